Context: an optimization exercise on an open-source flow, tuned for small area and a short achievable clock period. The choices shown serve that exercise and are no tape-out recipe.
At most, simulation tests tie the RTL to the original design; equivalence was not proved.
The runs stand in the order in which they began. Some may have run side by side, so a run need not build on the results above it, and the first need not be the original design.
The series may have gaps, and a smaller design here may also do less where the tests do not look.
The RTL of runs 2 to 13, 16, 20, 28 and 32 was laid out without a check of its function.
Power figures rest on the tool's default switching activity, not on a simulated workload.

==> flow/design.v <==
package note_pkg;
  localparam int DEF_SPAWN_Y = 0;
  localparam int DEF_HIT_Y   = 420;
  localparam int DEF_HIT_WIN = 16;
  localparam int DEF_LANES   = 4;
  localparam int DEF_LANE_W  = 2;
  localparam int DEF_POS_W   = 10;
  typedef enum logic {
    IDLE  = 1'b0,
    ALLOC = 1'b1
  } alloc_state_e;
  typedef struct packed {
    logic                  valid;
    logic [DEF_LANE_W-1:0] lane;
    logic [DEF_POS_W-1:0]  pos;
  } note_slot_t;
endpackage
module note_slot_pick #(
  parameter  int N  = 40,
  localparam int IW = (N > 1) ? $clog2(N) : 1
) (
  input  logic [N-1:0]  mask_i,
  output logic [IW-1:0] idx_o,
  output logic          found_o
);
  always_comb begin
    idx_o   = '0;
    found_o = 1'b0;
    for (int i = N - 1; i >= 0; i--) begin
      if (mask_i[i]) begin
        idx_o   = IW'(i);
        found_o = 1'b1;
      end
    end
  end
endmodule
module note_lane_scroller #(
  parameter  int LANES   = note_pkg::DEF_LANES,
  parameter  int SLOTS   = 40,
  parameter  int POS_W   = note_pkg::DEF_POS_W,
  parameter  int SPEED_W = 4,
  parameter  int SPAWN_Y = note_pkg::DEF_SPAWN_Y,
  parameter  int HIT_Y   = note_pkg::DEF_HIT_Y,
  parameter  int HIT_WIN = note_pkg::DEF_HIT_WIN,
  localparam int IDX_W   = $clog2(SLOTS),
  localparam int LANE_W  = $clog2(LANES),
  localparam int CNT_W   = $clog2(SLOTS + 1)
) (
  input  logic               clock,
  input  logic               reset_n,
  input  logic               tick,
  input  logic [SPEED_W-1:0] speed,
  input  logic               chart_valid,
  input  logic [LANES-1:0]   chart_lanes,
  output logic               chart_ready,
  input  logic [LANES-1:0]   strum,
  output logic [LANES-1:0]   hit,
  output logic [LANES-1:0]   miss,
  output logic [LANES-1:0]   bad_strum,
  input  logic [IDX_W-1:0]   rd_idx,
  output logic               rd_valid,
  output logic [LANE_W-1:0]  rd_lane,
  output logic [POS_W-1:0]   rd_pos,
  output logic [CNT_W-1:0]   active_count,
  output logic               overflow
);
  localparam logic [POS_W:0]   WIN_LO    = (POS_W+1)'(HIT_Y - HIT_WIN);
  localparam logic [POS_W:0]   WIN_HI    = (POS_W+1)'(HIT_Y + HIT_WIN);
  localparam logic [POS_W-1:0] SPAWN_POS = POS_W'(SPAWN_Y);
  logic [SLOTS-1:0]             sv_q, sv_d;
  logic [SLOTS-1:0][LANE_W-1:0] sl_q, sl_d;
  logic [SLOTS-1:0][POS_W-1:0]  sp_q, sp_d;
  logic                         rd_slot_valid, rdv_q;
  logic [LANE_W-1:0]            rd_slot_lane, rdl_q;
  logic [POS_W-1:0]             rd_slot_pos, rdp_q;
  note_pkg::alloc_state_e state_q, state_d;
  logic [LANES-1:0] pend_q, pend_d;
  logic [LANES-1:0] hit_q, hit_d;
  logic [LANES-1:0] miss_q, miss_d;
  logic [LANES-1:0] bad_q, bad_d;
  logic [CNT_W-1:0] cnt_q, cnt_d;
  logic             ovf_q, ovf_d;
  logic [SLOTS-1:0]  free_mask;
  logic [IDX_W-1:0]  free_idx;
  logic              free_found;
  logic [LANE_W-1:0] pend_lane;
  logic              pend_found;
  logic              alloc_we;
  logic [SLOTS-1:0]  cand      [LANES];
  logic [SLOTS-1:0]  best_mask [LANES];
  logic [POS_W-1:0]  best_pos  [LANES];
  logic [IDX_W-1:0]  pick_idx  [LANES];
  logic              pick_found[LANES];
  logic [SLOTS-1:0]  strum_free;
  logic [POS_W:0]    pos_sum   [SLOTS];
  logic [POS_W-1:0]  moved_pos [SLOTS];
  always_comb begin
    for (int s = 0; s < SLOTS; s++) begin
      free_mask[s] = ~sv_q[s];
    end
  end
  note_slot_pick #(.N(SLOTS)) u_free_pick (
    .mask_i  (free_mask),
    .idx_o   (free_idx),
    .found_o (free_found)
  );
  note_slot_pick #(.N(LANES)) u_pend_pick (
    .mask_i  (pend_q),
    .idx_o   (pend_lane),
    .found_o (pend_found)
  );
  always_comb begin
    for (int l = 0; l < LANES; l++) begin
      cand[l]      = '0;
      best_mask[l] = '0;
      best_pos[l]  = '0;
    end
    for (int l = 0; l < LANES; l++) begin
      for (int s = 0; s < SLOTS; s++) begin
        cand[l][s] = sv_q[s] && (sl_q[s] == LANE_W'(l)) &&
                     ({1'b0, sp_q[s]} >= WIN_LO) && ({1'b0, sp_q[s]} <= WIN_HI);
        if (cand[l][s] && (sp_q[s] > best_pos[l])) begin
          best_pos[l] = sp_q[s];
        end
      end
      for (int s = 0; s < SLOTS; s++) begin
        best_mask[l][s] = cand[l][s] && (sp_q[s] == best_pos[l]);
      end
    end
  end
  for (genvar l = 0; l < LANES; l++) begin : g_strum_pick
    note_slot_pick #(.N(SLOTS)) u_strum_pick (
      .mask_i  (best_mask[l]),
      .idx_o   (pick_idx[l]),
      .found_o (pick_found[l])
    );
  end
  always_comb begin
    for (int s = 0; s < SLOTS; s++) begin
      pos_sum[s]   = {1'b0, sp_q[s]} + (POS_W+1)'(speed);
      moved_pos[s] = pos_sum[s][POS_W] ? {POS_W{1'b1}} : pos_sum[s][POS_W-1:0];
    end
  end
  always_comb begin
    strum_free = '0;
    hit_d      = '0;
    bad_d      = '0;
    for (int l = 0; l < LANES; l++) begin
      if (strum[l]) begin
        if (pick_found[l]) begin
          hit_d[l] = 1'b1;
        end else begin
          bad_d[l] = 1'b1;
        end
      end
      for (int s = 0; s < SLOTS; s++) begin
        if (strum[l] && pick_found[l] && (pick_idx[l] == IDX_W'(s))) begin
          strum_free[s] = 1'b1;
        end
      end
    end
  end
  assign alloc_we = (state_q == note_pkg::ALLOC) && pend_found && free_found;
  always_comb begin
    state_d = state_q;
    pend_d  = pend_q;
    ovf_d   = ovf_q;
    miss_d  = '0;
    cnt_d   = '0;
    sv_d    = sv_q;
    sl_d    = sl_q;
    sp_d    = sp_q;
    for (int s = 0; s < SLOTS; s++) begin
      if (strum_free[s]) begin
        sv_d[s] = 1'b0;
        sl_d[s] = '0;
        sp_d[s] = '0;
      end else if (tick && sv_q[s]) begin
        if ({1'b0, moved_pos[s]} > WIN_HI) begin
          sv_d[s]         = 1'b0;
          sl_d[s]         = '0;
          sp_d[s]         = '0;
          miss_d[sl_q[s]] = 1'b1;
        end else begin
          sp_d[s] = moved_pos[s];
        end
      end
    end
    for (int s = 0; s < SLOTS; s++) begin
      if (alloc_we && (free_idx == IDX_W'(s))) begin
        sv_d[s] = 1'b1;
        sl_d[s] = pend_lane;
        sp_d[s] = SPAWN_POS;
      end
    end
    case (state_q)
      note_pkg::IDLE: begin
        if (chart_valid && (chart_lanes != '0)) begin
          pend_d  = chart_lanes;
          state_d = note_pkg::ALLOC;
        end
      end
      note_pkg::ALLOC: begin
        if (pend_found) begin
          if (!free_found) begin
            ovf_d = 1'b1;
          end
          pend_d = pend_q & ~(LANES'(1) << pend_lane);
        end
        if (pend_d == '0) begin
          state_d = note_pkg::IDLE;
        end
      end
      default: state_d = note_pkg::IDLE;
    endcase
    for (int s = 0; s < SLOTS; s++) begin
      cnt_d = cnt_d + CNT_W'(sv_d[s]);
    end
  end
  always_comb begin
    rd_slot_valid = 1'b0;
    rd_slot_lane  = '0;
    rd_slot_pos   = '0;
    for (int s = 0; s < SLOTS; s++) begin
      if (rd_idx == IDX_W'(s)) begin
        rd_slot_valid = sv_q[s];
        rd_slot_lane  = sl_q[s];
        rd_slot_pos   = sp_q[s];
      end
    end
  end
  always_ff @(posedge clock or negedge reset_n) begin
    if (!reset_n) begin
      state_q <= note_pkg::IDLE;
      pend_q  <= '0;
      hit_q   <= '0;
      miss_q  <= '0;
      bad_q   <= '0;
      cnt_q   <= '0;
      ovf_q   <= 1'b0;
      rdv_q   <= 1'b0;
      rdl_q   <= '0;
      rdp_q   <= '0;
      sv_q    <= '0;
      sl_q    <= '0;
      sp_q    <= '0;
    end else begin
      state_q <= state_d;
      pend_q  <= pend_d;
      hit_q   <= hit_d;
      miss_q  <= miss_d;
      bad_q   <= bad_d;
      cnt_q   <= cnt_d;
      ovf_q   <= ovf_d;
      rdv_q   <= rd_slot_valid;
      rdl_q   <= rd_slot_lane;
      rdp_q   <= rd_slot_pos;
      sv_q    <= sv_d;
      sl_q    <= sl_d;
      sp_q    <= sp_d;
    end
  end
  assign chart_ready  = (state_q == note_pkg::IDLE);
  assign hit          = hit_q;
  assign miss         = miss_q;
  assign bad_strum    = bad_q;
  assign rd_valid     = rdv_q;
  assign rd_lane      = rdl_q;
  assign rd_pos       = rdp_q;
  assign active_count = cnt_q;
  assign overflow     = ovf_q;
endmodule
==> flow/run.sh <==
#!/bin/bash
# synth_recipe.tcl (not shown) runs the flow's synth.tcl, then flattens the netlist and writes it again
# the make line also repeats each setting of config.mk as NAME=value (left out here)
make -C /OpenROAD-flow-scripts/flow DESIGN_CONFIG=/design/flow/config.mk WORK_HOME=/design/flow/orfs CLKGATE_MAP_FILE= SYNTH_SCRIPT=/design/flow/synth_recipe.tcl finish
==> flow/config.mk <==
export PLATFORM = sky130hd
export DESIGN_NAME = note_lane_scroller
export DESIGN_NICKNAME = note_lane_scroller
export VERILOG_FILES = /design/flow/design.v
export SDC_FILE = /design/flow/constraint.sdc
export NUM_CORES = 8
export LEC_CHECK = 0
export CAP_MARGIN = 20
export CORE_MARGIN = 2
export CORE_UTILIZATION = 25
export SLEW_MARGIN = 20
==> flow/constraint.sdc <==
create_clock -name core_clock -period 95.0 [get_ports {clock}]
set_input_delay 19.0000 -clock core_clock [delete_from_list [all_inputs] [get_ports {clock}]]
set_output_delay 19.0000 -clock core_clock [all_outputs]
set_load 0.01 [all_outputs]
==> report_table.html, run 1 <==
<table>
<tr><th>Metric</th><th>Value</th></tr>
<tr><th colspan="2">Timing</th></tr>
<tr><td>Final clock skew</td><td>0.0846 ns</td></tr>
<tr><td>Transition at the pin with the smallest max-transition slack</td><td>1.23 ns</td></tr>
<tr><td>Final clock period utilization by the worst path</td><td>94.5%</td></tr>
<tr><td>Relative slew margins</td><td>17.7%</td></tr>
<tr><td>Setup Viol. Count Final</td><td>0</td></tr>
<tr><td>Slew Viols, Final</td><td>0</td></tr>
<tr><td>Maximum achievable frequency</td><td>11.1 MHz</td></tr>
<tr><td>Total negative slack</td><td>0 ns</td></tr>
<tr><td>Final critical delay including setup and external delays</td><td>89.81 ns</td></tr>
<tr><td>Endpoints failing hold</td><td>0</td></tr>
<tr><th colspan="2">Power</th></tr>
<tr><td>Logic gate share of total power</td><td>74.4%</td></tr>
<tr><td>Switching share of total power</td><td>57.2%</td></tr>
<tr><td>Relative contribution of sequential cells to total power</td><td>13.7%</td></tr>
<tr><td>PwrDens</td><td>24.2 mW/mm²</td></tr>
<tr><td>Clock share of power</td><td>11.9%</td></tr>
<tr><td>Int Power</td><td>1.49 mW</td></tr>
<tr><td>Leak Pwr</td><td>61.3 nW</td></tr>
<tr><td>Switching power</td><td>1.99 mW</td></tr>
<tr><td>Worst voltage drop across the vdd grid</td><td>0.0640 mV</td></tr>
<tr><th colspan="2">Clock network</th></tr>
<tr><td>Number of H-tree levels</td><td>3</td></tr>
<tr><td>Clock net sink count</td><td>557</td></tr>
<tr><td>Bufs on Longest Clock Path</td><td>4</td></tr>
<tr><td>Root buf cell</td><td>clkbuf_16</td></tr>
<tr><td>Hold buffer count at cts</td><td>0</td></tr>
<tr><td>Clock-pin slew on the worst setup and hold paths</td><td>0.06 ns</td></tr>
<tr><td>CTS tree</td><td>built</td></tr>
<tr><td>Number of buffers created by CTS</td><td>97</td></tr>
<tr><td>Later-pin clock latency in the skew report</td><td>0.94 ns</td></tr>
<tr><th colspan="2">Drt</th></tr>
<tr><td>Number of routed nets with antenna violations</td><td>0</td></tr>
<tr><td>Number of vias per cell after detailed routing</td><td>5.99</td></tr>
<tr><td>Via count of the routed design</td><td>147000</td></tr>
<tr><td>Per-cell routed wire length</td><td>34.6 µm</td></tr>
<tr><td>Iteration-0 DRC count of the detailed router</td><td>20300</td></tr>
<tr><td>Residual DRC</td><td>0</td></tr>
<tr><td>Routed wire length</td><td>849000 µm</td></tr>
<tr><td>Number of search-and-repair iterations in the first detailed-routing pass</td><td>9</td></tr>
<tr><th colspan="2">Yosys</th></tr>
<tr><td>Number of different library cells in the post-synthesis netlist</td><td>148</td></tr>
<tr><td>Share of the synthesized area in the top cell type</td><td>16.4%</td></tr>
<tr><td>Biggest area contributors in the synthesized netlist</td><td>ha_1, dfrtp_1, xnor2_1</td></tr>
<tr><td>Synth async-reset ratio</td><td>100%</td></tr>
<tr><td>Average size of a mapped cell</td><td>7.16 µm²</td></tr>
<tr><td>Number of synthesized flops with an enable pin</td><td>0</td></tr>
<tr><td>Post-Syn Area</td><td>0.121 mm²</td></tr>
<tr><td>Cell count after synthesis</td><td>16900</td></tr>
<tr><td>Sequential fraction of the synthesis area</td><td>11.5%</td></tr>
<tr><td>Number of flip-flops and latches in the synthesized netlist</td><td>557</td></tr>
<tr><td>Most frequently used flop master after synthesis</td><td>dfrtp_1</td></tr>
<tr><td>Leading area contributor after synthesis</td><td>ha_1</td></tr>
<tr><td>Number of warning messages in the yosys log</td><td>15</td></tr>
<tr><th colspan="2">Die</th></tr>
<tr><td>Effective utilization at floorplan</td><td>25.1%</td></tr>
<tr><td>Die outline area</td><td>0.489 mm²</td></tr>
<tr><td>Placement Rows</td><td>255</td></tr>
<tr><td>Die W</td><td>699 µm</td></tr>
<tr><td>Die span in y</td><td>699 µm</td></tr>
<tr><td>Number of top-level pins</td><td>55</td></tr>
<tr><td>Total core area</td><td>0.482 mm²</td></tr>
<tr><th colspan="2">Layout</th></tr>
<tr><td>Relative area change from synthesis to final layout</td><td>19.3%</td></tr>
<tr><td>Number of nets in the final layout</td><td>19600</td></tr>
<tr><td>Final Core Density</td><td>29.9%</td></tr>
<tr><td>Proportion of layout cells with a drive suffix above 1</td><td>13.9%</td></tr>
<tr><th colspan="2">Worst hold path</th></tr>
<tr><td>Launch instance of the worst min-delay path</td><td>sp_q[332]</td></tr>
<tr><td>Hold WC Path Type</td><td>reg2reg</td></tr>
<tr><td>Hold EP</td><td>sp_q[332]</td></tr>
<tr><td>Number of cells traversed by the worst hold path</td><td>2</td></tr>
<tr><th colspan="2">GRT</th></tr>
<tr><td>Number of global-route vias before repair</td><td>134000</td></tr>
<tr><td>Residual overflow from global routing</td><td>0</td></tr>
<tr><td>Global-route usage over all layers</td><td>33.0%</td></tr>
<tr><td>Global-route wire length before repair</td><td>1140000 µm</td></tr>
<tr><td>Maximum number of pins on one net before global-route repair</td><td>81</td></tr>
<tr><td>Antenna violations before repair</td><td>117</td></tr>
<tr><th colspan="2">Placed design</th></tr>
<tr><td>Routability Congestion</td><td>1.11</td></tr>
<tr><td>Half-perimeter wire length after detailed placement</td><td>691000 µm</td></tr>
<tr><td>Port-buffer cells</td><td>54</td></tr>
<tr><th colspan="2">Outcome</th></tr>
<tr><td>Status</td><td>finished clean</td></tr>
<tr><th colspan="2">Worst setup path</th></tr>
<tr><td>Crit Reg-Reg Endpoint</td><td>cnt_q[5]</td></tr>
<tr><td>Max stage delay on crit path</td><td>0.65 ns</td></tr>
<tr><td>Number of cells traversed by the worst register-to-register path</td><td>406</td></tr>
<tr><td>Start-to-end type of the worst setup path</td><td>reg2reg</td></tr>
<tr><td>Cell with the biggest individual delay on the critical path</td><td>dfrtp_1</td></tr>
<tr><td>Number of buffer and inverter instances along the worst setup path</td><td>35</td></tr>
<tr><td>Start of the worst register-to-register path</td><td>sp_q[7]</td></tr>
<tr><td>Highest fanout seen on the critical path</td><td>19</td></tr>
<tr><td>Minimum setup slack among reg-to-reg paths</td><td>5.19 ns</td></tr>
<tr><td>Startpoint Class</td><td>flop</td></tr>
<tr><td>Cell family with most CP delay</td><td>compound AO/OA/AOI/OAI gates</td></tr>
<tr><td>Critical path endpoint category</td><td>flop</td></tr>
<tr><td>Most prevalent standard cell on the critical path</td><td>ha_1</td></tr>
<tr><td>CP required</td><td>95.82 ns</td></tr>
<tr><td>Crit path arrival time</td><td>90.63 ns</td></tr>
<tr><th colspan="2">Job</th></tr>
<tr><td>Max-cap violations</td><td>0</td></tr>
</table>
worst register-to-register path: cells and delay by family (launching register included):
| kind | cells | cell delay [ns] |
|---|---|---|
| adder cells (fa/ha/maj) | 51 | 16.57 |
| flip-flops | 1 | 0.65 |
| buffers and inverters | 35 | 5.38 |
| multiplexers | 14 | 5.00 |
| XOR/XNOR | 1 | 0.12 |
| AND/OR/NAND/NOR | 160 | 30.00 |
| AO/OA/AOI/OAI | 145 | 31.99 |
cells in the final DEF, fill, tap and decap left out, types with 109 or more instances in the layout:
| cell | n |
|---|---|
| ha_1 | 1587 |
| nand2_1 | 1584 |
| buf_4 | 1534 |
| nor2_1 | 1421 |
| a21oi_1 | 1271 |
| xnor2_1 | 1024 |
| o21ai_0 | 980 |
| inv_1 | 811 |
| nand3_1 | 556 |
| dfrtp_1 | 542 |
| nor3_1 | 458 |
| nand4_1 | 443 |
| nor2b_1 | 441 |
| conb_1 | 312 |
| and2_1 | 304 |
| a21o_1 | 300 |
| nand2b_1 | 262 |
| mux2i_1 | 241 |
| o22ai_1 | 216 |
| mux2_2 | 215 |
| o21ai_1 | 198 |
| a22oi_1 | 168 |
| nor4_1 | 160 |
| and3_1 | 160 |
| a31oi_1 | 150 |
| o211ai_1 | 149 |
| a211oi_1 | 141 |
| xor2_1 | 109 |
cells by family (layout without fill, tap and decap cells):
family                   count (synthesis)  after routing  share of synthesized area [%]
multiplexers                           508            508                           4.51
flip-flops                             557            557                           11.5
AO/OA/AOI/OAI                         4757           4757                           25.6
buffers and inverters                 1872           2715                           6.09
XOR/XNOR                              1135           1135                           8.24
adder cells (fa/ha/maj)               1690           1690                           17.9
other                                    1            370                        0.00310
AND/OR/NAND/NOR                       6361           6362                           26.2
cell usage after synthesis (all sizes together), types with 311 or more instances:
master,count
a21oi,1323
dfrtp,557
xnor2,1026
nor3,480
nand2,1602
ha,1587
nor2,1451
nand4,444
nor2b,443
o21ai,1196
clkbuf,726
nand3,560
and2,311
inv,848
per-layer routing:
layer	routed length, µm	global-route usage (%)	vias up
met3	90300	9.00	2416
met2	347000	48.6	9124
met1	345000	42.3	71600
li1	-	-	63600
met4	66800	21.1	74
met5	611	0	-
power by group through the flow:
stage	combinational [mW]	sequential (mW)	clock, mW
after global placement	2.46	0.466	0
after floorplan	1.56	0.401	0
final	2.59	0.477	0.415
worst max-delay path by stage:
stage | start | end | slack [ns] | cells past startpoint
after floorplan | sp_q[6] | cnt_q[4] | 12.00 | 526
after global placement | sp_q[5] | cnt_q[4] | 2.99 | 527
final | sp_q[7] | cnt_q[5] | 5.19 | 406
flip-flops by register name, summed over array words and instances, names as in the netlist:
register  flops
bad_q         4
cnt_q         6
hit_q         4
miss_q        4
ovf_q         1
pend_q        4
rdl_q         2
rdp_q        10
rdv_q         1
sl_q         80
sp_q        400
state_q       1
sv_q         40
area by class of cell:
| cell class | count | area, µm² |
|---|---|---|
| Fill cell | 52500 | 338000 |
| Timing Repair Buffer | 1639 | 13100 |
| Multi-Input combinational cell | 14800 | 102000 |
| Antenna cell | 58 | 145 |
| Tap cell | 6425 | 8040 |
| Clock inverter | 46 | 722 |
| Inverter | 904 | 3400 |
| Clock buffer | 126 | 2700 |
| Sequential cell | 557 | 14000 |
repair_timing:
action,in CTS,in global routing
gates resized for setup,0,192
endpoints found under the setup margin,0,530
setup buffers,0,44
per-stage QoR:
stage / worst slack (ns) / area [µm²] / hold WS, ns / cells / power, mW
3_3_place_gp: 2.99 / 139000 / 0.516 / 24200 / 2.93
2_1_floorplan: 12.00 / 122000 / 0.512 / 17200 / 1.96
3_5_place_dp: 1.54 / 139000 / 0.526 / 24200 / 2.95
5_1_grt: -0.299 / 144000 / 0.547 / 24500 / 3.67
6_report: 5.19 / 144000 / 0.531 / 24500 / 3.48
4_1_cts: 1.37 / 143000 / 0.540 / 24400 / 3.37
==> run 2: changes to the inputs <==
==> flow/design.v (replaced) <==
package note_pkg;
  localparam int DEF_SPAWN_Y = 0;
  localparam int DEF_HIT_Y   = 420;
  localparam int DEF_HIT_WIN = 16;
  localparam int DEF_LANES   = 4;
  localparam int DEF_LANE_W  = 2;
  localparam int DEF_POS_W   = 10;
endpackage
module note_slot_pick #(
  parameter int N = 40
) (
  input  logic [N-1:0] mask_i,
  output logic [N-1:0] onehot_o,
  output logic         found_o
);
  logic [N:0] seen;
  always_comb begin
    seen[0] = 1'b0;
    for (int i = 0; i < N; i++) begin
      onehot_o[i] = mask_i[i] & ~seen[i];
      seen[i+1]   = seen[i] | mask_i[i];
    end
    found_o = seen[N];
  end
endmodule
module note_lane_scroller #(
  parameter  int LANES   = note_pkg::DEF_LANES,
  parameter  int SLOTS   = 40,
  parameter  int POS_W   = note_pkg::DEF_POS_W,
  parameter  int SPEED_W = 4,
  parameter  int SPAWN_Y = note_pkg::DEF_SPAWN_Y,
  parameter  int HIT_Y   = note_pkg::DEF_HIT_Y,
  parameter  int HIT_WIN = note_pkg::DEF_HIT_WIN,
  localparam int IDX_W   = $clog2(SLOTS),
  localparam int LANE_W  = $clog2(LANES),
  localparam int CNT_W   = $clog2(SLOTS + 1)
) (
  input  logic               clock,
  input  logic               reset_n,
  input  logic               tick,
  input  logic [SPEED_W-1:0] speed,
  input  logic               chart_valid,
  input  logic [LANES-1:0]   chart_lanes,
  output logic               chart_ready,
  input  logic [LANES-1:0]   strum,
  output logic [LANES-1:0]   hit,
  output logic [LANES-1:0]   miss,
  output logic [LANES-1:0]   bad_strum,
  input  logic [IDX_W-1:0]   rd_idx,
  output logic               rd_valid,
  output logic [LANE_W-1:0]  rd_lane,
  output logic [POS_W-1:0]   rd_pos,
  output logic [CNT_W-1:0]   active_count,
  output logic               overflow
);
  localparam int PW = 9;                        
  localparam logic [PW-1:0] WIN_LO = PW'(HIT_Y - HIT_WIN);
  localparam logic [PW-1:0] WIN_HI = PW'(HIT_Y + HIT_WIN);
  localparam int KW = 6;                        
  logic [SLOTS-1:0]             sv_q;
  logic [SLOTS-1:0][LANE_W-1:0] sl_q;
  logic [SLOTS-1:0][PW-1:0]     sp_q;
  logic [SLOTS-1:0]             sv_d;
  logic [SLOTS-1:0][LANE_W-1:0] sl_d;
  logic [SLOTS-1:0][PW-1:0]     sp_d;
  logic             ready_q;
  logic [LANES-1:0] pend_q;
  logic [LANES-1:0] hit_q, miss_q, bad_q;
  logic [CNT_W-1:0] cnt_q;
  logic             ovf_q;
  logic             rdv_q;
  logic [LANE_W-1:0] rdl_q;
  logic [PW-1:0]    rdp_q;
  logic [SLOTS-1:0] inwin;
  logic [SLOTS-1:0] alive [LANES];
  logic [SLOTS-1:0] win   [LANES];
  logic [LANES-1:0] found;
  logic [SLOTS-1:0] strum_free;
  always_comb begin
    for (int s = 0; s < SLOTS; s++) begin
      inwin[s] = sv_q[s] && (sp_q[s] >= WIN_LO);
    end
    for (int l = 0; l < LANES; l++) begin
      for (int s = 0; s < SLOTS; s++) begin
        alive[l][s] = inwin[s] && (sl_q[s] == LANE_W'(l));
      end
      found[l] = |alive[l];
      for (int b = KW - 1; b >= 0; b--) begin
        logic [SLOTS-1:0] hasb;
        for (int s = 0; s < SLOTS; s++) hasb[s] = sp_q[s][b];
        if (|(alive[l] & hasb)) alive[l] = alive[l] & hasb;
      end
    end
  end
  for (genvar l = 0; l < LANES; l++) begin : g_pick
    logic unused_found;
    note_slot_pick #(.N(SLOTS)) u_pick (
      .mask_i   (alive[l]),
      .onehot_o (win[l]),
      .found_o  (unused_found)
    );
  end
  always_comb begin
    for (int s = 0; s < SLOTS; s++) begin
      strum_free[s] = 1'b0;
      for (int l = 0; l < LANES; l++) strum_free[s] = strum_free[s] | (strum[l] & win[l][s]);
    end
  end
  logic [SLOTS-1:0] free_oh;
  logic             free_found;
  logic [LANES-1:0] pend_oh;
  logic             pend_found;
  logic [LANE_W-1:0] pend_lane;
  logic             alloc_we;
  note_slot_pick #(.N(SLOTS)) u_free (
    .mask_i   (~sv_q),
    .onehot_o (free_oh),
    .found_o  (free_found)
  );
  note_slot_pick #(.N(LANES)) u_pend (
    .mask_i   (pend_q),
    .onehot_o (pend_oh),
    .found_o  (pend_found)
  );
  always_comb begin
    pend_lane = '0;
    for (int l = 0; l < LANES; l++) if (pend_oh[l]) pend_lane = pend_lane | LANE_W'(l);
  end
  assign alloc_we = !ready_q && free_found;
  logic [PW-1:0]    step;
  logic [PW-1:0]    sum   [SLOTS];
  logic [SLOTS-1:0] gone;
  logic [LANES-1:0] miss_d;
  assign step = tick ? PW'(speed) : '0;
  always_comb begin
    miss_d = '0;
    for (int s = 0; s < SLOTS; s++) begin
      sum[s]  = sp_q[s] + step;
      gone[s] = sv_q[s] && !strum_free[s] && (sum[s] > WIN_HI);
      if (gone[s]) miss_d[sl_q[s]] = 1'b1;
      sv_d[s] = (sv_q[s] && !strum_free[s] && !gone[s]) || (alloc_we && free_oh[s]);
      sp_d[s] = (alloc_we && free_oh[s]) ? PW'(SPAWN_Y) : sum[s];
      sl_d[s] = (alloc_we && free_oh[s]) ? pend_lane : sl_q[s];
    end
  end
  logic [CNT_W-1:0] cnt_d;
  always_comb begin
    cnt_d = '0;
    for (int s = 0; s < SLOTS; s++) cnt_d = cnt_d + CNT_W'(sv_d[s]);
  end
  logic              rdv_d;
  logic [LANE_W-1:0] rdl_d;
  logic [PW-1:0]     rdp_d;
  always_comb begin
    rdv_d = 1'b0;
    rdl_d = '0;
    rdp_d = '0;
    for (int s = 0; s < SLOTS; s++) begin
      if (rd_idx == IDX_W'(s)) begin
        rdv_d = sv_q[s];
        rdl_d = sl_q[s];
        rdp_d = sp_q[s];
      end
    end
  end
  always_ff @(posedge clock or negedge reset_n) begin
    if (!reset_n) begin
      sv_q    <= '0;
      ready_q <= 1'b1;
      pend_q  <= '0;
      hit_q   <= '0;
      miss_q  <= '0;
      bad_q   <= '0;
      cnt_q   <= '0;
      ovf_q   <= 1'b0;
      rdv_q   <= 1'b0;
    end else begin
      sv_q   <= sv_d;
      hit_q  <= strum & found;
      bad_q  <= strum & ~found;
      miss_q <= miss_d;
      cnt_q  <= cnt_d;
      rdv_q  <= rdv_d;
      if (ready_q) begin
        if (chart_valid && (chart_lanes != '0)) begin
          pend_q  <= chart_lanes;
          ready_q <= 1'b0;
        end
      end else begin
        if (!free_found) ovf_q <= 1'b1;
        pend_q <= pend_q & ~pend_oh;
        if ((pend_q & ~pend_oh) == '0) ready_q <= 1'b1;
      end
    end
  end
  always_ff @(posedge clock) begin
    sl_q  <= sl_d;
    sp_q  <= sp_d;
    rdl_q <= rdl_d;
    rdp_q <= rdp_d;
  end
  assign chart_ready  = ready_q;
  assign hit          = hit_q;
  assign miss         = miss_q;
  assign bad_strum    = bad_q;
  assign rd_valid     = rdv_q;
  assign rd_lane      = rdl_q;
  assign rd_pos       = {1'b0, rdp_q};
  assign active_count = cnt_q;
  assign overflow     = ovf_q;
endmodule
==> run 2 against run 1 <==
The flow now stops in global routing (5_1_grt). Synthesized area is 40% lower. Synthesized cell count is 38% lower.
==> report_table.html, run 2 <==
<table>
<tr><th>Metric</th><th>Value</th></tr>
<tr><th colspan="2">Placed design</th></tr>
<tr><td>Half-perimeter wire length after detailed placement</td><td>1050000 µm</td></tr>
<tr><td>Routability Congestion</td><td>1.49</td></tr>
<tr><td>Port-buffer cells</td><td>53</td></tr>
<tr><td>Post-placement cell area</td><td>0.0856 mm²</td></tr>
<tr><th colspan="2">Die</th></tr>
<tr><td>Number of top-level pins</td><td>55</td></tr>
<tr><td>Effective utilization at floorplan</td><td>25.1%</td></tr>
<tr><td>Die span in y</td><td>541 µm</td></tr>
<tr><td>Die W</td><td>541 µm</td></tr>
<tr><td>Placement Rows</td><td>197</td></tr>
<tr><th colspan="2">Clock network</th></tr>
<tr><td>Clock net sink count</td><td>516</td></tr>
<tr><td>Setup Fix Bufs, Post-CTS</td><td>0</td></tr>
<tr><td>Hold buffer count at cts</td><td>0</td></tr>
<tr><td>Post-CTS Resized</td><td>0</td></tr>
<tr><td>Number of buffers created by CTS</td><td>73</td></tr>
<tr><td>Root buf cell</td><td>clkbuf_16</td></tr>
<tr><td>Bufs on Longest Clock Path</td><td>4</td></tr>
<tr><td>Number of H-tree levels</td><td>3</td></tr>
<tr><th colspan="2">GRT</th></tr>
<tr><td>Residual overflow from global routing</td><td>9052</td></tr>
<tr><td>Number of global-route vias before repair</td><td>150000</td></tr>
<tr><td>Maximum number of pins on one net before global-route repair</td><td>95</td></tr>
<tr><td>Global-route usage over all layers</td><td>95.6%</td></tr>
<tr><td>Global-route wire length before repair</td><td>1920000 µm</td></tr>
<tr><th colspan="2">Outcome</th></tr>
<tr><td>Status</td><td>did not finish</td></tr>
<tr><td>Failed at</td><td>global routing (5_1_grt)</td></tr>
<tr><td>Run-stopping error</td><td>[ERROR GRT-0116] Global routing finished with congestion. Check the congestion regions in the DRC Viewer.</td></tr>
<tr><th colspan="2">Yosys</th></tr>
<tr><td>Biggest area contributors in the synthesized netlist</td><td>dfxtp_1, nor2_1, o21ai_0</td></tr>
<tr><td>Average size of a mapped cell</td><td>6.92 µm²</td></tr>
<tr><td>Top-count cell post-synth</td><td>nor2_1</td></tr>
<tr><td>Most frequently used flop master after synthesis</td><td>dfxtp_1</td></tr>
<tr><td>Commonest cells in the netlist</td><td>nor2_1, nand2_1, clkbuf_1, o21ai_0, a21oi_1</td></tr>
<tr><td>Number of flip-flops and latches in the synthesized netlist</td><td>516</td></tr>
<tr><td>Cell count after synthesis</td><td>10400</td></tr>
<tr><td>Sequential fraction of the synthesis area</td><td>15.9%</td></tr>
<tr><td>Post-Syn Area</td><td>0.0722 mm²</td></tr>
<tr><td>Leading area contributor after synthesis</td><td>dfxtp_1</td></tr>
<tr><td>Number of warning messages in the yosys log</td><td>8</td></tr>
<tr><td>Share of the synthesized area in the top cell type</td><td>10.3%</td></tr>
<tr><td>Synth async-reset ratio</td><td>12.6%</td></tr>
<tr><td>Number of synthesized flops with an enable pin</td><td>80</td></tr>
<tr><td>Number of different library cells in the post-synthesis netlist</td><td>128</td></tr>
</table>
[run 2: kinds of logic after synthesis]
kind of cell,after synthesis,share of synthesized area [%]
simple gates,4405,31.1
compound gates,3655,36.4
buf+inv,1277,7.08
flops,516,15.9
xor+xnor,249,3.02
fa+ha+maj,246,4.99
mux,79,1.52
other cells,1,0.00520
[run 2: how the worst max path moves through the flow]
stage                         from  endpoint  slack (ns)  cells past startpoint
after floorplan           speed[1]  cnt_q[4]       66.96                     32
after global placement        tick  cnt_q[4]       65.97                     35
after detailed placement      tick  cnt_q[4]       65.97                     35
after CTS                     tick  cnt_q[4]       66.76                     35
[run 2: through the flow]
stage                     setup WS, ns  std cells
after floorplan                  66.96      10400
after global placement           65.97      14600
after detailed placement         65.97      14600
after CTS                        66.76      14800
[run 2: per-layer routing]
layer / GRT usage, % / GRT overflow
met1: 95.0 / 1352
met2: 103 / 4242
met3: 90.7 / 1344
met4: 93.6 / 1954
met5: 78.0 / 160
==> run 3: changes to the inputs <==
--- a/flow/design.v
+++ b/flow/design.v
@@ -60,29 +60,22 @@
   logic [SLOTS-1:0]             sv_q;
   logic [SLOTS-1:0][LANE_W-1:0] sl_q;
   logic [SLOTS-1:0][PW-1:0]     sp_q;
-  logic [SLOTS-1:0]             sv_d;
-  logic [SLOTS-1:0][LANE_W-1:0] sl_d;
-  logic [SLOTS-1:0][PW-1:0]     sp_d;
-  logic             ready_q;
-  logic [LANES-1:0] pend_q;
-  logic [LANES-1:0] hit_q, miss_q, bad_q;
-  logic [CNT_W-1:0] cnt_q;
-  logic             ovf_q;
-  logic             rdv_q;
+  logic              ready_q;
+  logic [LANES-1:0]  pend_q;
+  logic [LANES-1:0]  hit_q, miss_q, bad_q;
+  logic [CNT_W-1:0]  cnt_q;
+  logic              ovf_q;
+  logic              rdv_q;
   logic [LANE_W-1:0] rdl_q;
-  logic [PW-1:0]    rdp_q;
-  logic [SLOTS-1:0] inwin;
+  logic [PW-1:0]     rdp_q;
   logic [SLOTS-1:0] alive [LANES];
   logic [SLOTS-1:0] win   [LANES];
   logic [LANES-1:0] found;
   logic [SLOTS-1:0] strum_free;
   always_comb begin
-    for (int s = 0; s < SLOTS; s++) begin
-      inwin[s] = sv_q[s] && (sp_q[s] >= WIN_LO);
-    end
     for (int l = 0; l < LANES; l++) begin
       for (int s = 0; s < SLOTS; s++) begin
-        alive[l][s] = inwin[s] && (sl_q[s] == LANE_W'(l));
+        alive[l][s] = sv_q[s] && (sp_q[s] >= WIN_LO) && (sl_q[s] == LANE_W'(l));
       end
       found[l] = |alive[l];
       for (int b = KW - 1; b >= 0; b--) begin
@@ -106,12 +99,12 @@
       for (int l = 0; l < LANES; l++) strum_free[s] = strum_free[s] | (strum[l] & win[l][s]);
     end
   end
-  logic [SLOTS-1:0] free_oh;
-  logic             free_found;
-  logic [LANES-1:0] pend_oh;
-  logic             pend_found;
+  logic [SLOTS-1:0]  free_oh;
+  logic              free_found;
+  logic [LANES-1:0]  pend_oh;
+  logic              pend_found;
   logic [LANE_W-1:0] pend_lane;
-  logic             alloc_we;
+  logic [SLOTS-1:0]  alloc;
   note_slot_pick #(.N(SLOTS)) u_free (
     .mask_i   (~sv_q),
     .onehot_o (free_oh),
@@ -126,21 +119,24 @@
     pend_lane = '0;
     for (int l = 0; l < LANES; l++) if (pend_oh[l]) pend_lane = pend_lane | LANE_W'(l);
   end
-  assign alloc_we = !ready_q && free_found;
+  assign alloc = ready_q ? '0 : free_oh;
+  logic [SLOTS-1:0] over, gone, sv_d;
+  logic [LANES-1:0] miss_d;
   logic [PW-1:0]    step;
-  logic [PW-1:0]    sum   [SLOTS];
-  logic [SLOTS-1:0] gone;
-  logic [LANES-1:0] miss_d;
   assign step = tick ? PW'(speed) : '0;
   always_comb begin
     miss_d = '0;
     for (int s = 0; s < SLOTS; s++) begin
-      sum[s]  = sp_q[s] + step;
-      gone[s] = sv_q[s] && !strum_free[s] && (sum[s] > WIN_HI);
+      over[s] = tick && (sp_q[s][8:5] == 4'b1101) && ({1'b0, sp_q[s][4:0]} + 6'(speed) >= 6'd21);
+      gone[s] = sv_q[s] && !strum_free[s] && over[s];
       if (gone[s]) miss_d[sl_q[s]] = 1'b1;
-      sv_d[s] = (sv_q[s] && !strum_free[s] && !gone[s]) || (alloc_we && free_oh[s]);
-      sp_d[s] = (alloc_we && free_oh[s]) ? PW'(SPAWN_Y) : sum[s];
-      sl_d[s] = (alloc_we && free_oh[s]) ? pend_lane : sl_q[s];
+      sv_d[s] = (sv_q[s] && !strum_free[s] && !over[s]) || alloc[s];
+    end
+  end
+  always_ff @(posedge clock) begin
+    for (int s = 0; s < SLOTS; s++) begin
+      sp_q[s] <= alloc[s] ? PW'(SPAWN_Y) : sp_q[s] + step;
+      if (alloc[s]) sl_q[s] <= pend_lane;
     end
   end
   logic [CNT_W-1:0] cnt_d;
@@ -157,9 +153,9 @@
     rdp_d = '0;
     for (int s = 0; s < SLOTS; s++) begin
       if (rd_idx == IDX_W'(s)) begin
-        rdv_d = sv_q[s];
-        rdl_d = sl_q[s];
-        rdp_d = sp_q[s];
+        rdv_d = rdv_d | sv_q[s];
+        rdl_d = rdl_d | sl_q[s];
+        rdp_d = rdp_d | sp_q[s];
       end
     end
   end
@@ -194,8 +190,6 @@
     end
   end
   always_ff @(posedge clock) begin
-    sl_q  <= sl_d;
-    sp_q  <= sp_d;
     rdl_q <= rdl_d;
     rdp_q <= rdp_d;
   end
--- a/flow/config.mk
+++ b/flow/config.mk
@@ -5,7 +5,9 @@
 export SDC_FILE = /design/flow/constraint.sdc
 export NUM_CORES = 8
 export LEC_CHECK = 0
+export ABC_AREA = 1
 export CAP_MARGIN = 20
 export CORE_MARGIN = 2
-export CORE_UTILIZATION = 25
+export CORE_UTILIZATION = 15
+export PLACE_DENSITY = 0.35
 export SLEW_MARGIN = 20
==> run 3 against run 2 <==
Now clean on timing, DRC and antenna. Synthesized cell count rose by 0.51%. Synthesized area fell by 13%.
==> report_table.html, run 3 <==
<table>
<tr><th>Metric</th><th>Value</th></tr>
<tr><th colspan="2">Worst setup path</th></tr>
<tr><td>Crit path arrival time</td><td>27.27 ns</td></tr>
<tr><td>Max stage delay on crit path</td><td>0.98 ns</td></tr>
<tr><td>Crit Reg-Reg Endpoint</td><td>cnt_q[4]</td></tr>
<tr><td>Startpoint Class</td><td>flop</td></tr>
<tr><td>Critical path endpoint category</td><td>flop</td></tr>
<tr><td>Most prevalent standard cell on the critical path</td><td>nand2_1</td></tr>
<tr><td>Start-to-end type of the worst setup path</td><td>reg2reg</td></tr>
<tr><td>Cell with the biggest individual delay on the critical path</td><td>nor2_1</td></tr>
<tr><td>Highest fanout seen on the critical path</td><td>38</td></tr>
<tr><td>Crit path capture</td><td>cnt_q[4]</td></tr>
<tr><td>CP required</td><td>95.60 ns</td></tr>
<tr><td>Start of the worst register-to-register path</td><td>sp_q[155]</td></tr>
<tr><td>Minimum setup slack among reg-to-reg paths</td><td>68.33 ns</td></tr>
<tr><td>Worst setup path startpoint</td><td>sp_q[155]</td></tr>
<tr><td>Number of cells traversed by the worst register-to-register path</td><td>84</td></tr>
<tr><th colspan="2">Timing</th></tr>
<tr><td>Final critical delay including setup and external delays</td><td>26.67 ns</td></tr>
<tr><td>Final clock skew</td><td>0.0576 ns</td></tr>
<tr><td>Maximum achievable frequency</td><td>37.5 MHz</td></tr>
<tr><td>Total negative slack</td><td>0 ns</td></tr>
<tr><td>Slew Viols, Final</td><td>0</td></tr>
<tr><td>Final clock period utilization by the worst path</td><td>28.1%</td></tr>
<tr><td>Transition at the pin with the smallest max-transition slack</td><td>1.34 ns</td></tr>
<tr><td>Endpoints failing hold</td><td>0</td></tr>
<tr><td>Setup repair after global routing missed its margin</td><td>false</td></tr>
<tr><td>Setup Viol. Count Final</td><td>0</td></tr>
<tr><td>Relative slew margins</td><td>10.6%</td></tr>
<tr><th colspan="2">Placed design</th></tr>
<tr><td>Routability Congestion</td><td>1.07</td></tr>
<tr><td>Half-perimeter wire length after detailed placement</td><td>398000 µm</td></tr>
<tr><td>Port-buffer cells</td><td>53</td></tr>
<tr><th colspan="2">Layout</th></tr>
<tr><td>Number of nets in the final layout</td><td>11000</td></tr>
<tr><td>Biggest registers after layout</td><td>sp_q: 360 flops, sl_q: 80 flops, sv_q: 40 flops</td></tr>
<tr><td>Register Area</td><td>0.0115 mm²</td></tr>
<tr><td>Combined area of the multi-input logic cells</td><td>0.0443 mm²</td></tr>
<tr><td>Number of flip-flops under the largest register name</td><td>360</td></tr>
<tr><td>Proportion of layout cells with a drive suffix above 1</td><td>7.68%</td></tr>
<tr><td>Relative area change from synthesis to final layout</td><td>15.8%</td></tr>
<tr><td>Final Core Density</td><td>17.5%</td></tr>
<tr><td>Commonest cells after routing, fill and taps aside</td><td>nand2_1, inv_1, nand3_1, nor2_1, o21ai_0</td></tr>
<tr><td>Fillers</td><td>48700</td></tr>
<tr><td>Top reg by flops</td><td>sp_q</td></tr>
<tr><td>Most common cell after layout, fill and taps aside</td><td>nand2_1</td></tr>
<tr><th colspan="2">Yosys</th></tr>
<tr><td>Number of warning messages in the yosys log</td><td>6</td></tr>
<tr><td>Commonest cells in the netlist</td><td>nand2_1, inv_1, nand3_1, nor2_1, o21ai_0</td></tr>
<tr><td>Post-Syn Area</td><td>0.0628 mm²</td></tr>
<tr><td>Leading area contributor after synthesis</td><td>nand2_1</td></tr>
<tr><td>Top-count cell post-synth</td><td>nand2_1</td></tr>
<tr><td>Cell count after synthesis</td><td>10500</td></tr>
<tr><td>Share of the synthesized area in the top cell type</td><td>17.5%</td></tr>
<tr><td>Sequential fraction of the synthesis area</td><td>18.2%</td></tr>
<tr><td>Number of different library cells in the post-synthesis netlist</td><td>79</td></tr>
<tr><td>Biggest area contributors in the synthesized netlist</td><td>nand2_1, dfxtp_1, nand3_1</td></tr>
<tr><td>Number of synthesized flops with an enable pin</td><td>80</td></tr>
<tr><td>Most frequently used flop master after synthesis</td><td>dfxtp_1</td></tr>
<tr><td>Synth async-reset ratio</td><td>12.6%</td></tr>
<tr><td>Average size of a mapped cell</td><td>6.00 µm²</td></tr>
<tr><td>Number of flip-flops and latches in the synthesized netlist</td><td>516</td></tr>
<tr><th colspan="2">Job</th></tr>
<tr><td>Max-cap violations</td><td>0</td></tr>
<tr><th colspan="2">Clock network</th></tr>
<tr><td>Clock-pin slew on the worst setup and hold paths</td><td>0.06 ns</td></tr>
<tr><td>Number of H-tree levels</td><td>3</td></tr>
<tr><td>Setup Fix Bufs, Post-CTS</td><td>0</td></tr>
<tr><td>Hold buffer count at cts</td><td>0</td></tr>
<tr><td>Later-pin clock latency in the skew report</td><td>0.75 ns</td></tr>
<tr><td>Post-CTS Resized</td><td>0</td></tr>
<tr><td>Root buf cell</td><td>clkbuf_16</td></tr>
<tr><td>Bufs on Longest Clock Path</td><td>3</td></tr>
<tr><td>Clock net sink count</td><td>516</td></tr>
<tr><td>Number of buffers created by CTS</td><td>75</td></tr>
<tr><td>CTS tree</td><td>built</td></tr>
<tr><th colspan="2">Drt</th></tr>
<tr><td>Number of routed nets with antenna violations</td><td>0</td></tr>
<tr><td>Number of search-and-repair iterations in the first detailed-routing pass</td><td>7</td></tr>
<tr><td>Via count of the routed design</td><td>77000</td></tr>
<tr><td>Routed wire length</td><td>489000 µm</td></tr>
<tr><td>Per-cell routed wire length</td><td>30.3 µm</td></tr>
<tr><td>WL met2</td><td>204000 µm</td></tr>
<tr><td>Uppermost signal routing layer after detailed routing</td><td>met5</td></tr>
<tr><td>M1 WL</td><td>200000 µm</td></tr>
<tr><td>Met3 WL</td><td>40700 µm</td></tr>
<tr><td>Iteration-0 DRC count of the detailed router</td><td>9567</td></tr>
<tr><td>Residual DRC</td><td>0</td></tr>
<tr><td>Number of vias per cell after detailed routing</td><td>4.77</td></tr>
<tr><th colspan="2">Die</th></tr>
<tr><td>Die span in y</td><td>651 µm</td></tr>
<tr><td>Number of top-level pins</td><td>55</td></tr>
<tr><td>Placement Rows</td><td>237</td></tr>
<tr><td>Die outline area</td><td>0.424 mm²</td></tr>
<tr><td>Die W</td><td>651 µm</td></tr>
<tr><td>Total core area</td><td>0.417 mm²</td></tr>
<tr><td>Effective utilization at floorplan</td><td>15.1%</td></tr>
<tr><th colspan="2">GRT</th></tr>
<tr><td>Residual overflow from global routing</td><td>0</td></tr>
<tr><td>Global-route usage over all layers</td><td>22.2%</td></tr>
<tr><td>Global-route wire length before repair</td><td>645000 µm</td></tr>
<tr><td>Antenna violations before repair</td><td>63</td></tr>
<tr><td>Maximum number of pins on one net before global-route repair</td><td>42</td></tr>
<tr><td>Number of global-route vias before repair</td><td>72100</td></tr>
<tr><th colspan="2">Worst hold path</th></tr>
<tr><td>Hold WC Path Type</td><td>reg2reg</td></tr>
<tr><th colspan="2">Outcome</th></tr>
<tr><td>Status</td><td>finished clean</td></tr>
</table>
==> run 3: cell count changes after synthesis, moves of 154 or more <==
cell and delta:
nand2_1 +2131, inv_1 +937, nand3_1 +778, clkbuf_1 -640, nor3_1 -321, nor2b_1 -261, o211ai_1 -196, nand2b_1 -188
nand4_1 +172, a21oi_1 -161, ha_1 +160, o21a_1 -154, o22ai_1 -154
==> run 3: worst max-delay path: cells and delay by family (launching register included) <==
| family | cells | cell delay [ns] |
|---|---|---|
| buffers and inverters | 9 | 3.33 |
| XOR/XNOR | 1 | 0.15 |
| AO/OA/AOI/OAI | 7 | 2.54 |
| AND/OR/NAND/NOR | 59 | 15.50 |
| adder cells (fa/ha/maj) | 8 | 3.85 |
| flip-flops | 1 | 0.73 |
==> run 3: per-layer routing <==
layer	global-route usage, %	up-vias
li1	-	34900
met1	27.8	37000
met2	33.5	3949
met3	4.61	1143
met4	16.7	12
met5	0	-
==> run 3: how the worst min path moves through the flow <==
stage / endpoint / from / depth (start not counted)
3_5_place_dp: sp_q[178] / sp_q[178] / 2
6_report: sp_q[88] / sp_q[88] / 2
2_1_floorplan: sp_q[98] / sp_q[98] / 1
3_3_place_gp: sp_q[61] / sp_q[61] / 2
5_1_grt: ovf_q / ovf_q / 1
4_1_cts: sp_q[178] / sp_q[178] / 2
==> run 3: logic make-up (layout without fill, tap and decap cells) <==
kind of cell	Yosys count	after routing	synth area share (%)
flip-flops	516	516	18.2
buffers and inverters	1687	1825	11.8
adder cells (fa/ha/maj)	442	442	10.1
AND/OR/NAND/NOR	6321	6321	45.1
AO/OA/AOI/OAI	1277	1277	11.5
other	1	34	0.00597
XOR/XNOR	237	237	3.30
==> run 3: final cells by class <==
class / instances / area share, %
sequential: 516 / 15.7
multi-input combinational: 8278 / 60.8
antenna: 33 / 0.113
inverter: 1349 / 6.96
timing repair buffer: 341 / 3.68
clock buffer: 108 / 2.97
clock inverter: 27 / 0.275
tap: 5497 / 9.45
==> run 3: through the flow <==
stage	cells	area [µm²]	worst slack [ns]	hold WS [ns]
after floorplan	10500	62800	69.78	0.444
after detailed placement	16000	70300	67.90	0.497
after CTS	16100	72700	68.65	0.506
after global placement	16000	70300	67.88	0.491
final	16100	72800	68.33	0.511
after global routing	16100	72700	68.36	0.533
Power of run 3 is left out: the tool's default activity adds up to more than one toggle a clock period on the data nets, which glitch-free logic cannot reach.
==> run 4: changes to the inputs <==
--- a/flow/design.v
+++ b/flow/design.v
@@ -53,10 +53,8 @@
   output logic [CNT_W-1:0]   active_count,
   output logic               overflow
 );
-  localparam int PW = 9;                        
-  localparam logic [PW-1:0] WIN_LO = PW'(HIT_Y - HIT_WIN);
-  localparam logic [PW-1:0] WIN_HI = PW'(HIT_Y + HIT_WIN);
-  localparam int KW = 6;                        
+  localparam int PW = 9;
+  localparam int KW = 6;
   logic [SLOTS-1:0]             sv_q;
   logic [SLOTS-1:0][LANE_W-1:0] sl_q;
   logic [SLOTS-1:0][PW-1:0]     sp_q;
@@ -68,20 +66,28 @@
   logic              rdv_q;
   logic [LANE_W-1:0] rdl_q;
   logic [PW-1:0]     rdp_q;
+  logic [SLOTS-1:0]        inwin;
+  logic [SLOTS-1:0][3:0]   lane_oh;
+  always_comb begin
+    for (int s = 0; s < SLOTS; s++) begin
+      inwin[s]   = sv_q[s] & sp_q[s][8] & sp_q[s][7] &
+                   (sp_q[s][5] | (sp_q[s][4] & (sp_q[s][3] | sp_q[s][2])));
+      lane_oh[s] = 4'(1) << sl_q[s];
+    end
+  end
   logic [SLOTS-1:0] alive [LANES];
   logic [SLOTS-1:0] win   [LANES];
   logic [LANES-1:0] found;
   logic [SLOTS-1:0] strum_free;
   always_comb begin
     for (int l = 0; l < LANES; l++) begin
-      for (int s = 0; s < SLOTS; s++) begin
-        alive[l][s] = sv_q[s] && (sp_q[s] >= WIN_LO) && (sl_q[s] == LANE_W'(l));
-      end
+      for (int s = 0; s < SLOTS; s++) alive[l][s] = inwin[s] & lane_oh[s][l];
       found[l] = |alive[l];
       for (int b = KW - 1; b >= 0; b--) begin
-        logic [SLOTS-1:0] hasb;
-        for (int s = 0; s < SLOTS; s++) hasb[s] = sp_q[s][b];
-        if (|(alive[l] & hasb)) alive[l] = alive[l] & hasb;
+        logic any;
+        any = 1'b0;
+        for (int s = 0; s < SLOTS; s++) any = any | (alive[l][s] & sp_q[s][b]);
+        for (int s = 0; s < SLOTS; s++) alive[l][s] = alive[l][s] & (sp_q[s][b] | ~any);
       end
     end
   end
@@ -115,34 +121,41 @@
     .onehot_o (pend_oh),
     .found_o  (pend_found)
   );
-  always_comb begin
-    pend_lane = '0;
-    for (int l = 0; l < LANES; l++) if (pend_oh[l]) pend_lane = pend_lane | LANE_W'(l);
-  end
-  assign alloc = ready_q ? '0 : free_oh;
-  logic [SLOTS-1:0] over, gone, sv_d;
-  logic [LANES-1:0] miss_d;
-  logic [PW-1:0]    step;
-  assign step = tick ? PW'(speed) : '0;
-  always_comb begin
-    miss_d = '0;
-    for (int s = 0; s < SLOTS; s++) begin
-      over[s] = tick && (sp_q[s][8:5] == 4'b1101) && ({1'b0, sp_q[s][4:0]} + 6'(speed) >= 6'd21);
-      gone[s] = sv_q[s] && !strum_free[s] && over[s];
-      if (gone[s]) miss_d[sl_q[s]] = 1'b1;
-      sv_d[s] = (sv_q[s] && !strum_free[s] && !over[s]) || alloc[s];
+  assign pend_lane = {pend_oh[3] | pend_oh[2], pend_oh[3] | pend_oh[1]};
+  assign alloc     = ready_q ? '0 : free_oh;
+  logic [3:0]        step;
+  logic [SLOTS-1:0]  over;
+  logic [SLOTS-1:0]  sv_d;
+  logic [LANES-1:0]  miss_d;
+  logic [LANES-1:0]  anyover;
+  logic [SLOTS-1:0][4:0] lo;
+  assign step = tick ? speed : '0;
+  always_comb begin
+    miss_d  = '0;
+    anyover = '0;
+    for (int s = 0; s < SLOTS; s++) begin
+      lo[s]   = {1'b0, sp_q[s][3:0]} + {1'b0, step};
+      over[s] = sv_q[s] & (((sp_q[s][8:4] == 5'd27) & (lo[s] >= 5'd5)) |
+                           ((sp_q[s][8:4] == 5'd26) & (lo[s] >= 5'd21)));
+      miss_d  = miss_d  | ({4{over[s] & ~strum_free[s]}} & lane_oh[s]);
+      anyover = anyover | ({4{over[s]}} & lane_oh[s]);
+      sv_d[s] = (sv_q[s] & ~strum_free[s] & ~over[s]) | alloc[s];
     end
   end
   always_ff @(posedge clock) begin
     for (int s = 0; s < SLOTS; s++) begin
-      sp_q[s] <= alloc[s] ? PW'(SPAWN_Y) : sp_q[s] + step;
+      sp_q[s] <= alloc[s] ? PW'(SPAWN_Y) : {sp_q[s][8:4] + 5'(lo[s][4]), lo[s][3:0]};
       if (alloc[s]) sl_q[s] <= pend_lane;
     end
   end
-  logic [CNT_W-1:0] cnt_d;
-  always_comb begin
-    cnt_d = '0;
-    for (int s = 0; s < SLOTS; s++) cnt_d = cnt_d + CNT_W'(sv_d[s]);
+  logic [CNT_W-1:0] n_over;
+  logic [2:0]       n_hit;
+  logic [LANES-1:0] hit_keep;
+  always_comb begin
+    n_over = '0;
+    for (int s = 0; s < SLOTS; s++) n_over = n_over + CNT_W'(over[s]);
+    hit_keep = strum & found & ~anyover;
+    n_hit    = 3'(hit_keep[0]) + 3'(hit_keep[1]) + 3'(hit_keep[2]) + 3'(hit_keep[3]);
   end
   logic              rdv_d;
   logic [LANE_W-1:0] rdl_d;
@@ -175,7 +188,7 @@
       hit_q  <= strum & found;
       bad_q  <= strum & ~found;
       miss_q <= miss_d;
-      cnt_q  <= cnt_d;
+      cnt_q  <= cnt_q + CNT_W'(!ready_q && free_found) - n_over - CNT_W'(n_hit);
       rdv_q  <= rdv_d;
       if (ready_q) begin
         if (chart_valid && (chart_lanes != '0)) begin
==> flow/flow/run.sh (new file) <==
#!/bin/bash
# Layout flow: the standard ORFS flow, with a synthesis script that maps the logic for area
# (ABC "map -a", no Yosys full-adder extraction). Registers are mapped exactly as in the standard
# synthesis. Each step's full output goes to a log file in this folder.
set -euo pipefail
HERE=$(pwd)
FLOWDIR=$HERE/flow
sed -e "s|SYNTH_SCRIPT=[^ ]*|SYNTH_SCRIPT=$FLOWDIR/synth.tcl|" standard.sh > own_synth.sh
export CUSTOM_ABC_SCRIPT=$FLOWDIR/abc_area.script
bash own_synth.sh synth > flow_synth.log 2>&1
bash standard.sh > flow_layout.log 2>&1
==> flow/flow/abc_area.script (new file) <==
strash; dch; map -a; topo; stime -c; buffer -c; upsize -c; dnsize -c
==> flow/flow/synth.tcl (new file) <==
proc synth {args} { yosys synth -nofsm -noshare {*}$args }
# Map combinational logic for area: use our own ABC script in place of the one ORFS picks.
proc abc {args} {
  set i [lsearch -exact $args -script]
  if { $i >= 0 } { lset args [expr {$i + 1}] $::env(CUSTOM_ABC_SCRIPT) }
  yosys abc {*}$args
}
# Leave adders to ABC instead of Yosys's full/half-adder cell extraction.
proc extract_fa {args} { }
source $::env(SCRIPTS_DIR)/synth.tcl
# left out here: clear keep_hierarchy, flatten, clean up, hide names made inside functions, write 1_2_yosys.v
==> flow/standard.sh (new file) <==
#!/bin/bash
# synth_recipe.tcl (not shown) runs the flow's synth.tcl, then flattens the netlist and writes it again
# the make line also repeats each setting of config.mk as NAME=value (left out here)
make -C /OpenROAD-flow-scripts/flow DESIGN_CONFIG=/design/flow/config.mk WORK_HOME=/design/flow/orfs CLKGATE_MAP_FILE= SYNTH_SCRIPT=/design/flow/synth_recipe.tcl "${@:-finish}"
--- a/flow/config.mk
+++ b/flow/config.mk
@@ -5,7 +5,6 @@
 export SDC_FILE = /design/flow/constraint.sdc
 export NUM_CORES = 8
 export LEC_CHECK = 0
-export ABC_AREA = 1
 export CAP_MARGIN = 20
 export CORE_MARGIN = 2
 export CORE_UTILIZATION = 15
removed: flow/run.sh
==> run 4 against run 3 <==
Non-clock buffer count is 46 higher. Still clean. Highest routed layer unchanged. Synthesized cell count is 29% lower. Synthesized area is 26% lower. Utilization is 0.79 points higher. Register-to-register slack better by 1.2 ns. Count of clock-buffer cells in the layout is 6 higher. Critical path type is now in2reg. Fmax is 9.2% lower. Critical path depth is 38 lower.
==> report_table.html, run 4 <==
<table>
<tr><th>Metric</th><th>Value</th></tr>
<tr><th colspan="2">GRT</th></tr>
<tr><td>Global-route usage over all layers</td><td>31.1%</td></tr>
<tr><td>Maximum number of pins on one net before global-route repair</td><td>41</td></tr>
<tr><td>Antenna violations before repair</td><td>87</td></tr>
<tr><td>Global-route wire length before repair</td><td>638000 µm</td></tr>
<tr><td>Residual overflow from global routing</td><td>0</td></tr>
<tr><td>Number of global-route vias before repair</td><td>59300</td></tr>
<tr><th colspan="2">Timing</th></tr>
<tr><td>Final clock period utilization by the worst path</td><td>30.9%</td></tr>
<tr><td>Final critical delay including setup and external delays</td><td>29.38 ns</td></tr>
<tr><td>Total negative slack</td><td>0 ns</td></tr>
<tr><td>Setup Viol. Count Final</td><td>0</td></tr>
<tr><td>Slew Viols, Final</td><td>0</td></tr>
<tr><td>Maximum achievable frequency</td><td>34.0 MHz</td></tr>
<tr><td>Final clock skew</td><td>0.0799 ns</td></tr>
<tr><td>Endpoints failing hold</td><td>0</td></tr>
<tr><td>Transition at the pin with the smallest max-transition slack</td><td>1.40 ns</td></tr>
<tr><td>Setup repair after global routing missed its margin</td><td>false</td></tr>
<tr><td>Relative slew margins</td><td>6.44%</td></tr>
<tr><th colspan="2">Yosys</th></tr>
<tr><td>Leading area contributor after synthesis</td><td>dfxtp_1</td></tr>
<tr><td>Commonest cells in the netlist</td><td>nor2_1, inv_1, nand2_1, o21ai_0, a21oi_1</td></tr>
<tr><td>Sequential fraction of the synthesis area</td><td>24.6%</td></tr>
<tr><td>Post-Syn Area</td><td>0.0465 mm²</td></tr>
<tr><td>Number of synthesized flops with an enable pin</td><td>80</td></tr>
<tr><td>Most frequently used flop master after synthesis</td><td>dfxtp_1</td></tr>
<tr><td>Number of different library cells in the post-synthesis netlist</td><td>101</td></tr>
<tr><td>Biggest area contributors in the synthesized netlist</td><td>dfxtp_1, nor2_1, inv_1</td></tr>
<tr><td>Cell count after synthesis</td><td>7442</td></tr>
<tr><td>Top-count cell post-synth</td><td>nor2_1</td></tr>
<tr><td>Synth async-reset ratio</td><td>12.6%</td></tr>
<tr><td>Number of flip-flops and latches in the synthesized netlist</td><td>516</td></tr>
<tr><td>Number of warning messages in the yosys log</td><td>6</td></tr>
<tr><td>Share of the synthesized area in the top cell type</td><td>16.0%</td></tr>
<tr><td>Average size of a mapped cell</td><td>6.25 µm²</td></tr>
<tr><th colspan="2">Worst setup path</th></tr>
<tr><td>Highest fanout seen on the critical path</td><td>33</td></tr>
<tr><td>CP required</td><td>95.60 ns</td></tr>
<tr><td>Critical path endpoint category</td><td>flop</td></tr>
<tr><td>Startpoint Class</td><td>input pin</td></tr>
<tr><td>Number of buffer and inverter instances along the worst setup path</td><td>5</td></tr>
<tr><td>Crit path arrival time</td><td>29.98 ns</td></tr>
<tr><td>Cell family with most CP delay</td><td>simple AND/OR/NAND/NOR gates</td></tr>
<tr><td>Most prevalent standard cell on the critical path</td><td>nand2_1</td></tr>
<tr><td>Max stage delay on crit path</td><td>0.62 ns</td></tr>
<tr><td>Start-to-end type of the worst setup path</td><td>in2reg</td></tr>
<tr><td>Cell with the biggest individual delay on the critical path</td><td>nand2_1</td></tr>
<tr><th colspan="2">Layout</th></tr>
<tr><td>Number of flip-flops under the largest register name</td><td>360</td></tr>
<tr><td>Proportion of layout cells with a drive suffix above 1</td><td>9.93%</td></tr>
<tr><td>Top reg by flops</td><td>sp_q</td></tr>
<tr><td>Final Core Density</td><td>18.2%</td></tr>
<tr><td>Number of nets in the final layout</td><td>7659</td></tr>
<tr><td>Biggest registers after layout</td><td>sp_q: 360 flops, sl_q: 80 flops, sv_q: 40 flops</td></tr>
<tr><td>Relative area change from synthesis to final layout</td><td>21.1%</td></tr>
<tr><td>Most common cell after layout, fill and taps aside</td><td>nor2_1</td></tr>
<tr><td>Commonest cells after routing, fill and taps aside</td><td>nor2_1, inv_1, nand2_1, o21ai_0, a21oi_1</td></tr>
<tr><th colspan="2">Placed design</th></tr>
<tr><td>Half-perimeter wire length after detailed placement</td><td>437000 µm</td></tr>
<tr><td>Port-buffer cells</td><td>53</td></tr>
<tr><td>Routability Congestion</td><td>1.08</td></tr>
<tr><th colspan="2">Power</th></tr>
<tr><td>PwrDens</td><td>34.5 mW/mm²</td></tr>
<tr><td>Leak Pwr</td><td>24.1 nW</td></tr>
<tr><td>Worst voltage drop across the vdd grid</td><td>0.0400 mV</td></tr>
<tr><th colspan="2">Die</th></tr>
<tr><td>Total core area</td><td>0.309 mm²</td></tr>
<tr><td>Placement Rows</td><td>204</td></tr>
<tr><td>Die W</td><td>561 µm</td></tr>
<tr><td>Effective utilization at floorplan</td><td>15.1%</td></tr>
<tr><td>Die span in y</td><td>561 µm</td></tr>
<tr><td>Number of top-level pins</td><td>55</td></tr>
<tr><td>Die outline area</td><td>0.314 mm²</td></tr>
<tr><th colspan="2">Clock network</th></tr>
<tr><td>Clock-pin slew on the worst setup and hold paths</td><td>0.06 ns</td></tr>
<tr><td>Number of H-tree levels</td><td>3</td></tr>
<tr><td>Bufs on Longest Clock Path</td><td>3</td></tr>
<tr><td>Clock net sink count</td><td>516</td></tr>
<tr><td>Setup Fix Bufs, Post-CTS</td><td>0</td></tr>
<tr><td>Root buf cell</td><td>clkbuf_16</td></tr>
<tr><td>Later-pin clock latency in the skew report</td><td>0.79 ns</td></tr>
<tr><td>Post-CTS Resized</td><td>0</td></tr>
<tr><td>Number of buffers created by CTS</td><td>80</td></tr>
<tr><td>Hold buffer count at cts</td><td>0</td></tr>
<tr><td>CTS tree</td><td>built</td></tr>
<tr><th colspan="2">Outcome</th></tr>
<tr><td>Status</td><td>finished clean</td></tr>
<tr><th colspan="2">Drt</th></tr>
<tr><td>Number of vias per cell after detailed routing</td><td>5.39</td></tr>
<tr><td>Number of routed nets with antenna violations</td><td>0</td></tr>
<tr><td>Via count of the routed design</td><td>63900</td></tr>
<tr><td>Routed wire length</td><td>510000 µm</td></tr>
<tr><td>Number of search-and-repair iterations in the first detailed-routing pass</td><td>8</td></tr>
<tr><td>Iteration-0 DRC count of the detailed router</td><td>9421</td></tr>
<tr><td>Per-cell routed wire length</td><td>43.0 µm</td></tr>
<tr><td>Residual DRC</td><td>0</td></tr>
<tr><th colspan="2">Worst hold path</th></tr>
<tr><td>Hold WC Path Type</td><td>reg2reg</td></tr>
<tr><th colspan="2">Job</th></tr>
<tr><td>Max-cap violations</td><td>0</td></tr>
</table>
==> run 4: power breakdown <==
part | switching, mW | internal (mW)
clock network | 0.140 | 0.183
registers | 0.172 | 0.324
logic | 0.842 | 0.283
total | 1.15 | 0.790
==> run 4: cell families (layout without fill, tap and decap cells) <==
group / count (synthesis) / after routing / synth area share, %
AND/OR/NAND/NOR: 3067 / 3067 / 28.6
AO/OA/AOI/OAI: 2275 / 2275 / 30.4
buffers and inverters: 1390 / 1651 / 12.8
flip-flops: 516 / 516 / 24.6
XOR/XNOR: 191 / 191 / 3.60
adder cells (fa/ha/maj): 2 / 2 / 0.0431
other: 1 / 36 / 0.00807
==> run 4: area by class of cell <==
class	count	area [µm²]
sequential	516	11500
clock inverter	34	428
antenna	35	87.6
timing repair buffer	387	3030
inverter	1116	4240
multi-input combinational	5536	29600
tap	4120	5150
fill	35700	252000
clock buffer	114	2280
==> run 4: per-stage QoR <==
stage	hold WS, ns	total power, mW	instance area, µm²	cells	worst slack [ns]
floorplan	0.427	1.01	46500	7442	69.45
global placement	0.444	1.59	53300	11700	64.90
detailed placement	0.447	1.57	53500	11700	65.12
CTS	0.455	1.90	56200	11800	65.86
global route	0.476	2.00	56200	11800	65.12
finish	0.449	1.94	56300	11900	65.62
==> run 4: worst paths after layout <==
path,from,end,slack [ns],cells after the start
setup / recovery,tick,cnt_q[5],65.62,46
hold / removal,sp_q[161],sp_q[161],0.45,1
setup reg to reg,sp_q[248],miss_q[0],69.56,83
hold reg to reg,sp_q[161],sp_q[161],0.45,1
max in group asynchronous,reset_n,sv_q[8],75.54,2
min in group asynchronous,reset_n,sv_q[39],18.26,1
==> run 4: per-layer routing <==
metal	track usage, %	vias to the layer above	share of wire (%)
li1	-	26200	-
met1	41.4	32700	43
met2	45.1	4079	41
met3	7.73	826	9.2
met4	17.9	34	6.8
met5	0	-	0.086
==> run 5: changes to the inputs <==
--- a/flow/design.v
+++ b/flow/design.v
@@ -13,15 +13,72 @@
   output logic [N-1:0] onehot_o,
   output logic         found_o
 );
-  logic [N:0] seen;
-  always_comb begin
-    seen[0] = 1'b0;
-    for (int i = 0; i < N; i++) begin
-      onehot_o[i] = mask_i[i] & ~seen[i];
-      seen[i+1]   = seen[i] | mask_i[i];
-    end
-    found_o = seen[N];
-  end
+  localparam int G  = 8;
+  localparam int NG = (N + G - 1) / G;
+  logic [NG*G-1:0] m;
+  logic [NG*G-1:0] seen;      
+  logic [NG-1:0]   gany;
+  logic [NG:0]     gseen;
+  always_comb begin
+    m = '0;
+    m[N-1:0] = mask_i;
+    for (int g = 0; g < NG; g++) gany[g] = |m[g*G +: G];
+    gseen[0] = 1'b0;
+    for (int g = 0; g < NG; g++) gseen[g+1] = gseen[g] | gany[g];
+    for (int g = 0; g < NG; g++) begin
+      logic run;
+      run = 1'b0;
+      for (int i = 0; i < G; i++) begin
+        seen[g*G+i] = gseen[g] | run;
+        run = run | m[g*G+i];
+      end
+    end
+    for (int i = 0; i < N; i++) onehot_o[i] = mask_i[i] & ~seen[i];
+    found_o = gseen[NG];
+  end
+endmodule
+module note_popcount20 (
+  input  logic [19:0] x,
+  output logic [4:0] y
+);
+  logic t1, t2, t3, t4, t5, t6, t7, t8, t9, t10, t11, t12, t13, t14, t15, t16, t17, t18, t19, t20, t21, t22, t23, t24, t25, t26, t27, t28, t29, t30, t31, t32, t33, t34, t35, t36;
+  assign t1 = x[0] ^ x[1] ^ x[2];
+  assign t2 = (x[0] & x[1]) | (x[0] & x[2]) | (x[1] & x[2]);
+  assign t3 = x[3] ^ x[4] ^ x[5];
+  assign t4 = (x[3] & x[4]) | (x[3] & x[5]) | (x[4] & x[5]);
+  assign t5 = x[6] ^ x[7] ^ x[8];
+  assign t6 = (x[6] & x[7]) | (x[6] & x[8]) | (x[7] & x[8]);
+  assign t7 = x[9] ^ x[10] ^ x[11];
+  assign t8 = (x[9] & x[10]) | (x[9] & x[11]) | (x[10] & x[11]);
+  assign t9 = x[12] ^ x[13] ^ x[14];
+  assign t10 = (x[12] & x[13]) | (x[12] & x[14]) | (x[13] & x[14]);
+  assign t11 = x[15] ^ x[16] ^ x[17];
+  assign t12 = (x[15] & x[16]) | (x[15] & x[17]) | (x[16] & x[17]);
+  assign t13 = x[18] ^ x[19];
+  assign t14 = x[18] & x[19];
+  assign t15 = t1 ^ t3 ^ t5;
+  assign t16 = (t1 & t3) | (t1 & t5) | (t3 & t5);
+  assign t17 = t7 ^ t9 ^ t11;
+  assign t18 = (t7 & t9) | (t7 & t11) | (t9 & t11);
+  assign t19 = t2 ^ t4 ^ t6;
+  assign t20 = (t2 & t4) | (t2 & t6) | (t4 & t6);
+  assign t21 = t8 ^ t10 ^ t12;
+  assign t22 = (t8 & t10) | (t8 & t12) | (t10 & t12);
+  assign t23 = t15 ^ t17 ^ t13;
+  assign t24 = (t15 & t17) | (t15 & t13) | (t17 & t13);
+  assign t25 = t16 ^ t18 ^ t19;
+  assign t26 = (t16 & t18) | (t16 & t19) | (t18 & t19);
+  assign t27 = t21 ^ t14;
+  assign t28 = t21 & t14;
+  assign t29 = t24 ^ t25 ^ t27;
+  assign t30 = (t24 & t25) | (t24 & t27) | (t25 & t27);
+  assign t31 = t26 ^ t28 ^ t20;
+  assign t32 = (t26 & t28) | (t26 & t20) | (t28 & t20);
+  assign t33 = t30 ^ t31 ^ t22;
+  assign t34 = (t30 & t31) | (t30 & t22) | (t31 & t22);
+  assign t35 = t34 ^ t32;
+  assign t36 = t34 & t32;
+  assign y = {t36, t35, t33, t29, t23};
 endmodule
 module note_lane_scroller #(
   parameter  int LANES   = note_pkg::DEF_LANES,
@@ -53,21 +110,24 @@
   output logic [CNT_W-1:0]   active_count,
   output logic               overflow
 );
-  localparam int PW = 9;
-  localparam int KW = 6;
+  localparam int PW     = 9;
+  localparam int CG     = 2;                    
+  localparam int GS     = SLOTS / CG;
+  localparam int GW     = $clog2(GS + 1);
   logic [SLOTS-1:0]             sv_q;
   logic [SLOTS-1:0][LANE_W-1:0] sl_q;
   logic [SLOTS-1:0][PW-1:0]     sp_q;
   logic              ready_q;
   logic [LANES-1:0]  pend_q;
   logic [LANES-1:0]  hit_q, miss_q, bad_q;
-  logic [CNT_W-1:0]  cnt_q;
+  logic [CNT_W-1:0]  base_q;
+  logic [CG-1:0][GW-1:0] gone_q;
   logic              ovf_q;
   logic              rdv_q;
   logic [LANE_W-1:0] rdl_q;
   logic [PW-1:0]     rdp_q;
-  logic [SLOTS-1:0]        inwin;
-  logic [SLOTS-1:0][3:0]   lane_oh;
+  logic [SLOTS-1:0]      inwin;
+  logic [SLOTS-1:0][3:0] lane_oh;
   always_comb begin
     for (int s = 0; s < SLOTS; s++) begin
       inwin[s]   = sv_q[s] & sp_q[s][8] & sp_q[s][7] &
@@ -75,29 +135,58 @@
       lane_oh[s] = 4'(1) << sl_q[s];
     end
   end
-  logic [SLOTS-1:0] alive [LANES];
-  logic [SLOTS-1:0] win   [LANES];
-  logic [LANES-1:0] found;
-  logic [SLOTS-1:0] strum_free;
+  localparam int NQ = 4;
+  localparam int QS = SLOTS / NQ;
+  logic [SLOTS-1:0]      alive [LANES];
+  logic [SLOTS-1:0]      win   [LANES];
+  logic [LANES-1:0]      found;
+  logic [SLOTS-1:0]      strum_free;
+  logic [NQ-1:0][5:0]    qmax  [LANES];
+  logic [NQ-1:0]         qany  [LANES];
+  logic [NQ-1:0]         qsel  [LANES];
   always_comb begin
     for (int l = 0; l < LANES; l++) begin
       for (int s = 0; s < SLOTS; s++) alive[l][s] = inwin[s] & lane_oh[s][l];
       found[l] = |alive[l];
-      for (int b = KW - 1; b >= 0; b--) begin
-        logic any;
-        any = 1'b0;
-        for (int s = 0; s < SLOTS; s++) any = any | (alive[l][s] & sp_q[s][b]);
-        for (int s = 0; s < SLOTS; s++) alive[l][s] = alive[l][s] & (sp_q[s][b] | ~any);
+      for (int q = 0; q < NQ; q++) begin
+        qany[l][q] = |alive[l][q*QS +: QS];
+        for (int b = 5; b >= 0; b--) begin
+          logic any;
+          any = 1'b0;
+          for (int i = 0; i < QS; i++) any = any | (alive[l][q*QS+i] & sp_q[q*QS+i][b]);
+          qmax[l][q][b] = any;
+          for (int i = 0; i < QS; i++) alive[l][q*QS+i] = alive[l][q*QS+i] & (sp_q[q*QS+i][b] | ~any);
+        end
+      end
+      begin
+        logic b01, b23, bfin;
+        logic [5:0] m01, m23;
+        logic a01, a23;
+        b01  = qany[l][1] & (~qany[l][0] | (qmax[l][1] > qmax[l][0]));
+        m01  = b01 ? qmax[l][1] : qmax[l][0];
+        a01  = qany[l][0] | qany[l][1];
+        b23  = qany[l][3] & (~qany[l][2] | (qmax[l][3] > qmax[l][2]));
+        m23  = b23 ? qmax[l][3] : qmax[l][2];
+        a23  = qany[l][2] | qany[l][3];
+        bfin = a23 & (~a01 | (m23 > m01));
+        qsel[l][0] = ~bfin & ~b01;
+        qsel[l][1] = ~bfin &  b01;
+        qsel[l][2] =  bfin & ~b23;
+        qsel[l][3] =  bfin &  b23;
       end
     end
   end
   for (genvar l = 0; l < LANES; l++) begin : g_pick
-    logic unused_found;
-    note_slot_pick #(.N(SLOTS)) u_pick (
-      .mask_i   (alive[l]),
-      .onehot_o (win[l]),
-      .found_o  (unused_found)
-    );
+    for (genvar q = 0; q < NQ; q++) begin : g_q
+      logic unused_found;
+      logic [QS-1:0] oh;
+      note_slot_pick #(.N(QS)) u_pick (
+        .mask_i   (alive[l][q*QS +: QS]),
+        .onehot_o (oh),
+        .found_o  (unused_found)
+      );
+      assign win[l][q*QS +: QS] = oh & {QS{qsel[l][q]}};
+    end
   end
   always_comb begin
     for (int s = 0; s < SLOTS; s++) begin
@@ -130,16 +219,22 @@
   logic [LANES-1:0]  anyover;
   logic [SLOTS-1:0][4:0] lo;
   assign step = tick ? speed : '0;
-  always_comb begin
-    miss_d  = '0;
-    anyover = '0;
+  logic [SLOTS-1:0] over_l [LANES];
+  logic [SLOTS-1:0] gone_l [LANES];
+  always_comb begin
     for (int s = 0; s < SLOTS; s++) begin
       lo[s]   = {1'b0, sp_q[s][3:0]} + {1'b0, step};
       over[s] = sv_q[s] & (((sp_q[s][8:4] == 5'd27) & (lo[s] >= 5'd5)) |
                            ((sp_q[s][8:4] == 5'd26) & (lo[s] >= 5'd21)));
-      miss_d  = miss_d  | ({4{over[s] & ~strum_free[s]}} & lane_oh[s]);
-      anyover = anyover | ({4{over[s]}} & lane_oh[s]);
       sv_d[s] = (sv_q[s] & ~strum_free[s] & ~over[s]) | alloc[s];
+    end
+    for (int l = 0; l < LANES; l++) begin
+      for (int s = 0; s < SLOTS; s++) begin
+        over_l[l][s] = over[s] & lane_oh[s][l];
+        gone_l[l][s] = over[s] & lane_oh[s][l] & ~strum_free[s];
+      end
+      anyover[l] = |over_l[l];
+      miss_d[l]  = |gone_l[l];
     end
   end
   always_ff @(posedge clock) begin
@@ -148,14 +243,29 @@
       if (alloc[s]) sl_q[s] <= pend_lane;
     end
   end
-  logic [CNT_W-1:0] n_over;
-  logic [2:0]       n_hit;
-  logic [LANES-1:0] hit_keep;
-  always_comb begin
-    n_over = '0;
-    for (int s = 0; s < SLOTS; s++) n_over = n_over + CNT_W'(over[s]);
-    hit_keep = strum & found & ~anyover;
-    n_hit    = 3'(hit_keep[0]) + 3'(hit_keep[1]) + 3'(hit_keep[2]) + 3'(hit_keep[3]);
+  logic [CG-1:0][GW-1:0] gone_d;
+  logic [CNT_W-1:0]      count_now;
+  logic [CNT_W-1:0]      count_ins;
+  logic [LANES-1:0]      hit_keep;
+  logic [CNT_W-1:0]      base_d;
+  for (genvar g = 0; g < CG; g++) begin : g_gone
+    note_popcount20 u_pc (
+      .x (over[g*GS +: GS]),
+      .y (gone_d[g])
+    );
+  end
+  always_comb begin
+    count_now = base_q;
+    for (int g = 0; g < CG; g++) count_now = count_now - CNT_W'(gone_q[g]);
+    count_ins = count_now + CNT_W'(!ready_q && free_found);
+    hit_keep  = strum & found & ~anyover;
+    case (hit_keep)
+      4'b0000:                                     base_d = count_ins;
+      4'b0001, 4'b0010, 4'b0100, 4'b1000:          base_d = count_ins - CNT_W'(1);
+      4'b0111, 4'b1011, 4'b1101, 4'b1110:          base_d = count_ins - CNT_W'(3);
+      4'b1111:                                     base_d = count_ins - CNT_W'(4);
+      default:                                     base_d = count_ins - CNT_W'(2);
+    endcase
   end
   logic              rdv_d;
   logic [LANE_W-1:0] rdl_d;
@@ -180,7 +290,8 @@
       hit_q   <= '0;
       miss_q  <= '0;
       bad_q   <= '0;
-      cnt_q   <= '0;
+      base_q  <= '0;
+      gone_q  <= '0;
       ovf_q   <= 1'b0;
       rdv_q   <= 1'b0;
     end else begin
@@ -188,7 +299,8 @@
       hit_q  <= strum & found;
       bad_q  <= strum & ~found;
       miss_q <= miss_d;
-      cnt_q  <= cnt_q + CNT_W'(!ready_q && free_found) - n_over - CNT_W'(n_hit);
+      base_q <= base_d;
+      gone_q <= gone_d;
       rdv_q  <= rdv_d;
       if (ready_q) begin
         if (chart_valid && (chart_lanes != '0)) begin
@@ -213,6 +325,6 @@
   assign rd_valid     = rdv_q;
   assign rd_lane      = rdl_q;
   assign rd_pos       = {1'b0, rdp_q};
-  assign active_count = cnt_q;
+  assign active_count = count_now;
   assign overflow     = ovf_q;
 endmodule
==> flow/flow/abc_area.script (replaced) <==
strash; dch; map -a
--- a/flow/config.mk
+++ b/flow/config.mk
@@ -7,6 +7,6 @@
 export LEC_CHECK = 0
 export CAP_MARGIN = 20
 export CORE_MARGIN = 2
-export CORE_UTILIZATION = 15
-export PLACE_DENSITY = 0.35
+export CORE_UTILIZATION = 30
+export PLACE_DENSITY = 0.5
 export SLEW_MARGIN = 20
==> run 5 against run 4 <==
Fmax increased by 11%. Utilization increased by 17 points. Combinational power decreased by 17%. Largest cell class unchanged. Critical path type unchanged.
==> report_table.html, run 5 <==
<table>
<tr><th>Metric</th><th>Value</th></tr>
<tr><th colspan="2">Outcome</th></tr>
<tr><td>Status</td><td>finished clean</td></tr>
<tr><th colspan="2">Clock network</th></tr>
<tr><td>Setup Fix Bufs, Post-CTS</td><td>0</td></tr>
<tr><td>Clock-pin slew on the worst setup and hold paths</td><td>0.06 ns</td></tr>
<tr><td>CTS tree</td><td>built</td></tr>
<tr><td>Root buf cell</td><td>clkbuf_16</td></tr>
<tr><td>Number of H-tree levels</td><td>3</td></tr>
<tr><td>Clock net sink count</td><td>526</td></tr>
<tr><td>Later-pin clock latency in the skew report</td><td>0.70 ns</td></tr>
<tr><td>Bufs on Longest Clock Path</td><td>3</td></tr>
<tr><td>Number of buffers created by CTS</td><td>72</td></tr>
<tr><td>Hold buffer count at cts</td><td>0</td></tr>
<tr><td>Post-CTS Resized</td><td>0</td></tr>
<tr><th colspan="2">Die</th></tr>
<tr><td>Die W</td><td>398 µm</td></tr>
<tr><td>Effective utilization at floorplan</td><td>30.2%</td></tr>
<tr><td>Number of top-level pins</td><td>55</td></tr>
<tr><td>Die outline area</td><td>0.158 mm²</td></tr>
<tr><td>Die span in y</td><td>398 µm</td></tr>
<tr><td>Placement Rows</td><td>144</td></tr>
<tr><td>Total core area</td><td>0.154 mm²</td></tr>
<tr><th colspan="2">Power</th></tr>
<tr><td>Worst voltage drop across the vdd grid</td><td>0.0229 mV</td></tr>
<tr><td>Overall power after layout</td><td>1.76 mW</td></tr>
<tr><td>PwrDens</td><td>32.7 mW/mm²</td></tr>
<tr><td>Leak Pwr</td><td>19.5 nW</td></tr>
<tr><th colspan="2">GRT</th></tr>
<tr><td>Maximum number of pins on one net before global-route repair</td><td>41</td></tr>
<tr><td>Number of global-route vias before repair</td><td>56600</td></tr>
<tr><td>Global-route wire length before repair</td><td>475000 µm</td></tr>
<tr><td>Residual overflow from global routing</td><td>0</td></tr>
<tr><td>Global-route usage over all layers</td><td>43.3%</td></tr>
<tr><td>Antenna violations before repair</td><td>21</td></tr>
<tr><th colspan="2">Yosys</th></tr>
<tr><td>Synthesized-area fraction occupied by ao, oa, aoi and oai cells</td><td>30.6%</td></tr>
<tr><td>Number of synthesized flops with an enable pin</td><td>80</td></tr>
<tr><td>Cell count after synthesis</td><td>7740</td></tr>
<tr><td>Post-synthesis adder-cell area fraction</td><td>0.0215%</td></tr>
<tr><td>Leading area contributor after synthesis</td><td>dfxtp_1</td></tr>
<tr><td>Top-count cell post-synth</td><td>nor2_1</td></tr>
<tr><td>Simple-gate share of the synthesized area</td><td>30.6%</td></tr>
<tr><td>Number of warning messages in the yosys log</td><td>18</td></tr>
<tr><td>Number of different library cells in the post-synthesis netlist</td><td>56</td></tr>
<tr><td>Xor/xnor cell area share of the yosys netlist</td><td>3.29%</td></tr>
<tr><td>Most frequently used flop master after synthesis</td><td>dfxtp_1</td></tr>
<tr><td>Largest family of logic cells by synthesized area</td><td>compound AO/OA/AOI/OAI gates</td></tr>
<tr><td>Biggest area contributors in the synthesized netlist</td><td>dfxtp_1, nor2_1, clkinv_1</td></tr>
<tr><td>Commonest cells in the netlist</td><td>nor2_1, clkinv_1, o21ai_0, nand2_1, a21oi_1</td></tr>
<tr><td>Fraction of synthesized area in multiplexers</td><td>0%</td></tr>
<tr><td>Post-Syn Area</td><td>0.0466 mm²</td></tr>
<tr><td>Share of the synthesized area in the top cell type</td><td>15.9%</td></tr>
<tr><td>Number of flip-flops and latches in the synthesized netlist</td><td>526</td></tr>
<tr><td>Synth async-reset ratio</td><td>14.3%</td></tr>
<tr><td>Sequential fraction of the synthesis area</td><td>25.1%</td></tr>
<tr><td>Average size of a mapped cell</td><td>6.02 µm²</td></tr>
<tr><th colspan="2">Worst setup path</th></tr>
<tr><td>CP required</td><td>95.58 ns</td></tr>
<tr><td>Highest fanout seen on the critical path</td><td>12</td></tr>
<tr><td>Start of the worst register-to-register path</td><td>sp_q[120]</td></tr>
<tr><td>Max stage delay on crit path</td><td>0.84 ns</td></tr>
<tr><td>Crit Reg-Reg Endpoint</td><td>miss_q[2]</td></tr>
<tr><td>Minimum setup slack among reg-to-reg paths</td><td>76.51 ns</td></tr>
<tr><td>Crit path arrival time</td><td>26.97 ns</td></tr>
<tr><td>Cell with the biggest individual delay on the critical path</td><td>clkdlybuf4s50_1</td></tr>
<tr><td>Number of cells traversed by the worst register-to-register path</td><td>60</td></tr>
<tr><td>Start-to-end type of the worst setup path</td><td>in2reg</td></tr>
<tr><td>Critical path endpoint category</td><td>flop</td></tr>
<tr><td>Startpoint Class</td><td>input pin</td></tr>
<tr><th colspan="2">Timing</th></tr>
<tr><td>Min setup slack post-route</td><td>68.61 ns</td></tr>
<tr><td>Final critical delay including setup and external delays</td><td>26.39 ns</td></tr>
<tr><td>Final clock period utilization by the worst path</td><td>27.8%</td></tr>
<tr><td>Relative slew margins</td><td>15.6%</td></tr>
<tr><td>Transition at the pin with the smallest max-transition slack</td><td>1.26 ns</td></tr>
<tr><td>Maximum achievable frequency</td><td>37.9 MHz</td></tr>
<tr><td>Setup Viol. Count Final</td><td>0</td></tr>
<tr><td>Slew Viols, Final</td><td>0</td></tr>
<tr><td>Total negative slack</td><td>0 ns</td></tr>
<tr><td>Endpoints failing hold</td><td>0</td></tr>
<tr><td>Final clock skew</td><td>0.0248 ns</td></tr>
<tr><td>Setup repair after global routing missed its margin</td><td>false</td></tr>
<tr><th colspan="2">Placed design</th></tr>
<tr><td>Routability Congestion</td><td>1.11</td></tr>
<tr><td>Placed Instances</td><td>10000</td></tr>
<tr><td>Post-placement cell area</td><td>0.0512 mm²</td></tr>
<tr><td>Port-buffer cells</td><td>53</td></tr>
<tr><td>Half-perimeter wire length after detailed placement</td><td>298000 µm</td></tr>
<tr><td>Setup slack at placement</td><td>68.48 ns</td></tr>
<tr><th colspan="2">Layout</th></tr>
<tr><td>Final cell count without fillers</td><td>10200</td></tr>
<tr><td>Biggest registers after layout</td><td>sp_q: 360 flops, sl_q: 80 flops, sv_q: 40 flops</td></tr>
<tr><td>Most common cell after layout, fill and taps aside</td><td>nor2_1</td></tr>
<tr><td>Relative area change from synthesis to final layout</td><td>15.3%</td></tr>
<tr><td>Top reg by flops</td><td>sp_q</td></tr>
<tr><td>Final design instance area without fill</td><td>0.0537 mm²</td></tr>
<tr><td>Commonest cells after routing, fill and taps aside</td><td>nor2_1, clkinv_1, o21ai_0, nand2_1, a21oi_1</td></tr>
<tr><td>Number of nets in the final layout</td><td>8078</td></tr>
<tr><td>Proportion of layout cells with a drive suffix above 1</td><td>5.15%</td></tr>
<tr><td>Number of flip-flops under the largest register name</td><td>360</td></tr>
<tr><td>Fillers</td><td>17300</td></tr>
<tr><th colspan="2">Drt</th></tr>
<tr><td>Number of routed nets with antenna violations</td><td>0</td></tr>
<tr><td>Per-cell routed wire length</td><td>35.1 µm</td></tr>
<tr><td>Iteration-0 DRC count of the detailed router</td><td>10100</td></tr>
<tr><td>Residual DRC</td><td>0</td></tr>
<tr><td>Number of vias per cell after detailed routing</td><td>6.24</td></tr>
<tr><td>Number of search-and-repair iterations in the first detailed-routing pass</td><td>8</td></tr>
<tr><td>Routed wire length</td><td>356000 µm</td></tr>
<tr><td>Via count of the routed design</td><td>63400</td></tr>
<tr><th colspan="2">Job</th></tr>
<tr><td>Max-cap violations</td><td>0</td></tr>
<tr><th colspan="2">Worst hold path</th></tr>
<tr><td>Hold WC Path Type</td><td>reg2reg</td></tr>
<tr><td>Launch instance of the worst min-delay path</td><td>ovf_q</td></tr>
<tr><td>Number of cells traversed by the worst hold path</td><td>1</td></tr>
<tr><td>Hold EP</td><td>ovf_q</td></tr>
</table>
[run 5: stage by stage]
stage	hold WS (ns)	utilization, %
2_1_floorplan	0.447	-
3_3_place_gp	0.446	33.2
3_5_place_dp	0.457	33.2
4_1_cts	0.468	34.8
5_1_grt	0.484	34.9
6_report	0.462	34.9
[run 5: final cells by class]
cell class	instances	area [µm²]	share of cell area, %
Timing Repair Buffer	243	1950	3.63
Antenna cell	4	10.0	0.0186
Tap cell	2044	2560	4.76
Inverter	1271	4770	8.88
Sequential cell	526	11700	21.8
Multi-Input combinational cell	5942	30200	56.3
Clock buffer	108	2150	4.01
Clock inverter	22	327	0.608
[run 5: report_power, final]
part           total [mW]  internal (mW)  leakage (nW)  switching, mW
sequential          0.527          0.328          4.78          0.200
combinational       0.933          0.220          13.5          0.713
clock               0.298          0.176          1.21          0.122
[run 5: cells by family (layout without fill, tap and decap cells)]
logic type | after synthesis | after routing
fa+ha+maj | 1 | 1
simple gates | 3400 | 3400
other cells | 1 | 5
flops | 526 | 526
buf+inv | 1272 | 1644
compound gates | 2365 | 2365
xor+xnor | 175 | 175
[run 5: metal layers]
layer / vias to the layer above / track usage [%] / routed length, µm
li1: 27700 / - / -
met1: 30500 / 61.0 / 155000
met2: 4333 / 59.7 / 138000
met3: 785 / 11.8 / 42100
met4: 24 / 21.7 / 21500
met5: - / 0 / 147
[run 5: critical path: cells and delay by family]
| family | cells | cell delay (ns) |
|---|---|---|
| and+or+nand+nor | 2 | 0.89 |
| AOI/OAI and AO/OA | 39 | 6.22 |
| buffers and inverters | 1 | 0.84 |
[run 5: worst max path at each step]
| stage | start | slack (ns) | to |
|---|---|---|---|
| 2_1_floorplan | speed[0] | 70.64 | gone_q[8] |
| 3_3_place_gp | tick | 68.44 | base_q[5] |
| 3_5_place_dp | rd_idx[1] | 68.48 | rdp_q[7] |
| 4_1_cts | rd_idx[1] | 69.23 | rdp_q[7] |
| 5_1_grt | rd_idx[1] | 68.31 | rdv_q |
| 6_report | rd_idx[1] | 68.61 | rdv_q |
==> run 6: changes to the inputs <==
--- a/flow/config.mk
+++ b/flow/config.mk
@@ -8,5 +8,8 @@
 export CAP_MARGIN = 20
 export CORE_MARGIN = 2
 export CORE_UTILIZATION = 30
+export CTS_BUF_LIST = sky130_fd_sc_hd__clkbuf_8
+export CTS_CLUSTER_SIZE = 30
+export GPL_TIMING_DRIVEN = 0
 export PLACE_DENSITY = 0.5
 export SLEW_MARGIN = 20
==> run 6 against run 5 <==
Still clean. Global-route usage shrank 2.6 points. Via count shrank 2.0%. Clock skew grew 0.044 ns. Sequential power grew 5.1%. First-iteration DRC count shrank 8.0%. Routed wire length shrank 6.1%. Largest power group unchanged. Highest routed layer unchanged.
==> report_table.html, run 6 <==
<table>
<tr><th>Metric</th><th>Value</th></tr>
<tr><th colspan="2">Worst hold path</th></tr>
<tr><td>Hold WC Path Type</td><td>reg2reg</td></tr>
<tr><td>Hold EP</td><td>sp_q[179]</td></tr>
<tr><td>Number of cells traversed by the worst hold path</td><td>2</td></tr>
<tr><td>Launch instance of the worst min-delay path</td><td>sp_q[179]</td></tr>
<tr><th colspan="2">Drt</th></tr>
<tr><td>Routed wire length</td><td>334000 µm</td></tr>
<tr><td>Via count of the routed design</td><td>62100</td></tr>
<tr><td>Number of search-and-repair iterations in the first detailed-routing pass</td><td>6</td></tr>
<tr><td>Iteration-0 DRC count of the detailed router</td><td>9305</td></tr>
<tr><td>Number of routed nets with antenna violations</td><td>0</td></tr>
<tr><td>Number of vias per cell after detailed routing</td><td>6.15</td></tr>
<tr><td>Per-cell routed wire length</td><td>33.1 µm</td></tr>
<tr><td>Residual DRC</td><td>0</td></tr>
<tr><th colspan="2">Worst setup path</th></tr>
<tr><td>Start-to-end type of the worst setup path</td><td>in2reg</td></tr>
<tr><td>Start of the worst register-to-register path</td><td>sp_q[318]</td></tr>
<tr><td>Cell with the biggest individual delay on the critical path</td><td>clkdlybuf4s50_1</td></tr>
<tr><td>Highest fanout seen on the critical path</td><td>9</td></tr>
<tr><td>Minimum setup slack among reg-to-reg paths</td><td>76.10 ns</td></tr>
<tr><td>Crit path arrival time</td><td>28.18 ns</td></tr>
<tr><td>Startpoint Class</td><td>input pin</td></tr>
<tr><td>CP required</td><td>95.69 ns</td></tr>
<tr><td>Crit Reg-Reg Endpoint</td><td>miss_q[2]</td></tr>
<tr><td>Max stage delay on crit path</td><td>0.75 ns</td></tr>
<tr><td>Critical path endpoint category</td><td>flop</td></tr>
<tr><td>Number of cells traversed by the worst register-to-register path</td><td>54</td></tr>
<tr><th colspan="2">Layout</th></tr>
<tr><td>Number of flip-flops under the largest register name</td><td>360</td></tr>
<tr><td>Proportion of layout cells with a drive suffix above 1</td><td>4.74%</td></tr>
<tr><td>Biggest registers after layout</td><td>sp_q: 360 flops, sl_q: 80 flops, sv_q: 40 flops</td></tr>
<tr><td>Commonest cells after routing, fill and taps aside</td><td>nor2_1, clkinv_1, o21ai_0, nand2_1, a21oi_1</td></tr>
<tr><td>Final design instance area without fill</td><td>0.0529 mm²</td></tr>
<tr><td>Final cell count without fillers</td><td>10100</td></tr>
<tr><td>Number of nets in the final layout</td><td>7976</td></tr>
<tr><td>Relative area change from synthesis to final layout</td><td>13.5%</td></tr>
<tr><td>Top reg by flops</td><td>sp_q</td></tr>
<tr><td>Most common cell after layout, fill and taps aside</td><td>nor2_1</td></tr>
<tr><td>Final Core Density</td><td>34.3%</td></tr>
<tr><th colspan="2">Timing</th></tr>
<tr><td>Slew Viols, Final</td><td>0</td></tr>
<tr><td>Setup repair after global routing missed its margin</td><td>false</td></tr>
<tr><td>Final critical delay including setup and external delays</td><td>27.49 ns</td></tr>
<tr><td>Maximum achievable frequency</td><td>36.4 MHz</td></tr>
<tr><td>Relative slew margins</td><td>10.9%</td></tr>
<tr><td>Setup Viol. Count Final</td><td>0</td></tr>
<tr><td>Endpoints failing hold</td><td>0</td></tr>
<tr><td>Final clock period utilization by the worst path</td><td>28.9%</td></tr>
<tr><td>Total negative slack</td><td>0 ns</td></tr>
<tr><td>Transition at the pin with the smallest max-transition slack</td><td>1.32 ns</td></tr>
<tr><td>Min setup slack post-route</td><td>67.51 ns</td></tr>
<tr><td>Worst slack on hold paths</td><td>0.472 ns</td></tr>
<tr><td>Final clock skew</td><td>0.0690 ns</td></tr>
<tr><th colspan="2">Die</th></tr>
<tr><td>Number of top-level pins</td><td>55</td></tr>
<tr><td>Placement Rows</td><td>144</td></tr>
<tr><td>Die span in y</td><td>398 µm</td></tr>
<tr><td>Effective utilization at floorplan</td><td>30.2%</td></tr>
<tr><td>Total core area</td><td>0.154 mm²</td></tr>
<tr><td>Die W</td><td>398 µm</td></tr>
<tr><td>Die outline area</td><td>0.158 mm²</td></tr>
<tr><th colspan="2">GRT</th></tr>
<tr><td>Global-route usage over all layers</td><td>40.7%</td></tr>
<tr><td>Antenna violations before repair</td><td>25</td></tr>
<tr><td>Met2 GRT Util</td><td>57.0%</td></tr>
<tr><td>Residual overflow from global routing</td><td>0</td></tr>
<tr><td>Global-route wire length before repair</td><td>451000 µm</td></tr>
<tr><td>Maximum number of pins on one net before global-route repair</td><td>47</td></tr>
<tr><td>Layer with the highest usage after global routing</td><td>met1</td></tr>
<tr><td>Number of global-route vias before repair</td><td>56300</td></tr>
<tr><td>Met1 Resource Use GR</td><td>57.6%</td></tr>
<tr><td>M3 GR Usage</td><td>10.3%</td></tr>
<tr><th colspan="2">Power</th></tr>
<tr><td>Switching share of total power</td><td>59.7%</td></tr>
<tr><td>Leak Pwr</td><td>19.0 nW</td></tr>
<tr><td>Clock share of power</td><td>14.8%</td></tr>
<tr><td>Overall power after layout</td><td>1.63 mW</td></tr>
<tr><td>Logic gate share of total power</td><td>51.1%</td></tr>
<tr><td>Worst voltage drop across the vdd grid</td><td>0.0194 mV</td></tr>
<tr><td>PwrDens</td><td>30.8 mW/mm²</td></tr>
<tr><td>Switching power</td><td>0.972 mW</td></tr>
<tr><td>Relative contribution of sequential cells to total power</td><td>34.1%</td></tr>
<tr><td>Int Power</td><td>0.656 mW</td></tr>
<tr><th colspan="2">Clock network</th></tr>
<tr><td>CTS tree</td><td>built</td></tr>
<tr><td>Clock-pin slew on the worst setup and hold paths</td><td>0.07 ns</td></tr>
<tr><td>Root buf cell</td><td>clkbuf_8</td></tr>
<tr><td>Setup Fix Bufs, Post-CTS</td><td>0</td></tr>
<tr><td>Clock net sink count</td><td>526</td></tr>
<tr><td>Later-pin clock latency in the skew report</td><td>0.89 ns</td></tr>
<tr><td>Bufs on Longest Clock Path</td><td>3</td></tr>
<tr><td>Number of buffers created by CTS</td><td>102</td></tr>
<tr><td>Post-CTS Resized</td><td>0</td></tr>
<tr><td>Number of H-tree levels</td><td>3</td></tr>
<tr><td>Hold buffer count at cts</td><td>0</td></tr>
<tr><th colspan="2">Yosys</th></tr>
<tr><td>Top-count cell post-synth</td><td>nor2_1</td></tr>
<tr><td>Share of the synthesized area in the top cell type</td><td>15.9%</td></tr>
<tr><td>Average size of a mapped cell</td><td>6.02 µm²</td></tr>
<tr><td>Cell count after synthesis</td><td>7740</td></tr>
<tr><td>Number of synthesized flops with an enable pin</td><td>80</td></tr>
<tr><td>Leading area contributor after synthesis</td><td>dfxtp_1</td></tr>
<tr><td>Commonest cells in the netlist</td><td>nor2_1, clkinv_1, o21ai_0, nand2_1, a21oi_1</td></tr>
<tr><td>Number of different library cells in the post-synthesis netlist</td><td>56</td></tr>
<tr><td>Number of flip-flops and latches in the synthesized netlist</td><td>526</td></tr>
<tr><td>Biggest area contributors in the synthesized netlist</td><td>dfxtp_1, nor2_1, clkinv_1</td></tr>
<tr><td>Post-Syn Area</td><td>0.0466 mm²</td></tr>
<tr><td>Sequential fraction of the synthesis area</td><td>25.1%</td></tr>
<tr><td>Most frequently used flop master after synthesis</td><td>dfxtp_1</td></tr>
<tr><td>Number of warning messages in the yosys log</td><td>18</td></tr>
<tr><td>Synth async-reset ratio</td><td>14.3%</td></tr>
<tr><th colspan="2">Placed design</th></tr>
<tr><td>Routability Congestion</td><td>1.09</td></tr>
<tr><td>Port-buffer cells</td><td>53</td></tr>
<tr><td>Placed Instances</td><td>9894</td></tr>
<tr><td>Post-placement cell area</td><td>0.0508 mm²</td></tr>
<tr><td>Setup slack at placement</td><td>66.91 ns</td></tr>
<tr><td>Half-perimeter wire length after detailed placement</td><td>278000 µm</td></tr>
<tr><th colspan="2">Job</th></tr>
<tr><td>Max-cap violations</td><td>0</td></tr>
<tr><th colspan="2">Outcome</th></tr>
<tr><td>Status</td><td>finished clean</td></tr>
</table>
run 6: cell counts after synthesis:
Identical to the previous run, type by type.
run 6: critical path: cells and delay by family:
kind	cells	cell delay, ns
AOI/OAI and AO/OA	39	7.04
buffers and inverters	3	1.57
and+or+nand+nor	2	0.54
run 6: how the worst max path moves through the flow:
stage | cells past startpoint | slack [ns] | startpoint | end
after floorplan | 21 | 70.64 | speed[0] | gone_q[8]
after global placement | 24 | 63.51 | tick | base_q[5]
after detailed placement | 44 | 66.91 | rd_idx[4] | rdp_q[7]
after CTS | 44 | 67.84 | rd_idx[4] | rdp_q[7]
after global routing | 44 | 67.13 | rd_idx[4] | rdp_q[7]
final | 44 | 67.51 | rd_idx[4] | rdp_q[7]
run 6: logic make-up after synthesis:
group                      synth area share [%]
AOI/OAI and AO/OA                          30.6
other                                   0.00805
buffers and inverters                      10.3
and+or+nand+nor                            30.6
adders and majority gates                0.0215
DFF                                        25.1
xor gates and xnor gates                   3.29
run 6: power groups by stage:
| stage | Clock, mW | Combinational (mW) | Sequential (mW) |
|---|---|---|---|
| 5_1_grt | 0.253 | 0.881 | 0.553 |
| 3_5_place_dp | 0 | 0.799 | 0.542 |
| 3_3_place_gp | 0 | 0.776 | 0.547 |
| 6_report | 0.242 | 0.832 | 0.554 |
| 4_1_cts | 0.245 | 0.802 | 0.539 |
| 2_1_floorplan | 0 | 0.462 | 0.428 |
run 6: layout make-up:
type	instances	area [µm²]
Antenna cell	9	22.5
Buffer	1	7.51
Clock buffer	113	1560
Clock inverter	75	475
Fill cell	17400	101000
Inverter	1271	4790
Multi-Input combinational cell	5942	30500
Sequential cell	526	11700
Tap cell	2044	2560
Timing Repair Buffer	110	1220
run 6: metal layers:
metal,vias to the layer above,wire length (µm)
met5,-,91
li1,27500,-
met4,14,18400
met2,3909,132000
met1,30000,148000
met3,669,36800
==> run 7: changes to the inputs <==
--- a/flow/design.v
+++ b/flow/design.v
@@ -216,10 +216,8 @@
   logic [SLOTS-1:0]  over;
   logic [SLOTS-1:0]  sv_d;
   logic [LANES-1:0]  miss_d;
-  logic [LANES-1:0]  anyover;
   logic [SLOTS-1:0][4:0] lo;
   assign step = tick ? speed : '0;
-  logic [SLOTS-1:0] over_l [LANES];
   logic [SLOTS-1:0] gone_l [LANES];
   always_comb begin
     for (int s = 0; s < SLOTS; s++) begin
@@ -230,10 +228,8 @@
     end
     for (int l = 0; l < LANES; l++) begin
       for (int s = 0; s < SLOTS; s++) begin
-        over_l[l][s] = over[s] & lane_oh[s][l];
         gone_l[l][s] = over[s] & lane_oh[s][l] & ~strum_free[s];
       end
-      anyover[l] = |over_l[l];
       miss_d[l]  = |gone_l[l];
     end
   end
@@ -243,43 +239,38 @@
       if (alloc[s]) sl_q[s] <= pend_lane;
     end
   end
+  logic [SLOTS-1:0]      removed;
   logic [CG-1:0][GW-1:0] gone_d;
   logic [CNT_W-1:0]      count_now;
-  logic [CNT_W-1:0]      count_ins;
-  logic [LANES-1:0]      hit_keep;
   logic [CNT_W-1:0]      base_d;
+  assign removed = over | (sv_q & strum_free);
   for (genvar g = 0; g < CG; g++) begin : g_gone
     note_popcount20 u_pc (
-      .x (over[g*GS +: GS]),
+      .x (removed[g*GS +: GS]),
       .y (gone_d[g])
     );
   end
   always_comb begin
     count_now = base_q;
     for (int g = 0; g < CG; g++) count_now = count_now - CNT_W'(gone_q[g]);
-    count_ins = count_now + CNT_W'(!ready_q && free_found);
-    hit_keep  = strum & found & ~anyover;
-    case (hit_keep)
-      4'b0000:                                     base_d = count_ins;
-      4'b0001, 4'b0010, 4'b0100, 4'b1000:          base_d = count_ins - CNT_W'(1);
-      4'b0111, 4'b1011, 4'b1101, 4'b1110:          base_d = count_ins - CNT_W'(3);
-      4'b1111:                                     base_d = count_ins - CNT_W'(4);
-      default:                                     base_d = count_ins - CNT_W'(2);
-    endcase
+    base_d = count_now + CNT_W'(!ready_q && free_found);
   end
+  logic [SLOTS-1:0]  rsel;
   logic              rdv_d;
   logic [LANE_W-1:0] rdl_d;
   logic [PW-1:0]     rdp_d;
   always_comb begin
-    rdv_d = 1'b0;
-    rdl_d = '0;
-    rdp_d = '0;
-    for (int s = 0; s < SLOTS; s++) begin
-      if (rd_idx == IDX_W'(s)) begin
-        rdv_d = rdv_d | sv_q[s];
-        rdl_d = rdl_d | sl_q[s];
-        rdp_d = rdp_d | sp_q[s];
-      end
+    for (int s = 0; s < SLOTS; s++) rsel[s] = (rd_idx == IDX_W'(s));
+    rdv_d = |(rsel & sv_q);
+    for (int b = 0; b < LANE_W; b++) begin
+      logic [SLOTS-1:0] col;
+      for (int s = 0; s < SLOTS; s++) col[s] = rsel[s] & sl_q[s][b];
+      rdl_d[b] = |col;
+    end
+    for (int b = 0; b < PW; b++) begin
+      logic [SLOTS-1:0] col;
+      for (int s = 0; s < SLOTS; s++) col[s] = rsel[s] & sp_q[s][b];
+      rdp_d[b] = |col;
     end
   end
   always_ff @(posedge clock or negedge reset_n) begin
==> run 7 against run 6 <==
Still clean. Routed wire length shrank 16%. Die area shrank 2.9%. Clock power grew 2%. Utilization grew 0.14 points. Hold slack lost 0.0068 ns. Non-clock buffer count grew 7. Register-to-register slack gained 0.26 ns. Critical path depth shrank 18. Highest routed layer unchanged.
==> report_table.html, run 7 <==
<table>
<tr><th>Metric</th><th>Value</th></tr>
<tr><th colspan="2">Die</th></tr>
<tr><td>Placement Rows</td><td>142</td></tr>
<tr><td>Die outline area</td><td>0.154 mm²</td></tr>
<tr><td>Number of top-level pins</td><td>55</td></tr>
<tr><td>Total core area</td><td>0.150 mm²</td></tr>
<tr><td>Die span in y</td><td>392 µm</td></tr>
<tr><td>Effective utilization at floorplan</td><td>30.2%</td></tr>
<tr><td>Die W</td><td>392 µm</td></tr>
<tr><th colspan="2">Worst hold path</th></tr>
<tr><td>Hold WC Path Type</td><td>reg2reg</td></tr>
<tr><td>Launch instance of the worst min-delay path</td><td>ovf_q</td></tr>
<tr><th colspan="2">Yosys</th></tr>
<tr><td>Commonest cells in the netlist</td><td>nor2_1, clkinv_1, nand2_1, o21ai_0, a21oi_1</td></tr>
<tr><td>Sequential fraction of the synthesis area</td><td>25.9%</td></tr>
<tr><td>Leading area contributor after synthesis</td><td>dfxtp_1</td></tr>
<tr><td>Post-synthesis adder-cell area fraction</td><td>0.0221%</td></tr>
<tr><td>Number of different library cells in the post-synthesis netlist</td><td>54</td></tr>
<tr><td>Number of warning messages in the yosys log</td><td>16</td></tr>
<tr><td>Share of the synthesized area in the top cell type</td><td>16.4%</td></tr>
<tr><td>Synthesized-area fraction occupied by ao, oa, aoi and oai cells</td><td>30.7%</td></tr>
<tr><td>Largest family of logic cells by synthesized area</td><td>compound AO/OA/AOI/OAI gates</td></tr>
<tr><td>Xor/xnor cell area share of the yosys netlist</td><td>3.58%</td></tr>
<tr><td>Cell count after synthesis</td><td>7342</td></tr>
<tr><td>Biggest area contributors in the synthesized netlist</td><td>dfxtp_1, nor2_1, clkinv_1</td></tr>
<tr><td>Synth async-reset ratio</td><td>14.3%</td></tr>
<tr><td>Simple-gate share of the synthesized area</td><td>29.9%</td></tr>
<tr><td>Most frequently used flop master after synthesis</td><td>dfxtp_1</td></tr>
<tr><td>Top-count cell post-synth</td><td>nor2_1</td></tr>
<tr><td>Number of synthesized flops with an enable pin</td><td>80</td></tr>
<tr><td>Number of flip-flops and latches in the synthesized netlist</td><td>526</td></tr>
<tr><td>Fraction of synthesized area in multiplexers</td><td>0%</td></tr>
<tr><td>Post-Syn Area</td><td>0.0452 mm²</td></tr>
<tr><td>Average size of a mapped cell</td><td>6.16 µm²</td></tr>
<tr><th colspan="2">Layout</th></tr>
<tr><td>Number of flip-flops under the largest register name</td><td>360</td></tr>
<tr><td>Proportion of layout cells with a drive suffix above 1</td><td>5.05%</td></tr>
<tr><td>Top reg by flops</td><td>sp_q</td></tr>
<tr><td>Relative area change from synthesis to final layout</td><td>14.2%</td></tr>
<tr><td>Most common cell after layout, fill and taps aside</td><td>nor2_1</td></tr>
<tr><td>Fillers</td><td>16800</td></tr>
<tr><td>Number of nets in the final layout</td><td>7585</td></tr>
<tr><td>Biggest registers after layout</td><td>sp_q: 360 flops, sl_q: 80 flops, sv_q: 40 flops</td></tr>
<tr><td>Commonest cells after routing, fill and taps aside</td><td>nor2_1, clkinv_1, nand2_1, o21ai_0, a21oi_1</td></tr>
<tr><th colspan="2">Clock network</th></tr>
<tr><td>Number of buffers created by CTS</td><td>102</td></tr>
<tr><td>Setup Fix Bufs, Post-CTS</td><td>0</td></tr>
<tr><td>Clock net sink count</td><td>526</td></tr>
<tr><td>Later-pin clock latency in the skew report</td><td>0.90 ns</td></tr>
<tr><td>CTS tree</td><td>built</td></tr>
<tr><td>Number of H-tree levels</td><td>3</td></tr>
<tr><td>Post-CTS Resized</td><td>0</td></tr>
<tr><td>Root buf cell</td><td>clkbuf_8</td></tr>
<tr><td>Bufs on Longest Clock Path</td><td>3</td></tr>
<tr><td>Clock-pin slew on the worst setup and hold paths</td><td>0.06 ns</td></tr>
<tr><td>Hold buffer count at cts</td><td>0</td></tr>
<tr><th colspan="2">Placed design</th></tr>
<tr><td>Half-perimeter wire length after detailed placement</td><td>234000 µm</td></tr>
<tr><td>Routability Congestion</td><td>1.04</td></tr>
<tr><td>Setup slack at placement</td><td>68.88 ns</td></tr>
<tr><td>Port-buffer cells</td><td>53</td></tr>
<tr><th colspan="2">Drt</th></tr>
<tr><td>Number of search-and-repair iterations in the first detailed-routing pass</td><td>9</td></tr>
<tr><td>Via count of the routed design</td><td>58300</td></tr>
<tr><td>Number of routed nets with antenna violations</td><td>0</td></tr>
<tr><td>Residual DRC</td><td>0</td></tr>
<tr><td>Routed wire length</td><td>282000 µm</td></tr>
<tr><td>Number of vias per cell after detailed routing</td><td>6.02</td></tr>
<tr><td>Per-cell routed wire length</td><td>29.1 µm</td></tr>
<tr><td>Iteration-0 DRC count of the detailed router</td><td>7431</td></tr>
<tr><th colspan="2">Timing</th></tr>
<tr><td>Total negative slack</td><td>0 ns</td></tr>
<tr><td>Slew Viols, Final</td><td>0</td></tr>
<tr><td>Maximum achievable frequency</td><td>39.1 MHz</td></tr>
<tr><td>Endpoints failing hold</td><td>0</td></tr>
<tr><td>Setup repair after global routing missed its margin</td><td>false</td></tr>
<tr><td>Relative slew margins</td><td>11.6%</td></tr>
<tr><td>Final clock period utilization by the worst path</td><td>26.9%</td></tr>
<tr><td>Transition at the pin with the smallest max-transition slack</td><td>1.32 ns</td></tr>
<tr><td>Final clock skew</td><td>0.0554 ns</td></tr>
<tr><td>Final critical delay including setup and external delays</td><td>25.54 ns</td></tr>
<tr><td>Setup Viol. Count Final</td><td>0</td></tr>
<tr><td>Min setup slack post-route</td><td>69.46 ns</td></tr>
<tr><th colspan="2">GRT</th></tr>
<tr><td>Maximum number of pins on one net before global-route repair</td><td>53</td></tr>
<tr><td>Number of global-route vias before repair</td><td>53900</td></tr>
<tr><td>Residual overflow from global routing</td><td>0</td></tr>
<tr><td>Global-route usage over all layers</td><td>35.7%</td></tr>
<tr><td>Global-route wire length before repair</td><td>394000 µm</td></tr>
<tr><td>Antenna violations before repair</td><td>22</td></tr>
<tr><th colspan="2">Worst setup path</th></tr>
<tr><td>Minimum setup slack among reg-to-reg paths</td><td>76.36 ns</td></tr>
<tr><td>Highest fanout seen on the critical path</td><td>45</td></tr>
<tr><td>Crit Reg-Reg Endpoint</td><td>gone_q[9]</td></tr>
<tr><td>Worst setup path startpoint</td><td>tick</td></tr>
<tr><td>Critical path endpoint category</td><td>flop</td></tr>
<tr><td>Start of the worst register-to-register path</td><td>sp_q[185]</td></tr>
<tr><td>Number of cells traversed by the worst register-to-register path</td><td>64</td></tr>
<tr><td>CP required</td><td>95.68 ns</td></tr>
<tr><td>Crit path arrival time</td><td>26.22 ns</td></tr>
<tr><td>Startpoint Class</td><td>input pin</td></tr>
<tr><td>Start-to-end type of the worst setup path</td><td>in2reg</td></tr>
<tr><td>Crit path capture</td><td>gone_q[9]</td></tr>
<tr><th colspan="2">Job</th></tr>
<tr><td>Max-cap violations</td><td>0</td></tr>
<tr><th colspan="2">Power</th></tr>
<tr><td>PwrDens</td><td>26.8 mW/mm²</td></tr>
<tr><td>Worst voltage drop across the vdd grid</td><td>0.0177 mV</td></tr>
<tr><td>Leak Pwr</td><td>18.7 nW</td></tr>
<tr><th colspan="2">Outcome</th></tr>
<tr><td>Status</td><td>finished clean</td></tr>
</table>
[run 7: changes by cell type after synthesis, sizes merged, moves of 71 or more]
cell,previous run,this run
o22ai,132,203
a22oi,144,248
clkinv,1271,1188
o21ai,828,643
a21oi,692,567
nand2,817,736
nor2,1730,1652
[run 7: worst min-delay path by stage]
stage                           end  slack [ns]  cells after the start
after floorplan           sp_q[295]        0.46                      1
after global placement        ovf_q        0.45                      1
after detailed placement      ovf_q        0.45                      1
after CTS                     ovf_q        0.47                      1
after global routing          ovf_q        0.51                      1
final                         ovf_q        0.47                      1
[run 7: critical path, cell delays in order]
cell and delay (ns):
clkdlybuf4s50_1 0.69, nand2_4 0.32, clkinv_4 0.59, nor2_1 0.12
nor4_1 0.45, nor3_1 0.14, nor3_1 0.27, nor3_1 0.10
or4_2 0.55, a31oi_1 0.21, nor2_1 0.11, clkinv_1 0.08
nor2_1 0.05, nor2_1 0.11, xor2_1 0.66, or2_2 0.24
nand2_1 0.06, xor2_1 0.16, or2_2 0.30, nand2_1 0.06
nand2_1 0.06, or2_2 0.28, a21boi_0 0.35, nand2_1 0.09
a21oi_1 0.91, nor2_1 0.16
[run 7: area by class of cell]
cell class	instances	area, µm²	share of cell area [%]
flip-flops and latches	526	11700	22.7
clock inverters	73	484	0.938
repair buffers	117	1220	2.36
clock buffers	119	1640	3.17
multi-input cells	5627	29500	57.2
well taps	2016	2520	4.89
inverters	1188	4480	8.68
plain buffers	1	7.51	0.0145
diodes	18	45.0	0.0873
[run 7: stage by stage]
step | hold WS [ns] | cells | total power [mW] | utilization (%) | cell area, µm²
global placement | 0.446 | 9411 | 1.09 | 32.2 | 48300
detailed placement | 0.451 | 9475 | 1.11 | 33.0 | 49400
CTS | 0.472 | 9667 | 1.36 | 34.4 | 51500
floorplan | 0.459 | 7342 | 0.800 | - | 45200
finish | 0.466 | 9685 | 1.38 | 34.5 | 51600
global route | 0.513 | 9678 | 1.46 | 34.4 | 51600
[run 7: cells by family (layout without fill, tap and decap cells)]
family / count (synthesis) / after routing
AO/OA/AOI/OAI: 2236 / 2236
adder cells (fa/ha/maj): 1 / 1
XOR/XNOR: 185 / 185
buffers and inverters: 1189 / 1498
other: 1 / 19
AND/OR/NAND/NOR: 3204 / 3204
flip-flops: 526 / 526
[run 7: routing by layer]
layer / vias to the layer above / GRT usage, % / wire length (µm)
li1: 26300 / - / -
met1: 28400 / 49.2 / 124000
met2: 3071 / 52.0 / 115000
met3: 574 / 7.89 / 27000
met4: 14 / 17.5 / 15900
met5: - / 0 / 88
[run 7: where the power goes]
| part | switching, mW | internal (mW) | total (mW) |
|---|---|---|---|
| Combinational | 0.453 | 0.174 | 0.628 |
| Sequential | 0.184 | 0.325 | 0.509 |
| Clock | 0.116 | 0.131 | 0.246 |
==> run 8: changes to the inputs <==
--- a/flow/config.mk
+++ b/flow/config.mk
@@ -7,9 +7,9 @@
 export LEC_CHECK = 0
 export CAP_MARGIN = 20
 export CORE_MARGIN = 2
-export CORE_UTILIZATION = 30
+export CORE_UTILIZATION = 45
 export CTS_BUF_LIST = sky130_fd_sc_hd__clkbuf_8
 export CTS_CLUSTER_SIZE = 30
 export GPL_TIMING_DRIVEN = 0
-export PLACE_DENSITY = 0.5
+export PLACE_DENSITY = 0.6
 export SLEW_MARGIN = 20
==> run 8 against run 7 <==
Register-to-register slack better by 0.26 ns. Global-route usage rose by 12 points. Utilization rose by 16 points. Clock skew fell by 0.0063 ns. Largest power group unchanged. Critical path depth stayed put. Worst setup slack improved by 0.085 ns. Synthesized cell count unchanged. Clock power shrank 12%. Die area fell by 33%. Highest routed layer unchanged. Final cell count shrank 7.8%. Count of clock-buffer cells in the layout is 7 lower.
==> report_table.html, run 8 <==
<table>
<tr><th>Metric</th><th>Value</th></tr>
<tr><th colspan="2">Worst setup path</th></tr>
<tr><td>Highest fanout seen on the critical path</td><td>45</td></tr>
<tr><td>Crit path arrival time</td><td>26.10 ns</td></tr>
<tr><td>Cell with the biggest individual delay on the critical path</td><td>a21oi_1</td></tr>
<tr><td>Cell family with most CP delay</td><td>simple AND/OR/NAND/NOR gates</td></tr>
<tr><td>Start-to-end type of the worst setup path</td><td>in2reg</td></tr>
<tr><td>Critical path endpoint category</td><td>flop</td></tr>
<tr><td>Max stage delay on crit path</td><td>0.82 ns</td></tr>
<tr><td>Startpoint Class</td><td>input pin</td></tr>
<tr><td>Most prevalent standard cell on the critical path</td><td>nor2_1</td></tr>
<tr><td>CP required</td><td>95.65 ns</td></tr>
<tr><td>Number of buffer and inverter instances along the worst setup path</td><td>3</td></tr>
<tr><th colspan="2">Drt</th></tr>
<tr><td>Residual DRC</td><td>0</td></tr>
<tr><td>Per-cell routed wire length</td><td>28.9 µm</td></tr>
<tr><td>Number of search-and-repair iterations in the first detailed-routing pass</td><td>7</td></tr>
<tr><td>Iteration-0 DRC count of the detailed router</td><td>9335</td></tr>
<tr><td>Number of routed nets with antenna violations</td><td>0</td></tr>
<tr><td>Number of vias per cell after detailed routing</td><td>6.66</td></tr>
<tr><td>Routed wire length</td><td>258000 µm</td></tr>
<tr><td>Via count of the routed design</td><td>59500</td></tr>
<tr><th colspan="2">Layout</th></tr>
<tr><td>Fillers</td><td>10300</td></tr>
<tr><td>Proportion of layout cells with a drive suffix above 1</td><td>4.72%</td></tr>
<tr><td>Register Area</td><td>0.0117 mm²</td></tr>
<tr><td>Final design instance area without fill</td><td>0.0503 mm²</td></tr>
<tr><td>Number of flip-flops under the largest register name</td><td>360</td></tr>
<tr><td>Commonest cells after routing, fill and taps aside</td><td>nor2_1, clkinv_1, nand2_1, o21ai_0, a21oi_1</td></tr>
<tr><td>Final Core Density</td><td>50.3%</td></tr>
<tr><td>Final cell count without fillers</td><td>8928</td></tr>
<tr><td>Combined area of the multi-input logic cells</td><td>0.0294 mm²</td></tr>
<tr><td>Number of nets in the final layout</td><td>7563</td></tr>
<tr><td>Top reg by flops</td><td>sp_q</td></tr>
<tr><td>Relative area change from synthesis to final layout</td><td>11.2%</td></tr>
<tr><td>Most common cell after layout, fill and taps aside</td><td>nor2_1</td></tr>
<tr><td>Biggest registers after layout</td><td>sp_q: 360 flops, sl_q: 80 flops, sv_q: 40 flops</td></tr>
<tr><th colspan="2">Timing</th></tr>
<tr><td>Endpoints failing hold</td><td>0</td></tr>
<tr><td>Setup Viol. Count Final</td><td>0</td></tr>
<tr><td>Setup repair after global routing missed its margin</td><td>false</td></tr>
<tr><td>Maximum achievable frequency</td><td>39.3 MHz</td></tr>
<tr><td>Final clock skew</td><td>0.0490 ns</td></tr>
<tr><td>Min setup slack post-route</td><td>69.54 ns</td></tr>
<tr><td>Relative slew margins</td><td>5.63%</td></tr>
<tr><td>Total negative slack</td><td>0 ns</td></tr>
<tr><td>Transition at the pin with the smallest max-transition slack</td><td>1.41 ns</td></tr>
<tr><td>Final critical delay including setup and external delays</td><td>25.46 ns</td></tr>
<tr><td>Worst slack on hold paths</td><td>0.460 ns</td></tr>
<tr><td>Slew Viols, Final</td><td>0</td></tr>
<tr><td>Final clock period utilization by the worst path</td><td>26.8%</td></tr>
<tr><th colspan="2">Clock network</th></tr>
<tr><td>Post-CTS Resized</td><td>0</td></tr>
<tr><td>Hold buffer count at cts</td><td>0</td></tr>
<tr><td>Clock-pin slew on the worst setup and hold paths</td><td>0.06 ns</td></tr>
<tr><td>Number of buffers created by CTS</td><td>93</td></tr>
<tr><td>Number of H-tree levels</td><td>3</td></tr>
<tr><td>Setup Fix Bufs, Post-CTS</td><td>0</td></tr>
<tr><td>CTS tree</td><td>built</td></tr>
<tr><td>Root buf cell</td><td>clkbuf_8</td></tr>
<tr><td>Later-pin clock latency in the skew report</td><td>0.83 ns</td></tr>
<tr><td>Bufs on Longest Clock Path</td><td>3</td></tr>
<tr><td>Clock net sink count</td><td>526</td></tr>
<tr><th colspan="2">Worst hold path</th></tr>
<tr><td>Hold WC Path Type</td><td>reg2reg</td></tr>
<tr><th colspan="2">Yosys</th></tr>
<tr><td>Biggest area contributors in the synthesized netlist</td><td>dfxtp_1, nor2_1, clkinv_1</td></tr>
<tr><td>Post-Syn Area</td><td>0.0452 mm²</td></tr>
<tr><td>Share of the synthesized area in the top cell type</td><td>16.4%</td></tr>
<tr><td>Number of synthesized flops with an enable pin</td><td>80</td></tr>
<tr><td>Number of flip-flops and latches in the synthesized netlist</td><td>526</td></tr>
<tr><td>Cell count after synthesis</td><td>7342</td></tr>
<tr><td>Leading area contributor after synthesis</td><td>dfxtp_1</td></tr>
<tr><td>Number of different library cells in the post-synthesis netlist</td><td>54</td></tr>
<tr><td>Average size of a mapped cell</td><td>6.16 µm²</td></tr>
<tr><td>Most frequently used flop master after synthesis</td><td>dfxtp_1</td></tr>
<tr><td>Number of warning messages in the yosys log</td><td>16</td></tr>
<tr><td>Commonest cells in the netlist</td><td>nor2_1, clkinv_1, nand2_1, o21ai_0, a21oi_1</td></tr>
<tr><td>Top-count cell post-synth</td><td>nor2_1</td></tr>
<tr><td>Sequential fraction of the synthesis area</td><td>25.9%</td></tr>
<tr><td>Synth async-reset ratio</td><td>14.3%</td></tr>
<tr><th colspan="2">Job</th></tr>
<tr><td>Max-cap violations</td><td>0</td></tr>
<tr><th colspan="2">GRT</th></tr>
<tr><td>Global-route wire length before repair</td><td>363000 µm</td></tr>
<tr><td>Global-route usage over all layers</td><td>48.1%</td></tr>
<tr><td>Maximum number of pins on one net before global-route repair</td><td>50</td></tr>
<tr><td>Number of global-route vias before repair</td><td>53700</td></tr>
<tr><td>Residual overflow from global routing</td><td>0</td></tr>
<tr><td>Antenna violations before repair</td><td>13</td></tr>
<tr><th colspan="2">Power</th></tr>
<tr><td>Worst voltage drop across the vdd grid</td><td>0.0276 mV</td></tr>
<tr><td>PwrDens</td><td>26.7 mW/mm²</td></tr>
<tr><td>Leak Pwr</td><td>18.4 nW</td></tr>
<tr><td>Overall power after layout</td><td>1.34 mW</td></tr>
<tr><th colspan="2">Placed design</th></tr>
<tr><td>Placed Instances</td><td>8743</td></tr>
<tr><td>Post-placement cell area</td><td>0.0484 mm²</td></tr>
<tr><td>Port-buffer cells</td><td>53</td></tr>
<tr><td>Setup slack at placement</td><td>69.02 ns</td></tr>
<tr><td>Half-perimeter wire length after detailed placement</td><td>211000 µm</td></tr>
<tr><td>Routability Congestion</td><td>1.09</td></tr>
<tr><th colspan="2">Die</th></tr>
<tr><td>Die outline area</td><td>0.103 mm²</td></tr>
<tr><td>Total core area</td><td>0.0999 mm²</td></tr>
<tr><td>Die span in y</td><td>321 µm</td></tr>
<tr><td>Effective utilization at floorplan</td><td>45.3%</td></tr>
<tr><td>Placement Rows</td><td>116</td></tr>
<tr><td>Number of top-level pins</td><td>55</td></tr>
<tr><td>Die W</td><td>321 µm</td></tr>
<tr><th colspan="2">Outcome</th></tr>
<tr><td>Status</td><td>finished clean</td></tr>
</table>
==> run 8: routing by layer <==
| metal | share of wire (%) | up-vias | routed length [µm] | global-route usage (%) |
|---|---|---|---|---|
| met1 | 39 | 27900 | 100000 | 62.8 |
| li1 | - | 26300 | - | - |
| met4 | 8.1 | 8 | 20900 | 31.7 |
| met5 | 0.019 | - | 50 | 0 |
| met2 | 38 | 4429 | 98400 | 66.0 |
| met3 | 15 | 905 | 38700 | 17.5 |
==> run 8: worst paths after layout <==
| path | startpoint | to | slack (ns) | depth (start not counted) |
|---|---|---|---|---|
| max reg2reg | sp_q[173] | gone_q[9] | 76.62 | 66 |
| min | ovf_q | ovf_q | 0.46 | 1 |
| max | tick | gone_q[9] | 69.54 | 26 |
| max in group asynchronous | reset_n | ready_q | 76.18 | 2 |
| min reg2reg | ovf_q | ovf_q | 0.46 | 1 |
| min in group asynchronous | reset_n | sv_q[15] | 18.05 | 1 |
==> run 8: where the power goes <==
group / leakage, nW / total [mW] / switching [mW] / internal [mW]
clock: 1.06 / 0.217 / 0.110 / 0.108
sequential: 4.81 / 0.513 / 0.188 / 0.325
combinational: 12.6 / 0.611 / 0.439 / 0.173
total: 18.4 / 1.34 / 0.736 / 0.605
==> run 8: cell type report <==
class	instances	share of cell area, %
Antenna cell	8	0.0398
Buffer	1	0.0149
Clock buffer	112	3.07
Clock inverter	64	0.632
Inverter	1188	8.91
Multi-Input combinational cell	5627	58.6
Sequential cell	526	23.3
Tap cell	1298	3.23
Timing Repair Buffer	104	2.21
==> run 8: kinds of logic (layout without fill, tap and decap cells) <==
group | Yosys count | in the layout | synth area share (%)
and+or+nand+nor | 3204 | 3204 | 29.9
AOI/OAI and AO/OA | 2236 | 2236 | 30.7
buffers and inverters | 1189 | 1469 | 9.88
DFF | 526 | 526 | 25.9
xor gates and xnor gates | 185 | 185 | 3.58
adders and majority gates | 1 | 1 | 0.0221
other | 1 | 9 | 0.00830
==> run 9: changes to the inputs <==
==> flow/flow/run.sh (replaced) <==
#!/bin/bash
# Layout flow: the standard ORFS flow with three changes:
#  - synthesis maps the logic for area (ABC "map -a", no Yosys full-adder extraction); registers
#    are mapped exactly as in the standard synthesis;
#  - ports are buffered with sky130_fd_sc_hd__buf_2;
#  - the resizer's setup repair works toward a setup margin (flow/margin.txt), so that it
#    shortens the paths that set the achieved clock period. The clock and constraints are the standard flow's.
# Each step's full output goes to a log file in this folder.
set -euo pipefail
HERE=$(pwd)
FLOWDIR=$HERE/flow
MARGIN=$(cat $FLOWDIR/margin.txt)
sed -e "s|SYNTH_SCRIPT=[^ ]*|SYNTH_SCRIPT=$FLOWDIR/synth.tcl|" standard.sh > own_synth.sh
sed -e "s|\"\${@:-finish}\"|SETUP_SLACK_MARGIN=$MARGIN BUFFER_PORTS_ARGS=\"-buffer_cell sky130_fd_sc_hd__buf_2\" \"\${@:-finish}\"|" standard.sh > own_layout.sh
export CUSTOM_ABC_SCRIPT=$FLOWDIR/abc_area.script
bash own_synth.sh synth > flow_synth.log 2>&1
bash own_layout.sh > flow_layout.log 2>&1
==> flow/flow/margin.txt (new file) <==
72
--- a/flow/config.mk
+++ b/flow/config.mk
@@ -7,9 +7,9 @@
 export LEC_CHECK = 0
 export CAP_MARGIN = 20
 export CORE_MARGIN = 2
-export CORE_UTILIZATION = 45
+export CORE_UTILIZATION = 30
 export CTS_BUF_LIST = sky130_fd_sc_hd__clkbuf_8
 export CTS_CLUSTER_SIZE = 30
 export GPL_TIMING_DRIVEN = 0
-export PLACE_DENSITY = 0.6
+export PLACE_DENSITY = 0.5
 export SLEW_MARGIN = 20
==> run 9 against run 8 <==
Synthesized cell count unchanged. Final cell count up 9.0%. Clock power up about 20%. Hold slack better by 0.0023 ns. Register-to-register slack worse by 0.50 ns. Still clean. First-iteration DRC count down 21%.
==> report_table.html, run 9 <==
<table>
<tr><th>Metric</th><th>Value</th></tr>
<tr><th colspan="2">Outcome</th></tr>
<tr><td>Status</td><td>finished clean</td></tr>
<tr><th colspan="2">Worst setup path</th></tr>
<tr><td>Start-to-end type of the worst setup path</td><td>in2reg</td></tr>
<tr><td>Cell family with most CP delay</td><td>simple AND/OR/NAND/NOR gates</td></tr>
<tr><td>Highest fanout seen on the critical path</td><td>20</td></tr>
<tr><td>Most prevalent standard cell on the critical path</td><td>nand2_1</td></tr>
<tr><td>Start of the worst register-to-register path</td><td>sp_q[310]</td></tr>
<tr><td>Max stage delay on crit path</td><td>0.33 ns</td></tr>
<tr><td>Critical path endpoint category</td><td>flop</td></tr>
<tr><td>Number of buffer and inverter instances along the worst setup path</td><td>4</td></tr>
<tr><td>Startpoint Class</td><td>input pin</td></tr>
<tr><td>Minimum setup slack among reg-to-reg paths</td><td>76.12 ns</td></tr>
<tr><td>CP required</td><td>95.79 ns</td></tr>
<tr><td>Crit path arrival time</td><td>23.64 ns</td></tr>
<tr><td>Cell with the biggest individual delay on the critical path</td><td>or2_2</td></tr>
<tr><td>Worst setup path startpoint</td><td>tick</td></tr>
<tr><th colspan="2">Clock network</th></tr>
<tr><td>Number of buffers created by CTS</td><td>106</td></tr>
<tr><td>Bufs on Longest Clock Path</td><td>3</td></tr>
<tr><td>Clock net sink count</td><td>526</td></tr>
<tr><td>Hold buffer count at cts</td><td>0</td></tr>
<tr><td>Later-pin clock latency in the skew report</td><td>0.91 ns</td></tr>
<tr><td>Clock-pin slew on the worst setup and hold paths</td><td>0.06 ns</td></tr>
<tr><td>CTS tree</td><td>built</td></tr>
<tr><td>Root buf cell</td><td>clkbuf_8</td></tr>
<tr><td>Number of H-tree levels</td><td>3</td></tr>
<tr><th colspan="2">Timing</th></tr>
<tr><td>Setup repair after global routing missed its margin</td><td>false</td></tr>
<tr><td>Final critical delay including setup and external delays</td><td>22.85 ns</td></tr>
<tr><td>Maximum achievable frequency</td><td>43.8 MHz</td></tr>
<tr><td>Slew Viols, Final</td><td>0</td></tr>
<tr><td>Total negative slack</td><td>0 ns</td></tr>
<tr><td>Relative slew margins</td><td>16.7%</td></tr>
<tr><td>Min setup slack post-route</td><td>72.15 ns</td></tr>
<tr><td>Transition at the pin with the smallest max-transition slack</td><td>1.25 ns</td></tr>
<tr><td>Endpoints failing hold</td><td>0</td></tr>
<tr><td>Final clock period utilization by the worst path</td><td>24.1%</td></tr>
<tr><td>Final clock skew</td><td>0.0637 ns</td></tr>
<tr><td>Setup Viol. Count Final</td><td>0</td></tr>
<tr><th colspan="2">Layout</th></tr>
<tr><td>Most common cell after layout, fill and taps aside</td><td>nor2_1</td></tr>
<tr><td>Final cell count without fillers</td><td>9734</td></tr>
<tr><td>Proportion of layout cells with a drive suffix above 1</td><td>8.07%</td></tr>
<tr><td>Relative area change from synthesis to final layout</td><td>16.9%</td></tr>
<tr><td>Biggest registers after layout</td><td>sp_q: 360 flops, sl_q: 80 flops, sv_q: 40 flops</td></tr>
<tr><td>Top reg by flops</td><td>sp_q</td></tr>
<tr><td>Number of flip-flops under the largest register name</td><td>360</td></tr>
<tr><td>Final Core Density</td><td>35.3%</td></tr>
<tr><td>Fillers</td><td>16800</td></tr>
<tr><td>Number of nets in the final layout</td><td>7641</td></tr>
<tr><td>Commonest cells after routing, fill and taps aside</td><td>nor2_1, clkinv_1, nand2_1, o21ai_0, a21oi_1</td></tr>
<tr><th colspan="2">Placed design</th></tr>
<tr><td>Routability Congestion</td><td>1.07</td></tr>
<tr><td>Port-buffer cells</td><td>53</td></tr>
<tr><td>Setup slack at placement</td><td>68.98 ns</td></tr>
<tr><td>Placed Instances</td><td>9476</td></tr>
<tr><td>Half-perimeter wire length after detailed placement</td><td>256000 µm</td></tr>
<tr><th colspan="2">Drt</th></tr>
<tr><td>Met3 WL</td><td>34100 µm</td></tr>
<tr><td>Number of search-and-repair iterations in the first detailed-routing pass</td><td>7</td></tr>
<tr><td>Per-cell routed wire length</td><td>32.7 µm</td></tr>
<tr><td>Uppermost signal routing layer after detailed routing</td><td>met5</td></tr>
<tr><td>Residual DRC</td><td>0</td></tr>
<tr><td>WL met2</td><td>131000 µm</td></tr>
<tr><td>Number of vias per cell after detailed routing</td><td>6.08</td></tr>
<tr><td>Iteration-0 DRC count of the detailed router</td><td>7372</td></tr>
<tr><td>Number of routed nets with antenna violations</td><td>0</td></tr>
<tr><td>M1 WL</td><td>128000 µm</td></tr>
<tr><td>Routed wire length</td><td>319000 µm</td></tr>
<tr><td>Via count of the routed design</td><td>59100</td></tr>
<tr><th colspan="2">Die</th></tr>
<tr><td>Effective utilization at floorplan</td><td>30.2%</td></tr>
<tr><td>Die outline area</td><td>0.154 mm²</td></tr>
<tr><td>Die span in y</td><td>392 µm</td></tr>
<tr><td>Placement Rows</td><td>142</td></tr>
<tr><td>Die W</td><td>392 µm</td></tr>
<tr><td>Total core area</td><td>0.150 mm²</td></tr>
<tr><td>Number of top-level pins</td><td>55</td></tr>
<tr><th colspan="2">GRT</th></tr>
<tr><td>Global-route wire length before repair</td><td>430000 µm</td></tr>
<tr><td>Maximum number of pins on one net before global-route repair</td><td>55</td></tr>
<tr><td>Antenna violations before repair</td><td>26</td></tr>
<tr><td>Residual overflow from global routing</td><td>0</td></tr>
<tr><td>Global-route usage over all layers</td><td>40.0%</td></tr>
<tr><td>Number of global-route vias before repair</td><td>54700</td></tr>
<tr><th colspan="2">Yosys</th></tr>
<tr><td>Biggest area contributors in the synthesized netlist</td><td>dfxtp_1, nor2_1, clkinv_1</td></tr>
<tr><td>Top-count cell post-synth</td><td>nor2_1</td></tr>
<tr><td>Number of flip-flops and latches in the synthesized netlist</td><td>526</td></tr>
<tr><td>Commonest cells in the netlist</td><td>nor2_1, clkinv_1, nand2_1, o21ai_0, a21oi_1</td></tr>
<tr><td>Number of synthesized flops with an enable pin</td><td>80</td></tr>
<tr><td>Post-Syn Area</td><td>0.0452 mm²</td></tr>
<tr><td>Average size of a mapped cell</td><td>6.16 µm²</td></tr>
<tr><td>Leading area contributor after synthesis</td><td>dfxtp_1</td></tr>
<tr><td>Number of different library cells in the post-synthesis netlist</td><td>54</td></tr>
<tr><td>Synth async-reset ratio</td><td>14.3%</td></tr>
<tr><td>Cell count after synthesis</td><td>7342</td></tr>
<tr><td>Share of the synthesized area in the top cell type</td><td>16.4%</td></tr>
<tr><td>Most frequently used flop master after synthesis</td><td>dfxtp_1</td></tr>
<tr><td>Sequential fraction of the synthesis area</td><td>25.9%</td></tr>
<tr><td>Number of warning messages in the yosys log</td><td>16</td></tr>
<tr><th colspan="2">Power</th></tr>
<tr><td>Overall power after layout</td><td>1.43 mW</td></tr>
<tr><td>Worst voltage drop across the vdd grid</td><td>0.0189 mV</td></tr>
<tr><td>PwrDens</td><td>27.0 mW/mm²</td></tr>
<tr><td>Leak Pwr</td><td>19.3 nW</td></tr>
<tr><th colspan="2">Job</th></tr>
<tr><td>Max-cap violations</td><td>0</td></tr>
<tr><th colspan="2">Worst hold path</th></tr>
<tr><td>Hold WC Path Type</td><td>reg2reg</td></tr>
<tr><td>Launch instance of the worst min-delay path</td><td>ovf_q</td></tr>
</table>
-- run 9: cell count changes in the layout (fill, tap and decap cells not counted), moves of 19 or more --
| cell | previous run | this run |
|---|---|---|
| buf_4 | 17 | 76 |
| clkdlybuf4s50_1 | 50 | 0 |
| a21oi_1 | 566 | 545 |
| nor2_2 | 15 | 56 |
| buf_2 | 10 | 51 |
| nor2_1 | 1637 | 1591 |
| a21oi_2 | 0 | 19 |
| clkbuf_8 | 112 | 131 |
-- run 9: metrics by stage --
step / area, µm² / hold WS (ns)
after floorplan: 45300 / 0.459
after global placement: 48100 / 0.445
after detailed placement: 49200 / 0.443
after CTS: 52100 / 0.459
after global routing: 52900 / 0.497
final: 52900 / 0.462
-- run 9: worst paths after layout --
check	end	cells past startpoint
min in group asynchronous	sv_q[15]	1
setup reg to reg	miss_q[0]	59
hold reg to reg	ovf_q	1
max in group asynchronous	ready_q	2
setup / recovery	gone_q[8]	27
hold / removal	ovf_q	1
-- run 9: worst reg2reg max path: cells and delay by family, from the launching register on --
family	cells	cell delay [ns]
AOI/OAI and AO/OA	25	6.68
and+or+nand+nor	21	6.99
buffers and inverters	13	4.03
DFF	1	0.96
-- run 9: report_power, final --
part / total, mW / leakage (nW) / internal, mW / switching (mW)
registers: 0.512 / 4.81 / 0.325 / 0.187
clock network: 0.261 / 1.32 / 0.138 / 0.123
logic: 0.656 / 13.1 / 0.176 / 0.481
total: 1.43 / 19.3 / 0.639 / 0.790
-- run 9: per-layer routing --
layer	up-vias	GRT usage (%)
met4	14	25.4
met3	706	10.5
met5	-	0
met1	28700	51.3
li1	26400	-
met2	3291	59.3
-- run 9: timing repair --
item,CTS,global route
pin swaps,7,14
setup buffers,14,22
gates resized for setup,61,115
cloned,11,2
endpoints found under the setup margin,14,9
-- run 9: cells by family (layout without fill, tap and decap cells) --
group | Yosys count | count (layout) | share of synthesized area [%]
buf+inv | 1189 | 1549 | 9.88
simple gates | 3204 | 3213 | 29.9
xor+xnor | 185 | 185 | 3.58
compound gates | 2236 | 2236 | 30.7
fa+ha+maj | 1 | 1 | 0.0221
flops | 526 | 526 | 25.9
other cells | 1 | 8 | 0.00830
-- run 9: cell type report --
class                   instances  area, µm²  area share [%]
well taps                    2016       2520            4.77
multi-input cells            5636      30300            57.4
repair buffers                156       1370            2.59
diodes                          7       17.5          0.0331
flip-flops and latches        526      11700            22.2
inverters                    1188       4600            8.69
plain buffers                   1       7.51          0.0142
clock buffers                 131       1800            3.41
clock inverters                69        457           0.864
repair inverters                4       58.8           0.111
==> run 10: changes to the inputs <==
==> flow/flow/margin.txt (replaced) <==
74
==> run 10 against run 9 <==
Still clean on timing, DRC and antenna. Fmax grew 1.3%. Non-clock buffer count increased by 186. Critical path depth grew 1. Global-route usage fell by 1.8 points. Via count increased by 1.7%. Synthesized cell count is the same. Final cell count up 1.8%. Combinational power increased by 8.8%. Synthesized area unchanged. Power is 2.0% higher. Hold slack better by 0.0020 ns. Critical path type unchanged. Largest cell class unchanged. Highest routed layer unchanged.
==> report_table.html, run 10 <==
<table>
<tr><th>Metric</th><th>Value</th></tr>
<tr><th colspan="2">Worst setup path</th></tr>
<tr><td>Startpoint Class</td><td>input pin</td></tr>
<tr><td>Cell family with most CP delay</td><td>simple AND/OR/NAND/NOR gates</td></tr>
<tr><td>Critical path endpoint category</td><td>flop</td></tr>
<tr><td>Crit path arrival time</td><td>23.35 ns</td></tr>
<tr><td>Start-to-end type of the worst setup path</td><td>in2reg</td></tr>
<tr><td>CP required</td><td>95.79 ns</td></tr>
<tr><td>Cell with the biggest individual delay on the critical path</td><td>xor2_4</td></tr>
<tr><td>Max stage delay on crit path</td><td>0.32 ns</td></tr>
<tr><td>Highest fanout seen on the critical path</td><td>7</td></tr>
<tr><td>Number of buffer and inverter instances along the worst setup path</td><td>5</td></tr>
<tr><th colspan="2">Yosys</th></tr>
<tr><td>Number of warning messages in the yosys log</td><td>16</td></tr>
<tr><td>Post-synthesis adder-cell area fraction</td><td>0.0221%</td></tr>
<tr><td>Simple-gate share of the synthesized area</td><td>29.9%</td></tr>
<tr><td>Post-Syn Area</td><td>0.0452 mm²</td></tr>
<tr><td>Fraction of synthesized area in multiplexers</td><td>0%</td></tr>
<tr><td>Number of flip-flops and latches in the synthesized netlist</td><td>526</td></tr>
<tr><td>Synth async-reset ratio</td><td>14.3%</td></tr>
<tr><td>Xor/xnor cell area share of the yosys netlist</td><td>3.58%</td></tr>
<tr><td>Number of different library cells in the post-synthesis netlist</td><td>54</td></tr>
<tr><td>Biggest area contributors in the synthesized netlist</td><td>dfxtp_1, nor2_1, clkinv_1</td></tr>
<tr><td>Average size of a mapped cell</td><td>6.16 µm²</td></tr>
<tr><td>Synthesized-area fraction occupied by ao, oa, aoi and oai cells</td><td>30.7%</td></tr>
<tr><td>Number of synthesized flops with an enable pin</td><td>80</td></tr>
<tr><td>Cell count after synthesis</td><td>7342</td></tr>
<tr><td>Top-count cell post-synth</td><td>nor2_1</td></tr>
<tr><td>Leading area contributor after synthesis</td><td>dfxtp_1</td></tr>
<tr><td>Commonest cells in the netlist</td><td>nor2_1, clkinv_1, nand2_1, o21ai_0, a21oi_1</td></tr>
<tr><td>Most frequently used flop master after synthesis</td><td>dfxtp_1</td></tr>
<tr><td>Largest family of logic cells by synthesized area</td><td>compound AO/OA/AOI/OAI gates</td></tr>
<tr><td>Share of the synthesized area in the top cell type</td><td>16.4%</td></tr>
<tr><td>Sequential fraction of the synthesis area</td><td>25.9%</td></tr>
<tr><th colspan="2">Power</th></tr>
<tr><td>Leak Pwr</td><td>20.8 nW</td></tr>
<tr><td>Int Power</td><td>0.657 mW</td></tr>
<tr><td>Logic gate share of total power</td><td>49.0%</td></tr>
<tr><td>Relative contribution of sequential cells to total power</td><td>34.8%</td></tr>
<tr><td>PwrDens</td><td>25.7 mW/mm²</td></tr>
<tr><td>Switching power</td><td>0.801 mW</td></tr>
<tr><td>Clock share of power</td><td>16.2%</td></tr>
<tr><td>Worst voltage drop across the vdd grid</td><td>0.0165 mV</td></tr>
<tr><td>Switching share of total power</td><td>55.0%</td></tr>
<tr><th colspan="2">Timing</th></tr>
<tr><td>Min setup slack post-route</td><td>72.44 ns</td></tr>
<tr><td>Slew Viols, Final</td><td>0</td></tr>
<tr><td>Setup repair after global routing missed its margin</td><td>true</td></tr>
<tr><td>Transition at the pin with the smallest max-transition slack</td><td>1.29 ns</td></tr>
<tr><td>Setup Viol. Count Final</td><td>0</td></tr>
<tr><td>Maximum achievable frequency</td><td>44.3 MHz</td></tr>
<tr><td>Relative slew margins</td><td>12.9%</td></tr>
<tr><td>Final critical delay including setup and external delays</td><td>22.56 ns</td></tr>
<tr><td>Endpoints failing hold</td><td>0</td></tr>
<tr><td>Final clock period utilization by the worst path</td><td>23.8%</td></tr>
<tr><td>Total negative slack</td><td>0 ns</td></tr>
<tr><td>Final clock skew</td><td>0.0734 ns</td></tr>
<tr><th colspan="2">Die</th></tr>
<tr><td>Number of top-level pins</td><td>55</td></tr>
<tr><td>Placement Rows</td><td>142</td></tr>
<tr><td>Die W</td><td>392 µm</td></tr>
<tr><td>Die span in y</td><td>392 µm</td></tr>
<tr><td>Effective utilization at floorplan</td><td>30.2%</td></tr>
<tr><td>Die outline area</td><td>0.154 mm²</td></tr>
<tr><td>Total core area</td><td>0.150 mm²</td></tr>
<tr><th colspan="2">GRT</th></tr>
<tr><td>Antenna violations before repair</td><td>22</td></tr>
<tr><td>Maximum number of pins on one net before global-route repair</td><td>51</td></tr>
<tr><td>Global-route usage over all layers</td><td>38.2%</td></tr>
<tr><td>Global-route wire length before repair</td><td>416000 µm</td></tr>
<tr><td>Residual overflow from global routing</td><td>0</td></tr>
<tr><td>Number of global-route vias before repair</td><td>55700</td></tr>
<tr><th colspan="2">Clock network</th></tr>
<tr><td>Number of H-tree levels</td><td>3</td></tr>
<tr><td>Root buf cell</td><td>clkbuf_8</td></tr>
<tr><td>Hold buffer count at cts</td><td>0</td></tr>
<tr><td>Bufs on Longest Clock Path</td><td>3</td></tr>
<tr><td>Number of buffers created by CTS</td><td>102</td></tr>
<tr><td>Clock net sink count</td><td>526</td></tr>
<tr><td>Later-pin clock latency in the skew report</td><td>0.90 ns</td></tr>
<tr><td>Clock-pin slew on the worst setup and hold paths</td><td>0.06 ns</td></tr>
<tr><td>CTS tree</td><td>built</td></tr>
<tr><th colspan="2">Drt</th></tr>
<tr><td>Iteration-0 DRC count of the detailed router</td><td>7827</td></tr>
<tr><td>Routed wire length</td><td>303000 µm</td></tr>
<tr><td>Residual DRC</td><td>0</td></tr>
<tr><td>Number of routed nets with antenna violations</td><td>0</td></tr>
<tr><td>Number of vias per cell after detailed routing</td><td>6.07</td></tr>
<tr><td>Per-cell routed wire length</td><td>30.5 µm</td></tr>
<tr><td>Via count of the routed design</td><td>60200</td></tr>
<tr><td>Number of search-and-repair iterations in the first detailed-routing pass</td><td>6</td></tr>
<tr><th colspan="2">Layout</th></tr>
<tr><td>Most common cell after layout, fill and taps aside</td><td>nor2_1</td></tr>
<tr><td>Final design instance area without fill</td><td>0.0567 mm²</td></tr>
<tr><td>Number of flip-flops under the largest register name</td><td>360</td></tr>
<tr><td>Proportion of layout cells with a drive suffix above 1</td><td>14.8%</td></tr>
<tr><td>Commonest cells after routing, fill and taps aside</td><td>nor2_1, clkinv_1, nand2_1, o21ai_0, a21oi_1</td></tr>
<tr><td>Final Core Density</td><td>37.9%</td></tr>
<tr><td>Number of nets in the final layout</td><td>7826</td></tr>
<tr><td>Relative area change from synthesis to final layout</td><td>25.5%</td></tr>
<tr><td>Top reg by flops</td><td>sp_q</td></tr>
<tr><td>Biggest registers after layout</td><td>sp_q: 360 flops, sl_q: 80 flops, sv_q: 40 flops</td></tr>
<tr><th colspan="2">Placed design</th></tr>
<tr><td>Half-perimeter wire length after detailed placement</td><td>234000 µm</td></tr>
<tr><td>Setup slack at placement</td><td>69.71 ns</td></tr>
<tr><td>Routability Congestion</td><td>1.06</td></tr>
<tr><td>Post-placement cell area</td><td>0.0494 mm²</td></tr>
<tr><td>Port-buffer cells</td><td>53</td></tr>
<tr><th colspan="2">Worst hold path</th></tr>
<tr><td>Hold WC Path Type</td><td>reg2reg</td></tr>
<tr><th colspan="2">Outcome</th></tr>
<tr><td>Status</td><td>finished clean</td></tr>
<tr><th colspan="2">Job</th></tr>
<tr><td>Max-cap violations</td><td>0</td></tr>
</table>
[run 10: layout make-up]
class	count	area, µm²
Antenna cell	9	22.5
Buffer	1	7.51
Clock buffer	117	1610
Clock inverter	71	400
Fill cell	16500	93000
Inverter	1188	4660
Multi-Input combinational cell	5637	32400
Sequential cell	526	11700
Tap cell	2016	2520
Timing Repair Buffer	342	3220
Timing Repair inverter	6	166
[run 10: metal layers]
| metal | up-vias | share of wire (%) | wire, µm | global-route usage [%] |
|---|---|---|---|---|
| met5 | - | 0.034 | 104 | 0 |
| met4 | 14 | 6.7 | 20300 | 22.8 |
| met3 | 683 | 11 | 33000 | 10.1 |
| met2 | 3397 | 40 | 123000 | 54.5 |
| met1 | 29400 | 42 | 127000 | 51.1 |
| li1 | 26700 | - | - | - |
[run 10: power by group through the flow]
stage	registers [mW]	clock network [mW]	logic, mW
3_3_place_gp	0.502	0	0.583
5_1_grt	0.512	0.251	0.764
2_1_floorplan	0.420	0	0.385
6_report	0.508	0.236	0.714
3_5_place_dp	0.497	0	0.605
4_1_cts	0.493	0.242	0.670
[run 10: worst paths after layout]
kind / from / to / cells past startpoint / slack (ns)
max: tick / gone_q[8] / 28 / 72.44
max reg2reg: sp_q[211] / gone_q[8] / 60 / 76.70
min: ovf_q / ovf_q / 1 / 0.46
min reg2reg: ovf_q / ovf_q / 1 / 0.46
max in group asynchronous: reset_n / ready_q / 2 / 76.14
min in group asynchronous: reset_n / sv_q[16] / 1 / 18.04
[run 10: logic make-up (layout without fill, tap and decap cells)]
kind of cell / Yosys count / in the layout
AOI/OAI and AO/OA: 2236 / 2236
xor gates and xnor gates: 185 / 185
adders and majority gates: 1 / 1
buffers and inverters: 1189 / 1725
DFF: 526 / 526
other: 1 / 10
and+or+nand+nor: 3204 / 3214
[run 10: metrics by stage]
stage | cells | power [mW] | hold slack (ns)
after floorplan | 7342 | 0.805 | 0.459
after global placement | 9411 | 1.09 | 0.442
after detailed placement | 9474 | 1.10 | 0.443
after CTS | 9842 | 1.41 | 0.467
after global routing | 9906 | 1.53 | 0.491
final | 9913 | 1.46 | 0.464
[run 10: timing repair]
| item | 4_1_cts | 5_1_grt |
|---|---|---|
| resized for setup | 493 | 219 |
| setup buffers | 162 | 61 |
| pin swaps | 138 | 142 |
| setup endpoints to repair | 178 | 56 |
| gates cloned | 18 | 0 |
==> run 11: changes to the inputs <==
--- a/flow/design.v
+++ b/flow/design.v
@@ -80,6 +80,63 @@
   assign t36 = t34 & t32;
   assign y = {t36, t35, t33, t29, t23};
 endmodule
+module note_late (
+  input  logic              tick,
+  input  logic [3:0]        speed,
+  input  logic [3:0]        strum,
+  input  logic [5:0]        rd_idx,
+  input  logic [39:0]       sv,         
+  input  logic [39:0][1:0]  sl,         
+  input  logic [39:0][8:0]  sp,         
+  input  logic [39:0][3:0]  lane_oh,    
+  input  logic [39:0]       win_any,    
+  input  logic [39:0]       alloc,      
+  output logic [39:0]       sv_d,
+  output logic [39:0][8:0]  sp_d,
+  output logic [1:0][4:0]   gone,       
+  output logic [3:0]        miss_d,
+  output logic              rdv_d,
+  output logic [1:0]        rdl_d,
+  output logic [8:0]        rdp_d
+);
+  logic [3:0]  step;
+  logic [39:0] over, sf, removed;
+  assign step = tick ? speed : 4'd0;
+  always_comb begin
+    for (int s = 0; s < 40; s++) begin
+      logic [4:0] lo;
+      lo       = {1'b0, sp[s][3:0]} + {1'b0, step};
+      over[s]  = sv[s] & (((sp[s][8:4] == 5'd27) & (lo >= 5'd5)) |
+                          ((sp[s][8:4] == 5'd26) & (lo >= 5'd21)));
+      sf[s]    = sv[s] & win_any[s] & |(strum & lane_oh[s]);
+      removed[s] = over[s] | sf[s];
+      sv_d[s]  = (sv[s] & ~removed[s]) | alloc[s];
+      sp_d[s]  = alloc[s] ? 9'd0 : {sp[s][8:4] + 5'(lo[4]), lo[3:0]};
+    end
+    for (int l = 0; l < 4; l++) begin
+      logic [39:0] g;
+      for (int s = 0; s < 40; s++) g[s] = over[s] & ~sf[s] & lane_oh[s][l];
+      miss_d[l] = |g;
+    end
+  end
+  note_popcount20 u_pc0 (.x (removed[19:0]),  .y (gone[0]));
+  note_popcount20 u_pc1 (.x (removed[39:20]), .y (gone[1]));
+  logic [39:0] rsel;
+  always_comb begin
+    for (int s = 0; s < 40; s++) rsel[s] = (rd_idx == 6'(s));
+    rdv_d = |(rsel & sv);
+    for (int b = 0; b < 2; b++) begin
+      logic [39:0] col;
+      for (int s = 0; s < 40; s++) col[s] = rsel[s] & sl[s][b];
+      rdl_d[b] = |col;
+    end
+    for (int b = 0; b < 9; b++) begin
+      logic [39:0] col;
+      for (int s = 0; s < 40; s++) col[s] = rsel[s] & sp[s][b];
+      rdp_d[b] = |col;
+    end
+  end
+endmodule
 module note_lane_scroller #(
   parameter  int LANES   = note_pkg::DEF_LANES,
   parameter  int SLOTS   = 40,
@@ -140,7 +197,6 @@
   logic [SLOTS-1:0]      alive [LANES];
   logic [SLOTS-1:0]      win   [LANES];
   logic [LANES-1:0]      found;
-  logic [SLOTS-1:0]      strum_free;
   logic [NQ-1:0][5:0]    qmax  [LANES];
   logic [NQ-1:0]         qany  [LANES];
   logic [NQ-1:0]         qsel  [LANES];
@@ -188,12 +244,6 @@
       assign win[l][q*QS +: QS] = oh & {QS{qsel[l][q]}};
     end
   end
-  always_comb begin
-    for (int s = 0; s < SLOTS; s++) begin
-      strum_free[s] = 1'b0;
-      for (int l = 0; l < LANES; l++) strum_free[s] = strum_free[s] | (strum[l] & win[l][s]);
-    end
-  end
   logic [SLOTS-1:0]  free_oh;
   logic              free_found;
   logic [LANES-1:0]  pend_oh;
@@ -212,67 +262,52 @@
   );
   assign pend_lane = {pend_oh[3] | pend_oh[2], pend_oh[3] | pend_oh[1]};
   assign alloc     = ready_q ? '0 : free_oh;
-  logic [3:0]        step;
-  logic [SLOTS-1:0]  over;
-  logic [SLOTS-1:0]  sv_d;
-  logic [LANES-1:0]  miss_d;
-  logic [SLOTS-1:0][4:0] lo;
-  assign step = tick ? speed : '0;
-  logic [SLOTS-1:0] gone_l [LANES];
+  logic [SLOTS-1:0]          sv_d;
+  logic [SLOTS-1:0][PW-1:0]  sp_d;
+  logic [LANES-1:0]          miss_d;
+  logic [CG-1:0][GW-1:0]     gone_d;
+  logic [SLOTS-1:0]          win_any;
+  logic                      rdv_d;
+  logic [LANE_W-1:0]         rdl_d;
+  logic [PW-1:0]             rdp_d;
   always_comb begin
     for (int s = 0; s < SLOTS; s++) begin
-      lo[s]   = {1'b0, sp_q[s][3:0]} + {1'b0, step};
-      over[s] = sv_q[s] & (((sp_q[s][8:4] == 5'd27) & (lo[s] >= 5'd5)) |
-                           ((sp_q[s][8:4] == 5'd26) & (lo[s] >= 5'd21)));
-      sv_d[s] = (sv_q[s] & ~strum_free[s] & ~over[s]) | alloc[s];
-    end
-    for (int l = 0; l < LANES; l++) begin
-      for (int s = 0; s < SLOTS; s++) begin
-        gone_l[l][s] = over[s] & lane_oh[s][l] & ~strum_free[s];
-      end
-      miss_d[l]  = |gone_l[l];
+      win_any[s] = 1'b0;
+      for (int l = 0; l < LANES; l++) win_any[s] = win_any[s] | win[l][s];
     end
   end
+  note_late u_late (
+    .tick    (tick),
+    .speed   (speed),
+    .strum   (strum),
+    .rd_idx  (rd_idx),
+    .sv      (sv_q),
+    .sl      (sl_q),
+    .sp      (sp_q),
+    .lane_oh (lane_oh),
+    .win_any (win_any),
+    .alloc   (alloc),
+    .sv_d    (sv_d),
+    .sp_d    (sp_d),
+    .gone    (gone_d),
+    .miss_d  (miss_d),
+    .rdv_d   (rdv_d),
+    .rdl_d   (rdl_d),
+    .rdp_d   (rdp_d)
+  );
   always_ff @(posedge clock) begin
     for (int s = 0; s < SLOTS; s++) begin
-      sp_q[s] <= alloc[s] ? PW'(SPAWN_Y) : {sp_q[s][8:4] + 5'(lo[s][4]), lo[s][3:0]};
+      sp_q[s] <= sp_d[s];
       if (alloc[s]) sl_q[s] <= pend_lane;
     end
   end
-  logic [SLOTS-1:0]      removed;
-  logic [CG-1:0][GW-1:0] gone_d;
   logic [CNT_W-1:0]      count_now;
   logic [CNT_W-1:0]      base_d;
-  assign removed = over | (sv_q & strum_free);
-  for (genvar g = 0; g < CG; g++) begin : g_gone
-    note_popcount20 u_pc (
-      .x (removed[g*GS +: GS]),
-      .y (gone_d[g])
-    );
-  end
   always_comb begin
     count_now = base_q;
     for (int g = 0; g < CG; g++) count_now = count_now - CNT_W'(gone_q[g]);
     base_d = count_now + CNT_W'(!ready_q && free_found);
   end
-  logic [SLOTS-1:0]  rsel;
-  logic              rdv_d;
-  logic [LANE_W-1:0] rdl_d;
-  logic [PW-1:0]     rdp_d;
-  always_comb begin
-    for (int s = 0; s < SLOTS; s++) rsel[s] = (rd_idx == IDX_W'(s));
-    rdv_d = |(rsel & sv_q);
-    for (int b = 0; b < LANE_W; b++) begin
-      logic [SLOTS-1:0] col;
-      for (int s = 0; s < SLOTS; s++) col[s] = rsel[s] & sl_q[s][b];
-      rdl_d[b] = |col;
-    end
-    for (int b = 0; b < PW; b++) begin
-      logic [SLOTS-1:0] col;
-      for (int s = 0; s < SLOTS; s++) col[s] = rsel[s] & sp_q[s][b];
-      rdp_d[b] = |col;
-    end
-  end
   always_ff @(posedge clock or negedge reset_n) begin
     if (!reset_n) begin
       sv_q    <= '0;
--- a/flow/flow/run.sh
+++ b/flow/flow/run.sh
@@ -1,6 +1,7 @@
 #!/bin/bash
 # Layout flow: the standard ORFS flow with three changes:
-#  - synthesis maps the logic for area (ABC "map -a", no Yosys full-adder extraction); registers
+#  - synthesis maps the logic for area (ABC "map -a", no Yosys full-adder extraction), except the
+#    module note_late (logic after the late inputs), which is mapped for delay; registers
 #    are mapped exactly as in the standard synthesis;
 #  - ports are buffered with sky130_fd_sc_hd__buf_2;
 #  - the resizer's setup repair works toward a setup margin (flow/margin.txt), so that it
@@ -13,5 +14,6 @@
 sed -e "s|SYNTH_SCRIPT=[^ ]*|SYNTH_SCRIPT=$FLOWDIR/synth.tcl|" standard.sh > own_synth.sh
 sed -e "s|\"\${@:-finish}\"|SETUP_SLACK_MARGIN=$MARGIN BUFFER_PORTS_ARGS=\"-buffer_cell sky130_fd_sc_hd__buf_2\" \"\${@:-finish}\"|" standard.sh > own_layout.sh
 export CUSTOM_ABC_SCRIPT=$FLOWDIR/abc_area.script
+export CUSTOM_ABC_SCRIPT_LATE=$FLOWDIR/abc_late.script
 bash own_synth.sh synth > flow_synth.log 2>&1
 bash own_layout.sh > flow_layout.log 2>&1
==> flow/flow/abc_late.script (new file) <==
strash; dch; map
==> flow/flow/margin.txt (replaced) <==
72
==> flow/flow/synth.tcl (replaced) <==
# The standard flow's synthesis script (synth_recipe.tcl) with the logic mapped for area: ABC runs our own
# script, Yosys's full/half-adder extraction is skipped, and the combinational module note_late
# (the logic after the late inputs) is kept apart until mapping and mapped with a delay script.
# Registers are all in the top module and are mapped exactly as in the standard synthesis.
proc synth {args} {
  if { ![info exists ::late_kept] } {
    set ::late_kept 1
    catch { yosys setattr -mod -set keep_hierarchy 1 note_late }
  }
  yosys synth -nofsm -noshare {*}$args
}
proc abc {args} {
  set i [lsearch -exact $args -script]
  set top_args $args
  set late_args $args
  if { $i >= 0 } {
    lset top_args [expr {$i + 1}] $::env(CUSTOM_ABC_SCRIPT)
    lset late_args [expr {$i + 1}] $::env(CUSTOM_ABC_SCRIPT_LATE)
  }
  yosys abc {*}$top_args $::env(DESIGN_NAME)
  catch { yosys abc {*}$late_args note_late }
}
proc extract_fa {args} { }
source $::env(SCRIPTS_DIR)/synth.tcl
# left out here: clear keep_hierarchy, flatten, clean up, hide names made inside functions, write 1_2_yosys.v
--- a/flow/config.mk
+++ b/flow/config.mk
@@ -7,9 +7,9 @@
 export LEC_CHECK = 0
 export CAP_MARGIN = 20
 export CORE_MARGIN = 2
-export CORE_UTILIZATION = 30
+export CORE_UTILIZATION = 45
 export CTS_BUF_LIST = sky130_fd_sc_hd__clkbuf_8
 export CTS_CLUSTER_SIZE = 30
 export GPL_TIMING_DRIVEN = 0
-export PLACE_DENSITY = 0.5
+export PLACE_DENSITY = 0.6
 export SLEW_MARGIN = 20
==> run 11 against run 10 <==
Highest routed layer unchanged. Routed wire length fell by 1.2%. Still clean. First-iteration DRC count increased by 30%. Worst setup slack worse by 0.69 ns. Largest power group unchanged.
==> report_table.html, run 11 <==
<table>
<tr><th>Metric</th><th>Value</th></tr>
<tr><th colspan="2">Timing</th></tr>
<tr><td>Final clock skew</td><td>0.0664 ns</td></tr>
<tr><td>Endpoints failing hold</td><td>0</td></tr>
<tr><td>Final clock period utilization by the worst path</td><td>24.5%</td></tr>
<tr><td>Min setup slack post-route</td><td>71.75 ns</td></tr>
<tr><td>Maximum achievable frequency</td><td>43.0 MHz</td></tr>
<tr><td>Slew Viols, Final</td><td>0</td></tr>
<tr><td>Setup Viol. Count Final</td><td>0</td></tr>
<tr><td>Relative slew margins</td><td>10.8%</td></tr>
<tr><td>Final critical delay including setup and external delays</td><td>23.25 ns</td></tr>
<tr><td>Total negative slack</td><td>0 ns</td></tr>
<tr><td>Worst slack on hold paths</td><td>0.478 ns</td></tr>
<tr><td>Transition at the pin with the smallest max-transition slack</td><td>1.32 ns</td></tr>
<tr><td>Setup repair after global routing missed its margin</td><td>false</td></tr>
<tr><th colspan="2">Drt</th></tr>
<tr><td>Residual DRC</td><td>0</td></tr>
<tr><td>Iteration-0 DRC count of the detailed router</td><td>10200</td></tr>
<tr><td>Routed wire length</td><td>299000 µm</td></tr>
<tr><td>Via count of the routed design</td><td>68200</td></tr>
<tr><td>Number of routed nets with antenna violations</td><td>0</td></tr>
<tr><td>Per-cell routed wire length</td><td>29.9 µm</td></tr>
<tr><td>Number of search-and-repair iterations in the first detailed-routing pass</td><td>9</td></tr>
<tr><td>Number of vias per cell after detailed routing</td><td>6.80</td></tr>
<tr><th colspan="2">Clock network</th></tr>
<tr><td>Clock net sink count</td><td>526</td></tr>
<tr><td>Root buf cell</td><td>clkbuf_8</td></tr>
<tr><td>Bufs on Longest Clock Path</td><td>3</td></tr>
<tr><td>Number of buffers created by CTS</td><td>97</td></tr>
<tr><td>CTS tree</td><td>built</td></tr>
<tr><td>Clock-pin slew on the worst setup and hold paths</td><td>0.06 ns</td></tr>
<tr><td>Hold buffer count at cts</td><td>0</td></tr>
<tr><td>Number of H-tree levels</td><td>3</td></tr>
<tr><td>Later-pin clock latency in the skew report</td><td>0.87 ns</td></tr>
<tr><th colspan="2">Worst setup path</th></tr>
<tr><td>CP required</td><td>95.56 ns</td></tr>
<tr><td>Highest fanout seen on the critical path</td><td>47</td></tr>
<tr><td>Critical path endpoint category</td><td>flop</td></tr>
<tr><td>Start-to-end type of the worst setup path</td><td>in2reg</td></tr>
<tr><td>Startpoint Class</td><td>input pin</td></tr>
<tr><td>Crit path arrival time</td><td>23.81 ns</td></tr>
<tr><td>Crit Reg-Reg Endpoint</td><td>gone_q[3]</td></tr>
<tr><td>Start of the worst register-to-register path</td><td>sp_q[86]</td></tr>
<tr><td>Number of cells traversed by the worst register-to-register path</td><td>64</td></tr>
<tr><td>Worst setup path startpoint</td><td>speed[2]</td></tr>
<tr><td>Minimum setup slack among reg-to-reg paths</td><td>76.42 ns</td></tr>
<tr><th colspan="2">GRT</th></tr>
<tr><td>Antenna violations before repair</td><td>22</td></tr>
<tr><td>Global-route usage over all layers</td><td>50.6%</td></tr>
<tr><td>Residual overflow from global routing</td><td>0</td></tr>
<tr><td>Number of global-route vias before repair</td><td>61300</td></tr>
<tr><td>Maximum number of pins on one net before global-route repair</td><td>60</td></tr>
<tr><td>Global-route wire length before repair</td><td>417000 µm</td></tr>
<tr><th colspan="2">Yosys</th></tr>
<tr><td>Share of the synthesized area in the top cell type</td><td>14.9%</td></tr>
<tr><td>Leading area contributor after synthesis</td><td>dfxtp_1</td></tr>
<tr><td>Top-count cell post-synth</td><td>nand2_1</td></tr>
<tr><td>Most frequently used flop master after synthesis</td><td>dfxtp_1</td></tr>
<tr><td>Sequential fraction of the synthesis area</td><td>23.5%</td></tr>
<tr><td>Synth async-reset ratio</td><td>14.3%</td></tr>
<tr><td>Number of different library cells in the post-synthesis netlist</td><td>57</td></tr>
<tr><td>Number of synthesized flops with an enable pin</td><td>80</td></tr>
<tr><td>Commonest cells in the netlist</td><td>nand2_1, clkinv_1, nor2_1, o21ai_0, a21oi_1</td></tr>
<tr><td>Post-Syn Area</td><td>0.0499 mm²</td></tr>
<tr><td>Cell count after synthesis</td><td>8234</td></tr>
<tr><td>Number of flip-flops and latches in the synthesized netlist</td><td>526</td></tr>
<tr><td>Biggest area contributors in the synthesized netlist</td><td>dfxtp_1, nand2_1, clkinv_1</td></tr>
<tr><td>Number of warning messages in the yosys log</td><td>15</td></tr>
<tr><td>Average size of a mapped cell</td><td>6.06 µm²</td></tr>
<tr><th colspan="2">Worst hold path</th></tr>
<tr><td>Hold EP</td><td>ovf_q</td></tr>
<tr><td>Hold WC Path Type</td><td>reg2reg</td></tr>
<tr><td>Number of cells traversed by the worst hold path</td><td>1</td></tr>
<tr><td>Launch instance of the worst min-delay path</td><td>ovf_q</td></tr>
<tr><th colspan="2">Layout</th></tr>
<tr><td>Relative area change from synthesis to final layout</td><td>11.5%</td></tr>
<tr><td>Fillers</td><td>11500</td></tr>
<tr><td>Biggest registers after layout</td><td>sp_q: 360 flops, sl_q: 80 flops, sv_q: 40 flops</td></tr>
<tr><td>Number of nets in the final layout</td><td>8460</td></tr>
<tr><td>Final Core Density</td><td>50.5%</td></tr>
<tr><td>Commonest cells after routing, fill and taps aside</td><td>nand2_1, clkinv_1, nor2_1, o21ai_0, a21oi_1</td></tr>
<tr><td>Top reg by flops</td><td>sp_q</td></tr>
<tr><td>Final cell count without fillers</td><td>10000</td></tr>
<tr><td>Final design instance area without fill</td><td>0.0556 mm²</td></tr>
<tr><td>Proportion of layout cells with a drive suffix above 1</td><td>5.82%</td></tr>
<tr><td>Most common cell after layout, fill and taps aside</td><td>nand2_1</td></tr>
<tr><td>Number of flip-flops under the largest register name</td><td>360</td></tr>
<tr><th colspan="2">Die</th></tr>
<tr><td>Placement Rows</td><td>122</td></tr>
<tr><td>Die span in y</td><td>337 µm</td></tr>
<tr><td>Number of top-level pins</td><td>55</td></tr>
<tr><td>Effective utilization at floorplan</td><td>45.2%</td></tr>
<tr><td>Die outline area</td><td>0.113 mm²</td></tr>
<tr><td>Die W</td><td>337 µm</td></tr>
<tr><td>Total core area</td><td>0.110 mm²</td></tr>
<tr><th colspan="2">Placed design</th></tr>
<tr><td>Placed Instances</td><td>9814</td></tr>
<tr><td>Half-perimeter wire length after detailed placement</td><td>240000 µm</td></tr>
<tr><td>Port-buffer cells</td><td>53</td></tr>
<tr><td>Post-placement cell area</td><td>0.0529 mm²</td></tr>
<tr><td>Routability Congestion</td><td>1.16</td></tr>
<tr><td>Setup slack at placement</td><td>70.03 ns</td></tr>
<tr><th colspan="2">Power</th></tr>
<tr><td>Worst voltage drop across the vdd grid</td><td>0.0272 mV</td></tr>
<tr><td>Leak Pwr</td><td>21.4 nW</td></tr>
<tr><td>PwrDens</td><td>35.5 mW/mm²</td></tr>
<tr><td>Overall power after layout</td><td>1.97 mW</td></tr>
<tr><th colspan="2">Job</th></tr>
<tr><td>Max-cap violations</td><td>0</td></tr>
<tr><th colspan="2">Outcome</th></tr>
<tr><td>Status</td><td>finished clean</td></tr>
</table>
==> run 11: worst max-delay path by stage <==
stage,slack (ns),depth (start not counted),to
final,71.75,17,miss_q[2]
after global routing,72.00,22,gone_q[9]
after CTS,72.01,20,gone_q[7]
after detailed placement,70.03,20,gone_q[4]
after global placement,63.57,19,gone_q[4]
after floorplan,72.09,16,gone_q[2]
==> run 11: area by class of cell <==
type	instances	area, µm²	share of cell area, %
well taps	1488	1860	3.35
clock buffers	118	1620	2.92
diodes	7	17.5	0.0315
plain buffers	11	82.6	0.149
repair buffers	103	993	1.79
inverters	1285	4830	8.69
flip-flops and latches	526	11700	21.1
clock inverters	66	614	1.10
multi-input cells	6414	33900	60.9
==> run 11: report_power, final <==
group / switching (mW) / internal [mW]
registers: 0.267 / 0.331
logic: 0.835 / 0.278
clock network: 0.122 / 0.142
==> run 11: modules after synthesis, one instance, submodules excluded <==
module              area [µm²]  cells inside
note_lane_scroller       30200          4261
note_late                19600          3973
==> run 11: cell families (layout without fill, tap and decap cells) <==
logic type	Yosys count	after routing	synth area share, %
compound gates	2784	2784	34.5
xor+xnor	42	42	0.808
fa+ha+maj	3	3	0.0602
buf+inv	1296	1583	9.84
flops	526	526	23.5
other cells	1	8	0.00752
simple gates	3582	3584	31.3
==> run 11: worst max-delay path, cell delays in order <==
cell,delay [ns]
buf_6,0.29
buf_16,0.27
nand2_8,0.26
buf_16,0.27
nand2_1,0.16
nand2_1,0.09
o211ai_1,0.12
nand2_1,0.09
nand2_1,0.08
nand4_1,0.17
nand2_1,0.14
nor2_1,0.22
a22o_2,0.33
a221oi_1,0.33
nand3_1,0.32
a2111oi_0,0.84
nand4_1,0.54
==> run 11: metal layers <==
layer | vias to the layer above | GRT usage [%] | part of all wire (%)
met4 | 8 | 46.8 | 11
met2 | 5202 | 74.7 | 41
li1 | 30100 | - | -
met3 | 1414 | 15.6 | 13
met5 | - | 0 | 0.016
met1 | 31400 | 58.3 | 35
==> run 11: repair_timing <==
action / CTS / global route
gates resized for setup: 18 / 37
pin swaps: 2 / 6
cloned: 2 / 3
setup buffers: 1 / 5
endpoints found under the setup margin: 11 / 10
==> run 12: changes to the inputs <==
==> flow/flow/margin.txt (replaced) <==
73.5
==> run 12 against run 11 <==
Count of clock-buffer cells in the layout grew 5. Utilization grew 4.2 points. Sequential power is essentially flat. Power grew 4.6%. Sequential cell count is the same. Register-to-register slack gained 1.1 ns. Routed wire length grew 8.1%. Non-clock buffer count grew 158. Synthesized cell count is the same. Clock skew grew 0.063 ns. Via count grew 3.4%. First-iteration DRC count grew 15%. Largest cell class unchanged. Largest power group unchanged. Highest routed layer unchanged.
==> report_table.html, run 12 <==
<table>
<tr><th>Metric</th><th>Value</th></tr>
<tr><th colspan="2">Worst setup path</th></tr>
<tr><td>Crit path arrival time</td><td>22.85 ns</td></tr>
<tr><td>Cell family with most CP delay</td><td>compound AO/OA/AOI/OAI gates</td></tr>
<tr><td>Minimum setup slack among reg-to-reg paths</td><td>77.57 ns</td></tr>
<tr><td>Most prevalent standard cell on the critical path</td><td>nand3_2</td></tr>
<tr><td>Highest fanout seen on the critical path</td><td>8</td></tr>
<tr><td>Worst setup path startpoint</td><td>tick</td></tr>
<tr><td>Number of buffer and inverter instances along the worst setup path</td><td>6</td></tr>
<tr><td>Critical path endpoint category</td><td>flop</td></tr>
<tr><td>CP required</td><td>95.78 ns</td></tr>
<tr><td>Start-to-end type of the worst setup path</td><td>in2reg</td></tr>
<tr><td>Number of cells traversed by the worst register-to-register path</td><td>61</td></tr>
<tr><td>Startpoint Class</td><td>input pin</td></tr>
<tr><td>CP Cell Sequence</td><td>buf_16 &gt; buf_16 &gt; buf_16 &gt; nand3_2 &gt; o211ai_1 &gt; nand2_1 &gt; nand2_1 &gt; o2111ai_2 &gt; a21oi_2 &gt; buf_4 &gt; o21ai_2 &gt; o2bb2ai_2 &gt; nand4_1 &gt; nand3_2 &gt; nand3_2 &gt; buf_4 &gt; o2bb2ai_2 &gt; nand3_1 &gt; nand3_2 &gt; o21ai_1 &gt; a21oi_2 &gt; buf_4</td></tr>
<tr><td>Crit path capture</td><td>gone_q[9]</td></tr>
<tr><td>Cell with the biggest individual delay on the critical path</td><td>a21oi_2</td></tr>
<tr><td>Cell count along the critical path</td><td>22</td></tr>
<tr><td>Start of the worst register-to-register path</td><td>sp_q[174]</td></tr>
<tr><td>Max stage delay on crit path</td><td>0.35 ns</td></tr>
<tr><td>Crit Reg-Reg Endpoint</td><td>gone_q[9]</td></tr>
<tr><th colspan="2">Timing</th></tr>
<tr><td>Endpoints failing hold</td><td>0</td></tr>
<tr><td>Transition at the pin with the smallest max-transition slack</td><td>1.32 ns</td></tr>
<tr><td>Total negative slack</td><td>0 ns</td></tr>
<tr><td>Setup repair after global routing missed its margin</td><td>true</td></tr>
<tr><td>Final clock skew</td><td>0.130 ns</td></tr>
<tr><td>Slew Viols, Final</td><td>0</td></tr>
<tr><td>Final critical delay including setup and external delays</td><td>22.07 ns</td></tr>
<tr><td>Maximum achievable frequency</td><td>45.3 MHz</td></tr>
<tr><td>Final clock period utilization by the worst path</td><td>23.2%</td></tr>
<tr><td>Relative slew margins</td><td>10.9%</td></tr>
<tr><td>Setup Viol. Count Final</td><td>0</td></tr>
<tr><th colspan="2">Layout</th></tr>
<tr><td>Register Area</td><td>0.0117 mm²</td></tr>
<tr><td>Commonest cells after routing, fill and taps aside</td><td>nand2_1, clkinv_1, nor2_1, o21ai_0, a21oi_1</td></tr>
<tr><td>Top reg by flops</td><td>sp_q</td></tr>
<tr><td>Combined area of the multi-input logic cells</td><td>0.0364 mm²</td></tr>
<tr><td>Number of nets in the final layout</td><td>8635</td></tr>
<tr><td>Biggest registers after layout</td><td>sp_q: 360 flops, sl_q: 80 flops, sv_q: 40 flops</td></tr>
<tr><td>Number of flip-flops under the largest register name</td><td>360</td></tr>
<tr><td>Most common cell after layout, fill and taps aside</td><td>nand2_1</td></tr>
<tr><td>Relative area change from synthesis to final layout</td><td>20.9%</td></tr>
<tr><td>Final design instance area without fill</td><td>0.0603 mm²</td></tr>
<tr><td>Fillers</td><td>11000</td></tr>
<tr><td>Proportion of layout cells with a drive suffix above 1</td><td>11.7%</td></tr>
<tr><th colspan="2">Placed design</th></tr>
<tr><td>Half-perimeter wire length after detailed placement</td><td>234000 µm</td></tr>
<tr><td>Post-placement cell area</td><td>0.0531 mm²</td></tr>
<tr><td>Routability Congestion</td><td>1.16</td></tr>
<tr><td>Port-buffer cells</td><td>53</td></tr>
<tr><th colspan="2">Yosys</th></tr>
<tr><td>Average size of a mapped cell</td><td>6.06 µm²</td></tr>
<tr><td>Number of flip-flops and latches in the synthesized netlist</td><td>526</td></tr>
<tr><td>Post-Syn Area</td><td>0.0499 mm²</td></tr>
<tr><td>Leading area contributor after synthesis</td><td>dfxtp_1</td></tr>
<tr><td>Biggest area contributors in the synthesized netlist</td><td>dfxtp_1, nand2_1, clkinv_1</td></tr>
<tr><td>Share of the synthesized area in the top cell type</td><td>14.9%</td></tr>
<tr><td>Most frequently used flop master after synthesis</td><td>dfxtp_1</td></tr>
<tr><td>Number of synthesized flops with an enable pin</td><td>80</td></tr>
<tr><td>Sequential fraction of the synthesis area</td><td>23.5%</td></tr>
<tr><td>Number of different library cells in the post-synthesis netlist</td><td>57</td></tr>
<tr><td>Synth async-reset ratio</td><td>14.3%</td></tr>
<tr><td>Cell count after synthesis</td><td>8234</td></tr>
<tr><td>Number of warning messages in the yosys log</td><td>15</td></tr>
<tr><td>Commonest cells in the netlist</td><td>nand2_1, clkinv_1, nor2_1, o21ai_0, a21oi_1</td></tr>
<tr><td>Top-count cell post-synth</td><td>nand2_1</td></tr>
<tr><th colspan="2">Drt</th></tr>
<tr><td>Number of routed nets with antenna violations</td><td>0</td></tr>
<tr><td>Number of vias per cell after detailed routing</td><td>6.91</td></tr>
<tr><td>Iteration-0 DRC count of the detailed router</td><td>11700</td></tr>
<tr><td>Routed wire length</td><td>323000 µm</td></tr>
<tr><td>Via count of the routed design</td><td>70400</td></tr>
<tr><td>Per-cell routed wire length</td><td>31.7 µm</td></tr>
<tr><td>Number of search-and-repair iterations in the first detailed-routing pass</td><td>11</td></tr>
<tr><td>Residual DRC</td><td>0</td></tr>
<tr><th colspan="2">Die</th></tr>
<tr><td>Number of top-level pins</td><td>55</td></tr>
<tr><td>Die outline area</td><td>0.113 mm²</td></tr>
<tr><td>Die W</td><td>337 µm</td></tr>
<tr><td>Die span in y</td><td>337 µm</td></tr>
<tr><td>Total core area</td><td>0.110 mm²</td></tr>
<tr><td>Effective utilization at floorplan</td><td>45.2%</td></tr>
<tr><td>Placement Rows</td><td>122</td></tr>
<tr><th colspan="2">Power</th></tr>
<tr><td>PwrDens</td><td>34.3 mW/mm²</td></tr>
<tr><td>Relative contribution of sequential cells to total power</td><td>29.1%</td></tr>
<tr><td>Logic gate share of total power</td><td>58.1%</td></tr>
<tr><td>Switching power</td><td>1.27 mW</td></tr>
<tr><td>Clock share of power</td><td>12.8%</td></tr>
<tr><td>Switching share of total power</td><td>61.6%</td></tr>
<tr><td>Leak Pwr</td><td>23.2 nW</td></tr>
<tr><td>Int Power</td><td>0.793 mW</td></tr>
<tr><td>Worst voltage drop across the vdd grid</td><td>0.0272 mV</td></tr>
<tr><th colspan="2">GRT</th></tr>
<tr><td>Residual overflow from global routing</td><td>0</td></tr>
<tr><td>Global-route wire length before repair</td><td>442000 µm</td></tr>
<tr><td>Antenna violations before repair</td><td>29</td></tr>
<tr><td>Global-route usage over all layers</td><td>54.2%</td></tr>
<tr><td>Number of global-route vias before repair</td><td>62500</td></tr>
<tr><td>Maximum number of pins on one net before global-route repair</td><td>57</td></tr>
<tr><th colspan="2">Clock network</th></tr>
<tr><td>Number of H-tree levels</td><td>3</td></tr>
<tr><td>CTS tree</td><td>built</td></tr>
<tr><td>Clock net sink count</td><td>526</td></tr>
<tr><td>Clock-pin slew on the worst setup and hold paths</td><td>0.06 ns</td></tr>
<tr><td>Later-pin clock latency in the skew report</td><td>0.92 ns</td></tr>
<tr><td>Number of buffers created by CTS</td><td>99</td></tr>
<tr><td>Bufs on Longest Clock Path</td><td>3</td></tr>
<tr><td>Root buf cell</td><td>clkbuf_8</td></tr>
<tr><th colspan="2">Outcome</th></tr>
<tr><td>Status</td><td>finished clean</td></tr>
<tr><th colspan="2">Worst hold path</th></tr>
<tr><td>Hold WC Path Type</td><td>reg2reg</td></tr>
<tr><th colspan="2">Job</th></tr>
<tr><td>Max-cap violations</td><td>0</td></tr>
</table>
run 12: cell type report:
class	count	area share [%]
diodes	15	0.0623
flip-flops and latches	526	19.4
repair inverters	2	0.0996
clock inverters	63	0.940
repair buffers	261	4.98
multi-input cells	6427	60.4
well taps	1488	3.09
clock buffers	123	2.81
inverters	1285	8.08
plain buffers	11	0.149
run 12: worst min-delay path by stage:
stage	from	endpoint	slack, ns	cells after the start
6_report	sp_q[233]	sp_q[233]	0.49	2
5_1_grt	ovf_q	ovf_q	0.52	1
4_1_cts	ovf_q	ovf_q	0.48	1
3_5_place_dp	ovf_q	ovf_q	0.46	1
3_3_place_gp	ovf_q	ovf_q	0.45	1
2_1_floorplan	sp_q[35]	sp_q[35]	0.45	2
run 12: modules after synthesis (local to each module, per instance):
module	flops+latches	cells inside	area, µm²	times used
note_lane_scroller	526	4261	30200	1
note_late	0	3973	19600	1
run 12: through the flow:
| stage | setup slack [ns] | hold WS (ns) | utilization [%] | instances | total power [mW] |
|---|---|---|---|---|---|
| floorplan | 73.37 | 0.453 | - | 8234 | 1.11 |
| global placement | 66.26 | 0.454 | 47.4 | 9775 | 1.57 |
| detailed placement | 70.27 | 0.461 | 48.2 | 9816 | 1.60 |
| CTS | 73.09 | 0.483 | 53.2 | 10100 | 1.92 |
| global route | 72.93 | 0.517 | 54.7 | 10200 | 2.12 |
| finish | 72.93 | 0.493 | 54.7 | 10200 | 2.06 |
run 12: cell families after synthesis:
family / share of synthesized area (%)
flops: 23.5
fa+ha+maj: 0.0602
xor+xnor: 0.808
compound gates: 34.5
buf+inv: 9.84
simple gates: 31.3
other cells: 0.00752
run 12: repair_timing:
action,in CTS,in global routing
resized for setup,372,219
hold buffers,0,0
endpoints found under the hold margin,0,0
setup buffers,93,53
cloned,33,4
endpoints found under the setup margin,34,27
pin swaps,89,95
run 12: per-layer routing:
layer,part of all wire [%],vias up,track usage (%)
met1,33,32400,60.6
li1,-,30500,-
met2,39,5779,77.0
met5,0.12,-,1.23
met3,15,1820,22.1
met4,12,30,52.3
run 12: worst reg2reg max path, delay by kind of cell (launching register included):
kind	cells	cell delay, ns
and+or+nand+nor	27	7.46
DFF	1	0.49
AOI/OAI and AO/OA	23	5.94
buffers and inverters	11	3.49
run 12: power groups by stage:
stage | combinational [mW] | sequential, mW | clock [mW]
6_report | 1.20 | 0.601 | 0.264
5_1_grt | 1.26 | 0.595 | 0.271
4_1_cts | 1.09 | 0.570 | 0.260
3_5_place_dp | 1.03 | 0.574 | 0
3_3_place_gp | 1.00 | 0.572 | 0
2_1_floorplan | 0.650 | 0.456 | 0
==> run 13: changes to the inputs <==
--- a/flow/design.v
+++ b/flow/design.v
@@ -80,63 +80,6 @@
   assign t36 = t34 & t32;
   assign y = {t36, t35, t33, t29, t23};
 endmodule
-module note_late (
-  input  logic              tick,
-  input  logic [3:0]        speed,
-  input  logic [3:0]        strum,
-  input  logic [5:0]        rd_idx,
-  input  logic [39:0]       sv,         
-  input  logic [39:0][1:0]  sl,         
-  input  logic [39:0][8:0]  sp,         
-  input  logic [39:0][3:0]  lane_oh,    
-  input  logic [39:0]       win_any,    
-  input  logic [39:0]       alloc,      
-  output logic [39:0]       sv_d,
-  output logic [39:0][8:0]  sp_d,
-  output logic [1:0][4:0]   gone,       
-  output logic [3:0]        miss_d,
-  output logic              rdv_d,
-  output logic [1:0]        rdl_d,
-  output logic [8:0]        rdp_d
-);
-  logic [3:0]  step;
-  logic [39:0] over, sf, removed;
-  assign step = tick ? speed : 4'd0;
-  always_comb begin
-    for (int s = 0; s < 40; s++) begin
-      logic [4:0] lo;
-      lo       = {1'b0, sp[s][3:0]} + {1'b0, step};
-      over[s]  = sv[s] & (((sp[s][8:4] == 5'd27) & (lo >= 5'd5)) |
-                          ((sp[s][8:4] == 5'd26) & (lo >= 5'd21)));
-      sf[s]    = sv[s] & win_any[s] & |(strum & lane_oh[s]);
-      removed[s] = over[s] | sf[s];
-      sv_d[s]  = (sv[s] & ~removed[s]) | alloc[s];
-      sp_d[s]  = alloc[s] ? 9'd0 : {sp[s][8:4] + 5'(lo[4]), lo[3:0]};
-    end
-    for (int l = 0; l < 4; l++) begin
-      logic [39:0] g;
-      for (int s = 0; s < 40; s++) g[s] = over[s] & ~sf[s] & lane_oh[s][l];
-      miss_d[l] = |g;
-    end
-  end
-  note_popcount20 u_pc0 (.x (removed[19:0]),  .y (gone[0]));
-  note_popcount20 u_pc1 (.x (removed[39:20]), .y (gone[1]));
-  logic [39:0] rsel;
-  always_comb begin
-    for (int s = 0; s < 40; s++) rsel[s] = (rd_idx == 6'(s));
-    rdv_d = |(rsel & sv);
-    for (int b = 0; b < 2; b++) begin
-      logic [39:0] col;
-      for (int s = 0; s < 40; s++) col[s] = rsel[s] & sl[s][b];
-      rdl_d[b] = |col;
-    end
-    for (int b = 0; b < 9; b++) begin
-      logic [39:0] col;
-      for (int s = 0; s < 40; s++) col[s] = rsel[s] & sp[s][b];
-      rdp_d[b] = |col;
-    end
-  end
-endmodule
 module note_lane_scroller #(
   parameter  int LANES   = note_pkg::DEF_LANES,
   parameter  int SLOTS   = 40,
@@ -168,6 +111,7 @@
   output logic               overflow
 );
   localparam int PW     = 9;
+  localparam logic [8:0] P_OFS = 9'd11;
   localparam int CG     = 2;                    
   localparam int GS     = SLOTS / CG;
   localparam int GW     = $clog2(GS + 1);
@@ -188,7 +132,7 @@
   always_comb begin
     for (int s = 0; s < SLOTS; s++) begin
       inwin[s]   = sv_q[s] & sp_q[s][8] & sp_q[s][7] &
-                   (sp_q[s][5] | (sp_q[s][4] & (sp_q[s][3] | sp_q[s][2])));
+                   (sp_q[s][5] | (sp_q[s][4] & sp_q[s][3] & sp_q[s][2] & sp_q[s][1] & sp_q[s][0]));
       lane_oh[s] = 4'(1) << sl_q[s];
     end
   end
@@ -197,6 +141,7 @@
   logic [SLOTS-1:0]      alive [LANES];
   logic [SLOTS-1:0]      win   [LANES];
   logic [LANES-1:0]      found;
+  logic [SLOTS-1:0]      strum_free;
   logic [NQ-1:0][5:0]    qmax  [LANES];
   logic [NQ-1:0]         qany  [LANES];
   logic [NQ-1:0]         qsel  [LANES];
@@ -244,6 +189,12 @@
       assign win[l][q*QS +: QS] = oh & {QS{qsel[l][q]}};
     end
   end
+  always_comb begin
+    for (int s = 0; s < SLOTS; s++) begin
+      strum_free[s] = 1'b0;
+      for (int l = 0; l < LANES; l++) strum_free[s] = strum_free[s] | (strum[l] & win[l][s]);
+    end
+  end
   logic [SLOTS-1:0]  free_oh;
   logic              free_found;
   logic [LANES-1:0]  pend_oh;
@@ -262,52 +213,66 @@
   );
   assign pend_lane = {pend_oh[3] | pend_oh[2], pend_oh[3] | pend_oh[1]};
   assign alloc     = ready_q ? '0 : free_oh;
-  logic [SLOTS-1:0]          sv_d;
-  logic [SLOTS-1:0][PW-1:0]  sp_d;
-  logic [LANES-1:0]          miss_d;
-  logic [CG-1:0][GW-1:0]     gone_d;
-  logic [SLOTS-1:0]          win_any;
-  logic                      rdv_d;
-  logic [LANE_W-1:0]         rdl_d;
-  logic [PW-1:0]             rdp_d;
+  logic [3:0]        step;
+  logic [SLOTS-1:0]  over;
+  logic [SLOTS-1:0]  sv_d;
+  logic [LANES-1:0]  miss_d;
+  logic [SLOTS-1:0][4:0] lo;
+  assign step = tick ? speed : '0;
+  logic [SLOTS-1:0] gone_l [LANES];
   always_comb begin
     for (int s = 0; s < SLOTS; s++) begin
-      win_any[s] = 1'b0;
-      for (int l = 0; l < LANES; l++) win_any[s] = win_any[s] | win[l][s];
+      lo[s]   = {1'b0, sp_q[s][3:0]} + {1'b0, step};
+      over[s] = sv_q[s] & (sp_q[s][8:4] == 5'd27) & lo[s][4];
+      sv_d[s] = (sv_q[s] & ~strum_free[s] & ~over[s]) | alloc[s];
+    end
+    for (int l = 0; l < LANES; l++) begin
+      for (int s = 0; s < SLOTS; s++) begin
+        gone_l[l][s] = over[s] & lane_oh[s][l] & ~strum_free[s];
+      end
+      miss_d[l]  = |gone_l[l];
     end
   end
-  note_late u_late (
-    .tick    (tick),
-    .speed   (speed),
-    .strum   (strum),
-    .rd_idx  (rd_idx),
-    .sv      (sv_q),
-    .sl      (sl_q),
-    .sp      (sp_q),
-    .lane_oh (lane_oh),
-    .win_any (win_any),
-    .alloc   (alloc),
-    .sv_d    (sv_d),
-    .sp_d    (sp_d),
-    .gone    (gone_d),
-    .miss_d  (miss_d),
-    .rdv_d   (rdv_d),
-    .rdl_d   (rdl_d),
-    .rdp_d   (rdp_d)
-  );
   always_ff @(posedge clock) begin
     for (int s = 0; s < SLOTS; s++) begin
-      sp_q[s] <= sp_d[s];
+      sp_q[s] <= alloc[s] ? PW'(SPAWN_Y) + P_OFS : {sp_q[s][8:4] + 5'(lo[s][4]), lo[s][3:0]};
       if (alloc[s]) sl_q[s] <= pend_lane;
     end
   end
+  logic [SLOTS-1:0]      removed;
+  logic [CG-1:0][GW-1:0] gone_d;
   logic [CNT_W-1:0]      count_now;
   logic [CNT_W-1:0]      base_d;
+  assign removed = over | (sv_q & strum_free);
+  for (genvar g = 0; g < CG; g++) begin : g_gone
+    note_popcount20 u_pc (
+      .x (removed[g*GS +: GS]),
+      .y (gone_d[g])
+    );
+  end
   always_comb begin
     count_now = base_q;
     for (int g = 0; g < CG; g++) count_now = count_now - CNT_W'(gone_q[g]);
     base_d = count_now + CNT_W'(!ready_q && free_found);
   end
+  logic [SLOTS-1:0]  rsel;
+  logic              rdv_d;
+  logic [LANE_W-1:0] rdl_d;
+  logic [PW-1:0]     rdp_d;
+  always_comb begin
+    for (int s = 0; s < SLOTS; s++) rsel[s] = (rd_idx == IDX_W'(s));
+    rdv_d = |(rsel & sv_q);
+    for (int b = 0; b < LANE_W; b++) begin
+      logic [SLOTS-1:0] col;
+      for (int s = 0; s < SLOTS; s++) col[s] = rsel[s] & sl_q[s][b];
+      rdl_d[b] = |col;
+    end
+    for (int b = 0; b < PW; b++) begin
+      logic [SLOTS-1:0] col;
+      for (int s = 0; s < SLOTS; s++) col[s] = rsel[s] & sp_q[s][b];
+      rdp_d[b] = |col;
+    end
+  end
   always_ff @(posedge clock or negedge reset_n) begin
     if (!reset_n) begin
       sv_q    <= '0;
@@ -350,7 +315,7 @@
   assign bad_strum    = bad_q;
   assign rd_valid     = rdv_q;
   assign rd_lane      = rdl_q;
-  assign rd_pos       = {1'b0, rdp_q};
+  assign rd_pos       = {1'b0, rdp_q - P_OFS};
   assign active_count = count_now;
   assign overflow     = ovf_q;
 endmodule
==> flow/flow/run.sh (replaced) <==
#!/bin/bash
# Layout flow: the standard ORFS flow with three changes:
#  - synthesis maps the logic for area (ABC "map -a", no Yosys full-adder extraction); registers
#    are mapped exactly as in the standard synthesis;
#  - ports are buffered with sky130_fd_sc_hd__buf_2;
#  - the resizer's setup repair works toward a setup margin (flow/margin.txt), so that it
#    shortens the paths that set the achieved clock period. The clock and constraints are the standard flow's.
# Each step's full output goes to a log file in this folder.
set -euo pipefail
HERE=$(pwd)
FLOWDIR=$HERE/flow
MARGIN=$(cat $FLOWDIR/margin.txt)
sed -e "s|SYNTH_SCRIPT=[^ ]*|SYNTH_SCRIPT=$FLOWDIR/synth.tcl|" standard.sh > own_synth.sh
sed -e "s|\"\${@:-finish}\"|SETUP_SLACK_MARGIN=$MARGIN BUFFER_PORTS_ARGS=\"-buffer_cell sky130_fd_sc_hd__buf_2\" \"\${@:-finish}\"|" standard.sh > own_layout.sh
export CUSTOM_ABC_SCRIPT=$FLOWDIR/abc_area.script
bash own_synth.sh synth > flow_synth.log 2>&1
bash own_layout.sh > flow_layout.log 2>&1
==> flow/flow/margin.txt (replaced) <==
72
==> flow/flow/synth.tcl (replaced) <==
proc synth {args} { yosys synth -nofsm -noshare {*}$args }
# Map combinational logic for area: use our own ABC script in place of the one ORFS picks.
proc abc {args} {
  set i [lsearch -exact $args -script]
  if { $i >= 0 } { lset args [expr {$i + 1}] $::env(CUSTOM_ABC_SCRIPT) }
  yosys abc {*}$args
}
# Leave adders to ABC instead of Yosys's full/half-adder cell extraction.
proc extract_fa {args} { }
source $::env(SCRIPTS_DIR)/synth.tcl
# left out here: clear keep_hierarchy, flatten, clean up, hide names made inside functions, write 1_2_yosys.v
removed: flow/flow/abc_late.script
==> run 13 against run 12 <==
Still clean. Global-route usage shrank 3.3 points. Sequential cell count is the same. Die area shrank 10%. Worst setup slack lost 1.1 ns. Critical path depth shrank 12. Register-to-register slack lost 1.4 ns. Highest routed layer unchanged.
==> report_table.html, run 13 <==
<table>
<tr><th>Metric</th><th>Value</th></tr>
<tr><th colspan="2">Timing</th></tr>
<tr><td>Total negative slack</td><td>0 ns</td></tr>
<tr><td>Slew Viols, Final</td><td>0</td></tr>
<tr><td>Final clock period utilization by the worst path</td><td>24.4%</td></tr>
<tr><td>Maximum achievable frequency</td><td>43.2 MHz</td></tr>
<tr><td>Transition at the pin with the smallest max-transition slack</td><td>1.35 ns</td></tr>
<tr><td>Endpoints failing hold</td><td>0</td></tr>
<tr><td>Setup Viol. Count Final</td><td>0</td></tr>
<tr><td>Relative slew margins</td><td>9.10%</td></tr>
<tr><td>Final critical delay including setup and external delays</td><td>23.17 ns</td></tr>
<tr><td>Setup repair after global routing missed its margin</td><td>false</td></tr>
<tr><td>Final clock skew</td><td>0.0433 ns</td></tr>
<tr><th colspan="2">Yosys</th></tr>
<tr><td>Commonest cells in the netlist</td><td>nor2_1, clkinv_1, o21ai_0, nand2_1, a21oi_1</td></tr>
<tr><td>Number of warning messages in the yosys log</td><td>16</td></tr>
<tr><td>Top-count cell post-synth</td><td>nor2_1</td></tr>
<tr><td>Most frequently used flop master after synthesis</td><td>dfxtp_1</td></tr>
<tr><td>Average size of a mapped cell</td><td>6.17 µm²</td></tr>
<tr><td>Number of flip-flops and latches in the synthesized netlist</td><td>526</td></tr>
<tr><td>Leading area contributor after synthesis</td><td>dfxtp_1</td></tr>
<tr><td>Share of the synthesized area in the top cell type</td><td>16.6%</td></tr>
<tr><td>Number of different library cells in the post-synthesis netlist</td><td>50</td></tr>
<tr><td>Biggest area contributors in the synthesized netlist</td><td>dfxtp_1, nor2_1, clkinv_1</td></tr>
<tr><td>Sequential fraction of the synthesis area</td><td>26.2%</td></tr>
<tr><td>Number of synthesized flops with an enable pin</td><td>80</td></tr>
<tr><td>Cell count after synthesis</td><td>7244</td></tr>
<tr><td>Post-Syn Area</td><td>0.0447 mm²</td></tr>
<tr><td>Synth async-reset ratio</td><td>14.3%</td></tr>
<tr><th colspan="2">Drt</th></tr>
<tr><td>Iteration-0 DRC count of the detailed router</td><td>9856</td></tr>
<tr><td>Number of search-and-repair iterations in the first detailed-routing pass</td><td>9</td></tr>
<tr><td>Number of routed nets with antenna violations</td><td>0</td></tr>
<tr><td>Via count of the routed design</td><td>60200</td></tr>
<tr><td>Number of vias per cell after detailed routing</td><td>6.79</td></tr>
<tr><td>Residual DRC</td><td>0</td></tr>
<tr><td>Per-cell routed wire length</td><td>30.7 µm</td></tr>
<tr><td>Routed wire length</td><td>273000 µm</td></tr>
<tr><th colspan="2">Die</th></tr>
<tr><td>Die outline area</td><td>0.102 mm²</td></tr>
<tr><td>Total core area</td><td>0.0984 mm²</td></tr>
<tr><td>Die W</td><td>319 µm</td></tr>
<tr><td>Number of top-level pins</td><td>55</td></tr>
<tr><td>Placement Rows</td><td>115</td></tr>
<tr><td>Effective utilization at floorplan</td><td>45.4%</td></tr>
<tr><td>Die span in y</td><td>319 µm</td></tr>
<tr><th colspan="2">GRT</th></tr>
<tr><td>Residual overflow from global routing</td><td>0</td></tr>
<tr><td>Global-route wire length before repair</td><td>374000 µm</td></tr>
<tr><td>Antenna violations before repair</td><td>15</td></tr>
<tr><td>Global-route usage over all layers</td><td>50.8%</td></tr>
<tr><td>Maximum number of pins on one net before global-route repair</td><td>51</td></tr>
<tr><td>Number of global-route vias before repair</td><td>53500</td></tr>
<tr><th colspan="2">Worst hold path</th></tr>
<tr><td>Hold WC Path Type</td><td>reg2reg</td></tr>
<tr><th colspan="2">Power</th></tr>
<tr><td>PwrDens</td><td>35.7 mW/mm²</td></tr>
<tr><td>Worst voltage drop across the vdd grid</td><td>0.0394 mV</td></tr>
<tr><td>Leak Pwr</td><td>18.8 nW</td></tr>
<tr><th colspan="2">Clock network</th></tr>
<tr><td>Bufs on Longest Clock Path</td><td>3</td></tr>
<tr><td>Root buf cell</td><td>clkbuf_8</td></tr>
<tr><td>Number of buffers created by CTS</td><td>98</td></tr>
<tr><td>Clock net sink count</td><td>526</td></tr>
<tr><td>Clock-pin slew on the worst setup and hold paths</td><td>0.06 ns</td></tr>
<tr><td>CTS tree</td><td>built</td></tr>
<tr><td>Later-pin clock latency in the skew report</td><td>0.86 ns</td></tr>
<tr><td>Hold buffer count at cts</td><td>0</td></tr>
<tr><td>Number of H-tree levels</td><td>3</td></tr>
<tr><th colspan="2">Worst setup path</th></tr>
<tr><td>CP Cell Sequence</td><td>clkbuf_4 &gt; clkinv_4 &gt; a2111oi_0 &gt; nand4_1 &gt; nand3_1 &gt; clkinv_1 &gt; a311oi_1 &gt; nand4_1 &gt; a2111oi_2 &gt; nand4_1</td></tr>
<tr><td>Cell with the biggest individual delay on the critical path</td><td>a2111oi_2</td></tr>
<tr><td>Crit path arrival time</td><td>23.66 ns</td></tr>
<tr><td>Start-to-end type of the worst setup path</td><td>in2reg</td></tr>
<tr><td>Max stage delay on crit path</td><td>0.76 ns</td></tr>
<tr><td>Highest fanout seen on the critical path</td><td>20</td></tr>
<tr><td>Startpoint Class</td><td>input pin</td></tr>
<tr><td>Critical path endpoint category</td><td>flop</td></tr>
<tr><td>CP required</td><td>95.49 ns</td></tr>
<tr><td>Most prevalent standard cell on the critical path</td><td>nand4_1</td></tr>
<tr><th colspan="2">Layout</th></tr>
<tr><td>Top reg by flops</td><td>sp_q</td></tr>
<tr><td>Proportion of layout cells with a drive suffix above 1</td><td>7.47%</td></tr>
<tr><td>Commonest cells after routing, fill and taps aside</td><td>nor2_1, clkinv_1, o21ai_0, nand2_1, a21oi_1</td></tr>
<tr><td>Final cell count without fillers</td><td>8866</td></tr>
<tr><td>Most common cell after layout, fill and taps aside</td><td>nor2_1</td></tr>
<tr><td>Biggest registers after layout</td><td>sp_q: 360 flops, sl_q: 80 flops, sv_q: 40 flops</td></tr>
<tr><td>Relative area change from synthesis to final layout</td><td>14.8%</td></tr>
<tr><td>Number of nets in the final layout</td><td>7502</td></tr>
<tr><td>Number of flip-flops under the largest register name</td><td>360</td></tr>
<tr><th colspan="2">Placed design</th></tr>
<tr><td>Placed Instances</td><td>8601</td></tr>
<tr><td>Port-buffer cells</td><td>53</td></tr>
<tr><td>Routability Congestion</td><td>1.12</td></tr>
<tr><td>Half-perimeter wire length after detailed placement</td><td>211000 µm</td></tr>
<tr><th colspan="2">Job</th></tr>
<tr><td>Max-cap violations</td><td>0</td></tr>
<tr><th colspan="2">Outcome</th></tr>
<tr><td>Status</td><td>finished clean</td></tr>
</table>
[run 13: changes by cell type after synthesis, sizes merged, moves of 87 or more]
cell,delta
nand2,-633
nor3,+259
nor2,+304
a22oi,-113
o21ai,-133
nand4,-126
xor2,+87
a21oi,-218
nand3,-284
[run 13: final cells by class]
type / instances / area (µm²)
Clock inverter: 61 / 469
Timing Repair Buffer: 124 / 1140
Clock buffer: 124 / 1710
Tap cell: 1287 / 1610
Multi-Input combinational cell: 5489 / 29800
Fill cell: 10200 / 47100
Inverter: 1235 / 4760
Buffer: 1 / 7.51
Timing Repair inverter: 5 / 109
Antenna cell: 14 / 35.0
Sequential cell: 526 / 11700
[run 13: final timing paths]
path,start,endpoint,slack [ns],cells past startpoint
max,strum[2],miss_q[2],71.83,10
min,sp_q[89],sp_q[89],0.47,2
max reg2reg,sp_q[243],miss_q[2],76.16,56
min reg2reg,sp_q[89],sp_q[89],0.47,2
max in group asynchronous,reset_n,sv_q[25],76.24,2
min in group asynchronous,reset_n,sv_q[4],18.05,1
[run 13: cell families after synthesis]
logic type,after synthesis,share of synthesized area (%)
xor gates and xnor gates,157,3.07
buffers and inverters,1236,10.4
and+or+nand+nor,3075,29.5
adders and majority gates,1,0.0224
AOI/OAI and AO/OA,2248,30.9
DFF,526,26.2
other,1,0.00838
[run 13: power breakdown]
group / total (mW) / internal [mW] / switching (mW)
Combinational: 1.05 / 0.253 / 0.793
Sequential: 0.537 / 0.332 / 0.206
Clock: 0.252 / 0.135 / 0.117
Total: 1.83 / 0.719 / 1.12
[run 13: stage by stage]
stage	power [mW]	utilization, %	hold WS (ns)	cell area [µm²]	setup WS, ns
floorplan	1.02	-	0.444	44800	72.01
global placement	1.44	47.4	0.443	46700	68.22
detailed placement	1.45	47.9	0.461	47100	69.21
CTS	1.72	51.0	0.470	50200	72.00
global route	1.89	52.1	0.497	51300	71.90
finish	1.83	52.1	0.467	51300	71.83
[run 13: metal layers]
| metal | routed length, µm | GRT usage (%) | part of all wire, % |
|---|---|---|---|
| met5 | 98 | 0.473 | 0.036 |
| met2 | 101000 | 66.4 | 37 |
| met3 | 45800 | 23.4 | 17 |
| met4 | 23900 | 36.4 | 8.8 |
| met1 | 102000 | 64.8 | 37 |
[run 13: timing repair]
action | 4_1_cts | 5_1_grt
resized for setup | 106 | 173
pin swaps | 16 | 57
setup buffers | 17 | 36
gates cloned | 12 | 1
setup endpoints to repair | 14 | 12
hold endpoints to repair | 0 | 0
[run 13: worst max-delay path, delay by kind of cell]
kind	cells	cell delay [ns]
AND/OR/NAND/NOR	4	1.51
AO/OA/AOI/OAI	3	1.84
buffers and inverters	3	1.27
==> run 14: changes to the inputs <==
==> flow/design.v (replaced) <==
package note_pkg;
  localparam int DEF_SPAWN_Y = 0;
  localparam int DEF_HIT_Y   = 420;
  localparam int DEF_HIT_WIN = 16;
  localparam int DEF_LANES   = 4;
  localparam int DEF_LANE_W  = 2;
  localparam int DEF_POS_W   = 10;
endpackage
module note_slot_pick #(
  parameter int N = 40
) (
  input  logic [N-1:0] mask_i,
  output logic [N-1:0] onehot_o,
  output logic         found_o
);
  assign onehot_o = mask_i & (~mask_i + N'(1));
  assign found_o  = |mask_i;
endmodule
module note_popcount20 (
  input  logic [19:0] x,
  output logic [4:0] y
);
  logic t1, t2, t3, t4, t5, t6, t7, t8, t9, t10, t11, t12, t13, t14, t15, t16, t17, t18, t19, t20, t21, t22, t23, t24, t25, t26, t27, t28, t29, t30, t31, t32, t33, t34, t35, t36;
  assign t1 = x[0] ^ x[1] ^ x[2];
  assign t2 = (x[0] & x[1]) | (x[0] & x[2]) | (x[1] & x[2]);
  assign t3 = x[3] ^ x[4] ^ x[5];
  assign t4 = (x[3] & x[4]) | (x[3] & x[5]) | (x[4] & x[5]);
  assign t5 = x[6] ^ x[7] ^ x[8];
  assign t6 = (x[6] & x[7]) | (x[6] & x[8]) | (x[7] & x[8]);
  assign t7 = x[9] ^ x[10] ^ x[11];
  assign t8 = (x[9] & x[10]) | (x[9] & x[11]) | (x[10] & x[11]);
  assign t9 = x[12] ^ x[13] ^ x[14];
  assign t10 = (x[12] & x[13]) | (x[12] & x[14]) | (x[13] & x[14]);
  assign t11 = x[15] ^ x[16] ^ x[17];
  assign t12 = (x[15] & x[16]) | (x[15] & x[17]) | (x[16] & x[17]);
  assign t13 = x[18] ^ x[19];
  assign t14 = x[18] & x[19];
  assign t15 = t1 ^ t3 ^ t5;
  assign t16 = (t1 & t3) | (t1 & t5) | (t3 & t5);
  assign t17 = t7 ^ t9 ^ t11;
  assign t18 = (t7 & t9) | (t7 & t11) | (t9 & t11);
  assign t19 = t2 ^ t4 ^ t6;
  assign t20 = (t2 & t4) | (t2 & t6) | (t4 & t6);
  assign t21 = t8 ^ t10 ^ t12;
  assign t22 = (t8 & t10) | (t8 & t12) | (t10 & t12);
  assign t23 = t15 ^ t17 ^ t13;
  assign t24 = (t15 & t17) | (t15 & t13) | (t17 & t13);
  assign t25 = t16 ^ t18 ^ t19;
  assign t26 = (t16 & t18) | (t16 & t19) | (t18 & t19);
  assign t27 = t21 ^ t14;
  assign t28 = t21 & t14;
  assign t29 = t24 ^ t25 ^ t27;
  assign t30 = (t24 & t25) | (t24 & t27) | (t25 & t27);
  assign t31 = t26 ^ t28 ^ t20;
  assign t32 = (t26 & t28) | (t26 & t20) | (t28 & t20);
  assign t33 = t30 ^ t31 ^ t22;
  assign t34 = (t30 & t31) | (t30 & t22) | (t31 & t22);
  assign t35 = t34 ^ t32;
  assign t36 = t34 & t32;
  assign y = {t36, t35, t33, t29, t23};
endmodule
module note_lane_scroller #(
  parameter  int LANES   = note_pkg::DEF_LANES,
  parameter  int SLOTS   = 40,
  parameter  int POS_W   = note_pkg::DEF_POS_W,
  parameter  int SPEED_W = 4,
  parameter  int SPAWN_Y = note_pkg::DEF_SPAWN_Y,
  parameter  int HIT_Y   = note_pkg::DEF_HIT_Y,
  parameter  int HIT_WIN = note_pkg::DEF_HIT_WIN,
  localparam int IDX_W   = $clog2(SLOTS),
  localparam int LANE_W  = $clog2(LANES),
  localparam int CNT_W   = $clog2(SLOTS + 1)
) (
  input  logic               clock,
  input  logic               reset_n,
  input  logic               tick,
  input  logic [SPEED_W-1:0] speed,
  input  logic               chart_valid,
  input  logic [LANES-1:0]   chart_lanes,
  output logic               chart_ready,
  input  logic [LANES-1:0]   strum,
  output logic [LANES-1:0]   hit,
  output logic [LANES-1:0]   miss,
  output logic [LANES-1:0]   bad_strum,
  input  logic [IDX_W-1:0]   rd_idx,
  output logic               rd_valid,
  output logic [LANE_W-1:0]  rd_lane,
  output logic [POS_W-1:0]   rd_pos,
  output logic [CNT_W-1:0]   active_count,
  output logic               overflow
);
  localparam int PW = 9;
  localparam logic [PW-1:0] P_OFS   = 9'd11;
  localparam logic [PW-1:0] P_SPAWN = PW'(SPAWN_Y) + P_OFS;
  localparam int NQ = 4;                        
  localparam int QS = SLOTS / NQ;
  localparam int CG = 2;                        
  localparam int GS = SLOTS / CG;
  localparam int GW = $clog2(GS + 1);
  typedef logic [SLOTS-1:0] plane_t;
  plane_t              sv_q;                    
  plane_t [LANE_W-1:0] sl_q;                    
  plane_t [PW-1:0]     sp_q;                    
  logic                ready_q;
  logic [LANES-1:0]    pend_q;
  logic [LANES-1:0]    hit_q, miss_q, bad_q;
  logic [CNT_W-1:0]    base_q;
  logic [CG-1:0][GW-1:0] gone_q;
  logic                ovf_q;
  logic                rdv_q;
  logic [LANE_W-1:0]   rdl_q;
  logic [PW-1:0]       rdp_q;
  plane_t          inwin;                       
  plane_t          zone;                        
  plane_t [3:0]    lane_oh;                     
  assign inwin = sv_q & sp_q[8] & sp_q[7] &
                 (sp_q[5] | (sp_q[4] & sp_q[3] & sp_q[2] & sp_q[1] & sp_q[0]));
  assign zone  = sp_q[8] & sp_q[7] & ~sp_q[6] & sp_q[5] & sp_q[4];
  assign lane_oh[0] = ~sl_q[1] & ~sl_q[0];
  assign lane_oh[1] = ~sl_q[1] &  sl_q[0];
  assign lane_oh[2] =  sl_q[1] & ~sl_q[0];
  assign lane_oh[3] =  sl_q[1] &  sl_q[0];
  plane_t                win;                   
  logic [LANES-1:0]      found;
  plane_t                cand  [LANES];
  logic [NQ-1:0][QS-1:0] alive [LANES][7];      
  logic [NQ-1:0][5:0]    qmax  [LANES];
  logic [NQ-1:0]         qany  [LANES];
  logic [NQ-1:0][QS-1:0] qpick [LANES];
  logic [NQ-1:0]         qsel  [LANES];
  logic [5:0]            lmax  [LANES];       
  always_comb begin
    for (int l = 0; l < LANES; l++) begin
      cand[l]     = inwin & lane_oh[l];
      found[l]    = |cand[l];
      alive[l][0] = cand[l];
      for (int q = 0; q < NQ; q++) begin
        qany[l][q] = |alive[l][0][q];
        for (int i = 0; i < 6; i++) begin
          qmax[l][q][5-i]     = |(alive[l][i][q] & sp_q[5-i][q*QS +: QS]);
          alive[l][i+1][q]    = alive[l][i][q] & (sp_q[5-i][q*QS +: QS] | {QS{~qmax[l][q][5-i]}});
        end
        qpick[l][q] = alive[l][6][q] & (~alive[l][6][q] + QS'(1));
      end
    end
  end
  always_comb begin
    win = '0;
    for (int l = 0; l < LANES; l++) begin
      logic b01, b23, bfin, a01, a23;
      logic [5:0] m01, m23;
      b01  = qany[l][1] & (~qany[l][0] | (qmax[l][1] > qmax[l][0]));
      m01  = b01 ? qmax[l][1] : qmax[l][0];
      a01  = qany[l][0] | qany[l][1];
      b23  = qany[l][3] & (~qany[l][2] | (qmax[l][3] > qmax[l][2]));
      m23  = b23 ? qmax[l][3] : qmax[l][2];
      a23  = qany[l][2] | qany[l][3];
      bfin = a23 & (~a01 | (m23 > m01));
      qsel[l] = {bfin & b23, bfin & ~b23, ~bfin & b01, ~bfin & ~b01};
      lmax[l] = bfin ? m23 : m01;
      for (int q = 0; q < NQ; q++) win[q*QS +: QS] = win[q*QS +: QS] | (qpick[l][q] & {QS{qsel[l][q]}});
    end
  end
  plane_t            free_oh;
  logic              free_found;
  logic [LANES-1:0]  pend_oh;
  logic              pend_found;
  logic [LANE_W-1:0] pend_lane;
  plane_t            alloc;
  note_slot_pick #(.N(SLOTS)) u_free (
    .mask_i   (~sv_q),
    .onehot_o (free_oh),
    .found_o  (free_found)
  );
  note_slot_pick #(.N(LANES)) u_pend (
    .mask_i   (pend_q),
    .onehot_o (pend_oh),
    .found_o  (pend_found)
  );
  assign pend_lane = {pend_oh[3] | pend_oh[2], pend_oh[3] | pend_oh[1]};
  assign alloc     = ready_q ? '0 : free_oh;
  logic [3:0]      step;
  plane_t [PW:0]   carry;
  plane_t [PW-1:0] sum;
  plane_t          over;                        
  plane_t          hit_sel;                     
  plane_t          strummed;
  plane_t          sv_d;
  plane_t [PW-1:0] sp_d;
  plane_t [PW-1:0] step_pl;                   
  assign step = tick ? speed : '0;
  always_comb for (int b = 0; b < PW; b++) step_pl[b] = (b < 4) ? {SLOTS{step[b % 4]}} : '0;
  always_comb begin
    carry[0] = '0;
    for (int b = 0; b < PW; b++) begin
      sum[b]     = sp_q[b] ^ step_pl[b] ^ carry[b];
      carry[b+1] = (sp_q[b] & step_pl[b]) | (sp_q[b] & carry[b]) | (step_pl[b] & carry[b]);
    end
    over     = sv_q & zone & carry[4];
    hit_sel  = ({SLOTS{strum[0]}} & lane_oh[0]) | ({SLOTS{strum[1]}} & lane_oh[1]) |
               ({SLOTS{strum[2]}} & lane_oh[2]) | ({SLOTS{strum[3]}} & lane_oh[3]);
    strummed = win & hit_sel;
    sv_d     = (sv_q & ~over & ~strummed) | alloc;
    for (int b = 0; b < PW; b++) sp_d[b] = P_SPAWN[b] ? (sum[b] | alloc) : (sum[b] & ~alloc);
  end
  logic [LANES-1:0]       over_any, over_other, miss_d, hit_keep;
  logic [2:0]             n_hit;
  logic [CG-1:0][GW-1:0]  gone_d;
  logic [CNT_W-1:0]       count_now, base_d;
  always_comb begin
    for (int l = 0; l < LANES; l++) begin
      over_any[l]   = found[l] & (lmax[l][5:4] == 2'b11) & ((5'(lmax[l][3:0]) + 5'(step)) >= 5'd16);
      over_other[l] = |(over & lane_oh[l] & ~win);
      miss_d[l]     = strum[l] ? over_other[l] : over_any[l];
    end
    hit_keep = strum & found & ~over_any;
    n_hit    = 3'(hit_keep[0]) + 3'(hit_keep[1]) + 3'(hit_keep[2]) + 3'(hit_keep[3]);
  end
  for (genvar g = 0; g < CG; g++) begin : g_gone
    note_popcount20 u_pc (
      .x (over[g*GS +: GS]),
      .y (gone_d[g])
    );
  end
  always_comb begin
    count_now = base_q;
    for (int g = 0; g < CG; g++) count_now = count_now - CNT_W'(gone_q[g]);
    base_d = count_now + CNT_W'(!ready_q && free_found) - CNT_W'(n_hit);
  end
  plane_t            rsel;
  logic              rdv_d;
  logic [LANE_W-1:0] rdl_d;
  logic [PW-1:0]     rdp_d;
  always_comb begin
    rsel  = (IDX_W'(rd_idx) < IDX_W'(SLOTS)) ? (plane_t'(1) << rd_idx) : '0;
    rdv_d = |(rsel & sv_q);
    for (int b = 0; b < LANE_W; b++) rdl_d[b] = |(rsel & sl_q[b]);
    for (int b = 0; b < PW; b++)     rdp_d[b] = |(rsel & sp_q[b]);
  end
  always_ff @(posedge clock or negedge reset_n) begin
    if (!reset_n) begin
      sv_q    <= '0;
      ready_q <= 1'b1;
      pend_q  <= '0;
      hit_q   <= '0;
      miss_q  <= '0;
      bad_q   <= '0;
      base_q  <= '0;
      gone_q  <= '0;
      ovf_q   <= 1'b0;
      rdv_q   <= 1'b0;
    end else begin
      sv_q   <= sv_d;
      hit_q  <= strum & found;
      bad_q  <= strum & ~found;
      miss_q <= miss_d;
      base_q <= base_d;
      gone_q <= gone_d;
      rdv_q  <= rdv_d;
      if (ready_q) begin
        if (chart_valid && (chart_lanes != '0)) begin
          pend_q  <= chart_lanes;
          ready_q <= 1'b0;
        end
      end else begin
        if (!free_found) ovf_q <= 1'b1;
        pend_q <= pend_q & ~pend_oh;
        if ((pend_q & ~pend_oh) == '0) ready_q <= 1'b1;
      end
    end
  end
  always_ff @(posedge clock) begin
    sp_q  <= sp_d;
    for (int s = 0; s < SLOTS; s++) begin
      if (alloc[s]) begin
        for (int b = 0; b < LANE_W; b++) sl_q[b][s] <= pend_lane[b];
      end
    end
    rdl_q <= rdl_d;
    rdp_q <= rdp_d;
  end
  assign chart_ready  = ready_q;
  assign hit          = hit_q;
  assign miss         = miss_q;
  assign bad_strum    = bad_q;
  assign rd_valid     = rdv_q;
  assign rd_lane      = rdl_q;
  assign rd_pos       = {1'b0, rdp_q - P_OFS};
  assign active_count = count_now;
  assign overflow     = ovf_q;
endmodule
==> run 14 against run 13 <==
Sequential power hardly changed. Critical path depth is 13 higher. Worst setup slack better by 0.076 ns. Final cell count is 4.8% higher. Synthesized area is 3.8% higher. Power is 8.8% higher.
==> report_table.html, run 14 <==
<table>
<tr><th>Metric</th><th>Value</th></tr>
<tr><th colspan="2">Yosys</th></tr>
<tr><td>Number of synthesized flops with an enable pin</td><td>80</td></tr>
<tr><td>Number of warning messages in the yosys log</td><td>8</td></tr>
<tr><td>Post-Syn Area</td><td>0.0464 mm²</td></tr>
<tr><td>Leading area contributor after synthesis</td><td>dfxtp_1</td></tr>
<tr><td>Sequential fraction of the synthesis area</td><td>25.2%</td></tr>
<tr><td>Most frequently used flop master after synthesis</td><td>dfxtp_1</td></tr>
<tr><td>Synth async-reset ratio</td><td>14.3%</td></tr>
<tr><td>Average size of a mapped cell</td><td>6.10 µm²</td></tr>
<tr><td>Top-count cell post-synth</td><td>nor2_1</td></tr>
<tr><td>Biggest area contributors in the synthesized netlist</td><td>dfxtp_1, nor2_1, clkinv_1</td></tr>
<tr><td>Commonest cells in the netlist</td><td>nor2_1, clkinv_1, o21ai_0, nand2_1, a21oi_1</td></tr>
<tr><td>Number of flip-flops and latches in the synthesized netlist</td><td>526</td></tr>
<tr><td>Share of the synthesized area in the top cell type</td><td>16.0%</td></tr>
<tr><td>Cell count after synthesis</td><td>7609</td></tr>
<tr><td>Number of different library cells in the post-synthesis netlist</td><td>56</td></tr>
<tr><th colspan="2">Job</th></tr>
<tr><td>Max-cap violations</td><td>0</td></tr>
<tr><th colspan="2">Power</th></tr>
<tr><td>Logic gate share of total power</td><td>60.1%</td></tr>
<tr><td>Overall power after layout</td><td>2.00 mW</td></tr>
<tr><td>Worst voltage drop across the vdd grid</td><td>0.0299 mV</td></tr>
<tr><td>Clock share of power</td><td>12.9%</td></tr>
<tr><td>Switching power</td><td>1.24 mW</td></tr>
<tr><td>Relative contribution of sequential cells to total power</td><td>27.0%</td></tr>
<tr><td>Switching share of total power</td><td>62.2%</td></tr>
<tr><td>PwrDens</td><td>38.1 mW/mm²</td></tr>
<tr><td>Int Power</td><td>0.754 mW</td></tr>
<tr><td>Leak Pwr</td><td>19.2 nW</td></tr>
<tr><th colspan="2">Timing</th></tr>
<tr><td>Final clock period utilization by the worst path</td><td>24.3%</td></tr>
<tr><td>Transition at the pin with the smallest max-transition slack</td><td>1.36 ns</td></tr>
<tr><td>Final clock skew</td><td>0.0726 ns</td></tr>
<tr><td>Setup repair after global routing missed its margin</td><td>true</td></tr>
<tr><td>Endpoints failing hold</td><td>0</td></tr>
<tr><td>Relative slew margins</td><td>8.44%</td></tr>
<tr><td>Final critical delay including setup and external delays</td><td>23.10 ns</td></tr>
<tr><td>Maximum achievable frequency</td><td>43.3 MHz</td></tr>
<tr><td>Total negative slack</td><td>0 ns</td></tr>
<tr><td>Slew Viols, Final</td><td>0</td></tr>
<tr><td>Setup Viol. Count Final</td><td>0</td></tr>
<tr><th colspan="2">Outcome</th></tr>
<tr><td>Status</td><td>finished clean</td></tr>
<tr><th colspan="2">Worst hold path</th></tr>
<tr><td>Hold EP</td><td>sp_q[288]</td></tr>
<tr><td>Launch instance of the worst min-delay path</td><td>sp_q[288]</td></tr>
<tr><td>Hold WC Path Type</td><td>reg2reg</td></tr>
<tr><td>Number of cells traversed by the worst hold path</td><td>1</td></tr>
<tr><th colspan="2">Worst setup path</th></tr>
<tr><td>CP required</td><td>95.65 ns</td></tr>
<tr><td>Critical path endpoint category</td><td>flop</td></tr>
<tr><td>Cell with the biggest individual delay on the critical path</td><td>nor4_2</td></tr>
<tr><td>Start-to-end type of the worst setup path</td><td>in2reg</td></tr>
<tr><td>Start of the worst register-to-register path</td><td>sp_q[66]</td></tr>
<tr><td>Minimum setup slack among reg-to-reg paths</td><td>76.31 ns</td></tr>
<tr><td>CP Cell Sequence</td><td>buf_12 &gt; nand2_8 &gt; buf_16 &gt; clkinv_8 &gt; nor2_1 &gt; o21bai_2 &gt; nand2_1 &gt; nand2_1 &gt; o21ai_0 &gt; o21ai_0 &gt; nand2_1 &gt; nor2_2 &gt; nand3_2 &gt; nor4_2 &gt; buf_2 &gt; buf_2 &gt; a22oi_1 &gt; o311ai_0 &gt; nor4_2 &gt; nand4_1 &gt; a2111oi_1 &gt; clkdlybuf4s18_2 &gt; a32oi_1</td></tr>
<tr><td>Number of cells traversed by the worst register-to-register path</td><td>55</td></tr>
<tr><td>Max stage delay on crit path</td><td>0.65 ns</td></tr>
<tr><td>Startpoint Class</td><td>input pin</td></tr>
<tr><td>Crit Reg-Reg Endpoint</td><td>miss_q[1]</td></tr>
<tr><td>Highest fanout seen on the critical path</td><td>13</td></tr>
<tr><td>Crit path arrival time</td><td>23.74 ns</td></tr>
<tr><td>Most prevalent standard cell on the critical path</td><td>nand2_1</td></tr>
<tr><th colspan="2">Die</th></tr>
<tr><td>Number of top-level pins</td><td>55</td></tr>
<tr><td>Die outline area</td><td>0.106 mm²</td></tr>
<tr><td>Placement Rows</td><td>117</td></tr>
<tr><td>Die span in y</td><td>325 µm</td></tr>
<tr><td>Die W</td><td>325 µm</td></tr>
<tr><td>Total core area</td><td>0.102 mm²</td></tr>
<tr><td>Effective utilization at floorplan</td><td>45.5%</td></tr>
<tr><th colspan="2">GRT</th></tr>
<tr><td>Global-route usage over all layers</td><td>51.7%</td></tr>
<tr><td>Maximum number of pins on one net before global-route repair</td><td>54</td></tr>
<tr><td>Residual overflow from global routing</td><td>0</td></tr>
<tr><td>Global-route wire length before repair</td><td>393000 µm</td></tr>
<tr><td>Antenna violations before repair</td><td>17</td></tr>
<tr><td>Number of global-route vias before repair</td><td>55400</td></tr>
<tr><th colspan="2">Layout</th></tr>
<tr><td>Number of nets in the final layout</td><td>7850</td></tr>
<tr><td>Commonest cells after routing, fill and taps aside</td><td>nor2_1, clkinv_1, o21ai_0, nand2_1, a21oi_1</td></tr>
<tr><td>Final Core Density</td><td>51.3%</td></tr>
<tr><td>Top reg by flops</td><td>sp_q</td></tr>
<tr><td>Relative area change from synthesis to final layout</td><td>12.8%</td></tr>
<tr><td>Most common cell after layout, fill and taps aside</td><td>nor2_1</td></tr>
<tr><td>Final cell count without fillers</td><td>9292</td></tr>
<tr><td>Proportion of layout cells with a drive suffix above 1</td><td>6.03%</td></tr>
<tr><td>Number of flip-flops under the largest register name</td><td>360</td></tr>
<tr><td>Biggest registers after layout</td><td>sp_q: 360 flops, sl_q: 80 flops, sv_q: 40 flops</td></tr>
<tr><th colspan="2">Drt</th></tr>
<tr><td>Via count of the routed design</td><td>63300</td></tr>
<tr><td>Number of routed nets with antenna violations</td><td>0</td></tr>
<tr><td>Number of search-and-repair iterations in the first detailed-routing pass</td><td>10</td></tr>
<tr><td>Per-cell routed wire length</td><td>31.1 µm</td></tr>
<tr><td>Number of vias per cell after detailed routing</td><td>6.82</td></tr>
<tr><td>Routed wire length</td><td>289000 µm</td></tr>
<tr><td>Iteration-0 DRC count of the detailed router</td><td>11300</td></tr>
<tr><td>Residual DRC</td><td>0</td></tr>
<tr><th colspan="2">Placed design</th></tr>
<tr><td>Half-perimeter wire length after detailed placement</td><td>229000 µm</td></tr>
<tr><td>Placed Instances</td><td>9069</td></tr>
<tr><td>Routability Congestion</td><td>1.20</td></tr>
<tr><td>Port-buffer cells</td><td>53</td></tr>
<tr><th colspan="2">Clock network</th></tr>
<tr><td>Clock-pin slew on the worst setup and hold paths</td><td>0.06 ns</td></tr>
<tr><td>Bufs on Longest Clock Path</td><td>3</td></tr>
<tr><td>Number of buffers created by CTS</td><td>98</td></tr>
<tr><td>Number of H-tree levels</td><td>3</td></tr>
<tr><td>Clock net sink count</td><td>526</td></tr>
<tr><td>Later-pin clock latency in the skew report</td><td>0.86 ns</td></tr>
<tr><td>Root buf cell</td><td>clkbuf_8</td></tr>
<tr><td>CTS tree</td><td>built</td></tr>
</table>
-- run 14: final cells by class --
| type | count | area [µm²] |
|---|---|---|
| antenna | 11 | 27.5 |
| buffer | 1 | 7.51 |
| clock buffer | 123 | 1690 |
| clock inverter | 62 | 514 |
| fill | 10800 | 49700 |
| inverter | 1346 | 5150 |
| multi-input combinational | 5738 | 30400 |
| sequential | 526 | 11700 |
| tap | 1368 | 1710 |
| timing repair buffer | 113 | 1050 |
| timing repair inverter | 4 | 78.8 |
-- run 14: how the worst max path moves through the flow --
stage / start / endpoint / slack (ns)
finish: tick / miss_q[1] / 71.90
global route: tick / gone_q[3] / 71.96
CTS: tick / gone_q[3] / 71.99
detailed placement: tick / gone_q[3] / 69.59
global placement: tick / miss_q[1] / 68.20
floorplan: speed[0] / gone_q[8] / 72.03
-- run 14: stage by stage --
stage / area [µm²] / setup slack, ns / hold slack, ns
final: 52400 / 71.90 / 0.483
after CTS: 51900 / 71.99 / 0.476
after global routing: 52300 / 71.96 / 0.491
after global placement: 48400 / 68.20 / 0.456
after floorplan: 46500 / 72.03 / 0.444
after detailed placement: 49200 / 69.59 / 0.464
-- run 14: power groups by stage --
stage	clock network [mW]	logic, mW	registers, mW
finish	0.258	1.20	0.539
global route	0.265	1.25	0.536
CTS	0.256	1.10	0.516
detailed placement	0	1.09	0.519
global placement	0	1.06	0.519
floorplan	0	0.679	0.436
-- run 14: metal layers --
metal	up-vias	wire length, µm	GRT usage [%]
li1	27200	-	-
met5	-	1020	4.66
met3	994	52600	27.6
met4	34	24500	35.5
met1	29700	108000	65.8
met2	5403	103000	64.9
-- run 14: cells by family (layout without fill, tap and decap cells) --
group / Yosys count / after routing / synth area share, %
AND/OR/NAND/NOR: 3141 / 3143 / 28.5
AO/OA/AOI/OAI: 2400 / 2400 / 31.7
buffers and inverters: 1347 / 1649 / 10.9
flip-flops: 526 / 526 / 25.2
XOR/XNOR: 189 / 189 / 3.57
adder cells (fa/ha/maj): 5 / 5 / 0.108
other: 1 / 12 / 0.00808
-- run 14: worst max-delay path, delay by kind of cell --
family / cells / cell delay, ns
buffers and inverters: 6 / 1.46
AND/OR/NAND/NOR: 10 / 1.82
AO/OA/AOI/OAI: 7 / 1.41
-- run 14: what timing repair did --
| action | CTS | global route |
|---|---|---|
| pin swaps | 5 | 5 |
| endpoints found under the hold margin | 0 | 0 |
| gates cloned | 7 | 1 |
| setup endpoints to repair | 18 | 14 |
| hold buffers | 0 | 0 |
| gates resized for setup | 44 | 67 |
| setup buffers | 10 | 7 |
==> run 15: changes to the inputs <==
==> flow/flow/run.sh (replaced) <==
#!/bin/bash
# Layout flow: the standard ORFS flow (standard.sh) with these changes:
#  - synthesis maps the logic for area (ABC "map -a", no Yosys full-adder extraction); registers
#    are mapped exactly as in the standard synthesis (flow/synth.tcl);
#  - ports are buffered with sky130_fd_sc_hd__buf_2;
#  - the resizer's setup repair works toward a setup margin (flow/margin.txt), so that it
#    shortens the paths that set the achieved clock period. The clock and constraints are the standard flow's;
#  - clock tree synthesis arguments come from flow/cts_args.txt.
# Each step's full output goes to a log file in this folder.
set -euo pipefail
HERE=$(pwd)
FLOWDIR=$HERE/flow
MARGIN=$(cat $FLOWDIR/margin.txt)
CTSARGS=$(cat $FLOWDIR/cts_args.txt)
sed -e "s|SYNTH_SCRIPT=[^ ]*|SYNTH_SCRIPT=$FLOWDIR/synth.tcl|" standard.sh > own_synth.sh
sed -e "s|\"\${@:-finish}\"|SETUP_SLACK_MARGIN=$MARGIN BUFFER_PORTS_ARGS=\"-buffer_cell sky130_fd_sc_hd__buf_2\" CTS_ARGS=\"$CTSARGS\" \"\${@:-finish}\"|" standard.sh > own_layout.sh
export CUSTOM_ABC_SCRIPT=$FLOWDIR/abc_area.script
bash own_synth.sh synth > flow_synth.log 2>&1
bash own_layout.sh > flow_layout.log 2>&1
==> flow/flow/cts_args.txt (new file) <==
-sink_clustering_enable -repair_clock_nets -dont_use_dummy_load -buf_list sky130_fd_sc_hd__clkbuf_8 -sink_clustering_size 14 -sink_clustering_max_diameter 100
--- a/flow/config.mk
+++ b/flow/config.mk
@@ -8,8 +8,6 @@
 export CAP_MARGIN = 20
 export CORE_MARGIN = 2
 export CORE_UTILIZATION = 45
-export CTS_BUF_LIST = sky130_fd_sc_hd__clkbuf_8
-export CTS_CLUSTER_SIZE = 30
 export GPL_TIMING_DRIVEN = 0
 export PLACE_DENSITY = 0.6
 export SLEW_MARGIN = 20
==> run 15 against run 14 <==
Die area unchanged. Worst setup slack worse by 0.093 ns. Global-route usage decreased by 0.12 points. Highest routed layer unchanged. Largest cell class unchanged. Register-to-register slack about the same. Clock power down 48%. Power decreased by 6.3%. Clock skew is 0.017 ns higher. Fmax fell by 0.40%. Critical path depth is 4 lower. Non-clock buffer count grew 8. Via count decreased by 1.0%.
==> report_table.html, run 15 <==
<table>
<tr><th>Metric</th><th>Value</th></tr>
<tr><th colspan="2">Die</th></tr>
<tr><td>Effective utilization at floorplan</td><td>45.5%</td></tr>
<tr><td>Die W</td><td>325 µm</td></tr>
<tr><td>Placement Rows</td><td>117</td></tr>
<tr><td>Die outline area</td><td>0.106 mm²</td></tr>
<tr><td>Number of top-level pins</td><td>55</td></tr>
<tr><td>Die span in y</td><td>325 µm</td></tr>
<tr><td>Total core area</td><td>0.102 mm²</td></tr>
<tr><th colspan="2">Layout</th></tr>
<tr><td>Number of flip-flops under the largest register name</td><td>360</td></tr>
<tr><td>Number of nets in the final layout</td><td>7808</td></tr>
<tr><td>Fillers</td><td>10900</td></tr>
<tr><td>Proportion of layout cells with a drive suffix above 1</td><td>4.83%</td></tr>
<tr><td>Register Area</td><td>0.0117 mm²</td></tr>
<tr><td>Combined area of the multi-input logic cells</td><td>0.0304 mm²</td></tr>
<tr><td>Final Core Density</td><td>49.8%</td></tr>
<tr><td>Final design instance area without fill</td><td>0.0508 mm²</td></tr>
<tr><td>Commonest cells after routing, fill and taps aside</td><td>nor2_1, clkinv_1, o21ai_0, nand2_1, a21oi_1</td></tr>
<tr><td>Most common cell after layout, fill and taps aside</td><td>nor2_1</td></tr>
<tr><td>Top reg by flops</td><td>sp_q</td></tr>
<tr><td>Biggest registers after layout</td><td>sp_q: 360 flops, sl_q: 80 flops, sv_q: 40 flops</td></tr>
<tr><td>Relative area change from synthesis to final layout</td><td>9.52%</td></tr>
<tr><td>Final cell count without fillers</td><td>9164</td></tr>
<tr><th colspan="2">Timing</th></tr>
<tr><td>Maximum achievable frequency</td><td>43.1 MHz</td></tr>
<tr><td>Endpoints failing hold</td><td>0</td></tr>
<tr><td>Final clock period utilization by the worst path</td><td>24.4%</td></tr>
<tr><td>Setup repair after global routing missed its margin</td><td>true</td></tr>
<tr><td>Final critical delay including setup and external delays</td><td>23.19 ns</td></tr>
<tr><td>Slew Viols, Final</td><td>0</td></tr>
<tr><td>Relative slew margins</td><td>7.67%</td></tr>
<tr><td>Transition at the pin with the smallest max-transition slack</td><td>1.37 ns</td></tr>
<tr><td>Setup Viol. Count Final</td><td>0</td></tr>
<tr><td>Final clock skew</td><td>0.0899 ns</td></tr>
<tr><td>Total negative slack</td><td>0 ns</td></tr>
<tr><th colspan="2">Clock network</th></tr>
<tr><td>Number of buffers created by CTS</td><td>47</td></tr>
<tr><td>Bufs on Longest Clock Path</td><td>3</td></tr>
<tr><td>CTS tree</td><td>built</td></tr>
<tr><td>Clock-pin slew on the worst setup and hold paths</td><td>0.11 ns</td></tr>
<tr><td>Number of H-tree levels</td><td>2</td></tr>
<tr><td>Later-pin clock latency in the skew report</td><td>0.82 ns</td></tr>
<tr><td>Root buf cell</td><td>clkbuf_8</td></tr>
<tr><td>Clock net sink count</td><td>526</td></tr>
<tr><th colspan="2">Drt</th></tr>
<tr><td>Number of search-and-repair iterations in the first detailed-routing pass</td><td>11</td></tr>
<tr><td>Residual DRC</td><td>0</td></tr>
<tr><td>Per-cell routed wire length</td><td>31.5 µm</td></tr>
<tr><td>Routed wire length</td><td>289000 µm</td></tr>
<tr><td>Iteration-0 DRC count of the detailed router</td><td>11500</td></tr>
<tr><td>Via count of the routed design</td><td>62700</td></tr>
<tr><td>Number of routed nets with antenna violations</td><td>0</td></tr>
<tr><td>Number of vias per cell after detailed routing</td><td>6.84</td></tr>
<tr><th colspan="2">Yosys</th></tr>
<tr><td>Synth async-reset ratio</td><td>14.3%</td></tr>
<tr><td>Number of warning messages in the yosys log</td><td>8</td></tr>
<tr><td>Cell count after synthesis</td><td>7609</td></tr>
<tr><td>Commonest cells in the netlist</td><td>nor2_1, clkinv_1, o21ai_0, nand2_1, a21oi_1</td></tr>
<tr><td>Share of the synthesized area in the top cell type</td><td>16.0%</td></tr>
<tr><td>Post-Syn Area</td><td>0.0464 mm²</td></tr>
<tr><td>Top-count cell post-synth</td><td>nor2_1</td></tr>
<tr><td>Biggest area contributors in the synthesized netlist</td><td>dfxtp_1, nor2_1, clkinv_1</td></tr>
<tr><td>Most frequently used flop master after synthesis</td><td>dfxtp_1</td></tr>
<tr><td>Average size of a mapped cell</td><td>6.10 µm²</td></tr>
<tr><td>Number of different library cells in the post-synthesis netlist</td><td>56</td></tr>
<tr><td>Leading area contributor after synthesis</td><td>dfxtp_1</td></tr>
<tr><td>Number of synthesized flops with an enable pin</td><td>80</td></tr>
<tr><td>Number of flip-flops and latches in the synthesized netlist</td><td>526</td></tr>
<tr><td>Sequential fraction of the synthesis area</td><td>25.2%</td></tr>
<tr><th colspan="2">Power</th></tr>
<tr><td>Leak Pwr</td><td>18.3 nW</td></tr>
<tr><td>PwrDens</td><td>36.8 mW/mm²</td></tr>
<tr><td>Worst voltage drop across the vdd grid</td><td>0.0266 mV</td></tr>
<tr><th colspan="2">Outcome</th></tr>
<tr><td>Status</td><td>finished clean</td></tr>
<tr><th colspan="2">Placed design</th></tr>
<tr><td>Half-perimeter wire length after detailed placement</td><td>229000 µm</td></tr>
<tr><td>Placed Instances</td><td>9069</td></tr>
<tr><td>Post-placement cell area</td><td>0.0492 mm²</td></tr>
<tr><td>Port-buffer cells</td><td>53</td></tr>
<tr><td>Routability Congestion</td><td>1.20</td></tr>
<tr><th colspan="2">GRT</th></tr>
<tr><td>Residual overflow from global routing</td><td>0</td></tr>
<tr><td>Antenna violations before repair</td><td>15</td></tr>
<tr><td>Maximum number of pins on one net before global-route repair</td><td>54</td></tr>
<tr><td>Global-route usage over all layers</td><td>51.5%</td></tr>
<tr><td>Number of global-route vias before repair</td><td>54800</td></tr>
<tr><td>Global-route wire length before repair</td><td>392000 µm</td></tr>
<tr><th colspan="2">Worst setup path</th></tr>
<tr><td>Highest fanout seen on the critical path</td><td>11</td></tr>
<tr><td>CP required</td><td>95.61 ns</td></tr>
<tr><td>Start-to-end type of the worst setup path</td><td>in2reg</td></tr>
<tr><td>Startpoint Class</td><td>input pin</td></tr>
<tr><td>Crit path arrival time</td><td>23.80 ns</td></tr>
<tr><td>Critical path endpoint category</td><td>flop</td></tr>
<tr><th colspan="2">Worst hold path</th></tr>
<tr><td>Hold WC Path Type</td><td>reg2reg</td></tr>
<tr><th colspan="2">Job</th></tr>
<tr><td>Max-cap violations</td><td>0</td></tr>
</table>
## run 15: power by group
| part | leakage [nW] | switching, mW | total (mW) | internal, mW |
|---|---|---|---|---|
| Clock | 0.338 | 0.0891 | 0.133 | 0.0440 |
| Sequential | 4.72 | 0.205 | 0.537 | 0.332 |
| Combinational | 13.2 | 0.918 | 1.20 | 0.282 |
| Total | 18.3 | 1.21 | 1.87 | 0.658 |
## run 15: worst max-delay path: stages
cell and delay, ns:
buf_16 0.16, nand2_8 0.11, buf_4 0.26, bufbuf_16 0.41, nor2_1 0.09, nor2_1 0.11, nor2_1 0.07, a21oi_1 0.26
nor2_1 0.07, nor2_1 0.17, nor2_1 0.09, nand2_1 0.09, clkinv_1 0.10, nand3_1 0.21, nor2_1 0.27, a32oi_1 0.84
o211ai_1 0.37, nor4_1 0.77, a41oi_1 0.29
## run 15: metrics by stage
step / power (mW) / hold WS [ns] / setup slack (ns)
finish: 1.87 / 0.493 / 71.81
detailed placement: 1.61 / 0.464 / 69.59
floorplan: 1.11 / 0.444 / 72.03
global route: 1.93 / 0.494 / 71.87
global placement: 1.58 / 0.456 / 68.20
CTS: 1.75 / 0.479 / 71.98
## run 15: final cells by class
| cell class | count | area share, % |
|---|---|---|
| plain buffers | 1 | 0.0148 |
| diodes | 12 | 0.0591 |
| clock buffers | 47 | 1.27 |
| flip-flops and latches | 526 | 23.0 |
| inverters | 1346 | 10.1 |
| repair buffers | 121 | 2.14 |
| multi-input cells | 5738 | 59.8 |
| repair inverters | 5 | 0.187 |
| well taps | 1368 | 3.37 |
## run 15: timing repair
item                                    in CTS  in global routing
pin swaps                                    4                  7
gates cloned                                 8                  1
setup buffers                               17                  7
hold buffers                                 0                  0
resized for setup                           45                 61
endpoints found under the setup margin      18                 14
## run 15: routing by layer
metal  track usage, %  wire length, µm  up-vias
li1                 -                -    27000
met3             27.3            53400      952
met4             35.4            24400       34
met5             3.99              873        -
met1             65.9           107000    29400
met2             64.8           103000     5309
## run 15: cells by family after synthesis
family                   count (synthesis)  share of synthesized area, %
other                                    1                       0.00808
AO/OA/AOI/OAI                         2400                          31.7
adder cells (fa/ha/maj)                  5                         0.108
AND/OR/NAND/NOR                       3141                          28.5
XOR/XNOR                               189                          3.57
buffers and inverters                 1347                          10.9
flip-flops                             526                          25.2
## run 15: worst paths after layout
path	from	endpoint	slack, ns	depth (start not counted)
worst max-delay path	tick	miss_q[0]	71.81	19
worst min-delay path	sp_q[348]	sp_q[348]	0.49	2
worst max register to register	sp_q[66]	miss_q[1]	76.31	56
worst min register to register	sp_q[348]	sp_q[348]	0.49	2
max in group asynchronous	reset_n	sv_q[23]	76.22	2
min in group asynchronous	reset_n	sv_q[8]	18.11	1
==> run 16: changes to the inputs <==
--- a/flow/design.v
+++ b/flow/design.v
@@ -103,7 +103,8 @@
   plane_t [PW-1:0]     sp_q;                    
   logic                ready_q;
   logic [LANES-1:0]    pend_q;
-  logic [LANES-1:0]    hit_q, miss_q, bad_q;
+  logic [LANES-1:0]    hit_q, bad_q;
+  logic [1:0][LANES-1:0] miss_q;               
   logic [CNT_W-1:0]    base_q;
   logic [CG-1:0][GW-1:0] gone_q;
   logic                ovf_q;
@@ -203,18 +204,28 @@
     sv_d     = (sv_q & ~over & ~strummed) | alloc;
     for (int b = 0; b < PW; b++) sp_d[b] = P_SPAWN[b] ? (sum[b] | alloc) : (sum[b] & ~alloc);
   end
-  logic [LANES-1:0]       over_any, over_other, miss_d, hit_keep;
-  logic [2:0]             n_hit;
+  logic [LANES-1:0]       over_any, hit_keep;
+  logic [1:0][LANES-1:0]  over_other, miss_d;
+  logic [4:0]             hit_ge;               
   logic [CG-1:0][GW-1:0]  gone_d;
   logic [CNT_W-1:0]       count_now, base_d;
   always_comb begin
     for (int l = 0; l < LANES; l++) begin
       over_any[l]   = found[l] & (lmax[l][5:4] == 2'b11) & ((5'(lmax[l][3:0]) + 5'(step)) >= 5'd16);
-      over_other[l] = |(over & lane_oh[l] & ~win);
-      miss_d[l]     = strum[l] ? over_other[l] : over_any[l];
-    end
-    hit_keep = strum & found & ~over_any;
-    n_hit    = 3'(hit_keep[0]) + 3'(hit_keep[1]) + 3'(hit_keep[2]) + 3'(hit_keep[3]);
+      for (int h = 0; h < 2; h++) begin
+        over_other[h][l] = |(over[h*(SLOTS/2) +: SLOTS/2] & lane_oh[l][h*(SLOTS/2) +: SLOTS/2] &
+                             ~win[h*(SLOTS/2) +: SLOTS/2]);
+      end
+      miss_d[0][l] = strum[l] ? over_other[0][l] : over_any[l];
+      miss_d[1][l] = strum[l] & over_other[1][l];
+    end
+    hit_keep  = strum & found & ~over_any;
+    hit_ge[0] = 1'b1;
+    hit_ge[1] = |hit_keep;
+    hit_ge[2] = (hit_keep[0] & (hit_keep[1] | hit_keep[2] | hit_keep[3])) | (hit_keep[1] & (hit_keep[2] | hit_keep[3])) |
+                (hit_keep[2] & hit_keep[3]);
+    hit_ge[3] = (hit_keep[0] & hit_keep[1] & (hit_keep[2] | hit_keep[3])) | (hit_keep[2] & hit_keep[3] & (hit_keep[0] | hit_keep[1]));
+    hit_ge[4] = &hit_keep;
   end
   for (genvar g = 0; g < CG; g++) begin : g_gone
     note_popcount20 u_pc (
@@ -225,7 +236,12 @@
   always_comb begin
     count_now = base_q;
     for (int g = 0; g < CG; g++) count_now = count_now - CNT_W'(gone_q[g]);
-    base_d = count_now + CNT_W'(!ready_q && free_found) - CNT_W'(n_hit);
+    begin
+      logic [CNT_W-1:0] c;
+      c = count_now + CNT_W'(!ready_q && free_found);
+      base_d = hit_ge[4] ? c - CNT_W'(4) : hit_ge[3] ? c - CNT_W'(3) : hit_ge[2] ? c - CNT_W'(2) :
+               hit_ge[1] ? c - CNT_W'(1) : c;
+    end
   end
   plane_t            rsel;
   logic              rdv_d;
@@ -281,7 +297,7 @@
   end
   assign chart_ready  = ready_q;
   assign hit          = hit_q;
-  assign miss         = miss_q;
+  assign miss         = miss_q[0] | miss_q[1];
   assign bad_strum    = bad_q;
   assign rd_valid     = rdv_q;
   assign rd_lane      = rdl_q;
==> flow/flow/cts_args.txt (replaced) <==
-sink_clustering_enable -repair_clock_nets -dont_use_dummy_load -buf_list sky130_fd_sc_hd__clkbuf_8 -sink_clustering_size 12 -sink_clustering_max_diameter 100
==> run 16 against run 15 <==
Still clean. Count of clock-buffer cells in the layout grew 6. Clock power grew 8%. Sequential cell count grew 4. Clock skew shrank 0.020 ns. Synthesized area grew 1.6%. Global-route usage shrank 0.53 points. Non-clock buffer count shrank 12. First-iteration DRC count grew 3.9%. Routed wire length grew 0.32%. Critical path depth shrank 1. Critical path type unchanged. Largest power group unchanged. Highest routed layer unchanged.
==> report_table.html, run 16 <==
<table>
<tr><th>Metric</th><th>Value</th></tr>
<tr><th colspan="2">Drt</th></tr>
<tr><td>Per-cell routed wire length</td><td>31.0 µm</td></tr>
<tr><td>Number of vias per cell after detailed routing</td><td>6.82</td></tr>
<tr><td>Number of routed nets with antenna violations</td><td>0</td></tr>
<tr><td>Iteration-0 DRC count of the detailed router</td><td>11900</td></tr>
<tr><td>Residual DRC</td><td>0</td></tr>
<tr><td>Number of search-and-repair iterations in the first detailed-routing pass</td><td>9</td></tr>
<tr><td>Via count of the routed design</td><td>63600</td></tr>
<tr><td>Routed wire length</td><td>290000 µm</td></tr>
<tr><th colspan="2">Worst setup path</th></tr>
<tr><td>Startpoint Class</td><td>input pin</td></tr>
<tr><td>Highest fanout seen on the critical path</td><td>12</td></tr>
<tr><td>Critical path endpoint category</td><td>flop</td></tr>
<tr><td>Start of the worst register-to-register path</td><td>sp_q[135]</td></tr>
<tr><td>Number of cells traversed by the worst register-to-register path</td><td>52</td></tr>
<tr><td>Start-to-end type of the worst setup path</td><td>in2reg</td></tr>
<tr><td>Minimum setup slack among reg-to-reg paths</td><td>76.19 ns</td></tr>
<tr><td>Crit Reg-Reg Endpoint</td><td>miss_q[3]</td></tr>
<tr><td>Crit path capture</td><td>miss_q[5]</td></tr>
<tr><td>Crit path arrival time</td><td>23.44 ns</td></tr>
<tr><td>Worst setup path startpoint</td><td>tick</td></tr>
<tr><td>CP required</td><td>95.61 ns</td></tr>
<tr><th colspan="2">Layout</th></tr>
<tr><td>Relative area change from synthesis to final layout</td><td>9.65%</td></tr>
<tr><td>Proportion of layout cells with a drive suffix above 1</td><td>4.96%</td></tr>
<tr><td>Biggest registers after layout</td><td>sp_q: 360 flops, sl_q: 80 flops, sv_q: 40 flops</td></tr>
<tr><td>Most common cell after layout, fill and taps aside</td><td>nor2_1</td></tr>
<tr><td>Number of flip-flops under the largest register name</td><td>360</td></tr>
<tr><td>Commonest cells after routing, fill and taps aside</td><td>nor2_1, clkinv_1, nand2_1, o21ai_0, a21oi_1</td></tr>
<tr><td>Top reg by flops</td><td>sp_q</td></tr>
<tr><td>Number of nets in the final layout</td><td>7960</td></tr>
<tr><th colspan="2">Yosys</th></tr>
<tr><td>Leading area contributor after synthesis</td><td>dfxtp_1</td></tr>
<tr><td>Number of synthesized flops with an enable pin</td><td>80</td></tr>
<tr><td>Share of the synthesized area in the top cell type</td><td>15.7%</td></tr>
<tr><td>Number of flip-flops and latches in the synthesized netlist</td><td>530</td></tr>
<tr><td>Sequential fraction of the synthesis area</td><td>25.0%</td></tr>
<tr><td>Average size of a mapped cell</td><td>6.07 µm²</td></tr>
<tr><td>Number of warning messages in the yosys log</td><td>8</td></tr>
<tr><td>Commonest cells in the netlist</td><td>nor2_1, clkinv_1, nand2_1, o21ai_0, a21oi_1</td></tr>
<tr><td>Post-Syn Area</td><td>0.0472 mm²</td></tr>
<tr><td>Top-count cell post-synth</td><td>nor2_1</td></tr>
<tr><td>Cell count after synthesis</td><td>7764</td></tr>
<tr><td>Most frequently used flop master after synthesis</td><td>dfxtp_1</td></tr>
<tr><td>Synth async-reset ratio</td><td>14.9%</td></tr>
<tr><td>Biggest area contributors in the synthesized netlist</td><td>dfxtp_1, nor2_1, clkinv_1</td></tr>
<tr><td>Number of different library cells in the post-synthesis netlist</td><td>59</td></tr>
<tr><th colspan="2">Timing</th></tr>
<tr><td>Transition at the pin with the smallest max-transition slack</td><td>1.35 ns</td></tr>
<tr><td>Setup repair after global routing missed its margin</td><td>true</td></tr>
<tr><td>Total negative slack</td><td>0 ns</td></tr>
<tr><td>Slew Viols, Final</td><td>0</td></tr>
<tr><td>Relative slew margins</td><td>10.2%</td></tr>
<tr><td>Setup Viol. Count Final</td><td>0</td></tr>
<tr><td>Final clock skew</td><td>0.0698 ns</td></tr>
<tr><td>Final critical delay including setup and external delays</td><td>22.83 ns</td></tr>
<tr><td>Endpoints failing hold</td><td>0</td></tr>
<tr><td>Min setup slack post-route</td><td>72.17 ns</td></tr>
<tr><td>Final clock period utilization by the worst path</td><td>24.0%</td></tr>
<tr><td>Maximum achievable frequency</td><td>43.8 MHz</td></tr>
<tr><th colspan="2">GRT</th></tr>
<tr><td>Residual overflow from global routing</td><td>0</td></tr>
<tr><td>Global-route usage over all layers</td><td>51.0%</td></tr>
<tr><td>Number of global-route vias before repair</td><td>55800</td></tr>
<tr><td>Maximum number of pins on one net before global-route repair</td><td>51</td></tr>
<tr><td>Antenna violations before repair</td><td>15</td></tr>
<tr><td>Global-route wire length before repair</td><td>395000 µm</td></tr>
<tr><th colspan="2">Clock network</th></tr>
<tr><td>Clock net sink count</td><td>530</td></tr>
<tr><td>Number of buffers created by CTS</td><td>53</td></tr>
<tr><td>Number of H-tree levels</td><td>2</td></tr>
<tr><td>Hold buffer count at cts</td><td>0</td></tr>
<tr><td>CTS tree</td><td>built</td></tr>
<tr><td>Later-pin clock latency in the skew report</td><td>0.83 ns</td></tr>
<tr><td>Bufs on Longest Clock Path</td><td>3</td></tr>
<tr><td>Clock-pin slew on the worst setup and hold paths</td><td>0.08 ns</td></tr>
<tr><td>Root buf cell</td><td>clkbuf_8</td></tr>
<tr><th colspan="2">Die</th></tr>
<tr><td>Total core area</td><td>0.104 mm²</td></tr>
<tr><td>Number of top-level pins</td><td>55</td></tr>
<tr><td>Die outline area</td><td>0.107 mm²</td></tr>
<tr><td>Placement Rows</td><td>118</td></tr>
<tr><td>Die W</td><td>328 µm</td></tr>
<tr><td>Effective utilization at floorplan</td><td>45.4%</td></tr>
<tr><td>Die span in y</td><td>328 µm</td></tr>
<tr><th colspan="2">Worst hold path</th></tr>
<tr><td>Hold WC Path Type</td><td>reg2reg</td></tr>
<tr><th colspan="2">Placed design</th></tr>
<tr><td>Routability Congestion</td><td>1.18</td></tr>
<tr><td>Port-buffer cells</td><td>53</td></tr>
<tr><td>Half-perimeter wire length after detailed placement</td><td>227000 µm</td></tr>
<tr><td>Setup slack at placement</td><td>68.68 ns</td></tr>
<tr><th colspan="2">Power</th></tr>
<tr><td>Leak Pwr</td><td>18.5 nW</td></tr>
<tr><td>PwrDens</td><td>35.5 mW/mm²</td></tr>
<tr><td>Worst voltage drop across the vdd grid</td><td>0.0379 mV</td></tr>
<tr><td>Overall power after layout</td><td>1.84 mW</td></tr>
<tr><th colspan="2">Job</th></tr>
<tr><td>Max-cap violations</td><td>0</td></tr>
<tr><th colspan="2">Outcome</th></tr>
<tr><td>Status</td><td>finished clean</td></tr>
</table>
[run 16: logic make-up (layout without fill, tap and decap cells)]
kind of cell	Yosys count	count (layout)	synth area share (%)
adders and majority gates	3	3	0.0637
buffers and inverters	1435	1600	11.4
xor gates and xnor gates	169	169	3.14
and+or+nand+nor	3215	3222	28.5
DFF	530	530	25.0
other	1	18	0.00795
AOI/OAI and AO/OA	2411	2411	31.8
[run 16: per-layer routing]
layer	wire length, µm	part of all wire (%)	GRT usage, %	vias up
li1	-	-	-	27400
met1	110000	38	67.3	29800
met2	105000	36	65.1	5445
met3	55600	19	28.1	916
met4	18300	6.3	26.4	25
met5	332	0.11	0.399	-
[run 16: cell type report]
type	count	area, µm²
flip-flops and latches	530	11800
well taps	1380	1730
repair inverters	3	52.6
repair buffers	109	1010
multi-input cells	5806	30800
fillers	11100	52100
plain buffers	1	7.51
inverters	1434	5490
diodes	17	42.5
clock buffers	53	729
[run 16: what timing repair did]
action	4_1_cts	5_1_grt
cloned	8	3
resized for setup	49	86
setup endpoints to repair	18	8
pin swaps	4	11
setup buffers	14	18
[run 16: worst min path at each step]
stage / from / to / cells after the start
floorplan: sp_q[349] / sp_q[349] / 1
CTS: sp_q[349] / sp_q[349] / 1
global route: sp_q[357] / sp_q[357] / 1
finish: sp_q[329] / sp_q[329] / 2
global placement: ovf_q / ovf_q / 1
detailed placement: sp_q[349] / sp_q[349] / 1
[run 16: power breakdown]
group          switching [mW]  leakage (nW)  internal [mW]
clock                  0.0938         0.381         0.0493
combinational           0.879          13.4          0.270
sequential              0.212          4.76          0.334
[run 16: worst max-delay path, stage by stage]
cell and delay, ns:
buf_16 0.17, buf_12 0.16, nand2_8 0.21, nor2_1 0.30, a21oi_1 0.14, nor2_1 0.10
nor2_1 0.08, o21bai_1 0.29, nand2_1 0.11, nor2_1 0.35, nand3_1 0.36, nor2_1 0.39
nand3_1 0.32, o31ai_1 0.25, a221oi_1 0.10, nand3_1 0.21, a21oi_1 0.06, a41oi_1 0.80
[run 16: metrics by stage]
step                      util (%)  area [µm²]  hold WS, ns  std cells
after global routing          49.8       51700        0.500       9318
after CTS                     49.1       50900        0.474       9294
after global placement        47.4       49200        0.438       9197
after detailed placement      47.9       49700        0.456       9219
final                         49.8       51700        0.481       9333
after floorplan                  -       47200        0.431       7764
==> run 17: changes to the inputs <==
--- a/flow/design.v
+++ b/flow/design.v
@@ -125,40 +125,33 @@
   logic [LANES-1:0]      found;
   plane_t                cand  [LANES];
   logic [NQ-1:0][QS-1:0] alive [LANES][7];      
+  logic [NQ-1:0]         qalive[LANES][7];      
   logic [NQ-1:0][5:0]    qmax  [LANES];
-  logic [NQ-1:0]         qany  [LANES];
   logic [NQ-1:0][QS-1:0] qpick [LANES];
   logic [NQ-1:0]         qsel  [LANES];
-  logic [5:0]            lmax  [LANES];       
+  logic [5:0]            lmax  [LANES];         
   always_comb begin
     for (int l = 0; l < LANES; l++) begin
       cand[l]     = inwin & lane_oh[l];
       found[l]    = |cand[l];
       alive[l][0] = cand[l];
-      for (int q = 0; q < NQ; q++) begin
-        qany[l][q] = |alive[l][0][q];
-        for (int i = 0; i < 6; i++) begin
-          qmax[l][q][5-i]     = |(alive[l][i][q] & sp_q[5-i][q*QS +: QS]);
-          alive[l][i+1][q]    = alive[l][i][q] & (sp_q[5-i][q*QS +: QS] | {QS{~qmax[l][q][5-i]}});
+      for (int q = 0; q < NQ; q++) qalive[l][0][q] = |alive[l][0][q];
+      for (int i = 0; i < 6; i++) begin
+        for (int q = 0; q < NQ; q++) begin
+          qmax[l][q][5-i]  = |(alive[l][i][q] & sp_q[5-i][q*QS +: QS]);
+          alive[l][i+1][q] = alive[l][i][q] & (sp_q[5-i][q*QS +: QS] | {QS{~qmax[l][q][5-i]}});
         end
-        qpick[l][q] = alive[l][6][q] & (~alive[l][6][q] + QS'(1));
+        lmax[l][5-i]    = |(qalive[l][i] & {qmax[l][3][5-i], qmax[l][2][5-i], qmax[l][1][5-i], qmax[l][0][5-i]});
+        qalive[l][i+1]  = qalive[l][i] & ({qmax[l][3][5-i], qmax[l][2][5-i], qmax[l][1][5-i], qmax[l][0][5-i]} |
+                                          {NQ{~lmax[l][5-i]}});
       end
+      for (int q = 0; q < NQ; q++) qpick[l][q] = alive[l][6][q] & (~alive[l][6][q] + QS'(1));
+      qsel[l] = qalive[l][6] & (~qalive[l][6] + NQ'(1));
     end
   end
   always_comb begin
     win = '0;
     for (int l = 0; l < LANES; l++) begin
-      logic b01, b23, bfin, a01, a23;
-      logic [5:0] m01, m23;
-      b01  = qany[l][1] & (~qany[l][0] | (qmax[l][1] > qmax[l][0]));
-      m01  = b01 ? qmax[l][1] : qmax[l][0];
-      a01  = qany[l][0] | qany[l][1];
-      b23  = qany[l][3] & (~qany[l][2] | (qmax[l][3] > qmax[l][2]));
-      m23  = b23 ? qmax[l][3] : qmax[l][2];
-      a23  = qany[l][2] | qany[l][3];
-      bfin = a23 & (~a01 | (m23 > m01));
-      qsel[l] = {bfin & b23, bfin & ~b23, ~bfin & b01, ~bfin & ~b01};
-      lmax[l] = bfin ? m23 : m01;
       for (int q = 0; q < NQ; q++) win[q*QS +: QS] = win[q*QS +: QS] | (qpick[l][q] & {QS{qsel[l][q]}});
     end
   end
==> flow/flow/margin.txt (replaced) <==
73
==> run 17 against run 16 <==
Utilization rose by 3.0 points. Hold slack got worse by 0.016 ns. Worst setup slack improved by 0.33 ns. Critical path depth rose by 8. Still clean. Largest power group unchanged. Final cell count barely moved. Combinational power barely moved. Clock power barely moved.
==> report_table.html, run 17 <==
<table>
<tr><th>Metric</th><th>Value</th></tr>
<tr><th colspan="2">Worst setup path</th></tr>
<tr><td>Critical path endpoint category</td><td>flop</td></tr>
<tr><td>Crit path arrival time</td><td>23.21 ns</td></tr>
<tr><td>Highest fanout seen on the critical path</td><td>8</td></tr>
<tr><td>Cell count along the critical path</td><td>26</td></tr>
<tr><td>Number of cells traversed by the worst register-to-register path</td><td>47</td></tr>
<tr><td>Number of buffer and inverter instances along the worst setup path</td><td>9</td></tr>
<tr><td>Start-to-end type of the worst setup path</td><td>in2reg</td></tr>
<tr><td>Max stage delay on crit path</td><td>0.29 ns</td></tr>
<tr><td>Cell family with most CP delay</td><td>simple AND/OR/NAND/NOR gates</td></tr>
<tr><td>Startpoint Class</td><td>input pin</td></tr>
<tr><td>CP required</td><td>95.71 ns</td></tr>
<tr><td>Cell with the biggest individual delay on the critical path</td><td>nor2_2</td></tr>
<tr><th colspan="2">Power</th></tr>
<tr><td>PwrDens</td><td>34.2 mW/mm²</td></tr>
<tr><td>Worst voltage drop across the vdd grid</td><td>0.0365 mV</td></tr>
<tr><td>Leak Pwr</td><td>19.4 nW</td></tr>
<tr><td>Overall power after layout</td><td>1.84 mW</td></tr>
<tr><th colspan="2">Clock network</th></tr>
<tr><td>Bufs on Longest Clock Path</td><td>3</td></tr>
<tr><td>Clock net sink count</td><td>530</td></tr>
<tr><td>CTS tree</td><td>built</td></tr>
<tr><td>Later-pin clock latency in the skew report</td><td>0.83 ns</td></tr>
<tr><td>Number of buffers created by CTS</td><td>52</td></tr>
<tr><td>Root buf cell</td><td>clkbuf_8</td></tr>
<tr><td>Hold buffer count at cts</td><td>0</td></tr>
<tr><td>Clock-pin slew on the worst setup and hold paths</td><td>0.08 ns</td></tr>
<tr><td>Number of H-tree levels</td><td>2</td></tr>
<tr><th colspan="2">Layout</th></tr>
<tr><td>Proportion of layout cells with a drive suffix above 1</td><td>10.3%</td></tr>
<tr><td>Top reg by flops</td><td>sp_q</td></tr>
<tr><td>Commonest cells after routing, fill and taps aside</td><td>nor2_1, clkinv_1, o21ai_0, nand2_1, a21oi_1</td></tr>
<tr><td>Relative area change from synthesis to final layout</td><td>16.3%</td></tr>
<tr><td>Number of nets in the final layout</td><td>7942</td></tr>
<tr><td>Biggest registers after layout</td><td>sp_q: 360 flops, sl_q: 80 flops, sv_q: 40 flops</td></tr>
<tr><td>Most common cell after layout, fill and taps aside</td><td>nor2_1</td></tr>
<tr><td>Number of flip-flops under the largest register name</td><td>360</td></tr>
<tr><th colspan="2">Yosys</th></tr>
<tr><td>Simple-gate share of the synthesized area</td><td>27.8%</td></tr>
<tr><td>Largest family of logic cells by synthesized area</td><td>compound AO/OA/AOI/OAI gates</td></tr>
<tr><td>Leading area contributor after synthesis</td><td>dfxtp_1</td></tr>
<tr><td>Top-count cell post-synth</td><td>nor2_1</td></tr>
<tr><td>Share of the synthesized area in the top cell type</td><td>16.0%</td></tr>
<tr><td>Post-Syn Area</td><td>0.0463 mm²</td></tr>
<tr><td>Xor/xnor cell area share of the yosys netlist</td><td>3.06%</td></tr>
<tr><td>Cell count after synthesis</td><td>7565</td></tr>
<tr><td>Most frequently used flop master after synthesis</td><td>dfxtp_1</td></tr>
<tr><td>Number of flip-flops and latches in the synthesized netlist</td><td>530</td></tr>
<tr><td>Fraction of synthesized area in multiplexers</td><td>0%</td></tr>
<tr><td>Sequential fraction of the synthesis area</td><td>25.5%</td></tr>
<tr><td>Average size of a mapped cell</td><td>6.12 µm²</td></tr>
<tr><td>Number of warning messages in the yosys log</td><td>8</td></tr>
<tr><td>Post-synthesis adder-cell area fraction</td><td>0.0216%</td></tr>
<tr><td>Synth async-reset ratio</td><td>14.9%</td></tr>
<tr><td>Commonest cells in the netlist</td><td>nor2_1, clkinv_1, o21ai_0, nand2_1, a21oi_1</td></tr>
<tr><td>Biggest area contributors in the synthesized netlist</td><td>dfxtp_1, nor2_1, clkinv_1</td></tr>
<tr><td>Number of synthesized flops with an enable pin</td><td>80</td></tr>
<tr><td>Number of different library cells in the post-synthesis netlist</td><td>56</td></tr>
<tr><td>Synthesized-area fraction occupied by ao, oa, aoi and oai cells</td><td>32.3%</td></tr>
<tr><th colspan="2">Placed design</th></tr>
<tr><td>Port-buffer cells</td><td>53</td></tr>
<tr><td>Half-perimeter wire length after detailed placement</td><td>237000 µm</td></tr>
<tr><td>Routability Congestion</td><td>1.16</td></tr>
<tr><th colspan="2">Drt</th></tr>
<tr><td>Iteration-0 DRC count of the detailed router</td><td>11200</td></tr>
<tr><td>Routed wire length</td><td>307000 µm</td></tr>
<tr><td>Via count of the routed design</td><td>64500</td></tr>
<tr><td>Per-cell routed wire length</td><td>33.0 µm</td></tr>
<tr><td>Residual DRC</td><td>0</td></tr>
<tr><td>Number of search-and-repair iterations in the first detailed-routing pass</td><td>10</td></tr>
<tr><td>Number of routed nets with antenna violations</td><td>0</td></tr>
<tr><td>Number of vias per cell after detailed routing</td><td>6.91</td></tr>
<tr><th colspan="2">Die</th></tr>
<tr><td>Number of top-level pins</td><td>55</td></tr>
<tr><td>Total core area</td><td>0.102 mm²</td></tr>
<tr><td>Effective utilization at floorplan</td><td>45.4%</td></tr>
<tr><td>Die span in y</td><td>325 µm</td></tr>
<tr><td>Placement Rows</td><td>117</td></tr>
<tr><td>Die W</td><td>325 µm</td></tr>
<tr><td>Die outline area</td><td>0.105 mm²</td></tr>
<tr><th colspan="2">Timing</th></tr>
<tr><td>Transition at the pin with the smallest max-transition slack</td><td>1.36 ns</td></tr>
<tr><td>Final clock skew</td><td>0.0325 ns</td></tr>
<tr><td>Final critical delay including setup and external delays</td><td>22.50 ns</td></tr>
<tr><td>Relative slew margins</td><td>9.00%</td></tr>
<tr><td>Setup repair after global routing missed its margin</td><td>true</td></tr>
<tr><td>Final clock period utilization by the worst path</td><td>23.7%</td></tr>
<tr><td>Setup Viol. Count Final</td><td>0</td></tr>
<tr><td>Slew Viols, Final</td><td>0</td></tr>
<tr><td>Endpoints failing hold</td><td>0</td></tr>
<tr><td>Maximum achievable frequency</td><td>44.4 MHz</td></tr>
<tr><td>Total negative slack</td><td>0 ns</td></tr>
<tr><th colspan="2">GRT</th></tr>
<tr><td>Antenna violations before repair</td><td>47</td></tr>
<tr><td>Residual overflow from global routing</td><td>0</td></tr>
<tr><td>Number of global-route vias before repair</td><td>57000</td></tr>
<tr><td>Maximum number of pins on one net before global-route repair</td><td>59</td></tr>
<tr><td>Global-route usage over all layers</td><td>55.1%</td></tr>
<tr><td>Global-route wire length before repair</td><td>418000 µm</td></tr>
<tr><th colspan="2">Job</th></tr>
<tr><td>Max-cap violations</td><td>0</td></tr>
<tr><th colspan="2">Worst hold path</th></tr>
<tr><td>Hold WC Path Type</td><td>reg2reg</td></tr>
<tr><td>Number of cells traversed by the worst hold path</td><td>1</td></tr>
<tr><th colspan="2">Outcome</th></tr>
<tr><td>Status</td><td>finished clean</td></tr>
</table>
-- run 17: cell count changes in the layout (fill, tap and decap cells not counted), sizes merged, moves of 24 or more --
cell,change
a21oi,+37
nor3,-46
buf,+184
nand3,+28
clkinv,-62
diode,+24
nand2,-110
nor2,-40
-- run 17: final cells by class --
type | instances | area (µm²)
Antenna cell | 41 | 103
Timing Repair inverter | 4 | 60.1
Buffer | 1 | 7.51
Clock buffer | 52 | 716
Multi-Input combinational cell | 5643 | 31300
Inverter | 1393 | 5410
Sequential cell | 530 | 11800
Timing Repair Buffer | 295 | 2760
Fill cell | 10600 | 48000
Tap cell | 1368 | 1710
-- run 17: path summary, 6_finish.rpt --
kind                            from   endpoint  slack, ns
setup reg to reg            sv_q[26]  miss_q[6]      77.57
hold / removal             sp_q[356]  sp_q[356]       0.47
min in group asynchronous    reset_n    sv_q[0]      18.10
hold reg to reg            sp_q[356]  sp_q[356]       0.47
setup / recovery            speed[1]  gone_q[8]      72.50
max in group asynchronous    reset_n  gone_q[0]      76.01
-- run 17: repair_timing --
item                                    CTS  global route
resized for setup                       292           201
setup buffers                           159            44
cloned                                   10             1
pin swaps                                85            96
endpoints found under the setup margin   73            33
-- run 17: kinds of logic after synthesis --
family / count (synthesis)
AOI/OAI and AO/OA: 2414
DFF: 530
other: 1
xor gates and xnor gates: 162
adders and majority gates: 1
and+or+nand+nor: 3063
buffers and inverters: 1394
-- run 17: report_power, final --
part	leakage, nW	internal (mW)	switching, mW
Clock	0.374	0.0485	0.0960
Combinational	14.3	0.284	0.863
Sequential	4.75	0.333	0.217
-- run 17: worst reg2reg max path: cells and delay by family, from the launching register on --
family	cells	cell delay, ns
AO/OA/AOI/OAI	22	7.60
buffers and inverters	7	3.18
flip-flops	1	0.59
AND/OR/NAND/NOR	18	5.98
-- run 17: metrics by stage --
| step | utilization, % | hold slack (ns) | area (µm²) | setup slack [ns] | instances |
|---|---|---|---|---|---|
| global placement | 47.5 | 0.450 | 48400 | 68.13 | 8986 |
| finish | 52.9 | 0.465 | 53900 | 72.50 | 9327 |
| CTS | 51.6 | 0.464 | 52500 | 72.60 | 9239 |
| detailed placement | 48.2 | 0.452 | 49100 | 69.39 | 9018 |
| global route | 52.8 | 0.483 | 53800 | 72.36 | 9293 |
| floorplan | - | 0.435 | 46400 | 71.63 | 7565 |
-- run 17: routing by layer --
layer	GRT usage (%)	share of wire [%]
met2	75.1	38
met3	27.1	17
met5	5.30	0.33
met4	44.3	10
met1	64.4	35
==> run 18: changes to the inputs <==
==> flow/design.v: back to that of run 14 <==
==> flow/flow/abc_area.script (replaced) <==
&get -n; &st; &dch -f; &nf -a -R 1000; &put
==> flow/flow/margin.txt (replaced) <==
72
--- a/flow/config.mk
+++ b/flow/config.mk
@@ -5,9 +5,9 @@
 export SDC_FILE = /design/flow/constraint.sdc
 export NUM_CORES = 8
 export LEC_CHECK = 0
-export CAP_MARGIN = 20
+export CAP_MARGIN = 30
 export CORE_MARGIN = 2
 export CORE_UTILIZATION = 45
 export GPL_TIMING_DRIVEN = 0
 export PLACE_DENSITY = 0.6
-export SLEW_MARGIN = 20
+export SLEW_MARGIN = 30
==> run 18 against run 17 <==
Routed wire length shrank 19%. Still clean on timing, DRC and antenna. Critical endpoint is now gone_q[2]. Final cell count shrank 21%. Fmax shrank 2.2%. Largest power group unchanged. Sequential share of layout area grew 1.3 points. Critical path type unchanged. Clock skew grew 0.032 ns. Clock power shrank 8%. Utilization shrank 2.4 points.
==> report_table.html, run 18 <==
<table>
<tr><th>Metric</th><th>Value</th></tr>
<tr><th colspan="2">Die</th></tr>
<tr><td>Total core area</td><td>0.100 mm²</td></tr>
<tr><td>Die outline area</td><td>0.103 mm²</td></tr>
<tr><td>Effective utilization at floorplan</td><td>45.4%</td></tr>
<tr><td>Die W</td><td>322 µm</td></tr>
<tr><td>Die span in y</td><td>322 µm</td></tr>
<tr><td>Number of top-level pins</td><td>55</td></tr>
<tr><td>Placement Rows</td><td>116</td></tr>
<tr><th colspan="2">Drt</th></tr>
<tr><td>Iteration-0 DRC count of the detailed router</td><td>9710</td></tr>
<tr><td>Number of vias per cell after detailed routing</td><td>7.28</td></tr>
<tr><td>Residual DRC</td><td>0</td></tr>
<tr><td>Number of search-and-repair iterations in the first detailed-routing pass</td><td>14</td></tr>
<tr><td>Per-cell routed wire length</td><td>33.6 µm</td></tr>
<tr><td>Number of routed nets with antenna violations</td><td>0</td></tr>
<tr><td>Via count of the routed design</td><td>53800</td></tr>
<tr><td>Routed wire length</td><td>249000 µm</td></tr>
<tr><th colspan="2">Yosys</th></tr>
<tr><td>Cell count after synthesis</td><td>5875</td></tr>
<tr><td>Fraction of synthesized area in multiplexers</td><td>2.74%</td></tr>
<tr><td>Simple-gate share of the synthesized area</td><td>28.9%</td></tr>
<tr><td>Most frequently used flop master after synthesis</td><td>dfxtp_1</td></tr>
<tr><td>Sequential fraction of the synthesis area</td><td>25.8%</td></tr>
<tr><td>Number of different library cells in the post-synthesis netlist</td><td>72</td></tr>
<tr><td>Number of flip-flops and latches in the synthesized netlist</td><td>526</td></tr>
<tr><td>Share of the synthesized area in the top cell type</td><td>16.4%</td></tr>
<tr><td>Commonest cells in the netlist</td><td>nand2_1, nor2_1, o21a_1, o21ai_0, dfxtp_1</td></tr>
<tr><td>Synthesized-area fraction occupied by ao, oa, aoi and oai cells</td><td>32.7%</td></tr>
<tr><td>Leading area contributor after synthesis</td><td>dfxtp_1</td></tr>
<tr><td>Largest family of logic cells by synthesized area</td><td>compound AO/OA/AOI/OAI gates</td></tr>
<tr><td>Post-Syn Area</td><td>0.0454 mm²</td></tr>
<tr><td>Xor/xnor cell area share of the yosys netlist</td><td>6.48%</td></tr>
<tr><td>Top-count cell post-synth</td><td>nand2_1</td></tr>
<tr><td>Post-synthesis adder-cell area fraction</td><td>2.18%</td></tr>
<tr><td>Biggest area contributors in the synthesized netlist</td><td>dfxtp_1, o21a_1, xnor2_1</td></tr>
<tr><td>Synth async-reset ratio</td><td>14.3%</td></tr>
<tr><td>Number of synthesized flops with an enable pin</td><td>80</td></tr>
<tr><td>Average size of a mapped cell</td><td>7.72 µm²</td></tr>
<tr><td>Number of warning messages in the yosys log</td><td>8</td></tr>
<tr><th colspan="2">Worst setup path</th></tr>
<tr><td>Crit path arrival time</td><td>23.66 ns</td></tr>
<tr><td>Highest fanout seen on the critical path</td><td>16</td></tr>
<tr><td>Max stage delay on crit path</td><td>0.40 ns</td></tr>
<tr><td>CP required</td><td>95.64 ns</td></tr>
<tr><td>Critical path endpoint category</td><td>flop</td></tr>
<tr><td>Start of the worst register-to-register path</td><td>sp_q[110]</td></tr>
<tr><td>Number of buffer and inverter instances along the worst setup path</td><td>4</td></tr>
<tr><td>Worst setup path startpoint</td><td>tick</td></tr>
<tr><td>Cell family with most CP delay</td><td>simple AND/OR/NAND/NOR gates</td></tr>
<tr><td>Start-to-end type of the worst setup path</td><td>in2reg</td></tr>
<tr><td>Startpoint Class</td><td>input pin</td></tr>
<tr><td>Cell with the biggest individual delay on the critical path</td><td>maj3_1</td></tr>
<tr><td>CP Cell Sequence</td><td>buf_12 &gt; and2_4 &gt; buf_4 &gt; buf_4 &gt; maj3_1 &gt; maj3_1 &gt; maj3_1 &gt; and3_2 &gt; nand4_1 &gt; nor2_1 &gt; o21ai_1 &gt; o21ai_0 &gt; nand2_2 &gt; nand2_1 &gt; a21oi_4 &gt; a21oi_4 &gt; buf_4 &gt; xnor2_2 &gt; xnor2_2 &gt; nor2b_1 &gt; nor2_1 &gt; xnor2_2</td></tr>
<tr><th colspan="2">Clock network</th></tr>
<tr><td>Later-pin clock latency in the skew report</td><td>0.78 ns</td></tr>
<tr><td>Number of buffers created by CTS</td><td>51</td></tr>
<tr><td>Clock-pin slew on the worst setup and hold paths</td><td>0.09 ns</td></tr>
<tr><td>Clock net sink count</td><td>526</td></tr>
<tr><td>Hold buffer count at cts</td><td>0</td></tr>
<tr><td>Root buf cell</td><td>clkbuf_8</td></tr>
<tr><td>Bufs on Longest Clock Path</td><td>3</td></tr>
<tr><td>CTS tree</td><td>built</td></tr>
<tr><td>Number of H-tree levels</td><td>2</td></tr>
<tr><th colspan="2">Power</th></tr>
<tr><td>Leak Pwr</td><td>17.8 nW</td></tr>
<tr><td>Overall power after layout</td><td>1.84 mW</td></tr>
<tr><td>PwrDens</td><td>36.4 mW/mm²</td></tr>
<tr><td>Worst voltage drop across the vdd grid</td><td>0.0276 mV</td></tr>
<tr><th colspan="2">Timing</th></tr>
<tr><td>Final clock skew</td><td>0.0641 ns</td></tr>
<tr><td>Final clock period utilization by the worst path</td><td>24.2%</td></tr>
<tr><td>Setup repair after global routing missed its margin</td><td>true</td></tr>
<tr><td>Maximum achievable frequency</td><td>43.4 MHz</td></tr>
<tr><td>Endpoints failing hold</td><td>0</td></tr>
<tr><td>Setup Viol. Count Final</td><td>0</td></tr>
<tr><td>Slew Viols, Final</td><td>0</td></tr>
<tr><td>Min setup slack post-route</td><td>71.98 ns</td></tr>
<tr><td>Worst slack on hold paths</td><td>0.460 ns</td></tr>
<tr><td>Transition at the pin with the smallest max-transition slack</td><td>1.10 ns</td></tr>
<tr><td>Relative slew margins</td><td>26.0%</td></tr>
<tr><td>Final critical delay including setup and external delays</td><td>23.02 ns</td></tr>
<tr><td>Total negative slack</td><td>0 ns</td></tr>
<tr><th colspan="2">Layout</th></tr>
<tr><td>Biggest registers after layout</td><td>sp_q: 360 flops, sl_q: 80 flops, sv_q: 40 flops</td></tr>
<tr><td>Commonest cells after routing, fill and taps aside</td><td>nand2_1, nor2_1, o21a_1, dfxtp_1, o21ai_0</td></tr>
<tr><td>Number of nets in the final layout</td><td>6114</td></tr>
<tr><td>Relative area change from synthesis to final layout</td><td>11.3%</td></tr>
<tr><td>Proportion of layout cells with a drive suffix above 1</td><td>7.77%</td></tr>
<tr><td>Top reg by flops</td><td>sp_q</td></tr>
<tr><td>Number of flip-flops under the largest register name</td><td>360</td></tr>
<tr><td>Final design instance area without fill</td><td>0.0505 mm²</td></tr>
<tr><td>Most common cell after layout, fill and taps aside</td><td>nand2_1</td></tr>
<tr><th colspan="2">GRT</th></tr>
<tr><td>Number of global-route vias before repair</td><td>47200</td></tr>
<tr><td>Residual overflow from global routing</td><td>0</td></tr>
<tr><td>Antenna violations before repair</td><td>12</td></tr>
<tr><td>Maximum number of pins on one net before global-route repair</td><td>59</td></tr>
<tr><td>Global-route usage over all layers</td><td>45.5%</td></tr>
<tr><td>Global-route wire length before repair</td><td>344000 µm</td></tr>
<tr><th colspan="2">Outcome</th></tr>
<tr><td>Status</td><td>finished clean</td></tr>
<tr><th colspan="2">Placed design</th></tr>
<tr><td>Post-placement cell area</td><td>0.0486 mm²</td></tr>
<tr><td>Routability Congestion</td><td>1.07</td></tr>
<tr><td>Port-buffer cells</td><td>53</td></tr>
<tr><td>Half-perimeter wire length after detailed placement</td><td>190000 µm</td></tr>
<tr><td>Setup slack at placement</td><td>70.14 ns</td></tr>
<tr><th colspan="2">Worst hold path</th></tr>
<tr><td>Hold WC Path Type</td><td>reg2reg</td></tr>
<tr><td>Launch instance of the worst min-delay path</td><td>ovf_q</td></tr>
<tr><th colspan="2">Job</th></tr>
<tr><td>Max-cap violations</td><td>0</td></tr>
</table>
## run 18: changes by cell type after synthesis, moves of 177 or more
| cell | change |
|---|---|
| clkinv_1 | -1253 |
| a222oi_1 | +177 |
| nor2_1 | -838 |
| a21oi_1 | -341 |
| xnor2_1 | +236 |
| o21ai_0 | -442 |
| o21a_1 | +507 |
| o22ai_1 | -187 |
## run 18: metal layers
metal	vias to the layer above	share of wire, %	GRT usage, %
met1	25600	38	58.1
met2	3918	41	67.6
met5	-	0.021	0
met4	8	8.6	30.0
li1	23400	-	-
met3	873	12	12.0
## run 18: path summary, 6_finish.rpt
kind / endpoint / slack (ns) / depth (start not counted)
setup / recovery: gone_q[2] / 71.98 / 22
hold / removal: ovf_q / 0.46 / 1
setup reg to reg: miss_q[0] / 77.82 / 45
hold reg to reg: ovf_q / 0.46 / 1
max in group asynchronous: bad_q[0] / 76.12 / 2
min in group asynchronous: miss_q[0] / 18.17 / 1
## run 18: repair_timing
| action | CTS | global route |
|---|---|---|
| gates resized for setup | 34 | 91 |
| pin swaps | 8 | 30 |
| cloned | 4 | 5 |
| setup buffers | 16 | 34 |
| setup endpoints to repair | 14 | 10 |
## run 18: power by group
group          internal (mW)  switching [mW]
registers              0.334           0.328
logic                  0.349           0.692
clock network         0.0476          0.0863
## run 18: kinds of logic after synthesis
| group | after synthesis |
|---|---|
| AND/OR/NAND/NOR | 2653 |
| AO/OA/AOI/OAI | 2045 |
| flip-flops | 526 |
| XOR/XNOR | 334 |
| buffers and inverters | 141 |
| adder cells (fa/ha/maj) | 99 |
| multiplexers | 76 |
| other | 1 |
## run 18: metrics by stage
step                util [%]  std cells
floorplan                  -       5875
global placement        47.4       7226
detailed placement      48.6       7275
CTS                     49.7       7346
global route            50.5       7390
finish                  50.5       7392
## run 18: area by class of cell
| type | count | area [µm²] |
|---|---|---|
| Multi-Input combinational cell | 5211 | 34400 |
| Sequential cell | 526 | 11700 |
| Fill cell | 9875 | 49500 |
| Clock buffer | 51 | 702 |
| Tap cell | 1298 | 1620 |
| Inverter | 140 | 526 |
| Buffer | 1 | 7.51 |
| Timing Repair Buffer | 161 | 1540 |
| Antenna cell | 4 | 10.0 |
==> run 19: changes to the inputs <==
==> flow/flow/margin.txt (replaced) <==
72.5
--- a/flow/config.mk
+++ b/flow/config.mk
@@ -7,7 +7,7 @@
 export LEC_CHECK = 0
 export CAP_MARGIN = 30
 export CORE_MARGIN = 2
-export CORE_UTILIZATION = 45
+export CORE_UTILIZATION = 55
 export GPL_TIMING_DRIVEN = 0
-export PLACE_DENSITY = 0.6
+export PLACE_DENSITY = 0.7
 export SLEW_MARGIN = 30
==> run 19 against run 18 <==
Sequential cell count did not move. Combinational power hardly changed. Critical path type unchanged. Routed wire length down 2.0%.
==> report_table.html, run 19 <==
<table>
<tr><th>Metric</th><th>Value</th></tr>
<tr><th colspan="2">Outcome</th></tr>
<tr><td>Status</td><td>finished clean</td></tr>
<tr><th colspan="2">Drt</th></tr>
<tr><td>Per-cell routed wire length</td><td>33.9 µm</td></tr>
<tr><td>Routed wire length</td><td>244000 µm</td></tr>
<tr><td>Number of routed nets with antenna violations</td><td>0</td></tr>
<tr><td>Number of search-and-repair iterations in the first detailed-routing pass</td><td>14</td></tr>
<tr><td>Number of vias per cell after detailed routing</td><td>7.73</td></tr>
<tr><td>Residual DRC</td><td>0</td></tr>
<tr><td>Iteration-0 DRC count of the detailed router</td><td>11200</td></tr>
<tr><td>Via count of the routed design</td><td>55600</td></tr>
<tr><th colspan="2">GRT</th></tr>
<tr><td>Maximum number of pins on one net before global-route repair</td><td>59</td></tr>
<tr><td>Residual overflow from global routing</td><td>0</td></tr>
<tr><td>Global-route wire length before repair</td><td>341000 µm</td></tr>
<tr><td>M3 GR Usage</td><td>19.9%</td></tr>
<tr><td>Antenna violations before repair</td><td>21</td></tr>
<tr><td>Layer with the highest usage after global routing</td><td>met2</td></tr>
<tr><td>Met2 GRT Util</td><td>78.4%</td></tr>
<tr><td>Met1 Resource Use GR</td><td>64.4%</td></tr>
<tr><td>Number of global-route vias before repair</td><td>49600</td></tr>
<tr><td>Global-route usage over all layers</td><td>53.9%</td></tr>
<tr><th colspan="2">Timing</th></tr>
<tr><td>Maximum achievable frequency</td><td>43.7 MHz</td></tr>
<tr><td>Final critical delay including setup and external delays</td><td>22.90 ns</td></tr>
<tr><td>Setup repair after global routing missed its margin</td><td>true</td></tr>
<tr><td>Total negative slack</td><td>0 ns</td></tr>
<tr><td>Endpoints failing hold</td><td>0</td></tr>
<tr><td>Final clock skew</td><td>0.0685 ns</td></tr>
<tr><td>Transition at the pin with the smallest max-transition slack</td><td>1.30 ns</td></tr>
<tr><td>Setup Viol. Count Final</td><td>0</td></tr>
<tr><td>Relative slew margins</td><td>12.3%</td></tr>
<tr><td>Slew Viols, Final</td><td>0</td></tr>
<tr><td>Final clock period utilization by the worst path</td><td>24.1%</td></tr>
<tr><th colspan="2">Yosys</th></tr>
<tr><td>Post-Syn Area</td><td>0.0454 mm²</td></tr>
<tr><td>Synth async-reset ratio</td><td>14.3%</td></tr>
<tr><td>Leading area contributor after synthesis</td><td>dfxtp_1</td></tr>
<tr><td>Number of flip-flops and latches in the synthesized netlist</td><td>526</td></tr>
<tr><td>Top-count cell post-synth</td><td>nand2_1</td></tr>
<tr><td>Cell count after synthesis</td><td>5875</td></tr>
<tr><td>Commonest cells in the netlist</td><td>nand2_1, nor2_1, o21a_1, o21ai_0, dfxtp_1</td></tr>
<tr><td>Most frequently used flop master after synthesis</td><td>dfxtp_1</td></tr>
<tr><td>Sequential fraction of the synthesis area</td><td>25.8%</td></tr>
<tr><td>Number of warning messages in the yosys log</td><td>8</td></tr>
<tr><td>Average size of a mapped cell</td><td>7.72 µm²</td></tr>
<tr><td>Biggest area contributors in the synthesized netlist</td><td>dfxtp_1, o21a_1, xnor2_1</td></tr>
<tr><td>Number of different library cells in the post-synthesis netlist</td><td>72</td></tr>
<tr><td>Share of the synthesized area in the top cell type</td><td>16.4%</td></tr>
<tr><td>Number of synthesized flops with an enable pin</td><td>80</td></tr>
<tr><th colspan="2">Worst setup path</th></tr>
<tr><td>Most prevalent standard cell on the critical path</td><td>xnor2_2</td></tr>
<tr><td>Max stage delay on crit path</td><td>0.41 ns</td></tr>
<tr><td>Start-to-end type of the worst setup path</td><td>in2reg</td></tr>
<tr><td>CP required</td><td>95.62 ns</td></tr>
<tr><td>Cell family with most CP delay</td><td>adder cells</td></tr>
<tr><td>Number of buffer and inverter instances along the worst setup path</td><td>6</td></tr>
<tr><td>Critical path endpoint category</td><td>flop</td></tr>
<tr><td>Crit path arrival time</td><td>23.51 ns</td></tr>
<tr><td>Startpoint Class</td><td>input pin</td></tr>
<tr><td>Highest fanout seen on the critical path</td><td>8</td></tr>
<tr><td>CP Cell Sequence</td><td>buf_16 &gt; and2_4 &gt; clkbuf_16 &gt; maj3_2 &gt; maj3_1 &gt; maj3_2 &gt; and3_4 &gt; nor4b_4 &gt; xnor2_2 &gt; xnor2_2 &gt; clkinv_1 &gt; maj3_2 &gt; nand2_2 &gt; a21oi_2 &gt; buf_4 &gt; xnor2_2 &gt; xnor2_2 &gt; buf_4 &gt; nor2b_4 &gt; buf_4 &gt; nor2_1 &gt; xnor2_2</td></tr>
<tr><td>Cell with the biggest individual delay on the critical path</td><td>maj3_1</td></tr>
<tr><th colspan="2">Power</th></tr>
<tr><td>Logic gate share of total power</td><td>57.0%</td></tr>
<tr><td>Worst voltage drop across the vdd grid</td><td>0.0489 mV</td></tr>
<tr><td>Int Power</td><td>0.735 mW</td></tr>
<tr><td>Switching share of total power</td><td>60.3%</td></tr>
<tr><td>Clock share of power</td><td>7.2%</td></tr>
<tr><td>Leak Pwr</td><td>18.3 nW</td></tr>
<tr><td>PwrDens</td><td>36.2 mW/mm²</td></tr>
<tr><td>Relative contribution of sequential cells to total power</td><td>35.8%</td></tr>
<tr><td>Switching power</td><td>1.12 mW</td></tr>
<tr><th colspan="2">Layout</th></tr>
<tr><td>Top reg by flops</td><td>sp_q</td></tr>
<tr><td>Proportion of layout cells with a drive suffix above 1</td><td>10.0%</td></tr>
<tr><td>Final cell count without fillers</td><td>7200</td></tr>
<tr><td>Most common cell after layout, fill and taps aside</td><td>nand2_1</td></tr>
<tr><td>Number of flip-flops under the largest register name</td><td>360</td></tr>
<tr><td>Commonest cells after routing, fill and taps aside</td><td>nand2_1, nor2_1, o21a_1, dfxtp_1, o21ai_0</td></tr>
<tr><td>Relative area change from synthesis to final layout</td><td>12.6%</td></tr>
<tr><td>Biggest registers after layout</td><td>sp_q: 360 flops, sl_q: 80 flops, sv_q: 40 flops</td></tr>
<tr><td>Number of nets in the final layout</td><td>6144</td></tr>
<tr><th colspan="2">Clock network</th></tr>
<tr><td>Clock net sink count</td><td>526</td></tr>
<tr><td>Number of buffers created by CTS</td><td>51</td></tr>
<tr><td>Hold buffer count at cts</td><td>0</td></tr>
<tr><td>Clock-pin slew on the worst setup and hold paths</td><td>0.08 ns</td></tr>
<tr><td>Later-pin clock latency in the skew report</td><td>0.80 ns</td></tr>
<tr><td>Number of H-tree levels</td><td>2</td></tr>
<tr><td>Root buf cell</td><td>clkbuf_8</td></tr>
<tr><td>Bufs on Longest Clock Path</td><td>3</td></tr>
<tr><td>CTS tree</td><td>built</td></tr>
<tr><th colspan="2">Die</th></tr>
<tr><td>Effective utilization at floorplan</td><td>55.4%</td></tr>
<tr><td>Die W</td><td>291 µm</td></tr>
<tr><td>Die span in y</td><td>291 µm</td></tr>
<tr><td>Total core area</td><td>0.0818 mm²</td></tr>
<tr><td>Number of top-level pins</td><td>55</td></tr>
<tr><td>Die outline area</td><td>0.0848 mm²</td></tr>
<tr><td>Placement Rows</td><td>105</td></tr>
<tr><th colspan="2">Placed design</th></tr>
<tr><td>Placed Instances</td><td>7045</td></tr>
<tr><td>Routability Congestion</td><td>1.16</td></tr>
<tr><td>Port-buffer cells</td><td>53</td></tr>
<tr><td>Half-perimeter wire length after detailed placement</td><td>178000 µm</td></tr>
<tr><th colspan="2">Job</th></tr>
<tr><td>Max-cap violations</td><td>0</td></tr>
<tr><th colspan="2">Worst hold path</th></tr>
<tr><td>Hold WC Path Type</td><td>reg2reg</td></tr>
</table>
[run 19: cell counts after synthesis]
No cell type changed its count.
[run 19: kinds of logic after synthesis]
group	synth area share [%]
AOI/OAI and AO/OA	32.7
xor gates and xnor gates	6.48
adders and majority gates	2.18
buffers and inverters	1.17
DFF	25.8
muxes	2.74
other	0.00827
and+or+nand+nor	28.9
[run 19: area by class of cell]
type                       count  area, µm²
fill                        7346      30800
sequential                   526      11700
multi-input combinational   5213      35000
clock buffer                  51        702
inverter                     140        526
antenna                       10       25.0
buffer                         1       7.51
timing repair buffer         189       1740
tap                         1070       1340
[run 19: repair_timing]
action	4_1_cts	5_1_grt
setup buffers	41	30
gates cloned	7	8
pin swaps	43	75
resized for setup	139	151
setup endpoints to repair	14	11
[run 19: power groups by stage]
stage                     Clock [mW]  Combinational, mW  Sequential [mW]
final                          0.134               1.06            0.663
after global routing           0.139               1.10            0.660
after CTS                      0.130              0.980            0.629
after detailed placement           0              0.964            0.631
after global placement             0              0.906            0.627
after floorplan                    0              0.636            0.504
[run 19: worst paths after layout]
check                           startpoint         to  slack, ns  depth (start not counted)
min in group asynchronous          reset_n   sv_q[16]      18.11                          1
worst min register to register       ovf_q      ovf_q       0.49                          1
max in group asynchronous          reset_n    ready_q      76.12                          2
worst min-delay path                 ovf_q      ovf_q       0.49                          1
worst max-delay path                  tick  gone_q[2]      72.10                         22
worst max register to register   sp_q[110]  miss_q[0]      78.06                         45
[run 19: stage by stage]
stage                     power, mW  hold WS [ns]  setup WS, ns  cell area (µm²)  util, %
after floorplan                1.14         0.458         72.10            45600        -
after global placement         1.53         0.441         70.06            47200     57.7
after detailed placement       1.60         0.470         70.29            48300     59.0
after CTS                      1.74         0.491         72.38            50000     61.1
after global routing           1.90         0.505         71.99            51100     62.4
final                          1.85         0.488         72.10            51100     62.4
[run 19: routing by layer]
| layer | up-vias | wire, µm |
|---|---|---|
| met4 | 18 | 25400 |
| met3 | 1446 | 38000 |
| met1 | 25600 | 82800 |
| li1 | 23500 | - |
| met5 | - | 123 |
| met2 | 5087 | 97400 |
==> run 20: changes to the inputs <==
--- a/flow/design.v
+++ b/flow/design.v
@@ -92,7 +92,7 @@
   localparam int PW = 9;
   localparam logic [PW-1:0] P_OFS   = 9'd11;
   localparam logic [PW-1:0] P_SPAWN = PW'(SPAWN_Y) + P_OFS;
-  localparam int NQ = 4;                        
+  localparam int NQ = 2;                        
   localparam int QS = SLOTS / NQ;
   localparam int CG = 2;                        
   localparam int GS = SLOTS / CG;
@@ -103,7 +103,8 @@
   plane_t [PW-1:0]     sp_q;                    
   logic                ready_q;
   logic [LANES-1:0]    pend_q;
-  logic [LANES-1:0]    hit_q, miss_q, bad_q;
+  logic [LANES-1:0]    hit_q, bad_q;
+  logic [1:0][LANES-1:0] miss_q;               
   logic [CNT_W-1:0]    base_q;
   logic [CG-1:0][GW-1:0] gone_q;
   logic                ovf_q;
@@ -124,40 +125,32 @@
   logic [LANES-1:0]      found;
   plane_t                cand  [LANES];
   logic [NQ-1:0][QS-1:0] alive [LANES][7];      
+  logic [NQ-1:0]         qalive[LANES][7];      
   logic [NQ-1:0][5:0]    qmax  [LANES];
-  logic [NQ-1:0]         qany  [LANES];
   logic [NQ-1:0][QS-1:0] qpick [LANES];
   logic [NQ-1:0]         qsel  [LANES];
-  logic [5:0]            lmax  [LANES];       
+  logic [5:0]            lmax  [LANES];         
   always_comb begin
     for (int l = 0; l < LANES; l++) begin
       cand[l]     = inwin & lane_oh[l];
       found[l]    = |cand[l];
       alive[l][0] = cand[l];
-      for (int q = 0; q < NQ; q++) begin
-        qany[l][q] = |alive[l][0][q];
-        for (int i = 0; i < 6; i++) begin
-          qmax[l][q][5-i]     = |(alive[l][i][q] & sp_q[5-i][q*QS +: QS]);
-          alive[l][i+1][q]    = alive[l][i][q] & (sp_q[5-i][q*QS +: QS] | {QS{~qmax[l][q][5-i]}});
+      for (int q = 0; q < NQ; q++) qalive[l][0][q] = |alive[l][0][q];
+      for (int i = 0; i < 6; i++) begin
+        for (int q = 0; q < NQ; q++) begin
+          qmax[l][q][5-i]  = |(alive[l][i][q] & sp_q[5-i][q*QS +: QS]);
+          alive[l][i+1][q] = alive[l][i][q] & (sp_q[5-i][q*QS +: QS] | {QS{~qmax[l][q][5-i]}});
         end
-        qpick[l][q] = alive[l][6][q] & (~alive[l][6][q] + QS'(1));
-      end
+        lmax[l][5-i]    = |(qalive[l][i] & {qmax[l][1][5-i], qmax[l][0][5-i]});
+        qalive[l][i+1]  = qalive[l][i] & ({qmax[l][1][5-i], qmax[l][0][5-i]} | {NQ{~lmax[l][5-i]}});
+      end
+      for (int q = 0; q < NQ; q++) qpick[l][q] = alive[l][6][q] & (~alive[l][6][q] + QS'(1));
+      qsel[l] = qalive[l][6] & (~qalive[l][6] + NQ'(1));
     end
   end
   always_comb begin
     win = '0;
     for (int l = 0; l < LANES; l++) begin
-      logic b01, b23, bfin, a01, a23;
-      logic [5:0] m01, m23;
-      b01  = qany[l][1] & (~qany[l][0] | (qmax[l][1] > qmax[l][0]));
-      m01  = b01 ? qmax[l][1] : qmax[l][0];
-      a01  = qany[l][0] | qany[l][1];
-      b23  = qany[l][3] & (~qany[l][2] | (qmax[l][3] > qmax[l][2]));
-      m23  = b23 ? qmax[l][3] : qmax[l][2];
-      a23  = qany[l][2] | qany[l][3];
-      bfin = a23 & (~a01 | (m23 > m01));
-      qsel[l] = {bfin & b23, bfin & ~b23, ~bfin & b01, ~bfin & ~b01};
-      lmax[l] = bfin ? m23 : m01;
       for (int q = 0; q < NQ; q++) win[q*QS +: QS] = win[q*QS +: QS] | (qpick[l][q] & {QS{qsel[l][q]}});
     end
   end
@@ -203,18 +196,28 @@
     sv_d     = (sv_q & ~over & ~strummed) | alloc;
     for (int b = 0; b < PW; b++) sp_d[b] = P_SPAWN[b] ? (sum[b] | alloc) : (sum[b] & ~alloc);
   end
-  logic [LANES-1:0]       over_any, over_other, miss_d, hit_keep;
-  logic [2:0]             n_hit;
+  logic [LANES-1:0]       over_any, hit_keep;
+  logic [1:0][LANES-1:0]  over_other, miss_d;
+  logic [4:0]             hit_ge;               
   logic [CG-1:0][GW-1:0]  gone_d;
   logic [CNT_W-1:0]       count_now, base_d;
   always_comb begin
     for (int l = 0; l < LANES; l++) begin
       over_any[l]   = found[l] & (lmax[l][5:4] == 2'b11) & ((5'(lmax[l][3:0]) + 5'(step)) >= 5'd16);
-      over_other[l] = |(over & lane_oh[l] & ~win);
-      miss_d[l]     = strum[l] ? over_other[l] : over_any[l];
-    end
-    hit_keep = strum & found & ~over_any;
-    n_hit    = 3'(hit_keep[0]) + 3'(hit_keep[1]) + 3'(hit_keep[2]) + 3'(hit_keep[3]);
+      for (int h = 0; h < 2; h++) begin
+        over_other[h][l] = |(over[h*(SLOTS/2) +: SLOTS/2] & lane_oh[l][h*(SLOTS/2) +: SLOTS/2] &
+                             ~win[h*(SLOTS/2) +: SLOTS/2]);
+      end
+      miss_d[0][l] = strum[l] ? over_other[0][l] : over_any[l];
+      miss_d[1][l] = strum[l] & over_other[1][l];
+    end
+    hit_keep  = strum & found & ~over_any;
+    hit_ge[0] = 1'b1;
+    hit_ge[1] = |hit_keep;
+    hit_ge[2] = (hit_keep[0] & (hit_keep[1] | hit_keep[2] | hit_keep[3])) | (hit_keep[1] & (hit_keep[2] | hit_keep[3])) |
+                (hit_keep[2] & hit_keep[3]);
+    hit_ge[3] = (hit_keep[0] & hit_keep[1] & (hit_keep[2] | hit_keep[3])) | (hit_keep[2] & hit_keep[3] & (hit_keep[0] | hit_keep[1]));
+    hit_ge[4] = &hit_keep;
   end
   for (genvar g = 0; g < CG; g++) begin : g_gone
     note_popcount20 u_pc (
@@ -225,7 +228,12 @@
   always_comb begin
     count_now = base_q;
     for (int g = 0; g < CG; g++) count_now = count_now - CNT_W'(gone_q[g]);
-    base_d = count_now + CNT_W'(!ready_q && free_found) - CNT_W'(n_hit);
+    begin
+      logic [CNT_W-1:0] c;
+      c = count_now + CNT_W'(!ready_q && free_found);
+      base_d = hit_ge[4] ? c - CNT_W'(4) : hit_ge[3] ? c - CNT_W'(3) : hit_ge[2] ? c - CNT_W'(2) :
+               hit_ge[1] ? c - CNT_W'(1) : c;
+    end
   end
   plane_t            rsel;
   logic              rdv_d;
@@ -281,7 +289,7 @@
   end
   assign chart_ready  = ready_q;
   assign hit          = hit_q;
-  assign miss         = miss_q;
+  assign miss         = miss_q[0] | miss_q[1];
   assign bad_strum    = bad_q;
   assign rd_valid     = rdv_q;
   assign rd_lane      = rdl_q;
==> flow/flow/margin.txt (replaced) <==
72
==> run 20 against run 19 <==
Final cell count rose by 2.3%. The layout now fails its checks (capacitance limit, slew limit). Register-to-register slack got worse by 1.3 ns. Highest routed layer unchanged. Utilization fell by 0.52 points. Die area fell by 0.42%. Synthesized area shrank 0.43%. First-iteration DRC count up 11%. Global-route usage increased by 4.0 points. Critical endpoint is now rdp_q[6]. Clock skew fell by 0.0028 ns.
==> report_table.html, run 20 <==
<table>
<tr><th>Metric</th><th>Value</th></tr>
<tr><th colspan="2">Outcome</th></tr>
<tr><td>Status</td><td>complete, but fails checks</td></tr>
<tr><td>Reasons for failing layout checks</td><td>capacitance limit, slew limit</td></tr>
<tr><th colspan="2">Layout</th></tr>
<tr><td>Number of flip-flops under the largest register name</td><td>360</td></tr>
<tr><td>Fillers</td><td>7421</td></tr>
<tr><td>Number of nets in the final layout</td><td>6297</td></tr>
<tr><td>Final Core Density</td><td>61.9%</td></tr>
<tr><td>Most common cell after layout, fill and taps aside</td><td>nand2_1</td></tr>
<tr><td>Proportion of layout cells with a drive suffix above 1</td><td>8.96%</td></tr>
<tr><td>Relative area change from synthesis to final layout</td><td>12.0%</td></tr>
<tr><td>Biggest registers after layout</td><td>sp_q: 360 flops, sl_q: 80 flops, sv_q: 40 flops</td></tr>
<tr><td>Commonest cells after routing, fill and taps aside</td><td>nand2_1, nor2_1, o21ai_0, dfxtp_1, o21a_1</td></tr>
<tr><td>Combined area of the multi-input logic cells</td><td>0.0341 mm²</td></tr>
<tr><td>Top reg by flops</td><td>sp_q</td></tr>
<tr><td>Register Area</td><td>0.0118 mm²</td></tr>
<tr><th colspan="2">Die</th></tr>
<tr><td>Placement Rows</td><td>105</td></tr>
<tr><td>Number of top-level pins</td><td>55</td></tr>
<tr><td>Die W</td><td>291 µm</td></tr>
<tr><td>Die span in y</td><td>291 µm</td></tr>
<tr><td>Effective utilization at floorplan</td><td>55.3%</td></tr>
<tr><td>Die outline area</td><td>0.0844 mm²</td></tr>
<tr><td>Total core area</td><td>0.0817 mm²</td></tr>
<tr><th colspan="2">Worst setup path</th></tr>
<tr><td>Startpoint Class</td><td>input pin</td></tr>
<tr><td>Number of cells traversed by the worst register-to-register path</td><td>55</td></tr>
<tr><td>Minimum setup slack among reg-to-reg paths</td><td>76.78 ns</td></tr>
<tr><td>Crit Reg-Reg Endpoint</td><td>miss_q[4]</td></tr>
<tr><td>Crit path capture</td><td>rdp_q[6]</td></tr>
<tr><td>Worst setup path startpoint</td><td>rd_idx[3]</td></tr>
<tr><td>Crit path arrival time</td><td>23.70 ns</td></tr>
<tr><td>Start-to-end type of the worst setup path</td><td>in2reg</td></tr>
<tr><td>Start of the worst register-to-register path</td><td>sp_q[20]</td></tr>
<tr><td>Critical path endpoint category</td><td>flop</td></tr>
<tr><td>CP required</td><td>95.34 ns</td></tr>
<tr><td>Highest fanout seen on the critical path</td><td>16</td></tr>
<tr><th colspan="2">Drt</th></tr>
<tr><td>Number of vias per cell after detailed routing</td><td>7.89</td></tr>
<tr><td>Iteration-0 DRC count of the detailed router</td><td>12400</td></tr>
<tr><td>Number of search-and-repair iterations in the first detailed-routing pass</td><td>15</td></tr>
<tr><td>Number of routed nets with antenna violations</td><td>0</td></tr>
<tr><td>Residual DRC</td><td>0</td></tr>
<tr><td>Routed wire length</td><td>255000 µm</td></tr>
<tr><td>M1 WL</td><td>80700 µm</td></tr>
<tr><td>Via count of the routed design</td><td>58100</td></tr>
<tr><td>WL met2</td><td>101000 µm</td></tr>
<tr><td>Met3 WL</td><td>40200 µm</td></tr>
<tr><td>Per-cell routed wire length</td><td>34.7 µm</td></tr>
<tr><td>Uppermost signal routing layer after detailed routing</td><td>met5</td></tr>
<tr><th colspan="2">Yosys</th></tr>
<tr><td>Number of warning messages in the yosys log</td><td>8</td></tr>
<tr><td>Commonest cells in the netlist</td><td>nand2_1, nor2_1, o21ai_0, dfxtp_1, nor3_1</td></tr>
<tr><td>Most frequently used flop master after synthesis</td><td>dfxtp_1</td></tr>
<tr><td>Synth async-reset ratio</td><td>14.9%</td></tr>
<tr><td>Number of synthesized flops with an enable pin</td><td>80</td></tr>
<tr><td>Largest family of logic cells by synthesized area</td><td>compound AO/OA/AOI/OAI gates</td></tr>
<tr><td>Simple-gate share of the synthesized area</td><td>31.3%</td></tr>
<tr><td>Leading area contributor after synthesis</td><td>dfxtp_1</td></tr>
<tr><td>Post-synthesis adder-cell area fraction</td><td>2.04%</td></tr>
<tr><td>Number of flip-flops and latches in the synthesized netlist</td><td>530</td></tr>
<tr><td>Fraction of synthesized area in multiplexers</td><td>1.84%</td></tr>
<tr><td>Post-Syn Area</td><td>0.0452 mm²</td></tr>
<tr><td>Sequential fraction of the synthesis area</td><td>26.1%</td></tr>
<tr><td>Average size of a mapped cell</td><td>7.54 µm²</td></tr>
<tr><td>Top-count cell post-synth</td><td>nand2_1</td></tr>
<tr><td>Cell count after synthesis</td><td>5990</td></tr>
<tr><td>Number of different library cells in the post-synthesis netlist</td><td>69</td></tr>
<tr><td>Biggest area contributors in the synthesized netlist</td><td>dfxtp_1, nand2_1, nor2_1</td></tr>
<tr><td>Xor/xnor cell area share of the yosys netlist</td><td>5.85%</td></tr>
<tr><td>Synthesized-area fraction occupied by ao, oa, aoi and oai cells</td><td>31.6%</td></tr>
<tr><td>Share of the synthesized area in the top cell type</td><td>16.4%</td></tr>
<tr><th colspan="2">GRT</th></tr>
<tr><td>Number of global-route vias before repair</td><td>52400</td></tr>
<tr><td>Global-route wire length before repair</td><td>366000 µm</td></tr>
<tr><td>Maximum number of pins on one net before global-route repair</td><td>59</td></tr>
<tr><td>Global-route usage over all layers</td><td>57.9%</td></tr>
<tr><td>Antenna violations before repair</td><td>24</td></tr>
<tr><td>Residual overflow from global routing</td><td>0</td></tr>
<tr><th colspan="2">Timing</th></tr>
<tr><td>Final critical delay including setup and external delays</td><td>23.36 ns</td></tr>
<tr><td>Setup repair after global routing missed its margin</td><td>true</td></tr>
<tr><td>Transition at the pin with the smallest max-transition slack</td><td>2.49 ns</td></tr>
<tr><td>Total negative slack</td><td>0 ns</td></tr>
<tr><td>Endpoints failing hold</td><td>0</td></tr>
<tr><td>Final clock skew</td><td>0.0657 ns</td></tr>
<tr><td>Maximum achievable frequency</td><td>42.8 MHz</td></tr>
<tr><td>Slew Viols, Final</td><td>2</td></tr>
<tr><td>Final clock period utilization by the worst path</td><td>24.6%</td></tr>
<tr><td>Relative slew margins</td><td>-65.9%</td></tr>
<tr><td>Setup Viol. Count Final</td><td>0</td></tr>
<tr><th colspan="2">Job</th></tr>
<tr><td>Max-cap violations</td><td>1</td></tr>
<tr><th colspan="2">Clock network</th></tr>
<tr><td>Number of H-tree levels</td><td>2</td></tr>
<tr><td>Bufs on Longest Clock Path</td><td>3</td></tr>
<tr><td>Root buf cell</td><td>clkbuf_8</td></tr>
<tr><td>Number of buffers created by CTS</td><td>51</td></tr>
<tr><td>Clock net sink count</td><td>530</td></tr>
<tr><td>Clock-pin slew on the worst setup and hold paths</td><td>0.08 ns</td></tr>
<tr><td>Later-pin clock latency in the skew report</td><td>0.74 ns</td></tr>
<tr><td>CTS tree</td><td>built</td></tr>
<tr><th colspan="2">Placed design</th></tr>
<tr><td>Routability Congestion</td><td>1.14</td></tr>
<tr><td>Port-buffer cells</td><td>53</td></tr>
<tr><td>Half-perimeter wire length after detailed placement</td><td>187000 µm</td></tr>
<tr><th colspan="2">Worst hold path</th></tr>
<tr><td>Hold WC Path Type</td><td>reg2reg</td></tr>
</table>
run 20: cell types whose count changed after synthesis, moves of 29 or more:
cell	change
a221oi_1	+29
xnor2_1	-67
nor2_1	+36
o21ai_0	+67
nand2b_1	-37
a222oi_1	-82
o21a_1	-228
nor3_1	+33
o211ai_1	+72
mux2i_1	-31
xor2_1	+33
o221a_1	+50
nand4_1	+46
nand2_1	+129
run 20: per-stage QoR:
step	instance area, µm²	worst slack [ns]	std cells	hold WS [ns]
2_1_floorplan	45400	71.88	5990	0.443
3_3_place_gp	47000	70.10	7113	0.451
3_5_place_dp	48600	70.19	7230	0.452
4_1_cts	49600	71.93	7295	0.471
5_1_grt	50500	71.80	7348	0.488
6_report	50600	71.64	7362	0.468
run 20: how the worst min path moves through the flow:
stage	cells past startpoint	startpoint	end
6_report	1	ovf_q	ovf_q
5_1_grt	1	ovf_q	ovf_q
4_1_cts	1	ovf_q	ovf_q
3_5_place_dp	1	ovf_q	ovf_q
3_3_place_gp	1	ovf_q	ovf_q
2_1_floorplan	1	sp_q[333]	sp_q[333]
run 20: critical path, stage by stage:
cell	delay (ns)
buf_2	0.24
nand4b_1	0.70
nor2_1	0.46
a222oi_1	2.06
nand4_1	0.24
nor3_1	0.38
nand4_1	0.60
run 20: area by class of cell:
cell class | count | share of cell area, %
diodes | 19 | 0.0940
flip-flops and latches | 530 | 23.4
plain buffers | 1 | 0.0148
clock buffers | 51 | 1.39
repair buffers | 229 | 4.14
well taps | 1070 | 2.65
multi-input cells | 5323 | 67.3
inverters | 139 | 1.03
run 20: timing repair:
item | CTS | global route
gates cloned | 4 | 7
pin swaps | 6 | 28
setup buffers | 10 | 32
gates resized for setup | 18 | 92
hold buffers | 0 | 0
endpoints found under the setup margin | 12 | 10
hold endpoints to repair | 0 | 0
run 20: cell families after synthesis:
logic type	count (synthesis)
compound gates	1990
xor+xnor	300
fa+ha+maj	92
buf+inv	140
flops	530
mux	38
other cells	1
simple gates	2899
run 20: metal layers:
layer / up-vias / track usage, %
met5: - / 0.113
met4: 6 / 53.8
met3: 1853 / 24.6
met2: 5657 / 83.1
met1: 26500 / 64.5
li1: 24100 / -
Power of run 20 is not shown: the default activity estimate is doubtful for this run.
==> run 21: changes to the inputs <==
==> flow/design.v: back to that of run 14 <==
==> run 21 against run 20 <==
The run now finishes clean. Critical path depth rose by 16. Via count fell by 5.8%. Utilization fell by 1.0 points. Final cell count fell by 3.0%. Die area rose by 0.42%. Largest cell class unchanged.
==> report_table.html, run 21 <==
<table>
<tr><th>Metric</th><th>Value</th></tr>
<tr><th colspan="2">Drt</th></tr>
<tr><td>Per-cell routed wire length</td><td>33.2 µm</td></tr>
<tr><td>Number of vias per cell after detailed routing</td><td>7.67</td></tr>
<tr><td>Number of routed nets with antenna violations</td><td>0</td></tr>
<tr><td>Via count of the routed design</td><td>54800</td></tr>
<tr><td>WL met2</td><td>94600 µm</td></tr>
<tr><td>Iteration-0 DRC count of the detailed router</td><td>10500</td></tr>
<tr><td>Met3 WL</td><td>35900 µm</td></tr>
<tr><td>Number of search-and-repair iterations in the first detailed-routing pass</td><td>16</td></tr>
<tr><td>M1 WL</td><td>81700 µm</td></tr>
<tr><td>Uppermost signal routing layer after detailed routing</td><td>met5</td></tr>
<tr><td>Residual DRC</td><td>0</td></tr>
<tr><td>Routed wire length</td><td>237000 µm</td></tr>
<tr><th colspan="2">Yosys</th></tr>
<tr><td>Leading area contributor after synthesis</td><td>dfxtp_1</td></tr>
<tr><td>Cell count after synthesis</td><td>5875</td></tr>
<tr><td>Synth async-reset ratio</td><td>14.3%</td></tr>
<tr><td>Top-count cell post-synth</td><td>nand2_1</td></tr>
<tr><td>Number of synthesized flops with an enable pin</td><td>80</td></tr>
<tr><td>Commonest cells in the netlist</td><td>nand2_1, nor2_1, o21a_1, o21ai_0, dfxtp_1</td></tr>
<tr><td>Post-Syn Area</td><td>0.0454 mm²</td></tr>
<tr><td>Biggest area contributors in the synthesized netlist</td><td>dfxtp_1, o21a_1, xnor2_1</td></tr>
<tr><td>Number of warning messages in the yosys log</td><td>8</td></tr>
<tr><td>Number of different library cells in the post-synthesis netlist</td><td>72</td></tr>
<tr><td>Average size of a mapped cell</td><td>7.72 µm²</td></tr>
<tr><td>Share of the synthesized area in the top cell type</td><td>16.4%</td></tr>
<tr><td>Most frequently used flop master after synthesis</td><td>dfxtp_1</td></tr>
<tr><td>Sequential fraction of the synthesis area</td><td>25.8%</td></tr>
<tr><td>Number of flip-flops and latches in the synthesized netlist</td><td>526</td></tr>
<tr><th colspan="2">Clock network</th></tr>
<tr><td>Bufs on Longest Clock Path</td><td>3</td></tr>
<tr><td>CTS tree</td><td>built</td></tr>
<tr><td>Root buf cell</td><td>clkbuf_8</td></tr>
<tr><td>Clock net sink count</td><td>526</td></tr>
<tr><td>Number of H-tree levels</td><td>2</td></tr>
<tr><td>Clock-pin slew on the worst setup and hold paths</td><td>0.08 ns</td></tr>
<tr><td>Number of buffers created by CTS</td><td>51</td></tr>
<tr><td>Later-pin clock latency in the skew report</td><td>0.79 ns</td></tr>
<tr><th colspan="2">Worst setup path</th></tr>
<tr><td>CP required</td><td>95.61 ns</td></tr>
<tr><td>Critical path endpoint category</td><td>flop</td></tr>
<tr><td>Crit path arrival time</td><td>23.70 ns</td></tr>
<tr><td>Highest fanout seen on the critical path</td><td>19</td></tr>
<tr><td>Crit Reg-Reg Endpoint</td><td>miss_q[2]</td></tr>
<tr><td>Start-to-end type of the worst setup path</td><td>in2reg</td></tr>
<tr><td>Minimum setup slack among reg-to-reg paths</td><td>78.50 ns</td></tr>
<tr><td>Start of the worst register-to-register path</td><td>sp_q[78]</td></tr>
<tr><td>Number of cells traversed by the worst register-to-register path</td><td>49</td></tr>
<tr><td>Startpoint Class</td><td>input pin</td></tr>
<tr><th colspan="2">GRT</th></tr>
<tr><td>Global-route wire length before repair</td><td>336000 µm</td></tr>
<tr><td>Number of global-route vias before repair</td><td>49000</td></tr>
<tr><td>Maximum number of pins on one net before global-route repair</td><td>59</td></tr>
<tr><td>Global-route usage over all layers</td><td>53.1%</td></tr>
<tr><td>Antenna violations before repair</td><td>15</td></tr>
<tr><td>Residual overflow from global routing</td><td>0</td></tr>
<tr><th colspan="2">Timing</th></tr>
<tr><td>Slew Viols, Final</td><td>0</td></tr>
<tr><td>Final clock skew</td><td>0.129 ns</td></tr>
<tr><td>Maximum achievable frequency</td><td>43.3 MHz</td></tr>
<tr><td>Setup repair after global routing missed its margin</td><td>true</td></tr>
<tr><td>Worst slack on hold paths</td><td>0.500 ns</td></tr>
<tr><td>Final clock period utilization by the worst path</td><td>24.3%</td></tr>
<tr><td>Transition at the pin with the smallest max-transition slack</td><td>1.22 ns</td></tr>
<tr><td>Setup Viol. Count Final</td><td>0</td></tr>
<tr><td>Relative slew margins</td><td>17.6%</td></tr>
<tr><td>Total negative slack</td><td>0 ns</td></tr>
<tr><td>Endpoints failing hold</td><td>0</td></tr>
<tr><td>Final critical delay including setup and external delays</td><td>23.08 ns</td></tr>
<tr><th colspan="2">Power</th></tr>
<tr><td>Overall power after layout</td><td>1.84 mW</td></tr>
<tr><td>PwrDens</td><td>36.8 mW/mm²</td></tr>
<tr><td>Int Power</td><td>0.726 mW</td></tr>
<tr><td>Relative contribution of sequential cells to total power</td><td>36.4%</td></tr>
<tr><td>Worst voltage drop across the vdd grid</td><td>0.0693 mV</td></tr>
<tr><td>Clock share of power</td><td>7.2%</td></tr>
<tr><td>Switching power</td><td>1.11 mW</td></tr>
<tr><td>Logic gate share of total power</td><td>56.4%</td></tr>
<tr><td>Leak Pwr</td><td>17.6 nW</td></tr>
<tr><td>Switching share of total power</td><td>60.5%</td></tr>
<tr><th colspan="2">Layout</th></tr>
<tr><td>Relative area change from synthesis to final layout</td><td>9.82%</td></tr>
<tr><td>Biggest registers after layout</td><td>sp_q: 360 flops, sl_q: 80 flops, sv_q: 40 flops</td></tr>
<tr><td>Proportion of layout cells with a drive suffix above 1</td><td>6.90%</td></tr>
<tr><td>Number of flip-flops under the largest register name</td><td>360</td></tr>
<tr><td>Commonest cells after routing, fill and taps aside</td><td>nand2_1, nor2_1, o21a_1, dfxtp_1, o21ai_0</td></tr>
<tr><td>Number of nets in the final layout</td><td>6086</td></tr>
<tr><td>Most common cell after layout, fill and taps aside</td><td>nand2_1</td></tr>
<tr><td>Top reg by flops</td><td>sp_q</td></tr>
<tr><td>Final Core Density</td><td>60.9%</td></tr>
<tr><td>Final cell count without fillers</td><td>7140</td></tr>
<tr><th colspan="2">Job</th></tr>
<tr><td>Max-cap violations</td><td>0</td></tr>
<tr><th colspan="2">Placed design</th></tr>
<tr><td>Routability Congestion</td><td>1.14</td></tr>
<tr><td>Port-buffer cells</td><td>53</td></tr>
<tr><td>Half-perimeter wire length after detailed placement</td><td>179000 µm</td></tr>
<tr><td>Placed Instances</td><td>7043</td></tr>
<tr><th colspan="2">Worst hold path</th></tr>
<tr><td>Launch instance of the worst min-delay path</td><td>ovf_q</td></tr>
<tr><td>Hold EP</td><td>ovf_q</td></tr>
<tr><td>Number of cells traversed by the worst hold path</td><td>1</td></tr>
<tr><td>Hold WC Path Type</td><td>reg2reg</td></tr>
<tr><th colspan="2">Die</th></tr>
<tr><td>Number of top-level pins</td><td>55</td></tr>
<tr><td>Placement Rows</td><td>105</td></tr>
<tr><td>Die span in y</td><td>291 µm</td></tr>
<tr><td>Total core area</td><td>0.0818 mm²</td></tr>
<tr><td>Effective utilization at floorplan</td><td>55.4%</td></tr>
<tr><td>Die outline area</td><td>0.0848 mm²</td></tr>
<tr><td>Die W</td><td>291 µm</td></tr>
<tr><th colspan="2">Outcome</th></tr>
<tr><td>Status</td><td>finished clean</td></tr>
</table>
run 21: cell families (layout without fill, tap and decap cells):
logic type,Yosys count,count (layout),share of synthesized area [%]
AO/OA/AOI/OAI,2045,2045,32.7
flip-flops,526,526,25.8
multiplexers,76,76,2.74
AND/OR/NAND/NOR,2653,2656,28.9
buffers and inverters,141,325,1.17
XOR/XNOR,334,334,6.48
other,1,9,0.00827
adder cells (fa/ha/maj),99,99,2.18
run 21: metal layers:
layer | vias up | GRT usage [%]
met5 | - | 0
li1 | 23400 | -
met2 | 4858 | 77.0
met3 | 1275 | 18.9
met4 | 12 | 41.2
met1 | 25300 | 64.0
run 21: metrics by stage:
step	instance area, µm²	worst slack, ns
3_5_place_dp	48300	70.23
2_1_floorplan	45500	72.00
3_3_place_gp	47100	70.07
6_report	49800	71.92
4_1_cts	49200	71.98
5_1_grt	49800	71.78
run 21: critical path: stages:
cell and delay [ns]:
buf_2 0.19, and2_4 0.22, buf_4 0.19, clkbuf_16 0.23, maj3_1 0.39, maj3_1 0.40
maj3_1 0.39, and3_2 0.27, nand4_1 0.23, nand2_1 0.12, nor2b_2 0.19, xnor2_1 0.17
maj3_2 0.26, nand2_2 0.09, a21oi_4 0.21, a21oi_1 0.09, nor2_1 0.14, nand2_1 0.10
a21oi_2 0.17, nor2b_4 0.17, clkinv_1 0.08, a21o_4 0.24, xor2_1 0.15
run 21: layout make-up:
| type | count | area (µm²) |
|---|---|---|
| Fill cell | 7514 | 32000 |
| Clock buffer | 51 | 702 |
| Tap cell | 1070 | 1340 |
| Timing Repair Buffer | 133 | 1250 |
| Sequential cell | 526 | 11700 |
| Multi-Input combinational cell | 5211 | 34300 |
| Inverter | 140 | 526 |
| Buffer | 1 | 7.51 |
| Antenna cell | 8 | 20.0 |
run 21: worst max path at each step:
stage / from / endpoint / depth (start not counted)
floorplan: tick / gone_q[8] / 20
global placement: tick / gone_q[8] / 20
detailed placement: tick / gone_q[8] / 21
CTS: tick / gone_q[7] / 22
global route: speed[1] / gone_q[3] / 23
finish: speed[1] / gone_q[3] / 23
run 21: repair_timing:
| item | CTS | global route |
|---|---|---|
| endpoints found under the hold margin | 0 | 0 |
| gates resized for setup | 24 | 78 |
| hold buffers | 0 | 0 |
| setup buffers | 11 | 16 |
| setup endpoints to repair | 12 | 10 |
| gates cloned | 4 | 3 |
| pin swaps | 8 | 17 |
run 21: power groups by stage:
stage	clock network, mW	logic [mW]	registers, mW
final	0.133	1.03	0.668
after global routing	0.137	1.09	0.665
after CTS	0.130	0.971	0.635
after detailed placement	0	0.964	0.639
after global placement	0	0.904	0.635
after floorplan	0	0.634	0.503
==> run 22: changes to the inputs <==
--- a/flow/config.mk
+++ b/flow/config.mk
@@ -8,6 +8,6 @@
 export CAP_MARGIN = 30
 export CORE_MARGIN = 2
 export CORE_UTILIZATION = 55
-export GPL_TIMING_DRIVEN = 0
+export GPL_TIMING_DRIVEN = 1
 export PLACE_DENSITY = 0.7
 export SLEW_MARGIN = 30
==> run 22 against run 21 <==
First-iteration DRC count increased by 0.73%. Utilization hardly changed. Clock power about the same. Still clean.
==> report_table.html, run 22 <==
<table>
<tr><th>Metric</th><th>Value</th></tr>
<tr><th colspan="2">Die</th></tr>
<tr><td>Die W</td><td>291 µm</td></tr>
<tr><td>Placement Rows</td><td>105</td></tr>
<tr><td>Die outline area</td><td>0.0848 mm²</td></tr>
<tr><td>Die span in y</td><td>291 µm</td></tr>
<tr><td>Effective utilization at floorplan</td><td>55.4%</td></tr>
<tr><td>Total core area</td><td>0.0818 mm²</td></tr>
<tr><td>Number of top-level pins</td><td>55</td></tr>
<tr><th colspan="2">Worst setup path</th></tr>
<tr><td>Start of the worst register-to-register path</td><td>sp_q[78]</td></tr>
<tr><td>Start-to-end type of the worst setup path</td><td>in2reg</td></tr>
<tr><td>Cell count along the critical path</td><td>15</td></tr>
<tr><td>Number of cells traversed by the worst register-to-register path</td><td>46</td></tr>
<tr><td>Crit path capture</td><td>miss_q[2]</td></tr>
<tr><td>Number of buffer and inverter instances along the worst setup path</td><td>2</td></tr>
<tr><td>Cell family with most CP delay</td><td>simple AND/OR/NAND/NOR gates</td></tr>
<tr><td>CP Cell Sequence</td><td>clkbuf_4 &gt; and2_4 &gt; buf_4 &gt; maj3_1 &gt; maj3_1 &gt; maj3_1 &gt; and3_1 &gt; nor3b_2 &gt; and2_0 &gt; nand3b_1 &gt; o21ai_0 &gt; a2111oi_0 &gt; nand4_1 &gt; nor4_1 &gt; a21oi_1</td></tr>
<tr><td>Startpoint Class</td><td>input pin</td></tr>
<tr><td>Crit Reg-Reg Endpoint</td><td>miss_q[0]</td></tr>
<tr><td>CP required</td><td>95.60 ns</td></tr>
<tr><td>Max stage delay on crit path</td><td>0.71 ns</td></tr>
<tr><td>Worst setup path startpoint</td><td>speed[1]</td></tr>
<tr><td>Cell with the biggest individual delay on the critical path</td><td>a2111oi_0</td></tr>
<tr><td>Critical path endpoint category</td><td>flop</td></tr>
<tr><td>Minimum setup slack among reg-to-reg paths</td><td>78.87 ns</td></tr>
<tr><td>Crit path arrival time</td><td>23.45 ns</td></tr>
<tr><td>Most prevalent standard cell on the critical path</td><td>maj3_1</td></tr>
<tr><td>Highest fanout seen on the critical path</td><td>7</td></tr>
<tr><th colspan="2">Clock network</th></tr>
<tr><td>Root buf cell</td><td>clkbuf_8</td></tr>
<tr><td>Clock net sink count</td><td>526</td></tr>
<tr><td>Bufs on Longest Clock Path</td><td>3</td></tr>
<tr><td>Clock-pin slew on the worst setup and hold paths</td><td>0.11 ns</td></tr>
<tr><td>CTS tree</td><td>built</td></tr>
<tr><td>Number of H-tree levels</td><td>2</td></tr>
<tr><td>Hold buffer count at cts</td><td>0</td></tr>
<tr><td>Number of buffers created by CTS</td><td>52</td></tr>
<tr><td>Later-pin clock latency in the skew report</td><td>0.75 ns</td></tr>
<tr><th colspan="2">Layout</th></tr>
<tr><td>Number of nets in the final layout</td><td>6194</td></tr>
<tr><td>Biggest registers after layout</td><td>sp_q: 360 flops, sl_q: 80 flops, sv_q: 40 flops</td></tr>
<tr><td>Number of flip-flops under the largest register name</td><td>360</td></tr>
<tr><td>Final Core Density</td><td>60.9%</td></tr>
<tr><td>Commonest cells after routing, fill and taps aside</td><td>nand2_1, nor2_1, o21a_1, dfxtp_1, o21ai_0</td></tr>
<tr><td>Most common cell after layout, fill and taps aside</td><td>nand2_1</td></tr>
<tr><td>Proportion of layout cells with a drive suffix above 1</td><td>7.08%</td></tr>
<tr><td>Fillers</td><td>7629</td></tr>
<tr><td>Relative area change from synthesis to final layout</td><td>9.88%</td></tr>
<tr><td>Top reg by flops</td><td>sp_q</td></tr>
<tr><th colspan="2">Yosys</th></tr>
<tr><td>Average size of a mapped cell</td><td>7.72 µm²</td></tr>
<tr><td>Biggest area contributors in the synthesized netlist</td><td>dfxtp_1, o21a_1, xnor2_1</td></tr>
<tr><td>Share of the synthesized area in the top cell type</td><td>16.4%</td></tr>
<tr><td>Cell count after synthesis</td><td>5875</td></tr>
<tr><td>Synth async-reset ratio</td><td>14.3%</td></tr>
<tr><td>Number of synthesized flops with an enable pin</td><td>80</td></tr>
<tr><td>Number of flip-flops and latches in the synthesized netlist</td><td>526</td></tr>
<tr><td>Number of different library cells in the post-synthesis netlist</td><td>72</td></tr>
<tr><td>Leading area contributor after synthesis</td><td>dfxtp_1</td></tr>
<tr><td>Most frequently used flop master after synthesis</td><td>dfxtp_1</td></tr>
<tr><td>Top-count cell post-synth</td><td>nand2_1</td></tr>
<tr><td>Commonest cells in the netlist</td><td>nand2_1, nor2_1, o21a_1, o21ai_0, dfxtp_1</td></tr>
<tr><td>Sequential fraction of the synthesis area</td><td>25.8%</td></tr>
<tr><td>Number of warning messages in the yosys log</td><td>8</td></tr>
<tr><td>Post-Syn Area</td><td>0.0454 mm²</td></tr>
<tr><th colspan="2">GRT</th></tr>
<tr><td>Residual overflow from global routing</td><td>0</td></tr>
<tr><td>Maximum number of pins on one net before global-route repair</td><td>58</td></tr>
<tr><td>Global-route usage over all layers</td><td>53.6%</td></tr>
<tr><td>Number of global-route vias before repair</td><td>49900</td></tr>
<tr><td>Global-route wire length before repair</td><td>339000 µm</td></tr>
<tr><td>Antenna violations before repair</td><td>11</td></tr>
<tr><th colspan="2">Power</th></tr>
<tr><td>Int Power</td><td>0.739 mW</td></tr>
<tr><td>Leak Pwr</td><td>17.9 nW</td></tr>
<tr><td>PwrDens</td><td>37.0 mW/mm²</td></tr>
<tr><td>Logic gate share of total power</td><td>60.6%</td></tr>
<tr><td>Relative contribution of sequential cells to total power</td><td>32.3%</td></tr>
<tr><td>Clock share of power</td><td>7.1%</td></tr>
<tr><td>Switching power</td><td>1.11 mW</td></tr>
<tr><td>Worst voltage drop across the vdd grid</td><td>0.0477 mV</td></tr>
<tr><td>Switching share of total power</td><td>60.0%</td></tr>
<tr><th colspan="2">Drt</th></tr>
<tr><td>Number of search-and-repair iterations in the first detailed-routing pass</td><td>14</td></tr>
<tr><td>Via count of the routed design</td><td>55300</td></tr>
<tr><td>Iteration-0 DRC count of the detailed router</td><td>10600</td></tr>
<tr><td>Number of vias per cell after detailed routing</td><td>7.63</td></tr>
<tr><td>Routed wire length</td><td>238000 µm</td></tr>
<tr><td>Residual DRC</td><td>0</td></tr>
<tr><td>Number of routed nets with antenna violations</td><td>0</td></tr>
<tr><td>Per-cell routed wire length</td><td>32.9 µm</td></tr>
<tr><th colspan="2">Timing</th></tr>
<tr><td>Relative slew margins</td><td>16.7%</td></tr>
<tr><td>Min setup slack post-route</td><td>72.15 ns</td></tr>
<tr><td>Transition at the pin with the smallest max-transition slack</td><td>1.24 ns</td></tr>
<tr><td>Maximum achievable frequency</td><td>43.8 MHz</td></tr>
<tr><td>Slew Viols, Final</td><td>0</td></tr>
<tr><td>Final clock period utilization by the worst path</td><td>24.1%</td></tr>
<tr><td>Setup Viol. Count Final</td><td>0</td></tr>
<tr><td>Final critical delay including setup and external delays</td><td>22.85 ns</td></tr>
<tr><td>Setup repair after global routing missed its margin</td><td>true</td></tr>
<tr><td>Final clock skew</td><td>0.0900 ns</td></tr>
<tr><td>Endpoints failing hold</td><td>0</td></tr>
<tr><td>Total negative slack</td><td>0 ns</td></tr>
<tr><th colspan="2">Outcome</th></tr>
<tr><td>Status</td><td>finished clean</td></tr>
<tr><th colspan="2">Placed design</th></tr>
<tr><td>Port-buffer cells</td><td>53</td></tr>
<tr><td>Setup slack at placement</td><td>70.08 ns</td></tr>
<tr><td>Half-perimeter wire length after detailed placement</td><td>179000 µm</td></tr>
<tr><td>Routability Congestion</td><td>1.13</td></tr>
<tr><th colspan="2">Job</th></tr>
<tr><td>Max-cap violations</td><td>0</td></tr>
<tr><th colspan="2">Worst hold path</th></tr>
<tr><td>Hold WC Path Type</td><td>reg2reg</td></tr>
</table>
-- run 22: cell counts after synthesis --
No cell type changed its count.
-- run 22: power by group through the flow --
stage               registers [mW]  clock network (mW)  logic [mW]
floorplan                    0.503                   0       0.634
global placement             0.573                   0        1.03
detailed placement           0.573                   0        1.05
CTS                          0.571               0.129        1.05
global route                 0.596               0.137        1.17
finish                       0.596               0.131        1.12
-- run 22: kinds of logic after synthesis --
| logic type | count (synthesis) | synth area share (%) |
|---|---|---|
| compound gates | 2045 | 32.7 |
| simple gates | 2653 | 28.9 |
| fa+ha+maj | 99 | 2.18 |
| xor+xnor | 334 | 6.48 |
| flops | 526 | 25.8 |
| other cells | 1 | 0.00827 |
| buf+inv | 141 | 1.17 |
| mux | 76 | 2.74 |
-- run 22: through the flow --
step           power (mW)  std cells  cell area, µm²  hold slack (ns)
3_3_place_gp         1.60       7164           48500            0.438
5_1_grt              1.90       7243           49800            0.488
4_1_cts              1.75       7224           49500            0.462
2_1_floorplan        1.14       5875           45500            0.458
6_report             1.85       7247           49800            0.459
3_5_place_dp         1.62       7166           48600            0.443
-- run 22: worst reg2reg max path: cells and delay by family (launching register included) --
| family | cells | cell delay, ns |
|---|---|---|
| and+or+nand+nor | 20 | 7.37 |
| AOI/OAI and AO/OA | 19 | 5.92 |
| muxes | 1 | 0.69 |
| adders and majority gates | 1 | 0.20 |
| DFF | 1 | 0.69 |
| buffers and inverters | 5 | 1.21 |
-- run 22: layer usage --
layer,global-route usage (%),part of all wire [%]
met4,44.3,11
met3,19.4,16
met1,63.3,34
met2,77.7,40
met5,0,0.015
-- run 22: timing repair --
item	in CTS	in global routing
endpoints found under the setup margin	12	8
pin swaps	3	12
resized for setup	20	47
gates cloned	3	3
setup buffers	3	11
-- run 22: layout make-up --
type / instances / area (µm²) / area share (%)
sequential: 526 / 11700 / 23.5
timing repair buffer: 242 / 1860 / 3.73
multi-input combinational: 5210 / 33700 / 67.6
clock buffer: 52 / 716 / 1.44
tap: 1070 / 1340 / 2.69
antenna: 7 / 17.5 / 0.0351
inverter: 140 / 526 / 1.05
-- run 22: worst min path at each step --
stage | startpoint | end | slack, ns | cells after the start
after floorplan | sp_q[274] | sp_q[274] | 0.46 | 2
after global placement | ovf_q | ovf_q | 0.44 | 1
after detailed placement | ovf_q | ovf_q | 0.44 | 1
after CTS | ovf_q | ovf_q | 0.46 | 1
after global routing | ovf_q | ovf_q | 0.49 | 1
final | ovf_q | ovf_q | 0.46 | 1
==> run 23: changes to the inputs <==
==> flow/design.v: back to that of run 17 <==
==> flow/flow/run.sh (replaced) <==
#!/bin/bash
# Layout flow: the standard ORFS flow (standard.sh) with these changes:
#  - synthesis maps the logic for area (our ABC script, flow/abc_area.script, and no Yosys
#    full-adder extraction); registers
#    are mapped exactly as in the standard synthesis (flow/synth.tcl);
#  - ports are buffered with sky130_fd_sc_hd__buf_2;
#  - the resizer's setup repair works toward a setup margin (flow/margin.txt), so that it
#    shortens the paths that set the achieved clock period. The clock and constraints are the standard flow's;
#  - clock tree synthesis arguments come from flow/cts_args.txt;
#  - further ORFS make variables come from flow/extra_make.txt.
# Each step's full output goes to a log file in this folder.
set -euo pipefail
HERE=$(pwd)
FLOWDIR=$HERE/flow
MARGIN=$(cat $FLOWDIR/margin.txt)
CTSARGS=$(cat $FLOWDIR/cts_args.txt)
sed -e "s|SYNTH_SCRIPT=[^ ]*|SYNTH_SCRIPT=$FLOWDIR/synth.tcl|" standard.sh > own_synth.sh
sed -e "s|\"\${@:-finish}\"|SETUP_SLACK_MARGIN=$MARGIN BUFFER_PORTS_ARGS=\"-buffer_cell sky130_fd_sc_hd__buf_2\" CTS_ARGS=\"$CTSARGS\" $(cat $FLOWDIR/extra_make.txt) \"\${@:-finish}\"|" standard.sh > own_layout.sh
export CUSTOM_ABC_SCRIPT=$FLOWDIR/abc_area.script
bash own_synth.sh synth > flow_synth.log 2>&1
bash own_layout.sh > flow_layout.log 2>&1
==> flow/flow/extra_make.txt (new file) <==
REMOVE_ABC_BUFFERS=1
--- a/flow/config.mk
+++ b/flow/config.mk
@@ -8,6 +8,6 @@
 export CAP_MARGIN = 30
 export CORE_MARGIN = 2
 export CORE_UTILIZATION = 55
-export GPL_TIMING_DRIVEN = 1
+export GPL_TIMING_DRIVEN = 0
 export PLACE_DENSITY = 0.7
 export SLEW_MARGIN = 30
==> run 23 against run 22 <==
Fmax fell by 0.28%. Sequential share of layout area rose by 0.19 points. Synthesized cell count fell by 1.2%. Final cell count fell by 2.1%. Largest cell class unchanged.
==> report_table.html, run 23 <==
<table>
<tr><th>Metric</th><th>Value</th></tr>
<tr><th colspan="2">Drt</th></tr>
<tr><td>Per-cell routed wire length</td><td>32.9 µm</td></tr>
<tr><td>Via count of the routed design</td><td>54800</td></tr>
<tr><td>Iteration-0 DRC count of the detailed router</td><td>10200</td></tr>
<tr><td>Number of search-and-repair iterations in the first detailed-routing pass</td><td>14</td></tr>
<tr><td>Residual DRC</td><td>0</td></tr>
<tr><td>Number of vias per cell after detailed routing</td><td>7.72</td></tr>
<tr><td>Number of routed nets with antenna violations</td><td>0</td></tr>
<tr><td>Routed wire length</td><td>234000 µm</td></tr>
<tr><th colspan="2">Outcome</th></tr>
<tr><td>Status</td><td>finished clean</td></tr>
<tr><th colspan="2">Worst setup path</th></tr>
<tr><td>Startpoint Class</td><td>input pin</td></tr>
<tr><td>Highest fanout seen on the critical path</td><td>7</td></tr>
<tr><td>CP Cell Sequence</td><td>clkbuf_4 &gt; and2_4 &gt; buf_16 &gt; buf_4 &gt; nand2_1 &gt; o21ai_1 &gt; maj3_1 &gt; maj3_1 &gt; and2_1 &gt; nand2_1 &gt; or3_1 &gt; maj3_1 &gt; xnor2_4 &gt; maj3_2 &gt; nor2_2 &gt; nand2b_1 &gt; xnor2_1 &gt; maj3_1 &gt; a211oi_2</td></tr>
<tr><td>Critical path endpoint category</td><td>flop</td></tr>
<tr><td>Most prevalent standard cell on the critical path</td><td>maj3_1</td></tr>
<tr><td>Max stage delay on crit path</td><td>0.51 ns</td></tr>
<tr><td>CP required</td><td>95.65 ns</td></tr>
<tr><td>Cell with the biggest individual delay on the critical path</td><td>maj3_1</td></tr>
<tr><td>Crit path arrival time</td><td>23.57 ns</td></tr>
<tr><td>Start-to-end type of the worst setup path</td><td>in2reg</td></tr>
<tr><th colspan="2">Worst hold path</th></tr>
<tr><td>Hold WC Path Type</td><td>reg2reg</td></tr>
<tr><th colspan="2">Die</th></tr>
<tr><td>Placement Rows</td><td>104</td></tr>
<tr><td>Number of top-level pins</td><td>55</td></tr>
<tr><td>Die W</td><td>290 µm</td></tr>
<tr><td>Effective utilization at floorplan</td><td>55.7%</td></tr>
<tr><td>Die span in y</td><td>290 µm</td></tr>
<tr><td>Total core area</td><td>0.0808 mm²</td></tr>
<tr><td>Die outline area</td><td>0.0841 mm²</td></tr>
<tr><th colspan="2">Timing</th></tr>
<tr><td>Final critical delay including setup and external delays</td><td>22.92 ns</td></tr>
<tr><td>Setup Viol. Count Final</td><td>0</td></tr>
<tr><td>Worst slack on hold paths</td><td>0.486 ns</td></tr>
<tr><td>Endpoints failing hold</td><td>0</td></tr>
<tr><td>Maximum achievable frequency</td><td>43.6 MHz</td></tr>
<tr><td>Setup repair after global routing missed its margin</td><td>false</td></tr>
<tr><td>Transition at the pin with the smallest max-transition slack</td><td>1.25 ns</td></tr>
<tr><td>Final clock skew</td><td>0.127 ns</td></tr>
<tr><td>Total negative slack</td><td>0 ns</td></tr>
<tr><td>Final clock period utilization by the worst path</td><td>24.1%</td></tr>
<tr><td>Slew Viols, Final</td><td>0</td></tr>
<tr><td>Relative slew margins</td><td>15.9%</td></tr>
<tr><th colspan="2">Clock network</th></tr>
<tr><td>Number of H-tree levels</td><td>2</td></tr>
<tr><td>Root buf cell</td><td>clkbuf_8</td></tr>
<tr><td>CTS tree</td><td>built</td></tr>
<tr><td>Number of buffers created by CTS</td><td>52</td></tr>
<tr><td>Later-pin clock latency in the skew report</td><td>0.77 ns</td></tr>
<tr><td>Clock-pin slew on the worst setup and hold paths</td><td>0.08 ns</td></tr>
<tr><td>Bufs on Longest Clock Path</td><td>3</td></tr>
<tr><td>Clock net sink count</td><td>530</td></tr>
<tr><th colspan="2">Layout</th></tr>
<tr><td>Proportion of layout cells with a drive suffix above 1</td><td>8.17%</td></tr>
<tr><td>Fillers</td><td>7293</td></tr>
<tr><td>Final design instance area without fill</td><td>0.0499 mm²</td></tr>
<tr><td>Combined area of the multi-input logic cells</td><td>0.0340 mm²</td></tr>
<tr><td>Biggest registers after layout</td><td>sp_q: 360 flops, sl_q: 80 flops, sv_q: 40 flops</td></tr>
<tr><td>Top reg by flops</td><td>sp_q</td></tr>
<tr><td>Number of flip-flops under the largest register name</td><td>360</td></tr>
<tr><td>Register Area</td><td>0.0118 mm²</td></tr>
<tr><td>Relative area change from synthesis to final layout</td><td>10.9%</td></tr>
<tr><td>Commonest cells after routing, fill and taps aside</td><td>nand2_1, o21a_1, nor2_1, dfxtp_1, a22oi_1</td></tr>
<tr><td>Most common cell after layout, fill and taps aside</td><td>nand2_1</td></tr>
<tr><td>Number of nets in the final layout</td><td>6044</td></tr>
<tr><th colspan="2">Power</th></tr>
<tr><td>Int Power</td><td>0.675 mW</td></tr>
<tr><td>Logic gate share of total power</td><td>52.3%</td></tr>
<tr><td>Switching share of total power</td><td>60.1%</td></tr>
<tr><td>Leak Pwr</td><td>17.6 nW</td></tr>
<tr><td>Switching power</td><td>1.02 mW</td></tr>
<tr><td>Worst voltage drop across the vdd grid</td><td>0.0324 mV</td></tr>
<tr><td>Clock share of power</td><td>7.9%</td></tr>
<tr><td>Relative contribution of sequential cells to total power</td><td>39.8%</td></tr>
<tr><td>PwrDens</td><td>33.9 mW/mm²</td></tr>
<tr><th colspan="2">Yosys</th></tr>
<tr><td>Sequential fraction of the synthesis area</td><td>26.2%</td></tr>
<tr><td>Share of the synthesized area in the top cell type</td><td>16.5%</td></tr>
<tr><td>Xor/xnor cell area share of the yosys netlist</td><td>5.99%</td></tr>
<tr><td>Most frequently used flop master after synthesis</td><td>dfxtp_1</td></tr>
<tr><td>Simple-gate share of the synthesized area</td><td>28.9%</td></tr>
<tr><td>Commonest cells in the netlist</td><td>nand2_1, nor2_1, o21a_1, dfxtp_1, o21ai_0</td></tr>
<tr><td>Number of warning messages in the yosys log</td><td>8</td></tr>
<tr><td>Synth async-reset ratio</td><td>14.9%</td></tr>
<tr><td>Number of different library cells in the post-synthesis netlist</td><td>67</td></tr>
<tr><td>Biggest area contributors in the synthesized netlist</td><td>dfxtp_1, o21a_1, nand2_1</td></tr>
<tr><td>Fraction of synthesized area in multiplexers</td><td>1.65%</td></tr>
<tr><td>Post-Syn Area</td><td>0.0450 mm²</td></tr>
<tr><td>Top-count cell post-synth</td><td>nand2_1</td></tr>
<tr><td>Leading area contributor after synthesis</td><td>dfxtp_1</td></tr>
<tr><td>Synthesized-area fraction occupied by ao, oa, aoi and oai cells</td><td>34.1%</td></tr>
<tr><td>Largest family of logic cells by synthesized area</td><td>compound AO/OA/AOI/OAI gates</td></tr>
<tr><td>Number of synthesized flops with an enable pin</td><td>80</td></tr>
<tr><td>Cell count after synthesis</td><td>5805</td></tr>
<tr><td>Average size of a mapped cell</td><td>7.75 µm²</td></tr>
<tr><td>Number of flip-flops and latches in the synthesized netlist</td><td>530</td></tr>
<tr><td>Post-synthesis adder-cell area fraction</td><td>2.16%</td></tr>
<tr><th colspan="2">GRT</th></tr>
<tr><td>Residual overflow from global routing</td><td>0</td></tr>
<tr><td>Maximum number of pins on one net before global-route repair</td><td>63</td></tr>
<tr><td>Global-route wire length before repair</td><td>328000 µm</td></tr>
<tr><td>Number of global-route vias before repair</td><td>48600</td></tr>
<tr><td>Antenna violations before repair</td><td>30</td></tr>
<tr><td>Global-route usage over all layers</td><td>52.1%</td></tr>
<tr><th colspan="2">Placed design</th></tr>
<tr><td>Port-buffer cells</td><td>53</td></tr>
<tr><td>Post-placement cell area</td><td>0.0477 mm²</td></tr>
<tr><td>Half-perimeter wire length after detailed placement</td><td>176000 µm</td></tr>
<tr><td>Routability Congestion</td><td>1.12</td></tr>
<tr><th colspan="2">Job</th></tr>
<tr><td>Max-cap violations</td><td>0</td></tr>
</table>
==> run 23: cell count changes after synthesis, moves of 33 or more <==
cell,change
a22oi_1,+61
nand2b_1,-34
xnor2_1,-80
a222oi_1,-48
nor2_1,-74
nand2_1,+82
xor2_1,+52
mux2i_1,-33
o21ai_0,-70
==> run 23: cell type report <==
type / instances / area share, %
inverter: 115 / 0.865
tap: 1060 / 2.66
timing repair buffer: 163 / 3.10
sequential: 530 / 23.7
clock buffer: 52 / 1.43
multi-input combinational: 5160 / 68.2
antenna: 14 / 0.0702
==> run 23: per-layer routing <==
| metal | GRT usage [%] | share of wire (%) |
|---|---|---|
| met1 | 66.8 | 36 |
| met2 | 71.0 | 38 |
| met3 | 23.1 | 18 |
| met4 | 32.4 | 7.8 |
| met5 | 0.737 | 0.098 |
==> run 23: what timing repair did <==
action / in CTS / in global routing
gates cloned: 4 / 5
gates resized for setup: 68 / 135
endpoints found under the hold margin: 0 / 0
setup endpoints to repair: 9 / 7
setup buffers: 12 / 32
hold buffers: 0 / 0
pin swaps: 13 / 41
==> run 23: final timing paths <==
kind	endpoint	slack, ns	start	cells after the start
max	gone_q[9]	72.08	tick	19
min	ovf_q	0.49	ovf_q	1
max reg2reg	miss_q[5]	80.69	sp_q[140]	44
min reg2reg	ovf_q	0.49	ovf_q	1
max in group asynchronous	sv_q[28]	76.11	reset_n	2
min in group asynchronous	sv_q[4]	18.12	reset_n	1
==> run 23: per-stage QoR <==
stage	cells	setup WS [ns]	power, mW	utilization [%]
2_1_floorplan	5804	68.84	1.04	-
3_3_place_gp	6917	64.86	1.40	57.6
3_5_place_dp	6970	70.30	1.45	59.1
4_1_cts	7038	72.01	1.59	60.6
5_1_grt	7083	71.92	1.74	61.7
6_report	7094	72.08	1.69	61.7
==> run 23: worst max-delay path, delay by kind of cell <==
kind	cells	cell delay [ns]
compound gates	2	0.49
buf+inv	3	0.49
xor+xnor	2	0.54
fa+ha+maj	5	1.71
simple gates	7	1.31
==> run 23: logic make-up (layout without fill, tap and decap cells) <==
family	count (synthesis)	after routing
simple gates	2634	2635
compound gates	2088	2088
flops	530	530
xor+xnor	306	306
buf+inv	116	330
fa+ha+maj	97	97
mux	33	33
other cells	1	15
==> run 23: power by group through the flow <==
stage	sequential [mW]	clock (mW)	combinational [mW]
4_1_cts	0.638	0.132	0.820
3_5_place_dp	0.641	0	0.812
5_1_grt	0.671	0.140	0.926
3_3_place_gp	0.637	0	0.764
6_report	0.673	0.134	0.885
2_1_floorplan	0.506	0	0.530
==> run 24: changes to the inputs <==
==> flow/flow/run.sh (replaced) <==
#!/bin/bash
# Layout flow: the standard ORFS flow (standard.sh) with these changes:
#  - synthesis maps the logic for area (ABC "map -a", no Yosys full-adder extraction); registers
#    are mapped exactly as in the standard synthesis (flow/synth.tcl);
#  - ports are buffered with sky130_fd_sc_hd__buf_2;
#  - the resizer's setup repair works toward a setup margin (flow/margin.txt), so that it
#    shortens the paths that set the achieved clock period. The clock and constraints are the standard flow's;
#  - clock tree synthesis arguments come from flow/cts_args.txt.
# Each step's full output goes to a log file in this folder.
set -euo pipefail
HERE=$(pwd)
FLOWDIR=$HERE/flow
MARGIN=$(cat $FLOWDIR/margin.txt)
CTSARGS=$(cat $FLOWDIR/cts_args.txt)
sed -e "s|SYNTH_SCRIPT=[^ ]*|SYNTH_SCRIPT=$FLOWDIR/synth.tcl|" standard.sh > own_synth.sh
sed -e "s|\"\${@:-finish}\"|SETUP_SLACK_MARGIN=$MARGIN BUFFER_PORTS_ARGS=\"-buffer_cell sky130_fd_sc_hd__buf_2\" CTS_ARGS=\"$CTSARGS\" \"\${@:-finish}\"|" standard.sh > own_layout.sh
export CUSTOM_ABC_SCRIPT=$FLOWDIR/abc_area.script
bash own_synth.sh synth > flow_synth.log 2>&1
bash own_layout.sh > flow_layout.log 2>&1
--- a/flow/config.mk
+++ b/flow/config.mk
@@ -8,6 +8,6 @@
 export CAP_MARGIN = 30
 export CORE_MARGIN = 2
 export CORE_UTILIZATION = 55
-export GPL_TIMING_DRIVEN = 0
+export GPL_TIMING_DRIVEN = 1
 export PLACE_DENSITY = 0.7
 export SLEW_MARGIN = 30
removed: flow/flow/extra_make.txt
==> run 24 against run 23 <==
Critical path depth is 1 lower. Worst setup slack better by 0.015 ns. Hold slack better by 0.025 ns. Synthesized area stayed put. Register-to-register slack worse by 0.30 ns. Still clean on timing, DRC and antenna. Combinational power is 12% higher. Sequential cell count stayed put. Synthesized cell count stayed put. Die area stayed put.
==> report_table.html, run 24 <==
<table>
<tr><th>Metric</th><th>Value</th></tr>
<tr><th colspan="2">Power</th></tr>
<tr><td>Switching power</td><td>1.04 mW</td></tr>
<tr><td>Worst voltage drop across the vdd grid</td><td>0.0324 mV</td></tr>
<tr><td>Leak Pwr</td><td>17.8 nW</td></tr>
<tr><td>Clock share of power</td><td>7.8%</td></tr>
<tr><td>Int Power</td><td>0.688 mW</td></tr>
<tr><td>Overall power after layout</td><td>1.73 mW</td></tr>
<tr><td>Switching share of total power</td><td>60.2%</td></tr>
<tr><td>Relative contribution of sequential cells to total power</td><td>35.0%</td></tr>
<tr><td>Logic gate share of total power</td><td>57.2%</td></tr>
<tr><td>PwrDens</td><td>34.7 mW/mm²</td></tr>
<tr><th colspan="2">Yosys</th></tr>
<tr><td>Number of warning messages in the yosys log</td><td>8</td></tr>
<tr><td>Share of the synthesized area in the top cell type</td><td>16.5%</td></tr>
<tr><td>Average size of a mapped cell</td><td>7.75 µm²</td></tr>
<tr><td>Number of different library cells in the post-synthesis netlist</td><td>67</td></tr>
<tr><td>Sequential fraction of the synthesis area</td><td>26.2%</td></tr>
<tr><td>Most frequently used flop master after synthesis</td><td>dfxtp_1</td></tr>
<tr><td>Biggest area contributors in the synthesized netlist</td><td>dfxtp_1, o21a_1, nand2_1</td></tr>
<tr><td>Top-count cell post-synth</td><td>nand2_1</td></tr>
<tr><td>Synth async-reset ratio</td><td>14.9%</td></tr>
<tr><td>Commonest cells in the netlist</td><td>nand2_1, nor2_1, o21a_1, dfxtp_1, o21ai_0</td></tr>
<tr><td>Cell count after synthesis</td><td>5805</td></tr>
<tr><td>Leading area contributor after synthesis</td><td>dfxtp_1</td></tr>
<tr><td>Number of flip-flops and latches in the synthesized netlist</td><td>530</td></tr>
<tr><td>Post-Syn Area</td><td>0.0450 mm²</td></tr>
<tr><td>Number of synthesized flops with an enable pin</td><td>80</td></tr>
<tr><th colspan="2">Worst setup path</th></tr>
<tr><td>Start-to-end type of the worst setup path</td><td>in2reg</td></tr>
<tr><td>Most prevalent standard cell on the critical path</td><td>maj3_2</td></tr>
<tr><td>Cell with the biggest individual delay on the critical path</td><td>buf_8</td></tr>
<tr><td>Critical path endpoint category</td><td>flop</td></tr>
<tr><td>CP Cell Sequence</td><td>clkbuf_4 &gt; and2_4 &gt; buf_8 &gt; buf_8 &gt; maj3_2 &gt; and3_4 &gt; nor4bb_4 &gt; clkinv_1 &gt; maj3_2 &gt; xnor3_2 &gt; a21boi_1 &gt; nor2_2 &gt; a21boi_2 &gt; o22a_1 &gt; nand2_1 &gt; a21o_1 &gt; maj3_2 &gt; xor2_1</td></tr>
<tr><td>Max stage delay on crit path</td><td>0.44 ns</td></tr>
<tr><td>Cell family with most CP delay</td><td>buffers and inverters</td></tr>
<tr><td>Startpoint Class</td><td>input pin</td></tr>
<tr><td>CP required</td><td>95.62 ns</td></tr>
<tr><td>Crit path arrival time</td><td>23.53 ns</td></tr>
<tr><td>Number of buffer and inverter instances along the worst setup path</td><td>4</td></tr>
<tr><td>Highest fanout seen on the critical path</td><td>41</td></tr>
<tr><th colspan="2">Timing</th></tr>
<tr><td>Transition at the pin with the smallest max-transition slack</td><td>1.23 ns</td></tr>
<tr><td>Total negative slack</td><td>0 ns</td></tr>
<tr><td>Final critical delay including setup and external delays</td><td>22.90 ns</td></tr>
<tr><td>Setup repair after global routing missed its margin</td><td>false</td></tr>
<tr><td>Slew Viols, Final</td><td>0</td></tr>
<tr><td>Worst slack on hold paths</td><td>0.511 ns</td></tr>
<tr><td>Maximum achievable frequency</td><td>43.7 MHz</td></tr>
<tr><td>Final clock period utilization by the worst path</td><td>24.1%</td></tr>
<tr><td>Final clock skew</td><td>0.0719 ns</td></tr>
<tr><td>Setup Viol. Count Final</td><td>0</td></tr>
<tr><td>Relative slew margins</td><td>17.5%</td></tr>
<tr><td>Endpoints failing hold</td><td>0</td></tr>
<tr><th colspan="2">Placed design</th></tr>
<tr><td>Half-perimeter wire length after detailed placement</td><td>182000 µm</td></tr>
<tr><td>Routability Congestion</td><td>1.12</td></tr>
<tr><td>Port-buffer cells</td><td>53</td></tr>
<tr><th colspan="2">Layout</th></tr>
<tr><td>Top reg by flops</td><td>sp_q</td></tr>
<tr><td>Most common cell after layout, fill and taps aside</td><td>nand2_1</td></tr>
<tr><td>Relative area change from synthesis to final layout</td><td>10.9%</td></tr>
<tr><td>Commonest cells after routing, fill and taps aside</td><td>nand2_1, o21a_1, nor2_1, dfxtp_1, a22oi_1</td></tr>
<tr><td>Number of flip-flops under the largest register name</td><td>360</td></tr>
<tr><td>Fillers</td><td>7257</td></tr>
<tr><td>Biggest registers after layout</td><td>sp_q: 360 flops, sl_q: 80 flops, sv_q: 40 flops</td></tr>
<tr><td>Proportion of layout cells with a drive suffix above 1</td><td>8.20%</td></tr>
<tr><td>Number of nets in the final layout</td><td>6134</td></tr>
<tr><th colspan="2">Drt</th></tr>
<tr><td>Number of routed nets with antenna violations</td><td>0</td></tr>
<tr><td>Per-cell routed wire length</td><td>33.6 µm</td></tr>
<tr><td>Via count of the routed design</td><td>56300</td></tr>
<tr><td>Number of vias per cell after detailed routing</td><td>7.84</td></tr>
<tr><td>Iteration-0 DRC count of the detailed router</td><td>11700</td></tr>
<tr><td>Number of search-and-repair iterations in the first detailed-routing pass</td><td>15</td></tr>
<tr><td>Routed wire length</td><td>242000 µm</td></tr>
<tr><td>Residual DRC</td><td>0</td></tr>
<tr><th colspan="2">Die</th></tr>
<tr><td>Die W</td><td>290 µm</td></tr>
<tr><td>Effective utilization at floorplan</td><td>55.7%</td></tr>
<tr><td>Number of top-level pins</td><td>55</td></tr>
<tr><td>Placement Rows</td><td>104</td></tr>
<tr><td>Die outline area</td><td>0.0841 mm²</td></tr>
<tr><td>Die span in y</td><td>290 µm</td></tr>
<tr><td>Total core area</td><td>0.0808 mm²</td></tr>
<tr><th colspan="2">Clock network</th></tr>
<tr><td>Root buf cell</td><td>clkbuf_8</td></tr>
<tr><td>Bufs on Longest Clock Path</td><td>3</td></tr>
<tr><td>Number of H-tree levels</td><td>2</td></tr>
<tr><td>Hold buffer count at cts</td><td>0</td></tr>
<tr><td>Clock net sink count</td><td>530</td></tr>
<tr><td>Later-pin clock latency in the skew report</td><td>0.75 ns</td></tr>
<tr><td>Clock-pin slew on the worst setup and hold paths</td><td>0.10 ns</td></tr>
<tr><td>Number of buffers created by CTS</td><td>52</td></tr>
<tr><td>CTS tree</td><td>built</td></tr>
<tr><th colspan="2">GRT</th></tr>
<tr><td>Global-route usage over all layers</td><td>53.3%</td></tr>
<tr><td>Antenna violations before repair</td><td>32</td></tr>
<tr><td>Global-route wire length before repair</td><td>336000 µm</td></tr>
<tr><td>Residual overflow from global routing</td><td>0</td></tr>
<tr><td>Maximum number of pins on one net before global-route repair</td><td>63</td></tr>
<tr><td>Number of global-route vias before repair</td><td>49700</td></tr>
<tr><th colspan="2">Job</th></tr>
<tr><td>Max-cap violations</td><td>0</td></tr>
<tr><th colspan="2">Outcome</th></tr>
<tr><td>Status</td><td>finished clean</td></tr>
<tr><th colspan="2">Worst hold path</th></tr>
<tr><td>Hold WC Path Type</td><td>reg2reg</td></tr>
</table>
## run 24: cell type report
cell class	count	area [µm²]	area share, %
Sequential cell	530	11800	23.7
Inverter	115	434	0.870
Antenna cell	10	25.0	0.0501
Clock buffer	52	716	1.43
Timing Repair Buffer	252	2050	4.11
Tap cell	1060	1330	2.66
Multi-Input combinational cell	5161	33500	67.2
## run 24: stage by stage
| step | cells | cell area, µm² | worst slack [ns] | utilization [%] |
|---|---|---|---|---|
| after global routing | 7171 | 49900 | 71.96 | 61.7 |
| after CTS | 7141 | 49200 | 72.00 | 60.9 |
| final | 7180 | 49900 | 72.10 | 61.8 |
| after detailed placement | 7088 | 48400 | 70.49 | 59.8 |
| after floorplan | 5805 | 45300 | 71.90 | - |
| after global placement | 7082 | 48200 | 70.64 | 59.7 |
## run 24: power groups by stage
stage	Sequential, mW	Combinational (mW)	Clock [mW]
floorplan	0.508	0.535	0
CTS	0.576	0.912	0.132
global route	0.603	1.02	0.139
global placement	0.577	0.889	0
finish	0.605	0.990	0.135
detailed placement	0.580	0.907	0
## run 24: worst paths after layout
check	slack (ns)	endpoint	from	depth (start not counted)
setup / recovery	72.10	gone_q[3]	tick	18
hold / removal	0.51	sp_q[339]	sp_q[339]	1
setup reg to reg	80.39	miss_q[6]	sp_q[191]	40
hold reg to reg	0.51	sp_q[339]	sp_q[339]	1
max in group asynchronous	75.69	base_q[3]	reset_n	2
min in group asynchronous	18.18	sv_q[12]	reset_n	1
## run 24: kinds of logic after synthesis
family	after synthesis	share of synthesized area, %
xor gates and xnor gates	306	5.99
and+or+nand+nor	2634	28.9
buffers and inverters	116	0.976
adders and majority gates	97	2.16
muxes	33	1.65
other	1	0.00834
AOI/OAI and AO/OA	2088	34.1
DFF	530	26.2
## run 24: what timing repair did
| item | 4_1_cts | 5_1_grt |
|---|---|---|
| pin swaps | 1 | 20 |
| setup buffers | 0 | 19 |
| resized for setup | 21 | 67 |
| cloned | 1 | 8 |
| setup endpoints to repair | 10 | 7 |
| hold endpoints to repair | 0 | 0 |
## run 24: per-layer routing
metal,wire length (µm),track usage [%],share of wire (%),vias up
li1,-,-,-,23400
met4,20300,32.9,8.4,42
met1,84400,67.4,35,26100
met2,90800,72.2,38,5451
met5,476,1.36,0.20,-
met3,45600,25.7,19,1262
==> run 25: changes to the inputs <==
--- a/flow/config.mk
+++ b/flow/config.mk
@@ -8,6 +8,6 @@
 export CAP_MARGIN = 30
 export CORE_MARGIN = 2
 export CORE_UTILIZATION = 55
-export GPL_TIMING_DRIVEN = 1
-export PLACE_DENSITY = 0.7
+export GPL_TIMING_DRIVEN = 0
+export PLACE_DENSITY = 0.62
 export SLEW_MARGIN = 30
==> run 25 against run 24 <==
Global-route usage is 1.4 points lower. Critical path depth down 1. First-iteration DRC count fell by 9.8%. Power fell by 3.0%. Synthesized area unchanged. Clock skew rose by 0.0021 ns. Fmax decreased by 0.33%. Sequential share of layout area rose by 0.12 points. Utilization down 0.30 points. Routed wire length down 4.2%. Sequential power rose by 11%. Hold slack got worse by 0.040 ns.
==> report_table.html, run 25 <==
<table>
<tr><th>Metric</th><th>Value</th></tr>
<tr><th colspan="2">Outcome</th></tr>
<tr><td>Status</td><td>finished clean</td></tr>
<tr><th colspan="2">Timing</th></tr>
<tr><td>Final clock skew</td><td>0.0741 ns</td></tr>
<tr><td>Worst slack on hold paths</td><td>0.471 ns</td></tr>
<tr><td>Transition at the pin with the smallest max-transition slack</td><td>1.41 ns</td></tr>
<tr><td>Final clock period utilization by the worst path</td><td>24.2%</td></tr>
<tr><td>Final critical delay including setup and external delays</td><td>22.98 ns</td></tr>
<tr><td>Setup repair after global routing missed its margin</td><td>false</td></tr>
<tr><td>Endpoints failing hold</td><td>0</td></tr>
<tr><td>Slew Viols, Final</td><td>0</td></tr>
<tr><td>Setup Viol. Count Final</td><td>0</td></tr>
<tr><td>Relative slew margins</td><td>5.91%</td></tr>
<tr><td>Min setup slack post-route</td><td>72.02 ns</td></tr>
<tr><td>Maximum achievable frequency</td><td>43.5 MHz</td></tr>
<tr><td>Total negative slack</td><td>0 ns</td></tr>
<tr><th colspan="2">Power</th></tr>
<tr><td>Worst voltage drop across the vdd grid</td><td>0.0313 mV</td></tr>
<tr><td>Logic gate share of total power</td><td>52.0%</td></tr>
<tr><td>Clock share of power</td><td>7.9%</td></tr>
<tr><td>PwrDens</td><td>33.8 mW/mm²</td></tr>
<tr><td>Leak Pwr</td><td>17.5 nW</td></tr>
<tr><td>Switching power</td><td>1.01 mW</td></tr>
<tr><td>Switching share of total power</td><td>60.0%</td></tr>
<tr><td>Int Power</td><td>0.671 mW</td></tr>
<tr><td>Overall power after layout</td><td>1.68 mW</td></tr>
<tr><td>Relative contribution of sequential cells to total power</td><td>40.1%</td></tr>
<tr><th colspan="2">Clock network</th></tr>
<tr><td>CTS tree</td><td>built</td></tr>
<tr><td>Number of H-tree levels</td><td>2</td></tr>
<tr><td>Root buf cell</td><td>clkbuf_8</td></tr>
<tr><td>Number of buffers created by CTS</td><td>51</td></tr>
<tr><td>Bufs on Longest Clock Path</td><td>3</td></tr>
<tr><td>Later-pin clock latency in the skew report</td><td>0.77 ns</td></tr>
<tr><td>Clock-pin slew on the worst setup and hold paths</td><td>0.08 ns</td></tr>
<tr><td>Hold buffer count at cts</td><td>0</td></tr>
<tr><td>Clock net sink count</td><td>530</td></tr>
<tr><th colspan="2">Placed design</th></tr>
<tr><td>Half-perimeter wire length after detailed placement</td><td>176000 µm</td></tr>
<tr><td>Setup slack at placement</td><td>70.64 ns</td></tr>
<tr><td>Post-placement cell area</td><td>0.0480 mm²</td></tr>
<tr><td>Port-buffer cells</td><td>53</td></tr>
<tr><td>Routability Congestion</td><td>1.11</td></tr>
<tr><td>Placed Instances</td><td>6970</td></tr>
<tr><th colspan="2">Worst setup path</th></tr>
<tr><td>Cell family with most CP delay</td><td>simple AND/OR/NAND/NOR gates</td></tr>
<tr><td>Number of buffer and inverter instances along the worst setup path</td><td>3</td></tr>
<tr><td>Crit path capture</td><td>miss_q[1]</td></tr>
<tr><td>Minimum setup slack among reg-to-reg paths</td><td>80.55 ns</td></tr>
<tr><td>Cell with the biggest individual delay on the critical path</td><td>a2111oi_2</td></tr>
<tr><td>Worst setup path startpoint</td><td>tick</td></tr>
<tr><td>CP Cell Sequence</td><td>buf_4 &gt; and2_4 &gt; buf_12 &gt; buf_4 &gt; nor2_1 &gt; o21ai_1 &gt; maj3_1 &gt; maj3_1 &gt; and3_2 &gt; nor3b_4 &gt; and2_0 &gt; nand3b_1 &gt; o21ai_0 &gt; a2111oi_2 &gt; nand4_1 &gt; nor4_1 &gt; a21oi_1</td></tr>
<tr><td>Highest fanout seen on the critical path</td><td>10</td></tr>
<tr><td>Cell count along the critical path</td><td>17</td></tr>
<tr><td>Crit path arrival time</td><td>23.55 ns</td></tr>
<tr><td>CP required</td><td>95.57 ns</td></tr>
<tr><td>Start-to-end type of the worst setup path</td><td>in2reg</td></tr>
<tr><td>Max stage delay on crit path</td><td>0.76 ns</td></tr>
<tr><td>Crit Reg-Reg Endpoint</td><td>miss_q[1]</td></tr>
<tr><td>Start of the worst register-to-register path</td><td>sp_q[190]</td></tr>
<tr><td>Number of cells traversed by the worst register-to-register path</td><td>42</td></tr>
<tr><td>Startpoint Class</td><td>input pin</td></tr>
<tr><td>Critical path endpoint category</td><td>flop</td></tr>
<tr><th colspan="2">Job</th></tr>
<tr><td>Max-cap violations</td><td>0</td></tr>
<tr><th colspan="2">GRT</th></tr>
<tr><td>Global-route usage over all layers</td><td>51.9%</td></tr>
<tr><td>Global-route wire length before repair</td><td>328000 µm</td></tr>
<tr><td>Residual overflow from global routing</td><td>0</td></tr>
<tr><td>Number of global-route vias before repair</td><td>48500</td></tr>
<tr><td>Maximum number of pins on one net before global-route repair</td><td>63</td></tr>
<tr><td>Antenna violations before repair</td><td>30</td></tr>
<tr><th colspan="2">Layout</th></tr>
<tr><td>Final cell count without fillers</td><td>7085</td></tr>
<tr><td>Final Core Density</td><td>61.5%</td></tr>
<tr><td>Final design instance area without fill</td><td>0.0497 mm²</td></tr>
<tr><td>Top reg by flops</td><td>sp_q</td></tr>
<tr><td>Biggest registers after layout</td><td>sp_q: 360 flops, sl_q: 80 flops, sv_q: 40 flops</td></tr>
<tr><td>Number of flip-flops under the largest register name</td><td>360</td></tr>
<tr><td>Number of nets in the final layout</td><td>6035</td></tr>
<tr><td>Most common cell after layout, fill and taps aside</td><td>nand2_1</td></tr>
<tr><td>Commonest cells after routing, fill and taps aside</td><td>nand2_1, o21a_1, nor2_1, dfxtp_1, a22oi_1</td></tr>
<tr><td>Relative area change from synthesis to final layout</td><td>10.4%</td></tr>
<tr><td>Fillers</td><td>7469</td></tr>
<tr><td>Proportion of layout cells with a drive suffix above 1</td><td>7.82%</td></tr>
<tr><th colspan="2">Drt</th></tr>
<tr><td>Via count of the routed design</td><td>54800</td></tr>
<tr><td>Number of vias per cell after detailed routing</td><td>7.73</td></tr>
<tr><td>Iteration-0 DRC count of the detailed router</td><td>10600</td></tr>
<tr><td>Number of search-and-repair iterations in the first detailed-routing pass</td><td>14</td></tr>
<tr><td>Routed wire length</td><td>231000 µm</td></tr>
<tr><td>Number of routed nets with antenna violations</td><td>0</td></tr>
<tr><td>Residual DRC</td><td>0</td></tr>
<tr><td>Per-cell routed wire length</td><td>32.7 µm</td></tr>
<tr><th colspan="2">Yosys</th></tr>
<tr><td>Number of flip-flops and latches in the synthesized netlist</td><td>530</td></tr>
<tr><td>Commonest cells in the netlist</td><td>nand2_1, nor2_1, o21a_1, dfxtp_1, o21ai_0</td></tr>
<tr><td>Average size of a mapped cell</td><td>7.75 µm²</td></tr>
<tr><td>Post-Syn Area</td><td>0.0450 mm²</td></tr>
<tr><td>Cell count after synthesis</td><td>5805</td></tr>
<tr><td>Most frequently used flop master after synthesis</td><td>dfxtp_1</td></tr>
<tr><td>Sequential fraction of the synthesis area</td><td>26.2%</td></tr>
<tr><td>Biggest area contributors in the synthesized netlist</td><td>dfxtp_1, o21a_1, nand2_1</td></tr>
<tr><td>Number of different library cells in the post-synthesis netlist</td><td>67</td></tr>
<tr><td>Leading area contributor after synthesis</td><td>dfxtp_1</td></tr>
<tr><td>Number of synthesized flops with an enable pin</td><td>80</td></tr>
<tr><td>Number of warning messages in the yosys log</td><td>8</td></tr>
<tr><td>Synth async-reset ratio</td><td>14.9%</td></tr>
<tr><td>Top-count cell post-synth</td><td>nand2_1</td></tr>
<tr><td>Share of the synthesized area in the top cell type</td><td>16.5%</td></tr>
<tr><th colspan="2">Die</th></tr>
<tr><td>Placement Rows</td><td>104</td></tr>
<tr><td>Die W</td><td>290 µm</td></tr>
<tr><td>Total core area</td><td>0.0808 mm²</td></tr>
<tr><td>Effective utilization at floorplan</td><td>55.7%</td></tr>
<tr><td>Die span in y</td><td>290 µm</td></tr>
<tr><td>Number of top-level pins</td><td>55</td></tr>
<tr><td>Die outline area</td><td>0.0841 mm²</td></tr>
<tr><th colspan="2">Worst hold path</th></tr>
<tr><td>Hold WC Path Type</td><td>reg2reg</td></tr>
</table>
==> run 25: cell types whose count changed in the layout (fill, tap and decap cells not counted), sizes merged <==
cell / change
clkdlybuf4s18: -1
clkinv: +1
inv: -1
bufbuf: +2
diode: +4
clkbuf: -5
buf: -96
and2: +1
==> run 25: layer usage <==
layer,global-route usage [%],up-vias,share of wire (%)
met5,0.964,-,0.13
met4,33.6,20,8.4
met3,23.7,1133,18
met2,69.8,4684,37
met1,66.4,25600,36
li1,-,23300,-
==> run 25: power by group through the flow <==
| stage | combinational, mW | sequential [mW] | clock (mW) |
|---|---|---|---|
| after floorplan | 0.535 | 0.508 | 0 |
| after global placement | 0.763 | 0.639 | 0 |
| after detailed placement | 0.808 | 0.643 | 0 |
| after CTS | 0.814 | 0.639 | 0.131 |
| after global routing | 0.915 | 0.672 | 0.138 |
| final | 0.872 | 0.673 | 0.133 |
==> run 25: kinds of logic after synthesis <==
logic type	Yosys count	synth area share (%)
simple gates	2634	28.9
compound gates	2088	34.1
flops	530	26.2
xor+xnor	306	5.99
buf+inv	116	0.976
fa+ha+maj	97	2.16
mux	33	1.65
other cells	1	0.00834
==> run 25: worst min path at each step <==
stage	startpoint	to	slack, ns	depth (start not counted)
after floorplan	sp_q[355]	sp_q[355]	0.44	2
after global placement	ovf_q	ovf_q	0.44	1
after detailed placement	ovf_q	ovf_q	0.46	1
after CTS	ovf_q	ovf_q	0.48	1
after global routing	ovf_q	ovf_q	0.50	1
final	ovf_q	ovf_q	0.47	1
==> run 25: layout make-up <==
cell class | instances | area (µm²) | area share [%]
plain buffers | 1 | 7.51 | 0.0151
clock buffers | 51 | 702 | 1.41
multi-input cells | 5162 | 33900 | 68.3
repair buffers | 152 | 1400 | 2.82
inverters | 115 | 434 | 0.874
diodes | 14 | 35.0 | 0.0705
flip-flops and latches | 530 | 11800 | 23.8
well taps | 1060 | 1330 | 2.67
==> run 25: what timing repair did <==
action / 4_1_cts / 5_1_grt
setup buffers: 9 / 28
gates resized for setup: 18 / 80
pin swaps: 7 / 25
cloned: 5 / 3
endpoints found under the setup margin: 7 / 7
==> run 26: changes to the inputs <==
--- a/flow/config.mk
+++ b/flow/config.mk
@@ -9,5 +9,5 @@
 export CORE_MARGIN = 2
 export CORE_UTILIZATION = 55
 export GPL_TIMING_DRIVEN = 0
-export PLACE_DENSITY = 0.62
+export PLACE_DENSITY = 0.7
 export SLEW_MARGIN = 30
==> run 26 against run 25 <==
Still clean on timing, DRC and antenna. Clock skew increased by 0.0052 ns. Sequential share of layout area is essentially flat. Cell area is essentially flat. Register-to-register slack improved by 0.17 ns. Global-route usage decreased by 0.12 points. Critical path depth up 2. Synthesized area stayed put. Final cell count about the same. Utilization about the same. Critical endpoint is now gone_q[9]. Largest power group unchanged.
==> report_table.html, run 26 <==
<table>
<tr><th>Metric</th><th>Value</th></tr>
<tr><th colspan="2">Timing</th></tr>
<tr><td>Final clock skew</td><td>0.0793 ns</td></tr>
<tr><td>Total negative slack</td><td>0 ns</td></tr>
<tr><td>Maximum achievable frequency</td><td>43.7 MHz</td></tr>
<tr><td>Final critical delay including setup and external delays</td><td>22.91 ns</td></tr>
<tr><td>Setup Viol. Count Final</td><td>0</td></tr>
<tr><td>Slew Viols, Final</td><td>0</td></tr>
<tr><td>Endpoints failing hold</td><td>0</td></tr>
<tr><td>Final clock period utilization by the worst path</td><td>24.1%</td></tr>
<tr><td>Relative slew margins</td><td>14.8%</td></tr>
<tr><td>Min setup slack post-route</td><td>72.09 ns</td></tr>
<tr><td>Transition at the pin with the smallest max-transition slack</td><td>1.27 ns</td></tr>
<tr><td>Setup repair after global routing missed its margin</td><td>false</td></tr>
<tr><th colspan="2">Placed design</th></tr>
<tr><td>Half-perimeter wire length after detailed placement</td><td>176000 µm</td></tr>
<tr><td>Setup slack at placement</td><td>70.76 ns</td></tr>
<tr><td>Placed Instances</td><td>6971</td></tr>
<tr><td>Routability Congestion</td><td>1.13</td></tr>
<tr><td>Port-buffer cells</td><td>53</td></tr>
<tr><th colspan="2">Worst setup path</th></tr>
<tr><td>Most prevalent standard cell on the critical path</td><td>maj3_1</td></tr>
<tr><td>Startpoint Class</td><td>input pin</td></tr>
<tr><td>Start-to-end type of the worst setup path</td><td>in2reg</td></tr>
<tr><td>CP required</td><td>95.64 ns</td></tr>
<tr><td>Critical path endpoint category</td><td>flop</td></tr>
<tr><td>Max stage delay on crit path</td><td>0.50 ns</td></tr>
<tr><td>Highest fanout seen on the critical path</td><td>17</td></tr>
<tr><td>Cell with the biggest individual delay on the critical path</td><td>maj3_1</td></tr>
<tr><td>Crit path arrival time</td><td>23.55 ns</td></tr>
<tr><td>Minimum setup slack among reg-to-reg paths</td><td>80.72 ns</td></tr>
<tr><td>CP Cell Sequence</td><td>buf_6 &gt; and2_4 &gt; clkbuf_16 &gt; nor2_1 &gt; o21ai_2 &gt; maj3_1 &gt; maj3_1 &gt; and2_1 &gt; nand2_1 &gt; or3_1 &gt; maj3_1 &gt; xnor2_2 &gt; buf_4 &gt; maj3_1 &gt; nor2_2 &gt; nand2b_1 &gt; xnor2_1 &gt; maj3_1 &gt; a211oi_1</td></tr>
<tr><th colspan="2">Drt</th></tr>
<tr><td>Number of search-and-repair iterations in the first detailed-routing pass</td><td>11</td></tr>
<tr><td>Iteration-0 DRC count of the detailed router</td><td>11100</td></tr>
<tr><td>Per-cell routed wire length</td><td>32.7 µm</td></tr>
<tr><td>Number of routed nets with antenna violations</td><td>0</td></tr>
<tr><td>Routed wire length</td><td>232000 µm</td></tr>
<tr><td>Number of vias per cell after detailed routing</td><td>7.71</td></tr>
<tr><td>Via count of the routed design</td><td>54600</td></tr>
<tr><td>Residual DRC</td><td>0</td></tr>
<tr><th colspan="2">GRT</th></tr>
<tr><td>Residual overflow from global routing</td><td>0</td></tr>
<tr><td>Maximum number of pins on one net before global-route repair</td><td>63</td></tr>
<tr><td>M3 GR Usage</td><td>25.1%</td></tr>
<tr><td>Met2 GRT Util</td><td>69.5%</td></tr>
<tr><td>Global-route usage over all layers</td><td>51.8%</td></tr>
<tr><td>Met1 Resource Use GR</td><td>65.9%</td></tr>
<tr><td>Global-route wire length before repair</td><td>326000 µm</td></tr>
<tr><td>Antenna violations before repair</td><td>20</td></tr>
<tr><td>Layer with the highest usage after global routing</td><td>met2</td></tr>
<tr><td>Number of global-route vias before repair</td><td>48100</td></tr>
<tr><th colspan="2">Yosys</th></tr>
<tr><td>Cell count after synthesis</td><td>5805</td></tr>
<tr><td>Leading area contributor after synthesis</td><td>dfxtp_1</td></tr>
<tr><td>Commonest cells in the netlist</td><td>nand2_1, nor2_1, o21a_1, dfxtp_1, o21ai_0</td></tr>
<tr><td>Average size of a mapped cell</td><td>7.75 µm²</td></tr>
<tr><td>Number of different library cells in the post-synthesis netlist</td><td>67</td></tr>
<tr><td>Number of synthesized flops with an enable pin</td><td>80</td></tr>
<tr><td>Number of warning messages in the yosys log</td><td>8</td></tr>
<tr><td>Post-Syn Area</td><td>0.0450 mm²</td></tr>
<tr><td>Number of flip-flops and latches in the synthesized netlist</td><td>530</td></tr>
<tr><td>Top-count cell post-synth</td><td>nand2_1</td></tr>
<tr><td>Sequential fraction of the synthesis area</td><td>26.2%</td></tr>
<tr><td>Synth async-reset ratio</td><td>14.9%</td></tr>
<tr><td>Share of the synthesized area in the top cell type</td><td>16.5%</td></tr>
<tr><td>Biggest area contributors in the synthesized netlist</td><td>dfxtp_1, o21a_1, nand2_1</td></tr>
<tr><td>Most frequently used flop master after synthesis</td><td>dfxtp_1</td></tr>
<tr><th colspan="2">Layout</th></tr>
<tr><td>Most common cell after layout, fill and taps aside</td><td>nand2_1</td></tr>
<tr><td>Fillers</td><td>7330</td></tr>
<tr><td>Proportion of layout cells with a drive suffix above 1</td><td>7.78%</td></tr>
<tr><td>Number of nets in the final layout</td><td>6036</td></tr>
<tr><td>Combined area of the multi-input logic cells</td><td>0.0340 mm²</td></tr>
<tr><td>Register Area</td><td>0.0118 mm²</td></tr>
<tr><td>Number of flip-flops under the largest register name</td><td>360</td></tr>
<tr><td>Relative area change from synthesis to final layout</td><td>10.4%</td></tr>
<tr><td>Biggest registers after layout</td><td>sp_q: 360 flops, sl_q: 80 flops, sv_q: 40 flops</td></tr>
<tr><td>Commonest cells after routing, fill and taps aside</td><td>nand2_1, o21a_1, nor2_1, dfxtp_1, a22oi_1</td></tr>
<tr><td>Top reg by flops</td><td>sp_q</td></tr>
<tr><td>Final cell count without fillers</td><td>7080</td></tr>
<tr><th colspan="2">Worst hold path</th></tr>
<tr><td>Hold WC Path Type</td><td>reg2reg</td></tr>
<tr><th colspan="2">Clock network</th></tr>
<tr><td>Clock net sink count</td><td>530</td></tr>
<tr><td>Root buf cell</td><td>clkbuf_8</td></tr>
<tr><td>Later-pin clock latency in the skew report</td><td>0.77 ns</td></tr>
<tr><td>Number of buffers created by CTS</td><td>52</td></tr>
<tr><td>CTS tree</td><td>built</td></tr>
<tr><td>Bufs on Longest Clock Path</td><td>3</td></tr>
<tr><td>Number of H-tree levels</td><td>2</td></tr>
<tr><td>Clock-pin slew on the worst setup and hold paths</td><td>0.08 ns</td></tr>
<tr><th colspan="2">Power</th></tr>
<tr><td>Leak Pwr</td><td>17.5 nW</td></tr>
<tr><td>PwrDens</td><td>33.8 mW/mm²</td></tr>
<tr><td>Worst voltage drop across the vdd grid</td><td>0.0305 mV</td></tr>
<tr><th colspan="2">Die</th></tr>
<tr><td>Die outline area</td><td>0.0841 mm²</td></tr>
<tr><td>Die span in y</td><td>290 µm</td></tr>
<tr><td>Effective utilization at floorplan</td><td>55.7%</td></tr>
<tr><td>Total core area</td><td>0.0808 mm²</td></tr>
<tr><td>Placement Rows</td><td>104</td></tr>
<tr><td>Die W</td><td>290 µm</td></tr>
<tr><td>Number of top-level pins</td><td>55</td></tr>
<tr><th colspan="2">Outcome</th></tr>
<tr><td>Status</td><td>finished clean</td></tr>
<tr><th colspan="2">Job</th></tr>
<tr><td>Max-cap violations</td><td>0</td></tr>
</table>
-- run 26: final cells by class --
cell class	count	area share, %
tap	1060	2.67
multi-input combinational	5161	68.3
inverter	115	0.874
sequential	530	23.8
buffer	1	0.0151
antenna	8	0.0403
timing repair buffer	153	2.83
clock buffer	52	1.44
-- run 26: what timing repair did --
action,CTS,global route
hold buffers,0,0
pin swaps,5,27
setup buffers,6,28
gates cloned,2,6
setup endpoints to repair,8,6
gates resized for setup,18,78
-- run 26: path summary, 6_finish.rpt --
| kind | start | end | depth (start not counted) |
|---|---|---|---|
| max in group asynchronous | reset_n | sv_q[17] | 2 |
| min in group asynchronous | reset_n | sv_q[4] | 1 |
| max reg2reg | sp_q[131] | miss_q[5] | 44 |
| min reg2reg | ovf_q | ovf_q | 1 |
| max | speed[1] | gone_q[9] | 19 |
| min | ovf_q | ovf_q | 1 |
-- run 26: per-layer routing --
layer | up-vias | part of all wire [%] | wire length [µm]
met2 | 4754 | 37 | 86800
met3 | 1145 | 18 | 42300
met4 | 16 | 8.3 | 19200
met1 | 25400 | 36 | 83100
li1 | 23300 | - | -
met5 | - | 0.092 | 214
-- run 26: per-stage QoR --
step	area (µm²)	hold WS (ns)	util [%]	power, mW
floorplan	45300	0.443	-	1.04
global placement	46900	0.438	58.0	1.40
detailed placement	48000	0.443	59.4	1.45
CTS	48900	0.463	60.5	1.58
global route	49700	0.512	61.5	1.73
finish	49700	0.458	61.5	1.68
-- run 26: cells by family after synthesis --
kind of cell,count (synthesis),share of synthesized area (%)
simple gates,2634,28.9
compound gates,2088,34.1
flops,530,26.2
xor+xnor,306,5.99
buf+inv,116,0.976
fa+ha+maj,97,2.16
mux,33,1.65
other cells,1,0.00834
-- run 26: critical path: cells and delay by family --
kind	cells	cell delay (ns)
AND/OR/NAND/NOR	7	1.47
XOR/XNOR	2	0.27
AO/OA/AOI/OAI	2	0.43
adder cells (fa/ha/maj)	5	1.73
buffers and inverters	3	0.62
-- run 26: power breakdown --
part	switching, mW	internal [mW]	total, mW	leakage (nW)
sequential	0.346	0.336	0.682	4.74
combinational	0.575	0.288	0.863	12.4
clock	0.0850	0.0485	0.133	0.374
==> run 27: changes to the inputs <==
--- a/flow/flow/run.sh
+++ b/flow/flow/run.sh
@@ -1,12 +1,13 @@
 #!/bin/bash
 # Layout flow: the standard ORFS flow (standard.sh) with these changes:
-#  - synthesis maps the logic for area (ABC "map -a", no Yosys full-adder extraction); registers
-#    are mapped exactly as in the standard synthesis (flow/synth.tcl);
+#  - synthesis (flow/synth.tcl) is the standard flow's synth_recipe.tcl with the logic mapped for area: ABC runs
+#    flow/abc_area.script instead of ORFS's script, and Yosys's full/half-adder extraction is
+#    skipped. Registers are mapped exactly as in the standard synthesis;
 #  - ports are buffered with sky130_fd_sc_hd__buf_2;
 #  - the resizer's setup repair works toward a setup margin (flow/margin.txt), so that it
 #    shortens the paths that set the achieved clock period. The clock and constraints are the standard flow's;
-#  - clock tree synthesis arguments come from flow/cts_args.txt.
-# Each step's full output goes to a log file in this folder.
+#  - clock tree synthesis uses the arguments in flow/cts_args.txt.
+# Each step's full output goes to a log file in this folder (flow_synth.log, flow_layout.log).
 set -euo pipefail
 HERE=$(pwd)
 FLOWDIR=$HERE/flow
--- a/flow/config.mk
+++ b/flow/config.mk
@@ -7,7 +7,7 @@
 export LEC_CHECK = 0
 export CAP_MARGIN = 30
 export CORE_MARGIN = 2
-export CORE_UTILIZATION = 55
+export CORE_UTILIZATION = 50
 export GPL_TIMING_DRIVEN = 0
 export PLACE_DENSITY = 0.7
 export SLEW_MARGIN = 30
==> run 27 against run 26 <==
Power grew 0.27%. First-iteration DRC count shrank 13%. Largest cell class unchanged. Combinational power grew 2%. Via count shrank 2.0%. Utilization shrank 6.0 points. Still clean on timing, DRC and antenna. Highest routed layer unchanged.
==> report_table.html, run 27 <==
<table>
<tr><th>Metric</th><th>Value</th></tr>
<tr><th colspan="2">Layout</th></tr>
<tr><td>Number of flip-flops under the largest register name</td><td>360</td></tr>
<tr><td>Final cell count without fillers</td><td>7182</td></tr>
<tr><td>Fillers</td><td>8567</td></tr>
<tr><td>Top reg by flops</td><td>sp_q</td></tr>
<tr><td>Commonest cells after routing, fill and taps aside</td><td>nand2_1, o21a_1, nor2_1, dfxtp_1, a22oi_1</td></tr>
<tr><td>Most common cell after layout, fill and taps aside</td><td>nand2_1</td></tr>
<tr><td>Biggest registers after layout</td><td>sp_q: 360 flops, sl_q: 80 flops, sv_q: 40 flops</td></tr>
<tr><td>Relative area change from synthesis to final layout</td><td>10.5%</td></tr>
<tr><td>Proportion of layout cells with a drive suffix above 1</td><td>7.61%</td></tr>
<tr><td>Number of nets in the final layout</td><td>6019</td></tr>
<tr><th colspan="2">GRT</th></tr>
<tr><td>Number of global-route vias before repair</td><td>47600</td></tr>
<tr><td>Antenna violations before repair</td><td>23</td></tr>
<tr><td>Maximum number of pins on one net before global-route repair</td><td>63</td></tr>
<tr><td>Global-route wire length before repair</td><td>333000 µm</td></tr>
<tr><td>Global-route usage over all layers</td><td>48.5%</td></tr>
<tr><td>Residual overflow from global routing</td><td>0</td></tr>
<tr><th colspan="2">Power</th></tr>
<tr><td>Clock share of power</td><td>8.1%</td></tr>
<tr><td>Worst voltage drop across the vdd grid</td><td>0.0305 mV</td></tr>
<tr><td>Overall power after layout</td><td>1.68 mW</td></tr>
<tr><td>Switching power</td><td>1.01 mW</td></tr>
<tr><td>Relative contribution of sequential cells to total power</td><td>39.7%</td></tr>
<tr><td>Leak Pwr</td><td>17.5 nW</td></tr>
<tr><td>Logic gate share of total power</td><td>52.2%</td></tr>
<tr><td>PwrDens</td><td>33.9 mW/mm²</td></tr>
<tr><td>Switching share of total power</td><td>59.9%</td></tr>
<tr><td>Int Power</td><td>0.674 mW</td></tr>
<tr><th colspan="2">Yosys</th></tr>
<tr><td>Share of the synthesized area in the top cell type</td><td>16.5%</td></tr>
<tr><td>Top-count cell post-synth</td><td>nand2_1</td></tr>
<tr><td>Number of different library cells in the post-synthesis netlist</td><td>67</td></tr>
<tr><td>Number of synthesized flops with an enable pin</td><td>80</td></tr>
<tr><td>Post-Syn Area</td><td>0.0450 mm²</td></tr>
<tr><td>Cell count after synthesis</td><td>5805</td></tr>
<tr><td>Biggest area contributors in the synthesized netlist</td><td>dfxtp_1, o21a_1, nand2_1</td></tr>
<tr><td>Number of flip-flops and latches in the synthesized netlist</td><td>530</td></tr>
<tr><td>Leading area contributor after synthesis</td><td>dfxtp_1</td></tr>
<tr><td>Average size of a mapped cell</td><td>7.75 µm²</td></tr>
<tr><td>Commonest cells in the netlist</td><td>nand2_1, nor2_1, o21a_1, dfxtp_1, o21ai_0</td></tr>
<tr><td>Number of warning messages in the yosys log</td><td>8</td></tr>
<tr><td>Most frequently used flop master after synthesis</td><td>dfxtp_1</td></tr>
<tr><td>Sequential fraction of the synthesis area</td><td>26.2%</td></tr>
<tr><td>Synth async-reset ratio</td><td>14.9%</td></tr>
<tr><th colspan="2">Die</th></tr>
<tr><td>Number of top-level pins</td><td>55</td></tr>
<tr><td>Die span in y</td><td>304 µm</td></tr>
<tr><td>Die outline area</td><td>0.0924 mm²</td></tr>
<tr><td>Die W</td><td>304 µm</td></tr>
<tr><td>Total core area</td><td>0.0896 mm²</td></tr>
<tr><td>Placement Rows</td><td>110</td></tr>
<tr><td>Effective utilization at floorplan</td><td>50.2%</td></tr>
<tr><th colspan="2">Drt</th></tr>
<tr><td>Routed wire length</td><td>235000 µm</td></tr>
<tr><td>Per-cell routed wire length</td><td>32.7 µm</td></tr>
<tr><td>Number of search-and-repair iterations in the first detailed-routing pass</td><td>13</td></tr>
<tr><td>Number of vias per cell after detailed routing</td><td>7.45</td></tr>
<tr><td>Residual DRC</td><td>0</td></tr>
<tr><td>Via count of the routed design</td><td>53500</td></tr>
<tr><td>Number of routed nets with antenna violations</td><td>0</td></tr>
<tr><td>Iteration-0 DRC count of the detailed router</td><td>9661</td></tr>
<tr><th colspan="2">Placed design</th></tr>
<tr><td>Placed Instances</td><td>7084</td></tr>
<tr><td>Routability Congestion</td><td>1.10</td></tr>
<tr><td>Half-perimeter wire length after detailed placement</td><td>182000 µm</td></tr>
<tr><td>Port-buffer cells</td><td>53</td></tr>
<tr><th colspan="2">Timing</th></tr>
<tr><td>Relative slew margins</td><td>20.2%</td></tr>
<tr><td>Endpoints failing hold</td><td>0</td></tr>
<tr><td>Total negative slack</td><td>0 ns</td></tr>
<tr><td>Maximum achievable frequency</td><td>43.6 MHz</td></tr>
<tr><td>Slew Viols, Final</td><td>0</td></tr>
<tr><td>Final clock period utilization by the worst path</td><td>24.1%</td></tr>
<tr><td>Final clock skew</td><td>0.0734 ns</td></tr>
<tr><td>Final critical delay including setup and external delays</td><td>22.92 ns</td></tr>
<tr><td>Transition at the pin with the smallest max-transition slack</td><td>1.19 ns</td></tr>
<tr><td>Setup repair after global routing missed its margin</td><td>true</td></tr>
<tr><td>Setup Viol. Count Final</td><td>0</td></tr>
<tr><th colspan="2">Worst setup path</th></tr>
<tr><td>Start-to-end type of the worst setup path</td><td>in2reg</td></tr>
<tr><td>Crit path arrival time</td><td>23.58 ns</td></tr>
<tr><td>Startpoint Class</td><td>input pin</td></tr>
<tr><td>CP required</td><td>95.66 ns</td></tr>
<tr><td>Critical path endpoint category</td><td>flop</td></tr>
<tr><td>Highest fanout seen on the critical path</td><td>16</td></tr>
<tr><th colspan="2">Clock network</th></tr>
<tr><td>Clock-pin slew on the worst setup and hold paths</td><td>0.09 ns</td></tr>
<tr><td>Number of H-tree levels</td><td>2</td></tr>
<tr><td>Number of buffers created by CTS</td><td>52</td></tr>
<tr><td>Bufs on Longest Clock Path</td><td>3</td></tr>
<tr><td>Later-pin clock latency in the skew report</td><td>0.80 ns</td></tr>
<tr><td>Root buf cell</td><td>clkbuf_8</td></tr>
<tr><td>Hold buffer count at cts</td><td>0</td></tr>
<tr><td>Clock net sink count</td><td>530</td></tr>
<tr><td>CTS tree</td><td>built</td></tr>
<tr><th colspan="2">Outcome</th></tr>
<tr><td>Status</td><td>finished clean</td></tr>
<tr><th colspan="2">Job</th></tr>
<tr><td>Max-cap violations</td><td>0</td></tr>
<tr><th colspan="2">Worst hold path</th></tr>
<tr><td>Hold WC Path Type</td><td>reg2reg</td></tr>
</table>
## run 27: changes by cell type in the layout (fill, tap and decap cells not counted), moves of 4 or more
| cell | previous run | this run |
|---|---|---|
| xnor2_2 | 16 | 12 |
| nor2_1 | 520 | 509 |
| nor2_2 | 48 | 60 |
| buf_4 | 62 | 47 |
| clkbuf_16 | 6 | 2 |
## run 27: power groups by stage
stage                     registers [mW]  logic [mW]  clock network [mW]
after global placement             0.640       0.780                   0
after CTS                          0.639       0.833               0.136
after global routing               0.671       0.931               0.143
after floorplan                    0.508       0.535                   0
after detailed placement           0.643       0.828                   0
final                              0.668       0.879               0.136
## run 27: worst max-delay path, cell delays in order
cell and delay, ns:
buf_6 0.15, and2_4 0.24, buf_16 0.18, buf_12 0.16, nor2_1 0.12, o21ai_1 0.13
maj3_1 0.41, maj3_1 0.41, and3_1 0.25, nor3b_4 0.19, buf_4 0.16, xnor2_4 0.15
xnor2_4 0.23, nand2_2 0.11, a21oi_4 0.26, nor2_1 0.10, nor2_2 0.21, a21boi_2 0.19
o22a_1 0.16, nand2_1 0.07, a21o_1 0.19, maj3_2 0.32, xor2_1 0.14
## run 27: stage by stage
| step | utilization [%] | hold WS, ns | instance area [µm²] | setup WS (ns) |
|---|---|---|---|---|
| 4_1_cts | 54.8 | 0.462 | 49100 | 72.00 |
| 3_5_place_dp | 53.8 | 0.446 | 48200 | 70.54 |
| 2_1_floorplan | - | 0.443 | 45300 | 71.90 |
| 6_report | 55.5 | 0.455 | 49700 | 72.08 |
| 5_1_grt | 55.5 | 0.503 | 49700 | 71.90 |
| 3_3_place_gp | 52.5 | 0.438 | 47000 | 70.09 |
## run 27: area by class of cell
cell class / instances / area, µm² / share of cell area [%]
Clock buffer: 52 / 716 / 1.44
Timing Repair Buffer: 137 / 1270 / 2.56
Buffer: 1 / 7.51 / 0.0151
Inverter: 115 / 435 / 0.876
Antenna cell: 11 / 27.5 / 0.0554
Sequential cell: 530 / 11800 / 23.8
Multi-Input combinational cell: 5160 / 34000 / 68.3
Tap cell: 1176 / 1470 / 2.96
## run 27: cells by family after synthesis
kind of cell,after synthesis,synth area share (%)
buf+inv,116,0.976
fa+ha+maj,97,2.16
other cells,1,0.00834
compound gates,2088,34.1
xor+xnor,306,5.99
mux,33,1.65
flops,530,26.2
simple gates,2634,28.9
## run 27: final timing paths
check	from	endpoint	slack, ns	cells past startpoint
max reg2reg	sp_q[172]	miss_q[5]	80.68	41
min	ovf_q	ovf_q	0.46	1
max in group asynchronous	reset_n	ready_q	76.12	2
min reg2reg	ovf_q	ovf_q	0.46	1
max	speed[1]	gone_q[3]	72.08	23
min in group asynchronous	reset_n	sv_q[2]	18.14	1
## run 27: metal layers
layer	part of all wire, %	vias up	track usage (%)
li1	-	23300	-
met1	38	25300	63.6
met2	39	4103	67.0
met3	16	838	19.1
met4	7.0	20	27.8
met5	0.054	-	0
## run 27: timing repair
| item | 4_1_cts | 5_1_grt |
|---|---|---|
| resized for setup | 16 | 70 |
| setup endpoints to repair | 8 | 6 |
| cloned | 3 | 2 |
| setup buffers | 9 | 17 |
| pin swaps | 5 | 26 |
==> run 28: changes to the inputs <==
--- a/flow/design.v
+++ b/flow/design.v
@@ -176,6 +176,7 @@
   logic [3:0]      step;
   plane_t [PW:0]   carry;
   plane_t [PW-1:0] sum;
+  plane_t [3:0]    gen, prp;                    
   plane_t          over;                        
   plane_t          hit_sel;                     
   plane_t          strummed;
@@ -186,9 +187,16 @@
   always_comb for (int b = 0; b < PW; b++) step_pl[b] = (b < 4) ? {SLOTS{step[b % 4]}} : '0;
   always_comb begin
     carry[0] = '0;
-    for (int b = 0; b < PW; b++) begin
-      sum[b]     = sp_q[b] ^ step_pl[b] ^ carry[b];
-      carry[b+1] = (sp_q[b] & step_pl[b]) | (sp_q[b] & carry[b]) | (step_pl[b] & carry[b]);
+    for (int b = 0; b < 4; b++) begin
+      gen[b] = sp_q[b] & step_pl[b];
+      prp[b] = sp_q[b] | step_pl[b];
+    end
+    for (int b = 0; b < 3; b++) carry[b+1] = gen[b] | (prp[b] & carry[b]);
+    carry[4] = gen[3] | (prp[3] & gen[2]) | (prp[3] & prp[2] & gen[1]) | (prp[3] & prp[2] & prp[1] & gen[0]);
+    for (int b = 0; b < 4; b++) sum[b] = sp_q[b] ^ step_pl[b] ^ carry[b];
+    for (int b = 4; b < PW; b++) begin
+      sum[b]     = sp_q[b] ^ carry[b];
+      carry[b+1] = sp_q[b] & carry[b];
     end
     over     = sv_q & zone & carry[4];
     hit_sel  = ({SLOTS{strum[0]}} & lane_oh[0]) | ({SLOTS{strum[1]}} & lane_oh[1]) |
--- a/flow/config.mk
+++ b/flow/config.mk
@@ -7,7 +7,7 @@
 export LEC_CHECK = 0
 export CAP_MARGIN = 30
 export CORE_MARGIN = 2
-export CORE_UTILIZATION = 50
+export CORE_UTILIZATION = 55
 export GPL_TIMING_DRIVEN = 0
 export PLACE_DENSITY = 0.7
 export SLEW_MARGIN = 30
==> run 28 against run 27 <==
Largest power group unchanged. Routed wire length hardly changed. Hold slack better by 0.043 ns. Largest cell class unchanged. Sequential share of layout area stayed put. Critical endpoint is now base_q[4].
==> report_table.html, run 28 <==
<table>
<tr><th>Metric</th><th>Value</th></tr>
<tr><th colspan="2">Yosys</th></tr>
<tr><td>Number of different library cells in the post-synthesis netlist</td><td>69</td></tr>
<tr><td>Cell count after synthesis</td><td>5857</td></tr>
<tr><td>Share of the synthesized area in the top cell type</td><td>16.4%</td></tr>
<tr><td>Biggest area contributors in the synthesized netlist</td><td>dfxtp_1, o21a_1, nand2_1</td></tr>
<tr><td>Synth async-reset ratio</td><td>14.9%</td></tr>
<tr><td>Most frequently used flop master after synthesis</td><td>dfxtp_1</td></tr>
<tr><td>Average size of a mapped cell</td><td>7.71 µm²</td></tr>
<tr><td>Post-Syn Area</td><td>0.0452 mm²</td></tr>
<tr><td>Leading area contributor after synthesis</td><td>dfxtp_1</td></tr>
<tr><td>Number of flip-flops and latches in the synthesized netlist</td><td>530</td></tr>
<tr><td>Number of warning messages in the yosys log</td><td>8</td></tr>
<tr><td>Top-count cell post-synth</td><td>nand2_1</td></tr>
<tr><td>Sequential fraction of the synthesis area</td><td>26.1%</td></tr>
<tr><td>Commonest cells in the netlist</td><td>nand2_1, nor2_1, o21a_1, dfxtp_1, a22oi_1</td></tr>
<tr><td>Number of synthesized flops with an enable pin</td><td>80</td></tr>
<tr><th colspan="2">Outcome</th></tr>
<tr><td>Status</td><td>finished clean</td></tr>
<tr><th colspan="2">Power</th></tr>
<tr><td>Leak Pwr</td><td>17.2 nW</td></tr>
<tr><td>Switching power</td><td>0.978 mW</td></tr>
<tr><td>Logic gate share of total power</td><td>50.8%</td></tr>
<tr><td>Overall power after layout</td><td>1.64 mW</td></tr>
<tr><td>PwrDens</td><td>32.9 mW/mm²</td></tr>
<tr><td>Switching share of total power</td><td>59.7%</td></tr>
<tr><td>Relative contribution of sequential cells to total power</td><td>41.0%</td></tr>
<tr><td>Worst voltage drop across the vdd grid</td><td>0.0369 mV</td></tr>
<tr><td>Int Power</td><td>0.660 mW</td></tr>
<tr><td>Clock share of power</td><td>8.1%</td></tr>
<tr><th colspan="2">Worst setup path</th></tr>
<tr><td>Critical path endpoint category</td><td>flop</td></tr>
<tr><td>Start-to-end type of the worst setup path</td><td>in2reg</td></tr>
<tr><td>Most prevalent standard cell on the critical path</td><td>o22ai_1</td></tr>
<tr><td>Start of the worst register-to-register path</td><td>sp_q[180]</td></tr>
<tr><td>Crit Reg-Reg Endpoint</td><td>miss_q[4]</td></tr>
<tr><td>CP Cell Sequence</td><td>buf_2 &gt; clkinv_1 &gt; nor2_1 &gt; nand4_1 &gt; o22ai_1 &gt; nand2_1 &gt; o22ai_1 &gt; o21ai_0</td></tr>
<tr><td>Number of cells traversed by the worst register-to-register path</td><td>41</td></tr>
<tr><td>Minimum setup slack among reg-to-reg paths</td><td>80.44 ns</td></tr>
<tr><td>Highest fanout seen on the critical path</td><td>34</td></tr>
<tr><td>Cell with the biggest individual delay on the critical path</td><td>nor2_1</td></tr>
<tr><td>Startpoint Class</td><td>input pin</td></tr>
<tr><td>Crit path arrival time</td><td>23.64 ns</td></tr>
<tr><td>CP required</td><td>95.60 ns</td></tr>
<tr><td>Max stage delay on crit path</td><td>1.00 ns</td></tr>
<tr><th colspan="2">Worst hold path</th></tr>
<tr><td>Hold WC Path Type</td><td>reg2reg</td></tr>
<tr><td>Hold EP</td><td>sp_q[337]</td></tr>
<tr><td>Number of cells traversed by the worst hold path</td><td>1</td></tr>
<tr><td>Launch instance of the worst min-delay path</td><td>sp_q[337]</td></tr>
<tr><th colspan="2">Layout</th></tr>
<tr><td>Top reg by flops</td><td>sp_q</td></tr>
<tr><td>Proportion of layout cells with a drive suffix above 1</td><td>7.13%</td></tr>
<tr><td>Number of nets in the final layout</td><td>6080</td></tr>
<tr><td>Biggest registers after layout</td><td>sp_q: 360 flops, sl_q: 80 flops, sv_q: 40 flops</td></tr>
<tr><td>Final Core Density</td><td>60.8%</td></tr>
<tr><td>Commonest cells after routing, fill and taps aside</td><td>nand2_1, o21a_1, nor2_1, dfxtp_1, a22oi_1</td></tr>
<tr><td>Number of flip-flops under the largest register name</td><td>360</td></tr>
<tr><td>Final design instance area without fill</td><td>0.0497 mm²</td></tr>
<tr><td>Relative area change from synthesis to final layout</td><td>10.0%</td></tr>
<tr><td>Most common cell after layout, fill and taps aside</td><td>nand2_1</td></tr>
<tr><th colspan="2">GRT</th></tr>
<tr><td>Number of global-route vias before repair</td><td>49700</td></tr>
<tr><td>Global-route wire length before repair</td><td>333000 µm</td></tr>
<tr><td>Maximum number of pins on one net before global-route repair</td><td>70</td></tr>
<tr><td>Antenna violations before repair</td><td>18</td></tr>
<tr><td>Residual overflow from global routing</td><td>0</td></tr>
<tr><td>Global-route usage over all layers</td><td>52.6%</td></tr>
<tr><th colspan="2">Timing</th></tr>
<tr><td>Worst slack on hold paths</td><td>0.498 ns</td></tr>
<tr><td>Setup repair after global routing missed its margin</td><td>false</td></tr>
<tr><td>Total negative slack</td><td>0 ns</td></tr>
<tr><td>Maximum achievable frequency</td><td>43.4 MHz</td></tr>
<tr><td>Setup Viol. Count Final</td><td>0</td></tr>
<tr><td>Slew Viols, Final</td><td>0</td></tr>
<tr><td>Final critical delay including setup and external delays</td><td>23.04 ns</td></tr>
<tr><td>Relative slew margins</td><td>13.5%</td></tr>
<tr><td>Final clock period utilization by the worst path</td><td>24.3%</td></tr>
<tr><td>Transition at the pin with the smallest max-transition slack</td><td>1.29 ns</td></tr>
<tr><td>Endpoints failing hold</td><td>0</td></tr>
<tr><td>Final clock skew</td><td>0.122 ns</td></tr>
<tr><th colspan="2">Clock network</th></tr>
<tr><td>Number of buffers created by CTS</td><td>52</td></tr>
<tr><td>Hold buffer count at cts</td><td>0</td></tr>
<tr><td>Later-pin clock latency in the skew report</td><td>0.80 ns</td></tr>
<tr><td>Number of H-tree levels</td><td>2</td></tr>
<tr><td>CTS tree</td><td>built</td></tr>
<tr><td>Clock-pin slew on the worst setup and hold paths</td><td>0.09 ns</td></tr>
<tr><td>Clock net sink count</td><td>530</td></tr>
<tr><td>Bufs on Longest Clock Path</td><td>3</td></tr>
<tr><td>Root buf cell</td><td>clkbuf_8</td></tr>
<tr><th colspan="2">Die</th></tr>
<tr><td>Total core area</td><td>0.0817 mm²</td></tr>
<tr><td>Number of top-level pins</td><td>55</td></tr>
<tr><td>Die span in y</td><td>291 µm</td></tr>
<tr><td>Die W</td><td>291 µm</td></tr>
<tr><td>Die outline area</td><td>0.0845 mm²</td></tr>
<tr><td>Effective utilization at floorplan</td><td>55.3%</td></tr>
<tr><td>Placement Rows</td><td>105</td></tr>
<tr><th colspan="2">Drt</th></tr>
<tr><td>Per-cell routed wire length</td><td>33.0 µm</td></tr>
<tr><td>Number of routed nets with antenna violations</td><td>0</td></tr>
<tr><td>Number of search-and-repair iterations in the first detailed-routing pass</td><td>14</td></tr>
<tr><td>Via count of the routed design</td><td>55100</td></tr>
<tr><td>Number of vias per cell after detailed routing</td><td>7.72</td></tr>
<tr><td>Iteration-0 DRC count of the detailed router</td><td>9925</td></tr>
<tr><td>Routed wire length</td><td>235000 µm</td></tr>
<tr><td>Residual DRC</td><td>0</td></tr>
<tr><th colspan="2">Placed design</th></tr>
<tr><td>Post-placement cell area</td><td>0.0482 mm²</td></tr>
<tr><td>Routability Congestion</td><td>1.10</td></tr>
<tr><td>Port-buffer cells</td><td>53</td></tr>
<tr><td>Half-perimeter wire length after detailed placement</td><td>178000 µm</td></tr>
<tr><th colspan="2">Job</th></tr>
<tr><td>Max-cap violations</td><td>0</td></tr>
</table>
==> run 28: cell types whose count changed in the layout (fill, tap and decap cells not counted), moves of 11 or more <==
cell,before,now
o21a_1,547,566
nor2_1,509,546
a21oi_2,2,20
maj3_1,77,65
or4_1,32,21
nand2_2,13,1
maj3_2,20,7
xnor2_1,199,224
a21oi_1,163,228
nand2b_1,124,83
o21ai_2,20,0
nor3_1,244,261
==> run 28: worst max-delay path by stage <==
stage | from | endpoint | slack, ns | depth (start not counted)
2_1_floorplan | tick | gone_q[3] | 71.57 | 20
3_3_place_gp | tick | gone_q[2] | 70.02 | 20
3_5_place_dp | tick | gone_q[2] | 70.24 | 22
4_1_cts | tick | gone_q[2] | 71.97 | 21
5_1_grt | speed[1] | gone_q[3] | 71.88 | 23
6_report | strum[3] | base_q[4] | 71.96 | 8
==> run 28: power by group through the flow <==
stage / Clock [mW] / Combinational [mW] / Sequential [mW]
CTS: 0.132 / 0.776 / 0.639
global route: 0.138 / 0.874 / 0.672
global placement: 0 / 0.716 / 0.639
finish: 0.133 / 0.832 / 0.672
detailed placement: 0 / 0.771 / 0.643
floorplan: 0 / 0.499 / 0.509
==> run 28: layout make-up <==
type	count	area, µm²
clock buffer	52	716
sequential	530	11800
multi-input combinational	5215	34000
antenna	9	22.5
tap	1070	1340
fill	7474	32000
timing repair buffer	145	1340
buffer	1	7.51
inverter	113	424
==> run 28: worst max-delay path: cells and delay by family <==
family / cells / cell delay [ns]
compound gates: 3 / 1.04
buf+inv: 2 / 1.77
simple gates: 3 / 1.79
==> run 28: cell families (layout without fill, tap and decap cells) <==
family	Yosys count	after routing	synth area share (%)
and+or+nand+nor	2623	2625	28.4
AOI/OAI and AO/OA	2156	2156	34.8
DFF	530	530	26.1
xor gates and xnor gates	326	326	6.32
buffers and inverters	114	311	0.955
adders and majority gates	72	72	1.60
muxes	35	35	1.74
other	1	10	0.00830
==> run 28: per-stage QoR <==
stage,worst slack (ns),instances
3_5_place_dp,70.24,7041
5_1_grt,71.88,7128
2_1_floorplan,71.57,5857
3_3_place_gp,70.02,6980
4_1_cts,71.97,7104
6_report,71.96,7135
==> run 28: repair_timing <==
item	in CTS	in global routing
setup endpoints to repair	9	7
pin swaps	8	28
setup buffers	9	16
resized for setup	22	70
cloned	2	4
==> run 28: layer usage <==
metal / vias to the layer above / part of all wire (%) / wire length, µm / track usage [%]
li1: 23400 / - / - / -
met1: 25800 / 34 / 80600 / 63.0
met2: 4721 / 40 / 92900 / 75.4
met3: 1117 / 16 / 36900 / 19.7
met4: 18 / 10 / 24500 / 42.1
met5: - / 0.048 / 113 / 0
==> run 29: changes to the inputs <==
--- a/flow/design.v
+++ b/flow/design.v
@@ -176,7 +176,6 @@
   logic [3:0]      step;
   plane_t [PW:0]   carry;
   plane_t [PW-1:0] sum;
-  plane_t [3:0]    gen, prp;                    
   plane_t          over;                        
   plane_t          hit_sel;                     
   plane_t          strummed;
@@ -187,16 +186,9 @@
   always_comb for (int b = 0; b < PW; b++) step_pl[b] = (b < 4) ? {SLOTS{step[b % 4]}} : '0;
   always_comb begin
     carry[0] = '0;
-    for (int b = 0; b < 4; b++) begin
-      gen[b] = sp_q[b] & step_pl[b];
-      prp[b] = sp_q[b] | step_pl[b];
-    end
-    for (int b = 0; b < 3; b++) carry[b+1] = gen[b] | (prp[b] & carry[b]);
-    carry[4] = gen[3] | (prp[3] & gen[2]) | (prp[3] & prp[2] & gen[1]) | (prp[3] & prp[2] & prp[1] & gen[0]);
-    for (int b = 0; b < 4; b++) sum[b] = sp_q[b] ^ step_pl[b] ^ carry[b];
-    for (int b = 4; b < PW; b++) begin
-      sum[b]     = sp_q[b] ^ carry[b];
-      carry[b+1] = sp_q[b] & carry[b];
+    for (int b = 0; b < PW; b++) begin
+      sum[b]     = sp_q[b] ^ step_pl[b] ^ carry[b];
+      carry[b+1] = (sp_q[b] & step_pl[b]) | (sp_q[b] & carry[b]) | (step_pl[b] & carry[b]);
     end
     over     = sv_q & zone & carry[4];
     hit_sel  = ({SLOTS{strum[0]}} & lane_oh[0]) | ({SLOTS{strum[1]}} & lane_oh[1]) |
--- a/flow/config.mk
+++ b/flow/config.mk
@@ -5,9 +5,9 @@
 export SDC_FILE = /design/flow/constraint.sdc
 export NUM_CORES = 8
 export LEC_CHECK = 0
-export CAP_MARGIN = 30
+export CAP_MARGIN = 25
 export CORE_MARGIN = 2
 export CORE_UTILIZATION = 55
 export GPL_TIMING_DRIVEN = 0
 export PLACE_DENSITY = 0.7
-export SLEW_MARGIN = 30
+export SLEW_MARGIN = 25
==> run 29 against run 28 <==
Count of clock-buffer cells in the layout is 1 higher. Clock power about the same. Largest power group unchanged. Highest routed layer unchanged. Synthesized area fell by 0.43%. Sequential cell count did not move.
==> report_table.html, run 29 <==
<table>
<tr><th>Metric</th><th>Value</th></tr>
<tr><th colspan="2">Worst setup path</th></tr>
<tr><td>Start-to-end type of the worst setup path</td><td>in2reg</td></tr>
<tr><td>Max stage delay on crit path</td><td>0.44 ns</td></tr>
<tr><td>Critical path endpoint category</td><td>flop</td></tr>
<tr><td>Number of cells traversed by the worst register-to-register path</td><td>42</td></tr>
<tr><td>Cell with the biggest individual delay on the critical path</td><td>maj3_2</td></tr>
<tr><td>Most prevalent standard cell on the critical path</td><td>maj3_1</td></tr>
<tr><td>Startpoint Class</td><td>input pin</td></tr>
<tr><td>CP Cell Sequence</td><td>buf_4 &gt; and2_4 &gt; buf_12 &gt; buf_12 &gt; nor2_2 &gt; o21ai_2 &gt; maj3_1 &gt; maj3_1 &gt; and2_0 &gt; nand2_1 &gt; nor3_4 &gt; xnor2_1 &gt; xnor2_1 &gt; clkinv_1 &gt; maj3_2 &gt; maj3_1 &gt; nor2_1 &gt; nand2b_1 &gt; xnor2_1 &gt; maj3_1 &gt; a211oi_1</td></tr>
<tr><td>Highest fanout seen on the critical path</td><td>9</td></tr>
<tr><td>Minimum setup slack among reg-to-reg paths</td><td>80.74 ns</td></tr>
<tr><td>Crit Reg-Reg Endpoint</td><td>miss_q[5]</td></tr>
<tr><td>Number of buffer and inverter instances along the worst setup path</td><td>4</td></tr>
<tr><td>CP required</td><td>95.60 ns</td></tr>
<tr><td>Cell family with most CP delay</td><td>adder cells</td></tr>
<tr><td>Start of the worst register-to-register path</td><td>sp_q[170]</td></tr>
<tr><td>Crit path arrival time</td><td>23.70 ns</td></tr>
<tr><th colspan="2">Yosys</th></tr>
<tr><td>Most frequently used flop master after synthesis</td><td>dfxtp_1</td></tr>
<tr><td>Number of synthesized flops with an enable pin</td><td>80</td></tr>
<tr><td>Synth async-reset ratio</td><td>14.9%</td></tr>
<tr><td>Number of different library cells in the post-synthesis netlist</td><td>67</td></tr>
<tr><td>Leading area contributor after synthesis</td><td>dfxtp_1</td></tr>
<tr><td>Biggest area contributors in the synthesized netlist</td><td>dfxtp_1, o21a_1, nand2_1</td></tr>
<tr><td>Number of flip-flops and latches in the synthesized netlist</td><td>530</td></tr>
<tr><td>Average size of a mapped cell</td><td>7.75 µm²</td></tr>
<tr><td>Share of the synthesized area in the top cell type</td><td>16.5%</td></tr>
<tr><td>Cell count after synthesis</td><td>5805</td></tr>
<tr><td>Sequential fraction of the synthesis area</td><td>26.2%</td></tr>
<tr><td>Top-count cell post-synth</td><td>nand2_1</td></tr>
<tr><td>Commonest cells in the netlist</td><td>nand2_1, nor2_1, o21a_1, dfxtp_1, o21ai_0</td></tr>
<tr><td>Post-Syn Area</td><td>0.0450 mm²</td></tr>
<tr><td>Number of warning messages in the yosys log</td><td>8</td></tr>
<tr><th colspan="2">Die</th></tr>
<tr><td>Placement Rows</td><td>104</td></tr>
<tr><td>Die W</td><td>290 µm</td></tr>
<tr><td>Effective utilization at floorplan</td><td>55.7%</td></tr>
<tr><td>Die outline area</td><td>0.0841 mm²</td></tr>
<tr><td>Die span in y</td><td>290 µm</td></tr>
<tr><td>Number of top-level pins</td><td>55</td></tr>
<tr><td>Total core area</td><td>0.0808 mm²</td></tr>
<tr><th colspan="2">Drt</th></tr>
<tr><td>Number of routed nets with antenna violations</td><td>0</td></tr>
<tr><td>Via count of the routed design</td><td>54400</td></tr>
<tr><td>Per-cell routed wire length</td><td>32.8 µm</td></tr>
<tr><td>Residual DRC</td><td>0</td></tr>
<tr><td>Routed wire length</td><td>232000 µm</td></tr>
<tr><td>Iteration-0 DRC count of the detailed router</td><td>10400</td></tr>
<tr><td>Number of search-and-repair iterations in the first detailed-routing pass</td><td>14</td></tr>
<tr><td>Number of vias per cell after detailed routing</td><td>7.70</td></tr>
<tr><th colspan="2">Layout</th></tr>
<tr><td>Number of flip-flops under the largest register name</td><td>360</td></tr>
<tr><td>Relative area change from synthesis to final layout</td><td>9.43%</td></tr>
<tr><td>Number of nets in the final layout</td><td>6012</td></tr>
<tr><td>Commonest cells after routing, fill and taps aside</td><td>nand2_1, o21a_1, nor2_1, dfxtp_1, a22oi_1</td></tr>
<tr><td>Register Area</td><td>0.0118 mm²</td></tr>
<tr><td>Final cell count without fillers</td><td>7058</td></tr>
<tr><td>Most common cell after layout, fill and taps aside</td><td>nand2_1</td></tr>
<tr><td>Final Core Density</td><td>60.9%</td></tr>
<tr><td>Proportion of layout cells with a drive suffix above 1</td><td>6.68%</td></tr>
<tr><td>Final design instance area without fill</td><td>0.0492 mm²</td></tr>
<tr><td>Fillers</td><td>7455</td></tr>
<tr><td>Combined area of the multi-input logic cells</td><td>0.0338 mm²</td></tr>
<tr><td>Top reg by flops</td><td>sp_q</td></tr>
<tr><td>Biggest registers after layout</td><td>sp_q: 360 flops, sl_q: 80 flops, sv_q: 40 flops</td></tr>
<tr><th colspan="2">Placed design</th></tr>
<tr><td>Post-placement cell area</td><td>0.0479 mm²</td></tr>
<tr><td>Setup slack at placement</td><td>70.65 ns</td></tr>
<tr><td>Routability Congestion</td><td>1.13</td></tr>
<tr><td>Port-buffer cells</td><td>53</td></tr>
<tr><td>Placed Instances</td><td>6963</td></tr>
<tr><td>Half-perimeter wire length after detailed placement</td><td>175000 µm</td></tr>
<tr><th colspan="2">Clock network</th></tr>
<tr><td>Clock-pin slew on the worst setup and hold paths</td><td>0.08 ns</td></tr>
<tr><td>Later-pin clock latency in the skew report</td><td>0.80 ns</td></tr>
<tr><td>Hold buffer count at cts</td><td>0</td></tr>
<tr><td>Bufs on Longest Clock Path</td><td>3</td></tr>
<tr><td>CTS tree</td><td>built</td></tr>
<tr><td>Root buf cell</td><td>clkbuf_8</td></tr>
<tr><td>Clock net sink count</td><td>530</td></tr>
<tr><td>Number of H-tree levels</td><td>2</td></tr>
<tr><td>Number of buffers created by CTS</td><td>53</td></tr>
<tr><th colspan="2">Worst hold path</th></tr>
<tr><td>Launch instance of the worst min-delay path</td><td>ovf_q</td></tr>
<tr><td>Hold WC Path Type</td><td>reg2reg</td></tr>
<tr><td>Number of cells traversed by the worst hold path</td><td>1</td></tr>
<tr><td>Hold EP</td><td>ovf_q</td></tr>
<tr><th colspan="2">Power</th></tr>
<tr><td>Overall power after layout</td><td>1.67 mW</td></tr>
<tr><td>Leak Pwr</td><td>17.3 nW</td></tr>
<tr><td>Worst voltage drop across the vdd grid</td><td>0.0300 mV</td></tr>
<tr><td>PwrDens</td><td>34.0 mW/mm²</td></tr>
<tr><th colspan="2">Timing</th></tr>
<tr><td>Transition at the pin with the smallest max-transition slack</td><td>1.32 ns</td></tr>
<tr><td>Total negative slack</td><td>0 ns</td></tr>
<tr><td>Final clock skew</td><td>0.140 ns</td></tr>
<tr><td>Endpoints failing hold</td><td>0</td></tr>
<tr><td>Maximum achievable frequency</td><td>43.3 MHz</td></tr>
<tr><td>Setup Viol. Count Final</td><td>0</td></tr>
<tr><td>Final critical delay including setup and external delays</td><td>23.10 ns</td></tr>
<tr><td>Relative slew margins</td><td>11.9%</td></tr>
<tr><td>Setup repair after global routing missed its margin</td><td>true</td></tr>
<tr><td>Final clock period utilization by the worst path</td><td>24.3%</td></tr>
<tr><td>Slew Viols, Final</td><td>0</td></tr>
<tr><td>Worst slack on hold paths</td><td>0.466 ns</td></tr>
<tr><td>Min setup slack post-route</td><td>71.90 ns</td></tr>
<tr><th colspan="2">Job</th></tr>
<tr><td>Max-cap violations</td><td>0</td></tr>
<tr><th colspan="2">GRT</th></tr>
<tr><td>Global-route wire length before repair</td><td>327000 µm</td></tr>
<tr><td>Maximum number of pins on one net before global-route repair</td><td>63</td></tr>
<tr><td>Global-route usage over all layers</td><td>52.0%</td></tr>
<tr><td>Number of global-route vias before repair</td><td>47900</td></tr>
<tr><td>Residual overflow from global routing</td><td>0</td></tr>
<tr><td>Antenna violations before repair</td><td>25</td></tr>
<tr><td>M3 GR Usage</td><td>25.3%</td></tr>
<tr><td>Met2 GRT Util</td><td>69.7%</td></tr>
<tr><td>Met1 Resource Use GR</td><td>65.9%</td></tr>
<tr><td>Layer with the highest usage after global routing</td><td>met2</td></tr>
<tr><th colspan="2">Outcome</th></tr>
<tr><td>Status</td><td>finished clean</td></tr>
</table>
run 29: changes by cell type after synthesis, sizes merged, moves of 11 or more:
cell,delta
or4,+11
o21ai,+24
nor3,-27
nand2,+19
o21a,-19
nor2,-28
xnor2,-26
nand2b,+41
maj3,+25
a21oi,-82
run 29: report_power, final:
group	total, mW	leakage (nW)	switching [mW]	internal [mW]
combinational	0.855	12.2	0.571	0.284
sequential	0.682	4.74	0.346	0.336
clock	0.136	0.381	0.0864	0.0493
run 29: per-layer routing:
layer	part of all wire (%)	vias up
li1	-	23300
met1	36	25200
met2	38	4720
met3	18	1132
met4	8.0	36
met5	0.28	-
run 29: area by class of cell:
| cell class | count | share of cell area [%] |
|---|---|---|
| tap | 1060 | 2.69 |
| inverter | 115 | 0.882 |
| multi-input combinational | 5164 | 68.6 |
| sequential | 530 | 24.0 |
| buffer | 1 | 0.0152 |
| clock buffer | 53 | 1.48 |
| antenna | 10 | 0.0508 |
| timing repair buffer | 125 | 2.27 |
run 29: worst register-to-register path: cells and delay by family (launching register included):
kind | cells | cell delay [ns]
AO/OA/AOI/OAI | 21 | 4.74
buffers and inverters | 1 | 0.24
AND/OR/NAND/NOR | 20 | 8.23
flip-flops | 1 | 0.83
run 29: cells by family (layout without fill, tap and decap cells):
logic type / Yosys count / after routing / share of synthesized area, %
xor gates and xnor gates: 306 / 306 / 5.99
DFF: 530 / 530 / 26.2
muxes: 33 / 33 / 1.65
adders and majority gates: 97 / 97 / 2.16
other: 1 / 11 / 0.00834
AOI/OAI and AO/OA: 2088 / 2088 / 34.1
buffers and inverters: 116 / 294 / 0.976
and+or+nand+nor: 2634 / 2639 / 28.9
run 29: worst max-delay path by stage:
stage | startpoint | end | cells past startpoint
floorplan | tick | gone_q[9] | 20
CTS | tick | gone_q[9] | 22
detailed placement | speed[1] | gone_q[9] | 21
global route | tick | gone_q[9] | 20
finish | speed[1] | gone_q[9] | 21
global placement | tick | gone_q[9] | 20
run 29: what timing repair did:
action | 4_1_cts | 5_1_grt
hold endpoints to repair | 0 | 0
setup buffers | 10 | 14
gates resized for setup | 23 | 30
cloned | 4 | 2
setup endpoints to repair | 9 | 8
pin swaps | 4 | 7
==> run 30: changes to the inputs <==
==> flow/flow/cts_args.txt (replaced) <==
-sink_clustering_enable -repair_clock_nets -dont_use_dummy_load -buf_list sky130_fd_sc_hd__clkbuf_8 -sink_clustering_size 14 -sink_clustering_max_diameter 100
==> run 30 against run 29 <==
Utilization up 0.088 points. Power down 0.38%. Worst setup slack better by 0.071 ns. Combinational power about the same. Final cell count about the same. Via count up 0.11%. Routed wire length up 0.17%. Synthesized cell count unchanged. Critical endpoint is now gone_q[3]. Highest routed layer unchanged.
==> report_table.html, run 30 <==
<table>
<tr><th>Metric</th><th>Value</th></tr>
<tr><th colspan="2">Outcome</th></tr>
<tr><td>Status</td><td>finished clean</td></tr>
<tr><th colspan="2">Yosys</th></tr>
<tr><td>Number of synthesized flops with an enable pin</td><td>80</td></tr>
<tr><td>Synth async-reset ratio</td><td>14.9%</td></tr>
<tr><td>Cell count after synthesis</td><td>5805</td></tr>
<tr><td>Leading area contributor after synthesis</td><td>dfxtp_1</td></tr>
<tr><td>Number of warning messages in the yosys log</td><td>8</td></tr>
<tr><td>Average size of a mapped cell</td><td>7.75 µm²</td></tr>
<tr><td>Top-count cell post-synth</td><td>nand2_1</td></tr>
<tr><td>Sequential fraction of the synthesis area</td><td>26.2%</td></tr>
<tr><td>Most frequently used flop master after synthesis</td><td>dfxtp_1</td></tr>
<tr><td>Number of flip-flops and latches in the synthesized netlist</td><td>530</td></tr>
<tr><td>Share of the synthesized area in the top cell type</td><td>16.5%</td></tr>
<tr><td>Post-Syn Area</td><td>0.0450 mm²</td></tr>
<tr><td>Number of different library cells in the post-synthesis netlist</td><td>67</td></tr>
<tr><td>Biggest area contributors in the synthesized netlist</td><td>dfxtp_1, o21a_1, nand2_1</td></tr>
<tr><td>Commonest cells in the netlist</td><td>nand2_1, nor2_1, o21a_1, dfxtp_1, o21ai_0</td></tr>
<tr><th colspan="2">Layout</th></tr>
<tr><td>Final cell count without fillers</td><td>7059</td></tr>
<tr><td>Most common cell after layout, fill and taps aside</td><td>nand2_1</td></tr>
<tr><td>Commonest cells after routing, fill and taps aside</td><td>nand2_1, o21a_1, nor2_1, dfxtp_1, a22oi_1</td></tr>
<tr><td>Combined area of the multi-input logic cells</td><td>0.0338 mm²</td></tr>
<tr><td>Top reg by flops</td><td>sp_q</td></tr>
<tr><td>Number of flip-flops under the largest register name</td><td>360</td></tr>
<tr><td>Fillers</td><td>7440</td></tr>
<tr><td>Relative area change from synthesis to final layout</td><td>9.59%</td></tr>
<tr><td>Proportion of layout cells with a drive suffix above 1</td><td>6.95%</td></tr>
<tr><td>Number of nets in the final layout</td><td>6013</td></tr>
<tr><td>Final Core Density</td><td>61.0%</td></tr>
<tr><td>Register Area</td><td>0.0118 mm²</td></tr>
<tr><td>Biggest registers after layout</td><td>sp_q: 360 flops, sl_q: 80 flops, sv_q: 40 flops</td></tr>
<tr><td>Final design instance area without fill</td><td>0.0493 mm²</td></tr>
<tr><th colspan="2">Timing</th></tr>
<tr><td>Transition at the pin with the smallest max-transition slack</td><td>1.25 ns</td></tr>
<tr><td>Setup Viol. Count Final</td><td>0</td></tr>
<tr><td>Maximum achievable frequency</td><td>43.4 MHz</td></tr>
<tr><td>Worst slack on hold paths</td><td>0.466 ns</td></tr>
<tr><td>Slew Viols, Final</td><td>0</td></tr>
<tr><td>Endpoints failing hold</td><td>0</td></tr>
<tr><td>Final clock skew</td><td>0.110 ns</td></tr>
<tr><td>Total negative slack</td><td>0 ns</td></tr>
<tr><td>Final critical delay including setup and external delays</td><td>23.03 ns</td></tr>
<tr><td>Relative slew margins</td><td>16.2%</td></tr>
<tr><td>Setup repair after global routing missed its margin</td><td>true</td></tr>
<tr><td>Final clock period utilization by the worst path</td><td>24.2%</td></tr>
<tr><td>Min setup slack post-route</td><td>71.97 ns</td></tr>
<tr><th colspan="2">Worst setup path</th></tr>
<tr><td>Cell with the biggest individual delay on the critical path</td><td>maj3_1</td></tr>
<tr><td>Crit Reg-Reg Endpoint</td><td>miss_q[7]</td></tr>
<tr><td>Minimum setup slack among reg-to-reg paths</td><td>80.92 ns</td></tr>
<tr><td>Start of the worst register-to-register path</td><td>sp_q[180]</td></tr>
<tr><td>CP required</td><td>95.59 ns</td></tr>
<tr><td>Max stage delay on crit path</td><td>0.42 ns</td></tr>
<tr><td>Most prevalent standard cell on the critical path</td><td>nand2_1</td></tr>
<tr><td>Start-to-end type of the worst setup path</td><td>in2reg</td></tr>
<tr><td>CP Cell Sequence</td><td>buf_4 &gt; and2_4 &gt; buf_12 &gt; clkbuf_16 &gt; nand2_1 &gt; o21ai_0 &gt; maj3_1 &gt; maj3_1 &gt; and3_1 &gt; nand2_1 &gt; xnor2_2 &gt; xnor2_2 &gt; nand2_1 &gt; a21oi_2 &gt; a21boi_1 &gt; nor2_2 &gt; a21boi_2 &gt; o22a_1 &gt; nand2_1 &gt; a21o_1 &gt; maj3_2 &gt; xor2_1</td></tr>
<tr><td>Highest fanout seen on the critical path</td><td>20</td></tr>
<tr><td>Critical path endpoint category</td><td>flop</td></tr>
<tr><td>Startpoint Class</td><td>input pin</td></tr>
<tr><td>Number of cells traversed by the worst register-to-register path</td><td>44</td></tr>
<tr><td>Crit path arrival time</td><td>23.62 ns</td></tr>
<tr><th colspan="2">Clock network</th></tr>
<tr><td>CTS tree</td><td>built</td></tr>
<tr><td>Clock-pin slew on the worst setup and hold paths</td><td>0.08 ns</td></tr>
<tr><td>Bufs on Longest Clock Path</td><td>3</td></tr>
<tr><td>Later-pin clock latency in the skew report</td><td>0.78 ns</td></tr>
<tr><td>Number of buffers created by CTS</td><td>46</td></tr>
<tr><td>Clock net sink count</td><td>530</td></tr>
<tr><td>Number of H-tree levels</td><td>2</td></tr>
<tr><td>Root buf cell</td><td>clkbuf_8</td></tr>
<tr><th colspan="2">GRT</th></tr>
<tr><td>Antenna violations before repair</td><td>20</td></tr>
<tr><td>Global-route wire length before repair</td><td>327000 µm</td></tr>
<tr><td>Maximum number of pins on one net before global-route repair</td><td>63</td></tr>
<tr><td>Number of global-route vias before repair</td><td>47900</td></tr>
<tr><td>Residual overflow from global routing</td><td>0</td></tr>
<tr><td>Global-route usage over all layers</td><td>52.0%</td></tr>
<tr><th colspan="2">Drt</th></tr>
<tr><td>Routed wire length</td><td>232000 µm</td></tr>
<tr><td>Iteration-0 DRC count of the detailed router</td><td>10500</td></tr>
<tr><td>Number of vias per cell after detailed routing</td><td>7.71</td></tr>
<tr><td>Via count of the routed design</td><td>54400</td></tr>
<tr><td>Residual DRC</td><td>0</td></tr>
<tr><td>Number of routed nets with antenna violations</td><td>0</td></tr>
<tr><td>Number of search-and-repair iterations in the first detailed-routing pass</td><td>14</td></tr>
<tr><td>Per-cell routed wire length</td><td>32.9 µm</td></tr>
<tr><th colspan="2">Die</th></tr>
<tr><td>Total core area</td><td>0.0808 mm²</td></tr>
<tr><td>Die W</td><td>290 µm</td></tr>
<tr><td>Die outline area</td><td>0.0841 mm²</td></tr>
<tr><td>Number of top-level pins</td><td>55</td></tr>
<tr><td>Die span in y</td><td>290 µm</td></tr>
<tr><td>Effective utilization at floorplan</td><td>55.7%</td></tr>
<tr><td>Placement Rows</td><td>104</td></tr>
<tr><th colspan="2">Worst hold path</th></tr>
<tr><td>Hold EP</td><td>ovf_q</td></tr>
<tr><td>Number of cells traversed by the worst hold path</td><td>1</td></tr>
<tr><td>Launch instance of the worst min-delay path</td><td>ovf_q</td></tr>
<tr><td>Hold WC Path Type</td><td>reg2reg</td></tr>
<tr><th colspan="2">Power</th></tr>
<tr><td>Overall power after layout</td><td>1.67 mW</td></tr>
<tr><td>Leak Pwr</td><td>17.4 nW</td></tr>
<tr><td>Worst voltage drop across the vdd grid</td><td>0.0279 mV</td></tr>
<tr><td>PwrDens</td><td>33.8 mW/mm²</td></tr>
<tr><th colspan="2">Job</th></tr>
<tr><td>Max-cap violations</td><td>0</td></tr>
<tr><th colspan="2">Placed design</th></tr>
<tr><td>Post-placement cell area</td><td>0.0479 mm²</td></tr>
<tr><td>Routability Congestion</td><td>1.13</td></tr>
<tr><td>Placed Instances</td><td>6963</td></tr>
<tr><td>Setup slack at placement</td><td>70.65 ns</td></tr>
<tr><td>Half-perimeter wire length after detailed placement</td><td>175000 µm</td></tr>
<tr><td>Port-buffer cells</td><td>53</td></tr>
</table>
==> run 30: cell counts after synthesis <==
Identical to the previous run, type by type.
==> run 30: cell families after synthesis <==
logic type / after synthesis / share of synthesized area, %
AO/OA/AOI/OAI: 2088 / 34.1
XOR/XNOR: 306 / 5.99
adder cells (fa/ha/maj): 97 / 2.16
buffers and inverters: 116 / 0.976
flip-flops: 530 / 26.2
multiplexers: 33 / 1.65
other: 1 / 0.00834
AND/OR/NAND/NOR: 2634 / 28.9
==> run 30: power by group <==
group          switching (mW)  total [mW]  internal (mW)
logic                   0.573       0.857          0.285
registers               0.346       0.682          0.336
clock network          0.0839       0.127         0.0431
total                    1.00        1.67          0.664
==> run 30: worst max path at each step <==
stage	endpoint	slack (ns)	from	depth (start not counted)
after floorplan	gone_q[9]	71.90	tick	20
after global placement	gone_q[9]	70.21	tick	20
after detailed placement	gone_q[9]	70.65	speed[1]	21
after CTS	gone_q[3]	72.00	tick	21
after global routing	gone_q[3]	71.82	speed[1]	22
final	gone_q[3]	71.97	speed[1]	22
==> run 30: what timing repair did <==
| item | 4_1_cts | 5_1_grt |
|---|---|---|
| gates resized for setup | 25 | 38 |
| pin swaps | 7 | 13 |
| cloned | 4 | 3 |
| setup endpoints to repair | 9 | 8 |
| setup buffers | 11 | 17 |
| hold buffers | 0 | 0 |
| hold endpoints to repair | 0 | 0 |
==> run 30: worst max-delay path, delay by kind of cell <==
kind	cells	cell delay, ns
AND/OR/NAND/NOR	7	1.16
AO/OA/AOI/OAI	6	1.16
buffers and inverters	3	0.59
XOR/XNOR	3	0.55
adder cells (fa/ha/maj)	3	1.13
==> run 30: per-layer routing <==
layer	vias to the layer above	track usage, %	wire length, µm
met2	4694	69.5	86500
met1	25300	65.7	82400
met5	-	1.47	276
met4	24	32.9	19600
met3	1165	25.7	43100
li1	23300	-	-
==> run 30: layout make-up <==
type | instances | area share [%]
plain buffers | 1 | 0.0152
clock buffers | 46 | 1.28
inverters | 115 | 0.881
multi-input cells | 5163 | 68.6
diodes | 10 | 0.0508
flip-flops and latches | 530 | 24.0
repair buffers | 134 | 2.51
well taps | 1060 | 2.69
==> run 31: changes to the inputs <==
==> flow/flow/cts_args.txt (replaced) <==
-sink_clustering_enable -repair_clock_nets -dont_use_dummy_load -buf_list sky130_fd_sc_hd__clkbuf_8 -sink_clustering_size 12 -sink_clustering_max_diameter 100
--- a/flow/config.mk
+++ b/flow/config.mk
@@ -7,7 +7,7 @@
 export LEC_CHECK = 0
 export CAP_MARGIN = 25
 export CORE_MARGIN = 2
-export CORE_UTILIZATION = 55
+export CORE_UTILIZATION = 50
 export GPL_TIMING_DRIVEN = 0
 export PLACE_DENSITY = 0.7
 export SLEW_MARGIN = 25
==> run 31 against run 30 <==
First-iteration DRC count is 6.9% lower. Final cell count up 1.6%. Count of clock-buffer cells in the layout is 6 higher. Worst setup slack better by 0.059 ns. Sequential share of layout area shrank 0.073 points. Clock skew is 0.029 ns lower. Via count down 1.4%. Synthesized cell count stayed put. Utilization shrank 5.8 points. Hold slack worse by 0.012 ns. Sequential power is 2% lower. Largest power group unchanged. Critical endpoint is now base_q[5]. Clock power rose by 7%.
==> report_table.html, run 31 <==
<table>
<tr><th>Metric</th><th>Value</th></tr>
<tr><th colspan="2">Drt</th></tr>
<tr><td>Number of routed nets with antenna violations</td><td>0</td></tr>
<tr><td>Iteration-0 DRC count of the detailed router</td><td>9775</td></tr>
<tr><td>Number of vias per cell after detailed routing</td><td>7.48</td></tr>
<tr><td>Routed wire length</td><td>237000 µm</td></tr>
<tr><td>Per-cell routed wire length</td><td>33.1 µm</td></tr>
<tr><td>Residual DRC</td><td>0</td></tr>
<tr><td>Via count of the routed design</td><td>53700</td></tr>
<tr><td>Number of search-and-repair iterations in the first detailed-routing pass</td><td>13</td></tr>
<tr><th colspan="2">Worst setup path</th></tr>
<tr><td>Start of the worst register-to-register path</td><td>sp_q[69]</td></tr>
<tr><td>Number of buffer and inverter instances along the worst setup path</td><td>2</td></tr>
<tr><td>CP Cell Sequence</td><td>buf_2 &gt; clkinv_1 &gt; nor2_1 &gt; nand4_1 &gt; o22ai_1 &gt; nand2_1 &gt; o21ai_0 &gt; o22ai_1 &gt; xnor2_1</td></tr>
<tr><td>Max stage delay on crit path</td><td>1.08 ns</td></tr>
<tr><td>Crit path arrival time</td><td>23.62 ns</td></tr>
<tr><td>Critical path endpoint category</td><td>flop</td></tr>
<tr><td>Worst setup path startpoint</td><td>strum[0]</td></tr>
<tr><td>Crit Reg-Reg Endpoint</td><td>miss_q[7]</td></tr>
<tr><td>Startpoint Class</td><td>input pin</td></tr>
<tr><td>Minimum setup slack among reg-to-reg paths</td><td>80.68 ns</td></tr>
<tr><td>Highest fanout seen on the critical path</td><td>35</td></tr>
<tr><td>Start-to-end type of the worst setup path</td><td>in2reg</td></tr>
<tr><td>Crit path capture</td><td>base_q[5]</td></tr>
<tr><td>Number of cells traversed by the worst register-to-register path</td><td>39</td></tr>
<tr><td>Most prevalent standard cell on the critical path</td><td>o22ai_1</td></tr>
<tr><td>Cell family with most CP delay</td><td>buffers and inverters</td></tr>
<tr><td>Cell count along the critical path</td><td>9</td></tr>
<tr><td>CP required</td><td>95.66 ns</td></tr>
<tr><td>Cell with the biggest individual delay on the critical path</td><td>clkinv_1</td></tr>
<tr><th colspan="2">Die</th></tr>
<tr><td>Die W</td><td>304 µm</td></tr>
<tr><td>Placement Rows</td><td>110</td></tr>
<tr><td>Die outline area</td><td>0.0924 mm²</td></tr>
<tr><td>Die span in y</td><td>304 µm</td></tr>
<tr><td>Effective utilization at floorplan</td><td>50.2%</td></tr>
<tr><td>Total core area</td><td>0.0896 mm²</td></tr>
<tr><td>Number of top-level pins</td><td>55</td></tr>
<tr><th colspan="2">Yosys</th></tr>
<tr><td>Top-count cell post-synth</td><td>nand2_1</td></tr>
<tr><td>Most frequently used flop master after synthesis</td><td>dfxtp_1</td></tr>
<tr><td>Number of flip-flops and latches in the synthesized netlist</td><td>530</td></tr>
<tr><td>Number of different library cells in the post-synthesis netlist</td><td>67</td></tr>
<tr><td>Biggest area contributors in the synthesized netlist</td><td>dfxtp_1, o21a_1, nand2_1</td></tr>
<tr><td>Post-Syn Area</td><td>0.0450 mm²</td></tr>
<tr><td>Synth async-reset ratio</td><td>14.9%</td></tr>
<tr><td>Number of warning messages in the yosys log</td><td>8</td></tr>
<tr><td>Commonest cells in the netlist</td><td>nand2_1, nor2_1, o21a_1, dfxtp_1, o21ai_0</td></tr>
<tr><td>Number of synthesized flops with an enable pin</td><td>80</td></tr>
<tr><td>Cell count after synthesis</td><td>5805</td></tr>
<tr><td>Leading area contributor after synthesis</td><td>dfxtp_1</td></tr>
<tr><td>Share of the synthesized area in the top cell type</td><td>16.5%</td></tr>
<tr><td>Sequential fraction of the synthesis area</td><td>26.2%</td></tr>
<tr><td>Average size of a mapped cell</td><td>7.75 µm²</td></tr>
<tr><th colspan="2">Timing</th></tr>
<tr><td>Slew Viols, Final</td><td>0</td></tr>
<tr><td>Final clock period utilization by the worst path</td><td>24.2%</td></tr>
<tr><td>Min setup slack post-route</td><td>72.03 ns</td></tr>
<tr><td>Transition at the pin with the smallest max-transition slack</td><td>1.31 ns</td></tr>
<tr><td>Final critical delay including setup and external delays</td><td>22.97 ns</td></tr>
<tr><td>Final clock skew</td><td>0.0810 ns</td></tr>
<tr><td>Total negative slack</td><td>0 ns</td></tr>
<tr><td>Endpoints failing hold</td><td>0</td></tr>
<tr><td>Worst slack on hold paths</td><td>0.454 ns</td></tr>
<tr><td>Setup Viol. Count Final</td><td>0</td></tr>
<tr><td>Maximum achievable frequency</td><td>43.5 MHz</td></tr>
<tr><td>Relative slew margins</td><td>11.6%</td></tr>
<tr><td>Setup repair after global routing missed its margin</td><td>true</td></tr>
<tr><th colspan="2">Layout</th></tr>
<tr><td>Final Core Density</td><td>55.2%</td></tr>
<tr><td>Fillers</td><td>8637</td></tr>
<tr><td>Proportion of layout cells with a drive suffix above 1</td><td>6.93%</td></tr>
<tr><td>Number of nets in the final layout</td><td>6012</td></tr>
<tr><td>Most common cell after layout, fill and taps aside</td><td>nand2_1</td></tr>
<tr><td>Number of flip-flops under the largest register name</td><td>360</td></tr>
<tr><td>Combined area of the multi-input logic cells</td><td>0.0338 mm²</td></tr>
<tr><td>Biggest registers after layout</td><td>sp_q: 360 flops, sl_q: 80 flops, sv_q: 40 flops</td></tr>
<tr><td>Register Area</td><td>0.0118 mm²</td></tr>
<tr><td>Commonest cells after routing, fill and taps aside</td><td>nand2_1, o21a_1, nor2_1, dfxtp_1, a22oi_1</td></tr>
<tr><td>Relative area change from synthesis to final layout</td><td>9.93%</td></tr>
<tr><td>Top reg by flops</td><td>sp_q</td></tr>
<tr><th colspan="2">Clock network</th></tr>
<tr><td>Number of H-tree levels</td><td>2</td></tr>
<tr><td>Clock-pin slew on the worst setup and hold paths</td><td>0.08 ns</td></tr>
<tr><td>Bufs on Longest Clock Path</td><td>3</td></tr>
<tr><td>Number of buffers created by CTS</td><td>52</td></tr>
<tr><td>Later-pin clock latency in the skew report</td><td>0.80 ns</td></tr>
<tr><td>CTS tree</td><td>built</td></tr>
<tr><td>Hold buffer count at cts</td><td>0</td></tr>
<tr><td>Root buf cell</td><td>clkbuf_8</td></tr>
<tr><td>Clock net sink count</td><td>530</td></tr>
<tr><th colspan="2">GRT</th></tr>
<tr><td>Maximum number of pins on one net before global-route repair</td><td>63</td></tr>
<tr><td>M3 GR Usage</td><td>18.5%</td></tr>
<tr><td>Layer with the highest usage after global routing</td><td>met2</td></tr>
<tr><td>Number of global-route vias before repair</td><td>47800</td></tr>
<tr><td>Residual overflow from global routing</td><td>0</td></tr>
<tr><td>Met2 GRT Util</td><td>67.0%</td></tr>
<tr><td>Antenna violations before repair</td><td>24</td></tr>
<tr><td>Global-route wire length before repair</td><td>332000 µm</td></tr>
<tr><td>Global-route usage over all layers</td><td>48.4%</td></tr>
<tr><td>Met1 Resource Use GR</td><td>63.7%</td></tr>
<tr><th colspan="2">Power</th></tr>
<tr><td>Worst voltage drop across the vdd grid</td><td>0.0292 mV</td></tr>
<tr><td>PwrDens</td><td>34.0 mW/mm²</td></tr>
<tr><td>Leak Pwr</td><td>17.3 nW</td></tr>
<tr><th colspan="2">Worst hold path</th></tr>
<tr><td>Hold WC Path Type</td><td>reg2reg</td></tr>
<tr><th colspan="2">Placed design</th></tr>
<tr><td>Port-buffer cells</td><td>53</td></tr>
<tr><td>Routability Congestion</td><td>1.10</td></tr>
<tr><td>Half-perimeter wire length after detailed placement</td><td>182000 µm</td></tr>
<tr><td>Setup slack at placement</td><td>70.41 ns</td></tr>
<tr><th colspan="2">Outcome</th></tr>
<tr><td>Status</td><td>finished clean</td></tr>
<tr><th colspan="2">Job</th></tr>
<tr><td>Max-cap violations</td><td>0</td></tr>
</table>
## run 31: cell counts after synthesis
No cell type changed its count.
## run 31: worst min path at each step
stage	from	end	depth (start not counted)
after floorplan	sp_q[355]	sp_q[355]	2
after global placement	ovf_q	ovf_q	1
after detailed placement	ovf_q	ovf_q	1
after CTS	ovf_q	ovf_q	1
after global routing	ovf_q	ovf_q	1
final	ovf_q	ovf_q	1
## run 31: layout make-up
class	instances	area share (%)
clock buffers	52	1.45
flip-flops and latches	530	23.9
inverters	115	0.878
diodes	9	0.0455
repair buffers	128	2.45
multi-input cells	5162	68.3
well taps	1176	2.98
plain buffers	1	0.0152
## run 31: layer usage
layer,share of wire [%],routed length (µm),up-vias
li1,-,-,23200
met1,38,89900,25400
met2,39,91700,4151
met3,16,37700,881
met4,7.5,17700,20
met5,0.053,125,-
## run 31: kinds of logic (layout without fill, tap and decap cells)
family | after synthesis | in the layout | share of synthesized area (%)
AOI/OAI and AO/OA | 2088 | 2088 | 34.1
xor gates and xnor gates | 306 | 306 | 5.99
adders and majority gates | 97 | 97 | 2.16
buffers and inverters | 116 | 296 | 0.976
DFF | 530 | 530 | 26.2
muxes | 33 | 33 | 1.65
other | 1 | 10 | 0.00834
and+or+nand+nor | 2634 | 2637 | 28.9
## run 31: what timing repair did
| action | CTS | global route |
|---|---|---|
| setup buffers | 6 | 17 |
| gates cloned | 3 | 4 |
| pin swaps | 5 | 18 |
| setup endpoints to repair | 8 | 7 |
| gates resized for setup | 12 | 53 |
## run 31: per-stage QoR
stage / cells / power (mW) / instance area [µm²]
after floorplan: 5805 / 1.04 / 45300
after global placement: 7034 / 1.42 / 47000
after detailed placement: 7081 / 1.47 / 48100
after CTS: 7142 / 1.60 / 48900
after global routing: 7167 / 1.74 / 49400
final: 7173 / 1.68 / 49500
## run 31: worst register-to-register path: cells and delay by family (launching register included)
kind / cells / cell delay, ns
buffers and inverters: 2 / 0.55
AO/OA/AOI/OAI: 20 / 5.97
AND/OR/NAND/NOR: 17 / 6.99
flip-flops: 1 / 0.66
## run 31: report_power, final
group	internal, mW	switching (mW)
registers	0.336	0.330
clock network	0.0484	0.0874
logic	0.287	0.591
==> run 32: changes to the inputs <==
--- a/flow/design.v
+++ b/flow/design.v
@@ -104,7 +104,7 @@
   logic                ready_q;
   logic [LANES-1:0]    pend_q;
   logic [LANES-1:0]    hit_q, bad_q;
-  logic [1:0][LANES-1:0] miss_q;               
+  logic [LANES-1:0]    miss_q;
   logic [CNT_W-1:0]    base_q;
   logic [CG-1:0][GW-1:0] gone_q;
   logic                ovf_q;
@@ -198,27 +198,18 @@
     for (int b = 0; b < PW; b++) sp_d[b] = P_SPAWN[b] ? (sum[b] | alloc) : (sum[b] & ~alloc);
   end
   logic [LANES-1:0]       over_any, hit_keep;
-  logic [1:0][LANES-1:0]  over_other, miss_d;
-  logic [4:0]             hit_ge;               
+  logic [LANES-1:0]       over_other, miss_d;
+  logic [2:0]             n_hit;                
   logic [CG-1:0][GW-1:0]  gone_d;
   logic [CNT_W-1:0]       count_now, base_d;
   always_comb begin
     for (int l = 0; l < LANES; l++) begin
       over_any[l]   = found[l] & (lmax[l][5:4] == 2'b11) & ((5'(lmax[l][3:0]) + 5'(step)) >= 5'd16);
-      for (int h = 0; h < 2; h++) begin
-        over_other[h][l] = |(over[h*(SLOTS/2) +: SLOTS/2] & lane_oh[l][h*(SLOTS/2) +: SLOTS/2] &
-                             ~win[h*(SLOTS/2) +: SLOTS/2]);
-      end
-      miss_d[0][l] = strum[l] ? over_other[0][l] : over_any[l];
-      miss_d[1][l] = strum[l] & over_other[1][l];
+      over_other[l] = |(over & lane_oh[l] & ~win);
+      miss_d[l]     = strum[l] ? over_other[l] : over_any[l];
     end
     hit_keep  = strum & found & ~over_any;
-    hit_ge[0] = 1'b1;
-    hit_ge[1] = |hit_keep;
-    hit_ge[2] = (hit_keep[0] & (hit_keep[1] | hit_keep[2] | hit_keep[3])) | (hit_keep[1] & (hit_keep[2] | hit_keep[3])) |
-                (hit_keep[2] & hit_keep[3]);
-    hit_ge[3] = (hit_keep[0] & hit_keep[1] & (hit_keep[2] | hit_keep[3])) | (hit_keep[2] & hit_keep[3] & (hit_keep[0] | hit_keep[1]));
-    hit_ge[4] = &hit_keep;
+    n_hit     = 3'(hit_keep[0]) + 3'(hit_keep[1]) + 3'(hit_keep[2]) + 3'(hit_keep[3]);
   end
   for (genvar g = 0; g < CG; g++) begin : g_gone
     note_popcount20 u_pc (
@@ -229,12 +220,7 @@
   always_comb begin
     count_now = base_q;
     for (int g = 0; g < CG; g++) count_now = count_now - CNT_W'(gone_q[g]);
-    begin
-      logic [CNT_W-1:0] c;
-      c = count_now + CNT_W'(!ready_q && free_found);
-      base_d = hit_ge[4] ? c - CNT_W'(4) : hit_ge[3] ? c - CNT_W'(3) : hit_ge[2] ? c - CNT_W'(2) :
-               hit_ge[1] ? c - CNT_W'(1) : c;
-    end
+    base_d = count_now + CNT_W'(!ready_q && free_found) - CNT_W'(n_hit);
   end
   plane_t            rsel;
   logic              rdv_d;
@@ -290,7 +276,7 @@
   end
   assign chart_ready  = ready_q;
   assign hit          = hit_q;
-  assign miss         = miss_q[0] | miss_q[1];
+  assign miss         = miss_q;
   assign bad_strum    = bad_q;
   assign rd_valid     = rdv_q;
   assign rd_lane      = rdl_q;
==> run 32 against run 31 <==
Routed wire length is 3.9% higher. Count of clock-buffer cells in the layout down 1. Sequential cell count decreased by 4. First-iteration DRC count grew 4.0%. Synthesized cell count is 0.69% lower. Final cell count fell by 0.52%. Still clean on timing, DRC and antenna. Worst setup slack lost 0.18 ns. Sequential share of layout area decreased by 0.089 points. Via count increased by 0.13%. Power shrank 1.9%.
==> report_table.html, run 32 <==
<table>
<tr><th>Metric</th><th>Value</th></tr>
<tr><th colspan="2">Yosys</th></tr>
<tr><td>Cell count after synthesis</td><td>5765</td></tr>
<tr><td>Post-Syn Area</td><td>0.0445 mm²</td></tr>
<tr><td>Number of flip-flops and latches in the synthesized netlist</td><td>526</td></tr>
<tr><td>Share of the synthesized area in the top cell type</td><td>16.7%</td></tr>
<tr><td>Top-count cell post-synth</td><td>nand2_1</td></tr>
<tr><td>Fraction of synthesized area in multiplexers</td><td>1.97%</td></tr>
<tr><td>Sequential fraction of the synthesis area</td><td>26.3%</td></tr>
<tr><td>Leading area contributor after synthesis</td><td>dfxtp_1</td></tr>
<tr><td>Synth async-reset ratio</td><td>14.3%</td></tr>
<tr><td>Synthesized-area fraction occupied by ao, oa, aoi and oai cells</td><td>33.4%</td></tr>
<tr><td>Most frequently used flop master after synthesis</td><td>dfxtp_1</td></tr>
<tr><td>Post-synthesis adder-cell area fraction</td><td>2.14%</td></tr>
<tr><td>Number of different library cells in the post-synthesis netlist</td><td>65</td></tr>
<tr><td>Commonest cells in the netlist</td><td>nand2_1, nor2_1, o21a_1, o21ai_0, dfxtp_1</td></tr>
<tr><td>Number of synthesized flops with an enable pin</td><td>80</td></tr>
<tr><td>Number of warning messages in the yosys log</td><td>8</td></tr>
<tr><td>Simple-gate share of the synthesized area</td><td>28.8%</td></tr>
<tr><td>Largest family of logic cells by synthesized area</td><td>compound AO/OA/AOI/OAI gates</td></tr>
<tr><td>Xor/xnor cell area share of the yosys netlist</td><td>6.26%</td></tr>
<tr><td>Average size of a mapped cell</td><td>7.72 µm²</td></tr>
<tr><td>Biggest area contributors in the synthesized netlist</td><td>dfxtp_1, o21a_1, nand2_1</td></tr>
<tr><th colspan="2">Die</th></tr>
<tr><td>Total core area</td><td>0.0882 mm²</td></tr>
<tr><td>Placement Rows</td><td>109</td></tr>
<tr><td>Effective utilization at floorplan</td><td>50.4%</td></tr>
<tr><td>Die W</td><td>302 µm</td></tr>
<tr><td>Die span in y</td><td>302 µm</td></tr>
<tr><td>Number of top-level pins</td><td>55</td></tr>
<tr><td>Die outline area</td><td>0.0914 mm²</td></tr>
<tr><th colspan="2">Timing</th></tr>
<tr><td>Transition at the pin with the smallest max-transition slack</td><td>1.22 ns</td></tr>
<tr><td>Final clock skew</td><td>0.0522 ns</td></tr>
<tr><td>Setup repair after global routing missed its margin</td><td>true</td></tr>
<tr><td>Final critical delay including setup and external delays</td><td>23.15 ns</td></tr>
<tr><td>Setup Viol. Count Final</td><td>0</td></tr>
<tr><td>Maximum achievable frequency</td><td>43.2 MHz</td></tr>
<tr><td>Total negative slack</td><td>0 ns</td></tr>
<tr><td>Slew Viols, Final</td><td>0</td></tr>
<tr><td>Relative slew margins</td><td>18.7%</td></tr>
<tr><td>Final clock period utilization by the worst path</td><td>24.4%</td></tr>
<tr><td>Worst slack on hold paths</td><td>0.504 ns</td></tr>
<tr><td>Endpoints failing hold</td><td>0</td></tr>
<tr><th colspan="2">Placed design</th></tr>
<tr><td>Routability Congestion</td><td>1.16</td></tr>
<tr><td>Half-perimeter wire length after detailed placement</td><td>189000 µm</td></tr>
<tr><td>Post-placement cell area</td><td>0.0475 mm²</td></tr>
<tr><td>Placed Instances</td><td>7033</td></tr>
<tr><td>Port-buffer cells</td><td>53</td></tr>
<tr><th colspan="2">Layout</th></tr>
<tr><td>Biggest registers after layout</td><td>sp_q: 360 flops, sl_q: 80 flops, sv_q: 40 flops</td></tr>
<tr><td>Top reg by flops</td><td>sp_q</td></tr>
<tr><td>Number of flip-flops under the largest register name</td><td>360</td></tr>
<tr><td>Most common cell after layout, fill and taps aside</td><td>nand2_1</td></tr>
<tr><td>Final cell count without fillers</td><td>7136</td></tr>
<tr><td>Number of nets in the final layout</td><td>5987</td></tr>
<tr><td>Commonest cells after routing, fill and taps aside</td><td>nand2_1, nor2_1, o21a_1, dfxtp_1, o21ai_0</td></tr>
<tr><td>Proportion of layout cells with a drive suffix above 1</td><td>7.80%</td></tr>
<tr><td>Final design instance area without fill</td><td>0.0492 mm²</td></tr>
<tr><td>Relative area change from synthesis to final layout</td><td>10.6%</td></tr>
<tr><td>Final Core Density</td><td>55.8%</td></tr>
<tr><th colspan="2">Worst setup path</th></tr>
<tr><td>Startpoint Class</td><td>input pin</td></tr>
<tr><td>CP required</td><td>95.60 ns</td></tr>
<tr><td>Start-to-end type of the worst setup path</td><td>in2reg</td></tr>
<tr><td>Critical path endpoint category</td><td>flop</td></tr>
<tr><td>Highest fanout seen on the critical path</td><td>13</td></tr>
<tr><td>Crit path arrival time</td><td>23.75 ns</td></tr>
<tr><th colspan="2">Power</th></tr>
<tr><td>Worst voltage drop across the vdd grid</td><td>0.0380 mV</td></tr>
<tr><td>PwrDens</td><td>33.5 mW/mm²</td></tr>
<tr><td>Leak Pwr</td><td>17.3 nW</td></tr>
<tr><th colspan="2">Clock network</th></tr>
<tr><td>Number of buffers created by CTS</td><td>51</td></tr>
<tr><td>Clock-pin slew on the worst setup and hold paths</td><td>0.08 ns</td></tr>
<tr><td>Root buf cell</td><td>clkbuf_8</td></tr>
<tr><td>Hold buffer count at cts</td><td>0</td></tr>
<tr><td>CTS tree</td><td>built</td></tr>
<tr><td>Clock net sink count</td><td>526</td></tr>
<tr><td>Number of H-tree levels</td><td>2</td></tr>
<tr><td>Bufs on Longest Clock Path</td><td>3</td></tr>
<tr><td>Later-pin clock latency in the skew report</td><td>0.79 ns</td></tr>
<tr><th colspan="2">Drt</th></tr>
<tr><td>Number of vias per cell after detailed routing</td><td>7.53</td></tr>
<tr><td>Residual DRC</td><td>0</td></tr>
<tr><td>Number of routed nets with antenna violations</td><td>0</td></tr>
<tr><td>Per-cell routed wire length</td><td>34.5 µm</td></tr>
<tr><td>Iteration-0 DRC count of the detailed router</td><td>10200</td></tr>
<tr><td>Number of search-and-repair iterations in the first detailed-routing pass</td><td>10</td></tr>
<tr><td>Routed wire length</td><td>246000 µm</td></tr>
<tr><td>Via count of the routed design</td><td>53700</td></tr>
<tr><th colspan="2">GRT</th></tr>
<tr><td>Number of global-route vias before repair</td><td>48500</td></tr>
<tr><td>Antenna violations before repair</td><td>22</td></tr>
<tr><td>Maximum number of pins on one net before global-route repair</td><td>45</td></tr>
<tr><td>Residual overflow from global routing</td><td>0</td></tr>
<tr><td>Global-route wire length before repair</td><td>343000 µm</td></tr>
<tr><td>Global-route usage over all layers</td><td>51.6%</td></tr>
<tr><th colspan="2">Outcome</th></tr>
<tr><td>Status</td><td>finished clean</td></tr>
<tr><th colspan="2">Job</th></tr>
<tr><td>Max-cap violations</td><td>0</td></tr>
<tr><th colspan="2">Worst hold path</th></tr>
<tr><td>Hold WC Path Type</td><td>reg2reg</td></tr>
</table>
run 32: kinds of logic after synthesis:
family,after synthesis
AND/OR/NAND/NOR,2614
AO/OA/AOI/OAI,2047
flip-flops,526
XOR/XNOR,315
buffers and inverters,128
adder cells (fa/ha/maj),95
multiplexers,39
other,1
run 32: critical path, stage by stage:
cell and delay, ns:
buf_16 0.16, and2_2 0.30, nand2_1 0.12, o21ai_1 0.14
maj3_1 0.42, maj3_1 0.47, and3_1 0.28, nand2_1 0.17
or2_0 0.60, o22ai_1 0.32, nor4_1 0.53, o211ai_1 0.35
nor4_2 0.62, a21oi_1 0.25
run 32: cell type report:
type	instances	area (µm²)
fillers	8396	39000
multi-input cells	5115	33500
flip-flops and latches	526	11700
well taps	1165	1460
repair buffers	143	1380
clock buffers	51	702
inverters	127	478
diodes	8	20.0
plain buffers	1	7.51
run 32: power breakdown:
part | leakage (nW) | switching (mW) | internal (mW)
Clock | 0.367 | 0.0834 | 0.0475
Sequential | 4.69 | 0.328 | 0.334
Combinational | 12.3 | 0.579 | 0.277
Total | 17.3 | 0.990 | 0.659
run 32: what timing repair did:
action                     CTS  global route
cloned                       6             3
setup endpoints to repair    9             9
pin swaps                   11            27
setup buffers               18            15
gates resized for setup     38            97
run 32: final timing paths:
path	start	to	depth (start not counted)	slack [ns]
worst max-delay path	tick	miss_q[1]	14	71.85
worst min-delay path	ovf_q	ovf_q	2	0.50
worst max register to register	sp_q[109]	miss_q[1]	40	79.85
worst min register to register	ovf_q	ovf_q	2	0.50
max in group asynchronous	reset_n	sv_q[4]	2	76.17
min in group asynchronous	reset_n	pend_q[3]	1	18.13
run 32: through the flow:
step	setup WS [ns]	power [mW]
after detailed placement	70.41	1.43
final	71.85	1.65
after floorplan	71.79	1.01
after CTS	71.99	1.56
after global placement	69.46	1.38
after global routing	71.91	1.70
run 32: routing by layer:
| metal | vias to the layer above | track usage, % | share of wire, % |
|---|---|---|---|
| met2 | 4410 | 73.4 | 39 |
| li1 | 23000 | - | - |
| met5 | - | 0 | 0.11 |
| met4 | 22 | 36.8 | 9.2 |
| met3 | 982 | 19.2 | 15 |
| met1 | 25300 | 64.0 | 36 |
==> run 33: changes to the inputs <==
--- a/flow/design.v
+++ b/flow/design.v
@@ -59,6 +59,29 @@
   assign t36 = t34 & t32;
   assign y = {t36, t35, t33, t29, t23};
 endmodule
+module note_popcount10 (
+  input  logic [9:0] x,
+  output logic [3:0] y
+);
+  logic t1, t2, t3, t4, t5, t6, t7, t8, t9, t10, t11, t12, t13, t14, t15, t16;
+  assign t1 = x[0] ^ x[1] ^ x[2];
+  assign t2 = (x[0] & x[1]) | (x[0] & x[2]) | (x[1] & x[2]);
+  assign t3 = x[3] ^ x[4] ^ x[5];
+  assign t4 = (x[3] & x[4]) | (x[3] & x[5]) | (x[4] & x[5]);
+  assign t5 = x[6] ^ x[7] ^ x[8];
+  assign t6 = (x[6] & x[7]) | (x[6] & x[8]) | (x[7] & x[8]);
+  assign t7 = t1 ^ t3 ^ t5;
+  assign t8 = (t1 & t3) | (t1 & t5) | (t3 & t5);
+  assign t9 = t2 ^ t4 ^ t6;
+  assign t10 = (t2 & t4) | (t2 & t6) | (t4 & t6);
+  assign t11 = t7 ^ x[9];
+  assign t12 = t7 & x[9];
+  assign t13 = t8 ^ t9 ^ t12;
+  assign t14 = (t8 & t9) | (t8 & t12) | (t9 & t12);
+  assign t15 = t10 ^ t14;
+  assign t16 = t10 & t14;
+  assign y = {t16, t15, t13, t11};
+endmodule
 module note_lane_scroller #(
   parameter  int LANES   = note_pkg::DEF_LANES,
   parameter  int SLOTS   = 40,
@@ -94,7 +117,7 @@
   localparam logic [PW-1:0] P_SPAWN = PW'(SPAWN_Y) + P_OFS;
   localparam int NQ = 4;                        
   localparam int QS = SLOTS / NQ;
-  localparam int CG = 2;                        
+  localparam int CG = 4;                        
   localparam int GS = SLOTS / CG;
   localparam int GW = $clog2(GS + 1);
   typedef logic [SLOTS-1:0] plane_t;
@@ -104,7 +127,7 @@
   logic                ready_q;
   logic [LANES-1:0]    pend_q;
   logic [LANES-1:0]    hit_q, bad_q;
-  logic [LANES-1:0]    miss_q;
+  logic [3:0][LANES-1:0] miss_q;               
   logic [CNT_W-1:0]    base_q;
   logic [CG-1:0][GW-1:0] gone_q;
   logic                ovf_q;
@@ -198,21 +221,30 @@
     for (int b = 0; b < PW; b++) sp_d[b] = P_SPAWN[b] ? (sum[b] | alloc) : (sum[b] & ~alloc);
   end
   logic [LANES-1:0]       over_any, hit_keep;
-  logic [LANES-1:0]       over_other, miss_d;
-  logic [2:0]             n_hit;                
+  logic [3:0][LANES-1:0]  over_other, miss_d;
+  logic [4:0]             hit_ge;               
   logic [CG-1:0][GW-1:0]  gone_d;
   logic [CNT_W-1:0]       count_now, base_d;
   always_comb begin
     for (int l = 0; l < LANES; l++) begin
       over_any[l]   = found[l] & (lmax[l][5:4] == 2'b11) & ((5'(lmax[l][3:0]) + 5'(step)) >= 5'd16);
-      over_other[l] = |(over & lane_oh[l] & ~win);
-      miss_d[l]     = strum[l] ? over_other[l] : over_any[l];
+      for (int h = 0; h < 4; h++) begin
+        over_other[h][l] = |(over[h*(SLOTS/4) +: SLOTS/4] & lane_oh[l][h*(SLOTS/4) +: SLOTS/4] &
+                             ~win[h*(SLOTS/4) +: SLOTS/4]);
+      end
+      miss_d[0][l] = strum[l] ? over_other[0][l] : over_any[l];
+      for (int h = 1; h < 4; h++) miss_d[h][l] = strum[l] & over_other[h][l];
     end
     hit_keep  = strum & found & ~over_any;
-    n_hit     = 3'(hit_keep[0]) + 3'(hit_keep[1]) + 3'(hit_keep[2]) + 3'(hit_keep[3]);
+    hit_ge[0] = 1'b1;
+    hit_ge[1] = |hit_keep;
+    hit_ge[2] = (hit_keep[0] & (hit_keep[1] | hit_keep[2] | hit_keep[3])) | (hit_keep[1] & (hit_keep[2] | hit_keep[3])) |
+                (hit_keep[2] & hit_keep[3]);
+    hit_ge[3] = (hit_keep[0] & hit_keep[1] & (hit_keep[2] | hit_keep[3])) | (hit_keep[2] & hit_keep[3] & (hit_keep[0] | hit_keep[1]));
+    hit_ge[4] = &hit_keep;
   end
   for (genvar g = 0; g < CG; g++) begin : g_gone
-    note_popcount20 u_pc (
+    note_popcount10 u_pc (
       .x (over[g*GS +: GS]),
       .y (gone_d[g])
     );
@@ -220,7 +252,12 @@
   always_comb begin
     count_now = base_q;
     for (int g = 0; g < CG; g++) count_now = count_now - CNT_W'(gone_q[g]);
-    base_d = count_now + CNT_W'(!ready_q && free_found) - CNT_W'(n_hit);
+    begin
+      logic [CNT_W-1:0] c;
+      c = count_now + CNT_W'(!ready_q && free_found);
+      base_d = hit_ge[4] ? c - CNT_W'(4) : hit_ge[3] ? c - CNT_W'(3) : hit_ge[2] ? c - CNT_W'(2) :
+               hit_ge[1] ? c - CNT_W'(1) : c;
+    end
   end
   plane_t            rsel;
   logic              rdv_d;
@@ -276,7 +313,7 @@
   end
   assign chart_ready  = ready_q;
   assign hit          = hit_q;
-  assign miss         = miss_q;
+  assign miss         = miss_q[0] | miss_q[1] | miss_q[2] | miss_q[3];
   assign bad_strum    = bad_q;
   assign rd_valid     = rdv_q;
   assign rd_lane      = rdl_q;
==> run 33 against run 32 <==
Still clean on timing, DRC and antenna. Final cell count increased by 0.27%. Utilization shrank 1.3 points. Synthesized area grew 2.2%. Via count shrank 2.0%. Clock skew up 0.055 ns. Hold slack got worse by 0.0099 ns. Synthesized cell count is 0.83% higher. Sequential power barely moved. Routed wire length down 8.1%. Critical endpoint is now gone_q[10].
==> report_table.html, run 33 <==
<table>
<tr><th>Metric</th><th>Value</th></tr>
<tr><th colspan="2">Drt</th></tr>
<tr><td>Via count of the routed design</td><td>52700</td></tr>
<tr><td>Residual DRC</td><td>0</td></tr>
<tr><td>Routed wire length</td><td>226000 µm</td></tr>
<tr><td>Number of routed nets with antenna violations</td><td>0</td></tr>
<tr><td>Number of search-and-repair iterations in the first detailed-routing pass</td><td>11</td></tr>
<tr><td>Per-cell routed wire length</td><td>31.6 µm</td></tr>
<tr><td>Iteration-0 DRC count of the detailed router</td><td>9114</td></tr>
<tr><td>Number of vias per cell after detailed routing</td><td>7.36</td></tr>
<tr><th colspan="2">Yosys</th></tr>
<tr><td>Synth async-reset ratio</td><td>17.1%</td></tr>
<tr><td>Simple-gate share of the synthesized area</td><td>27.9%</td></tr>
<tr><td>Synthesized-area fraction occupied by ao, oa, aoi and oai cells</td><td>34.1%</td></tr>
<tr><td>Average size of a mapped cell</td><td>7.82 µm²</td></tr>
<tr><td>Cell count after synthesis</td><td>5813</td></tr>
<tr><td>Most frequently used flop master after synthesis</td><td>dfxtp_1</td></tr>
<tr><td>Post-synthesis adder-cell area fraction</td><td>2.22%</td></tr>
<tr><td>Leading area contributor after synthesis</td><td>dfxtp_1</td></tr>
<tr><td>Post-Syn Area</td><td>0.0455 mm²</td></tr>
<tr><td>Share of the synthesized area in the top cell type</td><td>16.3%</td></tr>
<tr><td>Biggest area contributors in the synthesized netlist</td><td>dfxtp_1, o21a_1, nand2_1</td></tr>
<tr><td>Top-count cell post-synth</td><td>nand2_1</td></tr>
<tr><td>Number of different library cells in the post-synthesis netlist</td><td>68</td></tr>
<tr><td>Commonest cells in the netlist</td><td>nand2_1, o21a_1, nor2_1, dfxtp_1, o21ai_0</td></tr>
<tr><td>Number of flip-flops and latches in the synthesized netlist</td><td>544</td></tr>
<tr><td>Sequential fraction of the synthesis area</td><td>26.7%</td></tr>
<tr><td>Xor/xnor cell area share of the yosys netlist</td><td>6.45%</td></tr>
<tr><td>Fraction of synthesized area in multiplexers</td><td>1.63%</td></tr>
<tr><td>Number of warning messages in the yosys log</td><td>8</td></tr>
<tr><td>Number of synthesized flops with an enable pin</td><td>80</td></tr>
<tr><td>Largest family of logic cells by synthesized area</td><td>compound AO/OA/AOI/OAI gates</td></tr>
<tr><th colspan="2">Placed design</th></tr>
<tr><td>Setup slack at placement</td><td>70.86 ns</td></tr>
<tr><td>Port-buffer cells</td><td>53</td></tr>
<tr><td>Post-placement cell area</td><td>0.0481 mm²</td></tr>
<tr><td>Routability Congestion</td><td>1.07</td></tr>
<tr><td>Half-perimeter wire length after detailed placement</td><td>177000 µm</td></tr>
<tr><th colspan="2">Die</th></tr>
<tr><td>Number of top-level pins</td><td>55</td></tr>
<tr><td>Effective utilization at floorplan</td><td>50.5%</td></tr>
<tr><td>Total core area</td><td>0.0900 mm²</td></tr>
<tr><td>Die span in y</td><td>306 µm</td></tr>
<tr><td>Placement Rows</td><td>110</td></tr>
<tr><td>Die W</td><td>306 µm</td></tr>
<tr><td>Die outline area</td><td>0.0934 mm²</td></tr>
<tr><th colspan="2">Layout</th></tr>
<tr><td>Proportion of layout cells with a drive suffix above 1</td><td>4.85%</td></tr>
<tr><td>Commonest cells after routing, fill and taps aside</td><td>nand2_1, o21a_1, nor2_1, dfxtp_1, o21ai_0</td></tr>
<tr><td>Fillers</td><td>8625</td></tr>
<tr><td>Biggest registers after layout</td><td>sp_q: 360 flops, sl_q: 80 flops, sv_q: 40 flops</td></tr>
<tr><td>Final Core Density</td><td>54.5%</td></tr>
<tr><td>Final design instance area without fill</td><td>0.0491 mm²</td></tr>
<tr><td>Most common cell after layout, fill and taps aside</td><td>nand2_1</td></tr>
<tr><td>Number of nets in the final layout</td><td>5988</td></tr>
<tr><td>Relative area change from synthesis to final layout</td><td>7.94%</td></tr>
<tr><td>Number of flip-flops under the largest register name</td><td>360</td></tr>
<tr><td>Top reg by flops</td><td>sp_q</td></tr>
<tr><th colspan="2">Worst setup path</th></tr>
<tr><td>Startpoint Class</td><td>input pin</td></tr>
<tr><td>Number of cells traversed by the worst register-to-register path</td><td>38</td></tr>
<tr><td>Minimum setup slack among reg-to-reg paths</td><td>81.41 ns</td></tr>
<tr><td>CP required</td><td>95.65 ns</td></tr>
<tr><td>Critical path endpoint category</td><td>flop</td></tr>
<tr><td>Worst setup path startpoint</td><td>speed[1]</td></tr>
<tr><td>Crit path arrival time</td><td>23.50 ns</td></tr>
<tr><td>Start-to-end type of the worst setup path</td><td>in2reg</td></tr>
<tr><td>Start of the worst register-to-register path</td><td>sp_q[171]</td></tr>
<tr><td>Highest fanout seen on the critical path</td><td>41</td></tr>
<tr><td>Crit Reg-Reg Endpoint</td><td>miss_q[4]</td></tr>
<tr><td>Crit path capture</td><td>gone_q[10]</td></tr>
<tr><th colspan="2">Timing</th></tr>
<tr><td>Transition at the pin with the smallest max-transition slack</td><td>1.18 ns</td></tr>
<tr><td>Final clock skew</td><td>0.108 ns</td></tr>
<tr><td>Final clock period utilization by the worst path</td><td>24.0%</td></tr>
<tr><td>Min setup slack post-route</td><td>72.15 ns</td></tr>
<tr><td>Maximum achievable frequency</td><td>43.8 MHz</td></tr>
<tr><td>Setup repair after global routing missed its margin</td><td>true</td></tr>
<tr><td>Relative slew margins</td><td>20.4%</td></tr>
<tr><td>Total negative slack</td><td>0 ns</td></tr>
<tr><td>Setup Viol. Count Final</td><td>0</td></tr>
<tr><td>Slew Viols, Final</td><td>0</td></tr>
<tr><td>Endpoints failing hold</td><td>0</td></tr>
<tr><td>Final critical delay including setup and external delays</td><td>22.85 ns</td></tr>
<tr><th colspan="2">Clock network</th></tr>
<tr><td>Clock-pin slew on the worst setup and hold paths</td><td>0.09 ns</td></tr>
<tr><td>Hold buffer count at cts</td><td>0</td></tr>
<tr><td>CTS tree</td><td>built</td></tr>
<tr><td>Clock net sink count</td><td>544</td></tr>
<tr><td>Number of buffers created by CTS</td><td>53</td></tr>
<tr><td>Root buf cell</td><td>clkbuf_8</td></tr>
<tr><td>Later-pin clock latency in the skew report</td><td>0.81 ns</td></tr>
<tr><td>Number of H-tree levels</td><td>2</td></tr>
<tr><td>Setup Fix Bufs, Post-CTS</td><td>0</td></tr>
<tr><td>Bufs on Longest Clock Path</td><td>3</td></tr>
<tr><th colspan="2">GRT</th></tr>
<tr><td>Antenna violations before repair</td><td>18</td></tr>
<tr><td>Number of global-route vias before repair</td><td>47600</td></tr>
<tr><td>Global-route usage over all layers</td><td>46.5%</td></tr>
<tr><td>Maximum number of pins on one net before global-route repair</td><td>73</td></tr>
<tr><td>Residual overflow from global routing</td><td>0</td></tr>
<tr><td>Global-route wire length before repair</td><td>324000 µm</td></tr>
<tr><th colspan="2">Outcome</th></tr>
<tr><td>Status</td><td>finished clean</td></tr>
<tr><th colspan="2">Job</th></tr>
<tr><td>Max-cap violations</td><td>0</td></tr>
<tr><th colspan="2">Power</th></tr>
<tr><td>PwrDens</td><td>35.1 mW/mm²</td></tr>
<tr><td>Leak Pwr</td><td>17.1 nW</td></tr>
<tr><td>Worst voltage drop across the vdd grid</td><td>0.0321 mV</td></tr>
<tr><th colspan="2">Worst hold path</th></tr>
<tr><td>Hold WC Path Type</td><td>reg2reg</td></tr>
<tr><td>Launch instance of the worst min-delay path</td><td>ovf_q</td></tr>
</table>
==> run 33: routing by layer <==
layer	vias up	share of wire, %	global-route usage (%)
met5	-	0.034	0.0517
li1	23100	-	-
met4	12	7.3	29.0
met1	25000	39	60.1
met2	3694	41	67.5
met3	791	13	14.1
==> run 33: worst min path at each step <==
stage / cells after the start / to / slack, ns
global placement: 1 / ovf_q / 0.46
detailed placement: 1 / ovf_q / 0.47
CTS: 1 / ovf_q / 0.50
global route: 1 / ovf_q / 0.52
finish: 1 / ovf_q / 0.49
floorplan: 1 / sp_q[343] / 0.44
==> run 33: final cells by class <==
class,instances,area [µm²],share of cell area (%)
Antenna cell,15,37.5,0.0765
Clock buffer,53,729,1.49
Tap cell,1176,1470,3.00
Inverter,105,394,0.803
Buffer,1,7.51,0.0153
Timing Repair Buffer,98,835,1.70
Sequential cell,544,12200,24.8
Multi-Input combinational cell,5163,33400,68.1
==> run 33: kinds of logic (layout without fill, tap and decap cells) <==
logic type	Yosys count	after routing
buffers and inverters	106	257
AO/OA/AOI/OAI	2115	2115
XOR/XNOR	333	333
adder cells (fa/ha/maj)	101	101
other	1	16
multiplexers	33	33
flip-flops	544	544
AND/OR/NAND/NOR	2580	2580
==> run 33: through the flow <==
stage	total power [mW]	hold slack, ns	std cells
final	1.72	0.494	7155
after floorplan	1.10	0.443	5813
after global placement	1.48	0.456	7042
after detailed placement	1.52	0.475	7086
after CTS	1.66	0.497	7139
after global routing	1.80	0.519	7142
==> run 33: timing repair <==
item | 4_1_cts | 5_1_grt
pin swaps | 0 | 2
resized for setup | 3 | 26
endpoints found under the setup margin | 4 | 14
==> run 33: power breakdown <==
| group | internal (mW) | total, mW | switching (mW) |
|---|---|---|---|
| sequential | 0.343 | 0.665 | 0.322 |
| clock | 0.0494 | 0.135 | 0.0860 |
| combinational | 0.308 | 0.924 | 0.616 |
| total | 0.700 | 1.72 | 1.02 |
==> run 33: critical path: stages <==
cell	delay, ns
buf_2	0.24
and2_4	0.31
buf_16	0.29
buf_12	0.29
nor2_1	0.09
o21ai_1	0.23
maj3_1	0.25
maj3_1	0.33
nand3_1	0.16
or4b_1	0.67
xor2_1	0.24
xnor2_2	0.29
xor2_1	0.20
xnor2_1	0.14
or3_1	0.39
a21oi_1	0.20
xnor2_1	0.13
==> run 34: changes to the inputs <==
==> flow/flow/margin.txt (replaced) <==
72.3
==> run 34 against run 33 <==
Non-clock buffer count up 18. Largest power group unchanged. Cell area up 0.83%. Sequential cell count unchanged. Power up 0.78%. Utilization up 0.45 points. Worst setup slack better by 0.20 ns. Sequential power about the same. Still clean. Fmax up 0.87%. Combinational power up 1%. First-iteration DRC count up 10%.
==> report_table.html, run 34 <==
<table>
<tr><th>Metric</th><th>Value</th></tr>
<tr><th colspan="2">Outcome</th></tr>
<tr><td>Status</td><td>finished clean</td></tr>
<tr><th colspan="2">Power</th></tr>
<tr><td>Leak Pwr</td><td>17.3 nW</td></tr>
<tr><td>Logic gate share of total power</td><td>53.9%</td></tr>
<tr><td>Relative contribution of sequential cells to total power</td><td>38.4%</td></tr>
<tr><td>Int Power</td><td>0.705 mW</td></tr>
<tr><td>Switching power</td><td>1.03 mW</td></tr>
<tr><td>Clock share of power</td><td>7.7%</td></tr>
<tr><td>Overall power after layout</td><td>1.74 mW</td></tr>
<tr><td>PwrDens</td><td>35.1 mW/mm²</td></tr>
<tr><td>Switching share of total power</td><td>59.4%</td></tr>
<tr><td>Worst voltage drop across the vdd grid</td><td>0.0268 mV</td></tr>
<tr><th colspan="2">Layout</th></tr>
<tr><td>Top reg by flops</td><td>sp_q</td></tr>
<tr><td>Number of nets in the final layout</td><td>6010</td></tr>
<tr><td>Number of flip-flops under the largest register name</td><td>360</td></tr>
<tr><td>Relative area change from synthesis to final layout</td><td>8.84%</td></tr>
<tr><td>Commonest cells after routing, fill and taps aside</td><td>nand2_1, o21a_1, nor2_1, dfxtp_1, o21ai_0</td></tr>
<tr><td>Proportion of layout cells with a drive suffix above 1</td><td>5.61%</td></tr>
<tr><td>Fillers</td><td>8695</td></tr>
<tr><td>Biggest registers after layout</td><td>sp_q: 360 flops, sl_q: 80 flops, sv_q: 40 flops</td></tr>
<tr><td>Most common cell after layout, fill and taps aside</td><td>nand2_1</td></tr>
<tr><th colspan="2">GRT</th></tr>
<tr><td>Global-route wire length before repair</td><td>328000 µm</td></tr>
<tr><td>Global-route usage over all layers</td><td>47.4%</td></tr>
<tr><td>Number of global-route vias before repair</td><td>47300</td></tr>
<tr><td>Residual overflow from global routing</td><td>0</td></tr>
<tr><td>Maximum number of pins on one net before global-route repair</td><td>70</td></tr>
<tr><td>Antenna violations before repair</td><td>28</td></tr>
<tr><th colspan="2">Timing</th></tr>
<tr><td>Maximum achievable frequency</td><td>44.2 MHz</td></tr>
<tr><td>Slew Viols, Final</td><td>0</td></tr>
<tr><td>Total negative slack</td><td>0 ns</td></tr>
<tr><td>Transition at the pin with the smallest max-transition slack</td><td>1.26 ns</td></tr>
<tr><td>Endpoints failing hold</td><td>0</td></tr>
<tr><td>Final critical delay including setup and external delays</td><td>22.65 ns</td></tr>
<tr><td>Final clock skew</td><td>0.0755 ns</td></tr>
<tr><td>Relative slew margins</td><td>15.8%</td></tr>
<tr><td>Setup Viol. Count Final</td><td>0</td></tr>
<tr><td>Setup repair after global routing missed its margin</td><td>true</td></tr>
<tr><td>Final clock period utilization by the worst path</td><td>23.8%</td></tr>
<tr><th colspan="2">Worst setup path</th></tr>
<tr><td>Start-to-end type of the worst setup path</td><td>in2reg</td></tr>
<tr><td>Crit path arrival time</td><td>23.25 ns</td></tr>
<tr><td>CP required</td><td>95.60 ns</td></tr>
<tr><td>Highest fanout seen on the critical path</td><td>21</td></tr>
<tr><td>Minimum setup slack among reg-to-reg paths</td><td>80.58 ns</td></tr>
<tr><td>Startpoint Class</td><td>input pin</td></tr>
<tr><td>Critical path endpoint category</td><td>flop</td></tr>
<tr><th colspan="2">Drt</th></tr>
<tr><td>Residual DRC</td><td>0</td></tr>
<tr><td>Iteration-0 DRC count of the detailed router</td><td>10100</td></tr>
<tr><td>Number of routed nets with antenna violations</td><td>0</td></tr>
<tr><td>Number of search-and-repair iterations in the first detailed-routing pass</td><td>13</td></tr>
<tr><td>Per-cell routed wire length</td><td>32.4 µm</td></tr>
<tr><td>Number of vias per cell after detailed routing</td><td>7.40</td></tr>
<tr><td>Via count of the routed design</td><td>53100</td></tr>
<tr><td>Routed wire length</td><td>232000 µm</td></tr>
<tr><th colspan="2">Clock network</th></tr>
<tr><td>Hold buffer count at cts</td><td>0</td></tr>
<tr><td>Root buf cell</td><td>clkbuf_8</td></tr>
<tr><td>Bufs on Longest Clock Path</td><td>3</td></tr>
<tr><td>Number of buffers created by CTS</td><td>52</td></tr>
<tr><td>Clock net sink count</td><td>544</td></tr>
<tr><td>Number of H-tree levels</td><td>2</td></tr>
<tr><td>Clock-pin slew on the worst setup and hold paths</td><td>0.08 ns</td></tr>
<tr><td>CTS tree</td><td>built</td></tr>
<tr><td>Later-pin clock latency in the skew report</td><td>0.80 ns</td></tr>
<tr><th colspan="2">Yosys</th></tr>
<tr><td>Cell count after synthesis</td><td>5813</td></tr>
<tr><td>Fraction of synthesized area in multiplexers</td><td>1.63%</td></tr>
<tr><td>Number of synthesized flops with an enable pin</td><td>80</td></tr>
<tr><td>Leading area contributor after synthesis</td><td>dfxtp_1</td></tr>
<tr><td>Synthesized-area fraction occupied by ao, oa, aoi and oai cells</td><td>34.1%</td></tr>
<tr><td>Most frequently used flop master after synthesis</td><td>dfxtp_1</td></tr>
<tr><td>Synth async-reset ratio</td><td>17.1%</td></tr>
<tr><td>Number of flip-flops and latches in the synthesized netlist</td><td>544</td></tr>
<tr><td>Average size of a mapped cell</td><td>7.82 µm²</td></tr>
<tr><td>Share of the synthesized area in the top cell type</td><td>16.3%</td></tr>
<tr><td>Xor/xnor cell area share of the yosys netlist</td><td>6.45%</td></tr>
<tr><td>Sequential fraction of the synthesis area</td><td>26.7%</td></tr>
<tr><td>Top-count cell post-synth</td><td>nand2_1</td></tr>
<tr><td>Post-Syn Area</td><td>0.0455 mm²</td></tr>
<tr><td>Largest family of logic cells by synthesized area</td><td>compound AO/OA/AOI/OAI gates</td></tr>
<tr><td>Biggest area contributors in the synthesized netlist</td><td>dfxtp_1, o21a_1, nand2_1</td></tr>
<tr><td>Simple-gate share of the synthesized area</td><td>27.9%</td></tr>
<tr><td>Number of warning messages in the yosys log</td><td>8</td></tr>
<tr><td>Post-synthesis adder-cell area fraction</td><td>2.22%</td></tr>
<tr><td>Commonest cells in the netlist</td><td>nand2_1, o21a_1, nor2_1, dfxtp_1, o21ai_0</td></tr>
<tr><td>Number of different library cells in the post-synthesis netlist</td><td>68</td></tr>
<tr><th colspan="2">Die</th></tr>
<tr><td>Total core area</td><td>0.0900 mm²</td></tr>
<tr><td>Die span in y</td><td>306 µm</td></tr>
<tr><td>Effective utilization at floorplan</td><td>50.5%</td></tr>
<tr><td>Die outline area</td><td>0.0934 mm²</td></tr>
<tr><td>Number of top-level pins</td><td>55</td></tr>
<tr><td>Die W</td><td>306 µm</td></tr>
<tr><td>Placement Rows</td><td>110</td></tr>
<tr><th colspan="2">Job</th></tr>
<tr><td>Max-cap violations</td><td>0</td></tr>
<tr><th colspan="2">Placed design</th></tr>
<tr><td>Routability Congestion</td><td>1.10</td></tr>
<tr><td>Half-perimeter wire length after detailed placement</td><td>179000 µm</td></tr>
<tr><td>Port-buffer cells</td><td>53</td></tr>
<tr><th colspan="2">Worst hold path</th></tr>
<tr><td>Hold WC Path Type</td><td>reg2reg</td></tr>
</table>
[run 34: worst paths after layout]
path | cells past startpoint | startpoint | endpoint
worst max-delay path | 15 | tick | gone_q[9]
worst min-delay path | 2 | sp_q[275] | sp_q[275]
worst max register to register | 39 | sp_q[86] | miss_q[15]
worst min register to register | 2 | sp_q[275] | sp_q[275]
max in group asynchronous | 2 | reset_n | sv_q[30]
min in group asynchronous | 1 | reset_n | sv_q[13]
[run 34: kinds of logic (layout without fill, tap and decap cells)]
| kind of cell | Yosys count | in the layout |
|---|---|---|
| other | 1 | 12 |
| AO/OA/AOI/OAI | 2115 | 2115 |
| buffers and inverters | 106 | 274 |
| AND/OR/NAND/NOR | 2580 | 2585 |
| multiplexers | 33 | 33 |
| flip-flops | 544 | 544 |
| adder cells (fa/ha/maj) | 101 | 101 |
| XOR/XNOR | 333 | 333 |
[run 34: area by class of cell]
type,count,area (µm²),area share (%)
well taps,1176,1470,2.97
repair buffers,116,1050,2.12
multi-input cells,5168,33700,68.0
clock buffers,52,716,1.45
diodes,11,27.5,0.0556
flip-flops and latches,544,12200,24.6
inverters,105,394,0.796
plain buffers,1,7.51,0.0152
[run 34: worst max-delay path, cell delays in order]
cell and delay, ns:
clkbuf_4 0.24, and2_4 0.40, nand2_1 0.16, o21ai_0 0.20
maj3_1 0.46, maj3_1 0.41, and3_1 0.24, nand2_1 0.24
xor2_1 0.13, xnor2_1 0.31, clkinv_1 0.17, maj3_1 0.40
nor2_1 0.32, nor2b_1 0.14, xnor2_2 0.39
[run 34: per-layer routing]
metal	GRT usage, %	vias to the layer above	wire length, µm
li1	-	23200	-
met1	61.5	25100	87600
met2	66.4	3960	92000
met3	17.4	820	35600
met4	29.1	22	16700
met5	0	-	169
[run 34: through the flow]
stage / util [%] / worst slack [ns] / hold WS [ns] / area [µm²] / cells
after CTS: 54.6 / 72.29 / 0.496 / 49200 / 7152
after detailed placement: 53.6 / 70.92 / 0.475 / 48200 / 7084
final: 55.0 / 72.35 / 0.500 / 49500 / 7173
after global routing: 55.0 / 72.21 / 0.522 / 49500 / 7165
after global placement: 52.5 / 70.20 / 0.467 / 47200 / 7042
after floorplan: - / 72.31 / 0.443 / 45500 / 5813
[run 34: power by group through the flow]
stage          Combinational [mW]  Clock (mW)  Sequential [mW]
6_report                    0.936       0.134            0.668
5_1_grt                     0.993       0.141            0.670
4_1_cts                     0.888       0.134            0.641
3_5_place_dp                0.879           0            0.645
3_3_place_gp                0.834           0            0.646
2_1_floorplan               0.586           0            0.513
[run 34: what timing repair did]
action	CTS	global route
endpoints found under the setup margin	14	21
setup buffers	12	8
cloned	4	1
pin swaps	9	17
gates resized for setup	19	55

==> re-timing with driven ports <==
In the flow no input, the clock included, has a driving cell. The finished layouts below were timed again as built, in two steps.
Step 1 (the two cells are an assumption about what drives the block):
set clk [get_ports {clock}]
set_driving_cell -lib_cell sky130_fd_sc_hd__clkbuf_16 $clk
set_driving_cell -lib_cell sky130_fd_sc_hd__buf_2 [delete_from_list [all_inputs] $clk]
Step 2 also shifts input and output timing later by t, the mid clock arrival at the registers, as if the neighbouring blocks saw the same clock.
Slacks: ideal ports / drivers / drivers and shift; pairs: ideal ports / drivers.
run | t, ns | slack for setup (ns) | worst hold slack (ns) | latest minus earliest clock arrival (ns) | worst data-port slew with drivers (ns)
run 1 | 1.005 | 5.187 / 5.187 / 5.187 | 0.531 / 0.531 / 0.531 | 0.084 / 0.084 | 0.06
run 3 | 0.828 | 68.331 / 68.331 / 67.762 | 0.511 / 0.511 / 0.511 | 0.058 / 0.058 | 0.20
run 4 | 0.862 | 65.616 / 65.697 / 64.835 | 0.449 / 0.449 / 0.449 | 0.080 / 0.080 | 0.05
run 5 | 0.782 | 68.611 / 68.681 / 67.900 | 0.462 / 0.462 / 0.462 | 0.025 / 0.025 | 0.26
run 6 | 0.941 | 67.508 / 67.568 / 66.627 | 0.472 / 0.472 / 0.472 | 0.076 / 0.076 | 0.04
run 7 | 0.959 | 69.456 / 69.516 / 68.557 | 0.466 / 0.466 / 0.466 | 0.055 / 0.055 | 0.04
run 8 | 0.885 | 69.541 / 69.592 / 68.707 | 0.460 / 0.460 / 0.460 | 0.050 / 0.050 | 0.05
run 9 | 0.962 | 72.151 / 72.174 / 71.212 | 0.462 / 0.462 / 0.462 | 0.065 / 0.065 | 0.08
run 10 | 0.940 | 72.435 / 72.211 / 71.271 | 0.464 / 0.464 / 0.464 | 0.074 / 0.073 | 0.36
run 11 | 0.918 | 71.750 / 71.789 / 70.871 | 0.478 / 0.478 / 0.478 | 0.066 / 0.066 | 0.10
run 12 | 0.938 | 72.931 / 72.707 / 71.768 | 0.493 / 0.493 / 0.493 | 0.133 / 0.133 | 0.34
run 13 | 0.913 | 71.828 / 71.882 / 70.969 | 0.467 / 0.467 / 0.467 | 0.044 / 0.044 | 0.09
run 14 | 0.904 | 71.904 / 71.928 / 71.023 | 0.483 / 0.483 / 0.483 | 0.073 / 0.073 | 0.14
run 15 | 0.855 | 71.811 / 71.831 / 70.977 | 0.493 / 0.493 / 0.493 | 0.091 / 0.091 | 0.14
run 16 | 0.880 | 72.168 / 72.148 / 71.268 | 0.481 / 0.481 / 0.481 | 0.070 / 0.070 | 0.15
run 17 | 0.893 | 72.497 / 72.487 / 71.595 | 0.465 / 0.465 / 0.465 | 0.033 / 0.033 | 0.19
run 18 | 0.830 | 71.983 / 72.015 / 71.185 | 0.460 / 0.460 / 0.460 | 0.064 / 0.065 | 0.06
run 19 | 0.841 | 72.102 / 71.924 / 71.084 | 0.488 / 0.488 / 0.488 | 0.069 / 0.069 | 0.26
run 20 | 0.784 | 71.641 / 71.529 / 70.745 | 0.468 / 0.468 / 0.468 | 0.075 / 0.074 | 0.18
run 21 | 0.794 | 71.917 / 71.971 / 71.177 | 0.500 / 0.500 / 0.500 | 0.129 / 0.129 | 0.08
run 22 | 0.774 | 72.147 / 72.165 / 71.391 | 0.459 / 0.459 / 0.459 | 0.090 / 0.090 | 0.08
run 23 | 0.783 | 72.082 / 72.127 / 71.344 | 0.486 / 0.486 / 0.486 | 0.127 / 0.127 | 0.13
run 24 | 0.788 | 72.097 / 72.147 / 71.359 | 0.511 / 0.511 / 0.511 | 0.072 / 0.072 | 0.12
run 25 | 0.812 | 72.020 / 72.073 / 71.261 | 0.471 / 0.471 / 0.471 | 0.074 / 0.074 | 0.14
run 26 | 0.800 | 72.092 / 72.122 / 71.322 | 0.458 / 0.458 / 0.458 | 0.080 / 0.080 | 0.14
run 27 | 0.833 | 72.076 / 72.108 / 71.275 | 0.455 / 0.455 / 0.455 | 0.073 / 0.074 | 0.15
run 28 | 0.811 | 71.958 / 72.005 / 71.193 | 0.498 / 0.498 / 0.498 | 0.122 / 0.121 | 0.16
run 29 | 0.792 | 71.901 / 71.944 / 71.152 | 0.466 / 0.466 / 0.466 | 0.140 / 0.140 | 0.16
run 30 | 0.795 | 71.972 / 72.019 / 71.224 | 0.466 / 0.466 / 0.466 | 0.110 / 0.110 | 0.14
run 31 | 0.836 | 72.032 / 72.079 / 71.244 | 0.454 / 0.454 / 0.454 | 0.081 / 0.081 | 0.14
run 32 | 0.837 | 71.850 / 71.861 / 71.025 | 0.504 / 0.504 / 0.504 | 0.052 / 0.053 | 0.08
run 33 | 0.827 | 72.155 / 72.146 / 71.377 | 0.494 / 0.494 / 0.494 | 0.108 / 0.108 | 0.16
run 34 | 0.838 | 72.353 / 72.300 / 71.569 | 0.500 / 0.500 / 0.500 | 0.076 / 0.076 | 0.15
For run 10, which loses most, drivers alone change the setup slack by -0.224 ns; drivers and shift together by -1.164 ns.
